Source: an optimization exercise on an open RTL-to-GDS flow (aim: small area, a short achievable clock period and few clock cycles). Production flows keep margins and buffers that such runs may drop.
At most, simulation tests tie the RTL to the original design; equivalence was not proved.
The runs stand in the order in which they began. Some may have run side by side, so a run need not build on the results above it, and the first need not be the original design.
The series may have gaps, and a smaller design here may also do less where the tests do not look.
For runs 2, 3 and 7, only the layout was checked, not whether the RTL still works.
Power figures rest on the tool's default switching activity, not on a simulated workload.

## design.v

```verilog
package matmul_pkg;
	typedef logic [16-1:0] sram_addr_t;
	typedef logic [32-1:0] sram_data_t;
	typedef logic [16-1:0]       dim_t;
	typedef struct packed {
		dim_t rows;  
		dim_t cols;  
	} header_s;
	typedef union packed {
		header_s    hdr;
		sram_data_t word;
	} header_u;
	typedef enum logic [2:0] {
		cmd_hold     = 3'd0,  
		cmd_start    = 3'd1,  
		cmd_next_k   = 3'd2,  
		cmd_next_col = 3'd3,  
		cmd_next_row = 3'd4   
	} addr_cmd_e;
endpackage
`timescale 1ns/1ns
module matmul_ctrl (
	input  logic                   clk,
	input  logic                   reset_n,
	input  logic                   dut_valid,
	output logic                   dut_ready,
	input  matmul_pkg::sram_data_t input_read_data,
	input  matmul_pkg::sram_data_t weight_read_data,
	output matmul_pkg::addr_cmd_e  addr_cmd,
	output logic                   issue,
	output logic                   first,
	output logic                   last
);
	typedef enum logic [1:0] {
		st_idle   = 2'd0,
		st_header = 2'd1,  
		st_run    = 2'd2,  
		st_drain  = 2'd3   
	} state_e;
	state_e  state;
	state_e  state_nxt;
	matmul_pkg::header_u in_hdr;
	matmul_pkg::header_u wt_hdr;
	matmul_pkg::dim_t    row_max;
	matmul_pkg::dim_t    k_max;
	matmul_pkg::dim_t    col_max;
	matmul_pkg::dim_t    row_cnt;
	matmul_pkg::dim_t    k_cnt;
	matmul_pkg::dim_t    col_cnt;
	logic    k_end;
	logic    col_end;
	logic    row_end;
	logic    drain_cnt;
	assign in_hdr.word = input_read_data;
	assign wt_hdr.word = weight_read_data;
	assign k_end   = (k_cnt == k_max);
	assign col_end = (col_cnt == col_max);
	assign row_end = (row_cnt == row_max);
	assign issue = (state == st_run);
	assign first = issue && (k_cnt == '0);
	assign last  = issue && k_end;
	always_comb begin
		state_nxt = state;
		case (state)
			st_idle: begin
				if (dut_valid && dut_ready)
					state_nxt = st_header;
			end
			st_header: state_nxt = st_run;
			st_run: begin
				if (k_end && col_end && row_end)
					state_nxt = st_drain;
			end
			st_drain: begin
				if (drain_cnt)  
					state_nxt = st_idle;
			end
			default: state_nxt = st_idle;
		endcase
	end
	always_ff @(posedge clk) begin
		if (!reset_n) begin
			state     <= st_idle;
			dut_ready <= 1'b0;
			drain_cnt <= 1'b0;
		end else begin
			state     <= state_nxt;
			dut_ready <= (state_nxt == st_idle);  
			drain_cnt <= (state == st_drain) ? ~drain_cnt : 1'b0;
		end
	end
	always_ff @(posedge clk) begin
		if (state == st_header) begin
			row_max <= in_hdr.hdr.rows - matmul_pkg::dim_t'(1);
			k_max   <= wt_hdr.hdr.rows - matmul_pkg::dim_t'(1);
			col_max <= wt_hdr.hdr.cols - matmul_pkg::dim_t'(1);
		end
	end
	always_ff @(posedge clk) begin
		if (!reset_n) begin
			k_cnt   <= '0;
			col_cnt <= '0;
			row_cnt <= '0;
		end else if (state == st_header) begin
			k_cnt   <= '0;
			col_cnt <= '0;
			row_cnt <= '0;
		end else if (state == st_run) begin
			if (!k_end) begin
				k_cnt <= k_cnt + matmul_pkg::dim_t'(1);
			end else begin
				k_cnt <= '0;
				if (!col_end) begin
					col_cnt <= col_cnt + matmul_pkg::dim_t'(1);
				end else begin
					col_cnt <= '0;
					row_cnt <= row_cnt + matmul_pkg::dim_t'(1);  
				end
			end
		end
	end
	always_comb begin
		addr_cmd = matmul_pkg::cmd_hold;
		case (state)
			st_header: addr_cmd = matmul_pkg::cmd_start;
			st_run: begin
				if (!k_end)
					addr_cmd = matmul_pkg::cmd_next_k;
				else if (!col_end)
					addr_cmd = matmul_pkg::cmd_next_col;
				else if (!row_end)
					addr_cmd = matmul_pkg::cmd_next_row;
				else
					addr_cmd = matmul_pkg::cmd_hold;  
			end
			default: addr_cmd = matmul_pkg::cmd_hold;
		endcase
	end
endmodule
`timescale 1ns/1ns
module matmul_addr_gen (
	input  logic                   clk,
	input  logic                   reset_n,
	input  matmul_pkg::addr_cmd_e  addr_cmd,
	input  matmul_pkg::sram_data_t weight_read_data,
	output matmul_pkg::sram_addr_t input_read_address,
	output matmul_pkg::sram_addr_t weight_read_address,
	output matmul_pkg::sram_addr_t result_write_address
);
	matmul_pkg::sram_addr_t a_base;    
	matmul_pkg::sram_addr_t a_ptr;
	matmul_pkg::sram_addr_t b_col;     
	matmul_pkg::sram_addr_t b_ptr;
	matmul_pkg::sram_addr_t b_stride;  
	matmul_pkg::sram_addr_t c_ptr;
	logic [1:0] c_step;    
	assign input_read_address   = a_ptr;
	assign weight_read_address  = b_ptr;
	assign result_write_address = c_ptr;
	always_ff @(posedge clk) begin
		if (addr_cmd == matmul_pkg::cmd_start)
			b_stride <= matmul_pkg::sram_addr_t'(weight_read_data[16-1:0]);
	end
	always_ff @(posedge clk) begin
		case (addr_cmd)
			matmul_pkg::cmd_start: begin
				a_base <= matmul_pkg::sram_addr_t'(1);  
				b_col  <= matmul_pkg::sram_addr_t'(1);
			end
			matmul_pkg::cmd_next_col: b_col <= b_col + 1'b1;
			matmul_pkg::cmd_next_row: begin
				a_base <= a_ptr + 1'b1;  
				b_col  <= matmul_pkg::sram_addr_t'(1);
			end
			default: ;
		endcase
	end
	always_ff @(posedge clk) begin
		if (!reset_n) begin
			a_ptr <= '0;
			b_ptr <= '0;
		end else begin
			case (addr_cmd)
				matmul_pkg::cmd_start: begin
					a_ptr <= matmul_pkg::sram_addr_t'(1);
					b_ptr <= matmul_pkg::sram_addr_t'(1);
				end
				matmul_pkg::cmd_next_k: begin
					a_ptr <= a_ptr + 1'b1;
					b_ptr <= b_ptr + b_stride;  
				end
				matmul_pkg::cmd_next_col: begin
					a_ptr <= a_base;
					b_ptr <= b_col + 1'b1;
				end
				matmul_pkg::cmd_next_row: begin
					a_ptr <= a_ptr + 1'b1;
					b_ptr <= matmul_pkg::sram_addr_t'(1);
				end
				default: begin
					a_ptr <= '0;
					b_ptr <= '0;
				end
			endcase
		end
	end
	always_ff @(posedge clk) begin
		if (!reset_n) begin
			c_step <= '0;
			c_ptr  <= '0;
		end else begin
			c_step <= {c_step[0], (addr_cmd == matmul_pkg::cmd_next_col) || (addr_cmd == matmul_pkg::cmd_next_row)};
			if (addr_cmd == matmul_pkg::cmd_start)
				c_ptr <= '0;
			else if (c_step[1])
				c_ptr <= c_ptr + 1'b1;
		end
	end
endmodule
`timescale 1ns/1ns
module matmul_mac (
	input  logic                   clk,
	input  logic                   reset_n,
	input  logic                   issue,
	input  logic                   first,
	input  logic                   last,
	input  matmul_pkg::sram_data_t input_read_data,
	input  matmul_pkg::sram_data_t weight_read_data,
	output logic                   result_write_enable,
	output matmul_pkg::sram_data_t result_write_data
);
	logic       issue_q;  
	logic       first_q;
	logic       last_q;
	matmul_pkg::sram_data_t product;
	matmul_pkg::sram_data_t sum;
	matmul_pkg::sram_data_t acc;
	assign product = input_read_data * weight_read_data;  
	assign sum     = first_q ? product : acc + product;
	always_ff @(posedge clk) begin
		if (!reset_n) begin
			issue_q             <= 1'b0;
			first_q             <= 1'b0;
			last_q              <= 1'b0;
			result_write_enable <= 1'b0;
		end else begin
			issue_q             <= issue;
			first_q             <= first;
			last_q              <= last;
			result_write_enable <= issue_q && last_q;  
		end
	end
	always_ff @(posedge clk) begin
		if (issue_q)
			acc <= sum;
	end
	always_ff @(posedge clk) begin
		if (issue_q && last_q)
			result_write_data <= sum;  
	end
endmodule
`timescale 1ns/1ns
module matmul_top (
	input  logic                   clk,
	input  logic                   reset_n,
	input  logic                   dut_valid,
	output logic                   dut_ready,
	output matmul_pkg::sram_addr_t input_read_address,
	input  matmul_pkg::sram_data_t input_read_data,
	output matmul_pkg::sram_addr_t weight_read_address,
	input  matmul_pkg::sram_data_t weight_read_data,
	output logic                   result_write_enable,
	output matmul_pkg::sram_addr_t result_write_address,
	output matmul_pkg::sram_data_t result_write_data
);
	matmul_pkg::addr_cmd_e addr_cmd;
	logic      issue;   
	logic      first;   
	logic      last;    
	matmul_ctrl u_ctrl (
		.clk              (clk),
		.reset_n          (reset_n),
		.dut_valid        (dut_valid),
		.dut_ready        (dut_ready),
		.input_read_data  (input_read_data),
		.weight_read_data (weight_read_data),
		.addr_cmd         (addr_cmd),
		.issue            (issue),
		.first            (first),
		.last             (last)
	);
	matmul_addr_gen u_addr (
		.clk                  (clk),
		.reset_n              (reset_n),
		.addr_cmd             (addr_cmd),
		.weight_read_data     (weight_read_data),
		.input_read_address   (input_read_address),
		.weight_read_address  (weight_read_address),
		.result_write_address (result_write_address)
	);
	matmul_mac u_mac (
		.clk                 (clk),
		.reset_n             (reset_n),
		.issue               (issue),
		.first               (first),
		.last                (last),
		.input_read_data     (input_read_data),
		.weight_read_data    (weight_read_data),
		.result_write_enable (result_write_enable),
		.result_write_data   (result_write_data)
	);
endmodule
```

## constraint.sdc

```tcl
create_clock -name core_clock -period 12.0 [get_ports {clk}]
set_input_delay 2.4000 -clock core_clock [delete_from_list [all_inputs] [get_ports {clk}]]
set_output_delay 2.4000 -clock core_clock [all_outputs]
set_load 0.01 [all_outputs]
```

## config.mk

```make
export PLATFORM = sky130hd
export DESIGN_NAME = matmul_top
export DESIGN_NICKNAME = matmul_top
export VERILOG_FILES = /design/flow/design.v
export SDC_FILE = /design/flow/constraint.sdc
export NUM_CORES = 4
export LEC_CHECK = 0
export CAP_MARGIN = 20
export CORE_MARGIN = 2
export CORE_UTILIZATION = 40
export SLEW_MARGIN = 20
```

## run.sh

```bash
#!/bin/bash
# synth_recipe.tcl (not shown) runs the flow's synth.tcl, then flattens the netlist and writes it again
# the make line also repeats each setting of config.mk as NAME=value (left out here)
make -C /OpenROAD-flow-scripts/flow DESIGN_CONFIG=/design/flow/config.mk WORK_HOME=/design/flow/orfs CLKGATE_MAP_FILE= SYNTH_SCRIPT=/design/flow/synth_recipe.tcl finish
```

==> impl_metrics.json, run 1 <==
{
  "final_max_slew_viol_count": 0,
  "cp.required_ps": 12340,
  "die_h_um": 275.1,
  "cap_violations": 0,
  "drive_gt1_share_pct": 4.407,
  "drtAntennaViolNets": 0,
  "synth_top_cell_by_area": "fa_1",
  "cts_buffers": 31,
  "drt-wirelength-per-cell_um": 18.73,
  "rows": 99,
  "clock_path_buffers": 3,
  "synthArstFlopShare_pct": 0,
  "grt-ovfl-total": 0,
  "io_buffers": 148,
  "synth_flop_cell": "edfxtp_1",
  "wl_mm": 78.40,
  "vias": 21322,
  "fmax_mhz": 91.30,
  "vias_per_cell": 5.094,
  "arrival_ps": 11290,
  "area_growth_pct": 12.69,
  "die-area_sq_um": 75670,
  "track_usage_pct": 21.20,
  "cts_hold_repair.buffers": 0,
  "worstSetupPathType": "in2reg",
  "drt-pass1-iter-count": 5,
  "yosysTopAreaCellShare_pct": 27.92,
  "grt_first_pass_wirelength_mm": 124.0,
  "status": "finished clean",
  "synth_edf_count": 160,
  "critPathSlowestCell": "clkdlybuf4s50_1",
  "cts_resized": 0,
  "hold_viol": 0,
  "cp_common_cell": "fa_1",
  "cts_root_buffer": "clkbuf_16",
  "h-tree-depth": 1,
  "drc": 0,
  "syn_inst": 3090,
  "post-route-period-util_pct": 91.27,
  "start_util_pct": 40.36,
  "syn_nets": 3752,
  "routabilityCongestion": 0.8764,
  "num_io_pins": 149,
  "antenna_found_initial": 13,
  "grt_max_degree": 58,
  "hold_path_class": "reg2reg",
  "nets": 3859,
  "dr.first_iter.drc_count": 1439,
  "ys_seq_elements": 266,
  "fp.dieW_um": 275.1,
  "rsz0062_at_grt": "no",
  "clk_latency_ps": 590,
  "worst_slew_pin_slew_ps": 929.9,
  "synth-seq-area-share_pct": 23.56,
  "max_stage_delay_ps": 810,
  "path_max_fanout": 13,
  "skew_ps": 24.18,
  "clock_sinks": 266,
  "synth_area_sq_um": 29390,
  "cts_tree": "built",
  "grt_pass1_vias": 22215,
  "final_common_cell": "inv_1",
  "core_sq_um": 72830,
  "fill_cells": 7059,
  "setup_viol": 0,
  "syn_area_per_cell_sq_um": 9.513,
  "clk_pin_slew_ps": 60,
  "critical_path.endpoint_type": "flip-flop",
  "layout_common_cells": "449 x inv_1, 410 x fa_1, 366 x nand2_1",
  "min_period_ps": 10950,
  "synthTopCellsByArea": "fa_1 28%, edfxtp_1 16%, ha_1 7.9%",
  "rrSetupSlack_ps": 8510,
  "hpwl_mm": 63.07,
  "yosysWarnings": 3,
  "synth_cell_types": 75,
  "start_kind": "input pin",
  "post_cts_buffers": 0,
  "slew_headroom_pct": 37.86,
  "setup_tns_ps": 0
}
==> logic make-up (layout without fill, tap and decap cells) <==
| family | Yosys count | in the layout | synth area share [%] |
|---|---|---|---|
| flip-flops | 266 | 266 | 23.56 |
| XOR/XNOR | 281 | 281 | 8.373 |
| other | 0 | 5 | 0 |
| AND/OR/NAND/NOR | 1043 | 1043 | 17.47 |
| adder cells (fa/ha/maj) | 595 | 595 | 35.80 |
| multiplexers | 14 | 14 | 0.5066 |
| AO/OA/AOI/OAI | 292 | 292 | 6.517 |
| buffers and inverters | 599 | 731 | 7.773 |
==> cell type report <==
| cell class | count | area, sq um | area share (%) |
|---|---|---|---|
| clock inverters | 16 | 197.7 | 0.5968 |
| inverters | 451 | 1693 | 5.110 |
| clock buffers | 42 | 859.6 | 2.595 |
| multi-input cells | 2225 | 20190 | 60.94 |
| well taps | 959 | 1200 | 3.622 |
| diodes | 5 | 12.51 | 0.03777 |
| flip-flops and latches | 266 | 6928 | 20.91 |
| repair buffers | 222 | 2049 | 6.187 |
==> synthesized netlist by cell type, types with 12 or more instances <==
master,count
xnor2_1,173
nor2_1,172
fa_1,410
o21ai_0,48
ha_1,185
nand2b_1,16
nor2b_1,21
o31ai_1,12
dfxtp_1,106
clkbuf_1,133
nor3_1,26
nand3_1,46
a22oi_1,16
inv_1,449
o21a_1,14
edfxtp_1,160
nand4_1,31
a21o_1,27
nand2_1,366
o22ai_1,13
and2_1,289
nor4_1,17
a21oi_1,78
or3_1,13
and3_1,27
xor2_1,108
==> final timing paths <==
path	from	to	depth (start not counted)
hold reg to reg	u_addr.c_step[0]$_SDFF_PN0_	u_addr.c_step[1]$_SDFF_PN0_	1
setup reg to reg	u_mac.acc[1]$_DFFE_PP_	u_mac.acc[19]$_DFFE_PP_	10
hold / removal	u_addr.c_step[0]$_SDFF_PN0_	u_addr.c_step[1]$_SDFF_PN0_	1
setup / recovery	weight_read_data[5]	u_mac.acc[27]$_DFFE_PP_	30
==> sequential cells by signal, indices dropped and copies added, names as in the netlist, 16 cells and up <==
register                 flops
u_addr.c_ptr                16
u_mac.result_write_data     32
u_ctrl.row_cnt              16
u_addr.a_ptr                16
u_addr.b_stride             16
u_ctrl.col_max              16
u_ctrl.k_cnt                16
u_addr.a_base               16
u_mac.acc                   32
u_addr.b_col                16
u_addr.b_ptr                16
u_ctrl.col_cnt              16
u_ctrl.k_max                16
u_ctrl.row_max              16
==> metal layers <==
| metal | part of all wire (%) | up-vias | GRT usage, % |
|---|---|---|---|
| li1 | - | 9989 | - |
| met3 | 6.2 | 174 | 3.360 |
| met4 | 4.1 | 16 | 8.549 |
| met2 | 48 | 601 | 35.31 |
| met5 | 0.12 | - | 0 |
| met1 | 42 | 10542 | 27.57 |
==> per-stage QoR <==
stage | worst slack (ps) | hold slack (ps) | area (sq um) | util, % | std cells
after CTS | 1139 | 435.1 | 33110 | 45.46 | 4181
final | 1047 | 432.2 | 33130 | 45.48 | 4186
after floorplan | 1704 | 411.9 | 29390 | - | 3090
after global routing | 630.8 | 473.9 | 33120 | 45.47 | 4184
after detailed placement | 591.5 | 420.8 | 32060 | 44.01 | 4123
after global placement | 624.7 | 418.6 | 32060 | 44.01 | 4123
==> worst max-delay path: cells and delay by family <==
kind                       cells  cell delay (ps)
buffers and inverters          3              910
and+or+nand+nor                5              770
muxes                          1              280
xor gates and xnor gates       1              200
adders and majority gates     10             4360
AOI/OAI and AO/OA             10             2360
Testbench counts, summed over its fixed seeds: cycles 29,368.
Power of run 1 is left out: the tool's default activity adds up to more than one toggle a clock period on the data nets, which glitch-free logic cannot reach.
==> run 2: too many edits to list; what changed since run 1 <==
design.v: 312 -> 2024 lines; modules unchanged: 0
  matmul_ctrl: edited, 118 -> 102 lines
  matmul_addr_gen: edited, 79 -> 13 lines
  matmul_mac: edited, 41 -> 1837 lines, shown in part
  matmul_top: edited, 50 -> 59 lines
  code outside the modules changed too, not shown
==> module matmul_ctrl as of run 2 <==
module matmul_ctrl (
	input  logic                   clk,
	input  logic                   reset_n,
	input  logic                   dut_valid,
	output logic                   dut_ready,
	input  matmul_pkg::sram_data_t input_read_data,
	input  matmul_pkg::sram_data_t weight_read_data,
	output matmul_pkg::sram_addr_t input_read_address,
	output matmul_pkg::sram_addr_t weight_read_address,
	output logic                   issue,   
	output logic                   first,   
	output logic                   last,    
	input  logic                   done,    
	output logic                   start    
);
	matmul_pkg::header_s in_hdr;
	matmul_pkg::header_s wt_hdr;
	logic busy;
	logic hdr;       
	matmul_pkg::dim_t inner;    
	matmul_pkg::dim_t cols;     
	matmul_pkg::dim_t k_left;   
	matmul_pkg::dim_t r_left;   
	matmul_pkg::sram_addr_t a_ptr;
	matmul_pkg::sram_addr_t b_ptr;
	matmul_pkg::sram_addr_t a_base;  
	matmul_pkg::sram_addr_t b_col;   
	logic first_r;
	logic k_end, col_end, row_end;
	matmul_pkg::sram_addr_t a_inc;
	assign in_hdr = input_read_data;
	assign wt_hdr = weight_read_data;
	assign input_read_address  = a_ptr;
	assign weight_read_address = b_ptr;
	assign k_end   = (k_left == matmul_pkg::dim_t'(1));
	assign col_end = (b_col == cols);
	assign row_end = (r_left == matmul_pkg::dim_t'(1));
	assign a_inc   = a_ptr + 1'b1;
	assign start = hdr;
	assign first = issue && first_r;
	assign last  = issue && k_end;
	always_ff @(posedge clk) begin
		if (!reset_n) begin
			busy      <= 1'b0;
			dut_ready <= 1'b0;
			hdr       <= 1'b0;
			issue     <= 1'b0;
		end else begin
			if (busy) begin
				busy      <= !done;
				dut_ready <= done;
			end else begin
				busy      <= dut_valid && dut_ready;
				dut_ready <= !(dut_valid && dut_ready);
			end
			hdr <= dut_valid && dut_ready;
			if (hdr)
				issue <= 1'b1;
			else if (issue && k_end && col_end && row_end)
				issue <= 1'b0;
		end
	end
	always_ff @(posedge clk) begin
		if (hdr) begin
			inner <= wt_hdr.rows;
			cols  <= wt_hdr.cols;
		end
	end
	always_ff @(posedge clk) begin
		if (hdr) begin
			a_ptr   <= matmul_pkg::sram_addr_t'(1);
			b_ptr   <= matmul_pkg::sram_addr_t'(1);
			a_base  <= matmul_pkg::sram_addr_t'(1);
			b_col   <= matmul_pkg::sram_addr_t'(1);
			k_left  <= wt_hdr.rows;
			r_left  <= in_hdr.rows;
			first_r <= 1'b1;
		end else if (issue && !k_end) begin
			a_ptr   <= a_inc;
			b_ptr   <= b_ptr + cols;
			k_left  <= k_left - 1'b1;
			first_r <= 1'b0;
		end else if (issue && !col_end) begin
			a_ptr   <= a_base;
			b_ptr   <= b_col + 1'b1;
			b_col   <= b_col + 1'b1;
			k_left  <= inner;
			first_r <= 1'b1;
		end else if (issue && !row_end) begin
			a_ptr   <= a_inc;
			a_base  <= a_inc;
			b_ptr   <= matmul_pkg::sram_addr_t'(1);
			b_col   <= matmul_pkg::sram_addr_t'(1);
			k_left  <= inner;
			r_left  <= r_left - 1'b1;
			first_r <= 1'b1;
		end else begin
			a_ptr   <= '0;
			b_ptr   <= '0;
		end
	end
endmodule
==> module matmul_addr_gen as of run 2 <==
module matmul_addr_gen (
	input  logic                   clk,
	input  logic                   start,
	input  logic                   write,
	output matmul_pkg::sram_addr_t result_write_address
);
	always_ff @(posedge clk) begin
		if (start)
			result_write_address <= '0;
		else if (write)
			result_write_address <= result_write_address + 1'b1;
	end
endmodule
==> module matmul_mac, changes in run 2, first 85 of 1874 lines <==
@@ -1,41 +1,1837 @@
 module matmul_mac (
-	input  logic                   clk,
-	input  logic                   reset_n,
-	input  logic                   issue,
-	input  logic                   first,
-	input  logic                   last,
-	input  matmul_pkg::sram_data_t input_read_data,
-	input  matmul_pkg::sram_data_t weight_read_data,
-	output logic                   result_write_enable,
-	output matmul_pkg::sram_data_t result_write_data
+	input  logic        clk,
+	input  logic [31:0] input_read_data,
+	input  logic [31:0] weight_read_data,
+	input  logic        first,  
+	output logic [31:0] acc
 );
-	logic       issue_q;  
-	logic       first_q;
-	logic       last_q;
-	matmul_pkg::sram_data_t product;
-	matmul_pkg::sram_data_t sum;
-	matmul_pkg::sram_data_t acc;
-	assign product = input_read_data * weight_read_data;  
-	assign sum     = first_q ? product : acc + product;
+	logic [31:0] a_q;
+	logic [31:0] b_q;
+	logic [118:0] cut_d;
+	logic [118:0] cut_q;
+	logic [31:0] acc_g;
+	logic [31:0] x;
+	logic [31:0] y;
+	logic bo0, bt0, bn0;
+	logic pp1;
+	logic pn2;
+	logic pp3;
+	logic pp4;
+	logic pp5;
+	logic pp6;
+	logic pp7;
+	logic pp8;
+	logic pp9;
+	logic pp10;
+	logic pp11;
+	logic pp12;
+	logic pp13;
+	logic pp14;
+	logic pp15;
+	logic pp16;
+	logic pp17;
+	logic pp18;
+	logic pp19;
+	logic pp20;
+	logic pp21;
+	logic pp22;
+	logic pp23;
+	logic pp24;
+	logic pp25;
+	logic pp26;
+	logic pp27;
+	logic pp28;
+	logic pp29;
+	logic pp30;
+	logic pp31;
+	logic pp32;
+	logic pp33;
+	logic bo1, bt1, bn1;
+	logic pp34;
+	logic pn35;
+	logic pp36;
+	logic pp37;
+	logic pp38;
+	logic pp39;
+	logic pp40;
+	logic pp41;
+	logic pp42;
+	logic pp43;
+	logic pp44;
+	logic pp45;
+	logic pp46;
+	logic pp47;
+	logic pp48;
+	logic pp49;
+	logic pp50;
+	logic pp51;
==> module matmul_top as of run 2 <==
module matmul_top (
	input  logic                   clk,
	input  logic                   reset_n,
	input  logic                   dut_valid,
	output logic                   dut_ready,
	output matmul_pkg::sram_addr_t input_read_address,
	input  matmul_pkg::sram_data_t input_read_data,
	output matmul_pkg::sram_addr_t weight_read_address,
	input  matmul_pkg::sram_data_t weight_read_data,
	output logic                   result_write_enable,
	output matmul_pkg::sram_addr_t result_write_address,
	output matmul_pkg::sram_data_t result_write_data
);
	logic issue, first, last;
	logic f1, f2, f3;      
	logic l1, l2, l3;      
	logic done;
	logic start;
	assign done = result_write_enable && !f3;
	matmul_ctrl u_ctrl (
		.clk                 (clk),
		.reset_n             (reset_n),
		.dut_valid           (dut_valid),
		.dut_ready           (dut_ready),
		.input_read_data     (input_read_data),
		.weight_read_data    (weight_read_data),
		.input_read_address  (input_read_address),
		.weight_read_address (weight_read_address),
		.issue               (issue),
		.first               (first),
		.last                (last),
		.done                (done),
		.start               (start)
	);
	always_ff @(posedge clk) begin
		if (!reset_n) begin
			f1 <= 1'b0; f2 <= 1'b0; f3 <= 1'b0;
			l1 <= 1'b0; l2 <= 1'b0; l3 <= 1'b0;
			result_write_enable <= 1'b0;
		end else begin
			f1 <= first; f2 <= f1; f3 <= f2;
			l1 <= last;  l2 <= l1; l3 <= l2;
			result_write_enable <= l3;
		end
	end
	matmul_addr_gen u_addr (
		.clk                  (clk),
		.start                (start),
		.write                (result_write_enable),
		.result_write_address (result_write_address)
	);
	matmul_mac u_mac (
		.clk              (clk),
		.input_read_data  (input_read_data),
		.weight_read_data (weight_read_data),
		.first            (f3),
		.acc              (result_write_data)
	);
endmodule
==> impl_metrics.json, run 2 <==
{
  "slew_headroom_pct": 31.68,
  "synth_common_cells": "458 x nor2_1, 362 x inv_1, 355 x nand2_1",
  "io_buffers": 148,
  "drive_gt1_share_pct": 4.522,
  "seq_area_sq_um": 8110,
  "worstSetupPathType": "reg2reg",
  "post-route-period-util_pct": 37.63,
  "cts_buffers": 44,
  "drt-wirelength-per-cell_um": 18.53,
  "rsz0062_at_grt": "no",
  "hold_viol": 0,
  "ys_seq_elements": 371,
  "track_usage_pct": 22.30,
  "clk_pin_slew_ps": 70,
  "cap_violations": 0,
  "cts_hold_repair.buffers": 0,
  "syn_area_per_cell_sq_um": 7.885,
  "synth_area_sq_um": 29920,
  "die_h_um": 277.5,
  "max_stage_delay_ps": 880,
  "synth_flop_cell": "dfxtp_1",
  "h-tree-depth": 2,
  "skew_ps": 43.21,
  "whs_path_depth": 1,
  "worst_r2r_path_depth": 14,
  "setup_viol": 0,
  "path_cells": "buf_4, o221ai_1, o21ai_0, o21ai_0, fa_1, fa_1, xor2_1, xnor2_1, xnor2_1, xnor2_1, xnor2_1, xnor2_1, xnor2_1, xnor2_1",
  "grt_pass1_vias": 23307,
  "top_register": "u_mac.cut_q",
  "cp.required_ps": 12460,
  "syn_nets": 4157,
  "synth_top_cell_by_area": "dfxtp_1",
  "clock_sinks": 371,
  "dr.first_iter.drc_count": 2468,
  "fin_util_pct": 44.73,
  "clock_path_buffers": 3,
  "antenna_found_initial": 3,
  "post-synth-top-count-cell": "nor2_1",
  "grt_max_degree": 94,
  "routabilityCongestion": 0.9060,
  "drc": 0,
  "cp_common_cell": "xnor2_1",
  "synthArstFlopShare_pct": 0,
  "num_io_pins": 149,
  "setup_slack_ps": 7485,
  "cts_resized": 0,
  "critPathSlowestCell": "dfxtp_4",
  "nets": 4063,
  "syn_inst": 3795,
  "die-area_sq_um": 77020,
  "synthTopCellsByArea": "dfxtp_1 21%, fa_1 15%, edfxtp_1 6.4%",
  "synth_edf_count": 64,
  "drt-pass1-iter-count": 6,
  "fill_cells": 7304,
  "core_sq_um": 74200,
  "start_util_pct": 40.33,
  "grt_first_pass_wirelength_mm": 136.6,
  "yosysTopAreaCellShare_pct": 20.54,
  "drtAntennaViolNets": 0,
  "vias_per_cell": 5.459,
  "multiInputGateArea_sq_um": 19130,
  "path_max_fanout": 88,
  "synth-seq-area-share_pct": 26.96,
  "rows": 100,
  "post_cts_buffers": 0,
  "status": "finished clean",
  "hpwl_mm": 62.28,
  "final_common_cell": "nor2_1",
  "min_period_ps": 4515,
  "worst_slew_pin_slew_ps": 1021,
  "largest_reg_flops": 119,
  "dp.cells": 4624,
  "fmax_mhz": 221.5,
  "synth_cell_types": 68,
  "arrival_ps": 4980,
  "fp.dieW_um": 277.5,
  "layout_common_cells": "455 x nor2_1, 362 x inv_1, 354 x nand2_1",
  "area_growth_pct": 10.90,
  "setup_tns_ps": 0,
  "hold_path_class": "reg2reg",
  "layoutNonFillerInstCount": 4708,
  "cts_tree": "built",
  "grt-ovfl-total": 0,
  "yosysWarnings": 4,
  "final_max_slew_viol_count": 0,
  "critical_path.endpoint_type": "flip-flop",
  "wl_mm": 87.22,
  "clk_latency_ps": 600,
  "vias": 25699,
  "pre_cts_slack_ps": 7394,
  "start_kind": "flip-flop",
  "cts_root_buffer": "clkbuf_16"
}
==> run 2: cell families after synthesis <==
logic type,synth area share (%)
XOR/XNOR,6.205
flip-flops,26.96
AO/OA/AOI/OAI,21.82
adder cells (fa/ha/maj),20.07
AND/OR/NAND/NOR,15.46
buffers and inverters,9.148
multiplexers,0.3387
==> run 2: worst max-delay path, delay by kind of cell, from the launching register on <==
family / cells / cell delay (ps)
buffers and inverters: 1 / 700
adder cells (fa/ha/maj): 2 / 990
flip-flops: 1 / 880
AO/OA/AOI/OAI: 3 / 480
XOR/XNOR: 8 / 1260
==> run 2: final timing paths <==
kind / from / slack [ps] / end
worst min register to register: l1$_SDFF_PN0_ / 430 / l2$_SDFF_PN0_
worst max-delay path: u_mac.b_q[5]$_DFF_P_ / 7480 / u_mac.cut_q[118]$_DFF_P_
worst max register to register: u_mac.b_q[5]$_DFF_P_ / 7480 / u_mac.cut_q[118]$_DFF_P_
worst min-delay path: l1$_SDFF_PN0_ / 430 / l2$_SDFF_PN0_
==> run 2: metrics by stage <==
stage | cell area (sq um) | hold slack (ps)
floorplan | 29930 | 405.7
finish | 33190 | 426.9
detailed placement | 31750 | 415.8
CTS | 33180 | 426.7
global placement | 31750 | 407.2
global route | 33190 | 437.7
==> run 2: metal layers <==
layer | global-route usage (%) | vias to the layer above | share of wire (%)
met3 | 2.763 | 142 | 6.1
met5 | 0 | - | 0.015
met4 | 6.884 | 2 | 2.9
met1 | 31.92 | 12157 | 46
met2 | 35.00 | 845 | 45
li1 | - | 12553 | -
==> run 2: cell type report <==
cell class,instances,area share [%]
multi-input cells,2709,57.64
clock inverters,23,0.7050
diodes,2,0.01508
repair buffers,205,5.753
clock buffers,59,3.608
inverters,370,4.185
flip-flops and latches,371,24.44
well taps,969,3.653
Power of run 2 is not shown: the default activity estimate is doubtful for this run.
==> run 3: changes to the inputs <==
--- a/config.mk
+++ b/config.mk
@@ -5,6 +5,7 @@
 export SDC_FILE = /design/flow/constraint.sdc
 export NUM_CORES = 4
 export LEC_CHECK = 0
+export ABC_AREA = 1
 export CAP_MARGIN = 20
 export CORE_MARGIN = 2
 export CORE_UTILIZATION = 40
==> impl_metrics.json, run 3 <==
{
  "status": "finished clean",
  "r2r_end": "u_mac.cut_q[114]$_DFF_P_",
  "rrSetupSlack_ps": 7420,
  "cts_resized": 0,
  "min_period_ps": 4576,
  "drive_gt1_share_pct": 5.108,
  "clk_pin_slew_ps": 60,
  "r2r_start": "u_mac.b_q[9]$_DFF_P_",
  "synth_cell_types": 61,
  "setup_viol": 0,
  "worst_slew_pin_slew_ps": 1081,
  "ys_seq_elements": 371,
  "post-synth-top-count-cell": "inv_1",
  "clock_path_buffers": 3,
  "cap_violations": 0,
  "dr.first_iter.drc_count": 1492,
  "synth_common_cells": "536 x inv_1, 439 x nand2_1, 307 x dfxtp_1",
  "whs_path_depth": 2,
  "path_max_fanout": 21,
  "core_sq_um": 63080,
  "start_util_pct": 40.46,
  "setup_tns_ps": 0,
  "skew_ps": 28.44,
  "grt_first_pass_wirelength_mm": 109.7,
  "holdPathEnd": "l2$_SDFF_PN0_",
  "fmax_mhz": 218.5,
  "worstSetupPathType": "reg2reg",
  "yosysTopAreaCellShare_pct": 24.08,
  "cts_root_buffer": "clkbuf_16",
  "hold_path_startpoint": "l1$_SDFF_PN0_",
  "num_io_pins": 149,
  "layout_common_cells": "536 x inv_1, 439 x nand2_1, 306 x dfxtp_1",
  "synth_flop_cell": "dfxtp_1",
  "arrival_ps": 5040,
  "hold_viol": 0,
  "drt-pass1-iter-count": 8,
  "post-route-period-util_pct": 38.14,
  "nets": 3421,
  "fp.dieW_um": 256.6,
  "hold_path_class": "reg2reg",
  "synth_area_sq_um": 25520,
  "synth_edf_count": 64,
  "synthTopCellsByArea": "dfxtp_1 24%, fa_1 18%, xor2_1 10%",
  "area_growth_pct": 13.88,
  "grt_pass1_vias": 19831,
  "wl_mm": 69.48,
  "n_antenna_cell": 0,
  "syn_inst": 2978,
  "cts_tree": "built",
  "hpwl_mm": 53.55,
  "synthArstFlopShare_pct": 0,
  "start_kind": "flip-flop",
  "drc": 0,
  "rows": 92,
  "worst_r2r_path_depth": 10,
  "syn_nets": 3340,
  "io_buffers": 148,
  "routabilityCongestion": 0.8885,
  "post_cts_buffers": 0,
  "rsz0062_at_grt": "no",
  "cts_hold_repair.buffers": 0,
  "critical_path.endpoint_type": "flip-flop",
  "slew_headroom_pct": 27.46,
  "track_usage_pct": 21.03,
  "clk_latency_ps": 600,
  "hold_ws_ps": 409.0,
  "final_max_slew_viol_count": 0,
  "drtAntennaViolNets": 0,
  "h-tree-depth": 2,
  "cts_buffers": 43,
  "die-area_sq_um": 65840,
  "syn_area_per_cell_sq_um": 8.570,
  "clock_sinks": 371,
  "grt-ovfl-total": 0,
  "largest_reg_flops": 119,
  "top_register": "u_mac.cut_q",
  "final_common_cell": "inv_1",
  "antenna_found_initial": 3,
  "synth-seq-area-share_pct": 31.61,
  "yosysWarnings": 4,
  "vias_per_cell": 4.999,
  "synth_top_cell_by_area": "dfxtp_1",
  "cp.required_ps": 12460,
  "die_h_um": 256.6,
  "grt_max_degree": 59,
  "drt-wirelength-per-cell_um": 17.64,
  "vias": 19693
}
==> run 3: changes by cell type in the layout (fill, tap and decap cells not counted), moves of 93 or more <==
cell / delta
nor2_1: -321
o21ai_0: -254
xor2_1: +220
a21oi_1: -181
o22ai_1: +177
inv_1: +174
a211oi_1: -93
==> run 3: worst max path at each step <==
| stage | from | end | slack, ps | cells past startpoint |
|---|---|---|---|---|
| after floorplan | u_mac.b_q[1]$_DFF_P_ | u_mac.cut_q[102]$_DFF_P_ | 8410 | 13 |
| after global routing | u_mac.b_q[9]$_DFF_P_ | u_mac.cut_q[118]$_DFF_P_ | 7140 | 21 |
| after detailed placement | u_mac.b_q[9]$_DFF_P_ | u_mac.cut_q[114]$_DFF_P_ | 7480 | 10 |
| after global placement | u_mac.b_q[3]$_DFF_P_ | u_mac.cut_q[102]$_DFF_P_ | 7650 | 12 |
| final | u_mac.b_q[9]$_DFF_P_ | u_mac.cut_q[114]$_DFF_P_ | 7420 | 10 |
| after CTS | u_mac.b_q[9]$_DFF_P_ | u_mac.cut_q[114]$_DFF_P_ | 7470 | 10 |
==> run 3: routing by layer <==
layer  part of all wire, %  track usage (%)
met1                    45            28.06
met3                   6.8            3.974
met5                 0.039                0
met2                    45            33.90
met4                   3.3            7.800
==> run 3: critical path: stages (launching register included) <==
cell and delay (ps):
dfxtp_1 760, inv_2 400, nand2_1 180, nand2_1 480, o22ai_1 410, xor2_1 210, fa_1 480, fa_1 530
fa_1 490, inv_1 50, fa_1 450
==> run 3: area by class of cell <==
| class | instances | area (sq um) |
|---|---|---|
| clock buffers | 57 | 1219 |
| well taps | 846 | 1059 |
| flip-flops and latches | 371 | 8071 |
| repair buffers | 161 | 1579 |
| inverters | 569 | 2158 |
| clock inverters | 22 | 256.5 |
| fillers | 6256 | 34020 |
| multi-input cells | 1913 | 14720 |
==> run 3: kinds of logic after synthesis <==
kind of cell	after synthesis	synth area share, %
adder cells (fa/ha/maj)	295	21.14
buffers and inverters	694	10.71
AO/OA/AOI/OAI	499	11.46
XOR/XNOR	341	11.73
flip-flops	371	31.61
AND/OR/NAND/NOR	778	13.35
==> run 3: stage by stage <==
stage / utilization [%] / instance area (sq um) / std cells / worst slack (ps)
after floorplan: - / 25520 / 2978 / 8414
after global placement: 43.74 / 27590 / 3860 / 7655
final: 46.07 / 29060 / 3939 / 7424
after global routing: 46.07 / 29060 / 3939 / 7136
after CTS: 46.07 / 29060 / 3939 / 7467
after detailed placement: 43.74 / 27590 / 3860 / 7479
Power of run 3 is not shown: the default activity estimate is doubtful for this run.
--- run 4: outline of the changes from run 3 ---
design.v: 2024 -> 2043 lines; modules unchanged: 3
  matmul_mac: edited, 1837 -> 1856 lines, shown in part
==> module matmul_mac, changes in run 4, first 106 of 2544 lines <==
@@ -6,13 +6,14 @@
 	output logic [31:0] acc
 );
 	logic [31:0] a_q;
-	logic [31:0] b_q;
-	logic [118:0] cut_d;
-	logic [118:0] cut_q;
+	logic [15:0] one_q;
+	logic [15:0] two_q;
+	logic [15:0] neg_q;
+	logic [120:0] cut_d;
+	logic [120:0] cut_q;
 	logic [31:0] acc_g;
 	logic [31:0] x;
 	logic [31:0] y;
-	logic bo0, bt0, bn0;
 	logic pp1;
 	logic pn2;
 	logic pp3;
@@ -46,7 +47,6 @@
 	logic pp31;
 	logic pp32;
 	logic pp33;
-	logic bo1, bt1, bn1;
 	logic pp34;
 	logic pn35;
 	logic pp36;
@@ -78,7 +78,6 @@
 	logic pp62;
 	logic pp63;
 	logic pp64;
-	logic bo2, bt2, bn2;
 	logic pp65;
 	logic pn66;
 	logic pp67;
@@ -108,7 +107,6 @@
 	logic pp91;
 	logic pp92;
 	logic pp93;
-	logic bo3, bt3, bn3;
 	logic pp94;
 	logic pn95;
 	logic pp96;
@@ -136,7 +134,6 @@
 	logic pp118;
 	logic pp119;
 	logic pp120;
-	logic bo4, bt4, bn4;
 	logic pp121;
 	logic pn122;
 	logic pp123;
@@ -162,7 +159,6 @@
 	logic pp143;
 	logic pp144;
 	logic pp145;
-	logic bo5, bt5, bn5;
 	logic pp146;
 	logic pn147;
 	logic pp148;
@@ -186,7 +182,6 @@
 	logic pp166;
 	logic pp167;
 	logic pp168;
-	logic bo6, bt6, bn6;
 	logic pp169;
 	logic pn170;
 	logic pp171;
@@ -208,7 +203,6 @@
 	logic pp187;
 	logic pp188;
 	logic pp189;
-	logic bo7, bt7, bn7;
 	logic pp190;
 	logic pn191;
 	logic pp192;
@@ -228,7 +222,6 @@
 	logic pp206;
 	logic pp207;
 	logic pp208;
-	logic bo8, bt8, bn8;
 	logic pp209;
 	logic pn210;
 	logic pp211;
@@ -246,7 +239,6 @@
 	logic pp223;
 	logic pp224;
 	logic pp225;
-	logic bo9, bt9, bn9;
 	logic pp226;
 	logic pn227;
 	logic pp228;
@@ -262,7 +254,6 @@
 	logic pp238;
 	logic pp239;
 	logic pp240;
-	logic bo10, bt10, bn10;
 	logic pp241;
 	logic pn242;
 	logic pp243;
@@ -276,7 +267,6 @@
 	logic pp251;
 	logic pp252;
 	logic pp253;
-	logic bo11, bt11, bn11;
 	logic pp254;
 	logic pn255;
--- a/config.mk
+++ b/config.mk
@@ -5,7 +5,6 @@
 export SDC_FILE = /design/flow/constraint.sdc
 export NUM_CORES = 4
 export LEC_CHECK = 0
-export ABC_AREA = 1
 export CAP_MARGIN = 20
 export CORE_MARGIN = 2
 export CORE_UTILIZATION = 40
==> impl_metrics.json, run 4 <==
{
  "hold_path_class": "reg2reg",
  "rrSetupSlack_ps": 7270,
  "rows": 92,
  "drive_gt1_share_pct": 4.545,
  "start_kind": "flip-flop",
  "cp_common_cell": "inv_1",
  "rsz0062_at_grt": "no",
  "top_register": "u_mac.cut_q",
  "synth_compound_area_share_pct": 13.77,
  "cp.required_ps": 12430,
  "clock_sinks": 389,
  "syn_area_per_cell_sq_um": 9.623,
  "layout_common_cells": "363 x inv_1, 321 x dfxtp_1, 272 x a22oi_1",
  "grt_first_pass_wirelength_mm": 108.9,
  "routabilityCongestion": 0.9087,
  "cts_resized": 0,
  "worst_r2r_path_depth": 16,
  "wl_mm": 67.22,
  "fmax_mhz": 211.2,
  "synth_top_cell_by_area": "dfxtp_1",
  "final_max_slew_viol_count": 0,
  "min_period_ps": 4734,
  "synth_fa_ha_area_share_pct": 21.19,
  "hold_viol": 0,
  "h-tree-depth": 2,
  "ys_seq_elements": 389,
  "synth_common_cells": "363 x inv_1, 325 x dfxtp_1, 272 x a22oi_1",
  "synth_cell_types": 57,
  "critPathSlowestCell": "o31ai_1",
  "syn_inst": 2646,
  "reg_top3": "u_mac.cut_q (121), u_mac.a_q (32), u_mac.acc (32)",
  "synthXorXnorAreaFrac_pct": 14.72,
  "cap_violations": 0,
  "post-synth-top-count-cell": "inv_1",
  "synth_flop_cell": "dfxtp_1",
  "grt_pass1_vias": 19857,
  "start_util_pct": 40.44,
  "hold_ws_ps": 428.2,
  "synthTopCellsByArea": "dfxtp_1 26%, fa_1 18%, a22oi_1 8.0%",
  "met1Wirelength_mm": 28.23,
  "wl_met2_mm": 32.94,
  "path_max_fanout": 5,
  "core_sq_um": 62970,
  "drt-wirelength-per-cell_um": 18.79,
  "synth-seq-area-share_pct": 33.10,
  "track_usage_pct": 20.50,
  "yosysWarnings": 4,
  "antenna_found_initial": 5,
  "max_stage_delay_ps": 550,
  "r2r_start": "u_mac.cut_q[31]$_DFF_P_",
  "hpwl_mm": 49.13,
  "setup_tns_ps": 0,
  "area_growth_pct": 14.38,
  "critical_path.endpoint_type": "flip-flop",
  "r2r_end": "u_mac.acc[29]$_DFF_P_",
  "final_common_cell": "inv_1",
  "critPathCapture": "u_mac.acc[29]$_DFF_P_",
  "synth_comb_area_leader": "adder cells",
  "path_cells": "inv_1, fa_1, inv_1, fa_1, inv_1, fa_1, inv_1, ha_1, nand2_1, o21ai_0, a21oi_1, o21a_1, o31ai_1, o21ai_0, o41ai_1, xor2_1",
  "nets": 3056,
  "status": "finished clean",
  "dr.first_iter.drc_count": 1181,
  "drt-pass1-iter-count": 7,
  "worstSetupPathType": "reg2reg",
  "drtAntennaViolNets": 0,
  "muxShareOfSynthArea_pct": 0.1179,
  "grt_max_degree": 84,
  "die-area_sq_um": 65690,
  "maxUsedRoutingLayer": "met5",
  "wl_met3_mm": 3.771,
  "clock_path_buffers": 3,
  "syn_nets": 3008,
  "worst_slew_pin_slew_ps": 1211,
  "post_cts_buffers": 0,
  "cts_buffers": 43,
  "synth_edf_count": 64,
  "clk_latency_ps": 580,
  "setup_viol": 0,
  "drc": 0,
  "cts_hold_repair.buffers": 0,
  "yosysTopAreaCellShare_pct": 25.55,
  "clk_pin_slew_ps": 70,
  "synth_area_sq_um": 25460,
  "fp.dieW_um": 256.3,
  "skew_ps": 19.46,
  "cts_root_buffer": "clkbuf_16",
  "num_io_pins": 149,
  "arrival_ps": 5170,
  "vias": 18659,
  "vias_per_cell": 5.215,
  "slew_headroom_pct": 19.13,
  "io_buffers": 148,
  "post-route-period-util_pct": 39.45,
  "yosys.area_share.simple_pct": 9.057,
  "synthArstFlopShare_pct": 0,
  "die_h_um": 256.3,
  "startpoint": "u_mac.cut_q[31]$_DFF_P_",
  "largest_reg_flops": 121,
  "cts_tree": "built",
  "grt-ovfl-total": 0
}
-- run 4: worst min-delay path by stage --
stage | startpoint | to | slack (ps) | cells past startpoint
detailed placement | l2$_SDFF_PN0_ | l3$_SDFF_PN0_ | 420 | 1
floorplan | f2$_SDFF_PN0_ | f3$_SDFF_PN0_ | 410 | 1
finish | l1$_SDFF_PN0_ | l2$_SDFF_PN0_ | 430 | 1
global placement | l1$_SDFF_PN0_ | l2$_SDFF_PN0_ | 420 | 1
CTS | l1$_SDFF_PN0_ | l2$_SDFF_PN0_ | 430 | 1
global route | l1$_SDFF_PN0_ | l2$_SDFF_PN0_ | 440 | 1
-- run 4: layout make-up --
class	instances	area, sq um
Fill cell	5937	33840
Tap cell	846	1059
Inverter	363	1363
Clock inverter	27	377.9
Clock buffer	52	1172
Sequential cell	389	8436
Timing Repair Buffer	178	1714
Antenna cell	4	10.01
Multi-Input combinational cell	1719	14990
-- run 4: per-layer routing --
layer	up-vias	track usage [%]
li1	8730	-
met1	9183	25.49
met2	593	35.31
met3	151	3.796
met4	2	7.749
met5	-	0
-- run 4: worst max-delay path: cells and delay by family, from the launching register on --
kind                       cells  cell delay [ps]
AOI/OAI and AO/OA              6             1980
xor gates and xnor gates       1              110
adders and majority gates      4             1890
buffers and inverters          4              190
DFF                            1              300
and+or+nand+nor                1              120
-- run 4: cells by family (layout without fill, tap and decap cells) --
group                    count (synthesis)  after routing
AO/OA/AOI/OAI                          516            516
XOR/XNOR                               428            428
adder cells (fa/ha/maj)                295            295
buffers and inverters                  538            620
flip-flops                             389            389
multiplexers                             3              3
other                                    0              4
AND/OR/NAND/NOR                        477            477
-- run 4: metrics by stage --
stage / cell area [sq um] / utilization [%] / cells / setup slack (ps)
global placement: 27540 / 43.74 / 3494 / 7541
CTS: 29090 / 46.21 / 3573 / 7354
global route: 29120 / 46.25 / 3577 / 7027
finish: 29120 / 46.25 / 3578 / 7266
floorplan: 25460 / - / 2646 / 8022
detailed placement: 27540 / 43.74 / 3494 / 7338
Testbench counts for the RTL of run 4, summed over its fixed seeds: cycles 30,008.
Power of run 4 is not shown: the default activity estimate is doubtful for this run.
==> run 5: changes to the inputs <==
--- a/design.v
+++ b/design.v
@@ -130,7 +130,7 @@
 	input  logic [31:0] input_read_data,
 	input  logic [31:0] weight_read_data,
 	input  logic        first,  
-	output logic [31:0] acc
+	output logic [31:0] sum
 );
 	logic [31:0] a_q;
 	logic [15:0] one_q;
@@ -140,6 +140,9 @@
 	logic [120:0] cut_q;
 	logic [31:0] acc_g;
 	logic [31:0] x;
+	logic [31:0] acc;    
+	logic [31:0] acc_c;
+	logic [31:0] acc_cg;
 	logic [31:0] y;
 	logic pp1;
 	logic pn2;
@@ -816,131 +819,195 @@
 	logic r3_0_c673;
 	logic r3_0_s674;
 	logic r3_0_c675;
-	logic r3_1_s676;
-	logic r3_1_c677;
-	logic r3_1_s678;
-	logic r3_1_c679;
-	logic r3_1_s680;
-	logic r3_1_c681;
-	logic r3_1_s682;
-	logic r3_1_c683;
-	logic r3_1_s684;
-	logic r3_1_c685;
-	logic r3_1_s686;
-	logic r3_1_c687;
-	logic r3_1_s688;
-	logic r3_1_c689;
-	logic r3_1_s690;
-	logic r3_1_c691;
-	logic r3_1_s692;
-	logic r3_1_c693;
-	logic r3_1_s694;
-	logic r3_1_c695;
-	logic r3_1_s696;
-	logic r3_1_c697;
-	logic r3_1_s698;
-	logic r3_1_c699;
-	logic r3_1_s700;
-	logic r3_1_c701;
-	logic r3_1_s702;
-	logic r3_1_c703;
-	logic r3_1_s704;
-	logic r3_1_c705;
-	logic r3_1_s706;
-	logic r3_1_c707;
-	logic r3_1_s708;
-	logic r3_1_c709;
-	logic r3_1_s710;
-	logic r3_1_c711;
-	logic r3_1_s712;
-	logic r3_1_c713;
-	logic r3_1_s714;
-	logic r3_1_c715;
-	logic r3_1_s716;
-	logic r3_1_c717;
-	logic r3_1_s718;
-	logic r3_1_c719;
-	logic r3_1_s720;
-	logic r3_1_c721;
-	logic r3_1_s722;
-	logic r3_1_c723;
-	logic r3_1_s724;
-	logic r3_1_c725;
-	logic r3_1_s726;
-	logic r3_1_c727;
-	logic r3_1_s728;
-	logic r3_1_c729;
-	logic r3_1_s730;
-	logic r3_1_c731;
-	logic r3_2_s732;
-	logic r3_2_c733;
-	logic r3_2_s734;
-	logic r3_2_c735;
-	logic r3_2_s736;
-	logic r3_2_c737;
-	logic r3_2_s738;
-	logic r3_2_c739;
-	logic r3_2_s740;
-	logic r3_2_c741;
-	logic r3_2_s742;
-	logic r3_2_c743;
-	logic r3_2_s744;
-	logic r3_2_c745;
-	logic r3_2_s746;
-	logic r3_2_c747;
-	logic r3_2_s748;
-	logic r3_2_c749;
-	logic r3_2_s750;
-	logic r3_2_c751;
-	logic r3_2_s752;
-	logic r3_2_c753;
-	logic r3_2_s754;
-	logic r3_2_c755;
-	logic r3_2_s756;
-	logic r3_2_c757;
-	logic r3_2_s758;
-	logic r3_2_c759;
-	logic r3_2_s760;
-	logic r3_2_c761;
-	logic r3_2_s762;
-	logic r3_2_c763;
-	logic r3_2_s764;
-	logic r3_2_c765;
-	logic r3_2_s766;
-	logic r3_2_c767;
-	logic r3_2_s768;
-	logic r3_2_c769;
-	logic r3_2_s770;
-	logic r3_2_c771;
-	logic r3_2_s772;
-	logic r3_2_c773;
-	logic r3_2_s774;
-	logic r3_2_c775;
-	logic r3_2_s776;
-	logic r3_2_c777;
-	logic r3_2_s778;
-	logic r3_2_c779;
-	logic r3_2_s780;
-	logic r3_2_c781;
-	logic r3_2_s782;
-	logic r3_2_c783;
-	logic r3_2_s784;
-	logic r3_2_c785;
-	logic r3_2_s786;
-	logic r3_2_c787;
-	logic r3_2_s788;
-	logic r3_2_c789;
-	logic r3_2_s790;
-	logic r3_2_c791;
-	logic r3_px792;
-	logic r3_px793;
-	logic r3_px794;
-	logic r3_px795;
-	logic r3_px796;
-	logic r3_px797;
-	logic r3_px798;
-	logic r3_px799;
-	logic r3_px800;
+	logic r3_0_s676;
+	logic r3_0_c677;
+	logic r3_0_s678;
+	logic r3_0_c679;
+	logic r3_0_s680;
+	logic r3_0_c681;
+	logic r3_0_s682;
+	logic r3_0_c683;
+	logic r3_0_s684;
+	logic r3_0_c685;
+	logic r3_0_s686;
+	logic r3_0_c687;
+	logic r3_0_s688;
+	logic r3_0_c689;
+	logic r3_0_s690;
+	logic r3_0_c691;
+	logic r3_0_s692;
+	logic r3_0_c693;
+	logic r3_0_s694;
+	logic r3_0_c695;
+	logic r3_0_s696;
+	logic r3_0_c697;
+	logic r3_0_s698;
+	logic r3_0_c699;
+	logic r3_0_s700;
+	logic r3_0_c701;
+	logic r3_0_s702;
+	logic r3_0_c703;
+	logic r3_0_s704;
+	logic r3_0_c705;
+	logic r3_0_s706;
+	logic r3_0_c707;
+	logic r3_0_s708;
+	logic r3_0_c709;
+	logic r3_0_s710;
+	logic r3_0_c711;
+	logic r3_0_s712;
+	logic r3_0_c713;
+	logic r3_0_s714;
+	logic r3_0_c715;
+	logic r3_0_s716;
+	logic r3_0_c717;
+	logic r3_0_s718;
+	logic r3_0_c719;
+	logic r3_0_s720;
+	logic r3_0_c721;
+	logic r3_0_s722;
+	logic r3_0_c723;
+	logic r3_0_s724;
+	logic r3_0_c725;
+	logic r3_0_s726;
+	logic r3_0_c727;
+	logic r3_0_s728;
+	logic r3_0_c729;
+	logic r3_0_s730;
+	logic r3_0_c731;
+	logic r3_1_s732;
+	logic r3_1_c733;
+	logic r3_1_s734;
+	logic r3_1_c735;
+	logic r3_1_s736;
+	logic r3_1_c737;
+	logic r3_1_s738;
+	logic r3_1_c739;
+	logic r3_1_s740;
+	logic r3_1_c741;
+	logic r3_1_s742;
+	logic r3_1_c743;
+	logic r3_1_s744;
+	logic r3_1_c745;
+	logic r3_1_s746;
+	logic r3_1_c747;
+	logic r3_1_s748;
+	logic r3_1_c749;
+	logic r3_1_s750;
+	logic r3_1_c751;
+	logic r3_1_s752;
+	logic r3_1_c753;
+	logic r3_1_s754;
+	logic r3_1_c755;
+	logic r3_1_s756;
+	logic r3_1_c757;
+	logic r3_1_s758;
+	logic r3_1_c759;
+	logic r3_1_s760;
+	logic r3_1_c761;
+	logic r3_1_s762;
+	logic r3_1_c763;
+	logic r3_1_s764;
+	logic r3_1_c765;
+	logic r3_1_s766;
+	logic r3_1_c767;
+	logic r3_1_s768;
+	logic r3_1_c769;
+	logic r3_1_s770;
+	logic r3_1_c771;
+	logic r3_1_s772;
+	logic r3_1_c773;
+	logic r3_1_s774;
+	logic r3_1_c775;
+	logic r3_1_s776;
+	logic r3_1_c777;
+	logic r3_1_s778;
+	logic r3_1_c779;
+	logic r3_1_s780;
+	logic r3_1_c781;
+	logic r3_1_s782;
+	logic r3_1_c783;
+	logic r3_1_s784;
+	logic r3_1_c785;
+	logic r3_1_s786;
+	logic r3_1_c787;
+	logic r3_1_s788;
+	logic r3_1_c789;
+	logic r3_1_s790;
+	logic r3_1_c791;
+	logic r3_2_s792;
+	logic r3_2_c793;
+	logic r3_2_s794;
+	logic r3_2_c795;
+	logic r3_2_s796;
+	logic r3_2_c797;
+	logic r3_2_s798;
+	logic r3_2_c799;
+	logic r3_2_s800;
+	logic r3_2_c801;
+	logic r3_2_s802;
+	logic r3_2_c803;
+	logic r3_2_s804;
+	logic r3_2_c805;
+	logic r3_2_s806;
+	logic r3_2_c807;
+	logic r3_2_s808;
+	logic r3_2_c809;
+	logic r3_2_s810;
+	logic r3_2_c811;
+	logic r3_2_s812;
+	logic r3_2_c813;
+	logic r3_2_s814;
+	logic r3_2_c815;
+	logic r3_2_s816;
+	logic r3_2_c817;
+	logic r3_2_s818;
+	logic r3_2_c819;
+	logic r3_2_s820;
+	logic r3_2_c821;
+	logic r3_2_s822;
+	logic r3_2_c823;
+	logic r3_2_s824;
+	logic r3_2_c825;
+	logic r3_2_s826;
+	logic r3_2_c827;
+	logic r3_2_s828;
+	logic r3_2_c829;
+	logic r3_2_s830;
+	logic r3_2_c831;
+	logic r3_2_s832;
+	logic r3_2_c833;
+	logic r3_2_s834;
+	logic r3_2_c835;
+	logic r3_2_s836;
+	logic r3_2_c837;
+	logic r3_2_s838;
+	logic r3_2_c839;
+	logic r3_2_s840;
+	logic r3_2_c841;
+	logic r3_2_s842;
+	logic r3_2_c843;
+	logic r3_2_s844;
+	logic r3_2_c845;
+	logic r3_2_s846;
+	logic r3_2_c847;
+	logic r3_2_s848;
+	logic r3_2_c849;
+	logic r3_2_s850;
+	logic r3_2_c851;
+	logic r3_2_s852;
+	logic r3_2_c853;
+	logic r3_px854;
+	logic r3_px855;
+	logic r3_px856;
+	logic r3_px857;
+	logic r3_px858;
+	logic r3_px859;
+	logic r3_px860;
+	logic r3_px861;
+	logic r3_px862;
+	logic r3_px863;
+	logic r3_px864;
 	always_ff @(posedge clk) begin
 		a_q   <= input_read_data;
 		one_q[0] <= weight_read_data[0] ^ 1'b0;
@@ -992,9 +1059,12 @@
 		two_q[15] <= (weight_read_data[31] & ~weight_read_data[30] & ~weight_read_data[29]) | (~weight_read_data[31] & weight_read_data[30] & weight_read_data[29]);
 		neg_q[15] <= weight_read_data[31];
 		cut_q <= cut_d;
-		acc   <= x + y;
+		acc   <= x;
+		acc_c <= y;
+		sum   <= acc + acc_c;
 	end
 	assign acc_g = first ? 32'd0 : acc;
+	assign acc_cg = first ? 32'd0 : acc_c;
 	assign pp1 = one_q[0] & a_q[0];
 	assign pn2 = neg_q[0] & ~(one_q[0] & a_q[0]);
 	assign pp3 = ((one_q[0] & a_q[1]) | (two_q[0] & a_q[0])) ^ neg_q[0];
@@ -1618,183 +1688,247 @@
 	assign r2_px621 = r2_px617 ^ r2_px618;
 	assign r2_px622 = r2_px619 ^ r2_px620;
 	assign r2_px623 = r2_px622 ^ r2_px621;
-	assign r3_0_s624 = cut_q[11] ^ cut_q[12];
-	assign r3_0_c625 = cut_q[11] & cut_q[12];
-	assign r3_0_s626 = cut_q[15] ^ cut_q[16] ^ cut_q[17];
-	assign r3_0_c627 = (cut_q[15] & cut_q[16]) | (cut_q[17] & (cut_q[15] ^ cut_q[16]));
-	assign r3_0_s628 = cut_q[19] ^ cut_q[20] ^ cut_q[21];
-	assign r3_0_c629 = (cut_q[19] & cut_q[20]) | (cut_q[21] & (cut_q[19] ^ cut_q[20]));
-	assign r3_0_s630 = cut_q[23] ^ cut_q[24] ^ cut_q[25];
-	assign r3_0_c631 = (cut_q[23] & cut_q[24]) | (cut_q[25] & (cut_q[23] ^ cut_q[24]));
-	assign r3_0_s632 = cut_q[27] ^ cut_q[28] ^ cut_q[29];
-	assign r3_0_c633 = (cut_q[27] & cut_q[28]) | (cut_q[29] & (cut_q[27] ^ cut_q[28]));
-	assign r3_0_s634 = cut_q[31] ^ cut_q[32] ^ cut_q[33];
-	assign r3_0_c635 = (cut_q[31] & cut_q[32]) | (cut_q[33] & (cut_q[31] ^ cut_q[32]));
-	assign r3_0_s636 = cut_q[35] ^ cut_q[36] ^ cut_q[37];
-	assign r3_0_c637 = (cut_q[35] & cut_q[36]) | (cut_q[37] & (cut_q[35] ^ cut_q[36]));
-	assign r3_0_s638 = cut_q[39] ^ cut_q[40] ^ cut_q[41];
-	assign r3_0_c639 = (cut_q[39] & cut_q[40]) | (cut_q[41] & (cut_q[39] ^ cut_q[40]));
-	assign r3_0_s640 = cut_q[43] ^ cut_q[44] ^ cut_q[45];
-	assign r3_0_c641 = (cut_q[43] & cut_q[44]) | (cut_q[45] & (cut_q[43] ^ cut_q[44]));
-	assign r3_0_s642 = cut_q[47] ^ cut_q[48] ^ cut_q[49];
-	assign r3_0_c643 = (cut_q[47] & cut_q[48]) | (cut_q[49] & (cut_q[47] ^ cut_q[48]));
-	assign r3_0_s644 = cut_q[51] ^ cut_q[52] ^ cut_q[53];
-	assign r3_0_c645 = (cut_q[51] & cut_q[52]) | (cut_q[53] & (cut_q[51] ^ cut_q[52]));
-	assign r3_0_s646 = cut_q[55] ^ cut_q[56] ^ cut_q[57];
-	assign r3_0_c647 = (cut_q[55] & cut_q[56]) | (cut_q[57] & (cut_q[55] ^ cut_q[56]));
-	assign r3_0_s648 = cut_q[59] ^ cut_q[60] ^ cut_q[61];
-	assign r3_0_c649 = (cut_q[59] & cut_q[60]) | (cut_q[61] & (cut_q[59] ^ cut_q[60]));
-	assign r3_0_s650 = cut_q[63] ^ cut_q[64] ^ cut_q[65];
-	assign r3_0_c651 = (cut_q[63] & cut_q[64]) | (cut_q[65] & (cut_q[63] ^ cut_q[64]));
-	assign r3_0_s652 = cut_q[67] ^ cut_q[68] ^ cut_q[69];
-	assign r3_0_c653 = (cut_q[67] & cut_q[68]) | (cut_q[69] & (cut_q[67] ^ cut_q[68]));
-	assign r3_0_s654 = cut_q[71] ^ cut_q[72] ^ cut_q[73];
-	assign r3_0_c655 = (cut_q[71] & cut_q[72]) | (cut_q[73] & (cut_q[71] ^ cut_q[72]));
-	assign r3_0_s656 = cut_q[75] ^ cut_q[76] ^ cut_q[77];
-	assign r3_0_c657 = (cut_q[75] & cut_q[76]) | (cut_q[77] & (cut_q[75] ^ cut_q[76]));
-	assign r3_0_s658 = cut_q[79] ^ cut_q[80] ^ cut_q[81];
-	assign r3_0_c659 = (cut_q[79] & cut_q[80]) | (cut_q[81] & (cut_q[79] ^ cut_q[80]));
-	assign r3_0_s660 = cut_q[83] ^ cut_q[84] ^ cut_q[85];
-	assign r3_0_c661 = (cut_q[83] & cut_q[84]) | (cut_q[85] & (cut_q[83] ^ cut_q[84]));
-	assign r3_0_s662 = cut_q[87] ^ cut_q[88] ^ cut_q[89];
-	assign r3_0_c663 = (cut_q[87] & cut_q[88]) | (cut_q[89] & (cut_q[87] ^ cut_q[88]));
-	assign r3_0_s664 = cut_q[91] ^ cut_q[92] ^ cut_q[93];
-	assign r3_0_c665 = (cut_q[91] & cut_q[92]) | (cut_q[93] & (cut_q[91] ^ cut_q[92]));
-	assign r3_0_s666 = cut_q[95] ^ cut_q[96] ^ cut_q[97];
-	assign r3_0_c667 = (cut_q[95] & cut_q[96]) | (cut_q[97] & (cut_q[95] ^ cut_q[96]));
-	assign r3_0_s668 = cut_q[99] ^ cut_q[100] ^ cut_q[101];
-	assign r3_0_c669 = (cut_q[99] & cut_q[100]) | (cut_q[101] & (cut_q[99] ^ cut_q[100]));
-	assign r3_0_s670 = cut_q[103] ^ cut_q[104] ^ cut_q[105];
-	assign r3_0_c671 = (cut_q[103] & cut_q[104]) | (cut_q[105] & (cut_q[103] ^ cut_q[104]));
-	assign r3_0_s672 = cut_q[107] ^ cut_q[108] ^ cut_q[109];
-	assign r3_0_c673 = (cut_q[107] & cut_q[108]) | (cut_q[109] & (cut_q[107] ^ cut_q[108]));
-	assign r3_0_s674 = cut_q[111] ^ cut_q[112] ^ cut_q[113];
-	assign r3_0_c675 = (cut_q[111] & cut_q[112]) | (cut_q[113] & (cut_q[111] ^ cut_q[112]));
-	assign r3_1_s676 = cut_q[5] ^ cut_q[6];
-	assign r3_1_c677 = cut_q[5] & cut_q[6];
-	assign r3_1_s678 = cut_q[8] ^ cut_q[9] ^ cut_q[10];
-	assign r3_1_c679 = (cut_q[8] & cut_q[9]) | (cut_q[10] & (cut_q[8] ^ cut_q[9]));
-	assign r3_1_s680 = r3_0_s624 ^ cut_q[13] ^ cut_q[14];
-	assign r3_1_c681 = (r3_0_s624 & cut_q[13]) | (cut_q[14] & (r3_0_s624 ^ cut_q[13]));
-	assign r3_1_s682 = r3_0_c625 ^ r3_0_s626 ^ cut_q[18];
-	assign r3_1_c683 = (r3_0_c625 & r3_0_s626) | (cut_q[18] & (r3_0_c625 ^ r3_0_s626));
-	assign r3_1_s684 = r3_0_c627 ^ r3_0_s628 ^ cut_q[22];
-	assign r3_1_c685 = (r3_0_c627 & r3_0_s628) | (cut_q[22] & (r3_0_c627 ^ r3_0_s628));
-	assign r3_1_s686 = r3_0_c629 ^ r3_0_s630 ^ cut_q[26];
-	assign r3_1_c687 = (r3_0_c629 & r3_0_s630) | (cut_q[26] & (r3_0_c629 ^ r3_0_s630));
-	assign r3_1_s688 = r3_0_c631 ^ r3_0_s632 ^ cut_q[30];
-	assign r3_1_c689 = (r3_0_c631 & r3_0_s632) | (cut_q[30] & (r3_0_c631 ^ r3_0_s632));
-	assign r3_1_s690 = r3_0_c633 ^ r3_0_s634 ^ cut_q[34];
-	assign r3_1_c691 = (r3_0_c633 & r3_0_s634) | (cut_q[34] & (r3_0_c633 ^ r3_0_s634));
-	assign r3_1_s692 = r3_0_c635 ^ r3_0_s636 ^ cut_q[38];
-	assign r3_1_c693 = (r3_0_c635 & r3_0_s636) | (cut_q[38] & (r3_0_c635 ^ r3_0_s636));
-	assign r3_1_s694 = r3_0_c637 ^ r3_0_s638 ^ cut_q[42];
-	assign r3_1_c695 = (r3_0_c637 & r3_0_s638) | (cut_q[42] & (r3_0_c637 ^ r3_0_s638));
-	assign r3_1_s696 = r3_0_c639 ^ r3_0_s640 ^ cut_q[46];
-	assign r3_1_c697 = (r3_0_c639 & r3_0_s640) | (cut_q[46] & (r3_0_c639 ^ r3_0_s640));
-	assign r3_1_s698 = r3_0_c641 ^ r3_0_s642 ^ cut_q[50];
-	assign r3_1_c699 = (r3_0_c641 & r3_0_s642) | (cut_q[50] & (r3_0_c641 ^ r3_0_s642));
-	assign r3_1_s700 = r3_0_c643 ^ r3_0_s644 ^ cut_q[54];
-	assign r3_1_c701 = (r3_0_c643 & r3_0_s644) | (cut_q[54] & (r3_0_c643 ^ r3_0_s644));
-	assign r3_1_s702 = r3_0_c645 ^ r3_0_s646 ^ cut_q[58];
-	assign r3_1_c703 = (r3_0_c645 & r3_0_s646) | (cut_q[58] & (r3_0_c645 ^ r3_0_s646));
-	assign r3_1_s704 = r3_0_c647 ^ r3_0_s648 ^ cut_q[62];
-	assign r3_1_c705 = (r3_0_c647 & r3_0_s648) | (cut_q[62] & (r3_0_c647 ^ r3_0_s648));
-	assign r3_1_s706 = r3_0_c649 ^ r3_0_s650 ^ cut_q[66];
-	assign r3_1_c707 = (r3_0_c649 & r3_0_s650) | (cut_q[66] & (r3_0_c649 ^ r3_0_s650));
-	assign r3_1_s708 = r3_0_c651 ^ r3_0_s652 ^ cut_q[70];
-	assign r3_1_c709 = (r3_0_c651 & r3_0_s652) | (cut_q[70] & (r3_0_c651 ^ r3_0_s652));
-	assign r3_1_s710 = r3_0_c653 ^ r3_0_s654 ^ cut_q[74];
-	assign r3_1_c711 = (r3_0_c653 & r3_0_s654) | (cut_q[74] & (r3_0_c653 ^ r3_0_s654));
-	assign r3_1_s712 = r3_0_c655 ^ r3_0_s656 ^ cut_q[78];
-	assign r3_1_c713 = (r3_0_c655 & r3_0_s656) | (cut_q[78] & (r3_0_c655 ^ r3_0_s656));
-	assign r3_1_s714 = r3_0_c657 ^ r3_0_s658 ^ cut_q[82];
-	assign r3_1_c715 = (r3_0_c657 & r3_0_s658) | (cut_q[82] & (r3_0_c657 ^ r3_0_s658));
-	assign r3_1_s716 = r3_0_c659 ^ r3_0_s660 ^ cut_q[86];
-	assign r3_1_c717 = (r3_0_c659 & r3_0_s660) | (cut_q[86] & (r3_0_c659 ^ r3_0_s660));
-	assign r3_1_s718 = r3_0_c661 ^ r3_0_s662 ^ cut_q[90];
-	assign r3_1_c719 = (r3_0_c661 & r3_0_s662) | (cut_q[90] & (r3_0_c661 ^ r3_0_s662));
-	assign r3_1_s720 = r3_0_c663 ^ r3_0_s664 ^ cut_q[94];
-	assign r3_1_c721 = (r3_0_c663 & r3_0_s664) | (cut_q[94] & (r3_0_c663 ^ r3_0_s664));
-	assign r3_1_s722 = r3_0_c665 ^ r3_0_s666 ^ cut_q[98];
-	assign r3_1_c723 = (r3_0_c665 & r3_0_s666) | (cut_q[98] & (r3_0_c665 ^ r3_0_s666));
-	assign r3_1_s724 = r3_0_c667 ^ r3_0_s668 ^ cut_q[102];
-	assign r3_1_c725 = (r3_0_c667 & r3_0_s668) | (cut_q[102] & (r3_0_c667 ^ r3_0_s668));
-	assign r3_1_s726 = r3_0_c669 ^ r3_0_s670 ^ cut_q[106];
-	assign r3_1_c727 = (r3_0_c669 & r3_0_s670) | (cut_q[106] & (r3_0_c669 ^ r3_0_s670));
-	assign r3_1_s728 = r3_0_c671 ^ r3_0_s672 ^ cut_q[110];
-	assign r3_1_c729 = (r3_0_c671 & r3_0_s672) | (cut_q[110] & (r3_0_c671 ^ r3_0_s672));
-	assign r3_1_s730 = r3_0_c673 ^ r3_0_s674 ^ cut_q[114];
-	assign r3_1_c731 = (r3_0_c673 & r3_0_s674) | (cut_q[114] & (r3_0_c673 ^ r3_0_s674));
-	assign r3_2_s732 = cut_q[1] ^ cut_q[2];
-	assign r3_2_c733 = cut_q[1] & cut_q[2];
-	assign r3_2_s734 = cut_q[3] ^ cut_q[4] ^ acc_g[2];
-	assign r3_2_c735 = (cut_q[3] & cut_q[4]) | (acc_g[2] & (cut_q[3] ^ cut_q[4]));
-	assign r3_2_s736 = r3_1_s676 ^ cut_q[7] ^ acc_g[3];
-	assign r3_2_c737 = (r3_1_s676 & cut_q[7]) | (acc_g[3] & (r3_1_s676 ^ cut_q[7]));
-	assign r3_2_s738 = r3_1_c677 ^ r3_1_s678 ^ acc_g[4];
-	assign r3_2_c739 = (r3_1_c677 & r3_1_s678) | (acc_g[4] & (r3_1_c677 ^ r3_1_s678));
-	assign r3_2_s740 = r3_1_c679 ^ r3_1_s680 ^ acc_g[5];
-	assign r3_2_c741 = (r3_1_c679 & r3_1_s680) | (acc_g[5] & (r3_1_c679 ^ r3_1_s680));
-	assign r3_2_s742 = r3_1_c681 ^ r3_1_s682 ^ acc_g[6];
-	assign r3_2_c743 = (r3_1_c681 & r3_1_s682) | (acc_g[6] & (r3_1_c681 ^ r3_1_s682));
-	assign r3_2_s744 = r3_1_c683 ^ r3_1_s684 ^ acc_g[7];
-	assign r3_2_c745 = (r3_1_c683 & r3_1_s684) | (acc_g[7] & (r3_1_c683 ^ r3_1_s684));
-	assign r3_2_s746 = r3_1_c685 ^ r3_1_s686 ^ acc_g[8];
-	assign r3_2_c747 = (r3_1_c685 & r3_1_s686) | (acc_g[8] & (r3_1_c685 ^ r3_1_s686));
-	assign r3_2_s748 = r3_1_c687 ^ r3_1_s688 ^ acc_g[9];
-	assign r3_2_c749 = (r3_1_c687 & r3_1_s688) | (acc_g[9] & (r3_1_c687 ^ r3_1_s688));
-	assign r3_2_s750 = r3_1_c689 ^ r3_1_s690 ^ acc_g[10];
-	assign r3_2_c751 = (r3_1_c689 & r3_1_s690) | (acc_g[10] & (r3_1_c689 ^ r3_1_s690));
-	assign r3_2_s752 = r3_1_c691 ^ r3_1_s692 ^ acc_g[11];
-	assign r3_2_c753 = (r3_1_c691 & r3_1_s692) | (acc_g[11] & (r3_1_c691 ^ r3_1_s692));
-	assign r3_2_s754 = r3_1_c693 ^ r3_1_s694 ^ acc_g[12];
-	assign r3_2_c755 = (r3_1_c693 & r3_1_s694) | (acc_g[12] & (r3_1_c693 ^ r3_1_s694));
-	assign r3_2_s756 = r3_1_c695 ^ r3_1_s696 ^ acc_g[13];
-	assign r3_2_c757 = (r3_1_c695 & r3_1_s696) | (acc_g[13] & (r3_1_c695 ^ r3_1_s696));
-	assign r3_2_s758 = r3_1_c697 ^ r3_1_s698 ^ acc_g[14];
-	assign r3_2_c759 = (r3_1_c697 & r3_1_s698) | (acc_g[14] & (r3_1_c697 ^ r3_1_s698));
-	assign r3_2_s760 = r3_1_c699 ^ r3_1_s700 ^ acc_g[15];
-	assign r3_2_c761 = (r3_1_c699 & r3_1_s700) | (acc_g[15] & (r3_1_c699 ^ r3_1_s700));
-	assign r3_2_s762 = r3_1_c701 ^ r3_1_s702 ^ acc_g[16];
-	assign r3_2_c763 = (r3_1_c701 & r3_1_s702) | (acc_g[16] & (r3_1_c701 ^ r3_1_s702));
-	assign r3_2_s764 = r3_1_c703 ^ r3_1_s704 ^ acc_g[17];
-	assign r3_2_c765 = (r3_1_c703 & r3_1_s704) | (acc_g[17] & (r3_1_c703 ^ r3_1_s704));
-	assign r3_2_s766 = r3_1_c705 ^ r3_1_s706 ^ acc_g[18];
-	assign r3_2_c767 = (r3_1_c705 & r3_1_s706) | (acc_g[18] & (r3_1_c705 ^ r3_1_s706));
-	assign r3_2_s768 = r3_1_c707 ^ r3_1_s708 ^ acc_g[19];
-	assign r3_2_c769 = (r3_1_c707 & r3_1_s708) | (acc_g[19] & (r3_1_c707 ^ r3_1_s708));
-	assign r3_2_s770 = r3_1_c709 ^ r3_1_s710 ^ acc_g[20];
-	assign r3_2_c771 = (r3_1_c709 & r3_1_s710) | (acc_g[20] & (r3_1_c709 ^ r3_1_s710));
-	assign r3_2_s772 = r3_1_c711 ^ r3_1_s712 ^ acc_g[21];
-	assign r3_2_c773 = (r3_1_c711 & r3_1_s712) | (acc_g[21] & (r3_1_c711 ^ r3_1_s712));
-	assign r3_2_s774 = r3_1_c713 ^ r3_1_s714 ^ acc_g[22];
-	assign r3_2_c775 = (r3_1_c713 & r3_1_s714) | (acc_g[22] & (r3_1_c713 ^ r3_1_s714));
-	assign r3_2_s776 = r3_1_c715 ^ r3_1_s716 ^ acc_g[23];
-	assign r3_2_c777 = (r3_1_c715 & r3_1_s716) | (acc_g[23] & (r3_1_c715 ^ r3_1_s716));
-	assign r3_2_s778 = r3_1_c717 ^ r3_1_s718 ^ acc_g[24];
-	assign r3_2_c779 = (r3_1_c717 & r3_1_s718) | (acc_g[24] & (r3_1_c717 ^ r3_1_s718));
-	assign r3_2_s780 = r3_1_c719 ^ r3_1_s720 ^ acc_g[25];
-	assign r3_2_c781 = (r3_1_c719 & r3_1_s720) | (acc_g[25] & (r3_1_c719 ^ r3_1_s720));
-	assign r3_2_s782 = r3_1_c721 ^ r3_1_s722 ^ acc_g[26];
-	assign r3_2_c783 = (r3_1_c721 & r3_1_s722) | (acc_g[26] & (r3_1_c721 ^ r3_1_s722));
-	assign r3_2_s784 = r3_1_c723 ^ r3_1_s724 ^ acc_g[27];
-	assign r3_2_c785 = (r3_1_c723 & r3_1_s724) | (acc_g[27] & (r3_1_c723 ^ r3_1_s724));
-	assign r3_2_s786 = r3_1_c725 ^ r3_1_s726 ^ acc_g[28];
-	assign r3_2_c787 = (r3_1_c725 & r3_1_s726) | (acc_g[28] & (r3_1_c725 ^ r3_1_s726));
-	assign r3_2_s788 = r3_1_c727 ^ r3_1_s728 ^ acc_g[29];
-	assign r3_2_c789 = (r3_1_c727 & r3_1_s728) | (acc_g[29] & (r3_1_c727 ^ r3_1_s728));
-	assign r3_2_s790 = r3_1_c729 ^ r3_1_s730 ^ acc_g[30];
-	assign r3_2_c791 = (r3_1_c729 & r3_1_s730) | (acc_g[30] & (r3_1_c729 ^ r3_1_s730));
-	assign r3_px792 = cut_q[115] ^ cut_q[116];
-	assign r3_px793 = cut_q[117] ^ cut_q[118];
-	assign r3_px794 = cut_q[119] ^ cut_q[120];
-	assign r3_px795 = acc_g[31] ^ r3_0_c675;
-	assign r3_px796 = r3_1_c731 ^ r3_2_c791;
-	assign r3_px797 = r3_px792 ^ r3_px793;
-	assign r3_px798 = r3_px794 ^ r3_px795;
-	assign r3_px799 = r3_px797 ^ r3_px798;
-	assign r3_px800 = r3_px799 ^ r3_px796;
+	assign r3_0_s624 = cut_q[5] ^ cut_q[6];
+	assign r3_0_c625 = cut_q[5] & cut_q[6];
+	assign r3_0_s626 = cut_q[8] ^ cut_q[9] ^ cut_q[10];
+	assign r3_0_c627 = (cut_q[8] & cut_q[9]) | (cut_q[10] & (cut_q[8] ^ cut_q[9]));
+	assign r3_0_s628 = cut_q[11] ^ cut_q[12] ^ cut_q[13];
+	assign r3_0_c629 = (cut_q[11] & cut_q[12]) | (cut_q[13] & (cut_q[11] ^ cut_q[12]));
+	assign r3_0_s630 = cut_q[14] ^ acc_g[5];
+	assign r3_0_c631 = cut_q[14] & acc_g[5];
+	assign r3_0_s632 = cut_q[15] ^ cut_q[16] ^ cut_q[17];
+	assign r3_0_c633 = (cut_q[15] & cut_q[16]) | (cut_q[17] & (cut_q[15] ^ cut_q[16]));
+	assign r3_0_s634 = cut_q[18] ^ acc_g[6] ^ acc_cg[6];
+	assign r3_0_c635 = (cut_q[18] & acc_g[6]) | (acc_cg[6] & (cut_q[18] ^ acc_g[6]));
+	assign r3_0_s636 = cut_q[19] ^ cut_q[20] ^ cut_q[21];
+	assign r3_0_c637 = (cut_q[19] & cut_q[20]) | (cut_q[21] & (cut_q[19] ^ cut_q[20]));
+	assign r3_0_s638 = cut_q[22] ^ acc_g[7] ^ acc_cg[7];
+	assign r3_0_c639 = (cut_q[22] & acc_g[7]) | (acc_cg[7] & (cut_q[22] ^ acc_g[7]));
+	assign r3_0_s640 = cut_q[23] ^ cut_q[24] ^ cut_q[25];
+	assign r3_0_c641 = (cut_q[23] & cut_q[24]) | (cut_q[25] & (cut_q[23] ^ cut_q[24]));
+	assign r3_0_s642 = cut_q[26] ^ acc_g[8] ^ acc_cg[8];
+	assign r3_0_c643 = (cut_q[26] & acc_g[8]) | (acc_cg[8] & (cut_q[26] ^ acc_g[8]));
+	assign r3_0_s644 = cut_q[27] ^ cut_q[28] ^ cut_q[29];
+	assign r3_0_c645 = (cut_q[27] & cut_q[28]) | (cut_q[29] & (cut_q[27] ^ cut_q[28]));
+	assign r3_0_s646 = cut_q[30] ^ acc_g[9] ^ acc_cg[9];
+	assign r3_0_c647 = (cut_q[30] & acc_g[9]) | (acc_cg[9] & (cut_q[30] ^ acc_g[9]));
+	assign r3_0_s648 = cut_q[31] ^ cut_q[32] ^ cut_q[33];
+	assign r3_0_c649 = (cut_q[31] & cut_q[32]) | (cut_q[33] & (cut_q[31] ^ cut_q[32]));
+	assign r3_0_s650 = cut_q[34] ^ acc_g[10] ^ acc_cg[10];
+	assign r3_0_c651 = (cut_q[34] & acc_g[10]) | (acc_cg[10] & (cut_q[34] ^ acc_g[10]));
+	assign r3_0_s652 = cut_q[35] ^ cut_q[36] ^ cut_q[37];
+	assign r3_0_c653 = (cut_q[35] & cut_q[36]) | (cut_q[37] & (cut_q[35] ^ cut_q[36]));
+	assign r3_0_s654 = cut_q[38] ^ acc_g[11] ^ acc_cg[11];
+	assign r3_0_c655 = (cut_q[38] & acc_g[11]) | (acc_cg[11] & (cut_q[38] ^ acc_g[11]));
+	assign r3_0_s656 = cut_q[39] ^ cut_q[40] ^ cut_q[41];
+	assign r3_0_c657 = (cut_q[39] & cut_q[40]) | (cut_q[41] & (cut_q[39] ^ cut_q[40]));
+	assign r3_0_s658 = cut_q[42] ^ acc_g[12] ^ acc_cg[12];
+	assign r3_0_c659 = (cut_q[42] & acc_g[12]) | (acc_cg[12] & (cut_q[42] ^ acc_g[12]));
+	assign r3_0_s660 = cut_q[43] ^ cut_q[44] ^ cut_q[45];
+	assign r3_0_c661 = (cut_q[43] & cut_q[44]) | (cut_q[45] & (cut_q[43] ^ cut_q[44]));
+	assign r3_0_s662 = cut_q[46] ^ acc_g[13] ^ acc_cg[13];
+	assign r3_0_c663 = (cut_q[46] & acc_g[13]) | (acc_cg[13] & (cut_q[46] ^ acc_g[13]));
+	assign r3_0_s664 = cut_q[47] ^ cut_q[48] ^ cut_q[49];
+	assign r3_0_c665 = (cut_q[47] & cut_q[48]) | (cut_q[49] & (cut_q[47] ^ cut_q[48]));
+	assign r3_0_s666 = cut_q[50] ^ acc_g[14] ^ acc_cg[14];
+	assign r3_0_c667 = (cut_q[50] & acc_g[14]) | (acc_cg[14] & (cut_q[50] ^ acc_g[14]));
+	assign r3_0_s668 = cut_q[51] ^ cut_q[52] ^ cut_q[53];
+	assign r3_0_c669 = (cut_q[51] & cut_q[52]) | (cut_q[53] & (cut_q[51] ^ cut_q[52]));
+	assign r3_0_s670 = cut_q[54] ^ acc_g[15] ^ acc_cg[15];
+	assign r3_0_c671 = (cut_q[54] & acc_g[15]) | (acc_cg[15] & (cut_q[54] ^ acc_g[15]));
+	assign r3_0_s672 = cut_q[55] ^ cut_q[56] ^ cut_q[57];
+	assign r3_0_c673 = (cut_q[55] & cut_q[56]) | (cut_q[57] & (cut_q[55] ^ cut_q[56]));
+	assign r3_0_s674 = cut_q[58] ^ acc_g[16] ^ acc_cg[16];
+	assign r3_0_c675 = (cut_q[58] & acc_g[16]) | (acc_cg[16] & (cut_q[58] ^ acc_g[16]));
+	assign r3_0_s676 = cut_q[59] ^ cut_q[60] ^ cut_q[61];
+	assign r3_0_c677 = (cut_q[59] & cut_q[60]) | (cut_q[61] & (cut_q[59] ^ cut_q[60]));
+	assign r3_0_s678 = cut_q[62] ^ acc_g[17] ^ acc_cg[17];
+	assign r3_0_c679 = (cut_q[62] & acc_g[17]) | (acc_cg[17] & (cut_q[62] ^ acc_g[17]));
+	assign r3_0_s680 = cut_q[63] ^ cut_q[64] ^ cut_q[65];
+	assign r3_0_c681 = (cut_q[63] & cut_q[64]) | (cut_q[65] & (cut_q[63] ^ cut_q[64]));
+	assign r3_0_s682 = cut_q[66] ^ acc_g[18] ^ acc_cg[18];
+	assign r3_0_c683 = (cut_q[66] & acc_g[18]) | (acc_cg[18] & (cut_q[66] ^ acc_g[18]));
+	assign r3_0_s684 = cut_q[67] ^ cut_q[68] ^ cut_q[69];
+	assign r3_0_c685 = (cut_q[67] & cut_q[68]) | (cut_q[69] & (cut_q[67] ^ cut_q[68]));
+	assign r3_0_s686 = cut_q[70] ^ acc_g[19] ^ acc_cg[19];
+	assign r3_0_c687 = (cut_q[70] & acc_g[19]) | (acc_cg[19] & (cut_q[70] ^ acc_g[19]));
+	assign r3_0_s688 = cut_q[71] ^ cut_q[72] ^ cut_q[73];
+	assign r3_0_c689 = (cut_q[71] & cut_q[72]) | (cut_q[73] & (cut_q[71] ^ cut_q[72]));
+	assign r3_0_s690 = cut_q[74] ^ acc_g[20] ^ acc_cg[20];
+	assign r3_0_c691 = (cut_q[74] & acc_g[20]) | (acc_cg[20] & (cut_q[74] ^ acc_g[20]));
+	assign r3_0_s692 = cut_q[75] ^ cut_q[76] ^ cut_q[77];
+	assign r3_0_c693 = (cut_q[75] & cut_q[76]) | (cut_q[77] & (cut_q[75] ^ cut_q[76]));
+	assign r3_0_s694 = cut_q[78] ^ acc_g[21] ^ acc_cg[21];
+	assign r3_0_c695 = (cut_q[78] & acc_g[21]) | (acc_cg[21] & (cut_q[78] ^ acc_g[21]));
+	assign r3_0_s696 = cut_q[79] ^ cut_q[80] ^ cut_q[81];
+	assign r3_0_c697 = (cut_q[79] & cut_q[80]) | (cut_q[81] & (cut_q[79] ^ cut_q[80]));
+	assign r3_0_s698 = cut_q[82] ^ acc_g[22] ^ acc_cg[22];
+	assign r3_0_c699 = (cut_q[82] & acc_g[22]) | (acc_cg[22] & (cut_q[82] ^ acc_g[22]));
+	assign r3_0_s700 = cut_q[83] ^ cut_q[84] ^ cut_q[85];
+	assign r3_0_c701 = (cut_q[83] & cut_q[84]) | (cut_q[85] & (cut_q[83] ^ cut_q[84]));
+	assign r3_0_s702 = cut_q[86] ^ acc_g[23] ^ acc_cg[23];
+	assign r3_0_c703 = (cut_q[86] & acc_g[23]) | (acc_cg[23] & (cut_q[86] ^ acc_g[23]));
+	assign r3_0_s704 = cut_q[87] ^ cut_q[88] ^ cut_q[89];
+	assign r3_0_c705 = (cut_q[87] & cut_q[88]) | (cut_q[89] & (cut_q[87] ^ cut_q[88]));
+	assign r3_0_s706 = cut_q[90] ^ acc_g[24] ^ acc_cg[24];
+	assign r3_0_c707 = (cut_q[90] & acc_g[24]) | (acc_cg[24] & (cut_q[90] ^ acc_g[24]));
+	assign r3_0_s708 = cut_q[91] ^ cut_q[92] ^ cut_q[93];
+	assign r3_0_c709 = (cut_q[91] & cut_q[92]) | (cut_q[93] & (cut_q[91] ^ cut_q[92]));
+	assign r3_0_s710 = cut_q[94] ^ acc_g[25] ^ acc_cg[25];
+	assign r3_0_c711 = (cut_q[94] & acc_g[25]) | (acc_cg[25] & (cut_q[94] ^ acc_g[25]));
+	assign r3_0_s712 = cut_q[95] ^ cut_q[96] ^ cut_q[97];
+	assign r3_0_c713 = (cut_q[95] & cut_q[96]) | (cut_q[97] & (cut_q[95] ^ cut_q[96]));
+	assign r3_0_s714 = cut_q[98] ^ acc_g[26] ^ acc_cg[26];
+	assign r3_0_c715 = (cut_q[98] & acc_g[26]) | (acc_cg[26] & (cut_q[98] ^ acc_g[26]));
+	assign r3_0_s716 = cut_q[99] ^ cut_q[100] ^ cut_q[101];
+	assign r3_0_c717 = (cut_q[99] & cut_q[100]) | (cut_q[101] & (cut_q[99] ^ cut_q[100]));
+	assign r3_0_s718 = cut_q[102] ^ acc_g[27] ^ acc_cg[27];
+	assign r3_0_c719 = (cut_q[102] & acc_g[27]) | (acc_cg[27] & (cut_q[102] ^ acc_g[27]));
+	assign r3_0_s720 = cut_q[103] ^ cut_q[104] ^ cut_q[105];
+	assign r3_0_c721 = (cut_q[103] & cut_q[104]) | (cut_q[105] & (cut_q[103] ^ cut_q[104]));
+	assign r3_0_s722 = cut_q[106] ^ acc_g[28] ^ acc_cg[28];
+	assign r3_0_c723 = (cut_q[106] & acc_g[28]) | (acc_cg[28] & (cut_q[106] ^ acc_g[28]));
+	assign r3_0_s724 = cut_q[107] ^ cut_q[108] ^ cut_q[109];
+	assign r3_0_c725 = (cut_q[107] & cut_q[108]) | (cut_q[109] & (cut_q[107] ^ cut_q[108]));
+	assign r3_0_s726 = cut_q[110] ^ acc_g[29] ^ acc_cg[29];
+	assign r3_0_c727 = (cut_q[110] & acc_g[29]) | (acc_cg[29] & (cut_q[110] ^ acc_g[29]));
+	assign r3_0_s728 = cut_q[111] ^ cut_q[112] ^ cut_q[113];
+	assign r3_0_c729 = (cut_q[111] & cut_q[112]) | (cut_q[113] & (cut_q[111] ^ cut_q[112]));
+	assign r3_0_s730 = cut_q[114] ^ acc_g[30] ^ acc_cg[30];
+	assign r3_0_c731 = (cut_q[114] & acc_g[30]) | (acc_cg[30] & (cut_q[114] ^ acc_g[30]));
+	assign r3_1_s732 = cut_q[1] ^ cut_q[2];
+	assign r3_1_c733 = cut_q[1] & cut_q[2];
+	assign r3_1_s734 = cut_q[3] ^ cut_q[4] ^ acc_g[2];
+	assign r3_1_c735 = (cut_q[3] & cut_q[4]) | (acc_g[2] & (cut_q[3] ^ cut_q[4]));
+	assign r3_1_s736 = r3_0_s624 ^ cut_q[7] ^ acc_g[3];
+	assign r3_1_c737 = (r3_0_s624 & cut_q[7]) | (acc_g[3] & (r3_0_s624 ^ cut_q[7]));
+	assign r3_1_s738 = r3_0_c625 ^ r3_0_s626 ^ acc_g[4];
+	assign r3_1_c739 = (r3_0_c625 & r3_0_s626) | (acc_g[4] & (r3_0_c625 ^ r3_0_s626));
+	assign r3_1_s740 = r3_0_c627 ^ r3_0_s628 ^ r3_0_s630;
+	assign r3_1_c741 = (r3_0_c627 & r3_0_s628) | (r3_0_s630 & (r3_0_c627 ^ r3_0_s628));
+	assign r3_1_s742 = r3_0_c629 ^ r3_0_c631 ^ r3_0_s632;
+	assign r3_1_c743 = (r3_0_c629 & r3_0_c631) | (r3_0_s632 & (r3_0_c629 ^ r3_0_c631));
+	assign r3_1_s744 = r3_0_c633 ^ r3_0_c635 ^ r3_0_s636;
+	assign r3_1_c745 = (r3_0_c633 & r3_0_c635) | (r3_0_s636 & (r3_0_c633 ^ r3_0_c635));
+	assign r3_1_s746 = r3_0_c637 ^ r3_0_c639 ^ r3_0_s640;
+	assign r3_1_c747 = (r3_0_c637 & r3_0_c639) | (r3_0_s640 & (r3_0_c637 ^ r3_0_c639));
+	assign r3_1_s748 = r3_0_c641 ^ r3_0_c643 ^ r3_0_s644;
+	assign r3_1_c749 = (r3_0_c641 & r3_0_c643) | (r3_0_s644 & (r3_0_c641 ^ r3_0_c643));
+	assign r3_1_s750 = r3_0_c645 ^ r3_0_c647 ^ r3_0_s648;
+	assign r3_1_c751 = (r3_0_c645 & r3_0_c647) | (r3_0_s648 & (r3_0_c645 ^ r3_0_c647));
+	assign r3_1_s752 = r3_0_c649 ^ r3_0_c651 ^ r3_0_s652;
+	assign r3_1_c753 = (r3_0_c649 & r3_0_c651) | (r3_0_s652 & (r3_0_c649 ^ r3_0_c651));
+	assign r3_1_s754 = r3_0_c653 ^ r3_0_c655 ^ r3_0_s656;
+	assign r3_1_c755 = (r3_0_c653 & r3_0_c655) | (r3_0_s656 & (r3_0_c653 ^ r3_0_c655));
+	assign r3_1_s756 = r3_0_c657 ^ r3_0_c659 ^ r3_0_s660;
+	assign r3_1_c757 = (r3_0_c657 & r3_0_c659) | (r3_0_s660 & (r3_0_c657 ^ r3_0_c659));
+	assign r3_1_s758 = r3_0_c661 ^ r3_0_c663 ^ r3_0_s664;
+	assign r3_1_c759 = (r3_0_c661 & r3_0_c663) | (r3_0_s664 & (r3_0_c661 ^ r3_0_c663));
+	assign r3_1_s760 = r3_0_c665 ^ r3_0_c667 ^ r3_0_s668;
+	assign r3_1_c761 = (r3_0_c665 & r3_0_c667) | (r3_0_s668 & (r3_0_c665 ^ r3_0_c667));
+	assign r3_1_s762 = r3_0_c669 ^ r3_0_c671 ^ r3_0_s672;
+	assign r3_1_c763 = (r3_0_c669 & r3_0_c671) | (r3_0_s672 & (r3_0_c669 ^ r3_0_c671));
+	assign r3_1_s764 = r3_0_c673 ^ r3_0_c675 ^ r3_0_s676;
+	assign r3_1_c765 = (r3_0_c673 & r3_0_c675) | (r3_0_s676 & (r3_0_c673 ^ r3_0_c675));
+	assign r3_1_s766 = r3_0_c677 ^ r3_0_c679 ^ r3_0_s680;
+	assign r3_1_c767 = (r3_0_c677 & r3_0_c679) | (r3_0_s680 & (r3_0_c677 ^ r3_0_c679));
+	assign r3_1_s768 = r3_0_c681 ^ r3_0_c683 ^ r3_0_s684;
+	assign r3_1_c769 = (r3_0_c681 & r3_0_c683) | (r3_0_s684 & (r3_0_c681 ^ r3_0_c683));
+	assign r3_1_s770 = r3_0_c685 ^ r3_0_c687 ^ r3_0_s688;
+	assign r3_1_c771 = (r3_0_c685 & r3_0_c687) | (r3_0_s688 & (r3_0_c685 ^ r3_0_c687));
+	assign r3_1_s772 = r3_0_c689 ^ r3_0_c691 ^ r3_0_s692;
+	assign r3_1_c773 = (r3_0_c689 & r3_0_c691) | (r3_0_s692 & (r3_0_c689 ^ r3_0_c691));
+	assign r3_1_s774 = r3_0_c693 ^ r3_0_c695 ^ r3_0_s696;
+	assign r3_1_c775 = (r3_0_c693 & r3_0_c695) | (r3_0_s696 & (r3_0_c693 ^ r3_0_c695));
+	assign r3_1_s776 = r3_0_c697 ^ r3_0_c699 ^ r3_0_s700;
+	assign r3_1_c777 = (r3_0_c697 & r3_0_c699) | (r3_0_s700 & (r3_0_c697 ^ r3_0_c699));
+	assign r3_1_s778 = r3_0_c701 ^ r3_0_c703 ^ r3_0_s704;
+	assign r3_1_c779 = (r3_0_c701 & r3_0_c703) | (r3_0_s704 & (r3_0_c701 ^ r3_0_c703));
+	assign r3_1_s780 = r3_0_c705 ^ r3_0_c707 ^ r3_0_s708;
+	assign r3_1_c781 = (r3_0_c705 & r3_0_c707) | (r3_0_s708 & (r3_0_c705 ^ r3_0_c707));
+	assign r3_1_s782 = r3_0_c709 ^ r3_0_c711 ^ r3_0_s712;
+	assign r3_1_c783 = (r3_0_c709 & r3_0_c711) | (r3_0_s712 & (r3_0_c709 ^ r3_0_c711));
+	assign r3_1_s784 = r3_0_c713 ^ r3_0_c715 ^ r3_0_s716;
+	assign r3_1_c785 = (r3_0_c713 & r3_0_c715) | (r3_0_s716 & (r3_0_c713 ^ r3_0_c715));
+	assign r3_1_s786 = r3_0_c717 ^ r3_0_c719 ^ r3_0_s720;
+	assign r3_1_c787 = (r3_0_c717 & r3_0_c719) | (r3_0_s720 & (r3_0_c717 ^ r3_0_c719));
+	assign r3_1_s788 = r3_0_c721 ^ r3_0_c723 ^ r3_0_s724;
+	assign r3_1_c789 = (r3_0_c721 & r3_0_c723) | (r3_0_s724 & (r3_0_c721 ^ r3_0_c723));
+	assign r3_1_s790 = r3_0_c725 ^ r3_0_c727 ^ r3_0_s728;
+	assign r3_1_c791 = (r3_0_c725 & r3_0_c727) | (r3_0_s728 & (r3_0_c725 ^ r3_0_c727));
+	assign r3_2_s792 = cut_q[0] ^ acc_g[0];
+	assign r3_2_c793 = cut_q[0] & acc_g[0];
+	assign r3_2_s794 = r3_1_s732 ^ acc_g[1] ^ acc_cg[1];
+	assign r3_2_c795 = (r3_1_s732 & acc_g[1]) | (acc_cg[1] & (r3_1_s732 ^ acc_g[1]));
+	assign r3_2_s796 = r3_1_c733 ^ r3_1_s734 ^ acc_cg[2];
+	assign r3_2_c797 = (r3_1_c733 & r3_1_s734) | (acc_cg[2] & (r3_1_c733 ^ r3_1_s734));
+	assign r3_2_s798 = r3_1_c735 ^ r3_1_s736 ^ acc_cg[3];
+	assign r3_2_c799 = (r3_1_c735 & r3_1_s736) | (acc_cg[3] & (r3_1_c735 ^ r3_1_s736));
+	assign r3_2_s800 = r3_1_c737 ^ r3_1_s738 ^ acc_cg[4];
+	assign r3_2_c801 = (r3_1_c737 & r3_1_s738) | (acc_cg[4] & (r3_1_c737 ^ r3_1_s738));
+	assign r3_2_s802 = r3_1_c739 ^ r3_1_s740 ^ acc_cg[5];
+	assign r3_2_c803 = (r3_1_c739 & r3_1_s740) | (acc_cg[5] & (r3_1_c739 ^ r3_1_s740));
+	assign r3_2_s804 = r3_1_c741 ^ r3_1_s742 ^ r3_0_s634;
+	assign r3_2_c805 = (r3_1_c741 & r3_1_s742) | (r3_0_s634 & (r3_1_c741 ^ r3_1_s742));
+	assign r3_2_s806 = r3_1_c743 ^ r3_1_s744 ^ r3_0_s638;
+	assign r3_2_c807 = (r3_1_c743 & r3_1_s744) | (r3_0_s638 & (r3_1_c743 ^ r3_1_s744));
+	assign r3_2_s808 = r3_1_c745 ^ r3_1_s746 ^ r3_0_s642;
+	assign r3_2_c809 = (r3_1_c745 & r3_1_s746) | (r3_0_s642 & (r3_1_c745 ^ r3_1_s746));
+	assign r3_2_s810 = r3_1_c747 ^ r3_1_s748 ^ r3_0_s646;
+	assign r3_2_c811 = (r3_1_c747 & r3_1_s748) | (r3_0_s646 & (r3_1_c747 ^ r3_1_s748));
+	assign r3_2_s812 = r3_1_c749 ^ r3_1_s750 ^ r3_0_s650;
+	assign r3_2_c813 = (r3_1_c749 & r3_1_s750) | (r3_0_s650 & (r3_1_c749 ^ r3_1_s750));
+	assign r3_2_s814 = r3_1_c751 ^ r3_1_s752 ^ r3_0_s654;
+	assign r3_2_c815 = (r3_1_c751 & r3_1_s752) | (r3_0_s654 & (r3_1_c751 ^ r3_1_s752));
+	assign r3_2_s816 = r3_1_c753 ^ r3_1_s754 ^ r3_0_s658;
+	assign r3_2_c817 = (r3_1_c753 & r3_1_s754) | (r3_0_s658 & (r3_1_c753 ^ r3_1_s754));
+	assign r3_2_s818 = r3_1_c755 ^ r3_1_s756 ^ r3_0_s662;
+	assign r3_2_c819 = (r3_1_c755 & r3_1_s756) | (r3_0_s662 & (r3_1_c755 ^ r3_1_s756));
+	assign r3_2_s820 = r3_1_c757 ^ r3_1_s758 ^ r3_0_s666;
+	assign r3_2_c821 = (r3_1_c757 & r3_1_s758) | (r3_0_s666 & (r3_1_c757 ^ r3_1_s758));
+	assign r3_2_s822 = r3_1_c759 ^ r3_1_s760 ^ r3_0_s670;
+	assign r3_2_c823 = (r3_1_c759 & r3_1_s760) | (r3_0_s670 & (r3_1_c759 ^ r3_1_s760));
+	assign r3_2_s824 = r3_1_c761 ^ r3_1_s762 ^ r3_0_s674;
+	assign r3_2_c825 = (r3_1_c761 & r3_1_s762) | (r3_0_s674 & (r3_1_c761 ^ r3_1_s762));
+	assign r3_2_s826 = r3_1_c763 ^ r3_1_s764 ^ r3_0_s678;
+	assign r3_2_c827 = (r3_1_c763 & r3_1_s764) | (r3_0_s678 & (r3_1_c763 ^ r3_1_s764));
+	assign r3_2_s828 = r3_1_c765 ^ r3_1_s766 ^ r3_0_s682;
+	assign r3_2_c829 = (r3_1_c765 & r3_1_s766) | (r3_0_s682 & (r3_1_c765 ^ r3_1_s766));
+	assign r3_2_s830 = r3_1_c767 ^ r3_1_s768 ^ r3_0_s686;
+	assign r3_2_c831 = (r3_1_c767 & r3_1_s768) | (r3_0_s686 & (r3_1_c767 ^ r3_1_s768));
+	assign r3_2_s832 = r3_1_c769 ^ r3_1_s770 ^ r3_0_s690;
+	assign r3_2_c833 = (r3_1_c769 & r3_1_s770) | (r3_0_s690 & (r3_1_c769 ^ r3_1_s770));
+	assign r3_2_s834 = r3_1_c771 ^ r3_1_s772 ^ r3_0_s694;
+	assign r3_2_c835 = (r3_1_c771 & r3_1_s772) | (r3_0_s694 & (r3_1_c771 ^ r3_1_s772));
+	assign r3_2_s836 = r3_1_c773 ^ r3_1_s774 ^ r3_0_s698;
+	assign r3_2_c837 = (r3_1_c773 & r3_1_s774) | (r3_0_s698 & (r3_1_c773 ^ r3_1_s774));
+	assign r3_2_s838 = r3_1_c775 ^ r3_1_s776 ^ r3_0_s702;
+	assign r3_2_c839 = (r3_1_c775 & r3_1_s776) | (r3_0_s702 & (r3_1_c775 ^ r3_1_s776));
+	assign r3_2_s840 = r3_1_c777 ^ r3_1_s778 ^ r3_0_s706;
+	assign r3_2_c841 = (r3_1_c777 & r3_1_s778) | (r3_0_s706 & (r3_1_c777 ^ r3_1_s778));
+	assign r3_2_s842 = r3_1_c779 ^ r3_1_s780 ^ r3_0_s710;
+	assign r3_2_c843 = (r3_1_c779 & r3_1_s780) | (r3_0_s710 & (r3_1_c779 ^ r3_1_s780));
+	assign r3_2_s844 = r3_1_c781 ^ r3_1_s782 ^ r3_0_s714;
+	assign r3_2_c845 = (r3_1_c781 & r3_1_s782) | (r3_0_s714 & (r3_1_c781 ^ r3_1_s782));
+	assign r3_2_s846 = r3_1_c783 ^ r3_1_s784 ^ r3_0_s718;
+	assign r3_2_c847 = (r3_1_c783 & r3_1_s784) | (r3_0_s718 & (r3_1_c783 ^ r3_1_s784));
+	assign r3_2_s848 = r3_1_c785 ^ r3_1_s786 ^ r3_0_s722;
+	assign r3_2_c849 = (r3_1_c785 & r3_1_s786) | (r3_0_s722 & (r3_1_c785 ^ r3_1_s786));
+	assign r3_2_s850 = r3_1_c787 ^ r3_1_s788 ^ r3_0_s726;
+	assign r3_2_c851 = (r3_1_c787 & r3_1_s788) | (r3_0_s726 & (r3_1_c787 ^ r3_1_s788));
+	assign r3_2_s852 = r3_1_c789 ^ r3_1_s790 ^ r3_0_s730;
+	assign r3_2_c853 = (r3_1_c789 & r3_1_s790) | (r3_0_s730 & (r3_1_c789 ^ r3_1_s790));
+	assign r3_px854 = cut_q[115] ^ cut_q[116];
+	assign r3_px855 = cut_q[117] ^ cut_q[118];
+	assign r3_px856 = cut_q[119] ^ cut_q[120];
+	assign r3_px857 = acc_g[31] ^ acc_cg[31];
+	assign r3_px858 = r3_0_c729 ^ r3_0_c731;
+	assign r3_px859 = r3_1_c791 ^ r3_2_c853;
+	assign r3_px860 = r3_px854 ^ r3_px855;
+	assign r3_px861 = r3_px856 ^ r3_px857;
+	assign r3_px862 = r3_px858 ^ r3_px859;
+	assign r3_px863 = r3_px860 ^ r3_px861;
+	assign r3_px864 = r3_px863 ^ r3_px862;
 	assign cut_d[0] = pp1;
 	assign cut_d[1] = pn2;
 	assign cut_d[2] = pp3;
@@ -1916,69 +2050,69 @@
 	assign cut_d[118] = r2_2_c508;
 	assign cut_d[119] = r2_3_c598;
 	assign cut_d[120] = r2_3_c600;
-	assign x[0] = cut_q[0];
-	assign y[0] = acc_g[0];
-	assign x[1] = r3_2_s732;
-	assign y[1] = acc_g[1];
-	assign x[2] = r3_2_c733;
-	assign y[2] = r3_2_s734;
-	assign x[3] = r3_2_c735;
-	assign y[3] = r3_2_s736;
-	assign x[4] = r3_2_c737;
-	assign y[4] = r3_2_s738;
-	assign x[5] = r3_2_c739;
-	assign y[5] = r3_2_s740;
-	assign x[6] = r3_2_c741;
-	assign y[6] = r3_2_s742;
-	assign x[7] = r3_2_c743;
-	assign y[7] = r3_2_s744;
-	assign x[8] = r3_2_c745;
-	assign y[8] = r3_2_s746;
-	assign x[9] = r3_2_c747;
-	assign y[9] = r3_2_s748;
-	assign x[10] = r3_2_c749;
-	assign y[10] = r3_2_s750;
-	assign x[11] = r3_2_c751;
-	assign y[11] = r3_2_s752;
-	assign x[12] = r3_2_c753;
-	assign y[12] = r3_2_s754;
-	assign x[13] = r3_2_c755;
-	assign y[13] = r3_2_s756;
-	assign x[14] = r3_2_c757;
-	assign y[14] = r3_2_s758;
-	assign x[15] = r3_2_c759;
-	assign y[15] = r3_2_s760;
-	assign x[16] = r3_2_c761;
-	assign y[16] = r3_2_s762;
-	assign x[17] = r3_2_c763;
-	assign y[17] = r3_2_s764;
-	assign x[18] = r3_2_c765;
-	assign y[18] = r3_2_s766;
-	assign x[19] = r3_2_c767;
-	assign y[19] = r3_2_s768;
-	assign x[20] = r3_2_c769;
-	assign y[20] = r3_2_s770;
-	assign x[21] = r3_2_c771;
-	assign y[21] = r3_2_s772;
-	assign x[22] = r3_2_c773;
-	assign y[22] = r3_2_s774;
-	assign x[23] = r3_2_c775;
-	assign y[23] = r3_2_s776;
-	assign x[24] = r3_2_c777;
-	assign y[24] = r3_2_s778;
-	assign x[25] = r3_2_c779;
-	assign y[25] = r3_2_s780;
-	assign x[26] = r3_2_c781;
-	assign y[26] = r3_2_s782;
-	assign x[27] = r3_2_c783;
-	assign y[27] = r3_2_s784;
-	assign x[28] = r3_2_c785;
-	assign y[28] = r3_2_s786;
-	assign x[29] = r3_2_c787;
-	assign y[29] = r3_2_s788;
-	assign x[30] = r3_2_c789;
-	assign y[30] = r3_2_s790;
-	assign x[31] = r3_px800;
+	assign x[0] = r3_2_s792;
+	assign y[0] = acc_cg[0];
+	assign x[1] = r3_2_c793;
+	assign y[1] = r3_2_s794;
+	assign x[2] = r3_2_c795;
+	assign y[2] = r3_2_s796;
+	assign x[3] = r3_2_c797;
+	assign y[3] = r3_2_s798;
+	assign x[4] = r3_2_c799;
+	assign y[4] = r3_2_s800;
+	assign x[5] = r3_2_c801;
+	assign y[5] = r3_2_s802;
+	assign x[6] = r3_2_c803;
+	assign y[6] = r3_2_s804;
+	assign x[7] = r3_2_c805;
+	assign y[7] = r3_2_s806;
+	assign x[8] = r3_2_c807;
+	assign y[8] = r3_2_s808;
+	assign x[9] = r3_2_c809;
+	assign y[9] = r3_2_s810;
+	assign x[10] = r3_2_c811;
+	assign y[10] = r3_2_s812;
+	assign x[11] = r3_2_c813;
+	assign y[11] = r3_2_s814;
+	assign x[12] = r3_2_c815;
+	assign y[12] = r3_2_s816;
+	assign x[13] = r3_2_c817;
+	assign y[13] = r3_2_s818;
+	assign x[14] = r3_2_c819;
+	assign y[14] = r3_2_s820;
+	assign x[15] = r3_2_c821;
+	assign y[15] = r3_2_s822;
+	assign x[16] = r3_2_c823;
+	assign y[16] = r3_2_s824;
+	assign x[17] = r3_2_c825;
+	assign y[17] = r3_2_s826;
+	assign x[18] = r3_2_c827;
+	assign y[18] = r3_2_s828;
+	assign x[19] = r3_2_c829;
+	assign y[19] = r3_2_s830;
+	assign x[20] = r3_2_c831;
+	assign y[20] = r3_2_s832;
+	assign x[21] = r3_2_c833;
+	assign y[21] = r3_2_s834;
+	assign x[22] = r3_2_c835;
+	assign y[22] = r3_2_s836;
+	assign x[23] = r3_2_c837;
+	assign y[23] = r3_2_s838;
+	assign x[24] = r3_2_c839;
+	assign y[24] = r3_2_s840;
+	assign x[25] = r3_2_c841;
+	assign y[25] = r3_2_s842;
+	assign x[26] = r3_2_c843;
+	assign y[26] = r3_2_s844;
+	assign x[27] = r3_2_c845;
+	assign y[27] = r3_2_s846;
+	assign x[28] = r3_2_c847;
+	assign y[28] = r3_2_s848;
+	assign x[29] = r3_2_c849;
+	assign y[29] = r3_2_s850;
+	assign x[30] = r3_2_c851;
+	assign y[30] = r3_2_s852;
+	assign x[31] = r3_px864;
 	assign y[31] = 1'b0;
 endmodule
 `timescale 1ns/1ns
@@ -1996,11 +2130,11 @@
 	output matmul_pkg::sram_data_t result_write_data
 );
 	logic issue, first, last;
-	logic f1, f2, f3;      
-	logic l1, l2, l3;      
+	logic f1, f2, f3, f4;  
+	logic l1, l2, l3, l4;  
 	logic done;
 	logic start;
-	assign done = result_write_enable && !f3;
+	assign done = result_write_enable && !f4;
 	matmul_ctrl u_ctrl (
 		.clk                 (clk),
 		.reset_n             (reset_n),
@@ -2018,13 +2152,13 @@
 	);
 	always_ff @(posedge clk) begin
 		if (!reset_n) begin
-			f1 <= 1'b0; f2 <= 1'b0; f3 <= 1'b0;
-			l1 <= 1'b0; l2 <= 1'b0; l3 <= 1'b0;
+			f1 <= 1'b0; f2 <= 1'b0; f3 <= 1'b0; f4 <= 1'b0;
+			l1 <= 1'b0; l2 <= 1'b0; l3 <= 1'b0; l4 <= 1'b0;
 			result_write_enable <= 1'b0;
 		end else begin
-			f1 <= first; f2 <= f1; f3 <= f2;
-			l1 <= last;  l2 <= l1; l3 <= l2;
-			result_write_enable <= l3;
+			f1 <= first; f2 <= f1; f3 <= f2; f4 <= f3;
+			l1 <= last;  l2 <= l1; l3 <= l2; l4 <= l3;
+			result_write_enable <= l4;
 		end
 	end
 	matmul_addr_gen u_addr (
@@ -2038,6 +2172,6 @@
 		.input_read_data  (input_read_data),
 		.weight_read_data (weight_read_data),
 		.first            (f3),
-		.acc              (result_write_data)
+		.sum              (result_write_data)
 	);
 endmodule
==> flow/run.sh (new file) <==
#!/bin/bash
set -euo pipefail
MARGIN=${MARGIN:-8.0}
bash standard.sh SETUP_SLACK_MARGIN=$MARGIN \
  "BUFFER_PORTS_ARGS=-buffer_cell sky130_fd_sc_hd__buf_4" finish > standard.log 2>&1
==> standard.sh (new file) <==
#!/bin/bash
# synth_recipe.tcl (not shown) runs the flow's synth.tcl, then flattens the netlist and writes it again
# the make line also repeats each setting of config.mk as NAME=value (left out here)
make -C /OpenROAD-flow-scripts/flow DESIGN_CONFIG=/design/flow/config.mk WORK_HOME=/design/flow/orfs CLKGATE_MAP_FILE= SYNTH_SCRIPT=/design/flow/synth_recipe.tcl "${@:-finish}"
removed: run.sh
==> impl_metrics.json, run 5 <==
{
  "status": "finished clean",
  "ys_seq_elements": 453,
  "grt-ovfl-total": 0,
  "rows": 95,
  "io_buffers": 148,
  "cts_buffers": 52,
  "p_clk_share_pct": 21.4,
  "synth_common_cells": "389 x dfxtp_1, 267 x a22oi_1, 257 x fa_1",
  "synth_comb_area_leader": "adder cells",
  "worstSetupPathType": "reg2reg",
  "core_sq_um": 67040,
  "hold_path_class": "reg2reg",
  "critical-path-top-delay-family": "adder cells",
  "clock_path_buffers": 3,
  "wl_mm": 67.40,
  "start_util_pct": 40.30,
  "synth_edf_count": 64,
  "max_stage_delay_ps": 1010,
  "yosysWarnings": 4,
  "critPathCapture": "u_mac.cut_q[102]$_DFF_P_",
  "synth_top_cell_by_area": "dfxtp_1",
  "synthTopCellsByArea": "dfxtp_1 29%, fa_1 19%, a22oi_1 7.4%",
  "swShare_pct": 38.44,
  "grt_pass1_vias": 19569,
  "die_h_um": 263.9,
  "yosysTopAreaCellShare_pct": 28.83,
  "track_usage_pct": 19.50,
  "post-route-period-util_pct": 31.30,
  "p_int_mw": 4.668,
  "clk_pin_slew_ps": 60,
  "path_max_fanout": 31,
  "synth_cell_types": 64,
  "largest_reg_flops": 121,
  "worst_slew_pin_slew_ps": 1170,
  "synthXorXnorAreaFrac_pct": 13.71,
  "cts_root_buffer": "clkbuf_16",
  "startpoint": "u_mac.two_q[0]$_DFF_P_",
  "post_cts_buffers": 0,
  "cp_common_cell": "fa_1",
  "synth_area_sq_um": 27020,
  "clk_latency_ps": 610,
  "hold_ws_ps": 356.2,
  "fill_cells": 6335,
  "synth_compound_area_share_pct": 13.18,
  "setup_tns_ps": 0,
  "num_io_pins": 149,
  "fp.dieW_um": 263.9,
  "cts_resized": 0,
  "final_common_cell": "dfxtp_1",
  "synth_fa_ha_area_share_pct": 22.19,
  "grt_max_degree": 103,
  "syn_inst": 2589,
  "setup_viol": 0,
  "slew_headroom_pct": 21.89,
  "p_per_area_nw_per_um2": 248.8,
  "r2r_end": "u_mac.cut_q[102]$_DFF_P_",
  "syn_area_per_cell_sq_um": 10.43,
  "skew_ps": 19.11,
  "ir_drop_mv": 0.1169,
  "synth_flop_cell": "dfxtp_1",
  "routabilityCongestion": 0.8905,
  "drive_gt1_share_pct": 10.13,
  "die-area_sq_um": 69640,
  "nets": 3026,
  "p_leak_nw": 12.44,
  "cts_tree": "built",
  "start_kind": "flip-flop",
  "rsz0062_at_grt": "no",
  "syn_nets": 2981,
  "area_growth_pct": 12.82,
  "drc": 0,
  "cp_num_buf_inv": 3,
  "worst_r2r_path_depth": 9,
  "synthArstFlopShare_pct": 0,
  "cap_violations": 0,
  "cp.required_ps": 12480,
  "r2r_start": "u_mac.two_q[0]$_DFF_P_",
  "path_cells": "a22oi_1, xor2_1, fa_1, inv_1, fa_1, inv_1, fa_1, inv_1, fa_1",
  "yosys.area_share.simple_pct": 9.323,
  "seqPwrFrac_pct": 30.6,
  "antenna_found_initial": 4,
  "drtAntennaViolNets": 0,
  "pwr-share-comb_pct": 48.0,
  "muxShareOfSynthArea_pct": 0.7040,
  "total_power_mw": 7.583,
  "fmax_mhz": 266.2,
  "min_period_ps": 3756,
  "dr.first_iter.drc_count": 1576,
  "final_max_slew_viol_count": 0,
  "fin_util_pct": 45.46,
  "net-switching-power_mw": 2.915,
  "hpwl_mm": 50.31,
  "cts_hold_repair.buffers": 0,
  "layout_common_cells": "384 x dfxtp_1, 267 x a22oi_1, 257 x fa_1",
  "vias": 18697,
  "top_register": "u_mac.cut_q",
  "cp.depth": 9,
  "synth-seq-area-share_pct": 35.94,
  "rrSetupSlack_ps": 8240,
  "clock_sinks": 453,
  "drt-wirelength-per-cell_um": 18.99,
  "vias_per_cell": 5.268,
  "critical_path.endpoint_type": "flip-flop",
  "hold_viol": 0,
  "drt-pass1-iter-count": 8,
  "arrival_ps": 4230,
  "post-synth-top-count-cell": "dfxtp_1",
  "critPathSlowestCell": "dfxtp_1",
  "grt_first_pass_wirelength_mm": 109.0,
  "h-tree-depth": 2
}
==> run 5: cell types whose count changed after synthesis, moves of 9 or more <==
cell,delta
nand2_1,-20
mux2i_1,+16
dfxtp_1,+64
buf_2,-9
a22o_1,+9
nor2b_1,+47
inv_1,-193
xor2_1,+18
nor3_1,-12
fa_1,+30
xnor2_1,-23
nor2_1,-13
==> run 5: logic make-up after synthesis <==
kind of cell | count (synthesis)
flops | 453
buf+inv | 349
compound gates | 525
mux | 19
fa+ha+maj | 325
simple gates | 495
xor+xnor | 423
==> run 5: how the worst min path moves through the flow <==
stage / startpoint / endpoint / slack (ps) / depth (start not counted)
finish: u_mac.acc[0]$_DFF_P_ / u_mac.sum[0]$_DFF_P_ / 360 / 0
global route: u_mac.acc[0]$_DFF_P_ / u_mac.sum[0]$_DFF_P_ / 370 / 0
CTS: u_mac.acc[0]$_DFF_P_ / u_mac.sum[0]$_DFF_P_ / 360 / 0
detailed placement: u_mac.acc[0]$_DFF_P_ / u_mac.sum[0]$_DFF_P_ / 340 / 0
global placement: u_mac.acc[0]$_DFF_P_ / u_mac.sum[0]$_DFF_P_ / 340 / 0
floorplan: u_mac.acc[0]$_DFF_P_ / u_mac.sum[0]$_DFF_P_ / 320 / 0
==> run 5: cell type report <==
| type | instances | area (sq um) | area share, % |
|---|---|---|---|
| Antenna cell | 1 | 2.502 | 0.008211 |
| Clock buffer | 77 | 1578 | 5.177 |
| Multi-Input combinational cell | 1787 | 15970 | 52.40 |
| Clock inverter | 18 | 191.4 | 0.6281 |
| Tap cell | 873 | 1092 | 3.584 |
| Sequential cell | 453 | 9718 | 31.89 |
| Timing Repair Buffer | 170 | 1289 | 4.228 |
| Inverter | 170 | 638.1 | 2.094 |
==> run 5: routing by layer <==
layer  global-route usage [%]  wire [um]  vias to the layer above
li1                         -          -                     8776
met1                    25.35      28950                     9217
met2                    33.19      32830                      572
met3                    2.862       3536                      126
met4                    6.741       2033                        6
met5                        0         48                        -
==> run 5: through the flow <==
stage | setup slack, ps | cell area [sq um] | instances
3_3_place_gp | 8265 | 28680 | 3452
6_report | 8244 | 30480 | 3549
3_5_place_dp | 8235 | 28680 | 3452
5_1_grt | 8048 | 30480 | 3548
4_1_cts | 8216 | 30450 | 3547
2_1_floorplan | 8579 | 27020 | 2589
==> run 5: power groups by stage <==
stage / logic (mW) / clock network [mW] / registers (mW)
CTS: 3.73 / 1.66 / 2.32
global placement: 3.57 / 0 / 2.35
detailed placement: 3.72 / 0 / 2.35
global route: 4.23 / 1.72 / 2.37
finish: 3.64 / 1.62 / 2.32
floorplan: 2.70 / 0 / 2.25
Testbench counts for the RTL of run 5, summed over its fixed seeds: cycles 30,328.
==> run 6: changes to the inputs <==
==> design.v: back to that of run 4 <==
==> impl_metrics.json, run 6 <==
{
  "status": "finished clean",
  "drive_gt1_share_pct": 14.15,
  "track_usage_pct": 20.72,
  "vias": 19034,
  "synthTopCellsByArea": "dfxtp_1 26%, fa_1 18%, a22oi_1 8.0%",
  "final_common_cell": "inv_1",
  "ys_seq_elements": 389,
  "rsz0062_at_grt": "yes",
  "nets": 3098,
  "hold_viol": 0,
  "fmax_mhz": 249.9,
  "cp.required_ps": 12430,
  "area_growth_pct": 16.02,
  "cts_root_buffer": "clkbuf_16",
  "routabilityCongestion": 0.9323,
  "worst_slew_pin_slew_ps": 1193,
  "yosysWarnings": 4,
  "grt-ovfl-total": 0,
  "cap_violations": 0,
  "grt_first_pass_wirelength_mm": 109.4,
  "drc": 0,
  "synth-seq-area-share_pct": 33.10,
  "synth_common_cells": "363 x inv_1, 325 x dfxtp_1, 272 x a22oi_1",
  "setup_tns_ps": 0,
  "largest_reg_flops": 121,
  "rows": 92,
  "arrival_ps": 4430,
  "top_register": "u_mac.cut_q",
  "synth_flop_cell": "dfxtp_1",
  "core_sq_um": 62970,
  "drt-wirelength-per-cell_um": 19.06,
  "path_max_fanout": 6,
  "grt_max_degree": 81,
  "num_io_pins": 149,
  "syn_area_per_cell_sq_um": 9.623,
  "post-route-period-util_pct": 33.35,
  "fp.dieW_um": 256.3,
  "syn_inst": 2646,
  "fill_cells": 5919,
  "clock_sinks": 389,
  "vias_per_cell": 5.262,
  "yosysTopAreaCellShare_pct": 25.55,
  "layout_common_cells": "342 x inv_1, 312 x dfxtp_1, 272 x a22oi_1",
  "dr.first_iter.drc_count": 1333,
  "antenna_found_initial": 3,
  "grt_pass1_vias": 19814,
  "synth_area_sq_um": 25460,
  "clk_pin_slew_ps": 60,
  "synth_top_cell_by_area": "dfxtp_1",
  "synthArstFlopShare_pct": 0,
  "synth_edf_count": 64,
  "cts_buffers": 44,
  "drt-pass1-iter-count": 6,
  "syn_nets": 3008,
  "slew_headroom_pct": 20.34,
  "io_buffers": 148,
  "min_period_ps": 4002,
  "start_util_pct": 40.44,
  "final_max_slew_viol_count": 0,
  "h-tree-depth": 2,
  "cts_tree": "built",
  "start_kind": "flip-flop",
  "hpwl_mm": 49.33,
  "hold_path_class": "reg2reg",
  "post-synth-top-count-cell": "inv_1",
  "worstSetupPathType": "reg2reg",
  "die_h_um": 256.3,
  "clk_latency_ps": 580,
  "reg_top3": "u_mac.cut_q (121), u_mac.a_q (32), u_mac.acc (32)",
  "synth_cell_types": 57,
  "setup_viol": 0,
  "critical_path.endpoint_type": "flip-flop",
  "skew_ps": 34.00,
  "clock_path_buffers": 3,
  "die-area_sq_um": 65690,
  "drtAntennaViolNets": 0,
  "wl_mm": 68.95
}
==> run 6: per-stage QoR <==
stage	instances	setup slack, ps	cell area [sq um]	hold slack, ps	utilization (%)
after detailed placement	3494	7391	27170	419.4	43.16
final	3617	7998	29540	434.9	46.92
after floorplan	2646	8022	25460	405.7	-
after global routing	3617	7857	29540	456.9	46.92
after CTS	3593	7938	29170	435.1	46.32
after global placement	3494	7539	27170	421.7	43.16
==> run 6: timing repair <==
action / CTS / global route
setup buffers: 18 / 23
gates cloned: 1 / 0
setup endpoints to repair: 11 / 11
hold buffers: 0 / 0
gates resized for setup: 49 / 58
pin swaps: 30 / 69
==> run 6: layer usage <==
metal  vias up  wire (um)  global-route usage [%]  part of all wire [%]
met2       610      33490                   35.85                    49
li1       8813          -                       -                     -
met4         4       2514                   7.797                   3.6
met5         -         30                       0                 0.044
met3       160       3957                   3.924                   5.7
met1      9447      28950                   25.56                    42
==> run 6: final timing paths <==
kind                                end               startpoint  cells after the start  slack [ps]
setup reg to reg  u_mac.acc[31]$_DFF_P_  u_mac.cut_q[75]$_DFF_P_                     16        8000
setup / recovery  u_mac.acc[31]$_DFF_P_  u_mac.cut_q[75]$_DFF_P_                     16        8000
hold / removal            l2$_SDFF_PN0_            l1$_SDFF_PN0_                      1         430
hold reg to reg           l2$_SDFF_PN0_            l1$_SDFF_PN0_                      1         430
==> run 6: cell families (layout without fill, tap and decap cells) <==
kind of cell	after synthesis	in the layout	share of synthesized area (%)
adders and majority gates	295	295	21.19
AOI/OAI and AO/OA	516	516	13.77
buffers and inverters	538	662	8.039
and+or+nand+nor	477	477	9.057
other	0	1	0
DFF	389	389	33.10
muxes	3	3	0.1179
xor gates and xnor gates	428	428	14.72
==> run 6: final cells by class <==
cell class | count | area, sq um | area share [%]
multi-input cells | 1719 | 15420 | 52.21
flip-flops and latches | 389 | 8447 | 28.59
repair buffers | 218 | 1660 | 5.620
inverters | 363 | 1366 | 4.625
clock buffers | 48 | 1147 | 3.884
well taps | 846 | 1059 | 3.583
clock inverters | 32 | 427.9 | 1.449
repair inverters | 1 | 7.507 | 0.02541
diodes | 1 | 2.502 | 0.008471
==> run 6: worst max-delay path: stages, from the launching register on <==
cell and delay, ps:
dfxtp_1 300, inv_1 50, fa_1 520, inv_1 50, fa_1 490, inv_1 50, fa_1 490, inv_1 40
ha_2 390, nand3_4 120, or3_1 390, o211ai_1 170, buf_4 170, o41ai_4 80, o311ai_2 320, a21oi_2 110
xnor2_1 130
Testbench counts for the RTL of run 6, summed over its fixed seeds: cycles 30,008.
Power of run 6 is left out: the tool's default activity adds up to more than one toggle a clock period on the data nets, which glitch-free logic cannot reach.
==> run 7: changes to the inputs <==
--- a/design.v
+++ b/design.v
@@ -130,7 +130,7 @@
 	input  logic [31:0] input_read_data,
 	input  logic [31:0] weight_read_data,
 	input  logic        first,  
-	output logic [31:0] acc
+	output logic [31:0] sum
 );
 	logic [31:0] a_q;
 	logic [15:0] one_q;
@@ -140,6 +140,12 @@
 	logic [120:0] cut_q;
 	logic [31:0] acc_g;
 	logic [31:0] x;
+	logic [31:0] acc;    
+	logic [3:1] acc_c;  
+	logic [3:1] acc_cg;
+	logic [3:1] blk_c;
+	logic [31:0] blk_s;
+	logic [31:0] acc_cw;
 	logic [31:0] y;
 	logic pp1;
 	logic pn2;
@@ -816,52 +822,52 @@
 	logic r3_0_c673;
 	logic r3_0_s674;
 	logic r3_0_c675;
-	logic r3_1_s676;
-	logic r3_1_c677;
-	logic r3_1_s678;
-	logic r3_1_c679;
-	logic r3_1_s680;
-	logic r3_1_c681;
-	logic r3_1_s682;
-	logic r3_1_c683;
-	logic r3_1_s684;
-	logic r3_1_c685;
-	logic r3_1_s686;
-	logic r3_1_c687;
-	logic r3_1_s688;
-	logic r3_1_c689;
-	logic r3_1_s690;
-	logic r3_1_c691;
-	logic r3_1_s692;
-	logic r3_1_c693;
-	logic r3_1_s694;
-	logic r3_1_c695;
-	logic r3_1_s696;
-	logic r3_1_c697;
-	logic r3_1_s698;
-	logic r3_1_c699;
-	logic r3_1_s700;
-	logic r3_1_c701;
-	logic r3_1_s702;
-	logic r3_1_c703;
-	logic r3_1_s704;
-	logic r3_1_c705;
-	logic r3_1_s706;
-	logic r3_1_c707;
-	logic r3_1_s708;
-	logic r3_1_c709;
-	logic r3_1_s710;
-	logic r3_1_c711;
-	logic r3_1_s712;
-	logic r3_1_c713;
-	logic r3_1_s714;
-	logic r3_1_c715;
-	logic r3_1_s716;
-	logic r3_1_c717;
-	logic r3_1_s718;
-	logic r3_1_c719;
-	logic r3_1_s720;
-	logic r3_1_c721;
+	logic r3_0_s676;
+	logic r3_0_c677;
+	logic r3_0_s678;
+	logic r3_0_c679;
+	logic r3_0_s680;
+	logic r3_0_c681;
+	logic r3_0_s682;
+	logic r3_0_c683;
+	logic r3_0_s684;
+	logic r3_0_c685;
+	logic r3_0_s686;
+	logic r3_0_c687;
+	logic r3_0_s688;
+	logic r3_0_c689;
+	logic r3_0_s690;
+	logic r3_0_c691;
+	logic r3_0_s692;
+	logic r3_0_c693;
+	logic r3_0_s694;
+	logic r3_0_c695;
+	logic r3_0_s696;
+	logic r3_0_c697;
+	logic r3_0_s698;
+	logic r3_0_c699;
+	logic r3_0_s700;
+	logic r3_0_c701;
+	logic r3_0_s702;
+	logic r3_0_c703;
+	logic r3_0_s704;
+	logic r3_0_c705;
+	logic r3_0_s706;
+	logic r3_0_c707;
+	logic r3_0_s708;
+	logic r3_0_c709;
+	logic r3_0_s710;
+	logic r3_0_c711;
+	logic r3_0_s712;
+	logic r3_0_c713;
+	logic r3_0_s714;
+	logic r3_0_c715;
+	logic r3_0_s716;
+	logic r3_0_c717;
+	logic r3_0_s718;
+	logic r3_0_c719;
+	logic r3_0_s720;
+	logic r3_0_c721;
 	logic r3_1_s722;
 	logic r3_1_c723;
 	logic r3_1_s724;
@@ -872,52 +878,52 @@
 	logic r3_1_c729;
 	logic r3_1_s730;
 	logic r3_1_c731;
-	logic r3_2_s732;
-	logic r3_2_c733;
-	logic r3_2_s734;
-	logic r3_2_c735;
-	logic r3_2_s736;
-	logic r3_2_c737;
-	logic r3_2_s738;
-	logic r3_2_c739;
-	logic r3_2_s740;
-	logic r3_2_c741;
-	logic r3_2_s742;
-	logic r3_2_c743;
-	logic r3_2_s744;
-	logic r3_2_c745;
-	logic r3_2_s746;
-	logic r3_2_c747;
-	logic r3_2_s748;
-	logic r3_2_c749;
-	logic r3_2_s750;
-	logic r3_2_c751;
-	logic r3_2_s752;
-	logic r3_2_c753;
-	logic r3_2_s754;
-	logic r3_2_c755;
-	logic r3_2_s756;
-	logic r3_2_c757;
-	logic r3_2_s758;
-	logic r3_2_c759;
-	logic r3_2_s760;
-	logic r3_2_c761;
-	logic r3_2_s762;
-	logic r3_2_c763;
-	logic r3_2_s764;
-	logic r3_2_c765;
-	logic r3_2_s766;
-	logic r3_2_c767;
-	logic r3_2_s768;
-	logic r3_2_c769;
-	logic r3_2_s770;
-	logic r3_2_c771;
-	logic r3_2_s772;
-	logic r3_2_c773;
-	logic r3_2_s774;
-	logic r3_2_c775;
-	logic r3_2_s776;
-	logic r3_2_c777;
+	logic r3_1_s732;
+	logic r3_1_c733;
+	logic r3_1_s734;
+	logic r3_1_c735;
+	logic r3_1_s736;
+	logic r3_1_c737;
+	logic r3_1_s738;
+	logic r3_1_c739;
+	logic r3_1_s740;
+	logic r3_1_c741;
+	logic r3_1_s742;
+	logic r3_1_c743;
+	logic r3_1_s744;
+	logic r3_1_c745;
+	logic r3_1_s746;
+	logic r3_1_c747;
+	logic r3_1_s748;
+	logic r3_1_c749;
+	logic r3_1_s750;
+	logic r3_1_c751;
+	logic r3_1_s752;
+	logic r3_1_c753;
+	logic r3_1_s754;
+	logic r3_1_c755;
+	logic r3_1_s756;
+	logic r3_1_c757;
+	logic r3_1_s758;
+	logic r3_1_c759;
+	logic r3_1_s760;
+	logic r3_1_c761;
+	logic r3_1_s762;
+	logic r3_1_c763;
+	logic r3_1_s764;
+	logic r3_1_c765;
+	logic r3_1_s766;
+	logic r3_1_c767;
+	logic r3_1_s768;
+	logic r3_1_c769;
+	logic r3_1_s770;
+	logic r3_1_c771;
+	logic r3_1_s772;
+	logic r3_1_c773;
+	logic r3_1_s774;
+	logic r3_1_c775;
+	logic r3_1_s776;
+	logic r3_1_c777;
 	logic r3_2_s778;
 	logic r3_2_c779;
 	logic r3_2_s780;
@@ -932,15 +938,62 @@
 	logic r3_2_c789;
 	logic r3_2_s790;
 	logic r3_2_c791;
-	logic r3_px792;
-	logic r3_px793;
-	logic r3_px794;
-	logic r3_px795;
-	logic r3_px796;
-	logic r3_px797;
-	logic r3_px798;
-	logic r3_px799;
-	logic r3_px800;
+	logic r3_2_s792;
+	logic r3_2_c793;
+	logic r3_2_s794;
+	logic r3_2_c795;
+	logic r3_2_s796;
+	logic r3_2_c797;
+	logic r3_2_s798;
+	logic r3_2_c799;
+	logic r3_2_s800;
+	logic r3_2_c801;
+	logic r3_2_s802;
+	logic r3_2_c803;
+	logic r3_2_s804;
+	logic r3_2_c805;
+	logic r3_2_s806;
+	logic r3_2_c807;
+	logic r3_2_s808;
+	logic r3_2_c809;
+	logic r3_2_s810;
+	logic r3_2_c811;
+	logic r3_2_s812;
+	logic r3_2_c813;
+	logic r3_2_s814;
+	logic r3_2_c815;
+	logic r3_2_s816;
+	logic r3_2_c817;
+	logic r3_2_s818;
+	logic r3_2_c819;
+	logic r3_2_s820;
+	logic r3_2_c821;
+	logic r3_2_s822;
+	logic r3_2_c823;
+	logic r3_2_s824;
+	logic r3_2_c825;
+	logic r3_2_s826;
+	logic r3_2_c827;
+	logic r3_2_s828;
+	logic r3_2_c829;
+	logic r3_2_s830;
+	logic r3_2_c831;
+	logic r3_2_s832;
+	logic r3_2_c833;
+	logic r3_2_s834;
+	logic r3_2_c835;
+	logic r3_2_s836;
+	logic r3_2_c837;
+	logic r3_px838;
+	logic r3_px839;
+	logic r3_px840;
+	logic r3_px841;
+	logic r3_px842;
+	logic r3_px843;
+	logic r3_px844;
+	logic r3_px845;
+	logic r3_px846;
+	logic r3_px847;
 	always_ff @(posedge clk) begin
 		a_q   <= input_read_data;
 		one_q[0] <= weight_read_data[0] ^ 1'b0;
@@ -992,9 +1045,17 @@
 		two_q[15] <= (weight_read_data[31] & ~weight_read_data[30] & ~weight_read_data[29]) | (~weight_read_data[31] & weight_read_data[30] & weight_read_data[29]);
 		neg_q[15] <= weight_read_data[31];
 		cut_q <= cut_d;
-		acc   <= x + y;
+		acc   <= blk_s;
+		acc_c <= blk_c;
+		sum   <= acc + acc_cw;
 	end
 	assign acc_g = first ? 32'd0 : acc;
+	assign acc_cg = first ? 3'd0 : acc_c;
+	assign acc_cw = {acc_c[3], 7'd0, acc_c[2], 7'd0, acc_c[1], 7'd0, 1'b0};
+	assign {blk_c[1], blk_s[7:0]} = {1'b0, x[7:0]} + {1'b0, y[7:0]};
+	assign {blk_c[2], blk_s[15:8]} = {1'b0, x[15:8]} + {1'b0, y[15:8]};
+	assign {blk_c[3], blk_s[23:16]} = {1'b0, x[23:16]} + {1'b0, y[23:16]};
+	assign blk_s[31:24] = x[31:24] + y[31:24];
 	assign pp1 = one_q[0] & a_q[0];
 	assign pn2 = neg_q[0] & ~(one_q[0] & a_q[0]);
 	assign pp3 = ((one_q[0] & a_q[1]) | (two_q[0] & a_q[0])) ^ neg_q[0];
@@ -1626,175 +1687,222 @@
 	assign r3_0_c629 = (cut_q[19] & cut_q[20]) | (cut_q[21] & (cut_q[19] ^ cut_q[20]));
 	assign r3_0_s630 = cut_q[23] ^ cut_q[24] ^ cut_q[25];
 	assign r3_0_c631 = (cut_q[23] & cut_q[24]) | (cut_q[25] & (cut_q[23] ^ cut_q[24]));
-	assign r3_0_s632 = cut_q[27] ^ cut_q[28] ^ cut_q[29];
-	assign r3_0_c633 = (cut_q[27] & cut_q[28]) | (cut_q[29] & (cut_q[27] ^ cut_q[28]));
-	assign r3_0_s634 = cut_q[31] ^ cut_q[32] ^ cut_q[33];
-	assign r3_0_c635 = (cut_q[31] & cut_q[32]) | (cut_q[33] & (cut_q[31] ^ cut_q[32]));
-	assign r3_0_s636 = cut_q[35] ^ cut_q[36] ^ cut_q[37];
-	assign r3_0_c637 = (cut_q[35] & cut_q[36]) | (cut_q[37] & (cut_q[35] ^ cut_q[36]));
-	assign r3_0_s638 = cut_q[39] ^ cut_q[40] ^ cut_q[41];
-	assign r3_0_c639 = (cut_q[39] & cut_q[40]) | (cut_q[41] & (cut_q[39] ^ cut_q[40]));
-	assign r3_0_s640 = cut_q[43] ^ cut_q[44] ^ cut_q[45];
-	assign r3_0_c641 = (cut_q[43] & cut_q[44]) | (cut_q[45] & (cut_q[43] ^ cut_q[44]));
-	assign r3_0_s642 = cut_q[47] ^ cut_q[48] ^ cut_q[49];
-	assign r3_0_c643 = (cut_q[47] & cut_q[48]) | (cut_q[49] & (cut_q[47] ^ cut_q[48]));
-	assign r3_0_s644 = cut_q[51] ^ cut_q[52] ^ cut_q[53];
-	assign r3_0_c645 = (cut_q[51] & cut_q[52]) | (cut_q[53] & (cut_q[51] ^ cut_q[52]));
-	assign r3_0_s646 = cut_q[55] ^ cut_q[56] ^ cut_q[57];
-	assign r3_0_c647 = (cut_q[55] & cut_q[56]) | (cut_q[57] & (cut_q[55] ^ cut_q[56]));
-	assign r3_0_s648 = cut_q[59] ^ cut_q[60] ^ cut_q[61];
-	assign r3_0_c649 = (cut_q[59] & cut_q[60]) | (cut_q[61] & (cut_q[59] ^ cut_q[60]));
-	assign r3_0_s650 = cut_q[63] ^ cut_q[64] ^ cut_q[65];
-	assign r3_0_c651 = (cut_q[63] & cut_q[64]) | (cut_q[65] & (cut_q[63] ^ cut_q[64]));
-	assign r3_0_s652 = cut_q[67] ^ cut_q[68] ^ cut_q[69];
-	assign r3_0_c653 = (cut_q[67] & cut_q[68]) | (cut_q[69] & (cut_q[67] ^ cut_q[68]));
-	assign r3_0_s654 = cut_q[71] ^ cut_q[72] ^ cut_q[73];
-	assign r3_0_c655 = (cut_q[71] & cut_q[72]) | (cut_q[73] & (cut_q[71] ^ cut_q[72]));
-	assign r3_0_s656 = cut_q[75] ^ cut_q[76] ^ cut_q[77];
-	assign r3_0_c657 = (cut_q[75] & cut_q[76]) | (cut_q[77] & (cut_q[75] ^ cut_q[76]));
-	assign r3_0_s658 = cut_q[79] ^ cut_q[80] ^ cut_q[81];
-	assign r3_0_c659 = (cut_q[79] & cut_q[80]) | (cut_q[81] & (cut_q[79] ^ cut_q[80]));
-	assign r3_0_s660 = cut_q[83] ^ cut_q[84] ^ cut_q[85];
-	assign r3_0_c661 = (cut_q[83] & cut_q[84]) | (cut_q[85] & (cut_q[83] ^ cut_q[84]));
-	assign r3_0_s662 = cut_q[87] ^ cut_q[88] ^ cut_q[89];
-	assign r3_0_c663 = (cut_q[87] & cut_q[88]) | (cut_q[89] & (cut_q[87] ^ cut_q[88]));
-	assign r3_0_s664 = cut_q[91] ^ cut_q[92] ^ cut_q[93];
-	assign r3_0_c665 = (cut_q[91] & cut_q[92]) | (cut_q[93] & (cut_q[91] ^ cut_q[92]));
-	assign r3_0_s666 = cut_q[95] ^ cut_q[96] ^ cut_q[97];
-	assign r3_0_c667 = (cut_q[95] & cut_q[96]) | (cut_q[97] & (cut_q[95] ^ cut_q[96]));
-	assign r3_0_s668 = cut_q[99] ^ cut_q[100] ^ cut_q[101];
-	assign r3_0_c669 = (cut_q[99] & cut_q[100]) | (cut_q[101] & (cut_q[99] ^ cut_q[100]));
-	assign r3_0_s670 = cut_q[103] ^ cut_q[104] ^ cut_q[105];
-	assign r3_0_c671 = (cut_q[103] & cut_q[104]) | (cut_q[105] & (cut_q[103] ^ cut_q[104]));
-	assign r3_0_s672 = cut_q[107] ^ cut_q[108] ^ cut_q[109];
-	assign r3_0_c673 = (cut_q[107] & cut_q[108]) | (cut_q[109] & (cut_q[107] ^ cut_q[108]));
-	assign r3_0_s674 = cut_q[111] ^ cut_q[112] ^ cut_q[113];
-	assign r3_0_c675 = (cut_q[111] & cut_q[112]) | (cut_q[113] & (cut_q[111] ^ cut_q[112]));
-	assign r3_1_s676 = cut_q[5] ^ cut_q[6];
-	assign r3_1_c677 = cut_q[5] & cut_q[6];
-	assign r3_1_s678 = cut_q[8] ^ cut_q[9] ^ cut_q[10];
-	assign r3_1_c679 = (cut_q[8] & cut_q[9]) | (cut_q[10] & (cut_q[8] ^ cut_q[9]));
-	assign r3_1_s680 = r3_0_s624 ^ cut_q[13] ^ cut_q[14];
-	assign r3_1_c681 = (r3_0_s624 & cut_q[13]) | (cut_q[14] & (r3_0_s624 ^ cut_q[13]));
-	assign r3_1_s682 = r3_0_c625 ^ r3_0_s626 ^ cut_q[18];
-	assign r3_1_c683 = (r3_0_c625 & r3_0_s626) | (cut_q[18] & (r3_0_c625 ^ r3_0_s626));
-	assign r3_1_s684 = r3_0_c627 ^ r3_0_s628 ^ cut_q[22];
-	assign r3_1_c685 = (r3_0_c627 & r3_0_s628) | (cut_q[22] & (r3_0_c627 ^ r3_0_s628));
-	assign r3_1_s686 = r3_0_c629 ^ r3_0_s630 ^ cut_q[26];
-	assign r3_1_c687 = (r3_0_c629 & r3_0_s630) | (cut_q[26] & (r3_0_c629 ^ r3_0_s630));
-	assign r3_1_s688 = r3_0_c631 ^ r3_0_s632 ^ cut_q[30];
-	assign r3_1_c689 = (r3_0_c631 & r3_0_s632) | (cut_q[30] & (r3_0_c631 ^ r3_0_s632));
-	assign r3_1_s690 = r3_0_c633 ^ r3_0_s634 ^ cut_q[34];
-	assign r3_1_c691 = (r3_0_c633 & r3_0_s634) | (cut_q[34] & (r3_0_c633 ^ r3_0_s634));
-	assign r3_1_s692 = r3_0_c635 ^ r3_0_s636 ^ cut_q[38];
-	assign r3_1_c693 = (r3_0_c635 & r3_0_s636) | (cut_q[38] & (r3_0_c635 ^ r3_0_s636));
-	assign r3_1_s694 = r3_0_c637 ^ r3_0_s638 ^ cut_q[42];
-	assign r3_1_c695 = (r3_0_c637 & r3_0_s638) | (cut_q[42] & (r3_0_c637 ^ r3_0_s638));
-	assign r3_1_s696 = r3_0_c639 ^ r3_0_s640 ^ cut_q[46];
-	assign r3_1_c697 = (r3_0_c639 & r3_0_s640) | (cut_q[46] & (r3_0_c639 ^ r3_0_s640));
-	assign r3_1_s698 = r3_0_c641 ^ r3_0_s642 ^ cut_q[50];
-	assign r3_1_c699 = (r3_0_c641 & r3_0_s642) | (cut_q[50] & (r3_0_c641 ^ r3_0_s642));
-	assign r3_1_s700 = r3_0_c643 ^ r3_0_s644 ^ cut_q[54];
-	assign r3_1_c701 = (r3_0_c643 & r3_0_s644) | (cut_q[54] & (r3_0_c643 ^ r3_0_s644));
-	assign r3_1_s702 = r3_0_c645 ^ r3_0_s646 ^ cut_q[58];
-	assign r3_1_c703 = (r3_0_c645 & r3_0_s646) | (cut_q[58] & (r3_0_c645 ^ r3_0_s646));
-	assign r3_1_s704 = r3_0_c647 ^ r3_0_s648 ^ cut_q[62];
-	assign r3_1_c705 = (r3_0_c647 & r3_0_s648) | (cut_q[62] & (r3_0_c647 ^ r3_0_s648));
-	assign r3_1_s706 = r3_0_c649 ^ r3_0_s650 ^ cut_q[66];
-	assign r3_1_c707 = (r3_0_c649 & r3_0_s650) | (cut_q[66] & (r3_0_c649 ^ r3_0_s650));
-	assign r3_1_s708 = r3_0_c651 ^ r3_0_s652 ^ cut_q[70];
-	assign r3_1_c709 = (r3_0_c651 & r3_0_s652) | (cut_q[70] & (r3_0_c651 ^ r3_0_s652));
-	assign r3_1_s710 = r3_0_c653 ^ r3_0_s654 ^ cut_q[74];
-	assign r3_1_c711 = (r3_0_c653 & r3_0_s654) | (cut_q[74] & (r3_0_c653 ^ r3_0_s654));
-	assign r3_1_s712 = r3_0_c655 ^ r3_0_s656 ^ cut_q[78];
-	assign r3_1_c713 = (r3_0_c655 & r3_0_s656) | (cut_q[78] & (r3_0_c655 ^ r3_0_s656));
-	assign r3_1_s714 = r3_0_c657 ^ r3_0_s658 ^ cut_q[82];
-	assign r3_1_c715 = (r3_0_c657 & r3_0_s658) | (cut_q[82] & (r3_0_c657 ^ r3_0_s658));
-	assign r3_1_s716 = r3_0_c659 ^ r3_0_s660 ^ cut_q[86];
-	assign r3_1_c717 = (r3_0_c659 & r3_0_s660) | (cut_q[86] & (r3_0_c659 ^ r3_0_s660));
-	assign r3_1_s718 = r3_0_c661 ^ r3_0_s662 ^ cut_q[90];
-	assign r3_1_c719 = (r3_0_c661 & r3_0_s662) | (cut_q[90] & (r3_0_c661 ^ r3_0_s662));
-	assign r3_1_s720 = r3_0_c663 ^ r3_0_s664 ^ cut_q[94];
-	assign r3_1_c721 = (r3_0_c663 & r3_0_s664) | (cut_q[94] & (r3_0_c663 ^ r3_0_s664));
-	assign r3_1_s722 = r3_0_c665 ^ r3_0_s666 ^ cut_q[98];
-	assign r3_1_c723 = (r3_0_c665 & r3_0_s666) | (cut_q[98] & (r3_0_c665 ^ r3_0_s666));
-	assign r3_1_s724 = r3_0_c667 ^ r3_0_s668 ^ cut_q[102];
-	assign r3_1_c725 = (r3_0_c667 & r3_0_s668) | (cut_q[102] & (r3_0_c667 ^ r3_0_s668));
-	assign r3_1_s726 = r3_0_c669 ^ r3_0_s670 ^ cut_q[106];
-	assign r3_1_c727 = (r3_0_c669 & r3_0_s670) | (cut_q[106] & (r3_0_c669 ^ r3_0_s670));
-	assign r3_1_s728 = r3_0_c671 ^ r3_0_s672 ^ cut_q[110];
-	assign r3_1_c729 = (r3_0_c671 & r3_0_s672) | (cut_q[110] & (r3_0_c671 ^ r3_0_s672));
-	assign r3_1_s730 = r3_0_c673 ^ r3_0_s674 ^ cut_q[114];
-	assign r3_1_c731 = (r3_0_c673 & r3_0_s674) | (cut_q[114] & (r3_0_c673 ^ r3_0_s674));
-	assign r3_2_s732 = cut_q[1] ^ cut_q[2];
-	assign r3_2_c733 = cut_q[1] & cut_q[2];
-	assign r3_2_s734 = cut_q[3] ^ cut_q[4] ^ acc_g[2];
-	assign r3_2_c735 = (cut_q[3] & cut_q[4]) | (acc_g[2] & (cut_q[3] ^ cut_q[4]));
-	assign r3_2_s736 = r3_1_s676 ^ cut_q[7] ^ acc_g[3];
-	assign r3_2_c737 = (r3_1_s676 & cut_q[7]) | (acc_g[3] & (r3_1_s676 ^ cut_q[7]));
-	assign r3_2_s738 = r3_1_c677 ^ r3_1_s678 ^ acc_g[4];
-	assign r3_2_c739 = (r3_1_c677 & r3_1_s678) | (acc_g[4] & (r3_1_c677 ^ r3_1_s678));
-	assign r3_2_s740 = r3_1_c679 ^ r3_1_s680 ^ acc_g[5];
-	assign r3_2_c741 = (r3_1_c679 & r3_1_s680) | (acc_g[5] & (r3_1_c679 ^ r3_1_s680));
-	assign r3_2_s742 = r3_1_c681 ^ r3_1_s682 ^ acc_g[6];
-	assign r3_2_c743 = (r3_1_c681 & r3_1_s682) | (acc_g[6] & (r3_1_c681 ^ r3_1_s682));
-	assign r3_2_s744 = r3_1_c683 ^ r3_1_s684 ^ acc_g[7];
-	assign r3_2_c745 = (r3_1_c683 & r3_1_s684) | (acc_g[7] & (r3_1_c683 ^ r3_1_s684));
-	assign r3_2_s746 = r3_1_c685 ^ r3_1_s686 ^ acc_g[8];
-	assign r3_2_c747 = (r3_1_c685 & r3_1_s686) | (acc_g[8] & (r3_1_c685 ^ r3_1_s686));
-	assign r3_2_s748 = r3_1_c687 ^ r3_1_s688 ^ acc_g[9];
-	assign r3_2_c749 = (r3_1_c687 & r3_1_s688) | (acc_g[9] & (r3_1_c687 ^ r3_1_s688));
-	assign r3_2_s750 = r3_1_c689 ^ r3_1_s690 ^ acc_g[10];
-	assign r3_2_c751 = (r3_1_c689 & r3_1_s690) | (acc_g[10] & (r3_1_c689 ^ r3_1_s690));
-	assign r3_2_s752 = r3_1_c691 ^ r3_1_s692 ^ acc_g[11];
-	assign r3_2_c753 = (r3_1_c691 & r3_1_s692) | (acc_g[11] & (r3_1_c691 ^ r3_1_s692));
-	assign r3_2_s754 = r3_1_c693 ^ r3_1_s694 ^ acc_g[12];
-	assign r3_2_c755 = (r3_1_c693 & r3_1_s694) | (acc_g[12] & (r3_1_c693 ^ r3_1_s694));
-	assign r3_2_s756 = r3_1_c695 ^ r3_1_s696 ^ acc_g[13];
-	assign r3_2_c757 = (r3_1_c695 & r3_1_s696) | (acc_g[13] & (r3_1_c695 ^ r3_1_s696));
-	assign r3_2_s758 = r3_1_c697 ^ r3_1_s698 ^ acc_g[14];
-	assign r3_2_c759 = (r3_1_c697 & r3_1_s698) | (acc_g[14] & (r3_1_c697 ^ r3_1_s698));
-	assign r3_2_s760 = r3_1_c699 ^ r3_1_s700 ^ acc_g[15];
-	assign r3_2_c761 = (r3_1_c699 & r3_1_s700) | (acc_g[15] & (r3_1_c699 ^ r3_1_s700));
-	assign r3_2_s762 = r3_1_c701 ^ r3_1_s702 ^ acc_g[16];
-	assign r3_2_c763 = (r3_1_c701 & r3_1_s702) | (acc_g[16] & (r3_1_c701 ^ r3_1_s702));
-	assign r3_2_s764 = r3_1_c703 ^ r3_1_s704 ^ acc_g[17];
-	assign r3_2_c765 = (r3_1_c703 & r3_1_s704) | (acc_g[17] & (r3_1_c703 ^ r3_1_s704));
-	assign r3_2_s766 = r3_1_c705 ^ r3_1_s706 ^ acc_g[18];
-	assign r3_2_c767 = (r3_1_c705 & r3_1_s706) | (acc_g[18] & (r3_1_c705 ^ r3_1_s706));
-	assign r3_2_s768 = r3_1_c707 ^ r3_1_s708 ^ acc_g[19];
-	assign r3_2_c769 = (r3_1_c707 & r3_1_s708) | (acc_g[19] & (r3_1_c707 ^ r3_1_s708));
-	assign r3_2_s770 = r3_1_c709 ^ r3_1_s710 ^ acc_g[20];
-	assign r3_2_c771 = (r3_1_c709 & r3_1_s710) | (acc_g[20] & (r3_1_c709 ^ r3_1_s710));
-	assign r3_2_s772 = r3_1_c711 ^ r3_1_s712 ^ acc_g[21];
-	assign r3_2_c773 = (r3_1_c711 & r3_1_s712) | (acc_g[21] & (r3_1_c711 ^ r3_1_s712));
-	assign r3_2_s774 = r3_1_c713 ^ r3_1_s714 ^ acc_g[22];
-	assign r3_2_c775 = (r3_1_c713 & r3_1_s714) | (acc_g[22] & (r3_1_c713 ^ r3_1_s714));
-	assign r3_2_s776 = r3_1_c715 ^ r3_1_s716 ^ acc_g[23];
-	assign r3_2_c777 = (r3_1_c715 & r3_1_s716) | (acc_g[23] & (r3_1_c715 ^ r3_1_s716));
-	assign r3_2_s778 = r3_1_c717 ^ r3_1_s718 ^ acc_g[24];
-	assign r3_2_c779 = (r3_1_c717 & r3_1_s718) | (acc_g[24] & (r3_1_c717 ^ r3_1_s718));
-	assign r3_2_s780 = r3_1_c719 ^ r3_1_s720 ^ acc_g[25];
-	assign r3_2_c781 = (r3_1_c719 & r3_1_s720) | (acc_g[25] & (r3_1_c719 ^ r3_1_s720));
-	assign r3_2_s782 = r3_1_c721 ^ r3_1_s722 ^ acc_g[26];
-	assign r3_2_c783 = (r3_1_c721 & r3_1_s722) | (acc_g[26] & (r3_1_c721 ^ r3_1_s722));
-	assign r3_2_s784 = r3_1_c723 ^ r3_1_s724 ^ acc_g[27];
-	assign r3_2_c785 = (r3_1_c723 & r3_1_s724) | (acc_g[27] & (r3_1_c723 ^ r3_1_s724));
-	assign r3_2_s786 = r3_1_c725 ^ r3_1_s726 ^ acc_g[28];
-	assign r3_2_c787 = (r3_1_c725 & r3_1_s726) | (acc_g[28] & (r3_1_c725 ^ r3_1_s726));
-	assign r3_2_s788 = r3_1_c727 ^ r3_1_s728 ^ acc_g[29];
-	assign r3_2_c789 = (r3_1_c727 & r3_1_s728) | (acc_g[29] & (r3_1_c727 ^ r3_1_s728));
-	assign r3_2_s790 = r3_1_c729 ^ r3_1_s730 ^ acc_g[30];
-	assign r3_2_c791 = (r3_1_c729 & r3_1_s730) | (acc_g[30] & (r3_1_c729 ^ r3_1_s730));
-	assign r3_px792 = cut_q[115] ^ cut_q[116];
-	assign r3_px793 = cut_q[117] ^ cut_q[118];
-	assign r3_px794 = cut_q[119] ^ cut_q[120];
-	assign r3_px795 = acc_g[31] ^ r3_0_c675;
-	assign r3_px796 = r3_1_c731 ^ r3_2_c791;
-	assign r3_px797 = r3_px792 ^ r3_px793;
-	assign r3_px798 = r3_px794 ^ r3_px795;
-	assign r3_px799 = r3_px797 ^ r3_px798;
-	assign r3_px800 = r3_px799 ^ r3_px796;
+	assign r3_0_s632 = cut_q[26] ^ acc_g[8];
+	assign r3_0_c633 = cut_q[26] & acc_g[8];
+	assign r3_0_s634 = cut_q[27] ^ cut_q[28] ^ cut_q[29];
+	assign r3_0_c635 = (cut_q[27] & cut_q[28]) | (cut_q[29] & (cut_q[27] ^ cut_q[28]));
+	assign r3_0_s636 = cut_q[30] ^ acc_g[9];
+	assign r3_0_c637 = cut_q[30] & acc_g[9];
+	assign r3_0_s638 = cut_q[31] ^ cut_q[32] ^ cut_q[33];
+	assign r3_0_c639 = (cut_q[31] & cut_q[32]) | (cut_q[33] & (cut_q[31] ^ cut_q[32]));
+	assign r3_0_s640 = cut_q[34] ^ acc_g[10];
+	assign r3_0_c641 = cut_q[34] & acc_g[10];
+	assign r3_0_s642 = cut_q[35] ^ cut_q[36] ^ cut_q[37];
+	assign r3_0_c643 = (cut_q[35] & cut_q[36]) | (cut_q[37] & (cut_q[35] ^ cut_q[36]));
+	assign r3_0_s644 = cut_q[38] ^ acc_g[11];
+	assign r3_0_c645 = cut_q[38] & acc_g[11];
+	assign r3_0_s646 = cut_q[39] ^ cut_q[40] ^ cut_q[41];
+	assign r3_0_c647 = (cut_q[39] & cut_q[40]) | (cut_q[41] & (cut_q[39] ^ cut_q[40]));
+	assign r3_0_s648 = cut_q[42] ^ acc_g[12];
+	assign r3_0_c649 = cut_q[42] & acc_g[12];
+	assign r3_0_s650 = cut_q[43] ^ cut_q[44] ^ cut_q[45];
+	assign r3_0_c651 = (cut_q[43] & cut_q[44]) | (cut_q[45] & (cut_q[43] ^ cut_q[44]));
+	assign r3_0_s652 = cut_q[46] ^ acc_g[13];
+	assign r3_0_c653 = cut_q[46] & acc_g[13];
+	assign r3_0_s654 = cut_q[47] ^ cut_q[48] ^ cut_q[49];
+	assign r3_0_c655 = (cut_q[47] & cut_q[48]) | (cut_q[49] & (cut_q[47] ^ cut_q[48]));
+	assign r3_0_s656 = cut_q[50] ^ acc_g[14];
+	assign r3_0_c657 = cut_q[50] & acc_g[14];
+	assign r3_0_s658 = cut_q[51] ^ cut_q[52] ^ cut_q[53];
+	assign r3_0_c659 = (cut_q[51] & cut_q[52]) | (cut_q[53] & (cut_q[51] ^ cut_q[52]));
+	assign r3_0_s660 = cut_q[54] ^ acc_g[15];
+	assign r3_0_c661 = cut_q[54] & acc_g[15];
+	assign r3_0_s662 = cut_q[55] ^ cut_q[56] ^ cut_q[57];
+	assign r3_0_c663 = (cut_q[55] & cut_q[56]) | (cut_q[57] & (cut_q[55] ^ cut_q[56]));
+	assign r3_0_s664 = cut_q[58] ^ acc_g[16] ^ acc_cg[2];
+	assign r3_0_c665 = (cut_q[58] & acc_g[16]) | (acc_cg[2] & (cut_q[58] ^ acc_g[16]));
+	assign r3_0_s666 = cut_q[59] ^ cut_q[60] ^ cut_q[61];
+	assign r3_0_c667 = (cut_q[59] & cut_q[60]) | (cut_q[61] & (cut_q[59] ^ cut_q[60]));
+	assign r3_0_s668 = cut_q[62] ^ acc_g[17];
+	assign r3_0_c669 = cut_q[62] & acc_g[17];
+	assign r3_0_s670 = cut_q[63] ^ cut_q[64] ^ cut_q[65];
+	assign r3_0_c671 = (cut_q[63] & cut_q[64]) | (cut_q[65] & (cut_q[63] ^ cut_q[64]));
+	assign r3_0_s672 = cut_q[66] ^ acc_g[18];
+	assign r3_0_c673 = cut_q[66] & acc_g[18];
+	assign r3_0_s674 = cut_q[67] ^ cut_q[68] ^ cut_q[69];
+	assign r3_0_c675 = (cut_q[67] & cut_q[68]) | (cut_q[69] & (cut_q[67] ^ cut_q[68]));
+	assign r3_0_s676 = cut_q[70] ^ acc_g[19];
+	assign r3_0_c677 = cut_q[70] & acc_g[19];
+	assign r3_0_s678 = cut_q[71] ^ cut_q[72] ^ cut_q[73];
+	assign r3_0_c679 = (cut_q[71] & cut_q[72]) | (cut_q[73] & (cut_q[71] ^ cut_q[72]));
+	assign r3_0_s680 = cut_q[74] ^ acc_g[20];
+	assign r3_0_c681 = cut_q[74] & acc_g[20];
+	assign r3_0_s682 = cut_q[75] ^ cut_q[76] ^ cut_q[77];
+	assign r3_0_c683 = (cut_q[75] & cut_q[76]) | (cut_q[77] & (cut_q[75] ^ cut_q[76]));
+	assign r3_0_s684 = cut_q[78] ^ acc_g[21];
+	assign r3_0_c685 = cut_q[78] & acc_g[21];
+	assign r3_0_s686 = cut_q[79] ^ cut_q[80] ^ cut_q[81];
+	assign r3_0_c687 = (cut_q[79] & cut_q[80]) | (cut_q[81] & (cut_q[79] ^ cut_q[80]));
+	assign r3_0_s688 = cut_q[82] ^ acc_g[22];
+	assign r3_0_c689 = cut_q[82] & acc_g[22];
+	assign r3_0_s690 = cut_q[83] ^ cut_q[84] ^ cut_q[85];
+	assign r3_0_c691 = (cut_q[83] & cut_q[84]) | (cut_q[85] & (cut_q[83] ^ cut_q[84]));
+	assign r3_0_s692 = cut_q[86] ^ acc_g[23];
+	assign r3_0_c693 = cut_q[86] & acc_g[23];
+	assign r3_0_s694 = cut_q[87] ^ cut_q[88] ^ cut_q[89];
+	assign r3_0_c695 = (cut_q[87] & cut_q[88]) | (cut_q[89] & (cut_q[87] ^ cut_q[88]));
+	assign r3_0_s696 = cut_q[90] ^ acc_g[24] ^ acc_cg[3];
+	assign r3_0_c697 = (cut_q[90] & acc_g[24]) | (acc_cg[3] & (cut_q[90] ^ acc_g[24]));
+	assign r3_0_s698 = cut_q[91] ^ cut_q[92] ^ cut_q[93];
+	assign r3_0_c699 = (cut_q[91] & cut_q[92]) | (cut_q[93] & (cut_q[91] ^ cut_q[92]));
+	assign r3_0_s700 = cut_q[94] ^ acc_g[25];
+	assign r3_0_c701 = cut_q[94] & acc_g[25];
+	assign r3_0_s702 = cut_q[95] ^ cut_q[96] ^ cut_q[97];
+	assign r3_0_c703 = (cut_q[95] & cut_q[96]) | (cut_q[97] & (cut_q[95] ^ cut_q[96]));
+	assign r3_0_s704 = cut_q[98] ^ acc_g[26];
+	assign r3_0_c705 = cut_q[98] & acc_g[26];
+	assign r3_0_s706 = cut_q[99] ^ cut_q[100] ^ cut_q[101];
+	assign r3_0_c707 = (cut_q[99] & cut_q[100]) | (cut_q[101] & (cut_q[99] ^ cut_q[100]));
+	assign r3_0_s708 = cut_q[102] ^ acc_g[27];
+	assign r3_0_c709 = cut_q[102] & acc_g[27];
+	assign r3_0_s710 = cut_q[103] ^ cut_q[104] ^ cut_q[105];
+	assign r3_0_c711 = (cut_q[103] & cut_q[104]) | (cut_q[105] & (cut_q[103] ^ cut_q[104]));
+	assign r3_0_s712 = cut_q[106] ^ acc_g[28];
+	assign r3_0_c713 = cut_q[106] & acc_g[28];
+	assign r3_0_s714 = cut_q[107] ^ cut_q[108] ^ cut_q[109];
+	assign r3_0_c715 = (cut_q[107] & cut_q[108]) | (cut_q[109] & (cut_q[107] ^ cut_q[108]));
+	assign r3_0_s716 = cut_q[110] ^ acc_g[29];
+	assign r3_0_c717 = cut_q[110] & acc_g[29];
+	assign r3_0_s718 = cut_q[111] ^ cut_q[112] ^ cut_q[113];
+	assign r3_0_c719 = (cut_q[111] & cut_q[112]) | (cut_q[113] & (cut_q[111] ^ cut_q[112]));
+	assign r3_0_s720 = cut_q[114] ^ acc_g[30];
+	assign r3_0_c721 = cut_q[114] & acc_g[30];
+	assign r3_1_s722 = cut_q[5] ^ cut_q[6];
+	assign r3_1_c723 = cut_q[5] & cut_q[6];
+	assign r3_1_s724 = cut_q[8] ^ cut_q[9] ^ cut_q[10];
+	assign r3_1_c725 = (cut_q[8] & cut_q[9]) | (cut_q[10] & (cut_q[8] ^ cut_q[9]));
+	assign r3_1_s726 = r3_0_s624 ^ cut_q[13] ^ cut_q[14];
+	assign r3_1_c727 = (r3_0_s624 & cut_q[13]) | (cut_q[14] & (r3_0_s624 ^ cut_q[13]));
+	assign r3_1_s728 = r3_0_c625 ^ r3_0_s626 ^ cut_q[18];
+	assign r3_1_c729 = (r3_0_c625 & r3_0_s626) | (cut_q[18] & (r3_0_c625 ^ r3_0_s626));
+	assign r3_1_s730 = r3_0_c627 ^ r3_0_s628 ^ cut_q[22];
+	assign r3_1_c731 = (r3_0_c627 & r3_0_s628) | (cut_q[22] & (r3_0_c627 ^ r3_0_s628));
+	assign r3_1_s732 = r3_0_c629 ^ r3_0_s630 ^ r3_0_s632;
+	assign r3_1_c733 = (r3_0_c629 & r3_0_s630) | (r3_0_s632 & (r3_0_c629 ^ r3_0_s630));
+	assign r3_1_s734 = r3_0_c631 ^ r3_0_c633 ^ r3_0_s634;
+	assign r3_1_c735 = (r3_0_c631 & r3_0_c633) | (r3_0_s634 & (r3_0_c631 ^ r3_0_c633));
+	assign r3_1_s736 = r3_0_c635 ^ r3_0_c637 ^ r3_0_s638;
+	assign r3_1_c737 = (r3_0_c635 & r3_0_c637) | (r3_0_s638 & (r3_0_c635 ^ r3_0_c637));
+	assign r3_1_s738 = r3_0_c639 ^ r3_0_c641 ^ r3_0_s642;
+	assign r3_1_c739 = (r3_0_c639 & r3_0_c641) | (r3_0_s642 & (r3_0_c639 ^ r3_0_c641));
+	assign r3_1_s740 = r3_0_c643 ^ r3_0_c645 ^ r3_0_s646;
+	assign r3_1_c741 = (r3_0_c643 & r3_0_c645) | (r3_0_s646 & (r3_0_c643 ^ r3_0_c645));
+	assign r3_1_s742 = r3_0_c647 ^ r3_0_c649 ^ r3_0_s650;
+	assign r3_1_c743 = (r3_0_c647 & r3_0_c649) | (r3_0_s650 & (r3_0_c647 ^ r3_0_c649));
+	assign r3_1_s744 = r3_0_c651 ^ r3_0_c653 ^ r3_0_s654;
+	assign r3_1_c745 = (r3_0_c651 & r3_0_c653) | (r3_0_s654 & (r3_0_c651 ^ r3_0_c653));
+	assign r3_1_s746 = r3_0_c655 ^ r3_0_c657 ^ r3_0_s658;
+	assign r3_1_c747 = (r3_0_c655 & r3_0_c657) | (r3_0_s658 & (r3_0_c655 ^ r3_0_c657));
+	assign r3_1_s748 = r3_0_c659 ^ r3_0_c661 ^ r3_0_s662;
+	assign r3_1_c749 = (r3_0_c659 & r3_0_c661) | (r3_0_s662 & (r3_0_c659 ^ r3_0_c661));
+	assign r3_1_s750 = r3_0_c663 ^ r3_0_c665 ^ r3_0_s666;
+	assign r3_1_c751 = (r3_0_c663 & r3_0_c665) | (r3_0_s666 & (r3_0_c663 ^ r3_0_c665));
+	assign r3_1_s752 = r3_0_c667 ^ r3_0_c669 ^ r3_0_s670;
+	assign r3_1_c753 = (r3_0_c667 & r3_0_c669) | (r3_0_s670 & (r3_0_c667 ^ r3_0_c669));
+	assign r3_1_s754 = r3_0_c671 ^ r3_0_c673 ^ r3_0_s674;
+	assign r3_1_c755 = (r3_0_c671 & r3_0_c673) | (r3_0_s674 & (r3_0_c671 ^ r3_0_c673));
+	assign r3_1_s756 = r3_0_c675 ^ r3_0_c677 ^ r3_0_s678;
+	assign r3_1_c757 = (r3_0_c675 & r3_0_c677) | (r3_0_s678 & (r3_0_c675 ^ r3_0_c677));
+	assign r3_1_s758 = r3_0_c679 ^ r3_0_c681 ^ r3_0_s682;
+	assign r3_1_c759 = (r3_0_c679 & r3_0_c681) | (r3_0_s682 & (r3_0_c679 ^ r3_0_c681));
+	assign r3_1_s760 = r3_0_c683 ^ r3_0_c685 ^ r3_0_s686;
+	assign r3_1_c761 = (r3_0_c683 & r3_0_c685) | (r3_0_s686 & (r3_0_c683 ^ r3_0_c685));
+	assign r3_1_s762 = r3_0_c687 ^ r3_0_c689 ^ r3_0_s690;
+	assign r3_1_c763 = (r3_0_c687 & r3_0_c689) | (r3_0_s690 & (r3_0_c687 ^ r3_0_c689));
+	assign r3_1_s764 = r3_0_c691 ^ r3_0_c693 ^ r3_0_s694;
+	assign r3_1_c765 = (r3_0_c691 & r3_0_c693) | (r3_0_s694 & (r3_0_c691 ^ r3_0_c693));
+	assign r3_1_s766 = r3_0_c695 ^ r3_0_c697 ^ r3_0_s698;
+	assign r3_1_c767 = (r3_0_c695 & r3_0_c697) | (r3_0_s698 & (r3_0_c695 ^ r3_0_c697));
+	assign r3_1_s768 = r3_0_c699 ^ r3_0_c701 ^ r3_0_s702;
+	assign r3_1_c769 = (r3_0_c699 & r3_0_c701) | (r3_0_s702 & (r3_0_c699 ^ r3_0_c701));
+	assign r3_1_s770 = r3_0_c703 ^ r3_0_c705 ^ r3_0_s706;
+	assign r3_1_c771 = (r3_0_c703 & r3_0_c705) | (r3_0_s706 & (r3_0_c703 ^ r3_0_c705));
+	assign r3_1_s772 = r3_0_c707 ^ r3_0_c709 ^ r3_0_s710;
+	assign r3_1_c773 = (r3_0_c707 & r3_0_c709) | (r3_0_s710 & (r3_0_c707 ^ r3_0_c709));
+	assign r3_1_s774 = r3_0_c711 ^ r3_0_c713 ^ r3_0_s714;
+	assign r3_1_c775 = (r3_0_c711 & r3_0_c713) | (r3_0_s714 & (r3_0_c711 ^ r3_0_c713));
+	assign r3_1_s776 = r3_0_c715 ^ r3_0_c717 ^ r3_0_s718;
+	assign r3_1_c777 = (r3_0_c715 & r3_0_c717) | (r3_0_s718 & (r3_0_c715 ^ r3_0_c717));
+	assign r3_2_s778 = cut_q[1] ^ cut_q[2];
+	assign r3_2_c779 = cut_q[1] & cut_q[2];
+	assign r3_2_s780 = cut_q[3] ^ cut_q[4] ^ acc_g[2];
+	assign r3_2_c781 = (cut_q[3] & cut_q[4]) | (acc_g[2] & (cut_q[3] ^ cut_q[4]));
+	assign r3_2_s782 = r3_1_s722 ^ cut_q[7] ^ acc_g[3];
+	assign r3_2_c783 = (r3_1_s722 & cut_q[7]) | (acc_g[3] & (r3_1_s722 ^ cut_q[7]));
+	assign r3_2_s784 = r3_1_c723 ^ r3_1_s724 ^ acc_g[4];
+	assign r3_2_c785 = (r3_1_c723 & r3_1_s724) | (acc_g[4] & (r3_1_c723 ^ r3_1_s724));
+	assign r3_2_s786 = r3_1_c725 ^ r3_1_s726 ^ acc_g[5];
+	assign r3_2_c787 = (r3_1_c725 & r3_1_s726) | (acc_g[5] & (r3_1_c725 ^ r3_1_s726));
+	assign r3_2_s788 = r3_1_c727 ^ r3_1_s728 ^ acc_g[6];
+	assign r3_2_c789 = (r3_1_c727 & r3_1_s728) | (acc_g[6] & (r3_1_c727 ^ r3_1_s728));
+	assign r3_2_s790 = r3_1_c729 ^ r3_1_s730 ^ acc_g[7];
+	assign r3_2_c791 = (r3_1_c729 & r3_1_s730) | (acc_g[7] & (r3_1_c729 ^ r3_1_s730));
+	assign r3_2_s792 = r3_1_c731 ^ r3_1_s732 ^ acc_cg[1];
+	assign r3_2_c793 = (r3_1_c731 & r3_1_s732) | (acc_cg[1] & (r3_1_c731 ^ r3_1_s732));
+	assign r3_2_s794 = r3_1_c733 ^ r3_1_s734 ^ r3_0_s636;
+	assign r3_2_c795 = (r3_1_c733 & r3_1_s734) | (r3_0_s636 & (r3_1_c733 ^ r3_1_s734));
+	assign r3_2_s796 = r3_1_c735 ^ r3_1_s736 ^ r3_0_s640;
+	assign r3_2_c797 = (r3_1_c735 & r3_1_s736) | (r3_0_s640 & (r3_1_c735 ^ r3_1_s736));
+	assign r3_2_s798 = r3_1_c737 ^ r3_1_s738 ^ r3_0_s644;
+	assign r3_2_c799 = (r3_1_c737 & r3_1_s738) | (r3_0_s644 & (r3_1_c737 ^ r3_1_s738));
+	assign r3_2_s800 = r3_1_c739 ^ r3_1_s740 ^ r3_0_s648;
+	assign r3_2_c801 = (r3_1_c739 & r3_1_s740) | (r3_0_s648 & (r3_1_c739 ^ r3_1_s740));
+	assign r3_2_s802 = r3_1_c741 ^ r3_1_s742 ^ r3_0_s652;
+	assign r3_2_c803 = (r3_1_c741 & r3_1_s742) | (r3_0_s652 & (r3_1_c741 ^ r3_1_s742));
+	assign r3_2_s804 = r3_1_c743 ^ r3_1_s744 ^ r3_0_s656;
+	assign r3_2_c805 = (r3_1_c743 & r3_1_s744) | (r3_0_s656 & (r3_1_c743 ^ r3_1_s744));
+	assign r3_2_s806 = r3_1_c745 ^ r3_1_s746 ^ r3_0_s660;
+	assign r3_2_c807 = (r3_1_c745 & r3_1_s746) | (r3_0_s660 & (r3_1_c745 ^ r3_1_s746));
+	assign r3_2_s808 = r3_1_c747 ^ r3_1_s748 ^ r3_0_s664;
+	assign r3_2_c809 = (r3_1_c747 & r3_1_s748) | (r3_0_s664 & (r3_1_c747 ^ r3_1_s748));
+	assign r3_2_s810 = r3_1_c749 ^ r3_1_s750 ^ r3_0_s668;
+	assign r3_2_c811 = (r3_1_c749 & r3_1_s750) | (r3_0_s668 & (r3_1_c749 ^ r3_1_s750));
+	assign r3_2_s812 = r3_1_c751 ^ r3_1_s752 ^ r3_0_s672;
+	assign r3_2_c813 = (r3_1_c751 & r3_1_s752) | (r3_0_s672 & (r3_1_c751 ^ r3_1_s752));
+	assign r3_2_s814 = r3_1_c753 ^ r3_1_s754 ^ r3_0_s676;
+	assign r3_2_c815 = (r3_1_c753 & r3_1_s754) | (r3_0_s676 & (r3_1_c753 ^ r3_1_s754));
+	assign r3_2_s816 = r3_1_c755 ^ r3_1_s756 ^ r3_0_s680;
+	assign r3_2_c817 = (r3_1_c755 & r3_1_s756) | (r3_0_s680 & (r3_1_c755 ^ r3_1_s756));
+	assign r3_2_s818 = r3_1_c757 ^ r3_1_s758 ^ r3_0_s684;
+	assign r3_2_c819 = (r3_1_c757 & r3_1_s758) | (r3_0_s684 & (r3_1_c757 ^ r3_1_s758));
+	assign r3_2_s820 = r3_1_c759 ^ r3_1_s760 ^ r3_0_s688;
+	assign r3_2_c821 = (r3_1_c759 & r3_1_s760) | (r3_0_s688 & (r3_1_c759 ^ r3_1_s760));
+	assign r3_2_s822 = r3_1_c761 ^ r3_1_s762 ^ r3_0_s692;
+	assign r3_2_c823 = (r3_1_c761 & r3_1_s762) | (r3_0_s692 & (r3_1_c761 ^ r3_1_s762));
+	assign r3_2_s824 = r3_1_c763 ^ r3_1_s764 ^ r3_0_s696;
+	assign r3_2_c825 = (r3_1_c763 & r3_1_s764) | (r3_0_s696 & (r3_1_c763 ^ r3_1_s764));
+	assign r3_2_s826 = r3_1_c765 ^ r3_1_s766 ^ r3_0_s700;
+	assign r3_2_c827 = (r3_1_c765 & r3_1_s766) | (r3_0_s700 & (r3_1_c765 ^ r3_1_s766));
+	assign r3_2_s828 = r3_1_c767 ^ r3_1_s768 ^ r3_0_s704;
+	assign r3_2_c829 = (r3_1_c767 & r3_1_s768) | (r3_0_s704 & (r3_1_c767 ^ r3_1_s768));
+	assign r3_2_s830 = r3_1_c769 ^ r3_1_s770 ^ r3_0_s708;
+	assign r3_2_c831 = (r3_1_c769 & r3_1_s770) | (r3_0_s708 & (r3_1_c769 ^ r3_1_s770));
+	assign r3_2_s832 = r3_1_c771 ^ r3_1_s772 ^ r3_0_s712;
+	assign r3_2_c833 = (r3_1_c771 & r3_1_s772) | (r3_0_s712 & (r3_1_c771 ^ r3_1_s772));
+	assign r3_2_s834 = r3_1_c773 ^ r3_1_s774 ^ r3_0_s716;
+	assign r3_2_c835 = (r3_1_c773 & r3_1_s774) | (r3_0_s716 & (r3_1_c773 ^ r3_1_s774));
+	assign r3_2_s836 = r3_1_c775 ^ r3_1_s776 ^ r3_0_s720;
+	assign r3_2_c837 = (r3_1_c775 & r3_1_s776) | (r3_0_s720 & (r3_1_c775 ^ r3_1_s776));
+	assign r3_px838 = cut_q[115] ^ cut_q[116];
+	assign r3_px839 = cut_q[117] ^ cut_q[118];
+	assign r3_px840 = cut_q[119] ^ cut_q[120];
+	assign r3_px841 = acc_g[31] ^ r3_0_c719;
+	assign r3_px842 = r3_0_c721 ^ r3_1_c777;
+	assign r3_px843 = r3_px838 ^ r3_px839;
+	assign r3_px844 = r3_px840 ^ r3_px841;
+	assign r3_px845 = r3_px842 ^ r3_2_c837;
+	assign r3_px846 = r3_px843 ^ r3_px844;
+	assign r3_px847 = r3_px846 ^ r3_px845;
 	assign cut_d[0] = pp1;
 	assign cut_d[1] = pn2;
 	assign cut_d[2] = pp3;
@@ -1918,67 +2026,67 @@
 	assign cut_d[120] = r2_3_c600;
 	assign x[0] = cut_q[0];
 	assign y[0] = acc_g[0];
-	assign x[1] = r3_2_s732;
+	assign x[1] = r3_2_s778;
 	assign y[1] = acc_g[1];
-	assign x[2] = r3_2_c733;
-	assign y[2] = r3_2_s734;
-	assign x[3] = r3_2_c735;
-	assign y[3] = r3_2_s736;
-	assign x[4] = r3_2_c737;
-	assign y[4] = r3_2_s738;
-	assign x[5] = r3_2_c739;
-	assign y[5] = r3_2_s740;
-	assign x[6] = r3_2_c741;
-	assign y[6] = r3_2_s742;
-	assign x[7] = r3_2_c743;
-	assign y[7] = r3_2_s744;
-	assign x[8] = r3_2_c745;
-	assign y[8] = r3_2_s746;
-	assign x[9] = r3_2_c747;
-	assign y[9] = r3_2_s748;
-	assign x[10] = r3_2_c749;
-	assign y[10] = r3_2_s750;
-	assign x[11] = r3_2_c751;
-	assign y[11] = r3_2_s752;
-	assign x[12] = r3_2_c753;
-	assign y[12] = r3_2_s754;
-	assign x[13] = r3_2_c755;
-	assign y[13] = r3_2_s756;
-	assign x[14] = r3_2_c757;
-	assign y[14] = r3_2_s758;
-	assign x[15] = r3_2_c759;
-	assign y[15] = r3_2_s760;
-	assign x[16] = r3_2_c761;
-	assign y[16] = r3_2_s762;
-	assign x[17] = r3_2_c763;
-	assign y[17] = r3_2_s764;
-	assign x[18] = r3_2_c765;
-	assign y[18] = r3_2_s766;
-	assign x[19] = r3_2_c767;
-	assign y[19] = r3_2_s768;
-	assign x[20] = r3_2_c769;
-	assign y[20] = r3_2_s770;
-	assign x[21] = r3_2_c771;
-	assign y[21] = r3_2_s772;
-	assign x[22] = r3_2_c773;
-	assign y[22] = r3_2_s774;
-	assign x[23] = r3_2_c775;
-	assign y[23] = r3_2_s776;
-	assign x[24] = r3_2_c777;
-	assign y[24] = r3_2_s778;
-	assign x[25] = r3_2_c779;
-	assign y[25] = r3_2_s780;
-	assign x[26] = r3_2_c781;
-	assign y[26] = r3_2_s782;
-	assign x[27] = r3_2_c783;
-	assign y[27] = r3_2_s784;
-	assign x[28] = r3_2_c785;
-	assign y[28] = r3_2_s786;
-	assign x[29] = r3_2_c787;
-	assign y[29] = r3_2_s788;
-	assign x[30] = r3_2_c789;
-	assign y[30] = r3_2_s790;
-	assign x[31] = r3_px800;
+	assign x[2] = r3_2_c779;
+	assign y[2] = r3_2_s780;
+	assign x[3] = r3_2_c781;
+	assign y[3] = r3_2_s782;
+	assign x[4] = r3_2_c783;
+	assign y[4] = r3_2_s784;
+	assign x[5] = r3_2_c785;
+	assign y[5] = r3_2_s786;
+	assign x[6] = r3_2_c787;
+	assign y[6] = r3_2_s788;
+	assign x[7] = r3_2_c789;
+	assign y[7] = r3_2_s790;
+	assign x[8] = r3_2_c791;
+	assign y[8] = r3_2_s792;
+	assign x[9] = r3_2_c793;
+	assign y[9] = r3_2_s794;
+	assign x[10] = r3_2_c795;
+	assign y[10] = r3_2_s796;
+	assign x[11] = r3_2_c797;
+	assign y[11] = r3_2_s798;
+	assign x[12] = r3_2_c799;
+	assign y[12] = r3_2_s800;
+	assign x[13] = r3_2_c801;
+	assign y[13] = r3_2_s802;
+	assign x[14] = r3_2_c803;
+	assign y[14] = r3_2_s804;
+	assign x[15] = r3_2_c805;
+	assign y[15] = r3_2_s806;
+	assign x[16] = r3_2_c807;
+	assign y[16] = r3_2_s808;
+	assign x[17] = r3_2_c809;
+	assign y[17] = r3_2_s810;
+	assign x[18] = r3_2_c811;
+	assign y[18] = r3_2_s812;
+	assign x[19] = r3_2_c813;
+	assign y[19] = r3_2_s814;
+	assign x[20] = r3_2_c815;
+	assign y[20] = r3_2_s816;
+	assign x[21] = r3_2_c817;
+	assign y[21] = r3_2_s818;
+	assign x[22] = r3_2_c819;
+	assign y[22] = r3_2_s820;
+	assign x[23] = r3_2_c821;
+	assign y[23] = r3_2_s822;
+	assign x[24] = r3_2_c823;
+	assign y[24] = r3_2_s824;
+	assign x[25] = r3_2_c825;
+	assign y[25] = r3_2_s826;
+	assign x[26] = r3_2_c827;
+	assign y[26] = r3_2_s828;
+	assign x[27] = r3_2_c829;
+	assign y[27] = r3_2_s830;
+	assign x[28] = r3_2_c831;
+	assign y[28] = r3_2_s832;
+	assign x[29] = r3_2_c833;
+	assign y[29] = r3_2_s834;
+	assign x[30] = r3_2_c835;
+	assign y[30] = r3_2_s836;
+	assign x[31] = r3_px847;
 	assign y[31] = 1'b0;
 endmodule
 `timescale 1ns/1ns
@@ -1996,11 +2104,11 @@
 	output matmul_pkg::sram_data_t result_write_data
 );
 	logic issue, first, last;
-	logic f1, f2, f3;      
-	logic l1, l2, l3;      
+	logic f1, f2, f3, f4;  
+	logic l1, l2, l3, l4;  
 	logic done;
 	logic start;
-	assign done = result_write_enable && !f3;
+	assign done = result_write_enable && !f4;
 	matmul_ctrl u_ctrl (
 		.clk                 (clk),
 		.reset_n             (reset_n),
@@ -2018,13 +2126,13 @@
 	);
 	always_ff @(posedge clk) begin
 		if (!reset_n) begin
-			f1 <= 1'b0; f2 <= 1'b0; f3 <= 1'b0;
-			l1 <= 1'b0; l2 <= 1'b0; l3 <= 1'b0;
+			f1 <= 1'b0; f2 <= 1'b0; f3 <= 1'b0; f4 <= 1'b0;
+			l1 <= 1'b0; l2 <= 1'b0; l3 <= 1'b0; l4 <= 1'b0;
 			result_write_enable <= 1'b0;
 		end else begin
-			f1 <= first; f2 <= f1; f3 <= f2;
-			l1 <= last;  l2 <= l1; l3 <= l2;
-			result_write_enable <= l3;
+			f1 <= first; f2 <= f1; f3 <= f2; f4 <= f3;
+			l1 <= last;  l2 <= l1; l3 <= l2; l4 <= l3;
+			result_write_enable <= l4;
 		end
 	end
 	matmul_addr_gen u_addr (
@@ -2038,6 +2146,6 @@
 		.input_read_data  (input_read_data),
 		.weight_read_data (weight_read_data),
 		.first            (f3),
-		.acc              (result_write_data)
+		.sum              (result_write_data)
 	);
 endmodule
==> flow/run.sh (replaced) <==
#!/bin/bash
set -euo pipefail
MARGIN=${MARGIN:-8.6}
bash standard.sh SETUP_SLACK_MARGIN=$MARGIN \
  "BUFFER_PORTS_ARGS=-buffer_cell sky130_fd_sc_hd__buf_2" finish > standard.log 2>&1
--- a/config.mk
+++ b/config.mk
@@ -7,5 +7,7 @@
 export LEC_CHECK = 0
 export CAP_MARGIN = 20
 export CORE_MARGIN = 2
-export CORE_UTILIZATION = 40
+export CORE_UTILIZATION = 55
+export CTS_CLUSTER_DIAMETER = 150
+export CTS_CLUSTER_SIZE = 30
 export SLEW_MARGIN = 20
==> impl_metrics.json, run 7 <==
{
  "core_sq_um": 47650,
  "setup_tns_ps": 0,
  "path_max_fanout": 2,
  "seq_area_sq_um": 9326,
  "grt_max_degree": 81,
  "r2r_end": "u_mac.acc[23]$_DFF_P_",
  "path_cells": "buf_6",
  "die_h_um": 223.7,
  "hpwl_mm": 47.46,
  "antenna_found_initial": 1,
  "drt-pass1-iter-count": 6,
  "final_common_cell": "inv_1",
  "layout_common_cells": "365 x inv_1, 268 x dfxtp_1, 259 x a22oi_1",
  "grt-ovfl-total": 0,
  "vias_per_cell": 5.576,
  "largest_reg_flops": 121,
  "clock_path_buffers": 3,
  "synth_area_sq_um": 26540,
  "fill_cells": 4052,
  "io_buffers": 148,
  "synth_cell_types": 57,
  "top_register": "u_mac.cut_q",
  "worst_slew_pin_slew_ps": 1182,
  "yosysTopAreaCellShare_pct": 27.31,
  "multiInputGateArea_sq_um": 15490,
  "start_kind": "flip-flop",
  "hold_path_class": "reg2reg",
  "cts_tree": "built",
  "ys_seq_elements": 426,
  "worst_r2r_path_depth": 14,
  "num_io_pins": 149,
  "syn_area_per_cell_sq_um": 9.921,
  "post-route-period-util_pct": 29.07,
  "h-tree-depth": 1,
  "cp_num_buf_inv": 1,
  "area_growth_pct": 11.00,
  "rrSetupSlack_ps": 8590,
  "drive_gt1_share_pct": 14.71,
  "drc": 0,
  "cap_violations": 0,
  "grt_first_pass_wirelength_mm": 105.4,
  "clk_pin_slew_ps": 120,
  "start_util_pct": 55.70,
  "synthArstFlopShare_pct": 0,
  "clk_latency_ps": 580,
  "rsz0062_at_grt": "yes",
  "placed_cell_area_sq_um": 27610,
  "synth_edf_count": 64,
  "holdPathEnd": "u_mac.sum[7]$_DFF_P_",
  "min_period_ps": 3489,
  "die-area_sq_um": 50030,
  "track_usage_pct": 26.58,
  "wl_mm": 66.54,
  "arrival_ps": 1090,
  "post-synth-top-count-cell": "inv_1",
  "slew_headroom_pct": 21.11,
  "synth_flop_cell": "dfxtp_1",
  "syn_inst": 2675,
  "cts_buffers": 18,
  "hold_path_startpoint": "u_mac.acc[7]$_DFF_P_",
  "drt-wirelength-per-cell_um": 19.63,
  "cp.required_ps": 9600,
  "critPathSlowestCell": "dfxtp_4",
  "critical_path.endpoint_type": "output pin",
  "synth_common_cells": "372 x inv_1, 362 x dfxtp_1, 259 x a22oi_1",
  "max_stage_delay_ps": 390,
  "r2r_start": "f3$_SDFF_PN0_",
  "synth_top_cell_by_area": "dfxtp_1",
  "fp.dieW_um": 223.7,
  "whs_path_depth": 0,
  "status": "finished clean",
  "hold_viol": 0,
  "final_max_slew_viol_count": 0,
  "synth-seq-area-share_pct": 34.55,
  "grt_pass1_vias": 19173,
  "rows": 80,
  "setup_viol": 0,
  "nets": 3158,
  "routabilityCongestion": 0.8817,
  "fmax_mhz": 286.6,
  "skew_ps": 36.52,
  "critical-path-top-delay-family": "flip-flops",
  "vias": 18903,
  "yosysWarnings": 4,
  "syn_nets": 3067,
  "cts_root_buffer": "clkbuf_16",
  "clock_sinks": 426,
  "drtAntennaViolNets": 0,
  "dr.first_iter.drc_count": 1443,
  "postLayoutCellArea_sq_um": 29460,
  "worstSetupPathType": "reg2out",
  "synthTopCellsByArea": "dfxtp_1 27%, fa_1 18%, xnor2_1 7.8%"
}
==> run 7: changes by cell type after synthesis, moves of 19 or more <==
cell,before,now
nor2_1,141,98
dfxtp_1,325,362
nor2b_1,25,53
ha_1,68,93
nor3_1,32,13
==> run 7: how the worst max path moves through the flow <==
stage / start / endpoint / slack, ps / cells past startpoint
finish: u_ctrl.b_ptr[14]$_SDFF_PP0_ / weight_read_address[14] / 8510 / 1
global route: f3$_SDFF_PN0_ / u_mac.acc_c[2]$_DFF_P_ / 8420 / 16
CTS: u_ctrl.b_ptr[14]$_SDFF_PP0_ / weight_read_address[14] / 8490 / 1
detailed placement: f3$_SDFF_PN0_ / u_mac.acc_c[3]$_DFF_P_ / 8150 / 13
global placement: f3$_SDFF_PN0_ / u_mac.acc[23]$_DFF_P_ / 8220 / 13
floorplan: f3$_SDFF_PN0_ / u_mac.acc_c[2]$_DFF_P_ / 8590 / 16
==> run 7: cell type report <==
cell class | instances | area share, %
diodes | 1 | 0.008494
clock inverters | 2 | 0.2039
clock buffers | 26 | 1.631
inverters | 372 | 4.753
well taps | 615 | 2.612
repair buffers | 244 | 6.545
flip-flops and latches | 426 | 31.66
multi-input cells | 1704 | 52.59
==> run 7: timing repair <==
item / 4_1_cts / 5_1_grt
pin swaps: 21 / 31
setup endpoints to repair: 138 / 130
resized for setup: 150 / 79
gates cloned: 1 / 0
setup buffers: 54 / 15
hold buffers: 0 / 0
==> run 7: metrics by stage <==
step           util, %  hold slack, ps  instances  setup WS (ps)
2_1_floorplan        -           323.5       2675           8586
3_3_place_gp     57.95           334.4       3291           8216
3_5_place_dp     57.95           336.4       3291           8146
4_1_cts          61.07           359.9       3374           8491
5_1_grt          61.83           363.9       3390           8420
6_report         61.83           353.7       3390           8511
==> run 7: logic make-up (layout without fill, tap and decap cells) <==
kind of cell	count (synthesis)	count (layout)	share of synthesized area, %
DFF	426	426	34.55
AOI/OAI and AO/OA	513	513	13.15
and+or+nand+nor	425	426	8.109
buffers and inverters	546	644	7.770
xor gates and xnor gates	436	436	14.39
adders and majority gates	325	325	21.88
muxes	4	4	0.1509
other	0	1	0
==> run 7: routing by layer <==
metal / vias to the layer above / GRT usage, % / wire length (um)
li1: 8853 / - / -
met1: 9342 / 36.86 / 29140
met2: 616 / 44.89 / 32210
met3: 92 / 2.558 / 3639
met4: 0 / 6.925 / 1546
met5: - / 0 / 0
Power of run 7 is not shown: the default activity estimate is doubtful for this run.
==> run 8: changes to the inputs <==
==> design.v: back to that of run 5 <==
--- a/config.mk
+++ b/config.mk
@@ -8,6 +8,4 @@
 export CAP_MARGIN = 20
 export CORE_MARGIN = 2
 export CORE_UTILIZATION = 55
-export CTS_CLUSTER_DIAMETER = 150
-export CTS_CLUSTER_SIZE = 30
 export SLEW_MARGIN = 20
==> impl_metrics.json, run 8 <==
{
  "whs_path_depth": 0,
  "hold_viol": 0,
  "synth_cell_types": 64,
  "rrSetupSlack_ps": 8660,
  "cts_buffers": 50,
  "drt-wirelength-per-cell_um": 19.74,
  "syn_inst": 2589,
  "worstSetupPathType": "reg2out",
  "total_power_mw": 7.529,
  "pre_cts_slack_ps": 8219,
  "cts_root_buffer": "clkbuf_16",
  "rows": 81,
  "drt-pass1-iter-count": 8,
  "synthTopCellsByArea": "dfxtp_1 29%, fa_1 19%, a22oi_1 7.4%",
  "vias_per_cell": 5.589,
  "drtAntennaViolNets": 0,
  "ys_seq_elements": 453,
  "antenna_found_initial": 10,
  "area_growth_pct": 13.18,
  "cts_tree": "built",
  "synth_edf_count": 64,
  "largest_reg_flops": 121,
  "wl_met2_mm": 32.40,
  "path_cells": "buf_6",
  "start_util_pct": 55.42,
  "path_max_fanout": 2,
  "grt_max_degree": 90,
  "yosysWarnings": 4,
  "p_per_area_nw_per_um2": 246.3,
  "p_leak_nw": 12.64,
  "fp.dieW_um": 225.6,
  "cp_num_buf_inv": 1,
  "synth_top_cell_by_area": "dfxtp_1",
  "wl_mm": 66.81,
  "slew_headroom_pct": 27.81,
  "drc": 0,
  "clock_sinks": 453,
  "synth_area_sq_um": 27020,
  "setup_tns_ps": 0,
  "post-route-period-util_pct": 28.91,
  "top_register": "u_mac.cut_q",
  "met1Wirelength_mm": 27.93,
  "yosysTopAreaCellShare_pct": 28.83,
  "status": "finished clean",
  "die_h_um": 225.6,
  "routabilityCongestion": 0.8595,
  "clk_pin_slew_ps": 60,
  "hpwl_mm": 48.85,
  "nets": 3069,
  "holdPathEnd": "u_mac.sum[0]$_DFF_P_",
  "layout_common_cells": "308 x dfxtp_1, 267 x a22oi_1, 257 x fa_1",
  "grt_first_pass_wirelength_mm": 106.0,
  "grt_pass1_vias": 19177,
  "track_usage_pct": 26.75,
  "arrival_ps": 1070,
  "setup_slack_ps": 8531,
  "h-tree-depth": 2,
  "clk_latency_ps": 600,
  "wl_met3_mm": 3.384,
  "synth_flop_cell": "dfxtp_1",
  "hold_path_class": "reg2reg",
  "maxUsedRoutingLayer": "met5",
  "syn_area_per_cell_sq_um": 10.43,
  "max_stage_delay_ps": 350,
  "num_io_pins": 149,
  "critical_path.endpoint_type": "output pin",
  "r2r_start": "u_mac.two_q[1]$_DFF_P_",
  "cp.required_ps": 9600,
  "cap_violations": 0,
  "io_buffers": 148,
  "setup_viol": 0,
  "fmax_mhz": 288.2,
  "clock_path_buffers": 3,
  "rsz0062_at_grt": "yes",
  "r2r_end": "u_mac.cut_q[102]$_DFF_P_",
  "critical-path-top-delay-family": "flip-flops",
  "synthArstFlopShare_pct": 0,
  "worst_slew_pin_slew_ps": 1081,
  "post-synth-top-count-cell": "dfxtp_1",
  "synth-seq-area-share_pct": 35.94,
  "min_period_ps": 3469,
  "core_sq_um": 48750,
  "final_common_cell": "dfxtp_1",
  "ir_drop_mv": 0.1223,
  "drive_gt1_share_pct": 14.17,
  "critPathSlowestCell": "dfxtp_4",
  "synth_common_cells": "389 x dfxtp_1, 267 x a22oi_1, 257 x fa_1",
  "dr.first_iter.drc_count": 1513,
  "final_max_slew_viol_count": 0,
  "hold_path_startpoint": "u_mac.acc[0]$_DFF_P_",
  "syn_nets": 2981,
  "skew_ps": 27.02,
  "vias": 18919,
  "worst_r2r_path_depth": 9,
  "start_kind": "flip-flop",
  "die-area_sq_um": 50910,
  "grt-ovfl-total": 0
}
run 8: changes by cell type after synthesis, moves of 10 or more:
cell | before | now
nor2_1 | 98 | 128
o2bb2ai_1 | 15 | 1
xor2_1 | 201 | 213
fa_1 | 232 | 257
inv_1 | 372 | 170
nand2b_1 | 19 | 29
dfxtp_1 | 362 | 389
mux2i_1 | 4 | 19
ha_1 | 93 | 68
nor2b_1 | 53 | 72
xnor2_1 | 235 | 210
run 8: metrics by stage:
step	hold slack (ps)	std cells	utilization [%]	area (sq um)
floorplan	323.5	2589	-	27020
global placement	344.5	3245	57.58	28070
detailed placement	336.5	3245	57.58	28070
CTS	346.1	3374	62.44	30440
global route	346.1	3381	62.70	30570
finish	341.4	3385	62.72	30580
run 8: kinds of logic (layout without fill, tap and decap cells):
logic type,Yosys count,count (layout),synth area share (%)
AOI/OAI and AO/OA,525,525,13.18
xor gates and xnor gates,423,423,13.71
adders and majority gates,325,325,22.19
buffers and inverters,349,477,4.951
DFF,453,453,35.94
muxes,19,19,0.7040
other,0,4,0
and+or+nand+nor,495,495,9.323
run 8: where the power goes:
group	switching, mW	internal (mW)
logic	1.98	1.68
clock network	0.628	0.917
registers	0.286	2.04
run 8: how the worst max path moves through the flow:
stage                           startpoint                  endpoint  slack, ps  cells past startpoint
6_report        u_ctrl.b_ptr[5]$_SDFF_PP0_    weight_read_address[5]       8530                      1
5_1_grt         u_ctrl.b_ptr[5]$_SDFF_PP0_    weight_read_address[5]       8490                      1
2_1_floorplan       u_mac.neg_q[1]$_DFF_P_   u_mac.cut_q[94]$_DFF_P_       8610                     10
3_3_place_gp        u_mac.one_q[0]$_DFF_P_  u_mac.cut_q[102]$_DFF_P_       8300                      9
4_1_cts        u_ctrl.a_ptr[11]$_SDFF_PP0_    input_read_address[11]       8490                      1
3_5_place_dp        u_mac.one_q[0]$_DFF_P_  u_mac.cut_q[102]$_DFF_P_       8220                      9
run 8: what timing repair did:
item,4_1_cts,5_1_grt
pin swaps,0,1
endpoints found under the setup margin,118,99
hold endpoints to repair,0,0
hold buffers,0,0
setup buffers,37,7
resized for setup,127,26
run 8: routing by layer:
| layer | up-vias | global-route usage (%) |
|---|---|---|
| met5 | - | 0 |
| met4 | 12 | 11.96 |
| met3 | 164 | 3.864 |
| met2 | 606 | 45.12 |
| met1 | 9263 | 34.28 |
| li1 | 8874 | - |
run 8: layout make-up:
class,instances,area (sq um)
clock inverters,25,245.2
fillers,4060,18170
flip-flops and latches,453,9851
inverters,170,638.1
multi-input cells,1787,15980
diodes,4,10.01
well taps,664,830.8
clock buffers,67,1418
repair buffers,215,1607
Testbench counts for the RTL of run 8, summed over its fixed seeds: cycles 30,328.
==> run 9: too many edits to list; what changed since run 8 <==
design.v: 2177 -> 2027 lines; modules unchanged: 3
  matmul_mac: edited, 1990 -> 1840 lines, shown in part
==> module matmul_mac, changes in run 9, first 92 of 2517 lines <==
@@ -9,13 +9,16 @@
 	logic [15:0] one_q;
 	logic [15:0] two_q;
 	logic [15:0] neg_q;
-	logic [120:0] cut_d;
-	logic [120:0] cut_q;
+	logic [78:0] cut_d;
+	logic [78:0] cut_q;
 	logic [31:0] acc_g;
 	logic [31:0] x;
 	logic [31:0] acc;    
-	logic [31:0] acc_c;
-	logic [31:0] acc_cg;
+	logic [3:1] acc_c;  
+	logic [3:1] acc_cg;
+	logic [3:1] blk_c;
+	logic [31:0] blk_s;
+	logic [31:0] acc_cw;
 	logic [31:0] y;
 	logic pp1;
 	logic pn2;
@@ -329,558 +332,500 @@
 	logic r2_0_c310;
 	logic r2_0_s311;
 	logic r2_0_c312;
-	logic r2_1_s313;
-	logic r2_1_c314;
-	logic r2_1_s315;
-	logic r2_1_c316;
-	logic r2_1_s317;
-	logic r2_1_c318;
-	logic r2_1_s319;
-	logic r2_1_c320;
-	logic r2_1_s321;
-	logic r2_1_c322;
-	logic r2_1_s323;
-	logic r2_1_c324;
-	logic r2_1_s325;
-	logic r2_1_c326;
-	logic r2_1_s327;
-	logic r2_1_c328;
-	logic r2_1_s329;
-	logic r2_1_c330;
-	logic r2_1_s331;
-	logic r2_1_c332;
-	logic r2_1_s333;
-	logic r2_1_c334;
-	logic r2_1_s335;
-	logic r2_1_c336;
-	logic r2_1_s337;
-	logic r2_1_c338;
-	logic r2_1_s339;
-	logic r2_1_c340;
-	logic r2_1_s341;
-	logic r2_1_c342;
-	logic r2_1_s343;
-	logic r2_1_c344;
-	logic r2_1_s345;
-	logic r2_1_c346;
-	logic r2_1_s347;
-	logic r2_1_c348;
-	logic r2_1_s349;
-	logic r2_1_c350;
-	logic r2_1_s351;
-	logic r2_1_c352;
-	logic r2_1_s353;
-	logic r2_1_c354;
-	logic r2_1_s355;
-	logic r2_1_c356;
-	logic r2_1_s357;
-	logic r2_1_c358;
-	logic r2_1_s359;
-	logic r2_1_c360;
-	logic r2_1_s361;
-	logic r2_1_c362;
-	logic r2_1_s363;
-	logic r2_1_c364;
-	logic r2_1_s365;
-	logic r2_1_c366;
-	logic r2_1_s367;
-	logic r2_1_c368;
-	logic r2_1_s369;
-	logic r2_1_c370;
-	logic r2_1_s371;
-	logic r2_1_c372;
-	logic r2_1_s373;
-	logic r2_1_c374;
-	logic r2_1_s375;
-	logic r2_1_c376;
-	logic r2_1_s377;
-	logic r2_1_c378;
-	logic r2_1_s379;
--- a/config.mk
+++ b/config.mk
@@ -8,4 +8,6 @@
 export CAP_MARGIN = 20
 export CORE_MARGIN = 2
 export CORE_UTILIZATION = 55
+export CTS_CLUSTER_DIAMETER = 120
+export CTS_CLUSTER_SIZE = 24
 export SLEW_MARGIN = 20
==> impl_metrics.json, run 9 <==
{
  "cp_num_buf_inv": 1,
  "hold_viol": 0,
  "p_leak_nw": 12.04,
  "grt_max_degree": 99,
  "die_h_um": 218.8,
  "clock_path_buffers": 3,
  "status": "finished clean",
  "critical_path.endpoint_type": "output pin",
  "clk_latency_ps": 550,
  "cp.depth": 1,
  "synth_area_sq_um": 25370,
  "syn_area_per_cell_sq_um": 9.934,
  "path_cells": "buf_6",
  "yosysWarnings": 4,
  "worst_slew_pin_slew_ps": 1122,
  "synth_edf_count": 64,
  "grt-ovfl-total": 0,
  "ys_seq_elements": 384,
  "p_per_area_nw_per_um2": 253.9,
  "largest_reg_flops": 79,
  "layout_common_cells": "303 x inv_1, 266 x a22oi_1, 243 x xor2_1",
  "synth_top_cell_by_area": "dfxtp_1",
  "final_max_slew_viol_count": 0,
  "hpwl_mm": 45.75,
  "synth-seq-area-share_pct": 32.82,
  "clk_pin_slew_ps": 100,
  "post-route-period-util_pct": 28.62,
  "synth_cell_types": 58,
  "clock_sinks": 384,
  "pre_cts_slack_ps": 8213,
  "min_period_ps": 3435,
  "routabilityCongestion": 0.8763,
  "antenna_found_initial": 2,
  "post-synth-top-count-cell": "dfxtp_1",
  "multiInputGateArea_sq_um": 15270,
  "total_power_mw": 7.141,
  "rows": 78,
  "skew_ps": 16.46,
  "fill_cells": 3884,
  "vias_per_cell": 5.613,
  "critical-path-top-delay-family": "flip-flops",
  "drt-wirelength-per-cell_um": 19.89,
  "top_register": "u_mac.cut_q",
  "synth_common_cells": "320 x dfxtp_1, 304 x inv_1, 267 x a22oi_1",
  "drtAntennaViolNets": 0,
  "ir_drop_mv": 0.3339,
  "drive_gt1_share_pct": 15.43,
  "die-area_sq_um": 47860,
  "dr.first_iter.drc_count": 1489,
  "drt-pass1-iter-count": 6,
  "start_util_pct": 55.79,
  "synthArstFlopShare_pct": 0,
  "cap_violations": 0,
  "final_common_cell": "inv_1",
  "setup_tns_ps": 0,
  "worstSetupPathType": "reg2out",
  "worst_r2r_path_depth": 10,
  "core_sq_um": 45480,
  "area_growth_pct": 10.82,
  "h-tree-depth": 1,
  "seq_area_sq_um": 8494,
  "num_io_pins": 149,
  "cts_root_buffer": "clkbuf_16",
  "fin_util_pct": 61.83,
  "drc": 0,
  "cts_buffers": 19,
  "hold_path_class": "reg2reg",
  "max_stage_delay_ps": 370,
  "fp.dieW_um": 218.8,
  "synthTopCellsByArea": "dfxtp_1 25%, fa_1 18%, xor2_1 8.4%",
  "setup_slack_ps": 8565,
  "wl_mm": 64.55,
  "cp.required_ps": 9600,
  "path_max_fanout": 2,
  "grt_pass1_vias": 18587,
  "synth_flop_cell": "dfxtp_1",
  "yosysTopAreaCellShare_pct": 25.25,
  "grt_first_pass_wirelength_mm": 102.4,
  "critPathSlowestCell": "dfxtp_4",
  "arrival_ps": 1030,
  "whs_path_depth": 0,
  "nets": 3008,
  "io_buffers": 148,
  "setup_viol": 0,
  "fmax_mhz": 291.1,
  "syn_nets": 2926,
  "track_usage_pct": 27.14,
  "syn_inst": 2554,
  "start_kind": "flip-flop",
  "rsz0062_at_grt": "yes",
  "slew_headroom_pct": 24.91,
  "cts_tree": "built",
  "vias": 18220
}
## run 9: cell families (layout without fill, tap and decap cells)
family                   Yosys count  count (layout)  share of synthesized area, %
flip-flops                       384             384                         32.82
adder cells (fa/ha/maj)          305             305                         21.94
AO/OA/AOI/OAI                    487             487                         13.68
multiplexers                       9               9                        0.3551
buffers and inverters            485             575                         7.289
other                              0               2                             0
AND/OR/NAND/NOR                  442             442                         8.655
XOR/XNOR                         442             442                         15.26
## run 9: final cells by class
cell class,count,share of cell area [%]
inverters,305,4.085
well taps,600,2.670
multi-input cells,1685,54.31
clock buffers,28,1.811
diodes,2,0.01780
clock inverters,1,0.03115
flip-flops and latches,384,30.21
repair buffers,241,6.862
## run 9: per-layer routing
metal | part of all wire (%) | GRT usage, % | vias up
met1 | 44 | 37.06 | 8990
met2 | 48 | 45.38 | 597
met4 | 3.1 | 8.739 | 0
met3 | 5.4 | 2.897 | 102
met5 | 0 | 0 | -
li1 | - | - | 8531
## run 9: path summary, 6_finish.rpt
path / start / endpoint / slack, ps
setup / recovery: result_write_enable$_SDFF_PN0_ / result_write_enable / 8570
hold / removal: u_mac.acc[7]$_DFF_P_ / u_mac.sum[7]$_DFF_P_ / 350
setup reg to reg: u_mac.one_q[5]$_DFF_P_ / u_mac.cut_q[73]$_DFF_P_ / 8650
hold reg to reg: u_mac.acc[7]$_DFF_P_ / u_mac.sum[7]$_DFF_P_ / 350
## run 9: what timing repair did
action	in CTS	in global routing
setup buffers	46	16
hold buffers	0	0
hold endpoints to repair	0	0
gates resized for setup	145	68
cloned	1	0
pin swaps	2	13
endpoints found under the setup margin	142	134
## run 9: through the flow
stage	area (sq um)	cells	hold WS [ps]
after floorplan	25390	2554	323.5
after global placement	26400	3152	334.2
after detailed placement	26400	3152	330.9
after CTS	27780	3228	351.6
after global routing	28120	3246	353.6
final	28120	3246	350.4
## run 9: where the power goes
part | switching (mW) | total, mW | leakage [nW] | internal [mW]
clock network | 0.413 | 0.711 | 0.249 | 0.298
registers | 0.219 | 1.95 | 3.30 | 1.73
logic | 2.37 | 4.48 | 8.49 | 2.11
total | 3.00 | 7.14 | 12.0 | 4.14
Testbench counts for the RTL of run 9, summed over its fixed seeds: cycles 30,328.
==> run 10: changes to the inputs <==
==> flow/run.sh (replaced) <==
#!/bin/bash
set -euo pipefail
MARGIN=${MARGIN:-8.8}
bash standard.sh SETUP_SLACK_MARGIN=$MARGIN \
  "BUFFER_PORTS_ARGS=-buffer_cell sky130_fd_sc_hd__buf_2" finish > standard.log 2>&1
==> impl_metrics.json, run 10 <==
{
  "clock_sinks": 384,
  "yosysTopAreaCellShare_pct": 25.25,
  "min_period_ps": 3465,
  "dr.first_iter.drc_count": 1760,
  "grt_pass1_vias": 18712,
  "hpwl_mm": 45.72,
  "grt_first_pass_wirelength_mm": 103.9,
  "clk_latency_ps": 580,
  "post-synth-top-count-cell": "dfxtp_1",
  "path_cells": "buf_6",
  "hold_path_class": "reg2reg",
  "hold_ws_ps": 342.6,
  "rows": 78,
  "synth_flop_cell": "dfxtp_1",
  "cts_tree": "built",
  "fmax_mhz": 288.6,
  "synth_comb_area_leader": "adder cells",
  "synth_common_cells": "320 x dfxtp_1, 304 x inv_1, 267 x a22oi_1",
  "critical-path-top-delay-family": "flip-flops",
  "drtAntennaViolNets": 0,
  "layout_common_cells": "290 x inv_1, 239 x xor2_1, 214 x a22oi_1",
  "cts_root_buffer": "clkbuf_16",
  "synth_edf_count": 64,
  "setup_tns_ps": 0,
  "start_kind": "flip-flop",
  "fin_util_pct": 64.68,
  "synth_top_cell_by_area": "dfxtp_1",
  "cap_violations": 0,
  "worstSetupPathType": "reg2out",
  "syn_area_per_cell_sq_um": 9.934,
  "critical_path.endpoint_type": "output pin",
  "setup_viol": 0,
  "synthArstFlopShare_pct": 0,
  "fp.dieW_um": 218.8,
  "p_leak_nw": 12.49,
  "h-tree-depth": 1,
  "synth-seq-area-share_pct": 32.82,
  "skew_ps": 34.87,
  "die-area_sq_um": 47860,
  "die_h_um": 218.8,
  "yosysWarnings": 4,
  "post-route-period-util_pct": 28.88,
  "final_common_cell": "inv_1",
  "slew_headroom_pct": 27.73,
  "path_max_fanout": 5,
  "start_util_pct": 55.79,
  "max_stage_delay_ps": 380,
  "synthTopCellsByArea": "dfxtp_1 25%, fa_1 18%, xor2_1 8.4%",
  "drive_gt1_share_pct": 21.30,
  "synth_fa_ha_area_share_pct": 21.94,
  "drt-pass1-iter-count": 6,
  "ys_seq_elements": 384,
  "total_power_mw": 7.610,
  "track_usage_pct": 27.85,
  "arrival_ps": 1070,
  "whs_path_depth": 0,
  "cp.required_ps": 9600,
  "vias": 18938,
  "vias_per_cell": 5.754,
  "yosys.area_share.simple_pct": 8.655,
  "critPathSlowestCell": "dfxtp_4",
  "cts_buffers": 19,
  "final_max_slew_viol_count": 0,
  "synthXorXnorAreaFrac_pct": 15.26,
  "p_per_area_nw_per_um2": 258.7,
  "worst_r2r_path_depth": 16,
  "synth_cell_types": 58,
  "grt_max_degree": 64,
  "largest_reg_flops": 79,
  "clk_pin_slew_ps": 100,
  "syn_inst": 2554,
  "io_buffers": 148,
  "status": "finished clean",
  "clock_path_buffers": 3,
  "nets": 3056,
  "num_io_pins": 149,
  "wl_mm": 69.61,
  "antenna_found_initial": 2,
  "core_sq_um": 45480,
  "area_growth_pct": 15.94,
  "hold_viol": 0,
  "synth_compound_area_share_pct": 13.68,
  "routabilityCongestion": 0.8974,
  "worst_slew_pin_slew_ps": 1080,
  "muxShareOfSynthArea_pct": 0.3551,
  "drt-wirelength-per-cell_um": 21.15,
  "cts_hold_repair.buffers": 0,
  "syn_nets": 2926,
  "synth_area_sq_um": 25370,
  "cp_num_buf_inv": 1,
  "cp.depth": 1,
  "grt-ovfl-total": 0,
  "rsz0062_at_grt": "yes",
  "drc": 0,
  "top_register": "u_mac.cut_q",
  "ir_drop_mv": 0.4629
}
-- run 10: cell count changes in the layout (fill, tap and decap cells not counted), sizes merged --
cell,previous run,this run
bufbuf,1,2
diode,2,1
clkbuf,28,35
buf,240,278
-- run 10: final timing paths --
path	endpoint	startpoint	slack [ps]
worst max register to register	u_mac.acc[20]$_DFF_P_	u_mac.cut_q[27]$_DFF_P_	8660
worst min register to register	u_mac.sum[5]$_DFF_P_	u_mac.acc[5]$_DFF_P_	340
worst max-delay path	result_write_address[10]	u_addr.result_write_address[10]$_SDFFE_PP0P_	8530
worst min-delay path	u_mac.sum[5]$_DFF_P_	u_mac.acc[5]$_DFF_P_	340
-- run 10: cells by family (layout without fill, tap and decap cells) --
family                     after synthesis  after routing
adders and majority gates              305            305
other                                    0              1
xor gates and xnor gates               442            442
DFF                                    384            384
and+or+nand+nor                        442            442
muxes                                    9              9
buffers and inverters                  485            621
AOI/OAI and AO/OA                      487            487
-- run 10: stage by stage --
| step | setup slack, ps | cell area (sq um) | instances |
|---|---|---|---|
| final | 8535 | 29420 | 3291 |
| after global routing | 8495 | 29420 | 3291 |
| after CTS | 8518 | 28090 | 3238 |
| after detailed placement | 8228 | 26430 | 3153 |
| after global placement | 8188 | 26420 | 3152 |
| after floorplan | 8776 | 25480 | 2554 |
-- run 10: repair_timing --
item | CTS | global route
setup buffers | 56 | 47
gates resized for setup | 203 | 198
setup endpoints to repair | 169 | 141
cloned | 2 | 5
pin swaps | 24 | 88
-- run 10: cell type report --
type                    instances  area (sq um)
clock buffers                  26         501.7
multi-input cells            1685         15760
repair buffers                289          2679
flip-flops and latches        384          8567
well taps                     600         750.7
clock inverters                 1         8.758
diodes                          1         2.502
inverters                     305          1149
fillers                      3774         16060
-- run 10: routing by layer --
layer	track usage, %	routed length, um	vias up	share of wire [%]
li1	-	-	8630	-
met1	38.03	28770	9365	41
met2	45.84	33370	808	48
met3	4.255	5411	135	7.8
met4	8.446	2057	0	3.0
met5	0	0	-	0
-- run 10: where the power goes --
part / internal (mW) / switching [mW] / leakage, nW / total (mW)
Clock: 0.296 / 0.422 / 0.247 / 0.717
Sequential: 1.73 / 0.213 / 3.31 / 1.94
Combinational: 2.42 / 2.53 / 8.94 / 4.95
==> run 11: changes to the inputs <==
--- a/design.v
+++ b/design.v
@@ -1303,376 +1303,191 @@
 	assign pp286 = one_q[15] & a_q[0];
 	assign pn287 = neg_q[15] & ~(one_q[15] & a_q[0]);
 	assign pp288 = ((one_q[15] & a_q[1]) | (two_q[15] & a_q[0])) ^ neg_q[15];
-	assign r2_0_s289 = pp5 ^ pn35 ^ pp36;
-	assign r2_0_c290 = (pp5 & pn35) | (pp36 & (pp5 ^ pn35));
-	assign r2_0_s291 = pp6 ^ pp37 ^ pp65;
-	assign r2_0_c292 = (pp6 & pp37) | (pp65 & (pp6 ^ pp37));
-	assign r2_0_s293 = pp7 ^ pp38 ^ pn66;
-	assign r2_0_c294 = (pp7 & pp38) | (pn66 & (pp7 ^ pp38));
-	assign r2_0_s295 = pp8 ^ pp39 ^ pp68;
-	assign r2_0_c296 = (pp8 & pp39) | (pp68 & (pp8 ^ pp39));
-	assign r2_0_s297 = pp9 ^ pp40 ^ pp69;
-	assign r2_0_c298 = (pp9 & pp40) | (pp69 & (pp9 ^ pp40));
-	assign r2_0_s299 = pp10 ^ pp41 ^ pp70;
-	assign r2_0_c300 = (pp10 & pp41) | (pp70 & (pp10 ^ pp41));
-	assign r2_0_s301 = pp11 ^ pp42 ^ pp71;
-	assign r2_0_c302 = (pp11 & pp42) | (pp71 & (pp11 ^ pp42));
-	assign r2_0_s303 = pp98 ^ pn122 ^ pp123;
-	assign r2_0_c304 = (pp98 & pn122) | (pp123 & (pp98 ^ pn122));
-	assign r2_0_s305 = pp12 ^ pp43 ^ pp72;
-	assign r2_0_c306 = (pp12 & pp43) | (pp72 & (pp12 ^ pp43));
-	assign r2_0_s307 = pp99 ^ pp124 ^ pp146;
-	assign r2_0_c308 = (pp99 & pp124) | (pp146 & (pp99 ^ pp124));
-	assign r2_0_s309 = pp13 ^ pp44 ^ pp73;
-	assign r2_0_c310 = (pp13 & pp44) | (pp73 & (pp13 ^ pp44));
-	assign r2_0_s311 = pp100 ^ pp125 ^ pn147;
-	assign r2_0_c312 = (pp100 & pp125) | (pn147 & (pp100 ^ pp125));
-	assign r2_0_s313 = pp14 ^ pp45 ^ pp74;
-	assign r2_0_c314 = (pp14 & pp45) | (pp74 & (pp14 ^ pp45));
-	assign r2_0_s315 = pp101 ^ pp126 ^ pp149;
-	assign r2_0_c316 = (pp101 & pp126) | (pp149 & (pp101 ^ pp126));
-	assign r2_0_s317 = pp15 ^ pp46 ^ pp75;
-	assign r2_0_c318 = (pp15 & pp46) | (pp75 & (pp15 ^ pp46));
-	assign r2_0_s319 = pp102 ^ pp127 ^ pp150;
-	assign r2_0_c320 = (pp102 & pp127) | (pp150 & (pp102 ^ pp127));
-	assign r2_0_s321 = pp16 ^ pp47 ^ pp76;
-	assign r2_0_c322 = (pp16 & pp47) | (pp76 & (pp16 ^ pp47));
-	assign r2_0_s323 = pp103 ^ pp128 ^ pp151;
-	assign r2_0_c324 = (pp103 & pp128) | (pp151 & (pp103 ^ pp128));
-	assign r2_0_s325 = pp17 ^ pp48 ^ pp77;
-	assign r2_0_c326 = (pp17 & pp48) | (pp77 & (pp17 ^ pp48));
-	assign r2_0_s327 = pp104 ^ pp129 ^ pp152;
-	assign r2_0_c328 = (pp104 & pp129) | (pp152 & (pp104 ^ pp129));
-	assign r2_0_s329 = pp173 ^ pn191 ^ pp192;
-	assign r2_0_c330 = (pp173 & pn191) | (pp192 & (pp173 ^ pn191));
-	assign r2_0_s331 = pp18 ^ pp49 ^ pp78;
-	assign r2_0_c332 = (pp18 & pp49) | (pp78 & (pp18 ^ pp49));
-	assign r2_0_s333 = pp105 ^ pp130 ^ pp153;
-	assign r2_0_c334 = (pp105 & pp130) | (pp153 & (pp105 ^ pp130));
-	assign r2_0_s335 = pp174 ^ pp193 ^ pp209;
-	assign r2_0_c336 = (pp174 & pp193) | (pp209 & (pp174 ^ pp193));
-	assign r2_0_s337 = pp19 ^ pp50 ^ pp79;
-	assign r2_0_c338 = (pp19 & pp50) | (pp79 & (pp19 ^ pp50));
-	assign r2_0_s339 = pp106 ^ pp131 ^ pp154;
-	assign r2_0_c340 = (pp106 & pp131) | (pp154 & (pp106 ^ pp131));
-	assign r2_0_s341 = pp175 ^ pp194 ^ pn210;
-	assign r2_0_c342 = (pp175 & pp194) | (pn210 & (pp175 ^ pp194));
-	assign r2_0_s343 = pp20 ^ pp51 ^ pp80;
-	assign r2_0_c344 = (pp20 & pp51) | (pp80 & (pp20 ^ pp51));
-	assign r2_0_s345 = pp107 ^ pp132 ^ pp155;
-	assign r2_0_c346 = (pp107 & pp132) | (pp155 & (pp107 ^ pp132));
-	assign r2_0_s347 = pp176 ^ pp195 ^ pp212;
-	assign r2_0_c348 = (pp176 & pp195) | (pp212 & (pp176 ^ pp195));
-	assign r2_0_s349 = pp21 ^ pp52 ^ pp81;
-	assign r2_0_c350 = (pp21 & pp52) | (pp81 & (pp21 ^ pp52));
-	assign r2_0_s351 = pp108 ^ pp133 ^ pp156;
-	assign r2_0_c352 = (pp108 & pp133) | (pp156 & (pp108 ^ pp133));
-	assign r2_0_s353 = pp177 ^ pp196 ^ pp213;
-	assign r2_0_c354 = (pp177 & pp196) | (pp213 & (pp177 ^ pp196));
-	assign r2_0_s355 = pp22 ^ pp53 ^ pp82;
-	assign r2_0_c356 = (pp22 & pp53) | (pp82 & (pp22 ^ pp53));
-	assign r2_0_s357 = pp109 ^ pp134 ^ pp157;
-	assign r2_0_c358 = (pp109 & pp134) | (pp157 & (pp109 ^ pp134));
-	assign r2_0_s359 = pp178 ^ pp197 ^ pp214;
-	assign r2_0_c360 = (pp178 & pp197) | (pp214 & (pp178 ^ pp197));
-	assign r2_0_s361 = pp23 ^ pp54 ^ pp83;
-	assign r2_0_c362 = (pp23 & pp54) | (pp83 & (pp23 ^ pp54));
-	assign r2_0_s363 = pp110 ^ pp135 ^ pp158;
-	assign r2_0_c364 = (pp110 & pp135) | (pp158 & (pp110 ^ pp135));
-	assign r2_0_s365 = pp179 ^ pp198 ^ pp215;
-	assign r2_0_c366 = (pp179 & pp198) | (pp215 & (pp179 ^ pp198));
-	assign r2_0_s367 = pp230 ^ pn242 ^ pp243;
-	assign r2_0_c368 = (pp230 & pn242) | (pp243 & (pp230 ^ pn242));
-	assign r2_0_s369 = pp24 ^ pp55 ^ pp84;
-	assign r2_0_c370 = (pp24 & pp55) | (pp84 & (pp24 ^ pp55));
-	assign r2_0_s371 = pp111 ^ pp136 ^ pp159;
-	assign r2_0_c372 = (pp111 & pp136) | (pp159 & (pp111 ^ pp136));
-	assign r2_0_s373 = pp180 ^ pp199 ^ pp216;
-	assign r2_0_c374 = (pp180 & pp199) | (pp216 & (pp180 ^ pp199));
-	assign r2_0_s375 = pp231 ^ pp244 ^ pp254;
-	assign r2_0_c376 = (pp231 & pp244) | (pp254 & (pp231 ^ pp244));
-	assign r2_0_s377 = pp25 ^ pp56 ^ pp85;
-	assign r2_0_c378 = (pp25 & pp56) | (pp85 & (pp25 ^ pp56));
-	assign r2_0_s379 = pp112 ^ pp137 ^ pp160;
-	assign r2_0_c380 = (pp112 & pp137) | (pp160 & (pp112 ^ pp137));
-	assign r2_0_s381 = pp181 ^ pp200 ^ pp217;
-	assign r2_0_c382 = (pp181 & pp200) | (pp217 & (pp181 ^ pp200));
-	assign r2_0_s383 = pp232 ^ pp245 ^ pn255;
-	assign r2_0_c384 = (pp232 & pp245) | (pn255 & (pp232 ^ pp245));
-	assign r2_0_s385 = pp26 ^ pp57 ^ pp86;
-	assign r2_0_c386 = (pp26 & pp57) | (pp86 & (pp26 ^ pp57));
-	assign r2_0_s387 = pp113 ^ pp138 ^ pp161;
-	assign r2_0_c388 = (pp113 & pp138) | (pp161 & (pp113 ^ pp138));
-	assign r2_0_s389 = pp182 ^ pp201 ^ pp218;
-	assign r2_0_c390 = (pp182 & pp201) | (pp218 & (pp182 ^ pp201));
-	assign r2_0_s391 = pp233 ^ pp246 ^ pp257;
-	assign r2_0_c392 = (pp233 & pp246) | (pp257 & (pp233 ^ pp246));
-	assign r2_0_s393 = pp27 ^ pp58 ^ pp87;
-	assign r2_0_c394 = (pp27 & pp58) | (pp87 & (pp27 ^ pp58));
-	assign r2_0_s395 = pp114 ^ pp139 ^ pp162;
-	assign r2_0_c396 = (pp114 & pp139) | (pp162 & (pp114 ^ pp139));
-	assign r2_0_s397 = pp183 ^ pp202 ^ pp219;
-	assign r2_0_c398 = (pp183 & pp202) | (pp219 & (pp183 ^ pp202));
-	assign r2_0_s399 = pp234 ^ pp247 ^ pp258;
-	assign r2_0_c400 = (pp234 & pp247) | (pp258 & (pp234 ^ pp247));
-	assign r2_0_s401 = pp28 ^ pp59 ^ pp88;
-	assign r2_0_c402 = (pp28 & pp59) | (pp88 & (pp28 ^ pp59));
-	assign r2_0_s403 = pp115 ^ pp140 ^ pp163;
-	assign r2_0_c404 = (pp115 & pp140) | (pp163 & (pp115 ^ pp140));
-	assign r2_0_s405 = pp184 ^ pp203 ^ pp220;
-	assign r2_0_c406 = (pp184 & pp203) | (pp220 & (pp184 ^ pp203));
-	assign r2_0_s407 = pp235 ^ pp248 ^ pp259;
-	assign r2_0_c408 = (pp235 & pp248) | (pp259 & (pp235 ^ pp248));
-	assign r2_0_s409 = pp29 ^ pp60 ^ pp89;
-	assign r2_0_c410 = (pp29 & pp60) | (pp89 & (pp29 ^ pp60));
-	assign r2_0_s411 = pp116 ^ pp141 ^ pp164;
-	assign r2_0_c412 = (pp116 & pp141) | (pp164 & (pp116 ^ pp141));
-	assign r2_0_s413 = pp185 ^ pp204 ^ pp221;
-	assign r2_0_c414 = (pp185 & pp204) | (pp221 & (pp185 ^ pp204));
-	assign r2_0_s415 = pp236 ^ pp249 ^ pp260;
-	assign r2_0_c416 = (pp236 & pp249) | (pp260 & (pp236 ^ pp249));
-	assign r2_0_s417 = pp269 ^ pn275 ^ pp276;
-	assign r2_0_c418 = (pp269 & pn275) | (pp276 & (pp269 ^ pn275));
-	assign r2_0_s419 = pp30 ^ pp61 ^ pp90;
-	assign r2_0_c420 = (pp30 & pp61) | (pp90 & (pp30 ^ pp61));
-	assign r2_0_s421 = pp117 ^ pp142 ^ pp165;
-	assign r2_0_c422 = (pp117 & pp142) | (pp165 & (pp117 ^ pp142));
-	assign r2_0_s423 = pp186 ^ pp205 ^ pp222;
-	assign r2_0_c424 = (pp186 & pp205) | (pp222 & (pp186 ^ pp205));
-	assign r2_0_s425 = pp237 ^ pp250 ^ pp261;
-	assign r2_0_c426 = (pp237 & pp250) | (pp261 & (pp237 ^ pp250));
-	assign r2_0_s427 = pp270 ^ pp277 ^ pp281;
-	assign r2_0_c428 = (pp270 & pp277) | (pp281 & (pp270 ^ pp277));
-	assign r2_0_s429 = pp31 ^ pp62 ^ pp91;
-	assign r2_0_c430 = (pp31 & pp62) | (pp91 & (pp31 ^ pp62));
-	assign r2_0_s431 = pp118 ^ pp143 ^ pp166;
-	assign r2_0_c432 = (pp118 & pp143) | (pp166 & (pp118 ^ pp143));
-	assign r2_0_s433 = pp187 ^ pp206 ^ pp223;
-	assign r2_0_c434 = (pp187 & pp206) | (pp223 & (pp187 ^ pp206));
-	assign r2_0_s435 = pp238 ^ pp251 ^ pp262;
-	assign r2_0_c436 = (pp238 & pp251) | (pp262 & (pp238 ^ pp251));
-	assign r2_0_s437 = pp271 ^ pp278 ^ pn282;
-	assign r2_0_c438 = (pp271 & pp278) | (pn282 & (pp271 ^ pp278));
-	assign r2_0_s439 = pp32 ^ pp63 ^ pp92;
-	assign r2_0_c440 = (pp32 & pp63) | (pp92 & (pp32 ^ pp63));
-	assign r2_0_s441 = pp119 ^ pp144 ^ pp167;
-	assign r2_0_c442 = (pp119 & pp144) | (pp167 & (pp119 ^ pp144));
-	assign r2_0_s443 = pp188 ^ pp207 ^ pp224;
-	assign r2_0_c444 = (pp188 & pp207) | (pp224 & (pp188 ^ pp207));
-	assign r2_0_s445 = pp239 ^ pp252 ^ pp263;
-	assign r2_0_c446 = (pp239 & pp252) | (pp263 & (pp239 ^ pp252));
-	assign r2_0_s447 = pp272 ^ pp279 ^ pp284;
-	assign r2_0_c448 = (pp272 & pp279) | (pp284 & (pp272 ^ pp279));
-	assign r2_1_s449 = r2_0_c292 ^ r2_0_s293 ^ pp67;
-	assign r2_1_c450 = (r2_0_c292 & r2_0_s293) | (pp67 & (r2_0_c292 ^ r2_0_s293));
-	assign r2_1_s451 = r2_0_c294 ^ r2_0_s295 ^ pp94;
-	assign r2_1_c452 = (r2_0_c294 & r2_0_s295) | (pp94 & (r2_0_c294 ^ r2_0_s295));
-	assign r2_1_s453 = r2_0_c296 ^ r2_0_s297 ^ pn95;
-	assign r2_1_c454 = (r2_0_c296 & r2_0_s297) | (pn95 & (r2_0_c296 ^ r2_0_s297));
-	assign r2_1_s455 = r2_0_c298 ^ r2_0_s299 ^ pp97;
-	assign r2_1_c456 = (r2_0_c298 & r2_0_s299) | (pp97 & (r2_0_c298 ^ r2_0_s299));
-	assign r2_1_s457 = r2_0_c300 ^ r2_0_s301 ^ r2_0_s303;
-	assign r2_1_c458 = (r2_0_c300 & r2_0_s301) | (r2_0_s303 & (r2_0_c300 ^ r2_0_s301));
-	assign r2_1_s459 = r2_0_c302 ^ r2_0_c304 ^ r2_0_s305;
-	assign r2_1_c460 = (r2_0_c302 & r2_0_c304) | (r2_0_s305 & (r2_0_c302 ^ r2_0_c304));
-	assign r2_1_s461 = r2_0_c306 ^ r2_0_c308 ^ r2_0_s309;
-	assign r2_1_c462 = (r2_0_c306 & r2_0_c308) | (r2_0_s309 & (r2_0_c306 ^ r2_0_c308));
-	assign r2_1_s463 = r2_0_c310 ^ r2_0_c312 ^ r2_0_s313;
-	assign r2_1_c464 = (r2_0_c310 & r2_0_c312) | (r2_0_s313 & (r2_0_c310 ^ r2_0_c312));
-	assign r2_1_s465 = r2_0_c314 ^ r2_0_c316 ^ r2_0_s317;
-	assign r2_1_c466 = (r2_0_c314 & r2_0_c316) | (r2_0_s317 & (r2_0_c314 ^ r2_0_c316));
-	assign r2_1_s467 = r2_0_s319 ^ pn170 ^ pp171;
-	assign r2_1_c468 = (r2_0_s319 & pn170) | (pp171 & (r2_0_s319 ^ pn170));
-	assign r2_1_s469 = r2_0_c318 ^ r2_0_c320 ^ r2_0_s321;
-	assign r2_1_c470 = (r2_0_c318 & r2_0_c320) | (r2_0_s321 & (r2_0_c318 ^ r2_0_c320));
-	assign r2_1_s471 = r2_0_s323 ^ pp172 ^ pp190;
-	assign r2_1_c472 = (r2_0_s323 & pp172) | (pp190 & (r2_0_s323 ^ pp172));
-	assign r2_1_s473 = r2_0_c322 ^ r2_0_c324 ^ r2_0_s325;
-	assign r2_1_c474 = (r2_0_c322 & r2_0_c324) | (r2_0_s325 & (r2_0_c322 ^ r2_0_c324));
-	assign r2_1_s475 = r2_0_c326 ^ r2_0_c328 ^ r2_0_c330;
-	assign r2_1_c476 = (r2_0_c326 & r2_0_c328) | (r2_0_c330 & (r2_0_c326 ^ r2_0_c328));
-	assign r2_1_s477 = r2_0_s331 ^ r2_0_s333 ^ r2_0_s335;
-	assign r2_1_c478 = (r2_0_s331 & r2_0_s333) | (r2_0_s335 & (r2_0_s331 ^ r2_0_s333));
-	assign r2_1_s479 = r2_0_c332 ^ r2_0_c334 ^ r2_0_c336;
-	assign r2_1_c480 = (r2_0_c332 & r2_0_c334) | (r2_0_c336 & (r2_0_c332 ^ r2_0_c334));
-	assign r2_1_s481 = r2_0_s337 ^ r2_0_s339 ^ r2_0_s341;
-	assign r2_1_c482 = (r2_0_s337 & r2_0_s339) | (r2_0_s341 & (r2_0_s337 ^ r2_0_s339));
-	assign r2_1_s483 = r2_0_c338 ^ r2_0_c340 ^ r2_0_c342;
-	assign r2_1_c484 = (r2_0_c338 & r2_0_c340) | (r2_0_c342 & (r2_0_c338 ^ r2_0_c340));
-	assign r2_1_s485 = r2_0_s343 ^ r2_0_s345 ^ r2_0_s347;
-	assign r2_1_c486 = (r2_0_s343 & r2_0_s345) | (r2_0_s347 & (r2_0_s343 ^ r2_0_s345));
-	assign r2_1_s487 = r2_0_c344 ^ r2_0_c346 ^ r2_0_c348;
-	assign r2_1_c488 = (r2_0_c344 & r2_0_c346) | (r2_0_c348 & (r2_0_c344 ^ r2_0_c346));
-	assign r2_1_s489 = r2_0_s349 ^ r2_0_s351 ^ r2_0_s353;
-	assign r2_1_c490 = (r2_0_s349 & r2_0_s351) | (r2_0_s353 & (r2_0_s349 ^ r2_0_s351));
-	assign r2_1_s491 = r2_0_c350 ^ r2_0_c352 ^ r2_0_c354;
-	assign r2_1_c492 = (r2_0_c350 & r2_0_c352) | (r2_0_c354 & (r2_0_c350 ^ r2_0_c352));
-	assign r2_1_s493 = r2_0_s355 ^ r2_0_s357 ^ r2_0_s359;
-	assign r2_1_c494 = (r2_0_s355 & r2_0_s357) | (r2_0_s359 & (r2_0_s355 ^ r2_0_s357));
-	assign r2_1_s495 = r2_0_c356 ^ r2_0_c358 ^ r2_0_c360;
-	assign r2_1_c496 = (r2_0_c356 & r2_0_c358) | (r2_0_c360 & (r2_0_c356 ^ r2_0_c358));
-	assign r2_1_s497 = r2_0_s361 ^ r2_0_s363 ^ r2_0_s365;
-	assign r2_1_c498 = (r2_0_s361 & r2_0_s363) | (r2_0_s365 & (r2_0_s361 ^ r2_0_s363));
-	assign r2_1_s499 = r2_0_c362 ^ r2_0_c364 ^ r2_0_c366;
-	assign r2_1_c500 = (r2_0_c362 & r2_0_c364) | (r2_0_c366 & (r2_0_c362 ^ r2_0_c364));
-	assign r2_1_s501 = r2_0_c368 ^ r2_0_s369 ^ r2_0_s371;
-	assign r2_1_c502 = (r2_0_c368 & r2_0_s369) | (r2_0_s371 & (r2_0_c368 ^ r2_0_s369));
-	assign r2_1_s503 = r2_0_c370 ^ r2_0_c372 ^ r2_0_c374;
-	assign r2_1_c504 = (r2_0_c370 & r2_0_c372) | (r2_0_c374 & (r2_0_c370 ^ r2_0_c372));
-	assign r2_1_s505 = r2_0_c376 ^ r2_0_s377 ^ r2_0_s379;
-	assign r2_1_c506 = (r2_0_c376 & r2_0_s377) | (r2_0_s379 & (r2_0_c376 ^ r2_0_s377));
-	assign r2_1_s507 = r2_0_s381 ^ r2_0_s383 ^ pp256;
-	assign r2_1_c508 = (r2_0_s381 & r2_0_s383) | (pp256 & (r2_0_s381 ^ r2_0_s383));
-	assign r2_1_s509 = r2_0_c378 ^ r2_0_c380 ^ r2_0_c382;
-	assign r2_1_c510 = (r2_0_c378 & r2_0_c380) | (r2_0_c382 & (r2_0_c378 ^ r2_0_c380));
-	assign r2_1_s511 = r2_0_c384 ^ r2_0_s385 ^ r2_0_s387;
-	assign r2_1_c512 = (r2_0_c384 & r2_0_s385) | (r2_0_s387 & (r2_0_c384 ^ r2_0_s385));
-	assign r2_1_s513 = r2_0_s389 ^ r2_0_s391 ^ pp265;
-	assign r2_1_c514 = (r2_0_s389 & r2_0_s391) | (pp265 & (r2_0_s389 ^ r2_0_s391));
-	assign r2_1_s515 = r2_0_c386 ^ r2_0_c388 ^ r2_0_c390;
-	assign r2_1_c516 = (r2_0_c386 & r2_0_c388) | (r2_0_c390 & (r2_0_c386 ^ r2_0_c388));
-	assign r2_1_s517 = r2_0_c392 ^ r2_0_s393 ^ r2_0_s395;
-	assign r2_1_c518 = (r2_0_c392 & r2_0_s393) | (r2_0_s395 & (r2_0_c392 ^ r2_0_s393));
-	assign r2_1_s519 = r2_0_s397 ^ r2_0_s399 ^ pn266;
-	assign r2_1_c520 = (r2_0_s397 & r2_0_s399) | (pn266 & (r2_0_s397 ^ r2_0_s399));
-	assign r2_1_s521 = r2_0_c394 ^ r2_0_c396 ^ r2_0_c398;
-	assign r2_1_c522 = (r2_0_c394 & r2_0_c396) | (r2_0_c398 & (r2_0_c394 ^ r2_0_c396));
-	assign r2_1_s523 = r2_0_c400 ^ r2_0_s401 ^ r2_0_s403;
-	assign r2_1_c524 = (r2_0_c400 & r2_0_s401) | (r2_0_s403 & (r2_0_c400 ^ r2_0_s401));
-	assign r2_1_s525 = r2_0_s405 ^ r2_0_s407 ^ pp268;
-	assign r2_1_c526 = (r2_0_s405 & r2_0_s407) | (pp268 & (r2_0_s405 ^ r2_0_s407));
-	assign r2_1_s527 = r2_0_c402 ^ r2_0_c404 ^ r2_0_c406;
-	assign r2_1_c528 = (r2_0_c402 & r2_0_c404) | (r2_0_c406 & (r2_0_c402 ^ r2_0_c404));
-	assign r2_1_s529 = r2_0_c408 ^ r2_0_s409 ^ r2_0_s411;
-	assign r2_1_c530 = (r2_0_c408 & r2_0_s409) | (r2_0_s411 & (r2_0_c408 ^ r2_0_s409));
-	assign r2_1_s531 = r2_0_s413 ^ r2_0_s415 ^ r2_0_s417;
-	assign r2_1_c532 = (r2_0_s413 & r2_0_s415) | (r2_0_s417 & (r2_0_s413 ^ r2_0_s415));
-	assign r2_1_s533 = r2_0_c410 ^ r2_0_c412 ^ r2_0_c414;
-	assign r2_1_c534 = (r2_0_c410 & r2_0_c412) | (r2_0_c414 & (r2_0_c410 ^ r2_0_c412));
-	assign r2_1_s535 = r2_0_c416 ^ r2_0_c418 ^ r2_0_s419;
-	assign r2_1_c536 = (r2_0_c416 & r2_0_c418) | (r2_0_s419 & (r2_0_c416 ^ r2_0_c418));
-	assign r2_1_s537 = r2_0_s421 ^ r2_0_s423 ^ r2_0_s425;
-	assign r2_1_c538 = (r2_0_s421 & r2_0_s423) | (r2_0_s425 & (r2_0_s421 ^ r2_0_s423));
-	assign r2_1_s539 = r2_0_c420 ^ r2_0_c422 ^ r2_0_c424;
-	assign r2_1_c540 = (r2_0_c420 & r2_0_c422) | (r2_0_c424 & (r2_0_c420 ^ r2_0_c422));
-	assign r2_1_s541 = r2_0_c426 ^ r2_0_c428 ^ r2_0_s429;
-	assign r2_1_c542 = (r2_0_c426 & r2_0_c428) | (r2_0_s429 & (r2_0_c426 ^ r2_0_c428));
-	assign r2_1_s543 = r2_0_s431 ^ r2_0_s433 ^ r2_0_s435;
-	assign r2_1_c544 = (r2_0_s431 & r2_0_s433) | (r2_0_s435 & (r2_0_s431 ^ r2_0_s433));
-	assign r2_1_s545 = r2_0_c430 ^ r2_0_c432 ^ r2_0_c434;
-	assign r2_1_c546 = (r2_0_c430 & r2_0_c432) | (r2_0_c434 & (r2_0_c430 ^ r2_0_c432));
-	assign r2_1_s547 = r2_0_c436 ^ r2_0_c438 ^ r2_0_s439;
-	assign r2_1_c548 = (r2_0_c436 & r2_0_c438) | (r2_0_s439 & (r2_0_c436 ^ r2_0_c438));
-	assign r2_1_s549 = r2_0_s441 ^ r2_0_s443 ^ r2_0_s445;
-	assign r2_1_c550 = (r2_0_s441 & r2_0_s443) | (r2_0_s445 & (r2_0_s441 ^ r2_0_s443));
-	assign r2_2_s551 = r2_1_c452 ^ r2_1_s453 ^ pp96;
-	assign r2_2_c552 = (r2_1_c452 & r2_1_s453) | (pp96 & (r2_1_c452 ^ r2_1_s453));
-	assign r2_2_s553 = r2_1_c454 ^ r2_1_s455 ^ pp121;
-	assign r2_2_c554 = (r2_1_c454 & r2_1_s455) | (pp121 & (r2_1_c454 ^ r2_1_s455));
-	assign r2_2_s555 = r2_1_c458 ^ r2_1_s459 ^ r2_0_s307;
-	assign r2_2_c556 = (r2_1_c458 & r2_1_s459) | (r2_0_s307 & (r2_1_c458 ^ r2_1_s459));
-	assign r2_2_s557 = r2_1_c460 ^ r2_1_s461 ^ r2_0_s311;
-	assign r2_2_c558 = (r2_1_c460 & r2_1_s461) | (r2_0_s311 & (r2_1_c460 ^ r2_1_s461));
-	assign r2_2_s559 = r2_1_c462 ^ r2_1_s463 ^ r2_0_s315;
-	assign r2_2_c560 = (r2_1_c462 & r2_1_s463) | (r2_0_s315 & (r2_1_c462 ^ r2_1_s463));
-	assign r2_2_s561 = r2_1_c464 ^ r2_1_s465 ^ r2_1_s467;
-	assign r2_2_c562 = (r2_1_c464 & r2_1_s465) | (r2_1_s467 & (r2_1_c464 ^ r2_1_s465));
-	assign r2_2_s563 = r2_1_c466 ^ r2_1_c468 ^ r2_1_s469;
-	assign r2_2_c564 = (r2_1_c466 & r2_1_c468) | (r2_1_s469 & (r2_1_c466 ^ r2_1_c468));
-	assign r2_2_s565 = r2_1_c470 ^ r2_1_c472 ^ r2_1_s473;
-	assign r2_2_c566 = (r2_1_c470 & r2_1_c472) | (r2_1_s473 & (r2_1_c470 ^ r2_1_c472));
-	assign r2_2_s567 = r2_1_c474 ^ r2_1_s475 ^ r2_1_s477;
-	assign r2_2_c568 = (r2_1_c474 & r2_1_s475) | (r2_1_s477 & (r2_1_c474 ^ r2_1_s475));
-	assign r2_2_s569 = r2_1_c476 ^ r2_1_c478 ^ r2_1_s479;
-	assign r2_2_c570 = (r2_1_c476 & r2_1_c478) | (r2_1_s479 & (r2_1_c476 ^ r2_1_c478));
-	assign r2_2_s571 = r2_1_c480 ^ r2_1_c482 ^ r2_1_s483;
-	assign r2_2_c572 = (r2_1_c480 & r2_1_c482) | (r2_1_s483 & (r2_1_c480 ^ r2_1_c482));
-	assign r2_2_s573 = r2_1_c484 ^ r2_1_c486 ^ r2_1_s487;
-	assign r2_2_c574 = (r2_1_c484 & r2_1_c486) | (r2_1_s487 & (r2_1_c484 ^ r2_1_c486));
-	assign r2_2_s575 = r2_1_s489 ^ pn227 ^ pp228;
-	assign r2_2_c576 = (r2_1_s489 & pn227) | (pp228 & (r2_1_s489 ^ pn227));
-	assign r2_2_s577 = r2_1_c488 ^ r2_1_c490 ^ r2_1_s491;
-	assign r2_2_c578 = (r2_1_c488 & r2_1_c490) | (r2_1_s491 & (r2_1_c488 ^ r2_1_c490));
-	assign r2_2_s579 = r2_1_s493 ^ pp229 ^ pp241;
-	assign r2_2_c580 = (r2_1_s493 & pp229) | (pp241 & (r2_1_s493 ^ pp229));
-	assign r2_2_s581 = r2_1_c492 ^ r2_1_c494 ^ r2_1_s495;
-	assign r2_2_c582 = (r2_1_c492 & r2_1_c494) | (r2_1_s495 & (r2_1_c492 ^ r2_1_c494));
-	assign r2_2_s583 = r2_1_c496 ^ r2_1_c498 ^ r2_1_s499;
-	assign r2_2_c584 = (r2_1_c496 & r2_1_c498) | (r2_1_s499 & (r2_1_c496 ^ r2_1_c498));
-	assign r2_2_s585 = r2_1_s501 ^ r2_0_s373 ^ r2_0_s375;
-	assign r2_2_c586 = (r2_1_s501 & r2_0_s373) | (r2_0_s375 & (r2_1_s501 ^ r2_0_s373));
-	assign r2_2_s587 = r2_1_c500 ^ r2_1_c502 ^ r2_1_s503;
-	assign r2_2_c588 = (r2_1_c500 & r2_1_c502) | (r2_1_s503 & (r2_1_c500 ^ r2_1_c502));
-	assign r2_2_s589 = r2_1_c504 ^ r2_1_c506 ^ r2_1_c508;
-	assign r2_2_c590 = (r2_1_c504 & r2_1_c506) | (r2_1_c508 & (r2_1_c504 ^ r2_1_c506));
-	assign r2_2_s591 = r2_1_s509 ^ r2_1_s511 ^ r2_1_s513;
-	assign r2_2_c592 = (r2_1_s509 & r2_1_s511) | (r2_1_s513 & (r2_1_s509 ^ r2_1_s511));
-	assign r2_2_s593 = r2_1_c510 ^ r2_1_c512 ^ r2_1_c514;
-	assign r2_2_c594 = (r2_1_c510 & r2_1_c512) | (r2_1_c514 & (r2_1_c510 ^ r2_1_c512));
-	assign r2_2_s595 = r2_1_s515 ^ r2_1_s517 ^ r2_1_s519;
-	assign r2_2_c596 = (r2_1_s515 & r2_1_s517) | (r2_1_s519 & (r2_1_s515 ^ r2_1_s517));
-	assign r2_2_s597 = r2_1_c516 ^ r2_1_c518 ^ r2_1_c520;
-	assign r2_2_c598 = (r2_1_c516 & r2_1_c518) | (r2_1_c520 & (r2_1_c516 ^ r2_1_c518));
-	assign r2_2_s599 = r2_1_s521 ^ r2_1_s523 ^ r2_1_s525;
-	assign r2_2_c600 = (r2_1_s521 & r2_1_s523) | (r2_1_s525 & (r2_1_s521 ^ r2_1_s523));
-	assign r2_2_s601 = r2_1_c522 ^ r2_1_c524 ^ r2_1_c526;
-	assign r2_2_c602 = (r2_1_c522 & r2_1_c524) | (r2_1_c526 & (r2_1_c522 ^ r2_1_c524));
-	assign r2_2_s603 = r2_1_s527 ^ r2_1_s529 ^ r2_1_s531;
-	assign r2_2_c604 = (r2_1_s527 & r2_1_s529) | (r2_1_s531 & (r2_1_s527 ^ r2_1_s529));
-	assign r2_2_s605 = r2_1_c528 ^ r2_1_c530 ^ r2_1_c532;
-	assign r2_2_c606 = (r2_1_c528 & r2_1_c530) | (r2_1_c532 & (r2_1_c528 ^ r2_1_c530));
-	assign r2_2_s607 = r2_1_s533 ^ r2_1_s535 ^ r2_1_s537;
-	assign r2_2_c608 = (r2_1_s533 & r2_1_s535) | (r2_1_s537 & (r2_1_s533 ^ r2_1_s535));
-	assign r2_2_s609 = r2_1_c534 ^ r2_1_c536 ^ r2_1_c538;
-	assign r2_2_c610 = (r2_1_c534 & r2_1_c536) | (r2_1_c538 & (r2_1_c534 ^ r2_1_c536));
-	assign r2_2_s611 = r2_1_s539 ^ r2_1_s541 ^ r2_1_s543;
-	assign r2_2_c612 = (r2_1_s539 & r2_1_s541) | (r2_1_s543 & (r2_1_s539 ^ r2_1_s541));
-	assign r2_2_s613 = r2_1_c540 ^ r2_1_c542 ^ r2_1_c544;
-	assign r2_2_c614 = (r2_1_c540 & r2_1_c542) | (r2_1_c544 & (r2_1_c540 ^ r2_1_c542));
-	assign r2_2_s615 = r2_1_s545 ^ r2_1_s547 ^ r2_1_s549;
-	assign r2_2_c616 = (r2_1_s545 & r2_1_s547) | (r2_1_s549 & (r2_1_s545 ^ r2_1_s547));
-	assign r2_3_s617 = r2_2_c554 ^ r2_1_c456 ^ r2_1_s457;
-	assign r2_3_c618 = (r2_2_c554 & r2_1_c456) | (r2_1_s457 & (r2_2_c554 ^ r2_1_c456));
-	assign r2_3_s619 = r2_2_c556 ^ r2_2_s557 ^ pp148;
-	assign r2_3_c620 = (r2_2_c556 & r2_2_s557) | (pp148 & (r2_2_c556 ^ r2_2_s557));
-	assign r2_3_s621 = r2_2_c558 ^ r2_2_s559 ^ pp169;
-	assign r2_3_c622 = (r2_2_c558 & r2_2_s559) | (pp169 & (r2_2_c558 ^ r2_2_s559));
-	assign r2_3_s623 = r2_2_c562 ^ r2_2_s563 ^ r2_1_s471;
-	assign r2_3_c624 = (r2_2_c562 & r2_2_s563) | (r2_1_s471 & (r2_2_c562 ^ r2_2_s563));
-	assign r2_3_s625 = r2_2_c564 ^ r2_2_s565 ^ r2_0_s327;
-	assign r2_3_c626 = (r2_2_c564 & r2_2_s565) | (r2_0_s327 & (r2_2_c564 ^ r2_2_s565));
-	assign r2_3_s627 = r2_2_c568 ^ r2_2_s569 ^ r2_1_s481;
-	assign r2_3_c628 = (r2_2_c568 & r2_2_s569) | (r2_1_s481 & (r2_2_c568 ^ r2_2_s569));
-	assign r2_3_s629 = r2_2_c570 ^ r2_2_s571 ^ r2_1_s485;
-	assign r2_3_c630 = (r2_2_c570 & r2_2_s571) | (r2_1_s485 & (r2_2_c570 ^ r2_2_s571));
-	assign r2_3_s631 = r2_2_c572 ^ r2_2_s573 ^ r2_2_s575;
-	assign r2_3_c632 = (r2_2_c572 & r2_2_s573) | (r2_2_s575 & (r2_2_c572 ^ r2_2_s573));
-	assign r2_3_s633 = r2_2_c574 ^ r2_2_c576 ^ r2_2_s577;
-	assign r2_3_c634 = (r2_2_c574 & r2_2_c576) | (r2_2_s577 & (r2_2_c574 ^ r2_2_c576));
-	assign r2_3_s635 = r2_2_c578 ^ r2_2_c580 ^ r2_2_s581;
-	assign r2_3_c636 = (r2_2_c578 & r2_2_c580) | (r2_2_s581 & (r2_2_c578 ^ r2_2_c580));
-	assign r2_3_s637 = r2_2_c582 ^ r2_2_s583 ^ r2_2_s585;
-	assign r2_3_c638 = (r2_2_c582 & r2_2_s583) | (r2_2_s585 & (r2_2_c582 ^ r2_2_s583));
-	assign r2_3_s639 = r2_2_c584 ^ r2_2_c586 ^ r2_2_s587;
-	assign r2_3_c640 = (r2_2_c584 & r2_2_c586) | (r2_2_s587 & (r2_2_c584 ^ r2_2_c586));
-	assign r2_3_s641 = r2_2_c588 ^ r2_2_s589 ^ r2_2_s591;
-	assign r2_3_c642 = (r2_2_c588 & r2_2_s589) | (r2_2_s591 & (r2_2_c588 ^ r2_2_s589));
-	assign r2_3_s643 = r2_2_c590 ^ r2_2_c592 ^ r2_2_s593;
-	assign r2_3_c644 = (r2_2_c590 & r2_2_c592) | (r2_2_s593 & (r2_2_c590 ^ r2_2_c592));
-	assign r2_3_s645 = r2_2_c594 ^ r2_2_c596 ^ r2_2_s597;
-	assign r2_3_c646 = (r2_2_c594 & r2_2_c596) | (r2_2_s597 & (r2_2_c594 ^ r2_2_c596));
-	assign r2_3_s647 = r2_2_c598 ^ r2_2_c600 ^ r2_2_s601;
-	assign r2_3_c648 = (r2_2_c598 & r2_2_c600) | (r2_2_s601 & (r2_2_c598 ^ r2_2_c600));
-	assign r2_3_s649 = r2_2_c602 ^ r2_2_c604 ^ r2_2_s605;
-	assign r2_3_c650 = (r2_2_c602 & r2_2_c604) | (r2_2_s605 & (r2_2_c602 ^ r2_2_c604));
-	assign r2_3_s651 = r2_2_c606 ^ r2_2_c608 ^ r2_2_s609;
-	assign r2_3_c652 = (r2_2_c606 & r2_2_c608) | (r2_2_s609 & (r2_2_c606 ^ r2_2_c608));
-	assign r2_3_s653 = r2_2_s611 ^ r2_0_s437 ^ pp283;
-	assign r2_3_c654 = (r2_2_s611 & r2_0_s437) | (pp283 & (r2_2_s611 ^ r2_0_s437));
-	assign r2_3_s655 = r2_2_c610 ^ r2_2_c612 ^ r2_2_s613;
-	assign r2_3_c656 = (r2_2_c610 & r2_2_c612) | (r2_2_s613 & (r2_2_c610 ^ r2_2_c612));
-	assign r2_3_s657 = r2_2_s615 ^ r2_0_s447 ^ pp286;
-	assign r2_3_c658 = (r2_2_s615 & r2_0_s447) | (pp286 & (r2_2_s615 ^ r2_0_s447));
+	matmul_fa r2_0_f290 (.a(pp5), .b(pn35), .c(pp36), .s(r2_0_s289), .co(r2_0_c290));
+	matmul_fa r2_0_f292 (.a(pp6), .b(pp37), .c(pp65), .s(r2_0_s291), .co(r2_0_c292));
+	matmul_fa r2_0_f294 (.a(pp7), .b(pp38), .c(pn66), .s(r2_0_s293), .co(r2_0_c294));
+	matmul_fa r2_0_f296 (.a(pp8), .b(pp39), .c(pp68), .s(r2_0_s295), .co(r2_0_c296));
+	matmul_fa r2_0_f298 (.a(pp9), .b(pp40), .c(pp69), .s(r2_0_s297), .co(r2_0_c298));
+	matmul_fa r2_0_f300 (.a(pp10), .b(pp41), .c(pp70), .s(r2_0_s299), .co(r2_0_c300));
+	matmul_fa r2_0_f302 (.a(pp11), .b(pp42), .c(pp71), .s(r2_0_s301), .co(r2_0_c302));
+	matmul_fa r2_0_f304 (.a(pp98), .b(pn122), .c(pp123), .s(r2_0_s303), .co(r2_0_c304));
+	matmul_fa r2_0_f306 (.a(pp12), .b(pp43), .c(pp72), .s(r2_0_s305), .co(r2_0_c306));
+	matmul_fa r2_0_f308 (.a(pp99), .b(pp124), .c(pp146), .s(r2_0_s307), .co(r2_0_c308));
+	matmul_fa r2_0_f310 (.a(pp13), .b(pp44), .c(pp73), .s(r2_0_s309), .co(r2_0_c310));
+	matmul_fa r2_0_f312 (.a(pp100), .b(pp125), .c(pn147), .s(r2_0_s311), .co(r2_0_c312));
+	matmul_fa r2_0_f314 (.a(pp14), .b(pp45), .c(pp74), .s(r2_0_s313), .co(r2_0_c314));
+	matmul_fa r2_0_f316 (.a(pp101), .b(pp126), .c(pp149), .s(r2_0_s315), .co(r2_0_c316));
+	matmul_fa r2_0_f318 (.a(pp15), .b(pp46), .c(pp75), .s(r2_0_s317), .co(r2_0_c318));
+	matmul_fa r2_0_f320 (.a(pp102), .b(pp127), .c(pp150), .s(r2_0_s319), .co(r2_0_c320));
+	matmul_fa r2_0_f322 (.a(pp16), .b(pp47), .c(pp76), .s(r2_0_s321), .co(r2_0_c322));
+	matmul_fa r2_0_f324 (.a(pp103), .b(pp128), .c(pp151), .s(r2_0_s323), .co(r2_0_c324));
+	matmul_fa r2_0_f326 (.a(pp17), .b(pp48), .c(pp77), .s(r2_0_s325), .co(r2_0_c326));
+	matmul_fa r2_0_f328 (.a(pp104), .b(pp129), .c(pp152), .s(r2_0_s327), .co(r2_0_c328));
+	matmul_fa r2_0_f330 (.a(pp173), .b(pn191), .c(pp192), .s(r2_0_s329), .co(r2_0_c330));
+	matmul_fa r2_0_f332 (.a(pp18), .b(pp49), .c(pp78), .s(r2_0_s331), .co(r2_0_c332));
+	matmul_fa r2_0_f334 (.a(pp105), .b(pp130), .c(pp153), .s(r2_0_s333), .co(r2_0_c334));
+	matmul_fa r2_0_f336 (.a(pp174), .b(pp193), .c(pp209), .s(r2_0_s335), .co(r2_0_c336));
+	matmul_fa r2_0_f338 (.a(pp19), .b(pp50), .c(pp79), .s(r2_0_s337), .co(r2_0_c338));
+	matmul_fa r2_0_f340 (.a(pp106), .b(pp131), .c(pp154), .s(r2_0_s339), .co(r2_0_c340));
+	matmul_fa r2_0_f342 (.a(pp175), .b(pp194), .c(pn210), .s(r2_0_s341), .co(r2_0_c342));
+	matmul_fa r2_0_f344 (.a(pp20), .b(pp51), .c(pp80), .s(r2_0_s343), .co(r2_0_c344));
+	matmul_fa r2_0_f346 (.a(pp107), .b(pp132), .c(pp155), .s(r2_0_s345), .co(r2_0_c346));
+	matmul_fa r2_0_f348 (.a(pp176), .b(pp195), .c(pp212), .s(r2_0_s347), .co(r2_0_c348));
+	matmul_fa r2_0_f350 (.a(pp21), .b(pp52), .c(pp81), .s(r2_0_s349), .co(r2_0_c350));
+	matmul_fa r2_0_f352 (.a(pp108), .b(pp133), .c(pp156), .s(r2_0_s351), .co(r2_0_c352));
+	matmul_fa r2_0_f354 (.a(pp177), .b(pp196), .c(pp213), .s(r2_0_s353), .co(r2_0_c354));
+	matmul_fa r2_0_f356 (.a(pp22), .b(pp53), .c(pp82), .s(r2_0_s355), .co(r2_0_c356));
+	matmul_fa r2_0_f358 (.a(pp109), .b(pp134), .c(pp157), .s(r2_0_s357), .co(r2_0_c358));
+	matmul_fa r2_0_f360 (.a(pp178), .b(pp197), .c(pp214), .s(r2_0_s359), .co(r2_0_c360));
+	matmul_fa r2_0_f362 (.a(pp23), .b(pp54), .c(pp83), .s(r2_0_s361), .co(r2_0_c362));
+	matmul_fa r2_0_f364 (.a(pp110), .b(pp135), .c(pp158), .s(r2_0_s363), .co(r2_0_c364));
+	matmul_fa r2_0_f366 (.a(pp179), .b(pp198), .c(pp215), .s(r2_0_s365), .co(r2_0_c366));
+	matmul_fa r2_0_f368 (.a(pp230), .b(pn242), .c(pp243), .s(r2_0_s367), .co(r2_0_c368));
+	matmul_fa r2_0_f370 (.a(pp24), .b(pp55), .c(pp84), .s(r2_0_s369), .co(r2_0_c370));
+	matmul_fa r2_0_f372 (.a(pp111), .b(pp136), .c(pp159), .s(r2_0_s371), .co(r2_0_c372));
+	matmul_fa r2_0_f374 (.a(pp180), .b(pp199), .c(pp216), .s(r2_0_s373), .co(r2_0_c374));
+	matmul_fa r2_0_f376 (.a(pp231), .b(pp244), .c(pp254), .s(r2_0_s375), .co(r2_0_c376));
+	matmul_fa r2_0_f378 (.a(pp25), .b(pp56), .c(pp85), .s(r2_0_s377), .co(r2_0_c378));
+	matmul_fa r2_0_f380 (.a(pp112), .b(pp137), .c(pp160), .s(r2_0_s379), .co(r2_0_c380));
+	matmul_fa r2_0_f382 (.a(pp181), .b(pp200), .c(pp217), .s(r2_0_s381), .co(r2_0_c382));
+	matmul_fa r2_0_f384 (.a(pp232), .b(pp245), .c(pn255), .s(r2_0_s383), .co(r2_0_c384));
+	matmul_fa r2_0_f386 (.a(pp26), .b(pp57), .c(pp86), .s(r2_0_s385), .co(r2_0_c386));
+	matmul_fa r2_0_f388 (.a(pp113), .b(pp138), .c(pp161), .s(r2_0_s387), .co(r2_0_c388));
+	matmul_fa r2_0_f390 (.a(pp182), .b(pp201), .c(pp218), .s(r2_0_s389), .co(r2_0_c390));
+	matmul_fa r2_0_f392 (.a(pp233), .b(pp246), .c(pp257), .s(r2_0_s391), .co(r2_0_c392));
+	matmul_fa r2_0_f394 (.a(pp27), .b(pp58), .c(pp87), .s(r2_0_s393), .co(r2_0_c394));
+	matmul_fa r2_0_f396 (.a(pp114), .b(pp139), .c(pp162), .s(r2_0_s395), .co(r2_0_c396));
+	matmul_fa r2_0_f398 (.a(pp183), .b(pp202), .c(pp219), .s(r2_0_s397), .co(r2_0_c398));
+	matmul_fa r2_0_f400 (.a(pp234), .b(pp247), .c(pp258), .s(r2_0_s399), .co(r2_0_c400));
+	matmul_fa r2_0_f402 (.a(pp28), .b(pp59), .c(pp88), .s(r2_0_s401), .co(r2_0_c402));
+	matmul_fa r2_0_f404 (.a(pp115), .b(pp140), .c(pp163), .s(r2_0_s403), .co(r2_0_c404));
+	matmul_fa r2_0_f406 (.a(pp184), .b(pp203), .c(pp220), .s(r2_0_s405), .co(r2_0_c406));
+	matmul_fa r2_0_f408 (.a(pp235), .b(pp248), .c(pp259), .s(r2_0_s407), .co(r2_0_c408));
+	matmul_fa r2_0_f410 (.a(pp29), .b(pp60), .c(pp89), .s(r2_0_s409), .co(r2_0_c410));
+	matmul_fa r2_0_f412 (.a(pp116), .b(pp141), .c(pp164), .s(r2_0_s411), .co(r2_0_c412));
+	matmul_fa r2_0_f414 (.a(pp185), .b(pp204), .c(pp221), .s(r2_0_s413), .co(r2_0_c414));
+	matmul_fa r2_0_f416 (.a(pp236), .b(pp249), .c(pp260), .s(r2_0_s415), .co(r2_0_c416));
+	matmul_fa r2_0_f418 (.a(pp269), .b(pn275), .c(pp276), .s(r2_0_s417), .co(r2_0_c418));
+	matmul_fa r2_0_f420 (.a(pp30), .b(pp61), .c(pp90), .s(r2_0_s419), .co(r2_0_c420));
+	matmul_fa r2_0_f422 (.a(pp117), .b(pp142), .c(pp165), .s(r2_0_s421), .co(r2_0_c422));
+	matmul_fa r2_0_f424 (.a(pp186), .b(pp205), .c(pp222), .s(r2_0_s423), .co(r2_0_c424));
+	matmul_fa r2_0_f426 (.a(pp237), .b(pp250), .c(pp261), .s(r2_0_s425), .co(r2_0_c426));
+	matmul_fa r2_0_f428 (.a(pp270), .b(pp277), .c(pp281), .s(r2_0_s427), .co(r2_0_c428));
+	matmul_fa r2_0_f430 (.a(pp31), .b(pp62), .c(pp91), .s(r2_0_s429), .co(r2_0_c430));
+	matmul_fa r2_0_f432 (.a(pp118), .b(pp143), .c(pp166), .s(r2_0_s431), .co(r2_0_c432));
+	matmul_fa r2_0_f434 (.a(pp187), .b(pp206), .c(pp223), .s(r2_0_s433), .co(r2_0_c434));
+	matmul_fa r2_0_f436 (.a(pp238), .b(pp251), .c(pp262), .s(r2_0_s435), .co(r2_0_c436));
+	matmul_fa r2_0_f438 (.a(pp271), .b(pp278), .c(pn282), .s(r2_0_s437), .co(r2_0_c438));
+	matmul_fa r2_0_f440 (.a(pp32), .b(pp63), .c(pp92), .s(r2_0_s439), .co(r2_0_c440));
+	matmul_fa r2_0_f442 (.a(pp119), .b(pp144), .c(pp167), .s(r2_0_s441), .co(r2_0_c442));
+	matmul_fa r2_0_f444 (.a(pp188), .b(pp207), .c(pp224), .s(r2_0_s443), .co(r2_0_c444));
+	matmul_fa r2_0_f446 (.a(pp239), .b(pp252), .c(pp263), .s(r2_0_s445), .co(r2_0_c446));
+	matmul_fa r2_0_f448 (.a(pp272), .b(pp279), .c(pp284), .s(r2_0_s447), .co(r2_0_c448));
+	matmul_fa r2_1_f450 (.a(r2_0_c292), .b(r2_0_s293), .c(pp67), .s(r2_1_s449), .co(r2_1_c450));
+	matmul_fa r2_1_f452 (.a(r2_0_c294), .b(r2_0_s295), .c(pp94), .s(r2_1_s451), .co(r2_1_c452));
+	matmul_fa r2_1_f454 (.a(r2_0_c296), .b(r2_0_s297), .c(pn95), .s(r2_1_s453), .co(r2_1_c454));
+	matmul_fa r2_1_f456 (.a(r2_0_c298), .b(r2_0_s299), .c(pp97), .s(r2_1_s455), .co(r2_1_c456));
+	matmul_fa r2_1_f458 (.a(r2_0_c300), .b(r2_0_s301), .c(r2_0_s303), .s(r2_1_s457), .co(r2_1_c458));
+	matmul_fa r2_1_f460 (.a(r2_0_c302), .b(r2_0_c304), .c(r2_0_s305), .s(r2_1_s459), .co(r2_1_c460));
+	matmul_fa r2_1_f462 (.a(r2_0_c306), .b(r2_0_c308), .c(r2_0_s309), .s(r2_1_s461), .co(r2_1_c462));
+	matmul_fa r2_1_f464 (.a(r2_0_c310), .b(r2_0_c312), .c(r2_0_s313), .s(r2_1_s463), .co(r2_1_c464));
+	matmul_fa r2_1_f466 (.a(r2_0_c314), .b(r2_0_c316), .c(r2_0_s317), .s(r2_1_s465), .co(r2_1_c466));
+	matmul_fa r2_1_f468 (.a(r2_0_s319), .b(pn170), .c(pp171), .s(r2_1_s467), .co(r2_1_c468));
+	matmul_fa r2_1_f470 (.a(r2_0_c318), .b(r2_0_c320), .c(r2_0_s321), .s(r2_1_s469), .co(r2_1_c470));
+	matmul_fa r2_1_f472 (.a(r2_0_s323), .b(pp172), .c(pp190), .s(r2_1_s471), .co(r2_1_c472));
+	matmul_fa r2_1_f474 (.a(r2_0_c322), .b(r2_0_c324), .c(r2_0_s325), .s(r2_1_s473), .co(r2_1_c474));
+	matmul_fa r2_1_f476 (.a(r2_0_c326), .b(r2_0_c328), .c(r2_0_c330), .s(r2_1_s475), .co(r2_1_c476));
+	matmul_fa r2_1_f478 (.a(r2_0_s331), .b(r2_0_s333), .c(r2_0_s335), .s(r2_1_s477), .co(r2_1_c478));
+	matmul_fa r2_1_f480 (.a(r2_0_c332), .b(r2_0_c334), .c(r2_0_c336), .s(r2_1_s479), .co(r2_1_c480));
+	matmul_fa r2_1_f482 (.a(r2_0_s337), .b(r2_0_s339), .c(r2_0_s341), .s(r2_1_s481), .co(r2_1_c482));
+	matmul_fa r2_1_f484 (.a(r2_0_c338), .b(r2_0_c340), .c(r2_0_c342), .s(r2_1_s483), .co(r2_1_c484));
+	matmul_fa r2_1_f486 (.a(r2_0_s343), .b(r2_0_s345), .c(r2_0_s347), .s(r2_1_s485), .co(r2_1_c486));
+	matmul_fa r2_1_f488 (.a(r2_0_c344), .b(r2_0_c346), .c(r2_0_c348), .s(r2_1_s487), .co(r2_1_c488));
+	matmul_fa r2_1_f490 (.a(r2_0_s349), .b(r2_0_s351), .c(r2_0_s353), .s(r2_1_s489), .co(r2_1_c490));
+	matmul_fa r2_1_f492 (.a(r2_0_c350), .b(r2_0_c352), .c(r2_0_c354), .s(r2_1_s491), .co(r2_1_c492));
+	matmul_fa r2_1_f494 (.a(r2_0_s355), .b(r2_0_s357), .c(r2_0_s359), .s(r2_1_s493), .co(r2_1_c494));
+	matmul_fa r2_1_f496 (.a(r2_0_c356), .b(r2_0_c358), .c(r2_0_c360), .s(r2_1_s495), .co(r2_1_c496));
+	matmul_fa r2_1_f498 (.a(r2_0_s361), .b(r2_0_s363), .c(r2_0_s365), .s(r2_1_s497), .co(r2_1_c498));
+	matmul_fa r2_1_f500 (.a(r2_0_c362), .b(r2_0_c364), .c(r2_0_c366), .s(r2_1_s499), .co(r2_1_c500));
+	matmul_fa r2_1_f502 (.a(r2_0_c368), .b(r2_0_s369), .c(r2_0_s371), .s(r2_1_s501), .co(r2_1_c502));
+	matmul_fa r2_1_f504 (.a(r2_0_c370), .b(r2_0_c372), .c(r2_0_c374), .s(r2_1_s503), .co(r2_1_c504));
+	matmul_fa r2_1_f506 (.a(r2_0_c376), .b(r2_0_s377), .c(r2_0_s379), .s(r2_1_s505), .co(r2_1_c506));
+	matmul_fa r2_1_f508 (.a(r2_0_s381), .b(r2_0_s383), .c(pp256), .s(r2_1_s507), .co(r2_1_c508));
+	matmul_fa r2_1_f510 (.a(r2_0_c378), .b(r2_0_c380), .c(r2_0_c382), .s(r2_1_s509), .co(r2_1_c510));
+	matmul_fa r2_1_f512 (.a(r2_0_c384), .b(r2_0_s385), .c(r2_0_s387), .s(r2_1_s511), .co(r2_1_c512));
+	matmul_fa r2_1_f514 (.a(r2_0_s389), .b(r2_0_s391), .c(pp265), .s(r2_1_s513), .co(r2_1_c514));
+	matmul_fa r2_1_f516 (.a(r2_0_c386), .b(r2_0_c388), .c(r2_0_c390), .s(r2_1_s515), .co(r2_1_c516));
+	matmul_fa r2_1_f518 (.a(r2_0_c392), .b(r2_0_s393), .c(r2_0_s395), .s(r2_1_s517), .co(r2_1_c518));
+	matmul_fa r2_1_f520 (.a(r2_0_s397), .b(r2_0_s399), .c(pn266), .s(r2_1_s519), .co(r2_1_c520));
+	matmul_fa r2_1_f522 (.a(r2_0_c394), .b(r2_0_c396), .c(r2_0_c398), .s(r2_1_s521), .co(r2_1_c522));
+	matmul_fa r2_1_f524 (.a(r2_0_c400), .b(r2_0_s401), .c(r2_0_s403), .s(r2_1_s523), .co(r2_1_c524));
+	matmul_fa r2_1_f526 (.a(r2_0_s405), .b(r2_0_s407), .c(pp268), .s(r2_1_s525), .co(r2_1_c526));
+	matmul_fa r2_1_f528 (.a(r2_0_c402), .b(r2_0_c404), .c(r2_0_c406), .s(r2_1_s527), .co(r2_1_c528));
+	matmul_fa r2_1_f530 (.a(r2_0_c408), .b(r2_0_s409), .c(r2_0_s411), .s(r2_1_s529), .co(r2_1_c530));
+	matmul_fa r2_1_f532 (.a(r2_0_s413), .b(r2_0_s415), .c(r2_0_s417), .s(r2_1_s531), .co(r2_1_c532));
+	matmul_fa r2_1_f534 (.a(r2_0_c410), .b(r2_0_c412), .c(r2_0_c414), .s(r2_1_s533), .co(r2_1_c534));
+	matmul_fa r2_1_f536 (.a(r2_0_c416), .b(r2_0_c418), .c(r2_0_s419), .s(r2_1_s535), .co(r2_1_c536));
+	matmul_fa r2_1_f538 (.a(r2_0_s421), .b(r2_0_s423), .c(r2_0_s425), .s(r2_1_s537), .co(r2_1_c538));
+	matmul_fa r2_1_f540 (.a(r2_0_c420), .b(r2_0_c422), .c(r2_0_c424), .s(r2_1_s539), .co(r2_1_c540));
+	matmul_fa r2_1_f542 (.a(r2_0_c426), .b(r2_0_c428), .c(r2_0_s429), .s(r2_1_s541), .co(r2_1_c542));
+	matmul_fa r2_1_f544 (.a(r2_0_s431), .b(r2_0_s433), .c(r2_0_s435), .s(r2_1_s543), .co(r2_1_c544));
+	matmul_fa r2_1_f546 (.a(r2_0_c430), .b(r2_0_c432), .c(r2_0_c434), .s(r2_1_s545), .co(r2_1_c546));
+	matmul_fa r2_1_f548 (.a(r2_0_c436), .b(r2_0_c438), .c(r2_0_s439), .s(r2_1_s547), .co(r2_1_c548));
+	matmul_fa r2_1_f550 (.a(r2_0_s441), .b(r2_0_s443), .c(r2_0_s445), .s(r2_1_s549), .co(r2_1_c550));
+	matmul_fa r2_2_f552 (.a(r2_1_c452), .b(r2_1_s453), .c(pp96), .s(r2_2_s551), .co(r2_2_c552));
+	matmul_fa r2_2_f554 (.a(r2_1_c454), .b(r2_1_s455), .c(pp121), .s(r2_2_s553), .co(r2_2_c554));
+	matmul_fa r2_2_f556 (.a(r2_1_c458), .b(r2_1_s459), .c(r2_0_s307), .s(r2_2_s555), .co(r2_2_c556));
+	matmul_fa r2_2_f558 (.a(r2_1_c460), .b(r2_1_s461), .c(r2_0_s311), .s(r2_2_s557), .co(r2_2_c558));
+	matmul_fa r2_2_f560 (.a(r2_1_c462), .b(r2_1_s463), .c(r2_0_s315), .s(r2_2_s559), .co(r2_2_c560));
+	matmul_fa r2_2_f562 (.a(r2_1_c464), .b(r2_1_s465), .c(r2_1_s467), .s(r2_2_s561), .co(r2_2_c562));
+	matmul_fa r2_2_f564 (.a(r2_1_c466), .b(r2_1_c468), .c(r2_1_s469), .s(r2_2_s563), .co(r2_2_c564));
+	matmul_fa r2_2_f566 (.a(r2_1_c470), .b(r2_1_c472), .c(r2_1_s473), .s(r2_2_s565), .co(r2_2_c566));
+	matmul_fa r2_2_f568 (.a(r2_1_c474), .b(r2_1_s475), .c(r2_1_s477), .s(r2_2_s567), .co(r2_2_c568));
+	matmul_fa r2_2_f570 (.a(r2_1_c476), .b(r2_1_c478), .c(r2_1_s479), .s(r2_2_s569), .co(r2_2_c570));
+	matmul_fa r2_2_f572 (.a(r2_1_c480), .b(r2_1_c482), .c(r2_1_s483), .s(r2_2_s571), .co(r2_2_c572));
+	matmul_fa r2_2_f574 (.a(r2_1_c484), .b(r2_1_c486), .c(r2_1_s487), .s(r2_2_s573), .co(r2_2_c574));
+	matmul_fa r2_2_f576 (.a(r2_1_s489), .b(pn227), .c(pp228), .s(r2_2_s575), .co(r2_2_c576));
+	matmul_fa r2_2_f578 (.a(r2_1_c488), .b(r2_1_c490), .c(r2_1_s491), .s(r2_2_s577), .co(r2_2_c578));
+	matmul_fa r2_2_f580 (.a(r2_1_s493), .b(pp229), .c(pp241), .s(r2_2_s579), .co(r2_2_c580));
+	matmul_fa r2_2_f582 (.a(r2_1_c492), .b(r2_1_c494), .c(r2_1_s495), .s(r2_2_s581), .co(r2_2_c582));
+	matmul_fa r2_2_f584 (.a(r2_1_c496), .b(r2_1_c498), .c(r2_1_s499), .s(r2_2_s583), .co(r2_2_c584));
+	matmul_fa r2_2_f586 (.a(r2_1_s501), .b(r2_0_s373), .c(r2_0_s375), .s(r2_2_s585), .co(r2_2_c586));
+	matmul_fa r2_2_f588 (.a(r2_1_c500), .b(r2_1_c502), .c(r2_1_s503), .s(r2_2_s587), .co(r2_2_c588));
+	matmul_fa r2_2_f590 (.a(r2_1_c504), .b(r2_1_c506), .c(r2_1_c508), .s(r2_2_s589), .co(r2_2_c590));
+	matmul_fa r2_2_f592 (.a(r2_1_s509), .b(r2_1_s511), .c(r2_1_s513), .s(r2_2_s591), .co(r2_2_c592));
+	matmul_fa r2_2_f594 (.a(r2_1_c510), .b(r2_1_c512), .c(r2_1_c514), .s(r2_2_s593), .co(r2_2_c594));
+	matmul_fa r2_2_f596 (.a(r2_1_s515), .b(r2_1_s517), .c(r2_1_s519), .s(r2_2_s595), .co(r2_2_c596));
+	matmul_fa r2_2_f598 (.a(r2_1_c516), .b(r2_1_c518), .c(r2_1_c520), .s(r2_2_s597), .co(r2_2_c598));
+	matmul_fa r2_2_f600 (.a(r2_1_s521), .b(r2_1_s523), .c(r2_1_s525), .s(r2_2_s599), .co(r2_2_c600));
+	matmul_fa r2_2_f602 (.a(r2_1_c522), .b(r2_1_c524), .c(r2_1_c526), .s(r2_2_s601), .co(r2_2_c602));
+	matmul_fa r2_2_f604 (.a(r2_1_s527), .b(r2_1_s529), .c(r2_1_s531), .s(r2_2_s603), .co(r2_2_c604));
+	matmul_fa r2_2_f606 (.a(r2_1_c528), .b(r2_1_c530), .c(r2_1_c532), .s(r2_2_s605), .co(r2_2_c606));
+	matmul_fa r2_2_f608 (.a(r2_1_s533), .b(r2_1_s535), .c(r2_1_s537), .s(r2_2_s607), .co(r2_2_c608));
+	matmul_fa r2_2_f610 (.a(r2_1_c534), .b(r2_1_c536), .c(r2_1_c538), .s(r2_2_s609), .co(r2_2_c610));
+	matmul_fa r2_2_f612 (.a(r2_1_s539), .b(r2_1_s541), .c(r2_1_s543), .s(r2_2_s611), .co(r2_2_c612));
+	matmul_fa r2_2_f614 (.a(r2_1_c540), .b(r2_1_c542), .c(r2_1_c544), .s(r2_2_s613), .co(r2_2_c614));
+	matmul_fa r2_2_f616 (.a(r2_1_s545), .b(r2_1_s547), .c(r2_1_s549), .s(r2_2_s615), .co(r2_2_c616));
+	matmul_fa r2_3_f618 (.a(r2_2_c554), .b(r2_1_c456), .c(r2_1_s457), .s(r2_3_s617), .co(r2_3_c618));
+	matmul_fa r2_3_f620 (.a(r2_2_c556), .b(r2_2_s557), .c(pp148), .s(r2_3_s619), .co(r2_3_c620));
+	matmul_fa r2_3_f622 (.a(r2_2_c558), .b(r2_2_s559), .c(pp169), .s(r2_3_s621), .co(r2_3_c622));
+	matmul_fa r2_3_f624 (.a(r2_2_c562), .b(r2_2_s563), .c(r2_1_s471), .s(r2_3_s623), .co(r2_3_c624));
+	matmul_fa r2_3_f626 (.a(r2_2_c564), .b(r2_2_s565), .c(r2_0_s327), .s(r2_3_s625), .co(r2_3_c626));
+	matmul_fa r2_3_f628 (.a(r2_2_c568), .b(r2_2_s569), .c(r2_1_s481), .s(r2_3_s627), .co(r2_3_c628));
+	matmul_fa r2_3_f630 (.a(r2_2_c570), .b(r2_2_s571), .c(r2_1_s485), .s(r2_3_s629), .co(r2_3_c630));
+	matmul_fa r2_3_f632 (.a(r2_2_c572), .b(r2_2_s573), .c(r2_2_s575), .s(r2_3_s631), .co(r2_3_c632));
+	matmul_fa r2_3_f634 (.a(r2_2_c574), .b(r2_2_c576), .c(r2_2_s577), .s(r2_3_s633), .co(r2_3_c634));
+	matmul_fa r2_3_f636 (.a(r2_2_c578), .b(r2_2_c580), .c(r2_2_s581), .s(r2_3_s635), .co(r2_3_c636));
+	matmul_fa r2_3_f638 (.a(r2_2_c582), .b(r2_2_s583), .c(r2_2_s585), .s(r2_3_s637), .co(r2_3_c638));
+	matmul_fa r2_3_f640 (.a(r2_2_c584), .b(r2_2_c586), .c(r2_2_s587), .s(r2_3_s639), .co(r2_3_c640));
+	matmul_fa r2_3_f642 (.a(r2_2_c588), .b(r2_2_s589), .c(r2_2_s591), .s(r2_3_s641), .co(r2_3_c642));
+	matmul_fa r2_3_f644 (.a(r2_2_c590), .b(r2_2_c592), .c(r2_2_s593), .s(r2_3_s643), .co(r2_3_c644));
+	matmul_fa r2_3_f646 (.a(r2_2_c594), .b(r2_2_c596), .c(r2_2_s597), .s(r2_3_s645), .co(r2_3_c646));
+	matmul_fa r2_3_f648 (.a(r2_2_c598), .b(r2_2_c600), .c(r2_2_s601), .s(r2_3_s647), .co(r2_3_c648));
+	matmul_fa r2_3_f650 (.a(r2_2_c602), .b(r2_2_c604), .c(r2_2_s605), .s(r2_3_s649), .co(r2_3_c650));
+	matmul_fa r2_3_f652 (.a(r2_2_c606), .b(r2_2_c608), .c(r2_2_s609), .s(r2_3_s651), .co(r2_3_c652));
+	matmul_fa r2_3_f654 (.a(r2_2_s611), .b(r2_0_s437), .c(pp283), .s(r2_3_s653), .co(r2_3_c654));
+	matmul_fa r2_3_f656 (.a(r2_2_c610), .b(r2_2_c612), .c(r2_2_s613), .s(r2_3_s655), .co(r2_3_c656));
+	matmul_fa r2_3_f658 (.a(r2_2_s615), .b(r2_0_s447), .c(pp286), .s(r2_3_s657), .co(r2_3_c658));
 	assign r2_px659 = pp33 ^ pp64;
 	assign r2_px660 = pp93 ^ pp120;
 	assign r2_px661 = pp145 ^ pp168;
@@ -1705,114 +1520,71 @@
 	assign r3_0_c688 = cut_q[46] & cut_q[47];
 	assign r3_0_s689 = cut_q[50] ^ cut_q[51];
 	assign r3_0_c690 = cut_q[50] & cut_q[51];
-	assign r3_0_s691 = cut_q[52] ^ cut_q[53] ^ cut_q[54];
-	assign r3_0_c692 = (cut_q[52] & cut_q[53]) | (cut_q[54] & (cut_q[52] ^ cut_q[53]));
-	assign r3_0_s693 = cut_q[56] ^ cut_q[57] ^ cut_q[58];
-	assign r3_0_c694 = (cut_q[56] & cut_q[57]) | (cut_q[58] & (cut_q[56] ^ cut_q[57]));
+	matmul_fa r3_0_f692 (.a(cut_q[52]), .b(cut_q[53]), .c(cut_q[54]), .s(r3_0_s691), .co(r3_0_c692));
+	matmul_fa r3_0_f694 (.a(cut_q[56]), .b(cut_q[57]), .c(cut_q[58]), .s(r3_0_s693), .co(r3_0_c694));
 	assign r3_0_s695 = cut_q[60] ^ cut_q[61];
 	assign r3_0_c696 = cut_q[60] & cut_q[61];
-	assign r3_0_s697 = cut_q[63] ^ cut_q[64] ^ cut_q[65];
-	assign r3_0_c698 = (cut_q[63] & cut_q[64]) | (cut_q[65] & (cut_q[63] ^ cut_q[64]));
+	matmul_fa r3_0_f698 (.a(cut_q[63]), .b(cut_q[64]), .c(cut_q[65]), .s(r3_0_s697), .co(r3_0_c698));
 	assign r3_0_s699 = cut_q[67] ^ cut_q[68];
 	assign r3_0_c700 = cut_q[67] & cut_q[68];
-	assign r3_0_s701 = cut_q[70] ^ cut_q[71] ^ cut_q[72];
-	assign r3_0_c702 = (cut_q[70] & cut_q[71]) | (cut_q[72] & (cut_q[70] ^ cut_q[71]));
+	matmul_fa r3_0_f702 (.a(cut_q[70]), .b(cut_q[71]), .c(cut_q[72]), .s(r3_0_s701), .co(r3_0_c702));
 	assign r3_1_s703 = cut_q[12] ^ cut_q[13];
 	assign r3_1_c704 = cut_q[12] & cut_q[13];
 	assign r3_1_s705 = cut_q[20] ^ cut_q[21];
 	assign r3_1_c706 = cut_q[20] & cut_q[21];
 	assign r3_1_s707 = cut_q[24] ^ cut_q[25];
 	assign r3_1_c708 = cut_q[24] & cut_q[25];
-	assign r3_1_s709 = r3_0_s683 ^ cut_q[29] ^ acc_g[16];
-	assign r3_1_c710 = (r3_0_s683 & cut_q[29]) | (acc_g[16] & (r3_0_s683 ^ cut_q[29]));
-	assign r3_1_s711 = r3_0_c684 ^ cut_q[30] ^ cut_q[31];
-	assign r3_1_c712 = (r3_0_c684 & cut_q[30]) | (cut_q[31] & (r3_0_c684 ^ cut_q[30]));
-	assign r3_1_s713 = cut_q[32] ^ cut_q[33] ^ cut_q[34];
-	assign r3_1_c714 = (cut_q[32] & cut_q[33]) | (cut_q[34] & (cut_q[32] ^ cut_q[33]));
+	matmul_fa r3_1_f710 (.a(r3_0_s683), .b(cut_q[29]), .c(acc_g[16]), .s(r3_1_s709), .co(r3_1_c710));
+	matmul_fa r3_1_f712 (.a(r3_0_c684), .b(cut_q[30]), .c(cut_q[31]), .s(r3_1_s711), .co(r3_1_c712));
+	matmul_fa r3_1_f714 (.a(cut_q[32]), .b(cut_q[33]), .c(cut_q[34]), .s(r3_1_s713), .co(r3_1_c714));
 	assign r3_1_s715 = cut_q[35] ^ cut_q[36];
 	assign r3_1_c716 = cut_q[35] & cut_q[36];
-	assign r3_1_s717 = cut_q[37] ^ cut_q[38] ^ cut_q[39];
-	assign r3_1_c718 = (cut_q[37] & cut_q[38]) | (cut_q[39] & (cut_q[37] ^ cut_q[38]));
-	assign r3_1_s719 = r3_0_s685 ^ cut_q[42] ^ cut_q[43];
-	assign r3_1_c720 = (r3_0_s685 & cut_q[42]) | (cut_q[43] & (r3_0_s685 ^ cut_q[42]));
-	assign r3_1_s721 = r3_0_c686 ^ cut_q[44] ^ cut_q[45];
-	assign r3_1_c722 = (r3_0_c686 & cut_q[44]) | (cut_q[45] & (r3_0_c686 ^ cut_q[44]));
-	assign r3_1_s723 = r3_0_s687 ^ cut_q[48] ^ cut_q[49];
-	assign r3_1_c724 = (r3_0_s687 & cut_q[48]) | (cut_q[49] & (r3_0_s687 ^ cut_q[48]));
-	assign r3_1_s725 = r3_0_c688 ^ r3_0_s689 ^ acc_g[24];
-	assign r3_1_c726 = (r3_0_c688 & r3_0_s689) | (acc_g[24] & (r3_0_c688 ^ r3_0_s689));
-	assign r3_1_s727 = r3_0_c690 ^ r3_0_s691 ^ cut_q[55];
-	assign r3_1_c728 = (r3_0_c690 & r3_0_s691) | (cut_q[55] & (r3_0_c690 ^ r3_0_s691));
-	assign r3_1_s729 = r3_0_c692 ^ r3_0_s693 ^ cut_q[59];
-	assign r3_1_c730 = (r3_0_c692 & r3_0_s693) | (cut_q[59] & (r3_0_c692 ^ r3_0_s693));
-	assign r3_1_s731 = r3_0_c694 ^ r3_0_s695 ^ cut_q[62];
-	assign r3_1_c732 = (r3_0_c694 & r3_0_s695) | (cut_q[62] & (r3_0_c694 ^ r3_0_s695));
-	assign r3_1_s733 = r3_0_c696 ^ r3_0_s697 ^ cut_q[66];
-	assign r3_1_c734 = (r3_0_c696 & r3_0_s697) | (cut_q[66] & (r3_0_c696 ^ r3_0_s697));
-	assign r3_1_s735 = r3_0_c698 ^ r3_0_s699 ^ cut_q[69];
-	assign r3_1_c736 = (r3_0_c698 & r3_0_s699) | (cut_q[69] & (r3_0_c698 ^ r3_0_s699));
-	assign r3_1_s737 = r3_0_c700 ^ r3_0_s701 ^ cut_q[73];
-	assign r3_1_c738 = (r3_0_c700 & r3_0_s701) | (cut_q[73] & (r3_0_c700 ^ r3_0_s701));
+	matmul_fa r3_1_f718 (.a(cut_q[37]), .b(cut_q[38]), .c(cut_q[39]), .s(r3_1_s717), .co(r3_1_c718));
+	matmul_fa r3_1_f720 (.a(r3_0_s685), .b(cut_q[42]), .c(cut_q[43]), .s(r3_1_s719), .co(r3_1_c720));
+	matmul_fa r3_1_f722 (.a(r3_0_c686), .b(cut_q[44]), .c(cut_q[45]), .s(r3_1_s721), .co(r3_1_c722));
+	matmul_fa r3_1_f724 (.a(r3_0_s687), .b(cut_q[48]), .c(cut_q[49]), .s(r3_1_s723), .co(r3_1_c724));
+	matmul_fa r3_1_f726 (.a(r3_0_c688), .b(r3_0_s689), .c(acc_g[24]), .s(r3_1_s725), .co(r3_1_c726));
+	matmul_fa r3_1_f728 (.a(r3_0_c690), .b(r3_0_s691), .c(cut_q[55]), .s(r3_1_s727), .co(r3_1_c728));
+	matmul_fa r3_1_f730 (.a(r3_0_c692), .b(r3_0_s693), .c(cut_q[59]), .s(r3_1_s729), .co(r3_1_c730));
+	matmul_fa r3_1_f732 (.a(r3_0_c694), .b(r3_0_s695), .c(cut_q[62]), .s(r3_1_s731), .co(r3_1_c732));
+	matmul_fa r3_1_f734 (.a(r3_0_c696), .b(r3_0_s697), .c(cut_q[66]), .s(r3_1_s733), .co(r3_1_c734));
+	matmul_fa r3_1_f736 (.a(r3_0_c698), .b(r3_0_s699), .c(cut_q[69]), .s(r3_1_s735), .co(r3_1_c736));
+	matmul_fa r3_1_f738 (.a(r3_0_c700), .b(r3_0_s701), .c(cut_q[73]), .s(r3_1_s737), .co(r3_1_c738));
 	assign r3_2_s739 = cut_q[1] ^ cut_q[2];
 	assign r3_2_c740 = cut_q[1] & cut_q[2];
-	assign r3_2_s741 = cut_q[3] ^ cut_q[4] ^ acc_g[2];
-	assign r3_2_c742 = (cut_q[3] & cut_q[4]) | (acc_g[2] & (cut_q[3] ^ cut_q[4]));
+	matmul_fa r3_2_f742 (.a(cut_q[3]), .b(cut_q[4]), .c(acc_g[2]), .s(r3_2_s741), .co(r3_2_c742));
 	assign r3_2_s743 = cut_q[5] ^ acc_g[3];
 	assign r3_2_c744 = cut_q[5] & acc_g[3];
-	assign r3_2_s745 = cut_q[6] ^ cut_q[7] ^ acc_g[4];
-	assign r3_2_c746 = (cut_q[6] & cut_q[7]) | (acc_g[4] & (cut_q[6] ^ cut_q[7]));
+	matmul_fa r3_2_f746 (.a(cut_q[6]), .b(cut_q[7]), .c(acc_g[4]), .s(r3_2_s745), .co(r3_2_c746));
 	assign r3_2_s747 = cut_q[8] ^ acc_g[5];
 	assign r3_2_c748 = cut_q[8] & acc_g[5];
-	assign r3_2_s749 = cut_q[9] ^ cut_q[10] ^ acc_g[6];
-	assign r3_2_c750 = (cut_q[9] & cut_q[10]) | (acc_g[6] & (cut_q[9] ^ cut_q[10]));
+	matmul_fa r3_2_f750 (.a(cut_q[9]), .b(cut_q[10]), .c(acc_g[6]), .s(r3_2_s749), .co(r3_2_c750));
 	assign r3_2_s751 = cut_q[11] ^ acc_g[7];
 	assign r3_2_c752 = cut_q[11] & acc_g[7];
-	assign r3_2_s753 = r3_1_s703 ^ acc_g[8] ^ acc_cg[1];
-	assign r3_2_c754 = (r3_1_s703 & acc_g[8]) | (acc_cg[1] & (r3_1_s703 ^ acc_g[8]));
-	assign r3_2_s755 = r3_1_c704 ^ cut_q[14] ^ acc_g[9];
-	assign r3_2_c756 = (r3_1_c704 & cut_q[14]) | (acc_g[9] & (r3_1_c704 ^ cut_q[14]));
-	assign r3_2_s757 = cut_q[15] ^ cut_q[16] ^ acc_g[10];
-	assign r3_2_c758 = (cut_q[15] & cut_q[16]) | (acc_g[10] & (cut_q[15] ^ cut_q[16]));
+	matmul_fa r3_2_f754 (.a(r3_1_s703), .b(acc_g[8]), .c(acc_cg[1]), .s(r3_2_s753), .co(r3_2_c754));
+	matmul_fa r3_2_f756 (.a(r3_1_c704), .b(cut_q[14]), .c(acc_g[9]), .s(r3_2_s755), .co(r3_2_c756));
+	matmul_fa r3_2_f758 (.a(cut_q[15]), .b(cut_q[16]), .c(acc_g[10]), .s(r3_2_s757), .co(r3_2_c758));
 	assign r3_2_s759 = cut_q[17] ^ acc_g[11];
 	assign r3_2_c760 = cut_q[17] & acc_g[11];
-	assign r3_2_s761 = cut_q[18] ^ cut_q[19] ^ acc_g[12];
-	assign r3_2_c762 = (cut_q[18] & cut_q[19]) | (acc_g[12] & (cut_q[18] ^ cut_q[19]));
-	assign r3_2_s763 = r3_1_s705 ^ cut_q[22] ^ acc_g[13];
-	assign r3_2_c764 = (r3_1_s705 & cut_q[22]) | (acc_g[13] & (r3_1_s705 ^ cut_q[22]));
-	assign r3_2_s765 = r3_1_c706 ^ cut_q[23] ^ acc_g[14];
-	assign r3_2_c766 = (r3_1_c706 & cut_q[23]) | (acc_g[14] & (r3_1_c706 ^ cut_q[23]));
-	assign r3_2_s767 = r3_1_s707 ^ cut_q[26] ^ acc_g[15];
-	assign r3_2_c768 = (r3_1_s707 & cut_q[26]) | (acc_g[15] & (r3_1_s707 ^ cut_q[26]));
-	assign r3_2_s769 = r3_1_c708 ^ r3_1_s709 ^ acc_cg[2];
-	assign r3_2_c770 = (r3_1_c708 & r3_1_s709) | (acc_cg[2] & (r3_1_c708 ^ r3_1_s709));
-	assign r3_2_s771 = r3_1_c710 ^ r3_1_s711 ^ acc_g[17];
-	assign r3_2_c772 = (r3_1_c710 & r3_1_s711) | (acc_g[17] & (r3_1_c710 ^ r3_1_s711));
-	assign r3_2_s773 = r3_1_c712 ^ r3_1_s713 ^ acc_g[18];
-	assign r3_2_c774 = (r3_1_c712 & r3_1_s713) | (acc_g[18] & (r3_1_c712 ^ r3_1_s713));
-	assign r3_2_s775 = r3_1_c714 ^ r3_1_s715 ^ acc_g[19];
-	assign r3_2_c776 = (r3_1_c714 & r3_1_s715) | (acc_g[19] & (r3_1_c714 ^ r3_1_s715));
-	assign r3_2_s777 = r3_1_c716 ^ r3_1_s717 ^ acc_g[20];
-	assign r3_2_c778 = (r3_1_c716 & r3_1_s717) | (acc_g[20] & (r3_1_c716 ^ r3_1_s717));
-	assign r3_2_s779 = r3_1_c718 ^ r3_1_s719 ^ acc_g[21];
-	assign r3_2_c780 = (r3_1_c718 & r3_1_s719) | (acc_g[21] & (r3_1_c718 ^ r3_1_s719));
-	assign r3_2_s781 = r3_1_c720 ^ r3_1_s721 ^ acc_g[22];
-	assign r3_2_c782 = (r3_1_c720 & r3_1_s721) | (acc_g[22] & (r3_1_c720 ^ r3_1_s721));
-	assign r3_2_s783 = r3_1_c722 ^ r3_1_s723 ^ acc_g[23];
-	assign r3_2_c784 = (r3_1_c722 & r3_1_s723) | (acc_g[23] & (r3_1_c722 ^ r3_1_s723));
-	assign r3_2_s785 = r3_1_c724 ^ r3_1_s725 ^ acc_cg[3];
-	assign r3_2_c786 = (r3_1_c724 & r3_1_s725) | (acc_cg[3] & (r3_1_c724 ^ r3_1_s725));
-	assign r3_2_s787 = r3_1_c726 ^ r3_1_s727 ^ acc_g[25];
-	assign r3_2_c788 = (r3_1_c726 & r3_1_s727) | (acc_g[25] & (r3_1_c726 ^ r3_1_s727));
-	assign r3_2_s789 = r3_1_c728 ^ r3_1_s729 ^ acc_g[26];
-	assign r3_2_c790 = (r3_1_c728 & r3_1_s729) | (acc_g[26] & (r3_1_c728 ^ r3_1_s729));
-	assign r3_2_s791 = r3_1_c730 ^ r3_1_s731 ^ acc_g[27];
-	assign r3_2_c792 = (r3_1_c730 & r3_1_s731) | (acc_g[27] & (r3_1_c730 ^ r3_1_s731));
-	assign r3_2_s793 = r3_1_c732 ^ r3_1_s733 ^ acc_g[28];
-	assign r3_2_c794 = (r3_1_c732 & r3_1_s733) | (acc_g[28] & (r3_1_c732 ^ r3_1_s733));
-	assign r3_2_s795 = r3_1_c734 ^ r3_1_s735 ^ acc_g[29];
-	assign r3_2_c796 = (r3_1_c734 & r3_1_s735) | (acc_g[29] & (r3_1_c734 ^ r3_1_s735));
-	assign r3_2_s797 = r3_1_c736 ^ r3_1_s737 ^ acc_g[30];
-	assign r3_2_c798 = (r3_1_c736 & r3_1_s737) | (acc_g[30] & (r3_1_c736 ^ r3_1_s737));
+	matmul_fa r3_2_f762 (.a(cut_q[18]), .b(cut_q[19]), .c(acc_g[12]), .s(r3_2_s761), .co(r3_2_c762));
+	matmul_fa r3_2_f764 (.a(r3_1_s705), .b(cut_q[22]), .c(acc_g[13]), .s(r3_2_s763), .co(r3_2_c764));
+	matmul_fa r3_2_f766 (.a(r3_1_c706), .b(cut_q[23]), .c(acc_g[14]), .s(r3_2_s765), .co(r3_2_c766));
+	matmul_fa r3_2_f768 (.a(r3_1_s707), .b(cut_q[26]), .c(acc_g[15]), .s(r3_2_s767), .co(r3_2_c768));
+	matmul_fa r3_2_f770 (.a(r3_1_c708), .b(r3_1_s709), .c(acc_cg[2]), .s(r3_2_s769), .co(r3_2_c770));
+	matmul_fa r3_2_f772 (.a(r3_1_c710), .b(r3_1_s711), .c(acc_g[17]), .s(r3_2_s771), .co(r3_2_c772));
+	matmul_fa r3_2_f774 (.a(r3_1_c712), .b(r3_1_s713), .c(acc_g[18]), .s(r3_2_s773), .co(r3_2_c774));
+	matmul_fa r3_2_f776 (.a(r3_1_c714), .b(r3_1_s715), .c(acc_g[19]), .s(r3_2_s775), .co(r3_2_c776));
+	matmul_fa r3_2_f778 (.a(r3_1_c716), .b(r3_1_s717), .c(acc_g[20]), .s(r3_2_s777), .co(r3_2_c778));
+	matmul_fa r3_2_f780 (.a(r3_1_c718), .b(r3_1_s719), .c(acc_g[21]), .s(r3_2_s779), .co(r3_2_c780));
+	matmul_fa r3_2_f782 (.a(r3_1_c720), .b(r3_1_s721), .c(acc_g[22]), .s(r3_2_s781), .co(r3_2_c782));
+	matmul_fa r3_2_f784 (.a(r3_1_c722), .b(r3_1_s723), .c(acc_g[23]), .s(r3_2_s783), .co(r3_2_c784));
+	matmul_fa r3_2_f786 (.a(r3_1_c724), .b(r3_1_s725), .c(acc_cg[3]), .s(r3_2_s785), .co(r3_2_c786));
+	matmul_fa r3_2_f788 (.a(r3_1_c726), .b(r3_1_s727), .c(acc_g[25]), .s(r3_2_s787), .co(r3_2_c788));
+	matmul_fa r3_2_f790 (.a(r3_1_c728), .b(r3_1_s729), .c(acc_g[26]), .s(r3_2_s789), .co(r3_2_c790));
+	matmul_fa r3_2_f792 (.a(r3_1_c730), .b(r3_1_s731), .c(acc_g[27]), .s(r3_2_s791), .co(r3_2_c792));
+	matmul_fa r3_2_f794 (.a(r3_1_c732), .b(r3_1_s733), .c(acc_g[28]), .s(r3_2_s793), .co(r3_2_c794));
+	matmul_fa r3_2_f796 (.a(r3_1_c734), .b(r3_1_s735), .c(acc_g[29]), .s(r3_2_s795), .co(r3_2_c796));
+	matmul_fa r3_2_f798 (.a(r3_1_c736), .b(r3_1_s737), .c(acc_g[30]), .s(r3_2_s797), .co(r3_2_c798));
 	assign r3_px799 = cut_q[74] ^ cut_q[75];
 	assign r3_px800 = cut_q[76] ^ cut_q[77];
 	assign r3_px801 = cut_q[78] ^ acc_g[31];
@@ -1965,6 +1737,16 @@
 	assign x[31] = r3_px806;
 	assign y[31] = 1'b0;
 endmodule
+module matmul_fa (
+	input  logic a,
+	input  logic b,
+	input  logic c,
+	output logic s,
+	output logic co
+);
+	assign s  = a ^ b ^ c;
+	assign co = (a & b) | (c & (a ^ b));
+endmodule
 `timescale 1ns/1ns
 module matmul_top (
 	input  logic                   clk,
==> flow/run.sh (replaced) <==
#!/bin/bash
set -euo pipefail
MARGIN=${MARGIN:-8.6}
bash standard.sh SETUP_SLACK_MARGIN=$MARGIN \
  "BUFFER_PORTS_ARGS=-buffer_cell sky130_fd_sc_hd__buf_2" finish > standard.log 2>&1
--- a/config.mk
+++ b/config.mk
@@ -11,3 +11,4 @@
 export CTS_CLUSTER_DIAMETER = 120
 export CTS_CLUSTER_SIZE = 24
 export SLEW_MARGIN = 20
+export SYNTH_HIERARCHICAL = 1
==> impl_metrics.json, run 11 <==
{
  "synth-seq-area-share_pct": 34.37,
  "yosysTopAreaCellShare_pct": 26.44,
  "p_leak_nw": 10.11,
  "die_h_um": 213.9,
  "core_sq_um": 43270,
  "ir_drop_mv": 0.2523,
  "track_usage_pct": 27.98,
  "hold_viol": 0,
  "dr.first_iter.drc_count": 1430,
  "fp.dieW_um": 213.9,
  "worst_slew_pin_slew_ps": 984.7,
  "drt-wirelength-per-cell_um": 22.33,
  "path_cells": "buf_6",
  "placed_cell_area_sq_um": 25200,
  "final_max_slew_viol_count": 0,
  "worstSetupPathType": "reg2out",
  "drtAntennaViolNets": 0,
  "p_per_area_nw_per_um2": 254.8,
  "grt_max_degree": 104,
  "grt_first_pass_wirelength_mm": 101.2,
  "status": "finished clean",
  "synth_flop_cell": "dfxtp_1",
  "min_period_ps": 3443,
  "layout_common_cells": "348 x xnor2_1, 260 x a22oi_1, 232 x fa_1",
  "cts_root_buffer": "clkbuf_16",
  "layoutNonFillerInstCount": 2900,
  "h-tree-depth": 1,
  "drive_gt1_share_pct": 15.85,
  "critical_path.endpoint_type": "output pin",
  "wl_mm": 64.76,
  "clk_latency_ps": 560,
  "setup_tns_ps": 0,
  "cts_buffers": 19,
  "r2r_start": "u_mac.two_q[0]$_DFF_P_",
  "r2r_end": "u_mac.cut_q[19]$_DFF_P_",
  "drt-pass1-iter-count": 6,
  "synth_top_cell_by_area": "dfxtp_1",
  "hold_path_startpoint": "u_mac.acc[0]$_DFF_P_",
  "skew_ps": 19.59,
  "rrSetupSlack_ps": 8680,
  "vias_per_cell": 5.963,
  "critPathSlowestCell": "dfxtp_2",
  "top_register": "u_mac.cut_q",
  "die-area_sq_um": 45760,
  "setup_viol": 0,
  "syn_nets": 2610,
  "synth_edf_count": 64,
  "n_antenna_cell": 0,
  "pre_cts_slack_ps": 8347,
  "slew_headroom_pct": 34.35,
  "setup_slack_ps": 8557,
  "start_kind": "flip-flop",
  "clk_pin_slew_ps": 110,
  "synthTopCellsByArea": "dfxtp_1 26%, fa_1 19%, xnor2_1 13%",
  "critPathCapture": "weight_read_address[3]",
  "postLayoutCellArea_sq_um": 26690,
  "vias": 17292,
  "largest_reg_flops": 79,
  "synth_area_sq_um": 24230,
  "routabilityCongestion": 0.9097,
  "clock_sinks": 384,
  "num_io_pins": 149,
  "worst_r2r_path_depth": 7,
  "startpoint": "u_ctrl.b_ptr[3]$_SDFF_PP0_",
  "synth_common_cells": "348 x xnor2_1, 320 x dfxtp_1, 260 x a22oi_1",
  "cp.depth": 1,
  "dp.cells": 2825,
  "post-route-period-util_pct": 28.69,
  "critical-path-top-delay-family": "flip-flops",
  "nets": 2679,
  "path_max_fanout": 2,
  "max_stage_delay_ps": 370,
  "grt_pass1_vias": 17780,
  "synthArstFlopShare_pct": 0,
  "fmax_mhz": 290.4,
  "rsz0062_at_grt": "yes",
  "cts_tree": "built",
  "cap_violations": 0,
  "syn_inst": 2238,
  "post-synth-top-count-cell": "xnor2_1",
  "clock_path_buffers": 3,
  "io_buffers": 148,
  "ys_seq_elements": 384,
  "start_util_pct": 56.01,
  "drc": 0,
  "synth_cell_types": 76,
  "area_growth_pct": 10.12,
  "arrival_ps": 1040,
  "yosysWarnings": 10,
  "hpwl_mm": 44.26,
  "rows": 76,
  "final_common_cell": "xnor2_1",
  "cp_num_buf_inv": 1,
  "cp.required_ps": 9600,
  "hold_path_class": "reg2reg",
  "syn_area_per_cell_sq_um": 10.83,
  "grt-ovfl-total": 0,
  "antenna_found_initial": 3
}
-- run 11: layout make-up --
type,instances,area [sq um]
fillers,3610,16580
multi-input cells,1653,15120
flip-flops and latches,384,8522
repair buffers,216,1670
well taps,585,732.0
clock buffers,28,509.2
inverters,33,123.9
clock inverters,1,8.758
-- run 11: worst reg2reg max path, delay by kind of cell, from the launching register on --
family	cells	cell delay (ps)
buffers and inverters	1	300
flip-flops	1	490
adder cells (fa/ha/maj)	4	2040
AO/OA/AOI/OAI	1	170
XOR/XNOR	1	200
-- run 11: how the worst min path moves through the flow --
stage,end,cells past startpoint,slack [ps]
detailed placement,u_mac.sum[7]$_DFF_P_,0,330
CTS,u_mac.sum[0]$_DFF_P_,0,340
global route,u_mac.sum[7]$_DFF_P_,0,360
finish,u_mac.sum[0]$_DFF_P_,0,330
floorplan,u_mac.sum[0]$_DFF_P_,0,320
global placement,u_mac.sum[6]$_DFF_P_,0,330
-- run 11: cell families after synthesis --
| family | count (synthesis) | synth area share (%) |
|---|---|---|
| muxes | 10 | 0.4234 |
| AOI/OAI and AO/OA | 482 | 13.71 |
| xor gates and xnor gates | 438 | 15.89 |
| DFF | 384 | 34.37 |
| and+or+nand+nor | 418 | 9.309 |
| adders and majority gates | 305 | 22.97 |
| buffers and inverters | 201 | 3.330 |
-- run 11: metal layers --
metal | wire, um | global-route usage, %
met5 | 21 | 0
met4 | 2311 | 10.49
met3 | 4736 | 5.283
met2 | 30530 | 45.60
met1 | 27160 | 37.19
-- run 11: timing repair --
item	in CTS	in global routing
gates cloned	1	0
hold buffers	0	0
pin swaps	0	3
setup endpoints to repair	140	122
setup buffers	38	7
gates resized for setup	161	35
-- run 11: where the power goes --
group | switching, mW | internal, mW
Clock | 0.418 | 0.298
Sequential | 0.247 | 1.73
Combinational | 2.07 | 2.04
Total | 2.74 | 4.07
-- run 11: modules after synthesis, one instance, submodules excluded --
module           area, sq um  copies in the design  cells
matmul_addr_gen        757.0                     1     83
matmul_ctrl             6651                     1    664
matmul_fa              20.02                   228      1
matmul_mac             12020                     1   1244
matmul_top             242.7                     1     19
-- run 11: per-stage QoR --
stage	total power, mW	hold slack, ps	util [%]
3_3_place_gp	5.854	332.4	58.23
6_report	6.801	334.5	61.68
2_1_floorplan	5.045	323.5	-
5_1_grt	7.509	355.1	61.68
4_1_cts	6.804	336.1	61.36
3_5_place_dp	6.017	334.2	58.24
Testbench counts for the RTL of run 11, summed over its fixed seeds: cycles 30,328.
==> run 12: changes to the inputs <==
==> flow/run.sh (replaced) <==
#!/bin/bash
set -euo pipefail
MARGIN=${MARGIN:-8.65}
bash standard.sh SETUP_SLACK_MARGIN=$MARGIN \
  "BUFFER_PORTS_ARGS=-buffer_cell sky130_fd_sc_hd__buf_2" finish > standard.log 2>&1
--- a/config.mk
+++ b/config.mk
@@ -7,8 +7,8 @@
 export LEC_CHECK = 0
 export CAP_MARGIN = 20
 export CORE_MARGIN = 2
-export CORE_UTILIZATION = 55
-export CTS_CLUSTER_DIAMETER = 120
-export CTS_CLUSTER_SIZE = 24
+export CORE_UTILIZATION = 60
+export CTS_CLUSTER_DIAMETER = 140
+export CTS_CLUSTER_SIZE = 28
 export SLEW_MARGIN = 20
 export SYNTH_HIERARCHICAL = 1
==> impl_metrics.json, run 12 <==
{
  "p_per_area_nw_per_um2": 255.1,
  "worstSetupPathType": "reg2out",
  "fin_util_pct": 66.96,
  "synthTopCellsByArea": "dfxtp_1 26%, fa_1 19%, xnor2_1 13%",
  "die-area_sq_um": 42010,
  "grt_first_pass_wirelength_mm": 99.56,
  "ys_seq_elements": 384,
  "grt_pass1_vias": 17825,
  "max_stage_delay_ps": 370,
  "post-route-period-util_pct": 28.65,
  "grt_max_degree": 81,
  "final_common_cell": "xnor2_1",
  "start_util_pct": 60.85,
  "setup_tns_ps": 0,
  "post-synth-top-count-cell": "xnor2_1",
  "path_cells": "buf_6",
  "skew_ps": 19.03,
  "layout_common_cells": "348 x xnor2_1, 259 x a22oi_1, 232 x fa_1",
  "cp.required_ps": 9600,
  "largest_reg_flops": 79,
  "critical_path.endpoint_type": "output pin",
  "track_usage_pct": 30.66,
  "cts_root_buffer": "clkbuf_16",
  "drt-wirelength-per-cell_um": 22.56,
  "slew_headroom_pct": 45.79,
  "fp.dieW_um": 205.0,
  "hold_viol": 0,
  "antenna_found_initial": 2,
  "core_sq_um": 39820,
  "synth_flop_cell": "dfxtp_1",
  "cts_hold_repair.buffers": 0,
  "hold_ws_ps": 344.6,
  "start_kind": "flip-flop",
  "clock_sinks": 384,
  "yosysWarnings": 10,
  "clk_latency_ps": 560,
  "cap_violations": 0,
  "fill_cells": 3125,
  "drc": 0,
  "synth_top_cell_by_area": "dfxtp_1",
  "cp_num_buf_inv": 1,
  "nets": 2679,
  "vias_per_cell": 6.132,
  "drive_gt1_share_pct": 16.46,
  "die_h_um": 205.0,
  "seq_area_sq_um": 8543,
  "synth_area_sq_um": 24230,
  "critPathSlowestCell": "dfxtp_2",
  "synth_cell_types": 76,
  "io_buffers": 148,
  "grt-ovfl-total": 0,
  "area_growth_pct": 10.04,
  "p_leak_nw": 10.12,
  "multiInputGateArea_sq_um": 15120,
  "fmax_mhz": 290.8,
  "cts_buffers": 17,
  "synth_common_cells": "348 x xnor2_1, 320 x dfxtp_1, 260 x a22oi_1",
  "synth-seq-area-share_pct": 34.37,
  "routabilityCongestion": 0.9453,
  "syn_nets": 2610,
  "final_max_slew_viol_count": 0,
  "synth_edf_count": 64,
  "worst_slew_pin_slew_ps": 811.2,
  "synthArstFlopShare_pct": 0,
  "status": "finished clean",
  "vias": 17416,
  "critical-path-top-delay-family": "flip-flops",
  "syn_inst": 2238,
  "drt-pass1-iter-count": 6,
  "path_max_fanout": 2,
  "dr.first_iter.drc_count": 1627,
  "h-tree-depth": 1,
  "setup_viol": 0,
  "clk_pin_slew_ps": 110,
  "rsz0062_at_grt": "yes",
  "clock_path_buffers": 3,
  "wl_mm": 64.06,
  "n_antenna_cell": 0,
  "num_io_pins": 149,
  "cts_tree": "built",
  "hold_path_class": "reg2reg",
  "syn_area_per_cell_sq_um": 10.83,
  "top_register": "u_mac.cut_q",
  "ir_drop_mv": 0.2990,
  "drtAntennaViolNets": 0,
  "rows": 73,
  "min_period_ps": 3438,
  "arrival_ps": 1040,
  "hpwl_mm": 43.76,
  "yosysTopAreaCellShare_pct": 26.44
}
## run 12: stage by stage
stage / power, mW / instance area [sq um] / std cells / setup WS (ps)
2_1_floorplan: 5.045 / 24230 / 2238 / 8669
3_3_place_gp: 5.846 / 25110 / 2764 / 8309
3_5_place_dp: 5.996 / 25110 / 2764 / 8259
4_1_cts: 6.757 / 26450 / 2833 / 8530
5_1_grt: 7.457 / 26670 / 2840 / 8527
6_report: 6.801 / 26670 / 2840 / 8562
## run 12: final cells by class
type                            instances  area share, %
Tap cell                              525          2.463
Clock buffer                           25          1.708
Clock inverter                          2        0.06569
Sequential cell                       384          32.04
Timing Repair Buffer                  218          6.555
Inverter                               33         0.4645
Multi-Input combinational cell       1653          56.71
## run 12: what timing repair did
| action | CTS | global route |
|---|---|---|
| endpoints found under the hold margin | 0 | 0 |
| endpoints found under the setup margin | 146 | 114 |
| resized for setup | 166 | 57 |
| setup buffers | 41 | 7 |
| gates cloned | 1 | 0 |
| pin swaps | 0 | 2 |
## run 12: path summary, 6_finish.rpt
check | startpoint | to | slack, ps | cells past startpoint
worst max-delay path | u_ctrl.b_ptr[4]$_SDFF_PP0_ | weight_read_address[4] | 8560 | 1
worst max register to register | u_mac.cut_q[52]$_DFF_P_ | u_mac.acc[31]$_DFF_P_ | 8720 | 10
worst min-delay path | u_mac.acc[3]$_DFF_P_ | u_mac.sum[3]$_DFF_P_ | 340 | 0
worst min register to register | u_mac.acc[3]$_DFF_P_ | u_mac.sum[3]$_DFF_P_ | 340 | 0
## run 12: modules after synthesis, one instance, submodules excluded
module / times used / flip-flops and latches / cells / area [sq um]
matmul_mac: 1 / 226 / 1244 / 12020
matmul_ctrl: 1 / 133 / 664 / 6651
matmul_addr_gen: 1 / 16 / 83 / 757.0
matmul_top: 1 / 9 / 19 / 242.7
matmul_fa: 228 / 0 / 1 / 20.02
## run 12: logic make-up (layout without fill, tap and decap cells)
| kind of cell | after synthesis | in the layout | share of synthesized area, % |
|---|---|---|---|
| AO/OA/AOI/OAI | 482 | 482 | 13.71 |
| XOR/XNOR | 438 | 438 | 15.89 |
| adder cells (fa/ha/maj) | 305 | 305 | 22.97 |
| buffers and inverters | 201 | 278 | 3.330 |
| flip-flops | 384 | 384 | 34.37 |
| multiplexers | 10 | 10 | 0.4234 |
| AND/OR/NAND/NOR | 418 | 418 | 9.309 |
## run 12: power breakdown
group	switching [mW]	leakage, nW	total (mW)	internal [mW]
registers	0.260	3.31	1.99	1.73
clock network	0.412	0.228	0.683	0.271
logic	2.07	6.58	4.13	2.05
## run 12: metal layers
metal	track usage [%]	up-vias	wire length, um	part of all wire, %
met4	11.10	2	2212	3.5
met1	40.39	8625	26500	41
met5	0	-	13	0.020
met3	5.791	160	5167	8.1
li1	-	7831	-	-
met2	50.56	798	30160	47
==> run 13: changes to the inputs <==
--- a/design.v
+++ b/design.v
@@ -130,7 +130,7 @@
 	input  logic [31:0] input_read_data,
 	input  logic [31:0] weight_read_data,
 	input  logic        first,  
-	output logic [31:0] sum
+	output logic [31:0] acc
 );
 	logic [31:0] a_q;
 	logic [15:0] one_q;
@@ -140,12 +140,6 @@
 	logic [78:0] cut_q;
 	logic [31:0] acc_g;
 	logic [31:0] x;
-	logic [31:0] acc;    
-	logic [3:1] acc_c;  
-	logic [3:1] acc_cg;
-	logic [3:1] blk_c;
-	logic [31:0] blk_s;
-	logic [31:0] acc_cw;
 	logic [31:0] y;
 	logic pp1;
 	logic pn2;
@@ -845,10 +839,10 @@
 	logic r3_0_c696;
 	logic r3_0_s697;
 	logic r3_0_c698;
-	logic r3_0_s699;
-	logic r3_0_c700;
-	logic r3_0_s701;
-	logic r3_0_c702;
+	logic r3_1_s699;
+	logic r3_1_c700;
+	logic r3_1_s701;
+	logic r3_1_c702;
 	logic r3_1_s703;
 	logic r3_1_c704;
 	logic r3_1_s705;
@@ -879,12 +873,12 @@
 	logic r3_1_c730;
 	logic r3_1_s731;
 	logic r3_1_c732;
-	logic r3_1_s733;
-	logic r3_1_c734;
-	logic r3_1_s735;
-	logic r3_1_c736;
-	logic r3_1_s737;
-	logic r3_1_c738;
+	logic r3_2_s733;
+	logic r3_2_c734;
+	logic r3_2_s735;
+	logic r3_2_c736;
+	logic r3_2_s737;
+	logic r3_2_c738;
 	logic r3_2_s739;
 	logic r3_2_c740;
 	logic r3_2_s741;
@@ -939,20 +933,14 @@
 	logic r3_2_c790;
 	logic r3_2_s791;
 	logic r3_2_c792;
-	logic r3_2_s793;
-	logic r3_2_c794;
-	logic r3_2_s795;
-	logic r3_2_c796;
-	logic r3_2_s797;
-	logic r3_2_c798;
+	logic r3_px793;
+	logic r3_px794;
+	logic r3_px795;
+	logic r3_px796;
+	logic r3_px797;
+	logic r3_px798;
 	logic r3_px799;
 	logic r3_px800;
-	logic r3_px801;
-	logic r3_px802;
-	logic r3_px803;
-	logic r3_px804;
-	logic r3_px805;
-	logic r3_px806;
 	always_ff @(posedge clk) begin
 		a_q   <= input_read_data;
 		one_q[0] <= weight_read_data[0] ^ 1'b0;
@@ -1004,17 +992,9 @@
 		two_q[15] <= (weight_read_data[31] & ~weight_read_data[30] & ~weight_read_data[29]) | (~weight_read_data[31] & weight_read_data[30] & weight_read_data[29]);
 		neg_q[15] <= weight_read_data[31];
 		cut_q <= cut_d;
-		acc   <= blk_s;
-		acc_c <= blk_c;
-		sum   <= acc + acc_cw;
+		acc   <= x + y;
 	end
 	assign acc_g = first ? 32'd0 : acc;
-	assign acc_cg = first ? 3'd0 : acc_c;
-	assign acc_cw = {acc_c[3], 7'd0, acc_c[2], 7'd0, acc_c[1], 7'd0, 1'b0};
-	assign {blk_c[1], blk_s[7:0]} = {1'b0, x[7:0]} + {1'b0, y[7:0]};
-	assign {blk_c[2], blk_s[15:8]} = {1'b0, x[15:8]} + {1'b0, y[15:8]};
-	assign {blk_c[3], blk_s[23:16]} = {1'b0, x[23:16]} + {1'b0, y[23:16]};
-	assign blk_s[31:24] = x[31:24] + y[31:24];
 	assign pp1 = one_q[0] & a_q[0];
 	assign pn2 = neg_q[0] & ~(one_q[0] & a_q[0]);
 	assign pp3 = ((one_q[0] & a_q[1]) | (two_q[0] & a_q[0])) ^ neg_q[0];
@@ -1512,87 +1492,84 @@
 	assign r2_px680 = r2_px677 ^ r2_px678;
 	assign r2_px681 = r2_px679 ^ r2_1_c550;
 	assign r2_px682 = r2_px680 ^ r2_px681;
-	assign r3_0_s683 = cut_q[27] ^ cut_q[28];
-	assign r3_0_c684 = cut_q[27] & cut_q[28];
-	assign r3_0_s685 = cut_q[40] ^ cut_q[41];
-	assign r3_0_c686 = cut_q[40] & cut_q[41];
-	assign r3_0_s687 = cut_q[46] ^ cut_q[47];
-	assign r3_0_c688 = cut_q[46] & cut_q[47];
-	assign r3_0_s689 = cut_q[50] ^ cut_q[51];
-	assign r3_0_c690 = cut_q[50] & cut_q[51];
-	matmul_fa r3_0_f692 (.a(cut_q[52]), .b(cut_q[53]), .c(cut_q[54]), .s(r3_0_s691), .co(r3_0_c692));
-	matmul_fa r3_0_f694 (.a(cut_q[56]), .b(cut_q[57]), .c(cut_q[58]), .s(r3_0_s693), .co(r3_0_c694));
-	assign r3_0_s695 = cut_q[60] ^ cut_q[61];
-	assign r3_0_c696 = cut_q[60] & cut_q[61];
-	matmul_fa r3_0_f698 (.a(cut_q[63]), .b(cut_q[64]), .c(cut_q[65]), .s(r3_0_s697), .co(r3_0_c698));
-	assign r3_0_s699 = cut_q[67] ^ cut_q[68];
-	assign r3_0_c700 = cut_q[67] & cut_q[68];
-	matmul_fa r3_0_f702 (.a(cut_q[70]), .b(cut_q[71]), .c(cut_q[72]), .s(r3_0_s701), .co(r3_0_c702));
-	assign r3_1_s703 = cut_q[12] ^ cut_q[13];
-	assign r3_1_c704 = cut_q[12] & cut_q[13];
-	assign r3_1_s705 = cut_q[20] ^ cut_q[21];
-	assign r3_1_c706 = cut_q[20] & cut_q[21];
-	assign r3_1_s707 = cut_q[24] ^ cut_q[25];
-	assign r3_1_c708 = cut_q[24] & cut_q[25];
-	matmul_fa r3_1_f710 (.a(r3_0_s683), .b(cut_q[29]), .c(acc_g[16]), .s(r3_1_s709), .co(r3_1_c710));
-	matmul_fa r3_1_f712 (.a(r3_0_c684), .b(cut_q[30]), .c(cut_q[31]), .s(r3_1_s711), .co(r3_1_c712));
-	matmul_fa r3_1_f714 (.a(cut_q[32]), .b(cut_q[33]), .c(cut_q[34]), .s(r3_1_s713), .co(r3_1_c714));
-	assign r3_1_s715 = cut_q[35] ^ cut_q[36];
-	assign r3_1_c716 = cut_q[35] & cut_q[36];
-	matmul_fa r3_1_f718 (.a(cut_q[37]), .b(cut_q[38]), .c(cut_q[39]), .s(r3_1_s717), .co(r3_1_c718));
-	matmul_fa r3_1_f720 (.a(r3_0_s685), .b(cut_q[42]), .c(cut_q[43]), .s(r3_1_s719), .co(r3_1_c720));
-	matmul_fa r3_1_f722 (.a(r3_0_c686), .b(cut_q[44]), .c(cut_q[45]), .s(r3_1_s721), .co(r3_1_c722));
-	matmul_fa r3_1_f724 (.a(r3_0_s687), .b(cut_q[48]), .c(cut_q[49]), .s(r3_1_s723), .co(r3_1_c724));
-	matmul_fa r3_1_f726 (.a(r3_0_c688), .b(r3_0_s689), .c(acc_g[24]), .s(r3_1_s725), .co(r3_1_c726));
-	matmul_fa r3_1_f728 (.a(r3_0_c690), .b(r3_0_s691), .c(cut_q[55]), .s(r3_1_s727), .co(r3_1_c728));
-	matmul_fa r3_1_f730 (.a(r3_0_c692), .b(r3_0_s693), .c(cut_q[59]), .s(r3_1_s729), .co(r3_1_c730));
-	matmul_fa r3_1_f732 (.a(r3_0_c694), .b(r3_0_s695), .c(cut_q[62]), .s(r3_1_s731), .co(r3_1_c732));
-	matmul_fa r3_1_f734 (.a(r3_0_c696), .b(r3_0_s697), .c(cut_q[66]), .s(r3_1_s733), .co(r3_1_c734));
-	matmul_fa r3_1_f736 (.a(r3_0_c698), .b(r3_0_s699), .c(cut_q[69]), .s(r3_1_s735), .co(r3_1_c736));
-	matmul_fa r3_1_f738 (.a(r3_0_c700), .b(r3_0_s701), .c(cut_q[73]), .s(r3_1_s737), .co(r3_1_c738));
-	assign r3_2_s739 = cut_q[1] ^ cut_q[2];
-	assign r3_2_c740 = cut_q[1] & cut_q[2];
-	matmul_fa r3_2_f742 (.a(cut_q[3]), .b(cut_q[4]), .c(acc_g[2]), .s(r3_2_s741), .co(r3_2_c742));
-	assign r3_2_s743 = cut_q[5] ^ acc_g[3];
-	assign r3_2_c744 = cut_q[5] & acc_g[3];
-	matmul_fa r3_2_f746 (.a(cut_q[6]), .b(cut_q[7]), .c(acc_g[4]), .s(r3_2_s745), .co(r3_2_c746));
-	assign r3_2_s747 = cut_q[8] ^ acc_g[5];
-	assign r3_2_c748 = cut_q[8] & acc_g[5];
-	matmul_fa r3_2_f750 (.a(cut_q[9]), .b(cut_q[10]), .c(acc_g[6]), .s(r3_2_s749), .co(r3_2_c750));
-	assign r3_2_s751 = cut_q[11] ^ acc_g[7];
-	assign r3_2_c752 = cut_q[11] & acc_g[7];
-	matmul_fa r3_2_f754 (.a(r3_1_s703), .b(acc_g[8]), .c(acc_cg[1]), .s(r3_2_s753), .co(r3_2_c754));
-	matmul_fa r3_2_f756 (.a(r3_1_c704), .b(cut_q[14]), .c(acc_g[9]), .s(r3_2_s755), .co(r3_2_c756));
-	matmul_fa r3_2_f758 (.a(cut_q[15]), .b(cut_q[16]), .c(acc_g[10]), .s(r3_2_s757), .co(r3_2_c758));
-	assign r3_2_s759 = cut_q[17] ^ acc_g[11];
-	assign r3_2_c760 = cut_q[17] & acc_g[11];
-	matmul_fa r3_2_f762 (.a(cut_q[18]), .b(cut_q[19]), .c(acc_g[12]), .s(r3_2_s761), .co(r3_2_c762));
-	matmul_fa r3_2_f764 (.a(r3_1_s705), .b(cut_q[22]), .c(acc_g[13]), .s(r3_2_s763), .co(r3_2_c764));
-	matmul_fa r3_2_f766 (.a(r3_1_c706), .b(cut_q[23]), .c(acc_g[14]), .s(r3_2_s765), .co(r3_2_c766));
-	matmul_fa r3_2_f768 (.a(r3_1_s707), .b(cut_q[26]), .c(acc_g[15]), .s(r3_2_s767), .co(r3_2_c768));
-	matmul_fa r3_2_f770 (.a(r3_1_c708), .b(r3_1_s709), .c(acc_cg[2]), .s(r3_2_s769), .co(r3_2_c770));
-	matmul_fa r3_2_f772 (.a(r3_1_c710), .b(r3_1_s711), .c(acc_g[17]), .s(r3_2_s771), .co(r3_2_c772));
-	matmul_fa r3_2_f774 (.a(r3_1_c712), .b(r3_1_s713), .c(acc_g[18]), .s(r3_2_s773), .co(r3_2_c774));
-	matmul_fa r3_2_f776 (.a(r3_1_c714), .b(r3_1_s715), .c(acc_g[19]), .s(r3_2_s775), .co(r3_2_c776));
-	matmul_fa r3_2_f778 (.a(r3_1_c716), .b(r3_1_s717), .c(acc_g[20]), .s(r3_2_s777), .co(r3_2_c778));
-	matmul_fa r3_2_f780 (.a(r3_1_c718), .b(r3_1_s719), .c(acc_g[21]), .s(r3_2_s779), .co(r3_2_c780));
-	matmul_fa r3_2_f782 (.a(r3_1_c720), .b(r3_1_s721), .c(acc_g[22]), .s(r3_2_s781), .co(r3_2_c782));
-	matmul_fa r3_2_f784 (.a(r3_1_c722), .b(r3_1_s723), .c(acc_g[23]), .s(r3_2_s783), .co(r3_2_c784));
-	matmul_fa r3_2_f786 (.a(r3_1_c724), .b(r3_1_s725), .c(acc_cg[3]), .s(r3_2_s785), .co(r3_2_c786));
-	matmul_fa r3_2_f788 (.a(r3_1_c726), .b(r3_1_s727), .c(acc_g[25]), .s(r3_2_s787), .co(r3_2_c788));
-	matmul_fa r3_2_f790 (.a(r3_1_c728), .b(r3_1_s729), .c(acc_g[26]), .s(r3_2_s789), .co(r3_2_c790));
-	matmul_fa r3_2_f792 (.a(r3_1_c730), .b(r3_1_s731), .c(acc_g[27]), .s(r3_2_s791), .co(r3_2_c792));
-	matmul_fa r3_2_f794 (.a(r3_1_c732), .b(r3_1_s733), .c(acc_g[28]), .s(r3_2_s793), .co(r3_2_c794));
-	matmul_fa r3_2_f796 (.a(r3_1_c734), .b(r3_1_s735), .c(acc_g[29]), .s(r3_2_s795), .co(r3_2_c796));
-	matmul_fa r3_2_f798 (.a(r3_1_c736), .b(r3_1_s737), .c(acc_g[30]), .s(r3_2_s797), .co(r3_2_c798));
-	assign r3_px799 = cut_q[74] ^ cut_q[75];
-	assign r3_px800 = cut_q[76] ^ cut_q[77];
-	assign r3_px801 = cut_q[78] ^ acc_g[31];
-	assign r3_px802 = r3_0_c702 ^ r3_1_c738;
-	assign r3_px803 = r3_px799 ^ r3_px800;
-	assign r3_px804 = r3_px801 ^ r3_px802;
-	assign r3_px805 = r3_px803 ^ r3_px804;
-	assign r3_px806 = r3_px805 ^ r3_2_c798;
+	assign r3_0_s683 = cut_q[40] ^ cut_q[41];
+	assign r3_0_c684 = cut_q[40] & cut_q[41];
+	assign r3_0_s685 = cut_q[46] ^ cut_q[47];
+	assign r3_0_c686 = cut_q[46] & cut_q[47];
+	assign r3_0_s687 = cut_q[52] ^ cut_q[53];
+	assign r3_0_c688 = cut_q[52] & cut_q[53];
+	matmul_fa r3_0_f690 (.a(cut_q[56]), .b(cut_q[57]), .c(cut_q[58]), .s(r3_0_s689), .co(r3_0_c690));
+	assign r3_0_s691 = cut_q[60] ^ cut_q[61];
+	assign r3_0_c692 = cut_q[60] & cut_q[61];
+	matmul_fa r3_0_f694 (.a(cut_q[63]), .b(cut_q[64]), .c(cut_q[65]), .s(r3_0_s693), .co(r3_0_c694));
+	assign r3_0_s695 = cut_q[67] ^ cut_q[68];
+	assign r3_0_c696 = cut_q[67] & cut_q[68];
+	matmul_fa r3_0_f698 (.a(cut_q[70]), .b(cut_q[71]), .c(cut_q[72]), .s(r3_0_s697), .co(r3_0_c698));
+	assign r3_1_s699 = cut_q[20] ^ cut_q[21];
+	assign r3_1_c700 = cut_q[20] & cut_q[21];
+	assign r3_1_s701 = cut_q[24] ^ cut_q[25];
+	assign r3_1_c702 = cut_q[24] & cut_q[25];
+	matmul_fa r3_1_f704 (.a(cut_q[27]), .b(cut_q[28]), .c(cut_q[29]), .s(r3_1_s703), .co(r3_1_c704));
+	assign r3_1_s705 = cut_q[30] ^ cut_q[31];
+	assign r3_1_c706 = cut_q[30] & cut_q[31];
+	matmul_fa r3_1_f708 (.a(cut_q[32]), .b(cut_q[33]), .c(cut_q[34]), .s(r3_1_s707), .co(r3_1_c708));
+	assign r3_1_s709 = cut_q[35] ^ cut_q[36];
+	assign r3_1_c710 = cut_q[35] & cut_q[36];
+	matmul_fa r3_1_f712 (.a(cut_q[37]), .b(cut_q[38]), .c(cut_q[39]), .s(r3_1_s711), .co(r3_1_c712));
+	matmul_fa r3_1_f714 (.a(r3_0_s683), .b(cut_q[42]), .c(cut_q[43]), .s(r3_1_s713), .co(r3_1_c714));
+	matmul_fa r3_1_f716 (.a(r3_0_c684), .b(cut_q[44]), .c(cut_q[45]), .s(r3_1_s715), .co(r3_1_c716));
+	matmul_fa r3_1_f718 (.a(r3_0_s685), .b(cut_q[48]), .c(cut_q[49]), .s(r3_1_s717), .co(r3_1_c718));
+	matmul_fa r3_1_f720 (.a(r3_0_c686), .b(cut_q[50]), .c(cut_q[51]), .s(r3_1_s719), .co(r3_1_c720));
+	matmul_fa r3_1_f722 (.a(r3_0_s687), .b(cut_q[54]), .c(cut_q[55]), .s(r3_1_s721), .co(r3_1_c722));
+	matmul_fa r3_1_f724 (.a(r3_0_c688), .b(r3_0_s689), .c(cut_q[59]), .s(r3_1_s723), .co(r3_1_c724));
+	matmul_fa r3_1_f726 (.a(r3_0_c690), .b(r3_0_s691), .c(cut_q[62]), .s(r3_1_s725), .co(r3_1_c726));
+	matmul_fa r3_1_f728 (.a(r3_0_c692), .b(r3_0_s693), .c(cut_q[66]), .s(r3_1_s727), .co(r3_1_c728));
+	matmul_fa r3_1_f730 (.a(r3_0_c694), .b(r3_0_s695), .c(cut_q[69]), .s(r3_1_s729), .co(r3_1_c730));
+	matmul_fa r3_1_f732 (.a(r3_0_c696), .b(r3_0_s697), .c(cut_q[73]), .s(r3_1_s731), .co(r3_1_c732));
+	assign r3_2_s733 = cut_q[1] ^ cut_q[2];
+	assign r3_2_c734 = cut_q[1] & cut_q[2];
+	matmul_fa r3_2_f736 (.a(cut_q[3]), .b(cut_q[4]), .c(acc_g[2]), .s(r3_2_s735), .co(r3_2_c736));
+	assign r3_2_s737 = cut_q[5] ^ acc_g[3];
+	assign r3_2_c738 = cut_q[5] & acc_g[3];
+	matmul_fa r3_2_f740 (.a(cut_q[6]), .b(cut_q[7]), .c(acc_g[4]), .s(r3_2_s739), .co(r3_2_c740));
+	assign r3_2_s741 = cut_q[8] ^ acc_g[5];
+	assign r3_2_c742 = cut_q[8] & acc_g[5];
+	matmul_fa r3_2_f744 (.a(cut_q[9]), .b(cut_q[10]), .c(acc_g[6]), .s(r3_2_s743), .co(r3_2_c744));
+	assign r3_2_s745 = cut_q[11] ^ acc_g[7];
+	assign r3_2_c746 = cut_q[11] & acc_g[7];
+	matmul_fa r3_2_f748 (.a(cut_q[12]), .b(cut_q[13]), .c(acc_g[8]), .s(r3_2_s747), .co(r3_2_c748));
+	assign r3_2_s749 = cut_q[14] ^ acc_g[9];
+	assign r3_2_c750 = cut_q[14] & acc_g[9];
+	matmul_fa r3_2_f752 (.a(cut_q[15]), .b(cut_q[16]), .c(acc_g[10]), .s(r3_2_s751), .co(r3_2_c752));
+	assign r3_2_s753 = cut_q[17] ^ acc_g[11];
+	assign r3_2_c754 = cut_q[17] & acc_g[11];
+	matmul_fa r3_2_f756 (.a(cut_q[18]), .b(cut_q[19]), .c(acc_g[12]), .s(r3_2_s755), .co(r3_2_c756));
+	matmul_fa r3_2_f758 (.a(r3_1_s699), .b(cut_q[22]), .c(acc_g[13]), .s(r3_2_s757), .co(r3_2_c758));
+	matmul_fa r3_2_f760 (.a(r3_1_c700), .b(cut_q[23]), .c(acc_g[14]), .s(r3_2_s759), .co(r3_2_c760));
+	matmul_fa r3_2_f762 (.a(r3_1_s701), .b(cut_q[26]), .c(acc_g[15]), .s(r3_2_s761), .co(r3_2_c762));
+	matmul_fa r3_2_f764 (.a(r3_1_c702), .b(r3_1_s703), .c(acc_g[16]), .s(r3_2_s763), .co(r3_2_c764));
+	matmul_fa r3_2_f766 (.a(r3_1_c704), .b(r3_1_s705), .c(acc_g[17]), .s(r3_2_s765), .co(r3_2_c766));
+	matmul_fa r3_2_f768 (.a(r3_1_c706), .b(r3_1_s707), .c(acc_g[18]), .s(r3_2_s767), .co(r3_2_c768));
+	matmul_fa r3_2_f770 (.a(r3_1_c708), .b(r3_1_s709), .c(acc_g[19]), .s(r3_2_s769), .co(r3_2_c770));
+	matmul_fa r3_2_f772 (.a(r3_1_c710), .b(r3_1_s711), .c(acc_g[20]), .s(r3_2_s771), .co(r3_2_c772));
+	matmul_fa r3_2_f774 (.a(r3_1_c712), .b(r3_1_s713), .c(acc_g[21]), .s(r3_2_s773), .co(r3_2_c774));
+	matmul_fa r3_2_f776 (.a(r3_1_c714), .b(r3_1_s715), .c(acc_g[22]), .s(r3_2_s775), .co(r3_2_c776));
+	matmul_fa r3_2_f778 (.a(r3_1_c716), .b(r3_1_s717), .c(acc_g[23]), .s(r3_2_s777), .co(r3_2_c778));
+	matmul_fa r3_2_f780 (.a(r3_1_c718), .b(r3_1_s719), .c(acc_g[24]), .s(r3_2_s779), .co(r3_2_c780));
+	matmul_fa r3_2_f782 (.a(r3_1_c720), .b(r3_1_s721), .c(acc_g[25]), .s(r3_2_s781), .co(r3_2_c782));
+	matmul_fa r3_2_f784 (.a(r3_1_c722), .b(r3_1_s723), .c(acc_g[26]), .s(r3_2_s783), .co(r3_2_c784));
+	matmul_fa r3_2_f786 (.a(r3_1_c724), .b(r3_1_s725), .c(acc_g[27]), .s(r3_2_s785), .co(r3_2_c786));
+	matmul_fa r3_2_f788 (.a(r3_1_c726), .b(r3_1_s727), .c(acc_g[28]), .s(r3_2_s787), .co(r3_2_c788));
+	matmul_fa r3_2_f790 (.a(r3_1_c728), .b(r3_1_s729), .c(acc_g[29]), .s(r3_2_s789), .co(r3_2_c790));
+	matmul_fa r3_2_f792 (.a(r3_1_c730), .b(r3_1_s731), .c(acc_g[30]), .s(r3_2_s791), .co(r3_2_c792));
+	assign r3_px793 = cut_q[74] ^ cut_q[75];
+	assign r3_px794 = cut_q[76] ^ cut_q[77];
+	assign r3_px795 = cut_q[78] ^ acc_g[31];
+	assign r3_px796 = r3_0_c698 ^ r3_1_c732;
+	assign r3_px797 = r3_px793 ^ r3_px794;
+	assign r3_px798 = r3_px795 ^ r3_px796;
+	assign r3_px799 = r3_px797 ^ r3_px798;
+	assign r3_px800 = r3_px799 ^ r3_2_c792;
 	assign cut_d[0] = pp1;
 	assign cut_d[1] = pn2;
 	assign cut_d[2] = pp3;
@@ -1674,67 +1651,67 @@
 	assign cut_d[78] = r2_3_c658;
 	assign x[0] = cut_q[0];
 	assign y[0] = acc_g[0];
-	assign x[1] = r3_2_s739;
+	assign x[1] = r3_2_s733;
 	assign y[1] = acc_g[1];
-	assign x[2] = r3_2_c740;
-	assign y[2] = r3_2_s741;
-	assign x[3] = r3_2_c742;
-	assign y[3] = r3_2_s743;
-	assign x[4] = r3_2_c744;
-	assign y[4] = r3_2_s745;
-	assign x[5] = r3_2_c746;
-	assign y[5] = r3_2_s747;
-	assign x[6] = r3_2_c748;
-	assign y[6] = r3_2_s749;
-	assign x[7] = r3_2_c750;
-	assign y[7] = r3_2_s751;
-	assign x[8] = r3_2_c752;
-	assign y[8] = r3_2_s753;
-	assign x[9] = r3_2_c754;
-	assign y[9] = r3_2_s755;
-	assign x[10] = r3_2_c756;
-	assign y[10] = r3_2_s757;
-	assign x[11] = r3_2_c758;
-	assign y[11] = r3_2_s759;
-	assign x[12] = r3_2_c760;
-	assign y[12] = r3_2_s761;
-	assign x[13] = r3_2_c762;
-	assign y[13] = r3_2_s763;
-	assign x[14] = r3_2_c764;
-	assign y[14] = r3_2_s765;
-	assign x[15] = r3_2_c766;
-	assign y[15] = r3_2_s767;
-	assign x[16] = r3_2_c768;
-	assign y[16] = r3_2_s769;
-	assign x[17] = r3_2_c770;
-	assign y[17] = r3_2_s771;
-	assign x[18] = r3_2_c772;
-	assign y[18] = r3_2_s773;
-	assign x[19] = r3_2_c774;
-	assign y[19] = r3_2_s775;
-	assign x[20] = r3_2_c776;
-	assign y[20] = r3_2_s777;
-	assign x[21] = r3_2_c778;
-	assign y[21] = r3_2_s779;
-	assign x[22] = r3_2_c780;
-	assign y[22] = r3_2_s781;
-	assign x[23] = r3_2_c782;
-	assign y[23] = r3_2_s783;
-	assign x[24] = r3_2_c784;
-	assign y[24] = r3_2_s785;
-	assign x[25] = r3_2_c786;
-	assign y[25] = r3_2_s787;
-	assign x[26] = r3_2_c788;
-	assign y[26] = r3_2_s789;
-	assign x[27] = r3_2_c790;
-	assign y[27] = r3_2_s791;
-	assign x[28] = r3_2_c792;
-	assign y[28] = r3_2_s793;
-	assign x[29] = r3_2_c794;
-	assign y[29] = r3_2_s795;
-	assign x[30] = r3_2_c796;
-	assign y[30] = r3_2_s797;
-	assign x[31] = r3_px806;
+	assign x[2] = r3_2_c734;
+	assign y[2] = r3_2_s735;
+	assign x[3] = r3_2_c736;
+	assign y[3] = r3_2_s737;
+	assign x[4] = r3_2_c738;
+	assign y[4] = r3_2_s739;
+	assign x[5] = r3_2_c740;
+	assign y[5] = r3_2_s741;
+	assign x[6] = r3_2_c742;
+	assign y[6] = r3_2_s743;
+	assign x[7] = r3_2_c744;
+	assign y[7] = r3_2_s745;
+	assign x[8] = r3_2_c746;
+	assign y[8] = r3_2_s747;
+	assign x[9] = r3_2_c748;
+	assign y[9] = r3_2_s749;
+	assign x[10] = r3_2_c750;
+	assign y[10] = r3_2_s751;
+	assign x[11] = r3_2_c752;
+	assign y[11] = r3_2_s753;
+	assign x[12] = r3_2_c754;
+	assign y[12] = r3_2_s755;
+	assign x[13] = r3_2_c756;
+	assign y[13] = r3_2_s757;
+	assign x[14] = r3_2_c758;
+	assign y[14] = r3_2_s759;
+	assign x[15] = r3_2_c760;
+	assign y[15] = r3_2_s761;
+	assign x[16] = r3_2_c762;
+	assign y[16] = r3_2_s763;
+	assign x[17] = r3_2_c764;
+	assign y[17] = r3_2_s765;
+	assign x[18] = r3_2_c766;
+	assign y[18] = r3_2_s767;
+	assign x[19] = r3_2_c768;
+	assign y[19] = r3_2_s769;
+	assign x[20] = r3_2_c770;
+	assign y[20] = r3_2_s771;
+	assign x[21] = r3_2_c772;
+	assign y[21] = r3_2_s773;
+	assign x[22] = r3_2_c774;
+	assign y[22] = r3_2_s775;
+	assign x[23] = r3_2_c776;
+	assign y[23] = r3_2_s777;
+	assign x[24] = r3_2_c778;
+	assign y[24] = r3_2_s779;
+	assign x[25] = r3_2_c780;
+	assign y[25] = r3_2_s781;
+	assign x[26] = r3_2_c782;
+	assign y[26] = r3_2_s783;
+	assign x[27] = r3_2_c784;
+	assign y[27] = r3_2_s785;
+	assign x[28] = r3_2_c786;
+	assign y[28] = r3_2_s787;
+	assign x[29] = r3_2_c788;
+	assign y[29] = r3_2_s789;
+	assign x[30] = r3_2_c790;
+	assign y[30] = r3_2_s791;
+	assign x[31] = r3_px800;
 	assign y[31] = 1'b0;
 endmodule
 module matmul_fa (
@@ -1762,11 +1739,11 @@
 	output matmul_pkg::sram_data_t result_write_data
 );
 	logic issue, first, last;
-	logic f1, f2, f3, f4;  
-	logic l1, l2, l3, l4;  
+	logic f1, f2, f3;      
+	logic l1, l2, l3;      
 	logic done;
 	logic start;
-	assign done = result_write_enable && !f4;
+	assign done = result_write_enable && !f3;
 	matmul_ctrl u_ctrl (
 		.clk                 (clk),
 		.reset_n             (reset_n),
@@ -1784,13 +1761,13 @@
 	);
 	always_ff @(posedge clk) begin
 		if (!reset_n) begin
-			f1 <= 1'b0; f2 <= 1'b0; f3 <= 1'b0; f4 <= 1'b0;
-			l1 <= 1'b0; l2 <= 1'b0; l3 <= 1'b0; l4 <= 1'b0;
+			f1 <= 1'b0; f2 <= 1'b0; f3 <= 1'b0;
+			l1 <= 1'b0; l2 <= 1'b0; l3 <= 1'b0;
 			result_write_enable <= 1'b0;
 		end else begin
-			f1 <= first; f2 <= f1; f3 <= f2; f4 <= f3;
-			l1 <= last;  l2 <= l1; l3 <= l2; l4 <= l3;
-			result_write_enable <= l4;
+			f1 <= first; f2 <= f1; f3 <= f2;
+			l1 <= last;  l2 <= l1; l3 <= l2;
+			result_write_enable <= l3;
 		end
 	end
 	matmul_addr_gen u_addr (
@@ -1804,6 +1781,6 @@
 		.input_read_data  (input_read_data),
 		.weight_read_data (weight_read_data),
 		.first            (f3),
-		.sum              (result_write_data)
+		.acc              (result_write_data)
 	);
 endmodule
==> flow/run.sh (replaced) <==
#!/bin/bash
set -euo pipefail
MARGIN=${MARGIN:-8.6}
bash standard.sh SETUP_SLACK_MARGIN=$MARGIN \
  "BUFFER_PORTS_ARGS=-buffer_cell sky130_fd_sc_hd__buf_2" finish > standard.log 2>&1
--- a/config.mk
+++ b/config.mk
@@ -7,8 +7,8 @@
 export LEC_CHECK = 0
 export CAP_MARGIN = 20
 export CORE_MARGIN = 2
-export CORE_UTILIZATION = 60
-export CTS_CLUSTER_DIAMETER = 140
-export CTS_CLUSTER_SIZE = 28
+export CORE_UTILIZATION = 55
+export CTS_CLUSTER_DIAMETER = 120
+export CTS_CLUSTER_SIZE = 24
 export SLEW_MARGIN = 20
 export SYNTH_HIERARCHICAL = 1
==> impl_metrics.json, run 13 <==
{
  "status": "finished clean",
  "syn_nets": 2639,
  "synth_fa_ha_area_share_pct": 22.83,
  "post-synth-top-count-cell": "xnor2_1",
  "synth_compound_area_share_pct": 15.85,
  "rows": 76,
  "fmax_mhz": 290.4,
  "hold_path_class": "reg2reg",
  "cap_violations": 0,
  "start_util_pct": 55.35,
  "arrival_ps": 1040,
  "hpwl_mm": 46.31,
  "grt_max_degree": 80,
  "drt-pass1-iter-count": 6,
  "critPathSlowestCell": "dfxtp_2",
  "nets": 2718,
  "die_h_um": 211.5,
  "min_period_ps": 3444,
  "grt_pass1_vias": 18136,
  "yosysWarnings": 10,
  "path_cells": "buf_6",
  "synth_flop_cell": "dfxtp_1",
  "path_max_fanout": 2,
  "fill_cells": 3586,
  "pre_cts_slack_ps": 8309,
  "fin_util_pct": 61.82,
  "hold_viol": 0,
  "cp.required_ps": 9600,
  "cts_tree": "built",
  "h-tree-depth": 1,
  "fp.dieW_um": 211.5,
  "rsz0062_at_grt": "yes",
  "vias_per_cell": 6.181,
  "io_buffers": 148,
  "cts_hold_repair.buffers": 0,
  "synthTopCellsByArea": "dfxtp_1 24%, fa_1 19%, xnor2_1 13%",
  "final_common_cell": "xnor2_1",
  "dr.first_iter.drc_count": 1887,
  "yosysTopAreaCellShare_pct": 23.92,
  "worst_slew_pin_slew_ps": 860.4,
  "cts_buffers": 18,
  "wl_mm": 66.84,
  "die-area_sq_um": 44740,
  "drive_gt1_share_pct": 17.66,
  "clock_path_buffers": 3,
  "drc": 0,
  "largest_reg_flops": 79,
  "critical_path.endpoint_type": "output pin",
  "clk_latency_ps": 560,
  "cts_root_buffer": "clkbuf_16",
  "num_io_pins": 149,
  "synth_area_sq_um": 23690,
  "synth_edf_count": 64,
  "routabilityCongestion": 0.9485,
  "setup_viol": 0,
  "drt-wirelength-per-cell_um": 22.93,
  "layout_common_cells": "359 x xnor2_1, 256 x a22oi_1, 227 x fa_1",
  "area_growth_pct": 11.68,
  "post-route-period-util_pct": 28.70,
  "track_usage_pct": 29.96,
  "slew_headroom_pct": 42.37,
  "worstSetupPathType": "reg2out",
  "cp_num_buf_inv": 1,
  "syn_area_per_cell_sq_um": 10.41,
  "max_stage_delay_ps": 370,
  "synth-seq-area-share_pct": 32.03,
  "setup_tns_ps": 0,
  "antenna_found_initial": 2,
  "clk_pin_slew_ps": 100,
  "ys_seq_elements": 347,
  "reg_top3": "u_mac.cut_q (79), u_mac.a_q (32), u_mac.acc (32)",
  "syn_inst": 2276,
  "synth_top_cell_by_area": "dfxtp_1",
  "muxShareOfSynthArea_pct": 0.3486,
  "vias": 18017,
  "grt-ovfl-total": 0,
  "final_max_slew_viol_count": 0,
  "drtAntennaViolNets": 0,
  "yosys.area_share.simple_pct": 9.978,
  "clock_sinks": 347,
  "setup_slack_ps": 8556,
  "critical-path-top-delay-family": "flip-flops",
  "synth_comb_area_leader": "adder cells",
  "skew_ps": 14.56,
  "core_sq_um": 42790,
  "grt_first_pass_wirelength_mm": 103.7,
  "top_register": "u_mac.cut_q",
  "synthArstFlopShare_pct": 0,
  "start_kind": "flip-flop",
  "synthXorXnorAreaFrac_pct": 15.46,
  "synth_cell_types": 76,
  "synth_common_cells": "359 x xnor2_1, 283 x dfxtp_1, 256 x a22oi_1"
}
[run 13: what timing repair did]
item	in CTS	in global routing
cloned	0	0
endpoints found under the setup margin	134	138
setup buffers	46	12
gates resized for setup	207	34
pin swaps	1	2
[run 13: area by class of cell]
| type | count | area, sq um | area share, % |
|---|---|---|---|
| multi-input combinational | 1716 | 15380 | 58.14 |
| sequential | 347 | 7770 | 29.37 |
| timing repair buffer | 237 | 1943 | 7.346 |
| tap | 546 | 683.2 | 2.583 |
| clock buffer | 29 | 513.0 | 1.939 |
| inverter | 35 | 131.4 | 0.4966 |
| clock inverter | 3 | 28.78 | 0.1088 |
| antenna | 2 | 5.005 | 0.01892 |
[run 13: through the flow]
| step | hold slack [ps] | cell area (sq um) | cells |
|---|---|---|---|
| global route | 449.5 | 26450 | 2914 |
| floorplan | 405.7 | 23690 | 2276 |
| finish | 431.1 | 26450 | 2915 |
| global placement | 409.4 | 24660 | 2823 |
| detailed placement | 415.1 | 24660 | 2823 |
| CTS | 437.0 | 26250 | 2901 |
[run 13: path summary, 6_finish.rpt]
path	startpoint	endpoint	cells past startpoint	slack, ps
hold reg to reg	f1$_SDFF_PN0_	f2$_SDFF_PN0_	1	430
hold / removal	f1$_SDFF_PN0_	f2$_SDFF_PN0_	1	430
setup / recovery	u_ctrl.b_ptr[15]$_SDFF_PP0_	weight_read_address[15]	1	8560
setup reg to reg	u_mac.a_q[20]$_DFF_P_	u_mac.cut_q[73]$_DFF_P_	6	8620
[run 13: per-module statistics from Yosys, one instance, submodules excluded]
module	copies in the design	cells	flops+latches
matmul_top	1	15	7
matmul_addr_gen	1	83	16
matmul_mac	1	1258	191
matmul_ctrl	1	695	133
matmul_fa	225	1	0
[run 13: metal layers]
| metal | GRT usage [%] | vias to the layer above | share of wire (%) |
|---|---|---|---|
| li1 | - | 8079 | - |
| met1 | 39.66 | 8954 | 41 |
| met2 | 48.73 | 797 | 47 |
| met3 | 5.667 | 185 | 7.7 |
| met4 | 11.75 | 2 | 4.0 |
| met5 | 0 | - | 0.019 |
[run 13: kinds of logic (layout without fill, tap and decap cells)]
| kind of cell | count (synthesis) | after routing |
|---|---|---|
| buffers and inverters | 213 | 304 |
| xor gates and xnor gates | 418 | 418 |
| and+or+nand+nor | 439 | 439 |
| AOI/OAI and AO/OA | 555 | 555 |
| other | 0 | 2 |
| DFF | 347 | 347 |
| muxes | 8 | 8 |
| adders and majority gates | 296 | 296 |
Testbench counts for the RTL of run 13, summed over its fixed seeds: cycles 30,008.
Power of run 13 is not shown: the default activity estimate is doubtful for this run.
==> run 14: changes to the inputs <==
==> flow/run.sh (replaced) <==
#!/bin/bash
set -euo pipefail
MARGIN=${MARGIN:-8.6}
bash standard.sh SETUP_SLACK_MARGIN=$MARGIN \
  "BUFFER_PORTS_ARGS=-buffer_cell sky130_fd_sc_hd__buf_1" finish > standard.log 2>&1
==> impl_metrics.json, run 14 <==
{
  "status": "finished clean",
  "arrival_ps": 1040,
  "grt_first_pass_wirelength_mm": 104.3,
  "syn_area_per_cell_sq_um": 10.41,
  "layout_common_cells": "359 x xnor2_1, 256 x a22oi_1, 227 x fa_1",
  "yosysTopAreaCellShare_pct": 23.92,
  "synth_flop_cell": "dfxtp_1",
  "synth_top_cell_by_area": "dfxtp_1",
  "startpoint": "u_ctrl.b_ptr[15]$_SDFF_PP0_",
  "area_growth_pct": 11.43,
  "cp_num_buf_inv": 1,
  "setup_tns_ps": 0,
  "syn_nets": 2639,
  "post-synth-top-count-cell": "xnor2_1",
  "grt_max_degree": 87,
  "clk_latency_ps": 560,
  "antenna_found_initial": 1,
  "critical_path.endpoint_type": "output pin",
  "cp.required_ps": 9600,
  "cts_buffers": 18,
  "post-route-period-util_pct": 28.68,
  "drive_gt1_share_pct": 14.98,
  "synthTopCellsByArea": "dfxtp_1 24%, fa_1 19%, xnor2_1 13%",
  "drtAntennaViolNets": 0,
  "start_util_pct": 55.35,
  "r2r_end": "u_mac.cut_q[36]$_DFF_P_",
  "fp.dieW_um": 211.5,
  "synth_cell_types": 76,
  "hold_viol": 0,
  "synth_area_sq_um": 23690,
  "drt-wirelength-per-cell_um": 23.22,
  "cp.depth": 1,
  "grt-ovfl-total": 0,
  "path_max_fanout": 2,
  "path_cells": "buf_6",
  "nets": 2724,
  "grt_pass1_vias": 18168,
  "rows": 76,
  "hpwl_mm": 46.20,
  "cts_root_buffer": "clkbuf_16",
  "vias": 17893,
  "reg_top3": "u_mac.cut_q (79), u_mac.a_q (32), u_mac.acc (32)",
  "hold_path_class": "reg2reg",
  "cts_hold_repair.buffers": 0,
  "n_antenna_cell": 0,
  "synthArstFlopShare_pct": 0,
  "clock_sinks": 347,
  "syn_inst": 2276,
  "layoutNonFillerInstCount": 2916,
  "routabilityCongestion": 0.9344,
  "final_max_slew_viol_count": 0,
  "skew_ps": 26.52,
  "drt-pass1-iter-count": 7,
  "rrSetupSlack_ps": 8650,
  "fill_cells": 3587,
  "cap_violations": 0,
  "rsz0062_at_grt": "yes",
  "slew_headroom_pct": 42.91,
  "min_period_ps": 3442,
  "worst_slew_pin_slew_ps": 855.2,
  "largest_reg_flops": 79,
  "start_kind": "flip-flop",
  "track_usage_pct": 30.15,
  "io_buffers": 148,
  "clk_pin_slew_ps": 110,
  "core_sq_um": 42790,
  "r2r_start": "u_mac.a_q[7]$_DFF_P_",
  "cts_tree": "built",
  "setup_viol": 0,
  "dr.first_iter.drc_count": 1761,
  "worstSetupPathType": "reg2out",
  "final_common_cell": "xnor2_1",
  "dp.cells": 2822,
  "critPathSlowestCell": "dfxtp_2",
  "fmax_mhz": 290.5,
  "vias_per_cell": 6.136,
  "synth_edf_count": 64,
  "ys_seq_elements": 347,
  "critPathCapture": "weight_read_address[15]",
  "die_h_um": 211.5,
  "synth_common_cells": "359 x xnor2_1, 283 x dfxtp_1, 256 x a22oi_1",
  "clock_path_buffers": 3,
  "yosysWarnings": 10,
  "num_io_pins": 149,
  "synth-seq-area-share_pct": 32.03,
  "h-tree-depth": 1,
  "wl_mm": 67.72,
  "worst_r2r_path_depth": 6,
  "top_register": "u_mac.cut_q",
  "die-area_sq_um": 44740,
  "max_stage_delay_ps": 380,
  "drc": 0,
  "critical-path-top-delay-family": "flip-flops"
}
## run 14: cell counts after synthesis
No cell type changed its count.
## run 14: layer usage
layer / global-route usage [%] / share of wire, % / vias up
met4: 10.00 / 3.1 / 0
met5: 0 / 0 / -
met1: 40.76 / 42 / 8895
li1: - / - / 8082
met3: 5.059 / 7.4 / 130
met2: 49.40 / 47 / 786
## run 14: per-module statistics from Yosys, one instance, submodules excluded
| module | flip-flops and latches | copies in the design |
|---|---|---|
| matmul_top | 7 | 1 |
| matmul_ctrl | 133 | 1 |
| matmul_addr_gen | 16 | 1 |
| matmul_fa | 0 | 225 |
| matmul_mac | 191 | 1 |
## run 14: how the worst min path moves through the flow
stage,start,to,slack (ps),depth (start not counted)
2_1_floorplan,f1$_SDFF_PN0_,f2$_SDFF_PN0_,410,1
3_3_place_gp,f1$_SDFF_PN0_,f2$_SDFF_PN0_,410,1
3_5_place_dp,f1$_SDFF_PN0_,f2$_SDFF_PN0_,410,1
4_1_cts,f2$_SDFF_PN0_,f3$_SDFF_PN0_,440,1
5_1_grt,f2$_SDFF_PN0_,f3$_SDFF_PN0_,460,1
6_report,f1$_SDFF_PN0_,f2$_SDFF_PN0_,430,1
## run 14: cells by family (layout without fill, tap and decap cells)
logic type	Yosys count	after routing	share of synthesized area (%)
flip-flops	347	347	32.03
adder cells (fa/ha/maj)	296	296	22.83
AO/OA/AOI/OAI	555	555	15.85
buffers and inverters	213	307	3.507
XOR/XNOR	418	418	15.46
multiplexers	8	8	0.3486
AND/OR/NAND/NOR	439	439	9.978
## run 14: cell type report
class                      count  area, sq um  area share [%]
timing repair buffer         243         1914           7.253
tap                          546        683.2           2.588
sequential                   347         7775           29.46
inverter                      35        131.4          0.4978
clock buffer                  26        480.5           1.820
multi-input combinational   1716        15380           58.26
clock inverter                 3        32.53          0.1233
## run 14: per-stage QoR
step           area, sq um  worst slack (ps)  hold WS, ps  utilization, %
2_1_floorplan        23690              8677        405.7               -
3_3_place_gp         24460              8388        407.9           57.17
3_5_place_dp         24460              8318        413.8           57.17
4_1_cts              26180              8521        439.8           61.17
5_1_grt              26390              8526        460.7           61.68
6_report             26390              8558        431.4           61.68
## run 14: timing repair
item,CTS,global route
endpoints found under the setup margin,135,117
pin swaps,4,9
resized for setup,290,29
cloned,0,1
setup buffers,50,14
Power of run 14 is not shown: the default activity estimate is doubtful for this run.
==> run 15: changes to the inputs <==
==> flow/run.sh (replaced) <==
#!/bin/bash
set -euo pipefail
MARGIN=${MARGIN:-8.5}
bash standard.sh SETUP_SLACK_MARGIN=$MARGIN \
  "BUFFER_PORTS_ARGS=-buffer_cell sky130_fd_sc_hd__buf_1" finish > standard.log 2>&1
==> impl_metrics.json, run 15 <==
{
  "status": "finished clean",
  "wl_mm": 66.14,
  "cts_buffers": 18,
  "worst_slew_pin_slew_ps": 995.6,
  "vias_per_cell": 6.125,
  "cap_violations": 0,
  "min_period_ps": 3457,
  "synth_cell_types": 76,
  "synthArstFlopShare_pct": 0,
  "yosysTopAreaCellShare_pct": 23.92,
  "synth_edf_count": 64,
  "drt-pass1-iter-count": 8,
  "setup_tns_ps": 0,
  "vias": 17652,
  "synth_common_cells": "359 x xnor2_1, 283 x dfxtp_1, 256 x a22oi_1",
  "clock_path_buffers": 3,
  "synth_top_cell_by_area": "dfxtp_1",
  "hold_viol": 0,
  "h-tree-depth": 1,
  "synth_area_sq_um": 23690,
  "path_cells": "buf_2",
  "reg_top3": "u_mac.cut_q (79), u_mac.a_q (32), u_mac.acc (32)",
  "largest_reg_flops": 79,
  "yosysWarnings": 10,
  "layout_common_cells": "359 x xnor2_1, 256 x a22oi_1, 227 x fa_1",
  "path_max_fanout": 4,
  "drc": 0,
  "syn_nets": 2639,
  "drt-wirelength-per-cell_um": 22.95,
  "final_max_slew_viol_count": 0,
  "grt_pass1_vias": 17763,
  "clk_latency_ps": 560,
  "routabilityCongestion": 0.9344,
  "layoutNonFillerInstCount": 2882,
  "skew_ps": 25.63,
  "cts_root_buffer": "clkbuf_16",
  "dp.cells": 2822,
  "io_buffers": 148,
  "top_register": "u_mac.cut_q",
  "ys_seq_elements": 347,
  "critical_path.endpoint_type": "output pin",
  "start_kind": "flip-flop",
  "synth_flop_cell": "dfxtp_1",
  "num_io_pins": 149,
  "start_util_pct": 55.35,
  "fmax_mhz": 289.3,
  "cts_tree": "built",
  "final_common_cell": "xnor2_1",
  "worst_r2r_path_depth": 6,
  "whs_path_depth": 1,
  "clk_pin_slew_ps": 100,
  "cp.depth": 1,
  "setup_viol": 0,
  "grt_first_pass_wirelength_mm": 102.7,
  "post-synth-top-count-cell": "xnor2_1",
  "dr.first_iter.drc_count": 1844,
  "hpwl_mm": 46.20,
  "rows": 76,
  "core_sq_um": 42790,
  "worstSetupPathType": "reg2out",
  "fp.dieW_um": 211.5,
  "track_usage_pct": 29.72,
  "arrival_ps": 1060,
  "max_stage_delay_ps": 370,
  "synthTopCellsByArea": "dfxtp_1 24%, fa_1 19%, xnor2_1 13%",
  "critical-path-top-delay-family": "flip-flops",
  "cp.required_ps": 9600,
  "synth-seq-area-share_pct": 32.03,
  "syn_inst": 2276,
  "drtAntennaViolNets": 0,
  "area_growth_pct": 7.754,
  "antenna_found_initial": 1,
  "nets": 2690,
  "grt_max_degree": 87,
  "rsz0062_at_grt": "no",
  "grt-ovfl-total": 0,
  "drive_gt1_share_pct": 11.09,
  "post-route-period-util_pct": 28.81,
  "n_antenna_cell": 0,
  "die-area_sq_um": 44740,
  "hold_path_class": "reg2reg",
  "cp_num_buf_inv": 1,
  "clock_sinks": 347,
  "die_h_um": 211.5,
  "critPathSlowestCell": "dfxtp_4",
  "syn_area_per_cell_sq_um": 10.41,
  "slew_headroom_pct": 33.54
}
## run 15: cell counts after synthesis
Identical to the previous run, type by type.
## run 15: metal layers
metal | global-route usage, % | routed length [um] | vias to the layer above
met5 | 0 | 0 | -
met4 | 9.398 | 2059 | 0
met2 | 48.57 | 31150 | 697
met1 | 40.50 | 28190 | 8826
met3 | 4.955 | 4734 | 123
li1 | - | - | 8006
## run 15: Yosys stat by module (local to each module, per instance)
module,flops+latches,cells,cell area [sq um]
matmul_ctrl,133,695,6664
matmul_mac,191,1258,11570
matmul_addr_gen,16,83,757.0
matmul_fa,0,1,20.02
matmul_top,7,15,190.2
## run 15: per-stage QoR
step	instance area (sq um)	utilization (%)	hold WS, ps	setup slack [ps]
2_1_floorplan	23690	-	405.7	8677
3_3_place_gp	24460	57.17	407.9	8388
6_report	25520	59.65	434.1	8543
5_1_grt	25520	59.65	459.6	8498
3_5_place_dp	24460	57.17	413.8	8318
4_1_cts	25190	58.86	439.8	8490
## run 15: kinds of logic after synthesis
family / share of synthesized area, %
fa+ha+maj: 22.83
xor+xnor: 15.46
simple gates: 9.978
flops: 32.03
buf+inv: 3.507
compound gates: 15.85
mux: 0.3486
## run 15: what timing repair did
action,4_1_cts,5_1_grt
pin swaps,0,3
hold buffers,0,0
gates resized for setup,104,73
setup buffers,7,24
endpoints found under the setup margin,98,99
## run 15: path summary, 6_finish.rpt
check | from | to | slack [ps]
max | u_ctrl.a_ptr[3]$_SDFF_PP0_ | input_read_address[3] | 8540
min | f1$_SDFF_PN0_ | f2$_SDFF_PN0_ | 430
max reg2reg | u_mac.two_q[7]$_DFF_P_ | u_mac.cut_q[78]$_DFF_P_ | 8570
min reg2reg | f1$_SDFF_PN0_ | f2$_SDFF_PN0_ | 430
## run 15: final cells by class
cell class	instances	area, sq um
inverters	35	131.4
repair buffers	209	1145
well taps	546	683.2
flip-flops and latches	347	7729
multi-input cells	1716	15320
clock inverters	3	32.53
clock buffers	26	480.5
fillers	3658	17270
Power of run 15 is not shown: the default activity estimate is doubtful for this run.
==> run 16: changes to the inputs <==
==> flow/run.sh (replaced) <==
#!/bin/bash
set -euo pipefail
MARGIN=${MARGIN:-8.2}
bash standard.sh SETUP_SLACK_MARGIN=$MARGIN \
  "BUFFER_PORTS_ARGS=-buffer_cell sky130_fd_sc_hd__buf_1" finish > standard.log 2>&1
==> impl_metrics.json, run 16 <==
{
  "status": "finished clean",
  "synthArstFlopShare_pct": 0,
  "synth_fa_ha_area_share_pct": 22.83,
  "track_usage_pct": 29.65,
  "whs_path_depth": 1,
  "fmax_mhz": 272.2,
  "muxShareOfSynthArea_pct": 0.3486,
  "rsz0062_at_grt": "no",
  "fin_util_pct": 58.38,
  "skew_ps": 25.38,
  "slew_headroom_pct": 21.69,
  "post-synth-top-count-cell": "xnor2_1",
  "grt-ovfl-total": 0,
  "dr.first_iter.drc_count": 1719,
  "cts_buffers": 18,
  "drt-pass1-iter-count": 8,
  "syn_nets": 2639,
  "synth_top_cell_by_area": "dfxtp_1",
  "worstSetupPathType": "reg2out",
  "final_common_cell": "xnor2_1",
  "layout_common_cells": "359 x xnor2_1, 277 x dfxtp_1, 256 x a22oi_1",
  "path_cells": "buf_1",
  "die-area_sq_um": 44740,
  "antenna_found_initial": 1,
  "critPathSlowestCell": "dfxtp_1",
  "clock_path_buffers": 3,
  "drive_gt1_share_pct": 3.644,
  "holdPathEnd": "f2$_SDFF_PN0_",
  "start_kind": "flip-flop",
  "n_antenna_cell": 0,
  "clk_latency_ps": 560,
  "synth_comb_area_leader": "adder cells",
  "top_register": "u_mac.cut_q",
  "critical_path.endpoint_type": "output pin",
  "synth_edf_count": 64,
  "core_sq_um": 42790,
  "h-tree-depth": 1,
  "num_io_pins": 149,
  "synth-seq-area-share_pct": 32.03,
  "area_growth_pct": 5.472,
  "arrival_ps": 1270,
  "cap_violations": 0,
  "start_util_pct": 55.35,
  "vias": 17494,
  "vias_per_cell": 6.136,
  "synth_flop_cell": "dfxtp_1",
  "io_buffers": 148,
  "routabilityCongestion": 0.9344,
  "r2r_end": "u_mac.cut_q[30]$_DFF_P_",
  "synthTopCellsByArea": "dfxtp_1 24%, fa_1 19%, xnor2_1 13%",
  "setup_viol": 0,
  "syn_area_per_cell_sq_um": 10.41,
  "wl_mm": 65.68,
  "largest_reg_flops": 79,
  "reg_top3": "u_mac.cut_q (79), u_mac.a_q (32), u_mac.acc (32)",
  "synth_cell_types": 76,
  "hpwl_mm": 46.20,
  "die_h_um": 211.5,
  "hold_viol": 0,
  "clock_sinks": 347,
  "drtAntennaViolNets": 0,
  "syn_inst": 2276,
  "synthXorXnorAreaFrac_pct": 15.46,
  "drc": 0,
  "grt_first_pass_wirelength_mm": 102.5,
  "hold_path_startpoint": "f1$_SDFF_PN0_",
  "post-route-period-util_pct": 30.61,
  "rows": 76,
  "cts_resized": 0,
  "cp_num_buf_inv": 1,
  "path_max_fanout": 8,
  "ys_seq_elements": 347,
  "grt_pass1_vias": 17715,
  "cp.depth": 1,
  "worst_slew_pin_slew_ps": 1175,
  "hold_path_class": "reg2reg",
  "min_period_ps": 3673,
  "critical-path-top-delay-family": "flip-flops",
  "post_cts_buffers": 0,
  "cp.required_ps": 9600,
  "yosys.area_share.simple_pct": 9.978,
  "cts_root_buffer": "clkbuf_16",
  "clk_pin_slew_ps": 100,
  "cts_tree": "built",
  "yosysWarnings": 10,
  "grt_max_degree": 87,
  "cts_hold_repair.buffers": 0,
  "setup_slack_ps": 8327,
  "rrSetupSlack_ps": 8330,
  "setup_tns_ps": 0,
  "max_stage_delay_ps": 530,
  "synth_area_sq_um": 23690,
  "final_max_slew_viol_count": 0,
  "drt-wirelength-per-cell_um": 23.04,
  "fp.dieW_um": 211.5,
  "synth_common_cells": "359 x xnor2_1, 283 x dfxtp_1, 256 x a22oi_1",
  "pre_cts_slack_ps": 8318,
  "synth_compound_area_share_pct": 15.85,
  "yosysTopAreaCellShare_pct": 23.92,
  "r2r_start": "u_mac.a_q[8]$_DFF_P_",
  "nets": 2659,
  "worst_r2r_path_depth": 6
}
[run 16: cell counts after synthesis]
No cell type changed its count.
[run 16: modules after synthesis (local to each module, per instance)]
module / cells inside / area (sq um) / times used
matmul_addr_gen: 83 / 757.0 / 1
matmul_ctrl: 695 / 6664 / 1
matmul_fa: 1 / 20.02 / 225
matmul_mac: 1258 / 11570 / 1
matmul_top: 15 / 190.2 / 1
[run 16: worst reg2reg max path, delay by kind of cell, from the launching register on]
family / cells / cell delay (ps)
adders and majority gates: 4 / 2020
xor gates and xnor gates: 1 / 210
AOI/OAI and AO/OA: 1 / 260
DFF: 1 / 1070
[run 16: metal layers]
metal  global-route usage, %  wire length [um]
met5                       0                 0
met4                   9.301              2078
met3                   4.940              4712
met2                   48.48             30770
met1                   40.41             28120
[run 16: worst max-delay path by stage]
stage | end | from
floorplan | u_mac.cut_q[17]$_DFF_P_ | u_mac.neg_q[1]$_DFF_P_
global placement | u_mac.cut_q[36]$_DFF_P_ | u_mac.a_q[7]$_DFF_P_
detailed placement | u_mac.cut_q[36]$_DFF_P_ | u_mac.a_q[7]$_DFF_P_
CTS | u_mac.cut_q[36]$_DFF_P_ | u_mac.a_q[7]$_DFF_P_
global route | u_mac.cut_q[36]$_DFF_P_ | u_mac.a_q[8]$_DFF_P_
finish | result_write_enable | result_write_enable$_SDFF_PN0_
[run 16: stage by stage]
| step | hold slack, ps | cell area [sq um] | std cells |
|---|---|---|---|
| 2_1_floorplan | 405.7 | 23690 | 2276 |
| 5_1_grt | 459.8 | 24980 | 2851 |
| 3_5_place_dp | 413.8 | 24460 | 2822 |
| 6_report | 432.4 | 24980 | 2851 |
| 3_3_place_gp | 407.9 | 24460 | 2822 |
| 4_1_cts | 439.7 | 24980 | 2851 |
[run 16: layout make-up]
type | instances | area, sq um
Sequential cell | 347 | 7600
Timing Repair Buffer | 178 | 780.7
Clock buffer | 26 | 480.5
Inverter | 35 | 131.4
Tap cell | 546 | 683.2
Multi-Input combinational cell | 1716 | 15270
Fill cell | 3702 | 17810
Clock inverter | 3 | 32.53
[run 16: kinds of logic (layout without fill, tap and decap cells)]
| kind of cell | after synthesis | after routing |
|---|---|---|
| simple gates | 439 | 439 |
| fa+ha+maj | 296 | 296 |
| compound gates | 555 | 555 |
| mux | 8 | 8 |
| flops | 347 | 347 |
| xor+xnor | 418 | 418 |
| buf+inv | 213 | 242 |
Power of run 16 is not shown: the default activity estimate is doubtful for this run.
==> run 17: changes to the inputs <==
==> flow/run.sh (replaced) <==
#!/bin/bash
set -euo pipefail
MARGIN=${MARGIN:-8.35}
bash standard.sh SETUP_SLACK_MARGIN=$MARGIN \
  "BUFFER_PORTS_ARGS=-buffer_cell sky130_fd_sc_hd__buf_1" finish > standard.log 2>&1
==> impl_metrics.json, run 17 <==
{
  "status": "finished clean",
  "nets": 2659,
  "holdPathEnd": "f2$_SDFF_PN0_",
  "yosysWarnings": 10,
  "grt_max_degree": 87,
  "drt-wirelength-per-cell_um": 23.05,
  "syn_inst": 2276,
  "ys_seq_elements": 347,
  "antenna_found_initial": 1,
  "grt_first_pass_wirelength_mm": 102.5,
  "area_growth_pct": 5.594,
  "clk_latency_ps": 560,
  "routabilityCongestion": 0.9344,
  "start_kind": "flip-flop",
  "post-route-period-util_pct": 29.83,
  "setup_slack_ps": 8420,
  "vias": 17593,
  "rows": 76,
  "vias_per_cell": 6.171,
  "drive_gt1_share_pct": 4.425,
  "setup_viol": 0,
  "r2r_start": "u_mac.a_q[10]$_DFF_P_",
  "hold_viol": 0,
  "num_io_pins": 149,
  "cts_root_buffer": "clkbuf_16",
  "syn_area_per_cell_sq_um": 10.41,
  "n_antenna_cell": 0,
  "slew_headroom_pct": 23.24,
  "core_sq_um": 42790,
  "layout_common_cells": "359 x xnor2_1, 263 x dfxtp_1, 256 x a22oi_1",
  "drtAntennaViolNets": 0,
  "worst_r2r_path_depth": 6,
  "top_register": "u_mac.cut_q",
  "final_max_slew_viol_count": 0,
  "whs_path_depth": 1,
  "die_h_um": 211.5,
  "dr.first_iter.drc_count": 1746,
  "grt-ovfl-total": 0,
  "reg_top3": "u_mac.cut_q (79), u_mac.a_q (32), u_mac.acc (32)",
  "worst_slew_pin_slew_ps": 1151,
  "critPathSlowestCell": "dfxtp_1",
  "drt-pass1-iter-count": 6,
  "cts_hold_repair.buffers": 0,
  "synthTopCellsByArea": "dfxtp_1 24%, fa_1 19%, xnor2_1 13%",
  "r2r_end": "u_mac.cut_q[17]$_DFF_P_",
  "clock_path_buffers": 3,
  "setup_tns_ps": 0,
  "clock_sinks": 347,
  "pre_cts_slack_ps": 8318,
  "synth_flop_cell": "dfxtp_1",
  "cp_num_buf_inv": 1,
  "fill_cells": 3710,
  "die-area_sq_um": 44740,
  "syn_nets": 2639,
  "arrival_ps": 1180,
  "rsz0062_at_grt": "yes",
  "grt_pass1_vias": 17715,
  "synthArstFlopShare_pct": 0,
  "rrSetupSlack_ps": 8430,
  "path_cells": "buf_1",
  "min_period_ps": 3580,
  "synth_area_sq_um": 23690,
  "cts_buffers": 18,
  "io_buffers": 148,
  "cap_violations": 0,
  "track_usage_pct": 29.65,
  "synth-seq-area-share_pct": 32.03,
  "hold_ws_ps": 430.2,
  "synth_top_cell_by_area": "dfxtp_1",
  "post-synth-top-count-cell": "xnor2_1",
  "final_common_cell": "xnor2_1",
  "synth_common_cells": "359 x xnor2_1, 283 x dfxtp_1, 256 x a22oi_1",
  "critical-path-top-delay-family": "flip-flops",
  "largest_reg_flops": 79,
  "cts_tree": "built",
  "fp.dieW_um": 211.5,
  "cp.required_ps": 9600,
  "hpwl_mm": 46.20,
  "synth_edf_count": 64,
  "yosysTopAreaCellShare_pct": 23.92,
  "drc": 0,
  "h-tree-depth": 1,
  "startpoint": "u_ctrl.b_ptr[1]$_SDFF_PP0_",
  "start_util_pct": 55.35,
  "hold_path_class": "reg2reg",
  "fmax_mhz": 279.3,
  "clk_pin_slew_ps": 100,
  "skew_ps": 27.82,
  "hold_path_startpoint": "f1$_SDFF_PN0_",
  "worstSetupPathType": "reg2out",
  "wl_mm": 65.70,
  "path_max_fanout": 3,
  "critical_path.endpoint_type": "output pin",
  "max_stage_delay_ps": 420,
  "synth_cell_types": 76
}
==> run 17: cell families (layout without fill, tap and decap cells) <==
| group | count (synthesis) | after routing | share of synthesized area [%] |
|---|---|---|---|
| muxes | 8 | 8 | 0.3486 |
| adders and majority gates | 296 | 296 | 22.83 |
| and+or+nand+nor | 439 | 439 | 9.978 |
| DFF | 347 | 347 | 32.03 |
| buffers and inverters | 213 | 242 | 3.507 |
| AOI/OAI and AO/OA | 555 | 555 | 15.85 |
| xor gates and xnor gates | 418 | 418 | 15.46 |
==> run 17: final cells by class <==
| cell class | instances | area (sq um) | area share, % |
|---|---|---|---|
| Sequential cell | 347 | 7617 | 30.46 |
| Tap cell | 546 | 683.2 | 2.731 |
| Clock inverter | 3 | 32.53 | 0.1301 |
| Multi-Input combinational cell | 1716 | 15290 | 61.12 |
| Timing Repair Buffer | 178 | 780.7 | 3.122 |
| Inverter | 35 | 131.4 | 0.5253 |
| Clock buffer | 26 | 480.5 | 1.921 |
==> run 17: worst max-delay path by stage <==
stage / end / cells after the start / slack [ps]
2_1_floorplan: u_mac.cut_q[17]$_DFF_P_ / 8 / 8680
3_3_place_gp: u_mac.cut_q[36]$_DFF_P_ / 6 / 8390
3_5_place_dp: u_mac.cut_q[36]$_DFF_P_ / 6 / 8320
4_1_cts: result_write_address[2] / 1 / 8370
5_1_grt: u_mac.cut_q[36]$_DFF_P_ / 6 / 8350
6_report: weight_read_address[1] / 1 / 8420
==> run 17: metal layers <==
layer | wire [um] | track usage [%] | vias to the layer above
met5 | 0 | 0 | -
met4 | 2112 | 9.301 | 0
met3 | 4946 | 4.940 | 133
met2 | 30740 | 48.48 | 786
met1 | 27910 | 40.41 | 8728
li1 | - | - | 7946
==> run 17: metrics by stage <==
stage | cell area, sq um | util, % | cells
after global routing | 25010 | 58.45 | 2851
final | 25010 | 58.45 | 2851
after floorplan | 23690 | - | 2276
after global placement | 24460 | 57.17 | 2822
after CTS | 24980 | 58.38 | 2851
after detailed placement | 24460 | 57.17 | 2822
==> run 17: modules after synthesis, one instance, submodules excluded <==
module | cell area, sq um | flops+latches
matmul_addr_gen | 757.0 | 16
matmul_ctrl | 6664 | 133
matmul_fa | 20.02 | 0
matmul_mac | 11570 | 191
matmul_top | 190.2 | 7
==> run 17: repair_timing <==
| action | CTS | global route |
|---|---|---|
| pin swaps | 0 | 1 |
| gates resized for setup | 2 | 17 |
| endpoints found under the setup margin | 3 | 43 |
| setup buffers | 0 | 0 |
Power of run 17 is not shown: the default activity estimate is doubtful for this run.
==> run 18: changes to the inputs <==
==> flow/run.sh (replaced) <==
#!/bin/bash
set -euo pipefail
MARGIN=${MARGIN:-8.55}
bash standard.sh SETUP_SLACK_MARGIN=$MARGIN \
  "BUFFER_PORTS_ARGS=-buffer_cell sky130_fd_sc_hd__buf_1" finish > standard.log 2>&1
==> impl_metrics.json, run 18 <==
{
  "reg_top3": "u_mac.cut_q (79), u_mac.a_q (32), u_mac.acc (32)",
  "hold_path_class": "reg2reg",
  "grt_max_degree": 87,
  "grt_pass1_vias": 18024,
  "clock_sinks": 347,
  "routabilityCongestion": 0.9344,
  "layout_common_cells": "359 x xnor2_1, 256 x a22oi_1, 227 x fa_1",
  "h-tree-depth": 1,
  "min_period_ps": 3438,
  "nets": 2716,
  "vias": 17836,
  "die-area_sq_um": 44740,
  "n_antenna_cell": 0,
  "max_stage_delay_ps": 380,
  "hold_viol": 0,
  "ys_seq_elements": 347,
  "dr.first_iter.drc_count": 1616,
  "synth_cell_types": 76,
  "vias_per_cell": 6.133,
  "top_register": "u_mac.cut_q",
  "drive_gt1_share_pct": 14.14,
  "drc": 0,
  "syn_inst": 2276,
  "synth_flop_cell": "dfxtp_1",
  "yosysTopAreaCellShare_pct": 23.92,
  "rsz0062_at_grt": "yes",
  "setup_viol": 0,
  "synth_top_cell_by_area": "dfxtp_1",
  "cp.required_ps": 9600,
  "cts_tree": "built",
  "syn_area_per_cell_sq_um": 10.41,
  "layoutNonFillerInstCount": 2908,
  "final_max_slew_viol_count": 0,
  "critical-path-top-delay-family": "flip-flops",
  "antenna_found_initial": 1,
  "final_common_cell": "xnor2_1",
  "clk_pin_slew_ps": 100,
  "worst_slew_pin_slew_ps": 841.2,
  "drt-pass1-iter-count": 6,
  "path_max_fanout": 2,
  "track_usage_pct": 30.01,
  "cts_hold_repair.buffers": 0,
  "area_growth_pct": 10.29,
  "cts_root_buffer": "clkbuf_16",
  "critical_path.endpoint_type": "output pin",
  "setup_tns_ps": 0,
  "hpwl_mm": 46.20,
  "synth_common_cells": "359 x xnor2_1, 283 x dfxtp_1, 256 x a22oi_1",
  "skew_ps": 26.36,
  "fmax_mhz": 290.9,
  "rrSetupSlack_ps": 8610,
  "start_util_pct": 55.35,
  "wl_mm": 67.28,
  "start_kind": "flip-flop",
  "post-synth-top-count-cell": "xnor2_1",
  "drt-wirelength-per-cell_um": 23.13,
  "synthTopCellsByArea": "dfxtp_1 24%, fa_1 19%, xnor2_1 13%",
  "grt-ovfl-total": 0,
  "dp.cells": 2822,
  "yosysWarnings": 10,
  "core_sq_um": 42790,
  "status": "finished clean",
  "num_io_pins": 149,
  "critPathSlowestCell": "dfxtp_2",
  "synth_edf_count": 64,
  "fill_cells": 3615,
  "cp_num_buf_inv": 1,
  "die_h_um": 211.5,
  "grt_first_pass_wirelength_mm": 103.8,
  "largest_reg_flops": 79,
  "multiInputGateArea_sq_um": 15350,
  "clk_latency_ps": 560,
  "cap_violations": 0,
  "arrival_ps": 1040,
  "slew_headroom_pct": 43.84,
  "synth_area_sq_um": 23690,
  "clock_path_buffers": 3,
  "seq_area_sq_um": 7764,
  "io_buffers": 148,
  "synth-seq-area-share_pct": 32.03,
  "worstSetupPathType": "reg2out",
  "synthArstFlopShare_pct": 0,
  "cts_buffers": 18,
  "rows": 76,
  "drtAntennaViolNets": 0,
  "path_cells": "buf_6",
  "post-route-period-util_pct": 28.65,
  "syn_nets": 2639,
  "fp.dieW_um": 211.5
}
-- run 18: cell counts after synthesis --
No cell type changed its count.
-- run 18: stage by stage --
step	utilization, %	cell area (sq um)	hold slack (ps)	setup WS [ps]
3_3_place_gp	57.17	24460	407.9	8388
6_report	61.05	26120	433.3	8562
3_5_place_dp	57.17	24460	413.8	8318
5_1_grt	61.05	26120	459.2	8525
4_1_cts	60.08	25710	439.8	8521
2_1_floorplan	-	23690	405.7	8677
-- run 18: final cells by class --
type | count | share of cell area [%]
clock inverters | 3 | 0.1245
inverters | 35 | 0.5029
flip-flops and latches | 347 | 29.72
repair buffers | 235 | 6.456
clock buffers | 26 | 1.839
multi-input cells | 1716 | 58.74
well taps | 546 | 2.615
-- run 18: path summary, 6_finish.rpt --
path	from	end	cells after the start
worst max-delay path	u_ctrl.b_ptr[15]$_SDFF_PP0_	weight_read_address[15]	1
worst min-delay path	f1$_SDFF_PN0_	f2$_SDFF_PN0_	1
worst max register to register	f3$_SDFF_PN0_	u_mac.acc[29]$_DFF_P_	11
worst min register to register	f1$_SDFF_PN0_	f2$_SDFF_PN0_	1
-- run 18: routing by layer --
| metal | vias up | global-route usage [%] | share of wire (%) |
|---|---|---|---|
| met5 | - | 0 | 0 |
| met4 | 0 | 9.543 | 3.2 |
| met3 | 139 | 5.044 | 6.6 |
| met2 | 739 | 49.18 | 47 |
| met1 | 8888 | 40.73 | 43 |
| li1 | 8070 | - | - |
-- run 18: modules after synthesis (local to each module, per instance) --
module / flops+latches / cells inside / times used / cell area [sq um]
matmul_fa: 0 / 1 / 225 / 20.02
matmul_top: 7 / 15 / 1 / 190.2
matmul_mac: 191 / 1258 / 1 / 11570
matmul_ctrl: 133 / 695 / 1 / 6664
matmul_addr_gen: 16 / 83 / 1 / 757.0
-- run 18: repair_timing --
action,4_1_cts,5_1_grt
setup buffers,38,19
gates resized for setup,211,70
pin swaps,2,3
setup endpoints to repair,128,117
-- run 18: logic make-up (layout without fill, tap and decap cells) --
group                      Yosys count  after routing  synth area share (%)
xor gates and xnor gates           418            418                 15.46
AOI/OAI and AO/OA                  555            555                 15.85
buffers and inverters              213            299                 3.507
adders and majority gates          296            296                 22.83
and+or+nand+nor                    439            439                 9.978
muxes                                8              8                0.3486
DFF                                347            347                 32.03
Power of run 18 is not shown: the default activity estimate is doubtful for this run.
==> run 19: changes to the inputs <==
==> flow/run.sh (replaced) <==
#!/bin/bash
set -euo pipefail
MARGIN=${MARGIN:-8.45}
bash standard.sh SETUP_SLACK_MARGIN=$MARGIN \
  "BUFFER_PORTS_ARGS=-buffer_cell sky130_fd_sc_hd__buf_1" finish > standard.log 2>&1
==> impl_metrics.json, run 19 <==
{
  "arrival_ps": 1100,
  "final_common_cell": "xnor2_1",
  "drc": 0,
  "layout_common_cells": "359 x xnor2_1, 256 x a22oi_1, 234 x dfxtp_1",
  "grt_max_degree": 87,
  "wl_mm": 65.85,
  "cts_tree": "built",
  "clock_path_buffers": 3,
  "yosysWarnings": 10,
  "syn_nets": 2639,
  "seq_area_sq_um": 7676,
  "synth_common_cells": "359 x xnor2_1, 283 x dfxtp_1, 256 x a22oi_1",
  "fill_cells": 3696,
  "reg_top3": "u_mac.cut_q (79), u_mac.a_q (32), u_mac.acc (32)",
  "slew_headroom_pct": 26.13,
  "cp_num_buf_inv": 1,
  "rsz0062_at_grt": "no",
  "synthTopCellsByArea": "dfxtp_1 24%, fa_1 19%, xnor2_1 13%",
  "cts_hold_repair.buffers": 0,
  "hpwl_mm": 46.20,
  "rows": 76,
  "area_growth_pct": 6.223,
  "critical-path-top-delay-family": "flip-flops",
  "start_util_pct": 55.35,
  "yosysTopAreaCellShare_pct": 23.92,
  "fp.dieW_um": 211.5,
  "post-route-period-util_pct": 29.19,
  "antenna_found_initial": 1,
  "final_max_slew_viol_count": 0,
  "synth_flop_cell": "dfxtp_1",
  "routabilityCongestion": 0.9344,
  "multiInputGateArea_sq_um": 15300,
  "cts_buffers": 18,
  "num_io_pins": 149,
  "drive_gt1_share_pct": 7.096,
  "fin_util_pct": 58.80,
  "clk_latency_ps": 560,
  "skew_ps": 24.46,
  "track_usage_pct": 29.65,
  "cp.required_ps": 9600,
  "drtAntennaViolNets": 0,
  "cap_violations": 0,
  "synth_edf_count": 64,
  "core_sq_um": 42790,
  "n_antenna_cell": 0,
  "synthArstFlopShare_pct": 0,
  "drt-wirelength-per-cell_um": 23.05,
  "grt-ovfl-total": 0,
  "die_h_um": 211.5,
  "clk_pin_slew_ps": 110,
  "setup_tns_ps": 0,
  "syn_area_per_cell_sq_um": 10.41,
  "status": "finished clean",
  "vias_per_cell": 6.180,
  "hold_viol": 0,
  "post-synth-top-count-cell": "xnor2_1",
  "vias": 17655,
  "setup_viol": 0,
  "critical_path.endpoint_type": "output pin",
  "die-area_sq_um": 44740,
  "ys_seq_elements": 347,
  "synth_cell_types": 76,
  "nets": 2665,
  "h-tree-depth": 1,
  "syn_inst": 2276,
  "fmax_mhz": 285.5,
  "drt-pass1-iter-count": 7,
  "top_register": "u_mac.cut_q",
  "synth_top_cell_by_area": "dfxtp_1",
  "io_buffers": 148,
  "min_period_ps": 3502,
  "grt_first_pass_wirelength_mm": 102.5,
  "synth_area_sq_um": 23690,
  "path_max_fanout": 2,
  "dr.first_iter.drc_count": 1826,
  "grt_pass1_vias": 17725,
  "clock_sinks": 347,
  "critPathSlowestCell": "dfxtp_1",
  "hold_path_class": "reg2reg",
  "start_kind": "flip-flop",
  "path_cells": "clkbuf_2",
  "cts_root_buffer": "clkbuf_16",
  "worst_slew_pin_slew_ps": 1106,
  "worstSetupPathType": "reg2out",
  "largest_reg_flops": 79,
  "max_stage_delay_ps": 390,
  "synth-seq-area-share_pct": 32.03
}
## run 19: layout make-up
class / count / share of cell area [%]
well taps: 546 / 2.715
inverters: 35 / 0.5222
repair buffers: 184 / 3.411
multi-input cells: 1716 / 60.80
flip-flops and latches: 347 / 30.51
clock buffers: 26 / 1.910
clock inverters: 3 / 0.1293
## run 19: final timing paths
check                           slack (ps)                   startpoint  cells past startpoint                      end
worst min-delay path                   430                f1$_SDFF_PN0_                      1            f2$_SDFF_PN0_
worst max register to register        8550      u_mac.cut_q[56]$_DFF_P_                      8    u_mac.acc[29]$_DFF_P_
worst max-delay path                  8500  u_ctrl.b_ptr[13]$_SDFF_PP0_                      1  weight_read_address[13]
worst min register to register         430                f1$_SDFF_PN0_                      1            f2$_SDFF_PN0_
## run 19: logic make-up (layout without fill, tap and decap cells)
| kind of cell | count (synthesis) | count (layout) | synth area share, % |
|---|---|---|---|
| AOI/OAI and AO/OA | 555 | 555 | 15.85 |
| xor gates and xnor gates | 418 | 418 | 15.46 |
| adders and majority gates | 296 | 296 | 22.83 |
| buffers and inverters | 213 | 248 | 3.507 |
| DFF | 347 | 347 | 32.03 |
| muxes | 8 | 8 | 0.3486 |
| and+or+nand+nor | 439 | 439 | 9.978 |
## run 19: routing by layer
layer / vias to the layer above / global-route usage [%] / routed length [um]
met3: 126 / 4.940 / 4817
met1: 8820 / 40.41 / 27950
met2: 741 / 48.49 / 31020
met5: - / 0 / 0
li1: 7968 / - / -
met4: 0 / 9.301 / 2056
## run 19: per-module statistics from Yosys, one instance, submodules excluded
module           area, sq um  flops+latches  cells inside
matmul_mac             11570            191          1258
matmul_addr_gen        757.0             16            83
matmul_top             190.2              7            15
matmul_fa              20.02              0             1
matmul_ctrl             6664            133           695
## run 19: metrics by stage
stage	std cells	area (sq um)	hold slack [ps]	setup WS, ps
after floorplan	2276	23690	405.7	8677
after global placement	2822	24460	407.9	8388
after detailed placement	2822	24460	413.8	8318
after CTS	2851	25020	439.7	8451
after global routing	2857	25160	459.7	8452
final	2857	25160	432.5	8498
## run 19: what timing repair did
item / in CTS / in global routing
pin swaps: 0 / 2
resized for setup: 33 / 53
setup buffers: 0 / 6
setup endpoints to repair: 49 / 71
Power of run 19 is not shown: the default activity estimate is doubtful for this run.
==> run 20: changes to the inputs <==
--- a/config.mk
+++ b/config.mk
@@ -12,3 +12,4 @@
 export CTS_CLUSTER_SIZE = 24
 export SLEW_MARGIN = 20
 export SYNTH_HIERARCHICAL = 1
+export TNS_END_PERCENT = 0
==> impl_metrics.json, run 20 <==
{
  "cts_tree": "built",
  "max_stage_delay_ps": 430,
  "synth-seq-area-share_pct": 32.03,
  "synth_area_sq_um": 23690,
  "clock_sinks": 347,
  "post-route-period-util_pct": 29.65,
  "critical_path.endpoint_type": "output pin",
  "h-tree-depth": 1,
  "cts_root_buffer": "clkbuf_16",
  "hpwl_mm": 46.20,
  "grt-ovfl-total": 0,
  "grt_first_pass_wirelength_mm": 102.5,
  "drive_gt1_share_pct": 4.946,
  "synthArstFlopShare_pct": 0,
  "syn_inst": 2276,
  "clk_pin_slew_ps": 100,
  "synth_common_cells": "359 x xnor2_1, 283 x dfxtp_1, 256 x a22oi_1",
  "drtAntennaViolNets": 0,
  "area_growth_pct": 5.695,
  "track_usage_pct": 29.65,
  "fmax_mhz": 281.1,
  "grt_max_degree": 87,
  "drt-pass1-iter-count": 6,
  "die_h_um": 211.5,
  "ys_seq_elements": 347,
  "syn_area_per_cell_sq_um": 10.41,
  "arrival_ps": 1160,
  "vias_per_cell": 6.159,
  "fp.dieW_um": 211.5,
  "synth_cell_types": 76,
  "synth_edf_count": 64,
  "final_common_cell": "xnor2_1",
  "critical-path-top-delay-family": "flip-flops",
  "die-area_sq_um": 44740,
  "syn_nets": 2639,
  "status": "finished clean",
  "synth_flop_cell": "dfxtp_1",
  "critPathSlowestCell": "dfxtp_1",
  "cts_hold_repair.buffers": 0,
  "setup_viol": 0,
  "cap_violations": 0,
  "nets": 2659,
  "vias": 17559,
  "clk_latency_ps": 560,
  "grt_pass1_vias": 17712,
  "top_register": "u_mac.cut_q",
  "cts_buffers": 18,
  "drt-wirelength-per-cell_um": 23.08,
  "wl_mm": 65.80,
  "rsz0062_at_grt": "yes",
  "cp_num_buf_inv": 1,
  "core_sq_um": 42790,
  "synthTopCellsByArea": "dfxtp_1 24%, fa_1 19%, xnor2_1 13%",
  "antenna_found_initial": 1,
  "start_util_pct": 55.35,
  "worst_slew_pin_slew_ps": 1169,
  "path_cells": "clkbuf_2",
  "dr.first_iter.drc_count": 1764,
  "slew_headroom_pct": 22.05,
  "drc": 0,
  "layout_common_cells": "359 x xnor2_1, 256 x a22oi_1, 253 x dfxtp_1",
  "worstSetupPathType": "reg2out",
  "n_antenna_cell": 0,
  "fill_cells": 3709,
  "cp.required_ps": 9600,
  "clock_path_buffers": 3,
  "post-synth-top-count-cell": "xnor2_1",
  "reg_top3": "u_mac.cut_q (79), u_mac.a_q (32), u_mac.acc (32)",
  "rows": 76,
  "setup_tns_ps": 0,
  "synth_top_cell_by_area": "dfxtp_1",
  "hold_path_class": "reg2reg",
  "io_buffers": 148,
  "final_max_slew_viol_count": 0,
  "min_period_ps": 3558,
  "largest_reg_flops": 79,
  "post_cts_buffers": 0,
  "path_max_fanout": 3,
  "yosysTopAreaCellShare_pct": 23.92,
  "routabilityCongestion": 0.9344,
  "start_kind": "flip-flop",
  "hold_viol": 0,
  "skew_ps": 27.80,
  "yosysWarnings": 10,
  "num_io_pins": 149
}
## run 20: worst paths after layout
check,startpoint,to,slack [ps],cells past startpoint
worst min-delay path,f1$_SDFF_PN0_,f2$_SDFF_PN0_,430,1
worst max register to register,u_mac.neg_q[1]$_DFF_P_,u_mac.cut_q[19]$_DFF_P_,8460,5
worst max-delay path,u_ctrl.b_ptr[1]$_SDFF_PP0_,weight_read_address[1],8440,1
worst min register to register,f1$_SDFF_PN0_,f2$_SDFF_PN0_,430,1
## run 20: worst reg2reg max path: stages (launching register included)
cell and delay [ps]:
dfxtp_2 1110, xnor2_1 290, fa_1 590, fa_1 440, fa_1 550, fa_1 440
## run 20: metrics by stage
stage | std cells | util [%] | instance area, sq um | hold WS (ps) | setup WS, ps
final | 2851 | 58.51 | 25040 | 430.6 | 8442
after global routing | 2851 | 58.51 | 25040 | 459.6 | 8387
after CTS | 2851 | 58.39 | 24980 | 439.7 | 8379
after detailed placement | 2822 | 57.17 | 24460 | 413.8 | 8318
after global placement | 2822 | 57.17 | 24460 | 407.9 | 8388
after floorplan | 2276 | - | 23690 | 405.7 | 8677
## run 20: per-module statistics from Yosys (local to each module, per instance)
module           cells  copies in the design
matmul_addr_gen     83                     1
matmul_ctrl        695                     1
matmul_fa            1                   225
matmul_mac        1258                     1
matmul_top          15                     1
## run 20: cells by family after synthesis
logic type / share of synthesized area, %
AO/OA/AOI/OAI: 15.85
AND/OR/NAND/NOR: 9.978
XOR/XNOR: 15.46
flip-flops: 32.03
adder cells (fa/ha/maj): 22.83
buffers and inverters: 3.507
multiplexers: 0.3486
## run 20: area by class of cell
type                       instances  area [sq um]  share of cell area, %
tap                              546         683.2                  2.729
clock inverter                     3         32.53                 0.1299
clock buffer                      26         480.5                  1.919
multi-input combinational       1716         15290                  61.07
timing repair buffer             178         785.8                  3.139
sequential                       347          7632                  30.49
inverter                          35         131.4                 0.5248
## run 20: what timing repair did
action,in CTS,in global routing
resized for setup,5,28
pin swaps,0,1
setup endpoints to repair,49,89
## run 20: layer usage
layer / share of wire (%) / track usage, %
met5: 0 / 0
met4: 3.4 / 9.301
met3: 7.0 / 4.940
met2: 46 / 48.47
met1: 43 / 40.41
Power of run 20 is not shown: the default activity estimate is doubtful for this run.
==> run 21: changes to the inputs <==
==> run.sh (new file) <==
#!/bin/bash
# synth_recipe.tcl (not shown) runs the flow's synth.tcl, then flattens the netlist and writes it again
# the make line also repeats each setting of config.mk as NAME=value (left out here)
make -C /OpenROAD-flow-scripts/flow DESIGN_CONFIG=/design/flow/config.mk WORK_HOME=/design/flow/orfs CLKGATE_MAP_FILE= SYNTH_SCRIPT=/design/flow/synth_recipe.tcl finish
--- a/config.mk
+++ b/config.mk
@@ -10,6 +10,6 @@
 export CORE_UTILIZATION = 55
 export CTS_CLUSTER_DIAMETER = 120
 export CTS_CLUSTER_SIZE = 24
+export SETUP_SLACK_MARGIN = 5
 export SLEW_MARGIN = 20
 export SYNTH_HIERARCHICAL = 1
-export TNS_END_PERCENT = 0
removed: flow/run.sh
removed: standard.sh
==> impl_metrics.json, run 21 <==
{
  "setup_tns_ps": 0,
  "h-tree-depth": 1,
  "top_register": "u_mac.cut_q",
  "fill_cells": 3691,
  "yosysTopAreaCellShare_pct": 23.92,
  "area_growth_pct": 9.450,
  "critPathSlowestCell": "clkdlybuf4s50_1",
  "cts_buffers": 18,
  "synth_fa_ha_area_share_pct": 22.83,
  "cts_tree": "built",
  "clock_path_buffers": 3,
  "rsz0062_at_grt": "no",
  "die-area_sq_um": 44740,
  "cts_hold_repair.buffers": 0,
  "gr-usage-met3_pct": 4.035,
  "num_io_pins": 149,
  "synth_comb_area_leader": "adder cells",
  "track_usage_pct": 29.13,
  "grtUsageMet1_pct": 40.13,
  "drt-wirelength-per-cell_um": 22.83,
  "synth_common_cells": "359 x xnor2_1, 283 x dfxtp_1, 256 x a22oi_1",
  "synthTopCellsByArea": "dfxtp_1 24%, fa_1 19%, xnor2_1 13%",
  "worstSetupPathType": "reg2out",
  "muxShareOfSynthArea_pct": 0.3486,
  "fp.dieW_um": 211.5,
  "rows": 76,
  "nets": 2660,
  "post-route-period-util_pct": 34.02,
  "layoutNonFillerInstCount": 2855,
  "syn_area_per_cell_sq_um": 10.41,
  "final_max_slew_viol_count": 0,
  "start_kind": "flip-flop",
  "skew_ps": 23.50,
  "reg_top3": "u_mac.cut_q (79), u_mac.a_q (32), u_mac.acc (32)",
  "syn_inst": 2276,
  "drtAntennaViolNets": 0,
  "synth_compound_area_share_pct": 15.85,
  "busiest_layer": "met2",
  "yosys.area_share.simple_pct": 9.978,
  "final_common_cell": "xnor2_1",
  "drt-pass1-iter-count": 6,
  "cts_resized": 0,
  "antenna_found_initial": 3,
  "post_cts_buffers": 0,
  "cap_violations": 0,
  "hold_viol": 0,
  "yosysWarnings": 10,
  "wl_mm": 65.19,
  "synth_top_cell_by_area": "dfxtp_1",
  "hpwl_mm": 46.39,
  "status": "finished clean",
  "ys_seq_elements": 347,
  "start_util_pct": 55.35,
  "hold_path_class": "reg2reg",
  "synth_area_sq_um": 23690,
  "grt_pass1_vias": 17902,
  "grt-ovfl-total": 0,
  "arrival_ps": 1680,
  "grt_max_degree": 80,
  "fmax_mhz": 245.0,
  "cp.required_ps": 9600,
  "cp_num_buf_inv": 1,
  "clk_latency_ps": 550,
  "post-synth-top-count-cell": "xnor2_1",
  "synthXorXnorAreaFrac_pct": 15.46,
  "clk_pin_slew_ps": 90,
  "cts_root_buffer": "clkbuf_16",
  "synthArstFlopShare_pct": 0,
  "slew_headroom_pct": 22.31,
  "drc": 0,
  "synth_flop_cell": "dfxtp_1",
  "synth-seq-area-share_pct": 32.03,
  "max_stage_delay_ps": 600,
  "grtUsageMet2_pct": 46.67,
  "largest_reg_flops": 79,
  "synth_cell_types": 76,
  "clock_sinks": 347,
  "drive_gt1_share_pct": 3.596,
  "dp.cells": 2823,
  "setup_viol": 0,
  "dr.first_iter.drc_count": 1603,
  "vias_per_cell": 6.171,
  "min_period_ps": 4082,
  "layout_common_cells": "359 x xnor2_1, 279 x dfxtp_1, 256 x a22oi_1",
  "worst_slew_pin_slew_ps": 1164,
  "vias": 17619,
  "seq_area_sq_um": 7597,
  "multiInputGateArea_sq_um": 15270,
  "syn_nets": 2639,
  "die_h_um": 211.5,
  "core_sq_um": 42790,
  "routabilityCongestion": 0.9752,
  "critical-path-top-delay-family": "buffers and inverters",
  "critical_path.endpoint_type": "output pin",
  "synth_edf_count": 64,
  "io_buffers": 148,
  "path_max_fanout": 8,
  "path_cells": "clkdlybuf4s50_1",
  "grt_first_pass_wirelength_mm": 100.9
}
run 21: cell counts after synthesis:
Identical to the previous run, type by type.
run 21: modules after synthesis, one instance, submodules excluded:
| module | flops+latches | area (sq um) | cells |
|---|---|---|---|
| matmul_mac | 191 | 11570 | 1258 |
| matmul_ctrl | 133 | 6664 | 695 |
| matmul_addr_gen | 16 | 757.0 | 83 |
| matmul_top | 7 | 190.2 | 15 |
| matmul_fa | 0 | 20.02 | 1 |
run 21: layout make-up:
| class | instances | area share (%) |
|---|---|---|
| multi-input cells | 1716 | 58.92 |
| diodes | 1 | 0.009652 |
| repair buffers | 179 | 6.612 |
| inverters | 35 | 0.5068 |
| clock buffers | 28 | 1.882 |
| flip-flops and latches | 347 | 29.30 |
| well taps | 546 | 2.635 |
| clock inverters | 3 | 0.1303 |
run 21: metrics by stage:
step	util (%)	hold WS, ps	area [sq um]	setup slack (ps)
floorplan	-	405.7	23690	8677
global placement	59.35	410.4	25400	8429
detailed placement	59.35	416.9	25400	8398
CTS	60.57	440.0	25920	7885
global route	60.58	452.3	25920	7847
finish	60.58	437.0	25920	7918
run 21: worst paths after layout:
kind | from | to | slack (ps) | cells past startpoint
setup / recovery | result_write_enable$_SDFF_PN0_ | result_write_enable | 7920 | 1
hold / removal | f1$_SDFF_PN0_ | f2$_SDFF_PN0_ | 440 | 1
setup reg to reg | u_mac.a_q[8]$_DFF_P_ | u_mac.cut_q[78]$_DFF_P_ | 8330 | 6
hold reg to reg | f1$_SDFF_PN0_ | f2$_SDFF_PN0_ | 440 | 1
run 21: per-layer routing:
layer,routed length [um],part of all wire (%)
met5,27,0.041
met4,2559,3.9
met3,4723,7.2
met2,30100,46
met1,27780,43
run 21: worst register-to-register path: cells and delay by family (launching register included):
| family | cells | cell delay, ps |
|---|---|---|
| adders and majority gates | 4 | 1970 |
| xor gates and xnor gates | 1 | 240 |
| AOI/OAI and AO/OA | 1 | 260 |
| DFF | 1 | 1060 |
run 21: cell families (layout without fill, tap and decap cells):
group | count (synthesis) | after routing
xor+xnor | 418 | 418
fa+ha+maj | 296 | 296
simple gates | 439 | 439
compound gates | 555 | 555
other cells | 0 | 1
mux | 8 | 8
buf+inv | 213 | 245
flops | 347 | 347
Power of run 21 is not shown: the default activity estimate is doubtful for this run.
==> run 22: changes to the inputs <==
==> flow/run.sh (new file) <==
#!/bin/bash
set -euo pipefail
MARGIN=${MARGIN:-8.4}
bash standard.sh SETUP_SLACK_MARGIN=$MARGIN \
  "BUFFER_PORTS_ARGS=-buffer_cell sky130_fd_sc_hd__buf_1" finish > standard.log 2>&1
==> standard.sh (new file) <==
#!/bin/bash
# synth_recipe.tcl (not shown) runs the flow's synth.tcl, then flattens the netlist and writes it again
# the make line also repeats each setting of config.mk as NAME=value (left out here)
make -C /OpenROAD-flow-scripts/flow DESIGN_CONFIG=/design/flow/config.mk WORK_HOME=/design/flow/orfs CLKGATE_MAP_FILE= SYNTH_SCRIPT=/design/flow/synth_recipe.tcl "${@:-finish}"
--- a/config.mk
+++ b/config.mk
@@ -10,6 +10,5 @@
 export CORE_UTILIZATION = 55
 export CTS_CLUSTER_DIAMETER = 120
 export CTS_CLUSTER_SIZE = 24
-export SETUP_SLACK_MARGIN = 5
 export SLEW_MARGIN = 20
 export SYNTH_HIERARCHICAL = 1
removed: run.sh
==> impl_metrics.json, run 22 <==
{
  "drt-wirelength-per-cell_um": 23.07,
  "start_util_pct": 55.35,
  "clk_pin_slew_ps": 110,
  "io_buffers": 148,
  "vias": 17544,
  "syn_area_per_cell_sq_um": 10.41,
  "muxShareOfSynthArea_pct": 0.3486,
  "track_usage_pct": 29.65,
  "reg_top3": "u_mac.cut_q (79), u_mac.a_q (32), u_mac.acc (32)",
  "synth_flop_cell": "dfxtp_1",
  "dr.first_iter.drc_count": 1742,
  "yosysTopAreaCellShare_pct": 23.92,
  "clock_path_buffers": 3,
  "syn_nets": 2639,
  "hold_path_startpoint": "f1$_SDFF_PN0_",
  "pre_cts_slack_ps": 8318,
  "setup_viol": 0,
  "worstSetupPathType": "reg2out",
  "fmax_mhz": 283.0,
  "start_kind": "flip-flop",
  "setup_tns_ps": 0,
  "cts_hold_repair.buffers": 0,
  "grt_max_degree": 87,
  "rsz0062_at_grt": "yes",
  "layout_common_cells": "359 x xnor2_1, 256 x a22oi_1, 249 x dfxtp_1",
  "n_antenna_cell": 0,
  "hold_viol": 0,
  "cts_buffers": 18,
  "synth_comb_area_leader": "adder cells",
  "whs_path_depth": 1,
  "slew_headroom_pct": 26.25,
  "drc": 0,
  "worst_slew_pin_slew_ps": 1105,
  "drtAntennaViolNets": 0,
  "path_max_fanout": 2,
  "path_cells": "buf_1",
  "skew_ps": 25.78,
  "critical-path-top-delay-family": "flip-flops",
  "grt_first_pass_wirelength_mm": 102.5,
  "hpwl_mm": 46.20,
  "synth_area_sq_um": 23690,
  "synth-seq-area-share_pct": 32.03,
  "synthXorXnorAreaFrac_pct": 15.46,
  "num_io_pins": 149,
  "holdPathEnd": "f2$_SDFF_PN0_",
  "grt_pass1_vias": 17719,
  "final_common_cell": "xnor2_1",
  "cp_num_buf_inv": 1,
  "r2r_start": "u_mac.a_q[16]$_DFF_P_",
  "hold_path_class": "reg2reg",
  "area_growth_pct": 5.726,
  "arrival_ps": 1130,
  "rows": 76,
  "critPathSlowestCell": "dfxtp_1",
  "synth_cell_types": 76,
  "synthArstFlopShare_pct": 0,
  "post_cts_buffers": 0,
  "fp.dieW_um": 211.5,
  "r2r_end": "u_mac.cut_q[78]$_DFF_P_",
  "clk_latency_ps": 560,
  "grt-ovfl-total": 0,
  "h-tree-depth": 1,
  "synth_compound_area_share_pct": 15.85,
  "antenna_found_initial": 1,
  "synth_top_cell_by_area": "dfxtp_1",
  "top_register": "u_mac.cut_q",
  "wl_mm": 65.76,
  "min_period_ps": 3534,
  "setup_slack_ps": 8466,
  "core_sq_um": 42790,
  "cts_root_buffer": "clkbuf_16",
  "routabilityCongestion": 0.9344,
  "synth_fa_ha_area_share_pct": 22.83,
  "largest_reg_flops": 79,
  "yosys.area_share.simple_pct": 9.978,
  "die_h_um": 211.5,
  "final_max_slew_viol_count": 0,
  "startpoint": "u_ctrl.b_ptr[15]$_SDFF_PP0_",
  "max_stage_delay_ps": 400,
  "drive_gt1_share_pct": 5.119,
  "post-synth-top-count-cell": "xnor2_1",
  "syn_inst": 2276,
  "clock_sinks": 347,
  "drt-pass1-iter-count": 6,
  "synth_common_cells": "359 x xnor2_1, 283 x dfxtp_1, 256 x a22oi_1",
  "synth_edf_count": 64,
  "vias_per_cell": 6.154,
  "die-area_sq_um": 44740,
  "status": "finished clean",
  "synthTopCellsByArea": "dfxtp_1 24%, fa_1 19%, xnor2_1 13%",
  "cp.required_ps": 9600,
  "rrSetupSlack_ps": 8500,
  "nets": 2659,
  "cts_tree": "built",
  "worst_r2r_path_depth": 6,
  "ys_seq_elements": 347,
  "cap_violations": 0,
  "critical_path.endpoint_type": "output pin",
  "yosysWarnings": 10,
  "post-route-period-util_pct": 29.45
}
run 22: changes by cell type in the layout (fill, tap and decap cells not counted), moves of 3 or more:
cell	before	now
clkdlybuf4s50_1	148	0
buf_1	0	147
dfxtp_1	279	249
dfxtp_2	2	30
a21oi_1	78	75
a21oi_2	1	4
run 22: kinds of logic (layout without fill, tap and decap cells):
| family | after synthesis | in the layout |
|---|---|---|
| xor+xnor | 418 | 418 |
| buf+inv | 213 | 242 |
| mux | 8 | 8 |
| simple gates | 439 | 439 |
| fa+ha+maj | 296 | 296 |
| flops | 347 | 347 |
| compound gates | 555 | 555 |
run 22: cell type report:
class	instances	area, sq um
sequential	347	7640
tap	546	683.2
fill	3706	17750
timing repair buffer	178	785.8
clock inverter	3	32.53
inverter	35	131.4
multi-input combinational	1716	15290
clock buffer	26	480.5
run 22: how the worst max path moves through the flow:
stage	to	slack, ps	depth (start not counted)
after floorplan	u_mac.cut_q[17]$_DFF_P_	8680	8
after global placement	u_mac.cut_q[36]$_DFF_P_	8390	6
after detailed placement	u_mac.cut_q[36]$_DFF_P_	8320	6
after CTS	result_write_address[3]	8400	1
after global routing	u_mac.acc[31]$_DFF_P_	8390	11
final	weight_read_address[15]	8470	1
run 22: metal layers:
layer | wire, um | GRT usage (%) | part of all wire (%)
met1 | 28220 | 40.41 | 43
met2 | 30740 | 48.47 | 47
met3 | 4708 | 4.940 | 7.2
met4 | 2094 | 9.301 | 3.2
met5 | 0 | 0 | 0
run 22: per-module statistics from Yosys, one instance, submodules excluded:
module / cells inside / times used / cell area [sq um]
matmul_addr_gen: 83 / 1 / 757.0
matmul_ctrl: 695 / 1 / 6664
matmul_top: 15 / 1 / 190.2
matmul_fa: 1 / 225 / 20.02
matmul_mac: 1258 / 1 / 11570
run 22: timing repair:
item / CTS / global route
setup endpoints to repair: 24 / 43
pin swaps: 0 / 1
gates resized for setup: 13 / 25
gates cloned: 0 / 0
run 22: stage by stage:
| stage | hold WS (ps) | instance area [sq um] | util (%) | std cells |
|---|---|---|---|---|
| 5_1_grt | 459.6 | 25040 | 58.52 | 2851 |
| 2_1_floorplan | 405.7 | 23690 | - | 2276 |
| 6_report | 430.4 | 25040 | 58.52 | 2851 |
| 3_5_place_dp | 413.8 | 24460 | 57.17 | 2822 |
| 4_1_cts | 439.7 | 25000 | 58.41 | 2851 |
| 3_3_place_gp | 407.9 | 24460 | 57.17 | 2822 |
Power of run 22 is not shown: the default activity estimate is doubtful for this run.

==> re-timing with driven ports <==
In the flow no input, the clock included, has a driving cell. The finished layouts below were timed again as built, in two steps.
Step 1 (the two cells are an assumption about what drives the block):
set clk [get_ports {clk}]
set_driving_cell -lib_cell sky130_fd_sc_hd__clkbuf_16 $clk
set_driving_cell -lib_cell sky130_fd_sc_hd__buf_2 [delete_from_list [all_inputs] $clk]
Step 2 adds t to the input delays and takes it off the output delays; t is the mean of the earliest and latest rising clock arrival at the registers after step 1. Input paths then give back, and output paths get back, about the clock's delay inside the block.
a / b / c = ideal ports / drivers / drivers and shift; a / b = the first two.
run	t, ns	setup WS [ns]	worst hold slack (ns)	worst data-port slew with drivers (ns)	pins driven straight from the clock port
run 1	0.643	1.047 / 1.045 / 0.402	0.432 / 0.432 / 0.432	0.11	1
run 2	0.639	7.485 / 7.485 / 7.485	0.427 / 0.427 / 0.427	0.09	1
run 3	0.649	7.424 / 7.424 / 7.424	0.409 / 0.409 / 0.409	0.08	1
run 4	0.628	7.266 / 7.266 / 7.266	0.428 / 0.428 / 0.428	0.11	1
run 5	0.659	8.244 / 8.244 / 8.244	0.356 / 0.356 / 0.356	0.08	1
run 6	0.623	7.998 / 7.998 / 7.998	0.435 / 0.435 / 0.435	0.12	1
run 7	0.622	8.511 / 8.452 / 8.593	0.354 / 0.354 / 0.354	0.08	1
run 8	0.647	8.531 / 8.470 / 8.662	0.341 / 0.341 / 0.341	0.10	1
run 9	0.601	8.565 / 8.508 / 8.645	0.350 / 0.350 / 0.350	0.08	1
run 10	0.617	8.535 / 8.476 / 8.659	0.343 / 0.343 / 0.343	0.09	1
run 11	0.609	8.557 / 8.499 / 8.678	0.334 / 0.334 / 0.334	0.06	1
run 12	0.611	8.562 / 8.502 / 8.718	0.345 / 0.345 / 0.345	0.05	1
run 13	0.612	8.556 / 8.496 / 8.623	0.431 / 0.431 / 0.431	0.10	1
run 14	0.607	8.558 / 8.498 / 8.648	0.431 / 0.431 / 0.431	0.09	1
run 15	0.605	8.543 / 8.483 / 8.570	0.434 / 0.434 / 0.434	0.09	1
run 16	0.606	8.327 / 8.267 / 8.331	0.432 / 0.432 / 0.432	0.09	1
run 17	0.605	8.420 / 8.360 / 8.425	0.430 / 0.430 / 0.430	0.09	1
run 18	0.607	8.562 / 8.503 / 8.611	0.433 / 0.433 / 0.433	0.09	1
run 19	0.605	8.498 / 8.438 / 8.550	0.433 / 0.433 / 0.433	0.09	1
run 20	0.606	8.442 / 8.382 / 8.459	0.431 / 0.431 / 0.431	0.09	1
run 21	0.597	7.918 / 7.861 / 8.334	0.437 / 0.437 / 0.437	0.10	1
run 22	0.606	8.466 / 8.406 / 8.499	0.430 / 0.430 / 0.430	0.09	1
After both steps every run listed still meets setup and hold. For run 1, which loses most, drivers alone change the setup slack by -0.002 ns; drivers and shift together by -0.645 ns.
